Context: an optimization exercise on an open-source flow, tuned for small area and few clock cycles. The choices shown serve that exercise and are no tape-out recipe. RTL that was checked went through simulation tests only; none was proved equivalent to the original. Order is by start time. A run may have started before the one above it ended, and the first run may already hold edits. The series may have gaps, and a smaller design here may also do less where the tests do not look. For runs 1, 2 and 12, only the layout was checked, not whether the RTL still works. No activity file was given, so power comes from the tool's default toggle rates.

## config.mk

```make
export PLATFORM = sky130hd
export DESIGN_NAME = text_to_lcd_command_stream
export DESIGN_NICKNAME = text_to_lcd_command_stream
export VERILOG_FILES = /design/flow/design.v
export SDC_FILE = /design/flow/constraint.sdc
export NUM_CORES = 4
export LEC_CHECK = 0
export CAP_MARGIN = 20
export CORE_MARGIN = 2
export CORE_UTILIZATION = 40
export SLEW_MARGIN = 20
export SYNTH_MEMORY_MAX_BITS = 16384
```

## constraint.sdc

```tcl
create_clock -name core_clock -period 5.0 [get_ports {clk}]
set_input_delay 1.0000 -clock core_clock [delete_from_list [all_inputs] [get_ports {clk}]]
set_output_delay 1.0000 -clock core_clock [all_outputs]
set_load 0.01 [all_outputs]
```

## design.v

```verilog
package ttlcd_pkg;
	localparam int unsigned PageCountDef = 8;
	localparam logic [7:0] LastColumn = 8'd131;
	localparam logic [7:0] WrapColumn = 8'd127;
	localparam logic [7:0] CmdPage = 8'hB0;
	localparam logic [7:0] CmdColHigh = 8'h10;
	localparam logic [7:0] CmdColLow = 8'h00;
	localparam logic [7:0] GlyphWidth = 8'd8;
	localparam logic [7:0] AlignMask = 8'hF8;
	localparam int unsigned GlyphDepth = 1024;
	localparam int unsigned GlyphAddrW = $clog2(GlyphDepth);
	localparam int unsigned ByteW = 8;
	localparam int unsigned RunBytes = 35;
	localparam int unsigned IdxW = $clog2(RunBytes);
	localparam logic [IdxW-1:0] LastIdx = IdxW'(RunBytes - 1);
	localparam logic [1:0] PosPage = 2'd0;
	localparam logic [1:0] PosColHigh = 2'd1;
	localparam logic [1:0] PosColLow = 2'd2;
	localparam logic [1:0] PosData = 2'd3;
	localparam logic [6:0] GlyphFirst = 7'd32;
	localparam int unsigned GlyphCount = 96;
	function automatic logic [39:0] font_core(input logic [6:0] idx);
		logic [39:0] row;
		case (idx)
			7'd0: row = 40'h0000000000;
			7'd1: row = 40'h00004F0000;
			7'd2: row = 40'h0000000000;
			7'd3: row = 40'h0000000000;
			7'd4: row = 40'h0000000000;
			7'd5: row = 40'h2313086462;
			7'd6: row = 40'h0000000000;
			7'd7: row = 40'h0000000000;
			7'd8: row = 40'h0000000000;
			7'd9: row = 40'h0000000000;
			7'd10: row = 40'h0000000000;
			7'd11: row = 40'h08083E0808;
			7'd12: row = 40'h0000000000;
			7'd13: row = 40'h0808080808;
			7'd14: row = 40'h6060000000;
			7'd15: row = 40'h0000000000;
			7'd16: row = 40'h3E4141413E;
			7'd17: row = 40'h44427F4040;
			7'd18: row = 40'h4261514946;
			7'd19: row = 40'h2141454B31;
			7'd20: row = 40'h1814127F10;
			7'd21: row = 40'h2745454539;
			7'd22: row = 40'h2C4A494930;
			7'd23: row = 40'h0301710907;
			7'd24: row = 40'h3649494936;
			7'd25: row = 40'h064949291E;
			7'd26: row = 40'h0036360000;
			7'd27: row = 40'h0000000000;
			7'd28: row = 40'h0000000000;
			7'd29: row = 40'h1414141414;
			7'd30: row = 40'h0000000000;
			7'd31: row = 40'h0201510906;
			7'd32: row = 40'h0000000000;
			7'd33: row = 40'h3C1211123C;
			7'd34: row = 40'h7F49494936;
			7'd35: row = 40'h3E41414122;
			7'd36: row = 40'h7F4141221C;
			7'd37: row = 40'h7F49494941;
			7'd38: row = 40'h7F09090901;
			7'd39: row = 40'h3F41494972;
			7'd40: row = 40'h7F0808087F;
			7'd41: row = 40'h00417F4100;
			7'd42: row = 40'h2040413F01;
			7'd43: row = 40'h7F08142241;
			7'd44: row = 40'h7F40404040;
			7'd45: row = 40'h7F020C027F;
			7'd46: row = 40'h7F0408027F;
			7'd47: row = 40'h3F4141413F;
			7'd48: row = 40'h7F09090906;
			7'd49: row = 40'h3F4151215E;
			7'd50: row = 40'h7F09192946;
			7'd51: row = 40'h2649494932;
			7'd52: row = 40'h01017F0101;
			7'd53: row = 40'h3F4040403F;
			7'd54: row = 40'h1F2040201F;
			7'd55: row = 40'h3F4038403F;
			7'd56: row = 40'h6314081463;
			7'd57: row = 40'h0708700807;
			7'd58: row = 40'h6151494543;
			7'd59: row = 40'h0000000000;
			7'd60: row = 40'h0000000000;
			7'd61: row = 40'h0000000000;
			7'd62: row = 40'h0000000000;
			7'd63: row = 40'h0000000000;
			7'd64: row = 40'h0000000000;
			7'd65: row = 40'h1054545478;
			7'd66: row = 40'h7F48444438;
			7'd67: row = 40'h3844444420;
			7'd68: row = 40'h384444487F;
			7'd69: row = 40'h3854545418;
			7'd70: row = 40'h087E090102;
			7'd71: row = 40'h0C5252523E;
			7'd72: row = 40'h7F08040478;
			7'd73: row = 40'h00447D4000;
			7'd74: row = 40'h2040443400;
			7'd75: row = 40'h7F10284400;
			7'd76: row = 40'h00417F4000;
			7'd77: row = 40'h7C04180478;
			7'd78: row = 40'h7C08040478;
			7'd79: row = 40'h3844444438;
			7'd80: row = 40'h7C14141408;
			7'd81: row = 40'h081414187C;
			7'd82: row = 40'h7C08040408;
			7'd83: row = 40'h4854545420;
			7'd84: row = 40'h043F444020;
			7'd85: row = 40'h3C4040207C;
			7'd86: row = 40'h1C2040201C;
			7'd87: row = 40'h3C4038403C;
			7'd88: row = 40'h4428102844;
			7'd89: row = 40'h0C5050503C;
			7'd90: row = 40'h4464544C44;
			7'd91: row = 40'h0000000000;
			7'd92: row = 40'h0000000000;
			7'd93: row = 40'h0000000000;
			7'd94: row = 40'h0000000000;
			7'd95: row = 40'h0705070000;
			default: row = 40'h0000000000;
		endcase
		font_core = row;
	endfunction
	function automatic logic [ByteW-1:0] glyph_byte(input logic [GlyphAddrW-1:0] addr);
		logic [6:0] code;
		logic [2:0] col;
		logic [39:0] row;
		logic [ByteW-1:0] res;
		code = addr[GlyphAddrW-1:3];
		col = addr[2:0];
		res = '0;
		if (code >= GlyphFirst && col >= 3'd1 && col <= 3'd5) begin
			row = font_core(7'(code - GlyphFirst));
			case (col)
				3'd1: res = row[39:32];
				3'd2: res = row[31:24];
				3'd3: res = row[23:16];
				3'd4: res = row[15:8];
				default: res = row[7:0];
			endcase
		end
		glyph_byte = res;
	endfunction
	typedef struct packed {
		logic valid;
		logic [ByteW-1:0] value;
		logic is_data;
		logic last;
		logic blank;
		logic [GlyphAddrW-1:0] rom_addr;
	} issue_t;
endpackage
module ttlcd_rom (
	input  logic                                clk,
	input  logic                                re,
	input  logic [ttlcd_pkg::GlyphAddrW-1:0]    raddr,
	output logic [ttlcd_pkg::ByteW-1:0]         rdata
);
	always_ff @(posedge clk) begin
		if (re) begin
			rdata <= ttlcd_pkg::glyph_byte(raddr);
		end
	end
endmodule
module ttlcd_seq #(
	parameter int unsigned PAGE_COUNT = ttlcd_pkg::PageCountDef
) (
	input  logic                  clk,
	input  logic                  arst_n,
	input  logic                  enable,
	input  logic                  in_valid,
	output logic                  in_ready,
	input  logic [7:0]            char_code,
	input  logic                  advance,
	output ttlcd_pkg::issue_t     issue
);
	localparam int unsigned PageW = (PAGE_COUNT > 1) ? $clog2(PAGE_COUNT) : 1;
	localparam logic [PageW-1:0] PageMax = PageW'(PAGE_COUNT - 1);
	logic                        pend_valid_q;
	logic [7:0]                  pend_code_q;
	logic                        active_q;
	logic [ttlcd_pkg::IdxW-1:0]  idx_q;
	logic [7:0]                  code_q;
	logic [7:0]                  col_q;
	logic [PageW-1:0]            page_q;
	logic [7:0]                  cur_col_q;
	logic [PageW-1:0]            cur_page_q;
	logic             take;
	logic [7:0]       start_col;
	logic [PageW-1:0] start_page;
	logic [3:0]       grp;
	logic [1:0]       pos;
	logic [7:0]       col_cur;
	logic [7:0]       mirrored;
	assign in_ready = enable && !pend_valid_q;
	assign take = pend_valid_q && (!active_q || (advance && idx_q == ttlcd_pkg::LastIdx));
	always_comb begin
		if (cur_col_q > ttlcd_pkg::WrapColumn) begin
			start_col = '0;
			start_page = (cur_page_q == PageMax) ? '0 : cur_page_q + PageW'(1);
		end else begin
			start_col = cur_col_q & ttlcd_pkg::AlignMask;
			start_page = cur_page_q;
		end
	end
	always_ff @(posedge clk or negedge arst_n) begin
		if (!arst_n) begin
			pend_valid_q <= 1'b0;
			active_q <= 1'b0;
			idx_q <= '0;
			cur_col_q <= '0;
			cur_page_q <= '0;
		end else begin
			if (in_valid && in_ready) begin
				pend_valid_q <= 1'b1;
			end else if (take) begin
				pend_valid_q <= 1'b0;
			end
			if (take) begin
				active_q <= 1'b1;
				idx_q <= '0;
				cur_col_q <= start_col + ttlcd_pkg::GlyphWidth;
				cur_page_q <= start_page;
			end else if (advance && active_q) begin
				if (idx_q == ttlcd_pkg::LastIdx) begin
					active_q <= 1'b0;
				end else begin
					idx_q <= idx_q + ttlcd_pkg::IdxW'(1);
				end
			end
		end
	end
	always_ff @(posedge clk) begin
		if (in_valid && in_ready) begin
			pend_code_q <= char_code;
		end
		if (take) begin
			code_q <= pend_code_q;
			col_q <= start_col;
			page_q <= start_page;
		end
	end
	assign grp = idx_q[ttlcd_pkg::IdxW-1:2];
	assign pos = idx_q[1:0];
	assign col_cur = col_q + {4'b0, grp};
	assign mirrored = ttlcd_pkg::LastColumn - col_cur;
	always_comb begin
		issue.valid = active_q;
		issue.is_data = (pos == ttlcd_pkg::PosData);
		issue.last = (idx_q == ttlcd_pkg::LastIdx);
		issue.blank = code_q[7];
		issue.rom_addr = {code_q[6:0], grp[2:0]};
		case (pos)
			ttlcd_pkg::PosPage: issue.value = ttlcd_pkg::CmdPage + 8'(page_q);
			ttlcd_pkg::PosColHigh: issue.value = ttlcd_pkg::CmdColHigh + {4'b0, mirrored[7:4]};
			ttlcd_pkg::PosColLow: issue.value = ttlcd_pkg::CmdColLow + {4'b0, mirrored[3:0]};
			default: issue.value = '0;
		endcase
	end
endmodule
module text_to_lcd_command_stream #(
	parameter int unsigned PAGE_COUNT = ttlcd_pkg::PageCountDef
) (
	input  logic       clk,
	input  logic       arst_n,
	input  logic       in_valid,
	output logic       in_ready,
	input  logic [7:0] char_code,
	output logic       out_valid,
	input  logic       out_ready,
	output logic [7:0] out_byte,
	output logic       is_data,
	output logic       last
);
	logic                               advance;
	ttlcd_pkg::issue_t                  issue;
	logic [ttlcd_pkg::ByteW-1:0]        rom_rdata;
	logic                               valid_s1;
	logic [ttlcd_pkg::ByteW-1:0]        value_s1;
	logic                               is_data_s1;
	logic                               last_s1;
	logic                               blank_s1;
	assign advance = !valid_s1 || out_ready;
	ttlcd_seq #(
		.PAGE_COUNT(PAGE_COUNT)
	) u_seq (
		.clk      (clk),
		.arst_n   (arst_n),
		.enable   (1'b1),
		.in_valid (in_valid),
		.in_ready (in_ready),
		.char_code(char_code),
		.advance  (advance),
		.issue    (issue)
	);
	ttlcd_rom u_glyph_rom (
		.clk  (clk),
		.re   (advance && issue.valid),
		.raddr(issue.rom_addr),
		.rdata(rom_rdata)
	);
	always_ff @(posedge clk or negedge arst_n) begin
		if (!arst_n) begin
			valid_s1 <= 1'b0;
		end else if (advance) begin
			valid_s1 <= issue.valid;
		end
	end
	always_ff @(posedge clk) begin
		if (advance) begin
			value_s1 <= issue.value;
			is_data_s1 <= issue.is_data;
			last_s1 <= issue.last;
			blank_s1 <= issue.blank;
		end
	end
	assign out_valid = valid_s1;
	assign is_data = is_data_s1;
	assign last = last_s1;
	assign out_byte = is_data_s1 ? (blank_s1 ? '0 : rom_rdata) : value_s1;
endmodule
```

## run.sh

```bash
#!/bin/bash
# synth_recipe.tcl (not shown) runs the flow's synth.tcl, then flattens the netlist and writes it again
# the make line also repeats each setting of config.mk as NAME=value (left out here)
make -C /OpenROAD-flow-scripts/flow DESIGN_CONFIG=/design/flow/config.mk WORK_HOME=/design/flow/orfs CLKGATE_MAP_FILE= SYNTH_SCRIPT=/design/flow/synth_recipe.tcl finish
```

==> results of run 1 <==
-- per-stage QoR --
stage                     hold slack, ns  std cells
final                              0.427        987
after global routing               0.433        987
after CTS                          0.426        987
after detailed placement           0.407        979
after global placement             0.402        979
after floorplan                    0.400        798
-- layer usage --
| layer | share of wire [%] | global-route usage, % | vias to the layer above |
|---|---|---|---|
| met5 | 0 | 0 | - |
| met2 | 42 | 49.8 | 541 |
| met1 | 40 | 47.3 | 3295 |
| li1 | - | - | 2956 |
| met4 | 6.3 | 17.8 | 0 |
| met3 | 11 | 6.90 | 114 |
-- final cells by class --
cell class / instances / area share, %
Multi-Input combinational cell: 632 / 61.9
Sequential cell: 56 / 23.7
Timing Repair Buffer: 48 / 6.58
Tap cell: 211 / 3.92
Clock buffer: 6 / 1.91
Inverter: 32 / 1.78
Clock inverter: 2 / 0.241
-- worst min-delay path by stage --
stage / from / end / slack, ns / depth (start not counted)
finish: u_seq.pend_code_q[5] / u_seq.code_q[5] / 0.43 / 0
global route: u_seq.pend_code_q[1] / u_seq.code_q[1] / 0.43 / 0
CTS: u_seq.pend_code_q[3] / u_seq.code_q[3] / 0.43 / 0
detailed placement: u_seq.pend_code_q[3] / u_seq.code_q[3] / 0.41 / 0
global placement: u_seq.pend_code_q[1] / u_seq.code_q[1] / 0.40 / 0
floorplan: u_seq.code_q[7] / blank_s1 / 0.40 / 0
-- cells in the final DEF (no fill, tap or decap), drive strengths merged, types with 22 or more instances in the layout --
master | netlist | layout
buf | 56 | 25
o21ai | 62 | 62
a21oi | 66 | 66
nor3 | 22 | 22
nand2 | 62 | 62
inv | 32 | 32
edfxtp | 39 | 39
clkdlybuf4s50 | 0 | 23
nand2b | 38 | 38
nand3 | 29 | 29
ha | 36 | 36
nor2b | 25 | 25
nor2 | 48 | 48
-- cell usage after synthesis, drive strengths merged, types with 11 or more instances --
| cell | number | share of area, % |
|---|---|---|
| a21oi | 66 | 5.3 |
| nand2 | 62 | 3.7 |
| o21ai | 62 | 4.9 |
| buf | 56 | 5.3 |
| nor2 | 48 | 3.0 |
| edfxtp | 39 | 19 |
| nand2b | 38 | 3.8 |
| ha | 36 | 7.1 |
| inv | 32 | 1.9 |
| nand3 | 29 | 2.3 |
| nor2b | 25 | 2.5 |
| clkbuf | 22 | 1.3 |
| nor3 | 22 | 1.7 |
| a211oi | 17 | 2.0 |
| dfrtp | 17 | 6.7 |
| a311oi | 13 | 1.8 |
| a31oi | 12 | 1.2 |
| mux2i | 11 | 1.7 |
-- power by group --
group          internal, W  switching (W)  total (W)
Sequential        0.000629      0.0000915   0.000720
Clock             0.000188       0.000184   0.000372
Combinational     0.000389       0.000691    0.00108
-- cells by family after synthesis --
family,share of synthesized area [%]
compound gates,31.4
xor+xnor,1.39
fa+ha+maj,7.15
buf+inv,8.55
flops,25.3
mux,3.71
simple gates,22.4
-- state kept, by name (all words and copies together) (netlist names) --
name,count
u_seq.active_q,1
u_seq.pend_valid_q,1
value_s1,6
u_seq.col_q,4
u_seq.code_q,8
u_seq.idx_q,6
blank_s1,1
u_seq.cur_page_q,3
last_s1,1
u_glyph_rom.rdata,7
u_seq.cur_col_q,5
is_data_s1,1
u_seq.page_q,3
valid_s1,1
u_seq.pend_code_q,8
-- critical path: stages, from the launching register on --
cell and delay [ns]:
edfxtp_1 0.92, inv_1 0.37, ha_1 0.91, nand2_1 0.37, and3_1 0.30, a2111oi_0 0.52, o21a_1 0.17, nor4_1 0.05
a311oi_1 0.40
==> metrics.md, run 1 <==
| Metric | Value |
|---|---|
| CP required | 5.08 ns |
| WL final | 28100 microns |
| Seq/Total Area, Yosys | 25.3% |
| Cell Rows | 45 |
| R2R Setup Slk | 0.74 ns |
| Syn Inst Count | between 700 and 800 |
| CP Max Fanout | 19 |
| CP startpoint kind | flop |
| GRT Total Usage | 34.0% |
| Worst slack at placement | 0.903 ns |
| Clock latency on the worst-skew pair | 0.32 ns |
| Total CTS buffers | 5 |
| Initial Util | about two fifths |
| PostCTS Resize Cnt | 0 |
| ANT nets after route | 0 |
| Syn_nets | 846 |
| Drt drc | 0 |
| Total iterations of the first detailed-routing run | 6 |
| Hold_buf cts | 0 |
| Final setup viols | 0 |
| Crit path arrival time | 4.35 ns |
| Cell area after layout | 6740 sq um |
| Clock-pin slew on the worst setup and hold paths | 0.08 ns |
| Final net count | 823 |
| Detailed Place HPWL | 20000 microns |
| # IOs | 24 |
| Power Total | 0.00217 W |
| Number of flops mapped to enable cells by yosys | 39 |
| Vias in the first global route | 6371 |
| Clk buf depth | 2 |
| PortBufs | 23 |
| Reg2reg end | u_glyph_rom.rdata[1] |
| Sequential cell area | 1600 sq um |
| Drt wl/cell | 28.5 microns |
| Vias | 6906 |
| Mapped Area | 6300 sq um |
| Avg Vias per Cell | around 7.0 |
| H-tree levels | 2 |
| WS Path Type | reg -> reg |
| RR Startpoint | u_seq.code_q[0] |
| Pleak | around 2.5 nW |
| Top_reg_cell synth | edfxtp_1 |
| Postcts setup bufs | 0 |
| CP Capture Type | flop |
| R2r worst-path depth | 8 |
| Die Height | 130 microns |
| Worst vdd ir | 0.201 mV |
| Initial antenna violation count | 0 |
| Antenna fix cells | 0 |
| DRT iter0 DRCs | 1329 |
| Global-route wire length before repair | 41700 microns |
| Worst Tran Pin Value | roughly 1.1 ns |
| Largest net degree at the start of global routing | 120 |
| Max Slew Vio Count | 0 |
| Crit path capture | u_glyph_rom.rdata[1] |
| Die W | 130 microns |
| Setup TNS | 0 ns |
| Area of the multi-input gates | 4170 sq um |
| Filler Cell Count | 1614 |
| CTS Sinks | 56 |
| Final setup margin | 0.735 ns |
| Placed instance area | 6590 sq um |
| Fin crit period | 4.26 ns |
| Status | complete, no violations |
| Total gr overflow | 0 |
| Share of post-route cells with drive strength above 1 | 7.35% |
| P&R area growth vs syn | 6.87% |
| Final Hold Viols | 0 |
| Synth warn | 3 |
| Core area | 15300 sq um |
| CTS tree | built |
| Max Freq | 234 MHz |
| Tightest Hold Check Type | reg -> reg |
| Post-layout util | between 40% and 50% |
| Max transition margin | about 23% |
| GPL Wtd Cong | 1.12 |
| Pwr/cell area | between 300 and 400 nW/um^2 |
| Clk_skew | roughly 0.014 ns |
| Cell variety after synth | 75 |
| Die area | 16800 sq um |
| Max-cap viol count | 0 |
| FFs w/ async S/R, synth | between 30% and 40% |
| Period utilization | between 80% and 90% |
| RSZ-0062 raised after global routing | false |
| Synthesized flop and latch total | 56 |
| CP startpoint | u_seq.code_q[0] |
| Root buffer cell | clkbuf_16 |
| Mean Syn Cell Area | 7.90 sq um |
==> run 2, diff against run 1 <==
==> design.v (replaced) <==
package ttlcd_pkg;
	localparam int unsigned PageCountDef = 8;
	localparam logic [7:0] LastColumn = 8'd131;
	localparam logic [7:0] WrapColumn = 8'd127;
	localparam logic [7:0] CmdPage = 8'hB0;
	localparam logic [7:0] CmdColHigh = 8'h10;
	localparam logic [7:0] CmdColLow = 8'h00;
	localparam logic [7:0] GlyphWidth = 8'd8;
	localparam logic [7:0] AlignMask = 8'hF8;
	localparam int unsigned GlyphDepth = 1024;
	localparam int unsigned GlyphAddrW = $clog2(GlyphDepth);
	localparam int unsigned ByteW = 8;
	localparam int unsigned RunBytes = 35;
	localparam int unsigned IdxW = $clog2(RunBytes);
	localparam logic [IdxW-1:0] LastIdx = IdxW'(RunBytes - 1);
	localparam logic [1:0] PosPage = 2'd0;
	localparam logic [1:0] PosColHigh = 2'd1;
	localparam logic [1:0] PosColLow = 2'd2;
	localparam logic [1:0] PosData = 2'd3;
	localparam logic [6:0] GlyphFirst = 7'd32;
	localparam int unsigned GlyphCount = 96;
	function automatic logic [39:0] font_core(input logic [6:0] idx);
		logic [39:0] row;
		case (idx)
			7'd0: row = 40'h0000000000;
			7'd1: row = 40'h00004F0000;
			7'd2: row = 40'h0000000000;
			7'd3: row = 40'h0000000000;
			7'd4: row = 40'h0000000000;
			7'd5: row = 40'h2313086462;
			7'd6: row = 40'h0000000000;
			7'd7: row = 40'h0000000000;
			7'd8: row = 40'h0000000000;
			7'd9: row = 40'h0000000000;
			7'd10: row = 40'h0000000000;
			7'd11: row = 40'h08083E0808;
			7'd12: row = 40'h0000000000;
			7'd13: row = 40'h0808080808;
			7'd14: row = 40'h6060000000;
			7'd15: row = 40'h0000000000;
			7'd16: row = 40'h3E4141413E;
			7'd17: row = 40'h44427F4040;
			7'd18: row = 40'h4261514946;
			7'd19: row = 40'h2141454B31;
			7'd20: row = 40'h1814127F10;
			7'd21: row = 40'h2745454539;
			7'd22: row = 40'h2C4A494930;
			7'd23: row = 40'h0301710907;
			7'd24: row = 40'h3649494936;
			7'd25: row = 40'h064949291E;
			7'd26: row = 40'h0036360000;
			7'd27: row = 40'h0000000000;
			7'd28: row = 40'h0000000000;
			7'd29: row = 40'h1414141414;
			7'd30: row = 40'h0000000000;
			7'd31: row = 40'h0201510906;
			7'd32: row = 40'h0000000000;
			7'd33: row = 40'h3C1211123C;
			7'd34: row = 40'h7F49494936;
			7'd35: row = 40'h3E41414122;
			7'd36: row = 40'h7F4141221C;
			7'd37: row = 40'h7F49494941;
			7'd38: row = 40'h7F09090901;
			7'd39: row = 40'h3F41494972;
			7'd40: row = 40'h7F0808087F;
			7'd41: row = 40'h00417F4100;
			7'd42: row = 40'h2040413F01;
			7'd43: row = 40'h7F08142241;
			7'd44: row = 40'h7F40404040;
			7'd45: row = 40'h7F020C027F;
			7'd46: row = 40'h7F0408027F;
			7'd47: row = 40'h3F4141413F;
			7'd48: row = 40'h7F09090906;
			7'd49: row = 40'h3F4151215E;
			7'd50: row = 40'h7F09192946;
			7'd51: row = 40'h2649494932;
			7'd52: row = 40'h01017F0101;
			7'd53: row = 40'h3F4040403F;
			7'd54: row = 40'h1F2040201F;
			7'd55: row = 40'h3F4038403F;
			7'd56: row = 40'h6314081463;
			7'd57: row = 40'h0708700807;
			7'd58: row = 40'h6151494543;
			7'd59: row = 40'h0000000000;
			7'd60: row = 40'h0000000000;
			7'd61: row = 40'h0000000000;
			7'd62: row = 40'h0000000000;
			7'd63: row = 40'h0000000000;
			7'd64: row = 40'h0000000000;
			7'd65: row = 40'h1054545478;
			7'd66: row = 40'h7F48444438;
			7'd67: row = 40'h3844444420;
			7'd68: row = 40'h384444487F;
			7'd69: row = 40'h3854545418;
			7'd70: row = 40'h087E090102;
			7'd71: row = 40'h0C5252523E;
			7'd72: row = 40'h7F08040478;
			7'd73: row = 40'h00447D4000;
			7'd74: row = 40'h2040443400;
			7'd75: row = 40'h7F10284400;
			7'd76: row = 40'h00417F4000;
			7'd77: row = 40'h7C04180478;
			7'd78: row = 40'h7C08040478;
			7'd79: row = 40'h3844444438;
			7'd80: row = 40'h7C14141408;
			7'd81: row = 40'h081414187C;
			7'd82: row = 40'h7C08040408;
			7'd83: row = 40'h4854545420;
			7'd84: row = 40'h043F444020;
			7'd85: row = 40'h3C4040207C;
			7'd86: row = 40'h1C2040201C;
			7'd87: row = 40'h3C4038403C;
			7'd88: row = 40'h4428102844;
			7'd89: row = 40'h0C5050503C;
			7'd90: row = 40'h4464544C44;
			7'd91: row = 40'h0000000000;
			7'd92: row = 40'h0000000000;
			7'd93: row = 40'h0000000000;
			7'd94: row = 40'h0000000000;
			7'd95: row = 40'h0705070000;
			default: row = 40'h0000000000;
		endcase
		font_core = row;
	endfunction
	function automatic logic [ByteW-1:0] glyph_byte(input logic [GlyphAddrW-1:0] addr);
		logic [6:0] code;
		logic [2:0] col;
		logic [39:0] row;
		logic [ByteW-1:0] res;
		code = addr[GlyphAddrW-1:3];
		col = addr[2:0];
		res = '0;
		if (code >= GlyphFirst && col >= 3'd1 && col <= 3'd5) begin
			row = font_core(7'(code - GlyphFirst));
			case (col)
				3'd1: res = row[39:32];
				3'd2: res = row[31:24];
				3'd3: res = row[23:16];
				3'd4: res = row[15:8];
				default: res = row[7:0];
			endcase
		end
		glyph_byte = res;
	endfunction
	typedef struct packed {
		logic valid;
		logic [ByteW-1:0] value;
		logic is_data;
		logic last;
		logic blank;
		logic [GlyphAddrW-1:0] rom_addr;
	} issue_t;
endpackage
module ttlcd_rom (
	input  logic [6:0] code,
	input  logic [2:0] col,
	output logic [6:0] data
);
	logic new_n18;
	logic new_n19;
	logic new_n20;
	logic new_n21;
	logic new_n22;
	logic new_n23;
	logic new_n24;
	logic new_n25;
	logic new_n26;
	logic new_n27;
	logic new_n28;
	logic new_n29;
	logic new_n30;
	logic new_n31;
	logic new_n32;
	logic new_n33;
	logic new_n34;
	logic new_n35;
	logic new_n36;
	logic new_n37;
	logic new_n38;
	logic new_n39;
	logic new_n40;
	logic new_n41;
	logic new_n42;
	logic new_n43;
	logic new_n44;
	logic new_n45;
	logic new_n46;
	logic new_n47;
	logic new_n48;
	logic new_n49;
	logic new_n50;
	logic new_n51;
	logic new_n52;
	logic new_n53;
	logic new_n54;
	logic new_n55;
	logic new_n56;
	logic new_n57;
	logic new_n58;
	logic new_n59;
	logic new_n60;
	logic new_n61;
	logic new_n62;
	logic new_n63;
	logic new_n64;
	logic new_n65;
	logic new_n66;
	logic new_n67;
	logic new_n68;
	logic new_n69;
	logic new_n70;
	logic new_n71;
	logic new_n72;
	logic new_n73;
	logic new_n74;
	logic new_n75;
	logic new_n76;
	logic new_n77;
	logic new_n78;
	logic new_n79;
	logic new_n80;
	logic new_n81;
	logic new_n82;
	logic new_n83;
	logic new_n84;
	logic new_n85;
	logic new_n86;
	logic new_n87;
	logic new_n88;
	logic new_n89;
	logic new_n90;
	logic new_n91;
	logic new_n92;
	logic new_n93;
	logic new_n94;
	logic new_n95;
	logic new_n96;
	logic new_n97;
	logic new_n98;
	logic new_n99;
	logic new_n100;
	logic new_n101;
	logic new_n102;
	logic new_n103;
	logic new_n104;
	logic new_n105;
	logic new_n106;
	logic new_n107;
	logic new_n108;
	logic new_n109;
	logic new_n110;
	logic new_n111;
	logic new_n112;
	logic new_n113;
	logic new_n114;
	logic new_n115;
	logic new_n116;
	logic new_n117;
	logic new_n118;
	logic new_n119;
	logic new_n120;
	logic new_n121;
	logic new_n122;
	logic new_n123;
	logic new_n124;
	logic new_n125;
	logic new_n126;
	logic new_n127;
	logic new_n128;
	logic new_n129;
	logic new_n130;
	logic new_n131;
	logic new_n132;
	logic new_n133;
	logic new_n134;
	logic new_n135;
	logic new_n136;
	logic new_n137;
	logic new_n138;
	logic new_n139;
	logic new_n140;
	logic new_n141;
	logic new_n142;
	logic new_n143;
	logic new_n144;
	logic new_n145;
	logic new_n146;
	logic new_n147;
	logic new_n148;
	logic new_n149;
	logic new_n150;
	logic new_n151;
	logic new_n152;
	logic new_n153;
	logic new_n154;
	logic new_n155;
	logic new_n156;
	logic new_n157;
	logic new_n158;
	logic new_n159;
	logic new_n160;
	logic new_n161;
	logic new_n162;
	logic new_n163;
	logic new_n164;
	logic new_n165;
	logic new_n166;
	logic new_n167;
	logic new_n168;
	logic new_n169;
	logic new_n170;
	logic new_n171;
	logic new_n172;
	logic new_n173;
	logic new_n174;
	logic new_n175;
	logic new_n176;
	logic new_n177;
	logic new_n178;
	logic new_n179;
	logic new_n180;
	logic new_n181;
	logic new_n182;
	logic new_n183;
	logic new_n184;
	logic new_n185;
	logic new_n186;
	logic new_n187;
	logic new_n188;
	logic new_n189;
	logic new_n190;
	logic new_n191;
	logic new_n192;
	logic new_n193;
	logic new_n194;
	logic new_n195;
	logic new_n196;
	logic new_n197;
	logic new_n198;
	logic new_n199;
	logic new_n200;
	logic new_n201;
	logic new_n202;
	logic new_n203;
	logic new_n204;
	logic new_n205;
	logic new_n206;
	logic new_n207;
	logic new_n208;
	logic new_n209;
	logic new_n210;
	logic new_n211;
	logic new_n212;
	logic new_n213;
	logic new_n214;
	logic new_n215;
	logic new_n216;
	logic new_n217;
	logic new_n218;
	logic new_n219;
	logic new_n220;
	logic new_n221;
	logic new_n222;
	logic new_n223;
	logic new_n224;
	logic new_n225;
	logic new_n226;
	logic new_n227;
	logic new_n228;
	logic new_n230;
	logic new_n231;
	logic new_n232;
	logic new_n233;
	logic new_n234;
	logic new_n235;
	logic new_n236;
	logic new_n237;
	logic new_n238;
	logic new_n239;
	logic new_n240;
	logic new_n241;
	logic new_n242;
	logic new_n243;
	logic new_n244;
	logic new_n245;
	logic new_n246;
	logic new_n247;
	logic new_n248;
	logic new_n249;
	logic new_n250;
	logic new_n251;
	logic new_n252;
	logic new_n253;
	logic new_n254;
	logic new_n255;
	logic new_n256;
	logic new_n257;
	logic new_n258;
	logic new_n259;
	logic new_n260;
	logic new_n261;
	logic new_n262;
	logic new_n263;
	logic new_n264;
	logic new_n265;
	logic new_n266;
	logic new_n267;
	logic new_n268;
	logic new_n269;
	logic new_n270;
	logic new_n271;
	logic new_n272;
	logic new_n273;
	logic new_n274;
	logic new_n275;
	logic new_n276;
	logic new_n277;
	logic new_n278;
	logic new_n279;
	logic new_n280;
	logic new_n281;
	logic new_n282;
	logic new_n283;
	logic new_n284;
	logic new_n285;
	logic new_n286;
	logic new_n287;
	logic new_n288;
	logic new_n289;
	logic new_n290;
	logic new_n291;
	logic new_n292;
	logic new_n293;
	logic new_n294;
	logic new_n295;
	logic new_n296;
	logic new_n297;
	logic new_n298;
	logic new_n299;
	logic new_n300;
	logic new_n301;
	logic new_n302;
	logic new_n303;
	logic new_n304;
	logic new_n305;
	logic new_n306;
	logic new_n307;
	logic new_n308;
	logic new_n310;
	logic new_n311;
	logic new_n312;
	logic new_n313;
	logic new_n314;
	logic new_n315;
	logic new_n316;
	logic new_n317;
	logic new_n318;
	logic new_n319;
	logic new_n320;
	logic new_n321;
	logic new_n322;
	logic new_n323;
	logic new_n324;
	logic new_n325;
	logic new_n326;
	logic new_n327;
	logic new_n328;
	logic new_n329;
	logic new_n330;
	logic new_n331;
	logic new_n332;
	logic new_n333;
	logic new_n334;
	logic new_n335;
	logic new_n336;
	logic new_n337;
	logic new_n338;
	logic new_n339;
	logic new_n340;
	logic new_n341;
	logic new_n342;
	logic new_n343;
	logic new_n344;
	logic new_n345;
	logic new_n346;
	logic new_n347;
	logic new_n348;
	logic new_n349;
	logic new_n350;
	logic new_n351;
	logic new_n352;
	logic new_n353;
	logic new_n354;
	logic new_n355;
	logic new_n356;
	logic new_n357;
	logic new_n358;
	logic new_n359;
	logic new_n360;
	logic new_n361;
	logic new_n362;
	logic new_n363;
	logic new_n364;
	logic new_n365;
	logic new_n366;
	logic new_n367;
	logic new_n368;
	logic new_n369;
	logic new_n370;
	logic new_n371;
	logic new_n372;
	logic new_n373;
	logic new_n374;
	logic new_n375;
	logic new_n376;
	logic new_n377;
	logic new_n378;
	logic new_n379;
	logic new_n380;
	logic new_n381;
	logic new_n382;
	logic new_n383;
	logic new_n384;
	logic new_n385;
	logic new_n386;
	logic new_n387;
	logic new_n388;
	logic new_n389;
	logic new_n390;
	logic new_n391;
	logic new_n393;
	logic new_n394;
	logic new_n395;
	logic new_n396;
	logic new_n397;
	logic new_n398;
	logic new_n399;
	logic new_n400;
	logic new_n401;
	logic new_n402;
	logic new_n403;
	logic new_n404;
	logic new_n405;
	logic new_n406;
	logic new_n407;
	logic new_n408;
	logic new_n409;
	logic new_n410;
	logic new_n411;
	logic new_n412;
	logic new_n413;
	logic new_n414;
	logic new_n415;
	logic new_n416;
	logic new_n417;
	logic new_n418;
	logic new_n419;
	logic new_n420;
	logic new_n421;
	logic new_n422;
	logic new_n423;
	logic new_n424;
	logic new_n425;
	logic new_n426;
	logic new_n427;
	logic new_n428;
	logic new_n429;
	logic new_n430;
	logic new_n431;
	logic new_n432;
	logic new_n433;
	logic new_n434;
	logic new_n435;
	logic new_n436;
	logic new_n437;
	logic new_n438;
	logic new_n439;
	logic new_n440;
	logic new_n441;
	logic new_n442;
	logic new_n443;
	logic new_n444;
	logic new_n445;
	logic new_n446;
	logic new_n447;
	logic new_n448;
	logic new_n449;
	logic new_n450;
	logic new_n451;
	logic new_n452;
	logic new_n453;
	logic new_n454;
	logic new_n455;
	logic new_n456;
	logic new_n457;
	logic new_n458;
	logic new_n459;
	logic new_n460;
	logic new_n461;
	logic new_n462;
	logic new_n463;
	logic new_n464;
	logic new_n465;
	logic new_n466;
	logic new_n467;
	logic new_n468;
	logic new_n469;
	logic new_n470;
	logic new_n471;
	logic new_n472;
	logic new_n473;
	logic new_n474;
	logic new_n475;
	logic new_n476;
	logic new_n477;
	logic new_n478;
	logic new_n479;
	logic new_n480;
	logic new_n481;
	logic new_n482;
	logic new_n483;
	logic new_n484;
	logic new_n485;
	logic new_n486;
	logic new_n488;
	logic new_n489;
	logic new_n490;
	logic new_n491;
	logic new_n492;
	logic new_n493;
	logic new_n494;
	logic new_n495;
	logic new_n496;
	logic new_n497;
	logic new_n498;
	logic new_n499;
	logic new_n500;
	logic new_n501;
	logic new_n502;
	logic new_n503;
	logic new_n504;
	logic new_n505;
	logic new_n506;
	logic new_n507;
	logic new_n508;
	logic new_n509;
	logic new_n510;
	logic new_n511;
	logic new_n512;
	logic new_n513;
	logic new_n514;
	logic new_n515;
	logic new_n516;
	logic new_n517;
	logic new_n518;
	logic new_n519;
	logic new_n520;
	logic new_n521;
	logic new_n522;
	logic new_n523;
	logic new_n524;
	logic new_n525;
	logic new_n526;
	logic new_n527;
	logic new_n528;
	logic new_n529;
	logic new_n530;
	logic new_n531;
	logic new_n532;
	logic new_n533;
	logic new_n534;
	logic new_n535;
	logic new_n536;
	logic new_n537;
	logic new_n538;
	logic new_n539;
	logic new_n540;
	logic new_n541;
	logic new_n542;
	logic new_n543;
	logic new_n544;
	logic new_n545;
	logic new_n546;
	logic new_n547;
	logic new_n548;
	logic new_n549;
	logic new_n550;
	logic new_n551;
	logic new_n552;
	logic new_n553;
	logic new_n554;
	logic new_n555;
	logic new_n556;
	logic new_n557;
	logic new_n558;
	logic new_n559;
	logic new_n560;
	logic new_n561;
	logic new_n562;
	logic new_n563;
	logic new_n565;
	logic new_n566;
	logic new_n567;
	logic new_n568;
	logic new_n569;
	logic new_n570;
	logic new_n571;
	logic new_n572;
	logic new_n573;
	logic new_n574;
	logic new_n575;
	logic new_n576;
	logic new_n577;
	logic new_n578;
	logic new_n579;
	logic new_n580;
	logic new_n581;
	logic new_n582;
	logic new_n583;
	logic new_n584;
	logic new_n585;
	logic new_n586;
	logic new_n587;
	logic new_n588;
	logic new_n589;
	logic new_n590;
	logic new_n591;
	logic new_n592;
	logic new_n593;
	logic new_n594;
	logic new_n595;
	logic new_n596;
	logic new_n597;
	logic new_n598;
	logic new_n599;
	logic new_n600;
	logic new_n601;
	logic new_n602;
	logic new_n603;
	logic new_n604;
	logic new_n605;
	logic new_n606;
	logic new_n607;
	logic new_n608;
	logic new_n609;
	logic new_n610;
	logic new_n611;
	logic new_n612;
	logic new_n613;
	logic new_n614;
	logic new_n615;
	logic new_n616;
	logic new_n617;
	logic new_n618;
	logic new_n619;
	logic new_n620;
	logic new_n621;
	logic new_n623;
	logic new_n624;
	logic new_n625;
	logic new_n626;
	logic new_n627;
	logic new_n628;
	logic new_n629;
	logic new_n630;
	logic new_n631;
	logic new_n632;
	logic new_n633;
	logic new_n634;
	logic new_n635;
	logic new_n636;
	logic new_n637;
	logic new_n638;
	logic new_n639;
	logic new_n640;
	logic new_n641;
	logic new_n642;
	logic new_n643;
	logic new_n644;
	logic new_n645;
	logic new_n646;
	logic new_n647;
	logic new_n648;
	logic new_n649;
	logic new_n650;
	logic new_n651;
	logic new_n652;
	logic new_n653;
	logic new_n654;
	logic new_n655;
	logic new_n656;
	logic new_n657;
	logic new_n658;
	logic new_n659;
	logic new_n660;
	logic new_n661;
	logic new_n662;
	logic new_n663;
	logic new_n664;
	logic new_n665;
	logic new_n666;
	logic new_n667;
	logic new_n668;
	logic new_n669;
	logic new_n670;
	assign new_n18 = ~code[0] & ~col[0];
	assign new_n19 = code[6] & ~new_n18;
	assign new_n20 = ~code[2] & code[1];
	assign new_n21 = ~code[4] & code[3];
	assign new_n22 = ~col[0] & new_n21;
	assign new_n23 = new_n20 & ~new_n22;
	assign new_n24 = code[4] & ~code[3];
	assign new_n25 = ~code[1] & new_n24;
	assign new_n26 = ~new_n23 & ~new_n25;
	assign new_n27 = ~code[4] & code[0];
	assign new_n28 = code[4] & ~code[0];
	assign new_n29 = ~new_n27 & ~new_n28;
	assign new_n30 = code[4] & code[2];
	assign new_n31 = ~code[3] & new_n30;
	assign new_n32 = ~new_n21 & ~new_n31;
	assign new_n33 = ~new_n29 & ~new_n32;
	assign new_n34 = ~new_n26 & new_n33;
	assign new_n35 = ~code[4] & code[2];
	assign new_n36 = col[0] & ~new_n35;
	assign new_n37 = code[2] & code[0];
	assign new_n38 = code[1] & new_n37;
	assign new_n39 = new_n36 & new_n38;
	assign new_n40 = ~new_n34 & ~new_n39;
	assign new_n41 = ~new_n19 & ~new_n40;
	assign new_n42 = ~code[6] & ~code[3];
	assign new_n43 = ~new_n37 & new_n42;
	assign new_n44 = ~new_n41 & ~new_n43;
	assign new_n45 = col[1] & ~new_n44;
	assign new_n46 = ~col[1] & col[0];
	assign new_n47 = ~code[3] & ~code[2];
	assign new_n48 = ~code[0] & new_n47;
	assign new_n49 = new_n46 & new_n48;
	assign new_n50 = ~code[6] & code[4];
	assign new_n51 = ~code[1] & new_n50;
	assign new_n52 = ~code[1] & code[0];
	assign new_n53 = code[2] & ~code[1];
	assign new_n54 = ~new_n52 & ~new_n53;
	assign new_n55 = ~new_n47 & ~new_n54;
	assign new_n56 = ~new_n51 & ~new_n55;
	assign new_n57 = ~new_n49 & new_n56;
	assign new_n58 = ~new_n45 & new_n57;
	assign new_n59 = code[5] & ~col[2];
	assign new_n60 = code[0] & ~new_n47;
	assign new_n61 = code[1] & ~code[0];
	assign new_n62 = code[4] & ~code[2];
	assign new_n63 = code[3] & new_n62;
	assign new_n64 = ~new_n61 & new_n63;
	assign new_n65 = ~new_n24 & ~new_n64;
	assign new_n66 = ~new_n60 & ~new_n65;
	assign new_n67 = ~code[3] & new_n52;
	assign new_n68 = code[2] & new_n67;
	assign new_n69 = ~new_n66 & ~new_n68;
	assign new_n70 = ~code[1] & ~code[0];
	assign new_n71 = ~code[3] & code[2];
	assign new_n72 = new_n70 & new_n71;
	assign new_n73 = code[6] & ~new_n72;
	assign new_n74 = col[2] & ~col[1];
	assign new_n75 = code[5] & new_n74;
	assign new_n76 = ~new_n73 & new_n75;
	assign new_n77 = ~new_n69 & new_n76;
	assign new_n78 = ~new_n59 & ~new_n77;
	assign new_n79 = ~code[3] & code[0];
	assign new_n80 = ~code[2] & ~code[1];
	assign new_n81 = col[0] & new_n80;
	assign new_n82 = new_n79 & new_n81;
	assign new_n83 = code[2] & ~new_n79;
	assign new_n84 = col[1] & ~new_n83;
	assign new_n85 = ~code[1] & ~new_n84;
	assign new_n86 = code[4] & ~new_n85;
	assign new_n87 = ~new_n82 & ~new_n86;
	assign new_n88 = ~new_n78 & ~new_n87;
	assign new_n89 = ~new_n58 & new_n88;
	assign new_n90 = ~new_n36 & new_n77;
	assign new_n91 = code[5] & col[2];
	assign new_n92 = code[1] & ~new_n79;
	assign new_n93 = ~code[2] & ~new_n29;
	assign new_n94 = new_n92 & new_n93;
	assign new_n95 = ~new_n91 & new_n94;
	assign new_n96 = ~code[4] & code[1];
	assign new_n97 = ~new_n37 & new_n96;
	assign new_n98 = new_n21 & new_n52;
	assign new_n99 = code[2] & new_n98;
	assign new_n100 = ~new_n97 & ~new_n99;
	assign new_n101 = code[3] & ~code[2];
	assign new_n102 = code[0] & new_n101;
	assign new_n103 = code[4] & new_n72;
	assign new_n104 = ~new_n102 & ~new_n103;
	assign new_n105 = new_n61 & new_n101;
	assign new_n106 = new_n35 & new_n70;
	assign new_n107 = ~new_n105 & ~new_n106;
	assign new_n108 = ~new_n32 & new_n107;
	assign new_n109 = new_n104 & new_n108;
	assign new_n110 = ~new_n100 & new_n109;
	assign new_n111 = ~new_n95 & ~new_n110;
	assign new_n112 = ~col[2] & col[1];
	assign new_n113 = ~col[0] & new_n74;
	assign new_n114 = ~new_n112 & ~new_n113;
	assign new_n115 = code[6] & new_n27;
	assign new_n116 = code[3] & new_n115;
	assign new_n117 = ~new_n114 & new_n116;
	assign new_n118 = new_n111 & new_n117;
	assign new_n119 = ~new_n90 & ~new_n118;
	assign new_n120 = code[6] & new_n46;
	assign new_n121 = ~new_n28 & ~new_n61;
	assign new_n122 = code[5] & code[4];
	assign new_n123 = code[1] & new_n122;
	assign new_n124 = new_n121 & ~new_n123;
	assign new_n125 = ~code[3] & ~col[2];
	assign new_n126 = ~code[2] & new_n125;
	assign new_n127 = ~new_n124 & new_n126;
	assign new_n128 = ~code[3] & col[2];
	assign new_n129 = ~code[0] & ~new_n128;
	assign new_n130 = ~code[1] & new_n101;
	assign new_n131 = ~code[4] & ~code[3];
	assign new_n132 = ~code[5] & code[2];
	assign new_n133 = new_n131 & new_n132;
	assign new_n134 = ~new_n130 & ~new_n133;
	assign new_n135 = new_n129 & ~new_n134;
	assign new_n136 = ~code[5] & ~new_n62;
	assign new_n137 = ~new_n35 & ~new_n136;
	assign new_n138 = col[2] & new_n67;
	assign new_n139 = new_n137 & new_n138;
	assign new_n140 = ~new_n135 & ~new_n139;
	assign new_n141 = ~new_n127 & new_n140;
	assign new_n142 = new_n111 & new_n141;
	assign new_n143 = new_n120 & ~new_n142;
	assign new_n144 = code[6] & new_n112;
	assign new_n145 = code[3] & ~new_n81;
	assign new_n146 = code[0] & col[0];
	assign new_n147 = ~new_n18 & ~new_n146;
	assign new_n148 = ~code[4] & ~code[0];
	assign new_n149 = code[2] & ~new_n148;
	assign new_n150 = new_n147 & new_n149;
	assign new_n151 = code[4] & code[0];
	assign new_n152 = ~code[5] & new_n151;
	assign new_n153 = ~code[1] & new_n152;
	assign new_n154 = new_n20 & ~new_n28;
	assign new_n155 = ~code[5] & ~code[2];
	assign new_n156 = new_n27 & ~new_n155;
	assign new_n157 = ~new_n154 & ~new_n156;
	assign new_n158 = ~new_n153 & new_n157;
	assign new_n159 = ~new_n150 & new_n158;
	assign new_n160 = ~new_n145 & ~new_n159;
	assign new_n161 = new_n107 & ~new_n160;
	assign new_n162 = new_n144 & ~new_n161;
	assign new_n163 = new_n46 & ~new_n133;
	assign new_n164 = code[5] & code[2];
	assign new_n165 = new_n70 & new_n164;
	assign new_n166 = ~new_n20 & ~new_n165;
	assign new_n167 = ~new_n35 & ~new_n131;
	assign new_n168 = ~new_n166 & ~new_n167;
	assign new_n169 = ~code[1] & new_n122;
	assign new_n170 = new_n79 & ~new_n80;
	assign new_n171 = ~new_n169 & new_n170;
	assign new_n172 = new_n52 & ~new_n164;
	assign new_n173 = code[5] & ~new_n24;
	assign new_n174 = new_n172 & new_n173;
	assign new_n175 = ~new_n171 & ~new_n174;
	assign new_n176 = ~new_n168 & new_n175;
	assign new_n177 = ~new_n163 & ~new_n176;
	assign new_n178 = new_n61 & new_n63;
	assign new_n179 = ~code[5] & code[3];
	assign new_n180 = new_n106 & new_n179;
	assign new_n181 = ~new_n178 & ~new_n180;
	assign new_n182 = ~new_n177 & new_n181;
	assign new_n183 = code[1] & ~col[2];
	assign new_n184 = code[6] & ~new_n183;
	assign new_n185 = ~new_n46 & ~new_n74;
	assign new_n186 = new_n184 & ~new_n185;
	assign new_n187 = ~new_n182 & new_n186;
	assign new_n188 = ~new_n162 & ~new_n187;
	assign new_n189 = ~new_n143 & new_n188;
	assign new_n190 = new_n119 & new_n189;
	assign new_n191 = ~new_n89 & new_n190;
	assign new_n192 = col[1] & new_n183;
	assign new_n193 = ~code[1] & new_n46;
	assign new_n194 = ~new_n192 & ~new_n193;
	assign new_n195 = new_n146 & ~new_n194;
	assign new_n196 = code[6] & ~code[1];
	assign new_n197 = new_n74 & new_n196;
	assign new_n198 = ~new_n18 & new_n197;
	assign new_n199 = ~new_n195 & ~new_n198;
	assign new_n200 = ~new_n27 & ~new_n199;
	assign new_n201 = new_n18 & new_n144;
	assign new_n202 = ~new_n121 & new_n201;
	assign new_n203 = ~code[6] & ~code[1];
	assign new_n204 = ~new_n185 & new_n203;
	assign new_n205 = code[4] & new_n18;
	assign new_n206 = ~new_n27 & ~new_n205;
	assign new_n207 = new_n204 & ~new_n206;
	assign new_n208 = new_n50 & new_n61;
	assign new_n209 = new_n46 & new_n208;
	assign new_n210 = new_n71 & ~new_n209;
	assign new_n211 = ~new_n207 & new_n210;
	assign new_n212 = ~new_n202 & new_n211;
	assign new_n213 = ~new_n200 & new_n212;
	assign new_n214 = ~code[6] & code[1];
	assign new_n215 = col[1] & ~col[0];
	assign new_n216 = ~new_n46 & ~new_n215;
	assign new_n217 = new_n214 & ~new_n216;
	assign new_n218 = col[0] & new_n196;
	assign new_n219 = col[1] & new_n218;
	assign new_n220 = ~new_n217 & ~new_n219;
	assign new_n221 = ~col[2] & new_n148;
	assign new_n222 = ~new_n220 & new_n221;
	assign new_n223 = code[3] & code[2];
	assign new_n224 = ~new_n222 & new_n223;
	assign new_n225 = code[5] & ~new_n224;
	assign new_n226 = ~new_n213 & new_n225;
	assign new_n227 = ~code[0] & new_n226;
	assign new_n228 = new_n35 & new_n227;
	assign data[6] = ~(new_n191 & ~new_n228);
	assign new_n230 = code[3] & new_n122;
	assign new_n231 = ~code[5] & ~col[2];
	assign new_n232 = new_n70 & ~new_n231;
	assign new_n233 = code[1] & code[0];
	assign new_n234 = ~code[3] & ~new_n233;
	assign new_n235 = ~new_n232 & ~new_n234;
	assign new_n236 = ~new_n125 & ~new_n235;
	assign new_n237 = code[2] & ~new_n183;
	assign new_n238 = code[5] & ~code[3];
	assign new_n239 = new_n183 & ~new_n238;
	assign new_n240 = ~new_n237 & ~new_n239;
	assign new_n241 = ~new_n236 & ~new_n240;
	assign new_n242 = new_n141 & ~new_n241;
	assign new_n243 = ~new_n30 & ~new_n151;
	assign new_n244 = ~new_n242 & new_n243;
	assign new_n245 = ~new_n230 & new_n244;
	assign new_n246 = new_n52 & new_n63;
	assign new_n247 = code[4] & new_n80;
	assign new_n248 = new_n79 & new_n247;
	assign new_n249 = ~code[3] & new_n106;
	assign new_n250 = ~new_n248 & ~new_n249;
	assign new_n251 = col[2] & ~new_n250;
	assign new_n252 = ~new_n246 & ~new_n251;
	assign new_n253 = ~new_n35 & ~new_n59;
	assign new_n254 = new_n79 & new_n253;
	assign new_n255 = new_n252 & new_n254;
	assign new_n256 = ~new_n245 & ~new_n255;
	assign new_n257 = new_n20 & new_n131;
	assign new_n258 = new_n256 & ~new_n257;
	assign new_n259 = new_n46 & ~new_n258;
	assign new_n260 = code[6] & new_n259;
	assign new_n261 = ~new_n72 & ~new_n233;
	assign new_n262 = ~code[4] & ~new_n261;
	assign new_n263 = new_n24 & ~new_n70;
	assign new_n264 = ~new_n262 & ~new_n263;
	assign new_n265 = ~code[5] & ~new_n264;
	assign new_n266 = ~new_n32 & new_n61;
	assign new_n267 = ~new_n265 & ~new_n266;
	assign new_n268 = code[6] & new_n74;
	assign new_n269 = ~new_n144 & ~new_n268;
	assign new_n270 = ~col[0] & ~new_n269;
	assign new_n271 = ~new_n267 & new_n270;
	assign new_n272 = new_n256 & new_n271;
	assign new_n273 = code[6] & col[0];
	assign new_n274 = ~col[2] & new_n273;
	assign new_n275 = new_n24 & new_n38;
	assign new_n276 = ~code[1] & ~new_n122;
	assign new_n277 = ~new_n120 & new_n276;
	assign new_n278 = ~new_n104 & new_n277;
	assign new_n279 = ~new_n275 & ~new_n278;
	assign new_n280 = new_n274 & ~new_n279;
	assign new_n281 = new_n52 & new_n113;
	assign new_n282 = new_n61 & new_n112;
	assign new_n283 = ~new_n281 & ~new_n282;
	assign new_n284 = code[3] & ~new_n283;
	assign new_n285 = code[3] & ~code[0];
	assign new_n286 = ~col[0] & new_n285;
	assign new_n287 = ~new_n92 & ~new_n286;
	assign new_n288 = new_n46 & ~new_n52;
	assign new_n289 = new_n287 & new_n288;
	assign new_n290 = ~new_n284 & ~new_n289;
	assign new_n291 = new_n50 & ~new_n290;
	assign new_n292 = code[6] & ~code[3];
	assign new_n293 = new_n205 & ~new_n292;
	assign new_n294 = col[1] & ~new_n21;
	assign new_n295 = ~new_n203 & new_n294;
	assign new_n296 = new_n146 & ~new_n295;
	assign new_n297 = ~new_n293 & ~new_n296;
	assign new_n298 = ~code[6] & ~new_n79;
	assign new_n299 = new_n112 & ~new_n298;
	assign new_n300 = ~new_n197 & ~new_n299;
	assign new_n301 = code[4] & ~new_n300;
	assign new_n302 = ~new_n192 & ~new_n301;
	assign new_n303 = ~new_n297 & ~new_n302;
	assign new_n304 = ~code[2] & ~new_n303;
	assign new_n305 = ~new_n291 & new_n304;
	assign new_n306 = new_n226 & ~new_n305;
	assign new_n307 = ~new_n280 & ~new_n306;
	assign new_n308 = ~new_n272 & new_n307;
	assign data[5] = ~(~new_n260 & new_n308);
	assign new_n310 = code[2] & ~new_n259;
	assign new_n311 = code[1] & col[1];
	assign new_n312 = code[4] & ~col[0];
	assign new_n313 = ~new_n216 & ~new_n312;
	assign new_n314 = ~new_n311 & ~new_n313;
	assign new_n315 = ~new_n29 & new_n125;
	assign new_n316 = ~new_n314 & new_n315;
	assign new_n317 = code[0] & ~col[2];
	assign new_n318 = new_n96 & new_n317;
	assign new_n319 = ~code[3] & code[1];
	assign new_n320 = new_n148 & new_n319;
	assign new_n321 = ~new_n318 & ~new_n320;
	assign new_n322 = ~new_n316 & new_n321;
	assign new_n323 = ~code[5] & ~new_n131;
	assign new_n324 = col[1] & ~new_n323;
	assign new_n325 = col[0] & ~new_n324;
	assign new_n326 = ~new_n322 & new_n325;
	assign new_n327 = code[1] & new_n113;
	assign new_n328 = ~new_n193 & ~new_n327;
	assign new_n329 = code[3] & ~new_n328;
	assign new_n330 = new_n148 & new_n329;
	assign new_n331 = ~new_n114 & new_n122;
	assign new_n332 = new_n287 & new_n331;
	assign new_n333 = ~code[2] & ~new_n332;
	assign new_n334 = ~new_n330 & new_n333;
	assign new_n335 = ~new_n326 & new_n334;
	assign new_n336 = code[6] & ~new_n335;
	assign new_n337 = ~col[0] & ~new_n131;
	assign new_n338 = new_n52 & ~new_n337;
	assign new_n339 = code[5] & new_n233;
	assign new_n340 = new_n22 & new_n339;
	assign new_n341 = new_n179 & new_n205;
	assign new_n342 = ~new_n340 & ~new_n341;
	assign new_n343 = ~new_n338 & new_n342;
	assign new_n344 = ~new_n269 & ~new_n329;
	assign new_n345 = ~new_n343 & new_n344;
	assign new_n346 = ~new_n336 & ~new_n345;
	assign new_n347 = ~new_n310 & ~new_n346;
	assign new_n348 = ~new_n130 & ~new_n306;
	assign new_n349 = col[2] & new_n46;
	assign new_n350 = ~new_n70 & new_n122;
	assign new_n351 = new_n349 & new_n350;
	assign new_n352 = ~new_n348 & new_n351;
	assign new_n353 = code[5] & new_n112;
	assign new_n354 = new_n83 & ~new_n285;
	assign new_n355 = ~code[0] & col[0];
	assign new_n356 = ~code[2] & new_n355;
	assign new_n357 = ~new_n354 & ~new_n356;
	assign new_n358 = code[2] & code[1];
	assign new_n359 = ~new_n71 & ~new_n358;
	assign new_n360 = ~new_n81 & new_n359;
	assign new_n361 = ~new_n357 & new_n360;
	assign new_n362 = ~new_n82 & ~new_n361;
	assign new_n363 = new_n50 & ~new_n362;
	assign new_n364 = ~code[3] & col[0];
	assign new_n365 = code[6] & ~col[0];
	assign new_n366 = new_n178 & ~new_n365;
	assign new_n367 = code[6] & new_n319;
	assign new_n368 = ~new_n67 & ~new_n218;
	assign new_n369 = ~new_n367 & new_n368;
	assign new_n370 = new_n35 & ~new_n369;
	assign new_n371 = ~new_n366 & ~new_n370;
	assign new_n372 = ~new_n364 & ~new_n371;
	assign new_n373 = ~new_n41 & ~new_n372;
	assign new_n374 = ~new_n363 & new_n373;
	assign new_n375 = new_n353 & ~new_n374;
	assign new_n376 = new_n152 & ~new_n183;
	assign new_n377 = new_n30 & ~new_n70;
	assign new_n378 = ~new_n106 & ~new_n377;
	assign new_n379 = ~new_n376 & new_n378;
	assign new_n380 = new_n120 & ~new_n379;
	assign new_n381 = ~new_n280 & ~new_n380;
	assign new_n382 = ~code[3] & ~new_n381;
	assign new_n383 = new_n131 & new_n164;
	assign new_n384 = code[0] & new_n383;
	assign new_n385 = ~new_n269 & new_n384;
	assign new_n386 = new_n122 & new_n204;
	assign new_n387 = ~new_n357 & new_n386;
	assign new_n388 = ~new_n385 & ~new_n387;
	assign new_n389 = ~new_n382 & new_n388;
	assign new_n390 = ~new_n375 & new_n389;
	assign new_n391 = ~new_n352 & new_n390;
	assign data[4] = ~(~new_n347 & new_n391);
	assign new_n393 = new_n101 & new_n112;
	assign new_n394 = ~new_n19 & new_n393;
	assign new_n395 = ~new_n49 & ~new_n394;
	assign new_n396 = ~new_n259 & new_n395;
	assign new_n397 = new_n169 & ~new_n396;
	assign new_n398 = ~new_n30 & new_n146;
	assign new_n399 = new_n314 & ~new_n398;
	assign new_n400 = ~new_n33 & ~new_n314;
	assign new_n401 = ~new_n38 & ~new_n48;
	assign new_n402 = ~new_n130 & new_n401;
	assign new_n403 = new_n59 & new_n402;
	assign new_n404 = ~new_n400 & new_n403;
	assign new_n405 = ~new_n399 & new_n404;
	assign new_n406 = new_n346 & new_n405;
	assign new_n407 = ~new_n91 & ~new_n141;
	assign new_n408 = ~new_n247 & ~new_n407;
	assign new_n409 = ~new_n122 & ~new_n408;
	assign new_n410 = new_n148 & new_n358;
	assign new_n411 = ~new_n103 & ~new_n410;
	assign new_n412 = code[5] & ~new_n411;
	assign new_n413 = new_n94 & ~new_n156;
	assign new_n414 = ~new_n412 & ~new_n413;
	assign new_n415 = ~new_n409 & new_n414;
	assign new_n416 = new_n101 & new_n205;
	assign new_n417 = new_n250 & ~new_n416;
	assign new_n418 = code[2] & new_n131;
	assign new_n419 = col[0] & ~new_n418;
	assign new_n420 = new_n144 & ~new_n419;
	assign new_n421 = new_n417 & new_n420;
	assign new_n422 = ~new_n415 & new_n421;
	assign new_n423 = ~new_n132 & ~new_n233;
	assign new_n424 = ~new_n319 & new_n423;
	assign new_n425 = ~code[4] & ~new_n424;
	assign new_n426 = ~col[1] & ~new_n127;
	assign new_n427 = ~new_n425 & new_n426;
	assign new_n428 = ~new_n79 & ~new_n148;
	assign new_n429 = new_n358 & ~new_n428;
	assign new_n430 = ~new_n24 & ~new_n101;
	assign new_n431 = new_n70 & ~new_n430;
	assign new_n432 = ~new_n429 & ~new_n431;
	assign new_n433 = code[5] & ~new_n275;
	assign new_n434 = ~new_n432 & ~new_n433;
	assign new_n435 = new_n21 & new_n165;
	assign new_n436 = new_n28 & new_n155;
	assign new_n437 = col[1] & ~new_n98;
	assign new_n438 = ~new_n436 & new_n437;
	assign new_n439 = ~new_n435 & new_n438;
	assign new_n440 = ~new_n434 & new_n439;
	assign new_n441 = new_n274 & ~new_n440;
	assign new_n442 = ~new_n427 & new_n441;
	assign new_n443 = code[6] & new_n417;
	assign new_n444 = ~new_n38 & ~new_n319;
	assign new_n445 = ~new_n72 & ~new_n130;
	assign new_n446 = new_n444 & new_n445;
	assign new_n447 = new_n312 & ~new_n446;
	assign new_n448 = ~code[6] & ~new_n99;
	assign new_n449 = ~code[2] & new_n233;
	assign new_n450 = new_n21 & new_n449;
	assign new_n451 = ~new_n246 & ~new_n450;
	assign new_n452 = new_n448 & new_n451;
	assign new_n453 = ~new_n447 & new_n452;
	assign new_n454 = new_n75 & ~new_n453;
	assign new_n455 = ~new_n443 & new_n454;
	assign new_n456 = ~new_n442 & ~new_n455;
	assign new_n457 = ~code[2] & ~new_n233;
	assign new_n458 = ~new_n151 & ~new_n319;
	assign new_n459 = code[5] & ~new_n458;
	assign new_n460 = new_n457 & new_n459;
	assign new_n461 = ~new_n59 & new_n80;
	assign new_n462 = ~new_n164 & ~new_n461;
	assign new_n463 = new_n79 & ~new_n462;
	assign new_n464 = ~new_n249 & ~new_n463;
	assign new_n465 = ~new_n460 & new_n464;
	assign new_n466 = ~new_n109 & new_n465;
	assign new_n467 = new_n120 & ~new_n466;
	assign new_n468 = code[4] & code[3];
	assign new_n469 = new_n52 & new_n167;
	assign new_n470 = ~new_n468 & ~new_n469;
	assign new_n471 = new_n62 & new_n470;
	assign new_n472 = new_n101 & new_n148;
	assign new_n473 = ~new_n246 & ~new_n472;
	assign new_n474 = ~col[1] & ~new_n473;
	assign new_n475 = new_n27 & new_n71;
	assign new_n476 = ~new_n311 & new_n475;
	assign new_n477 = ~new_n320 & ~new_n476;
	assign new_n478 = ~new_n474 & new_n477;
	assign new_n479 = ~new_n471 & new_n478;
	assign new_n480 = code[6] & ~code[5];
	assign new_n481 = ~new_n114 & new_n480;
	assign new_n482 = ~new_n479 & new_n481;
	assign new_n483 = ~new_n467 & ~new_n482;
	assign new_n484 = new_n456 & new_n483;
	assign new_n485 = ~new_n422 & new_n484;
	assign new_n486 = ~new_n406 & new_n485;
	assign data[3] = ~(~new_n397 & new_n486);
	assign new_n488 = new_n64 & new_n245;
	assign new_n489 = new_n105 & ~new_n245;
	assign new_n490 = new_n231 & new_n410;
	assign new_n491 = ~new_n91 & ~new_n490;
	assign new_n492 = new_n70 & new_n430;
	assign new_n493 = new_n470 & ~new_n492;
	assign new_n494 = ~new_n491 & new_n493;
	assign new_n495 = ~new_n489 & ~new_n494;
	assign new_n496 = ~new_n488 & new_n495;
	assign new_n497 = ~new_n71 & new_n270;
	assign new_n498 = ~new_n496 & new_n497;
	assign new_n499 = ~new_n263 & ~new_n339;
	assign new_n500 = new_n71 & ~new_n499;
	assign new_n501 = new_n252 & ~new_n500;
	assign new_n502 = ~new_n409 & new_n501;
	assign new_n503 = col[2] & ~new_n457;
	assign new_n504 = ~code[5] & ~code[3];
	assign new_n505 = ~new_n70 & new_n504;
	assign new_n506 = new_n111 & ~new_n505;
	assign new_n507 = ~new_n503 & ~new_n506;
	assign new_n508 = new_n179 & new_n244;
	assign new_n509 = ~new_n507 & ~new_n508;
	assign new_n510 = new_n502 & new_n509;
	assign new_n511 = new_n101 & ~new_n121;
	assign new_n512 = new_n120 & ~new_n511;
	assign new_n513 = ~new_n510 & new_n512;
	assign new_n514 = ~new_n146 & ~new_n196;
	assign new_n515 = new_n24 & ~new_n514;
	assign new_n516 = ~code[1] & ~new_n146;
	assign new_n517 = ~new_n96 & ~new_n516;
	assign new_n518 = ~new_n67 & ~new_n285;
	assign new_n519 = new_n517 & ~new_n518;
	assign new_n520 = ~new_n515 & ~new_n519;
	assign new_n521 = ~new_n41 & new_n520;
	assign new_n522 = ~code[2] & ~new_n521;
	assign new_n523 = code[0] & ~col[0];
	assign new_n524 = ~new_n71 & ~new_n523;
	assign new_n525 = ~code[4] & new_n196;
	assign new_n526 = ~new_n524 & new_n525;
	assign new_n527 = new_n19 & ~new_n71;
	assign new_n528 = ~new_n444 & new_n527;
	assign new_n529 = ~new_n526 & ~new_n528;
	assign new_n530 = ~new_n522 & new_n529;
	assign new_n531 = new_n353 & ~new_n530;
	assign new_n532 = ~code[2] & new_n183;
	assign new_n533 = ~new_n237 & ~new_n532;
	assign new_n534 = ~code[6] & ~new_n533;
	assign new_n535 = ~code[2] & ~new_n214;
	assign new_n536 = code[3] & ~new_n535;
	assign new_n537 = ~new_n534 & ~new_n536;
	assign new_n538 = new_n355 & ~new_n537;
	assign new_n539 = new_n53 & ~new_n285;
	assign new_n540 = ~new_n114 & new_n539;
	assign new_n541 = new_n214 & new_n317;
	assign new_n542 = new_n46 & ~new_n541;
	assign new_n543 = ~new_n138 & new_n542;
	assign new_n544 = ~new_n540 & ~new_n543;
	assign new_n545 = ~new_n129 & new_n184;
	assign new_n546 = new_n122 & ~new_n449;
	assign new_n547 = ~new_n545 & new_n546;
	assign new_n548 = ~new_n544 & new_n547;
	assign new_n549 = ~new_n538 & new_n548;
	assign new_n550 = ~new_n201 & ~new_n281;
	assign new_n551 = new_n383 & ~new_n550;
	assign new_n552 = code[5] & ~code[0];
	assign new_n553 = ~new_n172 & ~new_n552;
	assign new_n554 = new_n21 & ~new_n553;
	assign new_n555 = new_n102 & ~new_n137;
	assign new_n556 = ~new_n103 & ~new_n555;
	assign new_n557 = ~new_n554 & new_n556;
	assign new_n558 = new_n112 & new_n273;
	assign new_n559 = ~new_n557 & new_n558;
	assign new_n560 = ~new_n551 & ~new_n559;
	assign new_n561 = ~new_n549 & new_n560;
	assign new_n562 = ~new_n531 & new_n561;
	assign new_n563 = ~new_n513 & new_n562;
	assign data[2] = ~(~new_n498 & new_n563);
	assign new_n565 = ~new_n102 & ~new_n132;
	assign new_n566 = ~new_n256 & ~new_n565;
	assign new_n567 = ~new_n409 & ~new_n566;
	assign new_n568 = new_n120 & ~new_n567;
	assign new_n569 = ~new_n27 & new_n261;
	assign new_n570 = ~new_n60 & ~new_n569;
	assign new_n571 = new_n100 & ~new_n570;
	assign new_n572 = ~code[6] & new_n122;
	assign new_n573 = ~code[4] & ~new_n319;
	assign new_n574 = new_n480 & new_n573;
	assign new_n575 = ~new_n572 & ~new_n574;
	assign new_n576 = new_n113 & ~new_n575;
	assign new_n577 = ~new_n571 & new_n576;
	assign new_n578 = ~code[6] & new_n164;
	assign new_n579 = new_n67 & new_n578;
	assign new_n580 = ~new_n253 & new_n579;
	assign new_n581 = ~new_n402 & new_n572;
	assign new_n582 = ~new_n580 & ~new_n581;
	assign new_n583 = new_n46 & ~new_n582;
	assign new_n584 = code[1] & new_n385;
	assign new_n585 = ~new_n383 & ~new_n436;
	assign new_n586 = new_n268 & new_n355;
	assign new_n587 = ~new_n585 & new_n586;
	assign new_n588 = new_n319 & new_n480;
	assign new_n589 = new_n163 & new_n588;
	assign new_n590 = new_n38 & new_n230;
	assign new_n591 = new_n274 & new_n590;
	assign new_n592 = ~new_n589 & ~new_n591;
	assign new_n593 = ~new_n587 & new_n592;
	assign new_n594 = ~new_n584 & new_n593;
	assign new_n595 = ~new_n583 & new_n594;
	assign new_n596 = ~new_n577 & new_n595;
	assign new_n597 = ~new_n568 & new_n596;
	assign new_n598 = code[2] & ~new_n228;
	assign new_n599 = new_n375 & ~new_n598;
	assign new_n600 = new_n191 & new_n599;
	assign new_n601 = new_n147 & ~new_n468;
	assign new_n602 = new_n119 & ~new_n601;
	assign new_n603 = ~new_n148 & new_n480;
	assign new_n604 = ~new_n602 & new_n603;
	assign new_n605 = ~new_n36 & ~new_n523;
	assign new_n606 = ~code[6] & new_n238;
	assign new_n607 = ~new_n605 & new_n606;
	assign new_n608 = ~new_n227 & ~new_n607;
	assign new_n609 = ~new_n604 & new_n608;
	assign new_n610 = ~new_n101 & ~new_n137;
	assign new_n611 = ~col[0] & ~new_n122;
	assign new_n612 = ~new_n610 & new_n611;
	assign new_n613 = ~new_n54 & new_n112;
	assign new_n614 = ~new_n133 & new_n613;
	assign new_n615 = ~new_n500 & new_n614;
	assign new_n616 = ~new_n612 & new_n615;
	assign new_n617 = ~new_n609 & new_n616;
	assign new_n618 = code[2] & new_n217;
	assign new_n619 = ~new_n191 & new_n618;
	assign new_n620 = ~new_n617 & ~new_n619;
	assign new_n621 = ~new_n600 & new_n620;
	assign data[1] = ~(new_n597 & new_n621);
	assign new_n623 = ~new_n216 & new_n579;
	assign new_n624 = ~new_n568 & ~new_n623;
	assign new_n625 = ~col[2] & ~new_n624;
	assign new_n626 = ~new_n80 & new_n572;
	assign new_n627 = code[6] & new_n410;
	assign new_n628 = ~new_n626 & ~new_n627;
	assign new_n629 = ~new_n355 & ~new_n628;
	assign new_n630 = ~new_n228 & ~new_n629;
	assign new_n631 = ~code[3] & new_n74;
	assign new_n632 = ~new_n630 & new_n631;
	assign new_n633 = new_n35 & new_n290;
	assign new_n634 = ~new_n101 & ~new_n633;
	assign new_n635 = new_n327 & new_n457;
	assign new_n636 = ~new_n349 & ~new_n635;
	assign new_n637 = ~new_n634 & ~new_n636;
	assign new_n638 = ~new_n31 & ~new_n63;
	assign new_n639 = new_n46 & ~new_n638;
	assign new_n640 = ~new_n637 & ~new_n639;
	assign new_n641 = new_n62 & new_n233;
	assign new_n642 = new_n27 & new_n80;
	assign new_n643 = new_n480 & ~new_n642;
	assign new_n644 = ~new_n641 & new_n643;
	assign new_n645 = ~new_n640 & new_n644;
	assign new_n646 = ~new_n112 & new_n290;
	assign new_n647 = new_n517 & new_n607;
	assign new_n648 = ~new_n646 & new_n647;
	assign new_n649 = ~new_n60 & new_n480;
	assign new_n650 = ~new_n26 & new_n649;
	assign new_n651 = new_n80 & new_n179;
	assign new_n652 = new_n360 & ~new_n651;
	assign new_n653 = code[5] & ~new_n101;
	assign new_n654 = new_n115 & ~new_n653;
	assign new_n655 = ~new_n652 & new_n654;
	assign new_n656 = ~new_n581 & ~new_n655;
	assign new_n657 = ~new_n650 & new_n656;
	assign new_n658 = ~new_n114 & ~new_n657;
	assign new_n659 = ~new_n133 & ~new_n435;
	assign new_n660 = new_n72 & new_n312;
	assign new_n661 = new_n364 & new_n410;
	assign new_n662 = ~new_n590 & ~new_n661;
	assign new_n663 = ~new_n660 & new_n662;
	assign new_n664 = new_n659 & new_n663;
	assign new_n665 = new_n144 & ~new_n664;
	assign new_n666 = ~new_n591 & ~new_n665;
	assign new_n667 = ~new_n658 & new_n666;
	assign new_n668 = ~new_n648 & new_n667;
	assign new_n669 = ~new_n645 & new_n668;
	assign new_n670 = ~new_n632 & new_n669;
	assign data[0] = ~(~new_n625 & new_n670);
endmodule
module text_to_lcd_command_stream #(
	parameter int unsigned PAGE_COUNT = ttlcd_pkg::PageCountDef
) (
	input  logic       clk,
	input  logic       arst_n,
	input  logic       in_valid,
	output logic       in_ready,
	input  logic [7:0] char_code,
	output logic       out_valid,
	input  logic       out_ready,
	output logic [7:0] out_byte,
	output logic       is_data,
	output logic       last
);
	localparam int unsigned PageW = (PAGE_COUNT > 1) ? $clog2(PAGE_COUNT) : 1;
	localparam logic [PageW-1:0] PageMax = PageW'(PAGE_COUNT - 1);
	logic [3:0]       grp_q;
	logic [1:0]       pos_q;
	logic [6:0]       code_q;    
	logic [3:0]       cell_q;    
	logic [PageW-1:0] page_q;
	logic       idle;
	logic       last_byte;
	logic       take;
	logic       step;
	logic [7:0] col_cur;
	logic [7:0] mirrored;
	logic [6:0] glyph;
	assign idle = grp_q[3] & (pos_q == 2'd3);
	assign last_byte = grp_q[3] & (pos_q == 2'd2);
	assign in_ready = idle | (last_byte & out_ready);
	assign take = in_valid & in_ready;
	assign step = out_ready & ~idle;
	always_ff @(posedge clk or negedge arst_n) begin
		if (!arst_n) begin
			grp_q <= 4'd8;
			pos_q <= 2'd3;
			cell_q <= '0;
			page_q <= '0;
		end else begin
			if (take) begin
				grp_q <= '0;
				pos_q <= '0;
			end else if (step) begin
				{grp_q, pos_q} <= {grp_q, pos_q} + 6'd1;
			end
			if (step & last_byte) begin
				cell_q <= cell_q + 4'd1;
				if (cell_q == 4'd15) begin
					page_q <= (page_q == PageMax) ? '0 : page_q + PageW'(1);
				end
			end
		end
	end
	always_ff @(posedge clk) begin
		if (in_ready) begin
			code_q <= char_code[7] ? 7'd0 : char_code[6:0];
		end
	end
	assign col_cur = {1'b0, cell_q, 3'b000} + {4'b0, grp_q};
	assign mirrored = ttlcd_pkg::LastColumn - col_cur;
	ttlcd_rom u_font (
		.code(code_q),
		.col (grp_q[2:0]),
		.data(glyph)
	);
	assign out_valid = ~idle;
	assign is_data = (pos_q == 2'd3);
	assign last = last_byte;
	always_comb begin
		case (pos_q)
			2'd0: out_byte = ttlcd_pkg::CmdPage + 8'(page_q);
			2'd1: out_byte = ttlcd_pkg::CmdColHigh + {4'b0, mirrored[7:4]};
			2'd2: out_byte = ttlcd_pkg::CmdColLow + {4'b0, mirrored[3:0]};
			default: out_byte = {1'b0, glyph};
		endcase
	end
endmodule
--- a/config.mk
+++ b/config.mk
@@ -5,6 +5,7 @@
 export SDC_FILE = /design/flow/constraint.sdc
 export NUM_CORES = 4
 export LEC_CHECK = 0
+export ABC_AREA = 1
 export CAP_MARGIN = 20
 export CORE_MARGIN = 2
 export CORE_UTILIZATION = 40
==> run 2 against run 1 <==
Compared with the run above:
- critical path depth up 11
- global-route usage up 8.9 points
- sequential share of layout area down 12 points
- critical endpoint is now out_byte[1]
- highest routed layer unchanged
==> metrics.md, run 2 <==
| Metric | Value |
|---|---|
| Final Hold Viols | 0 |
| RSZ-0062 raised after global routing | false |
| Core area | 9680 sq um |
| Cell Rows | 36 |
| Fin crit period | 4.56 ns |
| Total CTS buffers | 3 |
| Most frequent cell after synthesis | nand2_1 |
| Max transition margin | between 40% and 50% |
| Area of the multi-input gates | 2910 sq um |
| Final setup margin | approximately 0.44 ns |
| Period utilization | about 91% |
| Detailed Place HPWL | 16800 microns |
| Pleak | 2.32 nW |
| Syn Inst Count | 717 |
| DR top layer | met4 |
| Syn_nets | ~760 |
| Initial Util | 40.8% |
| Max Slew Vio Count | 0 |
| Max Freq | 219 MHz |
| Max-cap viol count | 0 |
| CTS Sinks | 20 |
| # IOs | 24 |
| Met3 WL | between 2000 and 3000 microns |
| Total iterations of the first detailed-routing run | 6 |
| Tightest Hold Check Type | reg -> reg |
| CP Capture Type | primary output |
| Antenna fix cells | 0 |
| Cell taking the most area after synthesis | nand2_1 |
| Crit path arrival time | ~3.6 ns |
| Post-layout util | between 40 and 50% |
| Top flop regs | code_q (7), cell_q (4), grp_q (4) |
| Power Total | 0.00216 W |
| Final net count | 790 |
| Die Height | between 100 and 150 microns |
| Initial antenna violation count | 1 |
| Mapped Area | 3950 sq um |
| CP delay by family, top | simple AND/OR/NAND/NOR gates |
| Mean Syn Cell Area | 5.51 sq um |
| Vias | 5672 |
| P&R area growth vs syn | 13.5% |
| Slowest Stage Delay on Critical Path | 0.67 ns |
| PortBufs | 23 |
| GRT Total Usage | 42.9% |
| Largest net degree at the start of global routing | 24 |
| Final setup viols | 0 |
| Die area | 10700 sq um |
| Worst slack at placement | 0.928 ns |
| ANT nets after route | 0 |
| WL final | 21800 microns |
| Synthesized flop and latch total | 20 |
| Worst Tran Pin Value | 0.769 ns |
| Cell variety after synth | 43 |
| Pwr/cell area | between 400 and 500 nW/um^2 |
| H-tree levels | 1 |
| CP required | 4.00 ns |
| Post-placement cell count | 877 |
| CP cell instances | buf_4, buf_4, nand2_1, nand2_1, nand2_1, nor2_1, nand2_1, nand2_1, nand2_1, nand2_1, nand2_1, nand2_1, nand2_1, nand3_1, nand2_1, nand3_1, nor2_1, nor2_1, clkdlybuf4s50_1 |
| WL met1 | 7700 microns |
| Drt drc | 0 |
| Vias in the first global route | 5485 |
| Share of the synthesized area in the top cell type | 20.8% |
| Finished Layout Cells | 881 |
| Total gr overflow | 0 |
| PostCTS Resize Cnt | 0 |
| Clk buf depth | 2 |
| CTS tree | built |
| Largest register FFs | 7 |
| WP buf/inv | 3 |
| DRT iter0 DRCs | approximately 860 |
| WS Path Type | reg -> out |
| Worst path slowest cell | edfxtp_1 |
| Clock latency on the worst-skew pair | between 0.2 and 0.3 ns |
| Clock-pin slew on the worst setup and hold paths | roughly 0.08 ns |
| Register with the most flip-flops | code_q |
| CP Max Fanout | 12 |
| Hold_buf cts | 0 |
| Worst vdd ir | 0.371 mV |
| Leading cell types in the layout, fill and taps excluded | nand2_1, nor2_1, inv_1 |
| CP startpoint kind | flop |
| Share of post-route cells with drive strength above 1 | roughly 8.2% |
| Root buffer cell | clkbuf_8 |
| Setup TNS | 0 ns |
| Synth area leaders | nand2_1, ha_1, nand3_1, nor2_1, inv_1 |
| Synth warn | 1 |
| WL met2 | 9230 microns |
| Clk_skew | 0.00803 ns |
| Synth cell count leaders | nand2_1, nor2_1, inv_1 |
| Filler Cell Count | 1065 |
| Global-route wire length before repair | roughly 33000 microns |
| Top_reg_cell synth | dfrtp_1 |
| Most common cell after layout, fill and taps aside | nand2_1 |
| Avg Vias per Cell | 6.44 |
| Number of flops mapped to enable cells by yosys | 7 |
| Status | complete, no violations |
| GPL Wtd Cong | 1.20 |
| Die W | just over 100 microns |
| Sequential cell area | 539 sq um |
| Seq/Total Area, Yosys | 13.7% |
| FFs w/ async S/R, synth | 65.0% |
| Most common cell on crit path | nand2_1 |
| Postcts setup bufs | 0 |
| Drt wl/cell | 24.8 microns |
[run 2: cell count changes after synthesis, moves of 12 or more]
cell	before	now
edfxtp_1	39	7
nand2_1	62	219
inv_1	31	81
a21oi_1	65	38
o21ai_0	61	49
a211oi_1	17	2
nand2b_1	38	0
nor2_1	47	84
nor2b_1	25	0
buf_2	35	11
a311oi_1	13	0
nand3_1	29	65
clkbuf_1	22	7
[run 2: cell families after synthesis]
| group | share of synthesized area [%] |
|---|---|
| compound gates | 20.0 |
| xor+xnor | 0.665 |
| fa+ha+maj | 9.19 |
| buf+inv | 12.7 |
| flops | 13.7 |
| simple gates | 43.8 |
[run 2: routing by layer]
metal / track usage, % / vias to the layer above
li1: - / 2431
met1: 53.1 / 2557
met2: 65.3 / 519
met3: 10.7 / 165
met4: 29.8 / 0
met5: 0 / -
[run 2: worst paths after layout]
check / start / endpoint / slack (ns) / depth (start not counted)
max: code_q[2] / out_byte[1] / 0.44 / 19
max in group asynchronous: arst_n / grp_q[2] / 3.49 / 1
min: page_q[2] / page_q[2] / 0.54 / 2
min in group asynchronous: arst_n / cell_q[3] / 1.11 / 1
min reg2reg: page_q[2] / page_q[2] / 0.54 / 2
max reg2reg: pos_q[1] / page_q[0] / 2.86 / 11
[run 2: through the flow]
stage	area, sq um	hold WS (ns)
3_5_place_dp	4430	0.527
2_1_floorplan	3950	0.475
4_1_cts	4480	0.544
6_report	4480	0.544
5_1_grt	4480	0.561
3_3_place_gp	4430	0.503
[run 2: worst reg2reg max path, stage by stage, from the launching register on]
cell     delay, ns
dfstp_2       0.56
ha_1          0.26
nand2_1       0.10
nor2_1        0.09
inv_1         0.08
nor2_1        0.30
nand2_1       0.14
inv_1         0.08
nand2_1       0.09
inv_1         0.12
o21ai_0       0.11
o21a_1        0.11
[run 2: where the power goes]
group	internal [W]	switching (W)
registers	0.000231	0.0000714
logic	0.000571	0.00116
clock network	0.0000704	0.0000576
[run 2: cell type report]
cell class                 instances  share of cell area, %
multi-input combinational        579                   64.9
sequential                        20                   12.0
timing repair buffer              55                   10.5
inverter                          90                   7.65
tap                              133                   3.71
clock buffer                       4                   1.23
==> run 3, diff against run 2 <==
==> design.v (replaced) <==
package ttlcd_pkg;
	localparam int unsigned PageCountDef = 8;
	localparam logic [7:0] LastColumn = 8'd131;
	localparam logic [7:0] WrapColumn = 8'd127;
	localparam logic [7:0] CmdPage = 8'hB0;
	localparam logic [7:0] CmdColHigh = 8'h10;
	localparam logic [7:0] CmdColLow = 8'h00;
	localparam logic [7:0] GlyphWidth = 8'd8;
	localparam logic [7:0] AlignMask = 8'hF8;
	localparam int unsigned GlyphDepth = 1024;
	localparam int unsigned GlyphAddrW = $clog2(GlyphDepth);
	localparam int unsigned ByteW = 8;
	localparam int unsigned RunBytes = 35;
	localparam int unsigned IdxW = $clog2(RunBytes);
	localparam logic [IdxW-1:0] LastIdx = IdxW'(RunBytes - 1);
	localparam logic [1:0] PosPage = 2'd0;
	localparam logic [1:0] PosColHigh = 2'd1;
	localparam logic [1:0] PosColLow = 2'd2;
	localparam logic [1:0] PosData = 2'd3;
	localparam logic [6:0] GlyphFirst = 7'd32;
	localparam int unsigned GlyphCount = 96;
	function automatic logic [39:0] font_core(input logic [6:0] idx);
		logic [39:0] row;
		case (idx)
			7'd0: row = 40'h0000000000;
			7'd1: row = 40'h00004F0000;
			7'd2: row = 40'h0000000000;
			7'd3: row = 40'h0000000000;
			7'd4: row = 40'h0000000000;
			7'd5: row = 40'h2313086462;
			7'd6: row = 40'h0000000000;
			7'd7: row = 40'h0000000000;
			7'd8: row = 40'h0000000000;
			7'd9: row = 40'h0000000000;
			7'd10: row = 40'h0000000000;
			7'd11: row = 40'h08083E0808;
			7'd12: row = 40'h0000000000;
			7'd13: row = 40'h0808080808;
			7'd14: row = 40'h6060000000;
			7'd15: row = 40'h0000000000;
			7'd16: row = 40'h3E4141413E;
			7'd17: row = 40'h44427F4040;
			7'd18: row = 40'h4261514946;
			7'd19: row = 40'h2141454B31;
			7'd20: row = 40'h1814127F10;
			7'd21: row = 40'h2745454539;
			7'd22: row = 40'h2C4A494930;
			7'd23: row = 40'h0301710907;
			7'd24: row = 40'h3649494936;
			7'd25: row = 40'h064949291E;
			7'd26: row = 40'h0036360000;
			7'd27: row = 40'h0000000000;
			7'd28: row = 40'h0000000000;
			7'd29: row = 40'h1414141414;
			7'd30: row = 40'h0000000000;
			7'd31: row = 40'h0201510906;
			7'd32: row = 40'h0000000000;
			7'd33: row = 40'h3C1211123C;
			7'd34: row = 40'h7F49494936;
			7'd35: row = 40'h3E41414122;
			7'd36: row = 40'h7F4141221C;
			7'd37: row = 40'h7F49494941;
			7'd38: row = 40'h7F09090901;
			7'd39: row = 40'h3F41494972;
			7'd40: row = 40'h7F0808087F;
			7'd41: row = 40'h00417F4100;
			7'd42: row = 40'h2040413F01;
			7'd43: row = 40'h7F08142241;
			7'd44: row = 40'h7F40404040;
			7'd45: row = 40'h7F020C027F;
			7'd46: row = 40'h7F0408027F;
			7'd47: row = 40'h3F4141413F;
			7'd48: row = 40'h7F09090906;
			7'd49: row = 40'h3F4151215E;
			7'd50: row = 40'h7F09192946;
			7'd51: row = 40'h2649494932;
			7'd52: row = 40'h01017F0101;
			7'd53: row = 40'h3F4040403F;
			7'd54: row = 40'h1F2040201F;
			7'd55: row = 40'h3F4038403F;
			7'd56: row = 40'h6314081463;
			7'd57: row = 40'h0708700807;
			7'd58: row = 40'h6151494543;
			7'd59: row = 40'h0000000000;
			7'd60: row = 40'h0000000000;
			7'd61: row = 40'h0000000000;
			7'd62: row = 40'h0000000000;
			7'd63: row = 40'h0000000000;
			7'd64: row = 40'h0000000000;
			7'd65: row = 40'h1054545478;
			7'd66: row = 40'h7F48444438;
			7'd67: row = 40'h3844444420;
			7'd68: row = 40'h384444487F;
			7'd69: row = 40'h3854545418;
			7'd70: row = 40'h087E090102;
			7'd71: row = 40'h0C5252523E;
			7'd72: row = 40'h7F08040478;
			7'd73: row = 40'h00447D4000;
			7'd74: row = 40'h2040443400;
			7'd75: row = 40'h7F10284400;
			7'd76: row = 40'h00417F4000;
			7'd77: row = 40'h7C04180478;
			7'd78: row = 40'h7C08040478;
			7'd79: row = 40'h3844444438;
			7'd80: row = 40'h7C14141408;
			7'd81: row = 40'h081414187C;
			7'd82: row = 40'h7C08040408;
			7'd83: row = 40'h4854545420;
			7'd84: row = 40'h043F444020;
			7'd85: row = 40'h3C4040207C;
			7'd86: row = 40'h1C2040201C;
			7'd87: row = 40'h3C4038403C;
			7'd88: row = 40'h4428102844;
			7'd89: row = 40'h0C5050503C;
			7'd90: row = 40'h4464544C44;
			7'd91: row = 40'h0000000000;
			7'd92: row = 40'h0000000000;
			7'd93: row = 40'h0000000000;
			7'd94: row = 40'h0000000000;
			7'd95: row = 40'h0705070000;
			default: row = 40'h0000000000;
		endcase
		font_core = row;
	endfunction
	function automatic logic [ByteW-1:0] glyph_byte(input logic [GlyphAddrW-1:0] addr);
		logic [6:0] code;
		logic [2:0] col;
		logic [39:0] row;
		logic [ByteW-1:0] res;
		code = addr[GlyphAddrW-1:3];
		col = addr[2:0];
		res = '0;
		if (code >= GlyphFirst && col >= 3'd1 && col <= 3'd5) begin
			row = font_core(7'(code - GlyphFirst));
			case (col)
				3'd1: res = row[39:32];
				3'd2: res = row[31:24];
				3'd3: res = row[23:16];
				3'd4: res = row[15:8];
				default: res = row[7:0];
			endcase
		end
		glyph_byte = res;
	endfunction
	typedef struct packed {
		logic valid;
		logic [ByteW-1:0] value;
		logic is_data;
		logic last;
		logic blank;
		logic [GlyphAddrW-1:0] rom_addr;
	} issue_t;
endpackage
module ttlcd_rom (
	input  logic [6:0] code,
	input  logic [2:0] col,
	output logic [6:0] data
);
	logic new_n18;
	logic new_n19;
	logic new_n20;
	logic new_n21;
	logic new_n22;
	logic new_n23;
	logic new_n24;
	logic new_n25;
	logic new_n26;
	logic new_n27;
	logic new_n28;
	logic new_n29;
	logic new_n30;
	logic new_n31;
	logic new_n32;
	logic new_n33;
	logic new_n34;
	logic new_n35;
	logic new_n36;
	logic new_n37;
	logic new_n38;
	logic new_n39;
	logic new_n40;
	logic new_n41;
	logic new_n42;
	logic new_n43;
	logic new_n44;
	logic new_n45;
	logic new_n46;
	logic new_n47;
	logic new_n48;
	logic new_n49;
	logic new_n50;
	logic new_n51;
	logic new_n52;
	logic new_n53;
	logic new_n54;
	logic new_n55;
	logic new_n56;
	logic new_n57;
	logic new_n58;
	logic new_n59;
	logic new_n60;
	logic new_n61;
	logic new_n62;
	logic new_n63;
	logic new_n64;
	logic new_n65;
	logic new_n66;
	logic new_n67;
	logic new_n68;
	logic new_n69;
	logic new_n70;
	logic new_n71;
	logic new_n72;
	logic new_n73;
	logic new_n74;
	logic new_n75;
	logic new_n76;
	logic new_n77;
	logic new_n78;
	logic new_n79;
	logic new_n80;
	logic new_n81;
	logic new_n82;
	logic new_n83;
	logic new_n84;
	logic new_n85;
	logic new_n86;
	logic new_n87;
	logic new_n88;
	logic new_n89;
	logic new_n90;
	logic new_n91;
	logic new_n92;
	logic new_n93;
	logic new_n94;
	logic new_n95;
	logic new_n96;
	logic new_n97;
	logic new_n98;
	logic new_n99;
	logic new_n100;
	logic new_n101;
	logic new_n102;
	logic new_n103;
	logic new_n104;
	logic new_n105;
	logic new_n106;
	logic new_n107;
	logic new_n108;
	logic new_n109;
	logic new_n110;
	logic new_n111;
	logic new_n112;
	logic new_n113;
	logic new_n114;
	logic new_n115;
	logic new_n116;
	logic new_n117;
	logic new_n118;
	logic new_n119;
	logic new_n120;
	logic new_n121;
	logic new_n122;
	logic new_n123;
	logic new_n124;
	logic new_n125;
	logic new_n126;
	logic new_n127;
	logic new_n128;
	logic new_n129;
	logic new_n130;
	logic new_n131;
	logic new_n132;
	logic new_n133;
	logic new_n134;
	logic new_n135;
	logic new_n136;
	logic new_n137;
	logic new_n138;
	logic new_n139;
	logic new_n140;
	logic new_n141;
	logic new_n142;
	logic new_n143;
	logic new_n144;
	logic new_n145;
	logic new_n146;
	logic new_n147;
	logic new_n148;
	logic new_n149;
	logic new_n150;
	logic new_n151;
	logic new_n152;
	logic new_n153;
	logic new_n154;
	logic new_n155;
	logic new_n156;
	logic new_n157;
	logic new_n158;
	logic new_n159;
	logic new_n160;
	logic new_n161;
	logic new_n162;
	logic new_n163;
	logic new_n164;
	logic new_n165;
	logic new_n166;
	logic new_n167;
	logic new_n168;
	logic new_n169;
	logic new_n170;
	logic new_n171;
	logic new_n172;
	logic new_n173;
	logic new_n174;
	logic new_n175;
	logic new_n176;
	logic new_n177;
	logic new_n178;
	logic new_n179;
	logic new_n180;
	logic new_n181;
	logic new_n182;
	logic new_n183;
	logic new_n184;
	logic new_n185;
	logic new_n186;
	logic new_n187;
	logic new_n188;
	logic new_n189;
	logic new_n190;
	logic new_n191;
	logic new_n192;
	logic new_n193;
	logic new_n194;
	logic new_n195;
	logic new_n196;
	logic new_n197;
	logic new_n198;
	logic new_n199;
	logic new_n200;
	logic new_n201;
	logic new_n202;
	logic new_n203;
	logic new_n204;
	logic new_n205;
	logic new_n206;
	logic new_n207;
	logic new_n208;
	logic new_n209;
	logic new_n210;
	logic new_n211;
	logic new_n212;
	logic new_n213;
	logic new_n214;
	logic new_n215;
	logic new_n217;
	logic new_n218;
	logic new_n219;
	logic new_n220;
	logic new_n221;
	logic new_n222;
	logic new_n223;
	logic new_n224;
	logic new_n225;
	logic new_n226;
	logic new_n227;
	logic new_n228;
	logic new_n229;
	logic new_n230;
	logic new_n231;
	logic new_n232;
	logic new_n233;
	logic new_n234;
	logic new_n235;
	logic new_n236;
	logic new_n237;
	logic new_n238;
	logic new_n239;
	logic new_n240;
	logic new_n241;
	logic new_n242;
	logic new_n243;
	logic new_n244;
	logic new_n245;
	logic new_n246;
	logic new_n247;
	logic new_n248;
	logic new_n249;
	logic new_n250;
	logic new_n251;
	logic new_n252;
	logic new_n253;
	logic new_n254;
	logic new_n255;
	logic new_n256;
	logic new_n257;
	logic new_n258;
	logic new_n259;
	logic new_n260;
	logic new_n261;
	logic new_n262;
	logic new_n263;
	logic new_n264;
	logic new_n265;
	logic new_n266;
	logic new_n267;
	logic new_n268;
	logic new_n269;
	logic new_n270;
	logic new_n271;
	logic new_n272;
	logic new_n273;
	logic new_n274;
	logic new_n275;
	logic new_n276;
	logic new_n277;
	logic new_n278;
	logic new_n279;
	logic new_n280;
	logic new_n281;
	logic new_n282;
	logic new_n283;
	logic new_n284;
	logic new_n285;
	logic new_n286;
	logic new_n287;
	logic new_n288;
	logic new_n289;
	logic new_n290;
	logic new_n291;
	logic new_n292;
	logic new_n293;
	logic new_n294;
	logic new_n295;
	logic new_n296;
	logic new_n297;
	logic new_n298;
	logic new_n299;
	logic new_n300;
	logic new_n301;
	logic new_n302;
	logic new_n303;
	logic new_n304;
	logic new_n305;
	logic new_n306;
	logic new_n307;
	logic new_n308;
	logic new_n309;
	logic new_n310;
	logic new_n311;
	logic new_n312;
	logic new_n313;
	logic new_n314;
	logic new_n315;
	logic new_n316;
	logic new_n317;
	logic new_n318;
	logic new_n319;
	logic new_n320;
	logic new_n321;
	logic new_n322;
	logic new_n323;
	logic new_n324;
	logic new_n325;
	logic new_n326;
	logic new_n327;
	logic new_n328;
	logic new_n329;
	logic new_n330;
	logic new_n331;
	logic new_n332;
	logic new_n333;
	logic new_n334;
	logic new_n335;
	logic new_n336;
	logic new_n337;
	logic new_n338;
	logic new_n339;
	logic new_n340;
	logic new_n341;
	logic new_n342;
	logic new_n343;
	logic new_n344;
	logic new_n345;
	logic new_n346;
	logic new_n347;
	logic new_n348;
	logic new_n349;
	logic new_n350;
	logic new_n351;
	logic new_n352;
	logic new_n353;
	logic new_n354;
	logic new_n355;
	logic new_n356;
	logic new_n357;
	logic new_n358;
	logic new_n359;
	logic new_n360;
	logic new_n361;
	logic new_n362;
	logic new_n363;
	logic new_n364;
	logic new_n365;
	logic new_n366;
	logic new_n367;
	logic new_n368;
	logic new_n369;
	logic new_n370;
	logic new_n371;
	logic new_n373;
	logic new_n374;
	logic new_n375;
	logic new_n376;
	logic new_n377;
	logic new_n378;
	logic new_n379;
	logic new_n380;
	logic new_n381;
	logic new_n382;
	logic new_n383;
	logic new_n384;
	logic new_n385;
	logic new_n386;
	logic new_n387;
	logic new_n388;
	logic new_n389;
	logic new_n390;
	logic new_n391;
	logic new_n393;
	logic new_n394;
	logic new_n395;
	logic new_n396;
	logic new_n397;
	logic new_n398;
	logic new_n399;
	logic new_n400;
	logic new_n401;
	logic new_n402;
	logic new_n403;
	logic new_n404;
	logic new_n405;
	logic new_n406;
	logic new_n407;
	logic new_n408;
	logic new_n409;
	logic new_n410;
	logic new_n411;
	logic new_n412;
	logic new_n413;
	logic new_n414;
	logic new_n415;
	logic new_n416;
	logic new_n417;
	logic new_n418;
	logic new_n419;
	logic new_n420;
	logic new_n421;
	logic new_n422;
	logic new_n423;
	logic new_n424;
	logic new_n425;
	logic new_n426;
	logic new_n427;
	logic new_n428;
	logic new_n429;
	logic new_n430;
	logic new_n431;
	logic new_n432;
	logic new_n433;
	logic new_n434;
	logic new_n435;
	logic new_n436;
	logic new_n437;
	logic new_n438;
	logic new_n439;
	logic new_n440;
	logic new_n441;
	logic new_n442;
	logic new_n443;
	logic new_n444;
	logic new_n445;
	logic new_n446;
	logic new_n447;
	logic new_n448;
	logic new_n449;
	logic new_n450;
	logic new_n451;
	logic new_n452;
	logic new_n454;
	logic new_n455;
	logic new_n456;
	logic new_n457;
	logic new_n458;
	logic new_n459;
	logic new_n460;
	logic new_n461;
	logic new_n462;
	logic new_n463;
	logic new_n464;
	logic new_n465;
	logic new_n466;
	logic new_n467;
	logic new_n468;
	logic new_n469;
	logic new_n470;
	logic new_n471;
	logic new_n472;
	logic new_n473;
	logic new_n474;
	logic new_n475;
	logic new_n476;
	logic new_n477;
	logic new_n478;
	logic new_n479;
	logic new_n480;
	logic new_n481;
	logic new_n482;
	logic new_n483;
	logic new_n484;
	logic new_n485;
	logic new_n486;
	logic new_n487;
	logic new_n488;
	logic new_n489;
	logic new_n490;
	logic new_n491;
	logic new_n492;
	logic new_n493;
	logic new_n494;
	logic new_n495;
	logic new_n496;
	logic new_n497;
	logic new_n498;
	logic new_n499;
	logic new_n500;
	logic new_n501;
	logic new_n502;
	logic new_n503;
	logic new_n504;
	logic new_n505;
	logic new_n506;
	logic new_n507;
	logic new_n508;
	logic new_n509;
	logic new_n510;
	logic new_n511;
	logic new_n512;
	logic new_n513;
	logic new_n514;
	logic new_n515;
	logic new_n517;
	logic new_n518;
	logic new_n519;
	logic new_n520;
	logic new_n521;
	logic new_n522;
	logic new_n523;
	logic new_n524;
	logic new_n525;
	logic new_n526;
	logic new_n527;
	logic new_n528;
	logic new_n529;
	logic new_n530;
	logic new_n531;
	logic new_n532;
	logic new_n533;
	logic new_n534;
	logic new_n535;
	logic new_n536;
	logic new_n537;
	logic new_n538;
	logic new_n539;
	logic new_n540;
	logic new_n541;
	logic new_n542;
	logic new_n543;
	logic new_n544;
	logic new_n545;
	logic new_n546;
	logic new_n548;
	logic new_n549;
	logic new_n550;
	logic new_n551;
	logic new_n552;
	logic new_n553;
	logic new_n554;
	logic new_n555;
	logic new_n556;
	logic new_n557;
	logic new_n558;
	logic new_n559;
	logic new_n560;
	logic new_n561;
	logic new_n562;
	logic new_n563;
	logic new_n564;
	logic new_n565;
	logic new_n566;
	logic new_n567;
	logic new_n568;
	logic new_n569;
	logic new_n570;
	logic new_n571;
	logic new_n572;
	logic new_n573;
	logic new_n574;
	logic new_n575;
	logic new_n576;
	logic new_n577;
	logic new_n578;
	logic new_n579;
	logic new_n580;
	logic new_n581;
	logic new_n582;
	logic new_n583;
	logic new_n584;
	logic new_n585;
	logic new_n586;
	logic new_n587;
	logic new_n588;
	assign new_n18 = ~code[4] & code[2];
	assign new_n19 = ~col[2] & new_n18;
	assign new_n20 = ~col[1] & col[0];
	assign new_n21 = code[6] & new_n20;
	assign new_n22 = ~code[5] & new_n21;
	assign new_n23 = new_n19 & new_n22;
	assign new_n24 = code[5] & code[4];
	assign new_n25 = ~code[2] & new_n24;
	assign new_n26 = ~col[2] & col[1];
	assign new_n27 = ~code[6] & new_n26;
	assign new_n28 = new_n25 & new_n27;
	assign new_n29 = code[3] & code[2];
	assign new_n30 = ~code[3] & new_n21;
	assign new_n31 = col[2] & new_n30;
	assign new_n32 = code[0] & ~new_n31;
	assign new_n33 = ~code[3] & ~code[2];
	assign new_n34 = new_n26 & ~new_n33;
	assign new_n35 = new_n32 & ~new_n34;
	assign new_n36 = ~new_n29 & ~new_n35;
	assign new_n37 = new_n24 & new_n36;
	assign new_n38 = code[6] & new_n26;
	assign new_n39 = ~col[0] & new_n38;
	assign new_n40 = col[2] & ~col[1];
	assign new_n41 = ~col[0] & new_n40;
	assign new_n42 = ~new_n26 & ~new_n41;
	assign new_n43 = code[6] & ~new_n42;
	assign new_n44 = ~code[2] & new_n43;
	assign new_n45 = ~new_n39 & new_n44;
	assign new_n46 = ~code[0] & ~new_n41;
	assign new_n47 = ~new_n45 & ~new_n46;
	assign new_n48 = new_n37 & new_n47;
	assign new_n49 = ~new_n28 & ~new_n48;
	assign new_n50 = ~new_n23 & new_n49;
	assign new_n51 = ~code[1] & ~new_n50;
	assign new_n52 = code[5] & code[0];
	assign new_n53 = ~code[6] & new_n40;
	assign new_n54 = new_n52 & new_n53;
	assign new_n55 = ~code[3] & code[2];
	assign new_n56 = ~code[4] & ~code[1];
	assign new_n57 = new_n55 & new_n56;
	assign new_n58 = new_n54 & new_n57;
	assign new_n59 = ~code[4] & code[3];
	assign new_n60 = ~col[2] & col[0];
	assign new_n61 = ~new_n53 & ~new_n60;
	assign new_n62 = ~new_n27 & new_n61;
	assign new_n63 = new_n59 & ~new_n62;
	assign new_n64 = col[1] & col[0];
	assign new_n65 = ~code[0] & ~new_n64;
	assign new_n66 = code[1] & ~col[2];
	assign new_n67 = code[5] & code[2];
	assign new_n68 = new_n66 & new_n67;
	assign new_n69 = new_n65 & new_n68;
	assign new_n70 = new_n63 & new_n69;
	assign new_n71 = ~new_n58 & ~new_n70;
	assign new_n72 = ~code[1] & ~code[0];
	assign new_n73 = code[1] & code[0];
	assign new_n74 = ~new_n72 & ~new_n73;
	assign new_n75 = ~code[5] & ~code[0];
	assign new_n76 = ~new_n74 & ~new_n75;
	assign new_n77 = col[0] & ~new_n76;
	assign new_n78 = ~col[0] & ~new_n74;
	assign new_n79 = ~new_n77 & ~new_n78;
	assign new_n80 = code[6] & new_n40;
	assign new_n81 = new_n18 & new_n80;
	assign new_n82 = ~code[6] & new_n24;
	assign new_n83 = new_n20 & new_n82;
	assign new_n84 = ~code[3] & new_n83;
	assign new_n85 = ~new_n81 & ~new_n84;
	assign new_n86 = ~new_n55 & ~new_n85;
	assign new_n87 = ~new_n79 & new_n86;
	assign new_n88 = ~code[2] & ~new_n74;
	assign new_n89 = new_n59 & new_n88;
	assign new_n90 = new_n22 & new_n89;
	assign new_n91 = ~code[1] & col[0];
	assign new_n92 = new_n27 & new_n91;
	assign new_n93 = ~new_n29 & ~new_n33;
	assign new_n94 = ~code[1] & code[0];
	assign new_n95 = code[2] & new_n94;
	assign new_n96 = new_n52 & ~new_n95;
	assign new_n97 = ~new_n93 & new_n96;
	assign new_n98 = new_n92 & new_n97;
	assign new_n99 = ~code[3] & code[0];
	assign new_n100 = code[5] & ~code[4];
	assign new_n101 = new_n99 & new_n100;
	assign new_n102 = new_n43 & new_n101;
	assign new_n103 = ~new_n98 & ~new_n102;
	assign new_n104 = ~new_n90 & new_n103;
	assign new_n105 = ~new_n87 & new_n104;
	assign new_n106 = new_n71 & new_n105;
	assign new_n107 = new_n21 & new_n63;
	assign new_n108 = new_n38 & new_n100;
	assign new_n109 = new_n55 & new_n108;
	assign new_n110 = new_n65 & new_n109;
	assign new_n111 = ~new_n107 & ~new_n110;
	assign new_n112 = code[2] & new_n74;
	assign new_n113 = ~new_n88 & ~new_n112;
	assign new_n114 = ~new_n111 & ~new_n113;
	assign new_n115 = code[1] & ~code[0];
	assign new_n116 = ~code[4] & new_n115;
	assign new_n117 = ~new_n73 & ~new_n116;
	assign new_n118 = new_n33 & ~new_n117;
	assign new_n119 = code[2] & new_n73;
	assign new_n120 = ~code[2] & ~code[1];
	assign new_n121 = code[3] & new_n120;
	assign new_n122 = ~new_n119 & ~new_n121;
	assign new_n123 = ~code[4] & ~new_n72;
	assign new_n124 = ~new_n122 & new_n123;
	assign new_n125 = ~new_n118 & ~new_n124;
	assign new_n126 = new_n24 & new_n26;
	assign new_n127 = ~new_n43 & ~new_n126;
	assign new_n128 = ~new_n125 & ~new_n127;
	assign new_n129 = code[4] & col[0];
	assign new_n130 = code[0] & new_n129;
	assign new_n131 = ~code[0] & ~new_n129;
	assign new_n132 = new_n55 & ~new_n131;
	assign new_n133 = ~new_n130 & new_n132;
	assign new_n134 = ~code[5] & code[4];
	assign new_n135 = ~code[3] & new_n94;
	assign new_n136 = new_n134 & new_n135;
	assign new_n137 = code[2] & new_n72;
	assign new_n138 = ~code[4] & new_n137;
	assign new_n139 = ~new_n136 & ~new_n138;
	assign new_n140 = ~new_n133 & new_n139;
	assign new_n141 = new_n38 & ~new_n140;
	assign new_n142 = code[5] & ~code[3];
	assign new_n143 = new_n72 & new_n142;
	assign new_n144 = new_n81 & new_n143;
	assign new_n145 = code[4] & new_n80;
	assign new_n146 = ~new_n38 & ~new_n145;
	assign new_n147 = ~code[2] & code[1];
	assign new_n148 = code[3] & ~code[0];
	assign new_n149 = new_n147 & new_n148;
	assign new_n150 = ~new_n146 & new_n149;
	assign new_n151 = ~new_n144 & ~new_n150;
	assign new_n152 = ~new_n141 & new_n151;
	assign new_n153 = ~new_n128 & new_n152;
	assign new_n154 = ~new_n114 & new_n153;
	assign new_n155 = new_n106 & new_n154;
	assign new_n156 = ~code[2] & ~col[1];
	assign new_n157 = code[0] & ~new_n119;
	assign new_n158 = code[6] & code[4];
	assign new_n159 = new_n60 & new_n158;
	assign new_n160 = ~new_n157 & new_n159;
	assign new_n161 = new_n156 & new_n160;
	assign new_n162 = ~col[0] & new_n115;
	assign new_n163 = code[2] & new_n162;
	assign new_n164 = col[0] & new_n137;
	assign new_n165 = ~code[2] & new_n94;
	assign new_n166 = ~new_n156 & ~new_n165;
	assign new_n167 = ~new_n164 & new_n166;
	assign new_n168 = ~new_n163 & new_n167;
	assign new_n169 = code[3] & new_n91;
	assign new_n170 = code[6] & new_n169;
	assign new_n171 = ~new_n168 & new_n170;
	assign new_n172 = new_n36 & new_n171;
	assign new_n173 = ~new_n161 & ~new_n172;
	assign new_n174 = new_n21 & new_n33;
	assign new_n175 = code[3] & ~col[0];
	assign new_n176 = new_n45 & new_n175;
	assign new_n177 = ~new_n174 & ~new_n176;
	assign new_n178 = ~code[1] & col[2];
	assign new_n179 = code[4] & new_n66;
	assign new_n180 = ~new_n178 & ~new_n179;
	assign new_n181 = new_n52 & ~new_n180;
	assign new_n182 = ~new_n177 & new_n181;
	assign new_n183 = new_n173 & ~new_n182;
	assign new_n184 = ~code[2] & new_n21;
	assign new_n185 = col[2] & ~new_n134;
	assign new_n186 = new_n184 & ~new_n185;
	assign new_n187 = ~new_n42 & new_n82;
	assign new_n188 = ~new_n23 & ~new_n187;
	assign new_n189 = ~new_n186 & new_n188;
	assign new_n190 = ~col[2] & new_n184;
	assign new_n191 = code[0] & new_n190;
	assign new_n192 = new_n74 & ~new_n191;
	assign new_n193 = ~new_n189 & new_n192;
	assign new_n194 = ~col[0] & new_n147;
	assign new_n195 = ~new_n91 & ~new_n194;
	assign new_n196 = new_n25 & ~new_n195;
	assign new_n197 = code[6] & ~code[5];
	assign new_n198 = code[2] & new_n197;
	assign new_n199 = ~new_n129 & new_n198;
	assign new_n200 = ~new_n196 & ~new_n199;
	assign new_n201 = code[0] & new_n40;
	assign new_n202 = ~new_n200 & new_n201;
	assign new_n203 = ~new_n193 & ~new_n202;
	assign new_n204 = ~code[3] & ~new_n203;
	assign new_n205 = code[3] & ~new_n100;
	assign new_n206 = ~col[0] & ~new_n205;
	assign new_n207 = new_n80 & new_n206;
	assign new_n208 = ~new_n83 & ~new_n187;
	assign new_n209 = code[2] & ~new_n208;
	assign new_n210 = new_n64 & new_n209;
	assign new_n211 = ~new_n207 & ~new_n210;
	assign new_n212 = new_n73 & ~new_n211;
	assign new_n213 = ~new_n204 & ~new_n212;
	assign new_n214 = new_n183 & new_n213;
	assign new_n215 = new_n155 & new_n214;
	assign data[6] = ~(~new_n51 & new_n215);
	assign new_n217 = ~new_n99 & ~new_n148;
	assign new_n218 = code[1] & new_n217;
	assign new_n219 = ~new_n162 & ~new_n218;
	assign new_n220 = ~new_n212 & ~new_n219;
	assign new_n221 = new_n209 & new_n217;
	assign new_n222 = code[4] & new_n44;
	assign new_n223 = ~code[0] & new_n175;
	assign new_n224 = ~code[5] & ~new_n223;
	assign new_n225 = code[5] & new_n223;
	assign new_n226 = ~new_n224 & ~new_n225;
	assign new_n227 = new_n222 & new_n226;
	assign new_n228 = ~new_n221 & ~new_n227;
	assign new_n229 = ~new_n220 & ~new_n228;
	assign new_n230 = new_n116 & ~new_n177;
	assign new_n231 = ~code[0] & new_n33;
	assign new_n232 = new_n122 & ~new_n231;
	assign new_n233 = new_n83 & ~new_n232;
	assign new_n234 = new_n72 & new_n233;
	assign new_n235 = ~code[3] & ~col[0];
	assign new_n236 = ~new_n217 & ~new_n235;
	assign new_n237 = new_n126 & new_n236;
	assign new_n238 = new_n119 & new_n237;
	assign new_n239 = ~new_n234 & ~new_n238;
	assign new_n240 = ~new_n230 & new_n239;
	assign new_n241 = code[4] & ~code[3];
	assign new_n242 = ~code[5] & new_n43;
	assign new_n243 = new_n241 & new_n242;
	assign new_n244 = ~code[2] & new_n243;
	assign new_n245 = ~new_n28 & ~new_n244;
	assign new_n246 = ~code[3] & col[0];
	assign new_n247 = ~new_n148 & ~new_n246;
	assign new_n248 = new_n74 & ~new_n247;
	assign new_n249 = ~new_n245 & new_n248;
	assign new_n250 = new_n84 & ~new_n113;
	assign new_n251 = col[2] & new_n250;
	assign new_n252 = code[4] & new_n65;
	assign new_n253 = new_n38 & new_n143;
	assign new_n254 = new_n252 & new_n253;
	assign new_n255 = ~code[4] & ~code[3];
	assign new_n256 = ~new_n72 & new_n255;
	assign new_n257 = new_n190 & new_n256;
	assign new_n258 = ~new_n254 & ~new_n257;
	assign new_n259 = ~code[2] & new_n185;
	assign new_n260 = new_n55 & new_n60;
	assign new_n261 = ~new_n259 & ~new_n260;
	assign new_n262 = ~new_n59 & new_n94;
	assign new_n263 = code[6] & ~col[1];
	assign new_n264 = new_n262 & new_n263;
	assign new_n265 = ~new_n261 & new_n264;
	assign new_n266 = ~code[5] & ~code[2];
	assign new_n267 = code[4] & new_n148;
	assign new_n268 = new_n266 & new_n267;
	assign new_n269 = new_n39 & new_n268;
	assign new_n270 = ~new_n265 & ~new_n269;
	assign new_n271 = new_n258 & new_n270;
	assign new_n272 = ~new_n251 & new_n271;
	assign new_n273 = ~new_n249 & new_n272;
	assign new_n274 = new_n164 & new_n243;
	assign new_n275 = ~col[2] & new_n52;
	assign new_n276 = new_n64 & new_n275;
	assign new_n277 = new_n89 & new_n276;
	assign new_n278 = ~new_n43 & new_n277;
	assign new_n279 = ~new_n274 & ~new_n278;
	assign new_n280 = ~new_n114 & new_n279;
	assign new_n281 = ~code[3] & new_n22;
	assign new_n282 = ~new_n38 & ~new_n281;
	assign new_n283 = col[0] & new_n266;
	assign new_n284 = code[5] & new_n194;
	assign new_n285 = ~new_n283 & ~new_n284;
	assign new_n286 = new_n59 & ~new_n285;
	assign new_n287 = ~col[0] & ~new_n255;
	assign new_n288 = new_n120 & ~new_n287;
	assign new_n289 = code[4] & col[2];
	assign new_n290 = ~new_n288 & ~new_n289;
	assign new_n291 = ~new_n286 & new_n290;
	assign new_n292 = ~new_n282 & ~new_n291;
	assign new_n293 = ~new_n109 & ~new_n292;
	assign new_n294 = code[0] & ~new_n293;
	assign new_n295 = new_n280 & ~new_n294;
	assign new_n296 = new_n273 & new_n295;
	assign new_n297 = new_n240 & new_n296;
	assign new_n298 = ~new_n229 & new_n297;
	assign new_n299 = new_n121 & new_n222;
	assign new_n300 = new_n298 & new_n299;
	assign new_n301 = code[5] & new_n300;
	assign new_n302 = new_n111 & new_n258;
	assign new_n303 = code[1] & ~new_n302;
	assign new_n304 = new_n30 & new_n138;
	assign new_n305 = ~new_n23 & ~new_n304;
	assign new_n306 = ~col[2] & ~new_n305;
	assign new_n307 = code[6] & new_n156;
	assign new_n308 = ~code[6] & code[2];
	assign new_n309 = new_n20 & new_n308;
	assign new_n310 = ~new_n307 & ~new_n309;
	assign new_n311 = new_n135 & ~new_n310;
	assign new_n312 = new_n67 & new_n311;
	assign new_n313 = ~new_n94 & new_n246;
	assign new_n314 = ~new_n115 & ~new_n246;
	assign new_n315 = ~new_n313 & ~new_n314;
	assign new_n316 = new_n28 & new_n315;
	assign new_n317 = ~new_n312 & ~new_n316;
	assign new_n318 = ~new_n277 & new_n317;
	assign new_n319 = ~new_n306 & new_n318;
	assign new_n320 = ~new_n303 & new_n319;
	assign new_n321 = ~new_n301 & new_n320;
	assign new_n322 = ~new_n24 & ~new_n173;
	assign new_n323 = new_n32 & new_n281;
	assign new_n324 = col[0] & new_n265;
	assign new_n325 = new_n25 & new_n94;
	assign new_n326 = new_n53 & new_n175;
	assign new_n327 = new_n325 & new_n326;
	assign new_n328 = ~new_n250 & ~new_n327;
	assign new_n329 = ~new_n324 & new_n328;
	assign new_n330 = ~new_n323 & new_n329;
	assign new_n331 = new_n21 & new_n168;
	assign new_n332 = new_n59 & new_n331;
	assign new_n333 = ~new_n274 & ~new_n332;
	assign new_n334 = new_n330 & new_n333;
	assign new_n335 = new_n241 & new_n331;
	assign new_n336 = code[0] & new_n335;
	assign new_n337 = code[5] & new_n38;
	assign new_n338 = new_n93 & new_n337;
	assign new_n339 = code[1] & new_n55;
	assign new_n340 = new_n242 & new_n339;
	assign new_n341 = ~new_n338 & ~new_n340;
	assign new_n342 = new_n252 & ~new_n341;
	assign new_n343 = ~new_n336 & ~new_n342;
	assign new_n344 = new_n334 & new_n343;
	assign new_n345 = new_n240 & new_n344;
	assign new_n346 = ~new_n322 & new_n345;
	assign new_n347 = ~code[4] & new_n147;
	assign new_n348 = new_n185 & ~new_n206;
	assign new_n349 = new_n43 & new_n348;
	assign new_n350 = new_n347 & new_n349;
	assign new_n351 = ~code[3] & col[2];
	assign new_n352 = ~code[4] & new_n242;
	assign new_n353 = ~new_n187 & ~new_n352;
	assign new_n354 = new_n351 & ~new_n353;
	assign new_n355 = new_n63 & new_n337;
	assign new_n356 = ~new_n354 & ~new_n355;
	assign new_n357 = new_n137 & ~new_n356;
	assign new_n358 = ~new_n350 & ~new_n357;
	assign new_n359 = ~new_n99 & new_n177;
	assign new_n360 = new_n160 & ~new_n359;
	assign new_n361 = ~new_n67 & ~new_n266;
	assign new_n362 = new_n241 & ~new_n361;
	assign new_n363 = ~code[0] & ~new_n67;
	assign new_n364 = new_n313 & ~new_n363;
	assign new_n365 = ~new_n362 & ~new_n364;
	assign new_n366 = new_n80 & ~new_n365;
	assign new_n367 = new_n79 & new_n366;
	assign new_n368 = new_n71 & ~new_n367;
	assign new_n369 = ~new_n360 & new_n368;
	assign new_n370 = new_n358 & new_n369;
	assign new_n371 = new_n346 & new_n370;
	assign data[5] = ~(new_n321 & new_n371);
	assign new_n373 = ~code[1] & new_n52;
	assign new_n374 = new_n27 & new_n373;
	assign new_n375 = new_n321 & ~new_n374;
	assign new_n376 = new_n18 & new_n235;
	assign new_n377 = ~new_n375 & new_n376;
	assign new_n378 = ~new_n52 & new_n369;
	assign new_n379 = ~code[3] & new_n81;
	assign new_n380 = ~new_n378 & new_n379;
	assign new_n381 = ~code[4] & new_n172;
	assign new_n382 = ~new_n332 & ~new_n335;
	assign new_n383 = ~new_n381 & new_n382;
	assign new_n384 = new_n18 & new_n337;
	assign new_n385 = ~new_n202 & ~new_n384;
	assign new_n386 = new_n169 & ~new_n385;
	assign new_n387 = new_n305 & ~new_n386;
	assign new_n388 = ~new_n360 & new_n387;
	assign new_n389 = new_n383 & new_n388;
	assign new_n390 = new_n298 & new_n389;
	assign new_n391 = ~new_n380 & new_n390;
	assign data[4] = ~(~new_n377 & new_n391);
	assign new_n393 = ~new_n83 & ~new_n128;
	assign new_n394 = new_n60 & ~new_n393;
	assign new_n395 = new_n115 & ~new_n189;
	assign new_n396 = ~new_n394 & ~new_n395;
	assign new_n397 = new_n55 & ~new_n396;
	assign new_n398 = new_n38 & new_n89;
	assign new_n399 = ~new_n79 & new_n398;
	assign new_n400 = ~new_n397 & ~new_n399;
	assign new_n401 = ~new_n52 & ~new_n400;
	assign new_n402 = new_n52 & ~new_n113;
	assign new_n403 = new_n63 & new_n402;
	assign new_n404 = ~new_n21 & ~new_n92;
	assign new_n405 = new_n66 & ~new_n148;
	assign new_n406 = code[4] & ~new_n142;
	assign new_n407 = new_n405 & ~new_n406;
	assign new_n408 = new_n18 & new_n52;
	assign new_n409 = ~new_n325 & ~new_n408;
	assign new_n410 = ~new_n407 & new_n409;
	assign new_n411 = ~new_n404 & ~new_n410;
	assign new_n412 = col[2] & new_n24;
	assign new_n413 = ~new_n283 & ~new_n412;
	assign new_n414 = ~new_n31 & new_n413;
	assign new_n415 = new_n311 & ~new_n414;
	assign new_n416 = ~new_n411 & ~new_n415;
	assign new_n417 = ~new_n403 & new_n416;
	assign new_n418 = new_n109 & new_n115;
	assign new_n419 = ~new_n144 & ~new_n418;
	assign new_n420 = ~new_n98 & new_n419;
	assign new_n421 = ~new_n274 & new_n420;
	assign new_n422 = new_n417 & new_n421;
	assign new_n423 = ~new_n401 & new_n422;
	assign new_n424 = new_n67 & new_n354;
	assign new_n425 = ~new_n20 & ~new_n53;
	assign new_n426 = new_n33 & ~new_n425;
	assign new_n427 = ~new_n200 & new_n426;
	assign new_n428 = ~new_n244 & ~new_n427;
	assign new_n429 = ~new_n424 & new_n428;
	assign new_n430 = ~new_n94 & ~new_n429;
	assign new_n431 = new_n36 & new_n349;
	assign new_n432 = ~new_n430 & ~new_n431;
	assign new_n433 = new_n204 & new_n352;
	assign new_n434 = ~new_n122 & ~new_n405;
	assign new_n435 = new_n187 & new_n434;
	assign new_n436 = code[2] & ~new_n258;
	assign new_n437 = ~new_n435 & ~new_n436;
	assign new_n438 = ~new_n433 & new_n437;
	assign new_n439 = code[5] & ~new_n177;
	assign new_n440 = ~new_n39 & ~new_n242;
	assign new_n441 = ~new_n439 & new_n440;
	assign new_n442 = ~new_n18 & ~new_n231;
	assign new_n443 = ~new_n52 & ~new_n442;
	assign new_n444 = ~new_n268 & ~new_n443;
	assign new_n445 = ~code[5] & new_n175;
	assign new_n446 = new_n74 & ~new_n445;
	assign new_n447 = ~new_n444 & new_n446;
	assign new_n448 = ~new_n441 & new_n447;
	assign new_n449 = new_n438 & ~new_n448;
	assign new_n450 = new_n432 & new_n449;
	assign new_n451 = new_n389 & new_n450;
	assign new_n452 = new_n423 & new_n451;
	assign data[3] = ~(~new_n300 & new_n452);
	assign new_n454 = ~code[0] & ~new_n423;
	assign new_n455 = data[5] & new_n454;
	assign new_n456 = ~code[5] & ~new_n383;
	assign new_n457 = ~new_n92 & ~new_n160;
	assign new_n458 = new_n97 & ~new_n457;
	assign new_n459 = ~new_n23 & ~new_n458;
	assign new_n460 = ~new_n456 & new_n459;
	assign new_n461 = ~new_n75 & ~new_n119;
	assign new_n462 = ~new_n402 & new_n461;
	assign new_n463 = new_n63 & new_n462;
	assign new_n464 = new_n29 & new_n116;
	assign new_n465 = ~new_n63 & new_n464;
	assign new_n466 = ~new_n462 & new_n465;
	assign new_n467 = ~new_n463 & ~new_n466;
	assign new_n468 = ~new_n97 & new_n467;
	assign new_n469 = new_n38 & ~new_n468;
	assign new_n470 = ~new_n54 & ~new_n187;
	assign new_n471 = code[2] & new_n235;
	assign new_n472 = ~new_n470 & new_n471;
	assign new_n473 = ~new_n109 & ~new_n269;
	assign new_n474 = ~new_n102 & new_n473;
	assign new_n475 = ~new_n472 & new_n474;
	assign new_n476 = ~code[1] & ~new_n475;
	assign new_n477 = new_n95 & new_n187;
	assign new_n478 = ~col[0] & new_n94;
	assign new_n479 = new_n108 & new_n478;
	assign new_n480 = ~new_n477 & ~new_n479;
	assign new_n481 = new_n147 & new_n237;
	assign new_n482 = ~code[3] & new_n413;
	assign new_n483 = new_n184 & new_n262;
	assign new_n484 = ~new_n482 & new_n483;
	assign new_n485 = ~new_n481 & ~new_n484;
	assign new_n486 = new_n480 & new_n485;
	assign new_n487 = ~new_n323 & new_n486;
	assign new_n488 = ~new_n233 & ~new_n304;
	assign new_n489 = col[2] & ~new_n488;
	assign new_n490 = ~code[4] & ~new_n73;
	assign new_n491 = new_n142 & ~new_n490;
	assign new_n492 = new_n331 & new_n491;
	assign new_n493 = ~new_n489 & ~new_n492;
	assign new_n494 = new_n487 & new_n493;
	assign new_n495 = ~new_n476 & new_n494;
	assign new_n496 = new_n280 & new_n495;
	assign new_n497 = ~new_n469 & new_n496;
	assign new_n498 = new_n21 & new_n37;
	assign new_n499 = ~code[1] & new_n83;
	assign new_n500 = ~new_n207 & ~new_n499;
	assign new_n501 = ~new_n83 & new_n165;
	assign new_n502 = ~new_n137 & ~new_n501;
	assign new_n503 = ~new_n500 & new_n502;
	assign new_n504 = ~new_n498 & ~new_n503;
	assign new_n505 = ~new_n351 & ~new_n504;
	assign new_n506 = ~new_n75 & ~new_n162;
	assign new_n507 = ~new_n177 & ~new_n506;
	assign new_n508 = ~new_n94 & new_n142;
	assign new_n509 = new_n45 & new_n508;
	assign new_n510 = ~new_n253 & ~new_n509;
	assign new_n511 = ~new_n507 & new_n510;
	assign new_n512 = ~new_n56 & ~new_n511;
	assign new_n513 = ~new_n505 & ~new_n512;
	assign new_n514 = new_n497 & new_n513;
	assign new_n515 = new_n460 & new_n514;
	assign data[2] = ~(~new_n455 & new_n515);
	assign new_n517 = new_n21 & new_n89;
	assign new_n518 = ~new_n312 & ~new_n517;
	assign new_n519 = ~new_n230 & new_n518;
	assign new_n520 = ~col[2] & ~new_n519;
	assign new_n521 = new_n460 & ~new_n520;
	assign new_n522 = ~new_n364 & new_n467;
	assign new_n523 = new_n81 & ~new_n522;
	assign new_n524 = ~new_n93 & new_n478;
	assign new_n525 = new_n352 & new_n524;
	assign new_n526 = ~col[1] & ~new_n73;
	assign new_n527 = ~code[3] & ~new_n526;
	assign new_n528 = new_n187 & new_n527;
	assign new_n529 = ~new_n168 & new_n528;
	assign new_n530 = ~new_n233 & ~new_n529;
	assign new_n531 = ~new_n436 & new_n530;
	assign new_n532 = ~new_n525 & new_n531;
	assign new_n533 = code[3] & code[1];
	assign new_n534 = ~new_n56 & ~new_n533;
	assign new_n535 = new_n151 & ~new_n534;
	assign new_n536 = ~new_n317 & new_n535;
	assign new_n537 = new_n102 & ~new_n361;
	assign new_n538 = new_n21 & new_n266;
	assign new_n539 = ~new_n537 & ~new_n538;
	assign new_n540 = ~new_n535 & ~new_n539;
	assign new_n541 = new_n279 & ~new_n540;
	assign new_n542 = ~new_n536 & new_n541;
	assign new_n543 = new_n532 & new_n542;
	assign new_n544 = ~new_n523 & new_n543;
	assign new_n545 = new_n358 & new_n544;
	assign new_n546 = new_n521 & new_n545;
	assign data[1] = ~(~new_n377 & new_n546);
	assign new_n548 = ~code[3] & ~code[0];
	assign new_n549 = ~new_n49 & new_n548;
	assign new_n550 = ~new_n377 & ~new_n549;
	assign new_n551 = ~code[6] & ~new_n550;
	assign new_n552 = new_n45 & new_n236;
	assign new_n553 = ~new_n128 & ~new_n552;
	assign new_n554 = code[5] & ~new_n172;
	assign new_n555 = ~new_n553 & ~new_n554;
	assign new_n556 = ~code[3] & ~new_n120;
	assign new_n557 = ~new_n65 & new_n556;
	assign new_n558 = ~new_n208 & new_n557;
	assign new_n559 = ~new_n269 & ~new_n558;
	assign new_n560 = ~new_n555 & new_n559;
	assign new_n561 = ~new_n72 & ~new_n560;
	assign new_n562 = col[0] & ~new_n419;
	assign new_n563 = ~new_n115 & ~new_n347;
	assign new_n564 = col[2] & ~new_n563;
	assign new_n565 = code[4] & ~new_n73;
	assign new_n566 = ~new_n95 & ~new_n565;
	assign new_n567 = ~new_n564 & new_n566;
	assign new_n568 = new_n22 & ~new_n29;
	assign new_n569 = ~new_n567 & new_n568;
	assign new_n570 = ~new_n562 & ~new_n569;
	assign new_n571 = col[2] & new_n33;
	assign new_n572 = ~new_n570 & ~new_n571;
	assign new_n573 = ~new_n126 & ~new_n337;
	assign new_n574 = new_n29 & ~new_n123;
	assign new_n575 = ~new_n565 & new_n574;
	assign new_n576 = ~new_n573 & new_n575;
	assign new_n577 = code[2] & ~new_n72;
	assign new_n578 = code[4] & ~new_n577;
	assign new_n579 = ~new_n19 & ~new_n578;
	assign new_n580 = new_n242 & ~new_n579;
	assign new_n581 = new_n81 & new_n162;
	assign new_n582 = ~new_n580 & ~new_n581;
	assign new_n583 = ~code[3] & ~new_n582;
	assign new_n584 = ~new_n576 & ~new_n583;
	assign new_n585 = ~new_n572 & new_n584;
	assign new_n586 = new_n438 & new_n585;
	assign new_n587 = ~new_n561 & new_n586;
	assign new_n588 = new_n521 & new_n587;
	assign data[0] = ~(~new_n551 & new_n588);
endmodule
module text_to_lcd_command_stream #(
	parameter int unsigned PAGE_COUNT = ttlcd_pkg::PageCountDef
) (
	input  logic       clk,
	input  logic       arst_n,
	input  logic       in_valid,
	output logic       in_ready,
	input  logic [7:0] char_code,
	output logic       out_valid,
	input  logic       out_ready,
	output logic [7:0] out_byte,
	output logic       is_data,
	output logic       last
);
	localparam int unsigned PageW = (PAGE_COUNT > 1) ? $clog2(PAGE_COUNT) : 1;
	localparam logic [PageW-1:0] PageMax = PageW'(PAGE_COUNT - 1);
	logic [3:0]       grp_q;
	logic [1:0]       pos_q;
	logic [6:0]       code_q;    
	logic [3:0]       cell_q;    
	logic [PageW-1:0] page_q;
	logic       idle;
	logic       last_byte;
	logic       take;
	logic       step;
	logic [7:0] col_cur;
	logic [7:0] mirrored;
	logic [6:0] glyph;
	assign idle = grp_q[3] & (pos_q == 2'd3);
	assign last_byte = grp_q[3] & (pos_q == 2'd2);
	assign in_ready = idle | (last_byte & out_ready);
	assign take = in_valid & in_ready;
	assign step = out_ready & ~idle;
	always_ff @(posedge clk or negedge arst_n) begin
		if (!arst_n) begin
			grp_q <= 4'd8;
			pos_q <= 2'd3;
			cell_q <= '0;
			page_q <= '0;
		end else begin
			if (take) begin
				grp_q <= '0;
				pos_q <= '0;
			end else if (step) begin
				{grp_q, pos_q} <= {grp_q, pos_q} + 6'd1;
			end
			if (step & last_byte) begin
				cell_q <= cell_q + 4'd1;
				if (cell_q == 4'd15) begin
					page_q <= (page_q == PageMax) ? '0 : page_q + PageW'(1);
				end
			end
		end
	end
	always_ff @(posedge clk) begin
		if (in_ready) begin
			code_q <= char_code[7] ? 7'd0 : char_code[6:0];
		end
	end
	assign col_cur = {1'b0, cell_q, 3'b000} + {4'b0, grp_q};
	assign mirrored = ttlcd_pkg::LastColumn - col_cur;
	ttlcd_rom u_font (
		.code(code_q),
		.col (grp_q[2:0]),
		.data(glyph)
	);
	assign out_valid = ~idle;
	assign is_data = (pos_q == 2'd3);
	assign last = last_byte;
	always_comb begin
		case (pos_q)
			2'd0: out_byte = ttlcd_pkg::CmdPage + 8'(page_q);
			2'd1: out_byte = ttlcd_pkg::CmdColHigh + {4'b0, mirrored[7:4]};
			2'd2: out_byte = ttlcd_pkg::CmdColLow + {4'b0, mirrored[3:0]};
			default: out_byte = {1'b0, glyph};
		endcase
	end
endmodule
==> run 3 against run 2 <==
Compared with the run above:
- sequential share of layout area rose by 0.34 points
- clock power increased by 31%
- flip-flop and latch count stayed put
- fmax fell by 3.3%
- count of clock-buffer cells in the layout fell by 1
- via count shrank 11%
- critical endpoint is now out_byte[2]
- total power about the same
- register-to-register slack lost 0.05 ns
- first-iteration DRC count is 23% higher
- critical path depth fell by 3
- synthesized area decreased by 1.2%
==> metrics.md, run 3 <==
| Metric | Value |
|---|---|
| Largest net degree at the start of global routing | 18 |
| Max Freq | 212 MHz |
| WP buf/inv | 3 |
| Share of post-route cells with drive strength above 1 | between 10 and 15% |
| Max-cap viol count | 0 |
| Synth area leaders | nand2_1, ha_1, inv_1, nor2_1, dfrtp_1 |
| Die W | 103 microns |
| WL final | 19500 microns |
| Cell taking the most area after synthesis | nand2_1 |
| GRT Total Usage | 38.2% |
| Register with the most flip-flops | code_q |
| Postcts setup bufs | 0 |
| Number of flops mapped to enable cells by yosys | 7 |
| Final Hold Viols | 0 |
| Setup TNS | 0 ns |
| DRT iter0 DRCs | 1060 |
| Total iterations of the first detailed-routing run | 8 |
| Share of the synthesized area in the top cell type | a little over an eighth |
| GPL Wtd Cong | 1.27 |
| Root buffer cell | clkbuf_8 |
| Crit path arrival time | ~3.7 ns |
| Final net count | 708 |
| Clk buf depth | 2 |
| Max transition margin | 57.8% |
| Vias | 5066 |
| Antenna fix cells | 0 |
| Logic pwr share | 78.5% |
| Synth warn | 1 |
| Int Power | between 0.0008 and 0.0009 W |
| Pleak | 2.16 nW |
| Cell variety after synth | 53 |
| CP cell instances | inv_1, ha_1, inv_1, nor2_1, nor3_2, o21ai_2, nor2_4, nand3_1, nand3_1, nor2_1, nand2_1, nor2_1, nand4_1, nand2_1, a21oi_2, clkdlybuf4s50_1 |
| ANT nets after route | 0 |
| Clock power frac | 7.8% |
| CP Max Fanout | 8 |
| RSZ-0062 raised after global routing | false |
| Leading cell types in the layout, fill and taps excluded | nand2_1, inv_1, nor2_1 |
| Clk_skew | 0.00271 ns |
| Filler Cell Count | 1040 |
| Tightest Hold Check Type | reg -> reg |
| Core area | between 9000 and 10000 sq um |
| Simple-gate area share of the yosys netlist | 42.6% |
| Most frequent cell after synthesis | nand2_1 |
| CP required | around 4.0 ns |
| Worst vdd ir | approximately 0.4 mV |
| Power Total | about 0.0022 W |
| Cell Rows | 36 |
| Die area | about 11000 sq um |
| Vias in the first global route | 4950 |
| CP delay by family, top | simple AND/OR/NAND/NOR gates |
| Post-layout util | 45.2% |
| Total CTS buffers | 3 |
| Worst Tran Pin Value | 0.626 ns |
| Fin crit period | approximately 4.7 ns |
| Sw power | between 0.001 and 0.0015 W |
| CP startpoint kind | flop |
| Largest register FFs | 7 |
| Mean Syn Cell Area | between 6 and 7 sq um |
| Seq/Total Area, Yosys | 13.8% |
| CTS tree | built |
| Clock latency on the worst-skew pair | 0.27 ns |
| Period utilization | 94.2% |
| PostCTS Resize Cnt | 0 |
| Synthesized flop and latch total | 20 |
| Drt drc | 0 |
| CP Capture Type | primary output |
| Top flop regs | code_q (7), cell_q (4), grp_q (4) |
| PortBufs | 23 |
| CTS Sinks | 20 |
| Initial Util | between 40% and 50% |
| Synth cell count leaders | nand2_1, inv_1, nor2_1 |
| Total gr overflow | 0 |
| Mux contribution to synthesized area | 0% |
| Final setup viols | 0 |
| Hold_buf cts | 0 |
| XOR/XNOR share of the synthesized area | 0.897% |
| Pwr/cell area | 496 nW/um^2 |
| Mapped Area | 3900 sq um |
| Die Height | 103 microns |
| Syn_nets | 679 |
| Status | complete, no violations |
| Detailed Place HPWL | roughly 15000 microns |
| Largest family of logic cells by synthesized area | simple AND/OR/NAND/NOR gates |
| FFs w/ async S/R, synth | 65.0% |
| Switching Share | 59.1% |
| Sequential power share | between 10% and 20% |
| WS Path Type | reg -> out |
| Top_reg_cell synth | dfrtp_1 |
| Syn Inst Count | 636 |
| # IOs | 24 |
| WHS | 0.536 ns |
| Clock-pin slew on the worst setup and hold paths | 0.08 ns |
| Avg Vias per Cell | between 6 and 7 |
| Adder-Cell Fraction of Synth Area | roughly a tenth |
| Slowest Stage Delay on Critical Path | 0.48 ns |
| Most common cell on crit path | nor2_1 |
| Global-route wire length before repair | 29200 microns |
| H-tree levels | 1 |
| Compound-Gate Fraction of Synth Area | 18.4% |
| P&R area growth vs syn | 11.7% |
| Initial antenna violation count | 0 |
| Most common cell after layout, fill and taps aside | nand2_1 |
| Max Slew Vio Count | 0 |
| Drt wl/cell | 24.5 microns |
| Worst path slowest cell | clkdlybuf4s50_1 |
-- run 3: cell count changes in the layout (fill, tap and decap cells not counted), moves of 5 or more --
cell     delta
nor2_1      -6
o22ai_1     -6
inv_2       +5
nand3_1    -22
o21ai_0     -6
nor2_2      +6
nand4_1     +7
a21oi_1    -16
buf_4      -11
a21oi_2     +5
nand2_2     +7
nand2_4     +7
nand2_1    -78
-- run 3: metal layers --
metal	up-vias	track usage (%)	wire, microns
met1	2281	45.8	6870
li1	2161	-	-
met5	-	0	0
met2	465	60.7	8350
met4	0	29.4	2020
met3	159	6.78	2300
-- run 3: path summary, 6_finish.rpt --
kind / slack, ns / endpoint / from / cells after the start
max: 0.29 / out_byte[2] / code_q[1] / 16
min: 0.54 / cell_q[0] / cell_q[0] / 1
max reg2reg: 2.81 / grp_q[3] / pos_q[0] / 10
min reg2reg: 0.54 / cell_q[0] / cell_q[0] / 1
max in group asynchronous: 3.51 / grp_q[0] / arst_n / 1
min in group asynchronous: 1.10 / page_q[1] / arst_n / 1
-- run 3: layout make-up --
| type | instances | area [sq um] | area share [%] |
|---|---|---|---|
| Multi-Input combinational cell | 496 | 2810 | 64.4 |
| Sequential cell | 20 | 539 | 12.4 |
| Timing Repair Buffer | 44 | 388 | 8.90 |
| Inverter | 100 | 388 | 8.90 |
| Tap cell | 133 | 166 | 3.82 |
| Clock buffer | 3 | 41.3 | 0.947 |
| Clock inverter | 1 | 30.0 | 0.689 |
-- run 3: cell families (layout without fill, tap and decap cells) --
kind of cell    Yosys count  in the layout
simple gates            345            345
fa+ha+maj                31             31
flops                    20             20
xor+xnor                  4              4
buf+inv                 120            148
compound gates          116            116
-- run 3: worst register-to-register path: cells and delay by family, from the launching register on --
| family | cells | cell delay (ns) |
|---|---|---|
| flops | 1 | 0.56 |
| simple gates | 3 | 0.46 |
| compound gates | 3 | 0.32 |
| buf+inv | 3 | 0.50 |
| fa+ha+maj | 1 | 0.28 |
-- run 3: through the flow --
step           worst slack (ns)  area, sq um  cells
2_1_floorplan              1.56         3900    636
3_3_place_gp              0.783         4290    793
3_5_place_dp              0.901         4290    793
4_1_cts                   0.596         4360    797
5_1_grt                   0.233         4360    797
6_report                  0.288         4360    797
-- run 3: power by group through the flow --
stage | sequential (W) | combinational [W] | clock, W
2_1_floorplan | 0.000274 | 0.00108 | 0
3_3_place_gp | 0.000295 | 0.00162 | 0
3_5_place_dp | 0.000299 | 0.00160 | 0
4_1_cts | 0.000296 | 0.00161 | 0.000170
5_1_grt | 0.000305 | 0.00181 | 0.000175
6_report | 0.000296 | 0.00170 | 0.000168
Testbench counts for the RTL of run 3, summed over its fixed seeds: cycles 84,008.
## Run 4: large edit since run 3, in outline
design.v: 1374 -> 1297 lines; modules unchanged: 0
  ttlcd_rom: edited, 1143 -> 1065 lines, shown in part
  text_to_lcd_command_stream: edited, 78 -> 79 lines
==> module ttlcd_rom, changes in run 4, first 96 of 1246 lines <==
@@ -1,8 +1,26 @@
 module ttlcd_rom (
 	input  logic [6:0] code,
-	input  logic [2:0] col,
+	input  logic [3:0] col,
 	output logic [6:0] data
 );
+	logic [2:0] cc;
+	logic       shown;
+	logic [6:0] core;
+	always_comb begin
+		shown = code[6] | code[5];
+		case (col)
+			4'd1: cc = 3'd1;
+			4'd2: cc = 3'd2;
+			4'd3: cc = 3'd3;
+			4'd4: cc = 3'd4;
+			4'd5: cc = 3'd5;
+			default: begin
+				cc = 3'd1;
+				shown = 1'b0;
+			end
+		endcase
+	end
+	assign data = shown ? core : 7'd0;
 	logic new_n18;
 	logic new_n19;
 	logic new_n20;
@@ -187,7 +205,6 @@
 	logic new_n199;
 	logic new_n200;
 	logic new_n201;
-	logic new_n202;
 	logic new_n203;
 	logic new_n204;
 	logic new_n205;
@@ -201,6 +218,7 @@
 	logic new_n213;
 	logic new_n214;
 	logic new_n215;
+	logic new_n216;
 	logic new_n217;
 	logic new_n218;
 	logic new_n219;
@@ -321,7 +339,6 @@
 	logic new_n334;
 	logic new_n335;
 	logic new_n336;
-	logic new_n337;
 	logic new_n338;
 	logic new_n339;
 	logic new_n340;
@@ -356,6 +373,7 @@
 	logic new_n369;
 	logic new_n370;
 	logic new_n371;
+	logic new_n372;
 	logic new_n373;
 	logic new_n374;
 	logic new_n375;
@@ -375,6 +393,7 @@
 	logic new_n389;
 	logic new_n390;
 	logic new_n391;
+	logic new_n392;
 	logic new_n393;
 	logic new_n394;
 	logic new_n395;
@@ -413,13 +432,11 @@
 	logic new_n428;
 	logic new_n429;
 	logic new_n430;
-	logic new_n431;
 	logic new_n432;
 	logic new_n433;
 	logic new_n434;
 	logic new_n435;
 	logic new_n436;
-	logic new_n437;
 	logic new_n438;
 	logic new_n439;
 	logic new_n440;
@@ -435,6 +452,7 @@
 	logic new_n450;
 	logic new_n451;
 	logic new_n452;
+	logic new_n453;
 	logic new_n454;
 	logic new_n455;
 	logic new_n456;
@@ -494,9 +512,8 @@
 	logic new_n510;
 	logic new_n511;
 	logic new_n512;
-	logic new_n513;
-	logic new_n514;
==> module text_to_lcd_command_stream, changes in run 4 <==
@@ -26,6 +26,7 @@
 	logic [7:0] col_cur;
 	logic [7:0] mirrored;
 	logic [6:0] glyph;
+	logic [6:0] glyph_q;
 	assign idle = grp_q[3] & (pos_q == 2'd3);
 	assign last_byte = grp_q[3] & (pos_q == 2'd2);
 	assign in_ready = idle | (last_byte & out_ready);
@@ -45,25 +46,25 @@
 				{grp_q, pos_q} <= {grp_q, pos_q} + 6'd1;
 			end
 			if (step & last_byte) begin
-				cell_q <= cell_q + 4'd1;
-				if (cell_q == 4'd15) begin
-					page_q <= (page_q == PageMax) ? '0 : page_q + PageW'(1);
-				end
+				{page_q, cell_q} <= {page_q, cell_q} + 7'd1;
 			end
 		end
 	end
 	always_ff @(posedge clk) begin
 		if (in_ready) begin
-			code_q <= char_code[7] ? 7'd0 : char_code[6:0];
+			code_q <= {char_code[6:5] & ~{2{char_code[7]}}, char_code[4:0]};
 		end
 	end
 	assign col_cur = {1'b0, cell_q, 3'b000} + {4'b0, grp_q};
 	assign mirrored = ttlcd_pkg::LastColumn - col_cur;
 	ttlcd_rom u_font (
 		.code(code_q),
-		.col (grp_q[2:0]),
+		.col (grp_q),
 		.data(glyph)
 	);
+	always_ff @(posedge clk) begin
+		glyph_q <= glyph;
+	end
 	assign out_valid = ~idle;
 	assign is_data = (pos_q == 2'd3);
 	assign last = last_byte;
@@ -72,7 +73,7 @@
 			2'd0: out_byte = ttlcd_pkg::CmdPage + 8'(page_q);
 			2'd1: out_byte = ttlcd_pkg::CmdColHigh + {4'b0, mirrored[7:4]};
 			2'd2: out_byte = ttlcd_pkg::CmdColLow + {4'b0, mirrored[3:0]};
-			default: out_byte = {1'b0, glyph};
+			default: out_byte = {1'b0, glyph_q};
 		endcase
 	end
 endmodule
removed: run.sh
==> flow/run.sh (new file) <==
#!/bin/bash
# Layout flow: the standard layout (standard.sh) with these changes to how it is made:
#  - synthesis: ABC maps the combinational logic with flow/abc_area_map.script (choices,
#    then area-oriented mapping) in place of ORFS's abc_area.script, and Yosys's half/full
#    adder extraction is skipped (ADDER_MAP_FILE empty) so ABC optimises those gates with
#    the rest. Registers are mapped by dfflibmap before either step, exactly as in the
#    standard synthesis, and synth_recipe.tcl's flatten and renaming are kept as they are;
#  - every input and output port still gets its own buffer, a sky130_fd_sc_hd__buf_1
#    (BUFFER_PORTS_ARGS) instead of the larger cell buffer_ports picks by default.
# Each tool's output goes to ORFS's logs under orfs/logs/; make's own output to
# make_finish.log here.
set -euo pipefail
W=$(pwd)
sed -e 's#log_cmd abc {\*}$abc_args#log_cmd abc {*}[lreplace $abc_args 1 1 '"$W"'/flow/abc_area_map.script]#' \
	"$FLOW_HOME/scripts/synth.tcl" > "$W/synth_area.tcl"
grep -q 'abc_area_map.script' "$W/synth_area.tcl"
sed -e "s#\$::env(SCRIPTS_DIR)/synth.tcl#$W/synth_area.tcl#" "$W/synth_recipe.tcl" > "$W/synth_wrap.tcl"
grep -q 'synth_area.tcl' "$W/synth_wrap.tcl"
bash "$W/standard.sh" SYNTH_SCRIPT="$W/synth_wrap.tcl" ADDER_MAP_FILE= \
	BUFFER_PORTS_ARGS="-buffer_cell sky130_fd_sc_hd__buf_1" finish > "$W/make_finish.log" 2>&1
==> flow/abc_area_map.script (new file) <==
strash
 &get -n
 &dch -f
 &nf -D 3000 -R 1000
 &put
 topo
 stime -c
==> standard.sh (new file) <==
#!/bin/bash
# synth_recipe.tcl (not shown) runs the flow's synth.tcl, then flattens the netlist and writes it again
# the make line also repeats each setting of config.mk as NAME=value (left out here)
make -C /OpenROAD-flow-scripts/flow DESIGN_CONFIG=/design/flow/config.mk WORK_HOME=/design/flow/orfs CLKGATE_MAP_FILE= SYNTH_SCRIPT=/design/flow/synth_recipe.tcl "${@:-finish}"
--- a/config.mk
+++ b/config.mk
@@ -5,9 +5,10 @@
 export SDC_FILE = /design/flow/constraint.sdc
 export NUM_CORES = 4
 export LEC_CHECK = 0
-export ABC_AREA = 1
 export CAP_MARGIN = 20
 export CORE_MARGIN = 2
-export CORE_UTILIZATION = 40
+export CORE_UTILIZATION = 30
+export GPL_TIMING_DRIVEN = 0
+export PLACE_DENSITY = 0.5
 export SLEW_MARGIN = 20
 export SYNTH_MEMORY_MAX_BITS = 16384
==> run 4 against run 3 <==
Compared with the run above:
- still clean
- synthesized area shrank 26%
- cell count shrank 22%
- clock skew grew 0.0051 ns
- design area shrank 16%
- setup slack lost 0.15 ns
- clock power shrank 28%
- via count shrank 18%
- worst hold slack lost 0.042 ns
- highest routed layer unchanged
==> metrics.md, run 4 <==
| Metric | Value |
|---|---|
| Period utilization | a little over nine tenths |
| WL met2 | approximately 5800 microns |
| Die W | 102 microns |
| Drt wl/cell | 23.8 microns |
| Mux contribution to synthesized area | 1.13% |
| Crit path arrival time | 5.07 ns |
| Core area | 9280 sq um |
| FFs w/ async S/R, synth | 48.1% |
| Mean Syn Cell Area | 6.80 sq um |
| XOR/XNOR share of the synthesized area | 4.26% |
| Met3 WL | between 2000 and 2500 microns |
| Cell Rows | 35 |
| Fin crit period | between 4 and 5 ns |
| Setup TNS | 0 ns |
| Share of the synthesized area in the top cell type | 8.68% |
| Largest family of logic cells by synthesized area | simple AND/OR/NAND/NOR gates |
| Clk buf depth | 2 |
| Most common cell after layout, fill and taps aside | nand2_1 |
| Worst vdd ir | 0.223 mV |
| Mapped Area | 2880 sq um |
| Worst Tran Pin Value | roughly 0.77 ns |
| Syn Inst Count | 424 |
| Synth area leaders | dfrtp_1, o21ai_0, nand2_1, edfxtp_1, nor2_1 |
| Worst path slowest cell | a211oi_1 |
| Compound-Gate Fraction of Synth Area | a little under a third |
| CP cell instances | or3b_4, and2_0, nand2_1, a21boi_0, a211oi_1, o211ai_1, nand2b_1, a21oi_1, o21ai_0, or4_1, o2111ai_1, nor4_2, nor2_1, nor3_2, a2111oi_2, o21ai_0, a21oi_1 |
| Antenna fix cells | 0 |
| Filler Cell Count | 1004 |
| Total iterations of the first detailed-routing run | 9 |
| Vias in the first global route | 3766 |
| CTS tree | built |
| Status | complete, no violations |
| WL final | 14800 microns |
| Die Height | 102 microns |
| Total gr overflow | 0 |
| Die area | 10400 sq um |
| Final setup viols | 0 |
| R2r worst-path depth | 17 |
| Detailed Place HPWL | 9890 microns |
| Total CTS buffers | 3 |
| Cell taking the most area after synthesis | dfrtp_1 |
| CP Capture Type | flop |
| Root buffer cell | clkbuf_8 |
| WL met1 | roughly 5400 microns |
| DRT iter0 DRCs | 741 |
| # IOs | 24 |
| Top_reg_cell synth | dfrtp_1 |
| CP startpoint kind | flop |
| P&R area growth vs syn | 27.6% |
| Drt drc | 0 |
| Clock-pin slew on the worst setup and hold paths | 0.09 ns |
| Reg2reg end | glyph_q[2] |
| Max-cap viol count | 0 |
| Max Slew Vio Count | 0 |
| WS Path Type | reg -> reg |
| Avg Vias per Cell | 6.72 |
| PortBufs | 23 |
| Tightest Hold Check Type | reg -> reg |
| Simple-gate area share of the yosys netlist | 39.2% |
| Cell variety after synth | 50 |
| CP required | between 5 and 6 ns |
| Max Freq | 206 MHz |
| Most frequent cell after synthesis | nand2_1 |
| Leading cell types in the layout, fill and taps excluded | nand2_1, o21ai_0, nor2_1 |
| ANT nets after route | 0 |
| Max transition margin | 48.3% |
| Final net count | 503 |
| Clk_skew | 0.00784 ns |
| Adder-Cell Fraction of Synth Area | 0% |
| Synth warn | 2 |
| R2R Setup Slk | 0.14 ns |
| Crit path capture | glyph_q[2] |
| Pwr/cell area | 521 nW/um^2 |
| Hold_buf cts | 0 |
| Synthesized flop and latch total | 27 |
| RR Startpoint | grp_q[1] |
| Seq/Total Area, Yosys | 23.6% |
| Syn_nets | approximately 440 |
| Initial Util | 31.0% |
| WHS | 0.494 ns |
| CTS Sinks | 27 |
| CP Max Fanout | 8 |
| Share of post-route cells with drive strength above 1 | 16.9% |
| Pleak | between 1 and 1.5 nW |
| Global-route wire length before repair | 22000 microns |
| Initial antenna violation count | 1 |
| Hold_sp | page_q[2] |
| CP startpoint | grp_q[1] |
| H-tree levels | 1 |
| Clock latency on the worst-skew pair | ~0.27 ns |
| Largest net degree at the start of global routing | 19 |
| GRT Total Usage | 27.8% |
| Vias | 4159 |
| DR top layer | met4 |
| Top flop regs | code_q (7), glyph_q (7) |
| Final Hold Viols | 0 |
| Slowest Stage Delay on Critical Path | 0.69 ns |
| Synth cell count leaders | nand2_1, nor2_1, o21ai_0 |
| Number of flops mapped to enable cells by yosys | 7 |
| GPL Wtd Cong | 1.05 |
## run 4: cell families after synthesis
logic type             Yosys count
multiplexers                     3
buffers and inverters            3
AND/OR/NAND/NOR                231
AO/OA/AOI/OAI                  146
XOR/XNOR                        14
flip-flops                      27
## run 4: power by group
part           switching [W]  internal (W)  total (W)
Sequential         0.0000929      0.000297   0.000390
Combinational       0.000909      0.000495    0.00140
Clock              0.0000639     0.0000571   0.000121
Total                0.00107      0.000848    0.00191
## run 4: worst min-delay path by stage
stage | end | slack (ns) | cells past startpoint
floorplan | page_q[2] | 0.45 | 1
global placement | page_q[2] | 0.47 | 1
detailed placement | page_q[2] | 0.48 | 1
CTS | page_q[2] | 0.49 | 1
global route | page_q[2] | 0.51 | 1
finish | page_q[2] | 0.49 | 1
## run 4: per-layer routing
| metal | vias to the layer above | track usage [%] |
|---|---|---|
| li1 | 1771 | - |
| met4 | 0 | 16.0 |
| met1 | 1828 | 36.5 |
| met2 | 416 | 40.1 |
| met5 | - | 0 |
| met3 | 144 | 8.89 |
## run 4: layout make-up
| class | instances | area [sq um] | share of cell area (%) |
|---|---|---|---|
| sequential | 27 | 683 | 18.6 |
| clock buffer | 4 | 45.0 | 1.23 |
| multi-input combinational | 394 | 2370 | 64.4 |
| timing repair buffer | 62 | 407 | 11.1 |
| tap | 129 | 161 | 4.39 |
| inverter | 3 | 12.5 | 0.340 |
## run 4: critical path, delay by kind of cell, from the launching register on
family,cells,cell delay (ns)
AO/OA/AOI/OAI,9,2.21
flip-flops,1,0.48
AND/OR/NAND/NOR,8,2.12
## run 4: through the flow
stage,util [%],cells,power (W),area [sq um],setup slack [ns]
floorplan,-,424,0.00108,2880,0.223
global placement,33.7,576,0.00149,3130,-2.45
detailed placement,34.0,578,0.00146,3160,-1.40
CTS,36.9,600,0.00169,3420,0.000346
global route,39.6,619,0.00200,3680,-0.0245
finish,39.6,619,0.00191,3680,0.135
## run 4: repair_timing
item,CTS,global route
setup endpoints to repair,4,4
resized for setup,21,31
pin swaps,3,7
setup buffers,18,19
Testbench counts for the RTL of run 4, summed over its fixed seeds: cycles 84,008.
==> run 5, diff against run 4 <==
==> flow/abc_area_map.script (replaced) <==
strash
 dc2
 &get -n
 &dch -f
 &nf -R 1000
 &put
 topo
 stime -c
 upsize -D 2000
 dnsize -D 2000
--- a/config.mk
+++ b/config.mk
@@ -7,8 +7,8 @@
 export LEC_CHECK = 0
 export CAP_MARGIN = 20
 export CORE_MARGIN = 2
-export CORE_UTILIZATION = 30
+export CORE_UTILIZATION = 35
 export GPL_TIMING_DRIVEN = 0
-export PLACE_DENSITY = 0.5
+export PLACE_DENSITY = 0.65
 export SLEW_MARGIN = 20
 export SYNTH_MEMORY_MAX_BITS = 16384
==> run 5 against run 4 <==
Compared with the run above:
- the layout now fails its checks (setup timing)
- wire length grew 5.2%
- total power grew 1.1%
- global-route usage grew 4.1 points
- design area shrank 3.2%
- synthesized cell count grew 3.3%
- synthesized area grew 5.0%
- first-iteration DRC count shrank 9.3%
- clock power is essentially flat
- combinational power is essentially flat
- critical path type unchanged
- highest routed layer unchanged
==> metrics.md, run 5 <==
| Metric | Value |
|---|---|
| WL met1 | 6110 microns |
| Synth cell count leaders | nor2_1, nand2_1, a21oi_1 |
| Cell area after layout | 3560 sq um |
| Drt drc | 0 |
| RSZ-0062 raised after global routing | false |
| Number of flops mapped to enable cells by yosys | 7 |
| Synth area leaders | dfrtp_1, nor2_1, a21oi_1, nand2_1, edfxtp_1 |
| Die Height | slightly below 100 microns |
| Worst vdd ir | 0.225 mV |
| CTS Sinks | 27 |
| CP delay by family, top | simple AND/OR/NAND/NOR gates |
| Filler Cell Count | just under 900 |
| Total iterations of the first detailed-routing run | 7 |
| Leading cell types in the layout, fill and taps excluded | nor2_1, nand2_1, a21oi_1 |
| Mapped Area | 3030 sq um |
| DRT iter0 DRCs | roughly 670 |
| PortBufs | 23 |
| Final Hold Viols | 0 |
| WS Path Type | reg -> reg |
| R2r worst-path depth | 19 |
| Max Slew Vio Count | 0 |
| Total gr overflow | 0 |
| Period utilization | 102% |
| Worst path slowest cell | edfxtp_1 |
| Slowest Stage Delay on Critical Path | 0.70 ns |
| Crit path arrival time | about 5.2 ns |
| H-tree levels | 1 |
| Core area | 8300 sq um |
| Seq/Total Area, Yosys | 22.4% |
| CP Capture Type | flop |
| Post-layout util | 42.9% |
| Hold_buf cts | 0 |
| Share of post-route cells with drive strength above 1 | approximately an eighth |
| Syn_nets | 450 |
| Mean Syn Cell Area | 6.91 sq um |
| Detailed Place HPWL | 10900 microns |
| Global-route wire length before repair | 23300 microns |
| Clock latency on the worst-skew pair | 0.27 ns |
| Top_reg_cell synth | dfrtp_1 |
| Clk buf depth | 2 |
| FFs w/ async S/R, synth | 48.1% |
| Levels on crit path | 19 |
| Die area | 9410 sq um |
| Largest net degree at the start of global routing | 22 |
| Drt wl/cell | 26.1 microns |
| Vias | 4132 |
| Most frequent cell after synthesis | nor2_1 |
| GPL Wtd Cong | approximately 1.1 |
| WL met2 | 6270 microns |
| Pwr/cell area | ~540 nW/um^2 |
| Final net count | 502 |
| Root buffer cell | clkbuf_8 |
| Max transition margin | 21.2% |
| GRT Total Usage | 32.0% |
| Fail Reasons | setup timing |
| Final setup viols | 1 |
| CP required | ~5 ns |
| Avg Vias per Cell | 6.96 |
| Clk_skew | 0.00681 ns |
| Fin crit period | 5.08 ns |
| # IOs | 24 |
| Clock-pin slew on the worst setup and hold paths | 0.09 ns |
| CP Max Fanout | 15 |
| Share of the synthesized area in the top cell type | 8.27% |
| P&R area growth vs syn | 17.5% |
| Status | finished with violations |
| Die W | between 90 and 100 microns |
| Total CTS buffers | 3 |
| Syn Inst Count | 438 |
| CTS tree | built |
| Synthesized flop and latch total | 27 |
| DR top layer | met4 |
| Pleak | 1.28 nW |
| WP buf/inv | 0 |
| CP cell instances | nand2b_1, nand2_1, a21oi_1, a21oi_1, o41ai_1, o211ai_1, nor3_1, nor2_1, nand3_1, nand2_1, nor4_2, nand4_1, and3_1, a311oi_2, nand4_1, a211oi_2, a2111oi_0, o21ai_1, a21oi_1 |
| Hold path depth | 1 |
| ANT nets after route | 0 |
| Cell taking the most area after synthesis | dfrtp_1 |
| Top flop regs | code_q (7), glyph_q (7) |
| Met3 WL | about 2200 microns |
| Initial Util | 36.5% |
| Most common cell after layout, fill and taps aside | nor2_1 |
| WL final | 15500 microns |
| Final setup margin | -0.0801 ns |
| Worst Tran Pin Value | 1.18 ns |
| Cell Rows | 33 |
| Tightest Hold Check Type | reg -> reg |
| Cell variety after synth | 66 |
| Synth warn | 2 |
| Max Freq | around 200 MHz |
| WHS | a little over 0.5 ns |
| Antenna fix cells | 0 |
| CP startpoint kind | flop |
| Max-cap viol count | 0 |
| Initial antenna violation count | 0 |
| Most common cell on crit path | a21oi_1 |
| Vias in the first global route | 3802 |
| Placed instance area | 3260 sq um |
==> run 5: logic make-up (layout without fill, tap and decap cells) <==
kind of cell / after synthesis / count (layout) / share of synthesized area, %
AND/OR/NAND/NOR: 243 / 243 / 40.7
AO/OA/AOI/OAI: 144 / 144 / 31.0
flip-flops: 27 / 27 / 22.4
XOR/XNOR: 13 / 13 / 3.76
buffers and inverters: 8 / 59 / 0.992
multiplexers: 3 / 3 / 1.07
==> run 5: worst paths after layout <==
kind	from	end	slack [ns]
max	code_q[6]	glyph_q[2]	-0.08
min	page_q[2]	page_q[2]	0.50
max reg2reg	code_q[6]	glyph_q[2]	-0.08
min reg2reg	page_q[2]	page_q[2]	0.50
max in group asynchronous	arst_n	grp_q[2]	3.73
min in group asynchronous	arst_n	page_q[2]	0.75
==> run 5: layer usage <==
layer,up-vias,track usage (%)
li1,1770,-
met1,1890,43.7
met2,373,45.9
met3,99,9.61
met4,0,15.0
met5,-,0
==> run 5: timing repair <==
action | CTS | global route
gates resized for setup | 4 | 8
pin swaps | 0 | 1
setup buffers | 10 | 13
endpoints found under the setup margin | 4 | 4
gates cloned | 0 | 0
==> run 5: area by class of cell <==
| cell class | instances | area [sq um] | area share (%) |
|---|---|---|---|
| multi-input combinational | 403 | 2370 | 66.7 |
| sequential | 27 | 681 | 19.1 |
| timing repair buffer | 47 | 298 | 8.37 |
| tap | 105 | 131 | 3.69 |
| clock buffer | 4 | 45.0 | 1.27 |
| inverter | 8 | 30.0 | 0.844 |
==> run 5: stage by stage <==
stage | total power (W) | setup slack (ns) | TNS, ns | instances
finish | 0.00194 | -0.0801 | -0.0801 | 594
floorplan | 0.00121 | 1.20 | 0 | 438
global placement | 0.00167 | -0.773 | -2.15 | 566
CTS | 0.00181 | 0.00412 | 0 | 581
detailed placement | 0.00163 | -0.442 | -0.858 | 567
global route | 0.00204 | 0.0108 | 0 | 594
==> run 5: where the power goes <==
group / internal, W / switching (W) / leakage [nW] / total (W)
Combinational: 0.000445 / 0.000938 / 0.974 / 0.00138
Sequential: 0.000300 / 0.000129 / 0.284 / 0.000429
Clock: 0.0000571 / 0.0000664 / 0.0228 / 0.000123
==> run 6, diff against run 5 <==
==> design.v (replaced) <==
package ttlcd_pkg;
	localparam int unsigned PageCountDef = 8;
	localparam logic [7:0] LastColumn = 8'd131;
	localparam logic [7:0] WrapColumn = 8'd127;
	localparam logic [7:0] CmdPage = 8'hB0;
	localparam logic [7:0] CmdColHigh = 8'h10;
	localparam logic [7:0] CmdColLow = 8'h00;
	localparam logic [7:0] GlyphWidth = 8'd8;
	localparam logic [7:0] AlignMask = 8'hF8;
	localparam int unsigned GlyphDepth = 1024;
	localparam int unsigned GlyphAddrW = $clog2(GlyphDepth);
	localparam int unsigned ByteW = 8;
	localparam int unsigned RunBytes = 35;
	localparam int unsigned IdxW = $clog2(RunBytes);
	localparam logic [IdxW-1:0] LastIdx = IdxW'(RunBytes - 1);
	localparam logic [1:0] PosPage = 2'd0;
	localparam logic [1:0] PosColHigh = 2'd1;
	localparam logic [1:0] PosColLow = 2'd2;
	localparam logic [1:0] PosData = 2'd3;
	localparam logic [6:0] GlyphFirst = 7'd32;
	localparam int unsigned GlyphCount = 96;
	function automatic logic [39:0] font_core(input logic [6:0] idx);
		logic [39:0] row;
		case (idx)
			7'd0: row = 40'h0000000000;
			7'd1: row = 40'h00004F0000;
			7'd2: row = 40'h0000000000;
			7'd3: row = 40'h0000000000;
			7'd4: row = 40'h0000000000;
			7'd5: row = 40'h2313086462;
			7'd6: row = 40'h0000000000;
			7'd7: row = 40'h0000000000;
			7'd8: row = 40'h0000000000;
			7'd9: row = 40'h0000000000;
			7'd10: row = 40'h0000000000;
			7'd11: row = 40'h08083E0808;
			7'd12: row = 40'h0000000000;
			7'd13: row = 40'h0808080808;
			7'd14: row = 40'h6060000000;
			7'd15: row = 40'h0000000000;
			7'd16: row = 40'h3E4141413E;
			7'd17: row = 40'h44427F4040;
			7'd18: row = 40'h4261514946;
			7'd19: row = 40'h2141454B31;
			7'd20: row = 40'h1814127F10;
			7'd21: row = 40'h2745454539;
			7'd22: row = 40'h2C4A494930;
			7'd23: row = 40'h0301710907;
			7'd24: row = 40'h3649494936;
			7'd25: row = 40'h064949291E;
			7'd26: row = 40'h0036360000;
			7'd27: row = 40'h0000000000;
			7'd28: row = 40'h0000000000;
			7'd29: row = 40'h1414141414;
			7'd30: row = 40'h0000000000;
			7'd31: row = 40'h0201510906;
			7'd32: row = 40'h0000000000;
			7'd33: row = 40'h3C1211123C;
			7'd34: row = 40'h7F49494936;
			7'd35: row = 40'h3E41414122;
			7'd36: row = 40'h7F4141221C;
			7'd37: row = 40'h7F49494941;
			7'd38: row = 40'h7F09090901;
			7'd39: row = 40'h3F41494972;
			7'd40: row = 40'h7F0808087F;
			7'd41: row = 40'h00417F4100;
			7'd42: row = 40'h2040413F01;
			7'd43: row = 40'h7F08142241;
			7'd44: row = 40'h7F40404040;
			7'd45: row = 40'h7F020C027F;
			7'd46: row = 40'h7F0408027F;
			7'd47: row = 40'h3F4141413F;
			7'd48: row = 40'h7F09090906;
			7'd49: row = 40'h3F4151215E;
			7'd50: row = 40'h7F09192946;
			7'd51: row = 40'h2649494932;
			7'd52: row = 40'h01017F0101;
			7'd53: row = 40'h3F4040403F;
			7'd54: row = 40'h1F2040201F;
			7'd55: row = 40'h3F4038403F;
			7'd56: row = 40'h6314081463;
			7'd57: row = 40'h0708700807;
			7'd58: row = 40'h6151494543;
			7'd59: row = 40'h0000000000;
			7'd60: row = 40'h0000000000;
			7'd61: row = 40'h0000000000;
			7'd62: row = 40'h0000000000;
			7'd63: row = 40'h0000000000;
			7'd64: row = 40'h0000000000;
			7'd65: row = 40'h1054545478;
			7'd66: row = 40'h7F48444438;
			7'd67: row = 40'h3844444420;
			7'd68: row = 40'h384444487F;
			7'd69: row = 40'h3854545418;
			7'd70: row = 40'h087E090102;
			7'd71: row = 40'h0C5252523E;
			7'd72: row = 40'h7F08040478;
			7'd73: row = 40'h00447D4000;
			7'd74: row = 40'h2040443400;
			7'd75: row = 40'h7F10284400;
			7'd76: row = 40'h00417F4000;
			7'd77: row = 40'h7C04180478;
			7'd78: row = 40'h7C08040478;
			7'd79: row = 40'h3844444438;
			7'd80: row = 40'h7C14141408;
			7'd81: row = 40'h081414187C;
			7'd82: row = 40'h7C08040408;
			7'd83: row = 40'h4854545420;
			7'd84: row = 40'h043F444020;
			7'd85: row = 40'h3C4040207C;
			7'd86: row = 40'h1C2040201C;
			7'd87: row = 40'h3C4038403C;
			7'd88: row = 40'h4428102844;
			7'd89: row = 40'h0C5050503C;
			7'd90: row = 40'h4464544C44;
			7'd91: row = 40'h0000000000;
			7'd92: row = 40'h0000000000;
			7'd93: row = 40'h0000000000;
			7'd94: row = 40'h0000000000;
			7'd95: row = 40'h0705070000;
			default: row = 40'h0000000000;
		endcase
		font_core = row;
	endfunction
	function automatic logic [ByteW-1:0] glyph_byte(input logic [GlyphAddrW-1:0] addr);
		logic [6:0] code;
		logic [2:0] col;
		logic [39:0] row;
		logic [ByteW-1:0] res;
		code = addr[GlyphAddrW-1:3];
		col = addr[2:0];
		res = '0;
		if (code >= GlyphFirst && col >= 3'd1 && col <= 3'd5) begin
			row = font_core(7'(code - GlyphFirst));
			case (col)
				3'd1: res = row[39:32];
				3'd2: res = row[31:24];
				3'd3: res = row[23:16];
				3'd4: res = row[15:8];
				default: res = row[7:0];
			endcase
		end
		glyph_byte = res;
	endfunction
	typedef struct packed {
		logic valid;
		logic [ByteW-1:0] value;
		logic is_data;
		logic last;
		logic blank;
		logic [GlyphAddrW-1:0] rom_addr;
	} issue_t;
endpackage
module ttlcd_rom (
	input  logic [6:0] code,
	input  logic [3:0] col,
	output logic [6:0] data
);
	logic [2:0] cc;
	logic       shown;
	logic [6:0] core;
	always_comb begin
		shown = code[6] | code[5];
		case (col)
			4'd1: cc = 3'd1;
			4'd2: cc = 3'd2;
			4'd3: cc = 3'd3;
			4'd4: cc = 3'd4;
			4'd5: cc = 3'd5;
			default: begin
				cc = 3'd1;
				shown = 1'b0;
			end
		endcase
	end
	assign data = shown ? core : 7'd0;
	logic new_n18;
	logic new_n19;
	logic new_n20;
	logic new_n21;
	logic new_n22;
	logic new_n23;
	logic new_n24;
	logic new_n25;
	logic new_n26;
	logic new_n27;
	logic new_n28;
	logic new_n29;
	logic new_n30;
	logic new_n31;
	logic new_n32;
	logic new_n33;
	logic new_n34;
	logic new_n35;
	logic new_n36;
	logic new_n37;
	logic new_n38;
	logic new_n39;
	logic new_n40;
	logic new_n41;
	logic new_n42;
	logic new_n43;
	logic new_n44;
	logic new_n45;
	logic new_n46;
	logic new_n47;
	logic new_n48;
	logic new_n49;
	logic new_n50;
	logic new_n51;
	logic new_n52;
	logic new_n53;
	logic new_n54;
	logic new_n55;
	logic new_n56;
	logic new_n57;
	logic new_n58;
	logic new_n59;
	logic new_n60;
	logic new_n61;
	logic new_n62;
	logic new_n63;
	logic new_n64;
	logic new_n65;
	logic new_n66;
	logic new_n67;
	logic new_n68;
	logic new_n69;
	logic new_n70;
	logic new_n71;
	logic new_n72;
	logic new_n73;
	logic new_n74;
	logic new_n75;
	logic new_n76;
	logic new_n77;
	logic new_n78;
	logic new_n79;
	logic new_n80;
	logic new_n81;
	logic new_n82;
	logic new_n83;
	logic new_n84;
	logic new_n85;
	logic new_n86;
	logic new_n87;
	logic new_n88;
	logic new_n89;
	logic new_n90;
	logic new_n91;
	logic new_n92;
	logic new_n93;
	logic new_n94;
	logic new_n95;
	logic new_n96;
	logic new_n97;
	logic new_n98;
	logic new_n99;
	logic new_n100;
	logic new_n101;
	logic new_n102;
	logic new_n103;
	logic new_n104;
	logic new_n105;
	logic new_n106;
	logic new_n107;
	logic new_n108;
	logic new_n109;
	logic new_n110;
	logic new_n111;
	logic new_n112;
	logic new_n113;
	logic new_n114;
	logic new_n115;
	logic new_n116;
	logic new_n117;
	logic new_n118;
	logic new_n119;
	logic new_n120;
	logic new_n121;
	logic new_n122;
	logic new_n123;
	logic new_n124;
	logic new_n125;
	logic new_n126;
	logic new_n127;
	logic new_n128;
	logic new_n129;
	logic new_n130;
	logic new_n131;
	logic new_n132;
	logic new_n133;
	logic new_n134;
	logic new_n135;
	logic new_n136;
	logic new_n137;
	logic new_n138;
	logic new_n139;
	logic new_n140;
	logic new_n141;
	logic new_n142;
	logic new_n143;
	logic new_n144;
	logic new_n145;
	logic new_n146;
	logic new_n147;
	logic new_n148;
	logic new_n149;
	logic new_n150;
	logic new_n151;
	logic new_n152;
	logic new_n153;
	logic new_n154;
	logic new_n155;
	logic new_n156;
	logic new_n157;
	logic new_n158;
	logic new_n159;
	logic new_n160;
	logic new_n161;
	logic new_n162;
	logic new_n163;
	logic new_n164;
	logic new_n165;
	logic new_n166;
	logic new_n167;
	logic new_n168;
	logic new_n169;
	logic new_n170;
	logic new_n171;
	logic new_n172;
	logic new_n173;
	logic new_n174;
	logic new_n175;
	logic new_n176;
	logic new_n177;
	logic new_n178;
	logic new_n179;
	logic new_n180;
	logic new_n181;
	logic new_n182;
	logic new_n183;
	logic new_n184;
	logic new_n185;
	logic new_n186;
	logic new_n187;
	logic new_n188;
	logic new_n189;
	logic new_n190;
	logic new_n191;
	logic new_n192;
	logic new_n193;
	logic new_n194;
	logic new_n195;
	logic new_n196;
	logic new_n197;
	logic new_n198;
	logic new_n199;
	logic new_n200;
	logic new_n201;
	logic new_n202;
	logic new_n204;
	logic new_n205;
	logic new_n206;
	logic new_n207;
	logic new_n208;
	logic new_n209;
	logic new_n210;
	logic new_n211;
	logic new_n212;
	logic new_n213;
	logic new_n214;
	logic new_n215;
	logic new_n216;
	logic new_n217;
	logic new_n218;
	logic new_n219;
	logic new_n220;
	logic new_n221;
	logic new_n222;
	logic new_n223;
	logic new_n224;
	logic new_n225;
	logic new_n226;
	logic new_n227;
	logic new_n228;
	logic new_n229;
	logic new_n230;
	logic new_n231;
	logic new_n232;
	logic new_n233;
	logic new_n234;
	logic new_n235;
	logic new_n236;
	logic new_n237;
	logic new_n238;
	logic new_n239;
	logic new_n240;
	logic new_n241;
	logic new_n242;
	logic new_n243;
	logic new_n244;
	logic new_n245;
	logic new_n246;
	logic new_n247;
	logic new_n248;
	logic new_n249;
	logic new_n250;
	logic new_n251;
	logic new_n252;
	logic new_n253;
	logic new_n254;
	logic new_n255;
	logic new_n256;
	logic new_n257;
	logic new_n258;
	logic new_n259;
	logic new_n260;
	logic new_n261;
	logic new_n262;
	logic new_n263;
	logic new_n264;
	logic new_n265;
	logic new_n266;
	logic new_n267;
	logic new_n268;
	logic new_n269;
	logic new_n270;
	logic new_n271;
	logic new_n272;
	logic new_n273;
	logic new_n274;
	logic new_n275;
	logic new_n276;
	logic new_n277;
	logic new_n278;
	logic new_n279;
	logic new_n280;
	logic new_n281;
	logic new_n282;
	logic new_n283;
	logic new_n284;
	logic new_n285;
	logic new_n286;
	logic new_n287;
	logic new_n288;
	logic new_n289;
	logic new_n290;
	logic new_n291;
	logic new_n292;
	logic new_n293;
	logic new_n294;
	logic new_n295;
	logic new_n296;
	logic new_n297;
	logic new_n298;
	logic new_n299;
	logic new_n300;
	logic new_n301;
	logic new_n302;
	logic new_n303;
	logic new_n304;
	logic new_n305;
	logic new_n306;
	logic new_n307;
	logic new_n309;
	logic new_n310;
	logic new_n311;
	logic new_n312;
	logic new_n313;
	logic new_n314;
	logic new_n315;
	logic new_n316;
	logic new_n317;
	logic new_n318;
	logic new_n319;
	logic new_n320;
	logic new_n321;
	logic new_n322;
	logic new_n323;
	logic new_n324;
	logic new_n325;
	logic new_n326;
	logic new_n327;
	logic new_n328;
	logic new_n329;
	logic new_n330;
	logic new_n331;
	logic new_n332;
	logic new_n333;
	logic new_n334;
	logic new_n335;
	logic new_n336;
	logic new_n337;
	logic new_n338;
	logic new_n339;
	logic new_n340;
	logic new_n341;
	logic new_n342;
	logic new_n343;
	logic new_n344;
	logic new_n345;
	logic new_n346;
	logic new_n347;
	logic new_n348;
	logic new_n349;
	logic new_n350;
	logic new_n351;
	logic new_n352;
	logic new_n353;
	logic new_n354;
	logic new_n355;
	logic new_n356;
	logic new_n357;
	logic new_n358;
	logic new_n359;
	logic new_n360;
	logic new_n361;
	logic new_n362;
	logic new_n363;
	logic new_n364;
	logic new_n365;
	logic new_n366;
	logic new_n367;
	logic new_n368;
	logic new_n369;
	logic new_n370;
	logic new_n371;
	logic new_n372;
	logic new_n373;
	logic new_n374;
	logic new_n375;
	logic new_n376;
	logic new_n377;
	logic new_n379;
	logic new_n380;
	logic new_n381;
	logic new_n382;
	logic new_n383;
	logic new_n384;
	logic new_n385;
	logic new_n386;
	logic new_n387;
	logic new_n388;
	logic new_n389;
	logic new_n390;
	logic new_n391;
	logic new_n392;
	logic new_n393;
	logic new_n394;
	logic new_n395;
	logic new_n396;
	logic new_n397;
	logic new_n398;
	logic new_n399;
	logic new_n400;
	logic new_n401;
	logic new_n402;
	logic new_n403;
	logic new_n404;
	logic new_n405;
	logic new_n406;
	logic new_n407;
	logic new_n408;
	logic new_n409;
	logic new_n410;
	logic new_n411;
	logic new_n412;
	logic new_n413;
	logic new_n414;
	logic new_n416;
	logic new_n417;
	logic new_n418;
	logic new_n419;
	logic new_n420;
	logic new_n421;
	logic new_n422;
	logic new_n423;
	logic new_n424;
	logic new_n425;
	logic new_n426;
	logic new_n427;
	logic new_n428;
	logic new_n429;
	logic new_n430;
	logic new_n431;
	logic new_n432;
	logic new_n433;
	logic new_n434;
	logic new_n435;
	logic new_n436;
	logic new_n437;
	logic new_n438;
	logic new_n439;
	logic new_n441;
	logic new_n442;
	logic new_n443;
	logic new_n444;
	logic new_n445;
	logic new_n446;
	logic new_n447;
	logic new_n448;
	logic new_n449;
	logic new_n450;
	logic new_n451;
	logic new_n452;
	logic new_n453;
	logic new_n454;
	logic new_n455;
	logic new_n456;
	logic new_n457;
	logic new_n458;
	logic new_n459;
	logic new_n460;
	logic new_n461;
	logic new_n462;
	logic new_n463;
	logic new_n464;
	logic new_n465;
	logic new_n466;
	logic new_n467;
	logic new_n468;
	logic new_n469;
	logic new_n470;
	logic new_n471;
	logic new_n472;
	logic new_n473;
	logic new_n474;
	logic new_n475;
	logic new_n476;
	logic new_n477;
	logic new_n478;
	logic new_n479;
	logic new_n480;
	logic new_n482;
	logic new_n483;
	logic new_n484;
	logic new_n485;
	logic new_n486;
	logic new_n487;
	logic new_n488;
	logic new_n489;
	logic new_n490;
	logic new_n491;
	logic new_n492;
	logic new_n493;
	logic new_n494;
	logic new_n495;
	logic new_n496;
	logic new_n497;
	logic new_n498;
	logic new_n499;
	logic new_n500;
	logic new_n501;
	logic new_n502;
	logic new_n503;
	logic new_n504;
	logic new_n505;
	logic new_n506;
	logic new_n507;
	logic new_n508;
	assign new_n18 = ~code[1] & ~code[0];
	assign new_n19 = code[1] & code[0];
	assign new_n20 = ~new_n18 & ~new_n19;
	assign new_n21 = ~cc[2] & ~cc[1];
	assign new_n22 = cc[2] & cc[0];
	assign new_n23 = ~new_n21 & ~new_n22;
	assign new_n24 = ~new_n20 & new_n23;
	assign new_n25 = ~code[5] & new_n18;
	assign new_n26 = ~new_n24 & ~new_n25;
	assign new_n27 = ~code[3] & cc[2];
	assign new_n28 = code[6] & ~code[4];
	assign new_n29 = code[2] & new_n28;
	assign new_n30 = ~new_n27 & new_n29;
	assign new_n31 = ~code[3] & code[2];
	assign new_n32 = code[5] & ~code[4];
	assign new_n33 = new_n31 & new_n32;
	assign new_n34 = cc[2] & ~cc[0];
	assign new_n35 = code[6] & code[3];
	assign new_n36 = code[6] & code[2];
	assign new_n37 = code[5] & code[4];
	assign new_n38 = ~code[6] & new_n37;
	assign new_n39 = ~code[2] & new_n38;
	assign new_n40 = code[3] & new_n39;
	assign new_n41 = code[6] & ~code[2];
	assign new_n42 = ~code[5] & code[4];
	assign new_n43 = new_n41 & new_n42;
	assign new_n44 = ~new_n40 & ~new_n43;
	assign new_n45 = ~new_n36 & new_n44;
	assign new_n46 = ~new_n35 & ~new_n45;
	assign new_n47 = ~new_n21 & new_n46;
	assign new_n48 = ~code[1] & cc[0];
	assign new_n49 = code[1] & ~cc[0];
	assign new_n50 = ~new_n48 & ~new_n49;
	assign new_n51 = new_n37 & new_n50;
	assign new_n52 = cc[0] & ~new_n37;
	assign new_n53 = code[2] & ~new_n52;
	assign new_n54 = ~new_n51 & new_n53;
	assign new_n55 = ~code[5] & ~code[4];
	assign new_n56 = ~code[1] & ~cc[2];
	assign new_n57 = ~new_n55 & ~new_n56;
	assign new_n58 = ~new_n54 & new_n57;
	assign new_n59 = new_n47 & ~new_n58;
	assign new_n60 = code[6] & code[0];
	assign new_n61 = code[3] & ~code[2];
	assign new_n62 = code[1] & ~new_n61;
	assign new_n63 = ~code[2] & ~code[1];
	assign new_n64 = code[3] & new_n63;
	assign new_n65 = ~new_n62 & ~new_n64;
	assign new_n66 = new_n60 & ~new_n65;
	assign new_n67 = ~code[1] & code[0];
	assign new_n68 = code[4] & new_n67;
	assign new_n69 = new_n66 & ~new_n68;
	assign new_n70 = ~code[3] & code[0];
	assign new_n71 = new_n48 & new_n70;
	assign new_n72 = ~new_n69 & ~new_n71;
	assign new_n73 = ~cc[2] & cc[1];
	assign new_n74 = ~new_n31 & new_n73;
	assign new_n75 = ~new_n72 & new_n74;
	assign new_n76 = ~code[4] & ~code[1];
	assign new_n77 = ~new_n61 & new_n76;
	assign new_n78 = code[6] & ~code[3];
	assign new_n79 = ~new_n28 & ~new_n78;
	assign new_n80 = ~new_n31 & ~new_n79;
	assign new_n81 = ~new_n77 & new_n80;
	assign new_n82 = new_n34 & ~new_n67;
	assign new_n83 = new_n81 & new_n82;
	assign new_n84 = ~cc[0] & ~new_n21;
	assign new_n85 = new_n67 & new_n84;
	assign new_n86 = code[3] & ~code[0];
	assign new_n87 = new_n20 & new_n34;
	assign new_n88 = new_n86 & new_n87;
	assign new_n89 = ~new_n85 & ~new_n88;
	assign new_n90 = ~code[3] & new_n41;
	assign new_n91 = code[2] & ~new_n78;
	assign new_n92 = ~new_n90 & ~new_n91;
	assign new_n93 = new_n28 & ~new_n92;
	assign new_n94 = ~new_n89 & new_n93;
	assign new_n95 = ~new_n83 & ~new_n94;
	assign new_n96 = ~new_n75 & new_n95;
	assign new_n97 = ~code[2] & new_n32;
	assign new_n98 = ~new_n96 & new_n97;
	assign new_n99 = ~new_n59 & ~new_n98;
	assign new_n100 = ~new_n34 & new_n99;
	assign new_n101 = new_n33 & ~new_n100;
	assign new_n102 = new_n61 & ~new_n76;
	assign new_n103 = code[2] & cc[2];
	assign new_n104 = ~code[0] & ~new_n103;
	assign new_n105 = ~new_n77 & new_n104;
	assign new_n106 = ~new_n102 & new_n105;
	assign new_n107 = new_n101 & new_n106;
	assign new_n108 = ~code[3] & new_n39;
	assign new_n109 = new_n20 & new_n108;
	assign new_n110 = ~code[0] & new_n31;
	assign new_n111 = ~cc[0] & new_n110;
	assign new_n112 = new_n51 & new_n111;
	assign new_n113 = ~new_n106 & new_n112;
	assign new_n114 = ~new_n109 & ~new_n113;
	assign new_n115 = ~new_n107 & new_n114;
	assign new_n116 = code[6] & new_n55;
	assign new_n117 = code[6] & ~code[0];
	assign new_n118 = ~new_n116 & ~new_n117;
	assign new_n119 = new_n61 & ~new_n118;
	assign new_n120 = ~code[4] & ~new_n73;
	assign new_n121 = new_n20 & new_n120;
	assign new_n122 = ~new_n24 & ~new_n121;
	assign new_n123 = new_n119 & new_n122;
	assign new_n124 = cc[0] & new_n73;
	assign new_n125 = ~code[0] & new_n124;
	assign new_n126 = code[4] & code[2];
	assign new_n127 = new_n78 & new_n126;
	assign new_n128 = new_n125 & new_n127;
	assign new_n129 = new_n21 & ~new_n37;
	assign new_n130 = code[1] & ~new_n22;
	assign new_n131 = ~new_n129 & new_n130;
	assign new_n132 = new_n22 & new_n67;
	assign new_n133 = ~new_n55 & new_n132;
	assign new_n134 = ~new_n131 & ~new_n133;
	assign new_n135 = code[4] & ~code[0];
	assign new_n136 = new_n90 & ~new_n135;
	assign new_n137 = ~new_n134 & new_n136;
	assign new_n138 = ~new_n128 & ~new_n137;
	assign new_n139 = ~new_n123 & new_n138;
	assign new_n140 = new_n115 & new_n139;
	assign new_n141 = ~code[3] & new_n134;
	assign new_n142 = code[3] & ~new_n85;
	assign new_n143 = ~new_n125 & new_n142;
	assign new_n144 = new_n34 & new_n39;
	assign new_n145 = ~new_n43 & ~new_n144;
	assign new_n146 = ~new_n143 & ~new_n145;
	assign new_n147 = ~new_n141 & new_n146;
	assign new_n148 = new_n19 & new_n103;
	assign new_n149 = ~new_n64 & ~new_n148;
	assign new_n150 = new_n23 & ~new_n149;
	assign new_n151 = ~new_n32 & ~new_n63;
	assign new_n152 = new_n60 & ~new_n151;
	assign new_n153 = new_n150 & new_n152;
	assign new_n154 = ~new_n147 & new_n153;
	assign new_n155 = new_n140 & ~new_n154;
	assign new_n156 = ~code[5] & new_n41;
	assign new_n157 = ~code[6] & code[5];
	assign new_n158 = code[0] & new_n157;
	assign new_n159 = new_n126 & new_n158;
	assign new_n160 = ~new_n156 & ~new_n159;
	assign new_n161 = new_n62 & ~new_n160;
	assign new_n162 = new_n155 & ~new_n161;
	assign new_n163 = new_n37 & ~new_n78;
	assign new_n164 = ~new_n63 & new_n163;
	assign new_n165 = ~new_n155 & ~new_n164;
	assign new_n166 = new_n124 & ~new_n165;
	assign new_n167 = ~new_n162 & new_n166;
	assign new_n168 = ~new_n30 & ~new_n167;
	assign new_n169 = ~new_n26 & ~new_n168;
	assign new_n170 = code[0] & ~new_n99;
	assign new_n171 = new_n32 & new_n47;
	assign new_n172 = new_n18 & new_n171;
	assign new_n173 = ~code[3] & new_n157;
	assign new_n174 = new_n67 & new_n173;
	assign new_n175 = new_n103 & new_n174;
	assign new_n176 = code[1] & ~code[0];
	assign new_n177 = code[2] & ~cc[2];
	assign new_n178 = new_n157 & new_n177;
	assign new_n179 = new_n176 & new_n178;
	assign new_n180 = new_n143 & new_n179;
	assign new_n181 = ~new_n175 & ~new_n180;
	assign new_n182 = ~code[4] & ~new_n181;
	assign new_n183 = new_n20 & ~new_n33;
	assign new_n184 = new_n30 & new_n183;
	assign new_n185 = new_n43 & new_n176;
	assign new_n186 = ~new_n23 & ~new_n185;
	assign new_n187 = ~new_n184 & new_n186;
	assign new_n188 = code[2] & ~new_n20;
	assign new_n189 = code[3] & ~new_n18;
	assign new_n190 = new_n38 & ~new_n189;
	assign new_n191 = new_n23 & ~new_n190;
	assign new_n192 = ~new_n188 & ~new_n191;
	assign new_n193 = ~new_n187 & new_n192;
	assign new_n194 = new_n21 & ~new_n86;
	assign new_n195 = ~new_n70 & new_n194;
	assign new_n196 = new_n81 & new_n195;
	assign new_n197 = ~new_n66 & new_n196;
	assign new_n198 = ~new_n193 & ~new_n197;
	assign new_n199 = ~new_n182 & new_n198;
	assign new_n200 = ~new_n172 & new_n199;
	assign new_n201 = ~new_n170 & new_n200;
	assign new_n202 = new_n155 & new_n201;
	assign core[6] = ~(~new_n169 & new_n202);
	assign new_n204 = ~new_n18 & ~new_n23;
	assign new_n205 = ~new_n56 & new_n204;
	assign new_n206 = new_n115 & ~new_n205;
	assign new_n207 = ~new_n50 & new_n73;
	assign new_n208 = new_n19 & new_n108;
	assign new_n209 = new_n38 & new_n110;
	assign new_n210 = ~new_n93 & ~new_n209;
	assign new_n211 = ~new_n208 & new_n210;
	assign new_n212 = ~new_n207 & new_n211;
	assign new_n213 = ~new_n206 & ~new_n212;
	assign new_n214 = new_n40 & new_n176;
	assign new_n215 = ~new_n112 & ~new_n214;
	assign new_n216 = new_n73 & ~new_n215;
	assign new_n217 = code[5] & code[1];
	assign new_n218 = new_n87 & ~new_n217;
	assign new_n219 = new_n58 & new_n218;
	assign new_n220 = ~new_n216 & ~new_n219;
	assign new_n221 = new_n46 & ~new_n220;
	assign new_n222 = new_n37 & new_n41;
	assign new_n223 = new_n84 & new_n86;
	assign new_n224 = ~new_n87 & new_n223;
	assign new_n225 = ~new_n132 & ~new_n224;
	assign new_n226 = new_n222 & ~new_n225;
	assign new_n227 = code[3] & new_n29;
	assign new_n228 = ~new_n127 & ~new_n227;
	assign new_n229 = ~new_n37 & ~new_n55;
	assign new_n230 = new_n18 & new_n229;
	assign new_n231 = ~new_n228 & new_n230;
	assign new_n232 = new_n124 & new_n231;
	assign new_n233 = new_n22 & new_n78;
	assign new_n234 = new_n19 & new_n233;
	assign new_n235 = ~new_n93 & new_n234;
	assign new_n236 = ~code[4] & ~new_n18;
	assign new_n237 = new_n31 & ~new_n236;
	assign new_n238 = ~code[4] & code[1];
	assign new_n239 = new_n61 & new_n238;
	assign new_n240 = ~new_n237 & ~new_n239;
	assign new_n241 = new_n34 & new_n116;
	assign new_n242 = ~new_n240 & new_n241;
	assign new_n243 = ~new_n235 & ~new_n242;
	assign new_n244 = ~new_n232 & new_n243;
	assign new_n245 = ~new_n226 & new_n244;
	assign new_n246 = ~new_n221 & new_n245;
	assign new_n247 = new_n204 & ~new_n228;
	assign new_n248 = ~code[4] & ~new_n20;
	assign new_n249 = code[3] & ~code[1];
	assign new_n250 = ~new_n130 & ~new_n249;
	assign new_n251 = ~new_n23 & new_n41;
	assign new_n252 = ~new_n250 & new_n251;
	assign new_n253 = new_n248 & new_n252;
	assign new_n254 = ~new_n247 & ~new_n253;
	assign new_n255 = ~new_n20 & new_n103;
	assign new_n256 = new_n28 & new_n250;
	assign new_n257 = ~new_n255 & new_n256;
	assign new_n258 = new_n254 & ~new_n257;
	assign new_n259 = code[2] & new_n21;
	assign new_n260 = ~code[1] & new_n259;
	assign new_n261 = ~new_n258 & new_n260;
	assign new_n262 = new_n84 & new_n176;
	assign new_n263 = code[0] & ~new_n23;
	assign new_n264 = ~new_n262 & ~new_n263;
	assign new_n265 = ~new_n37 & new_n252;
	assign new_n266 = new_n264 & new_n265;
	assign new_n267 = ~code[5] & new_n21;
	assign new_n268 = ~new_n126 & ~new_n267;
	assign new_n269 = new_n78 & ~new_n268;
	assign new_n270 = ~new_n264 & new_n269;
	assign new_n271 = ~new_n73 & ~new_n117;
	assign new_n272 = ~new_n176 & ~new_n271;
	assign new_n273 = code[5] & cc[0];
	assign new_n274 = ~new_n56 & new_n273;
	assign new_n275 = new_n272 & new_n274;
	assign new_n276 = ~new_n240 & new_n275;
	assign new_n277 = ~new_n270 & ~new_n276;
	assign new_n278 = ~new_n266 & new_n277;
	assign new_n279 = ~new_n182 & new_n278;
	assign new_n280 = ~new_n261 & new_n279;
	assign new_n281 = new_n246 & new_n280;
	assign new_n282 = ~new_n37 & new_n197;
	assign new_n283 = ~new_n116 & ~new_n174;
	assign new_n284 = new_n259 & ~new_n283;
	assign new_n285 = ~new_n282 & ~new_n284;
	assign new_n286 = new_n281 & new_n285;
	assign new_n287 = ~new_n213 & new_n286;
	assign new_n288 = new_n152 & new_n207;
	assign new_n289 = ~new_n211 & new_n250;
	assign new_n290 = ~new_n288 & ~new_n289;
	assign new_n291 = ~new_n211 & new_n248;
	assign new_n292 = ~new_n290 & ~new_n291;
	assign new_n293 = ~new_n37 & new_n292;
	assign new_n294 = ~new_n155 & new_n293;
	assign new_n295 = ~new_n233 & ~new_n252;
	assign new_n296 = new_n68 & ~new_n295;
	assign new_n297 = new_n41 & new_n88;
	assign new_n298 = ~new_n296 & ~new_n297;
	assign new_n299 = ~new_n66 & ~new_n175;
	assign new_n300 = cc[0] & ~new_n299;
	assign new_n301 = new_n298 & ~new_n300;
	assign new_n302 = ~new_n240 & ~new_n301;
	assign new_n303 = new_n18 & new_n39;
	assign new_n304 = ~new_n23 & new_n303;
	assign new_n305 = ~new_n197 & ~new_n304;
	assign new_n306 = ~new_n302 & new_n305;
	assign new_n307 = ~new_n294 & new_n306;
	assign core[5] = ~(new_n287 & new_n307);
	assign new_n309 = code[0] & new_n124;
	assign new_n310 = ~code[0] & new_n22;
	assign new_n311 = ~new_n309 & ~new_n310;
	assign new_n312 = new_n108 & ~new_n311;
	assign new_n313 = new_n204 & new_n269;
	assign new_n314 = ~new_n312 & ~new_n313;
	assign new_n315 = ~new_n197 & new_n314;
	assign new_n316 = new_n298 & new_n315;
	assign new_n317 = new_n67 & new_n316;
	assign new_n318 = ~new_n33 & ~new_n67;
	assign new_n319 = ~new_n317 & ~new_n318;
	assign new_n320 = ~new_n287 & new_n319;
	assign new_n321 = new_n22 & ~new_n240;
	assign new_n322 = new_n285 & ~new_n321;
	assign new_n323 = new_n29 & ~new_n322;
	assign new_n324 = ~new_n40 & ~new_n90;
	assign new_n325 = new_n132 & ~new_n324;
	assign new_n326 = ~new_n232 & new_n254;
	assign new_n327 = ~new_n325 & new_n326;
	assign new_n328 = ~new_n323 & new_n327;
	assign new_n329 = ~new_n320 & new_n328;
	assign new_n330 = ~new_n31 & ~new_n164;
	assign new_n331 = new_n66 & ~new_n330;
	assign new_n332 = ~new_n184 & ~new_n331;
	assign new_n333 = new_n21 & ~new_n332;
	assign new_n334 = cc[2] & ~new_n67;
	assign new_n335 = ~new_n73 & new_n222;
	assign new_n336 = ~new_n334 & new_n335;
	assign new_n337 = ~new_n333 & ~new_n336;
	assign new_n338 = new_n306 & new_n337;
	assign new_n339 = ~code[3] & ~new_n338;
	assign new_n340 = code[6] & ~code[5];
	assign new_n341 = new_n49 & new_n340;
	assign new_n342 = ~new_n273 & ~new_n341;
	assign new_n343 = ~cc[2] & ~new_n342;
	assign new_n344 = ~new_n157 & ~new_n343;
	assign new_n345 = ~code[4] & code[3];
	assign new_n346 = code[0] & new_n345;
	assign new_n347 = new_n65 & new_n346;
	assign new_n348 = ~new_n344 & new_n347;
	assign new_n349 = ~new_n339 & ~new_n348;
	assign new_n350 = new_n33 & new_n60;
	assign new_n351 = new_n349 & new_n350;
	assign new_n352 = ~code[6] & new_n276;
	assign new_n353 = new_n244 & ~new_n352;
	assign new_n354 = ~code[4] & ~new_n353;
	assign new_n355 = ~new_n119 & ~new_n354;
	assign new_n356 = new_n309 & ~new_n355;
	assign new_n357 = new_n159 & new_n249;
	assign new_n358 = ~new_n216 & ~new_n357;
	assign new_n359 = ~new_n356 & new_n358;
	assign new_n360 = code[1] & ~new_n70;
	assign new_n361 = new_n222 & ~new_n360;
	assign new_n362 = ~cc[2] & ~cc[0];
	assign new_n363 = new_n67 & new_n362;
	assign new_n364 = new_n33 & new_n363;
	assign new_n365 = ~new_n361 & ~new_n364;
	assign new_n366 = new_n23 & ~new_n365;
	assign new_n367 = new_n246 & new_n366;
	assign new_n368 = ~new_n23 & new_n365;
	assign new_n369 = ~new_n246 & new_n368;
	assign new_n370 = new_n43 & new_n224;
	assign new_n371 = ~new_n292 & ~new_n370;
	assign new_n372 = new_n306 & new_n371;
	assign new_n373 = ~new_n369 & new_n372;
	assign new_n374 = ~new_n367 & new_n373;
	assign new_n375 = new_n359 & new_n374;
	assign new_n376 = ~new_n351 & new_n375;
	assign new_n377 = ~new_n167 & new_n376;
	assign core[4] = ~(new_n329 & new_n377);
	assign new_n379 = ~new_n22 & new_n209;
	assign new_n380 = ~new_n101 & ~new_n379;
	assign new_n381 = new_n258 & ~core[5];
	assign new_n382 = ~new_n380 & ~new_n381;
	assign new_n383 = new_n81 & new_n125;
	assign new_n384 = new_n96 & ~new_n383;
	assign new_n385 = ~new_n354 & new_n384;
	assign new_n386 = code[5] & ~new_n385;
	assign new_n387 = ~new_n18 & new_n55;
	assign new_n388 = new_n93 & new_n387;
	assign new_n389 = ~new_n161 & new_n388;
	assign new_n390 = new_n384 & new_n389;
	assign new_n391 = ~new_n128 & ~new_n159;
	assign new_n392 = new_n134 & ~new_n391;
	assign new_n393 = code[5] & cc[2];
	assign new_n394 = new_n251 & ~new_n393;
	assign new_n395 = new_n106 & new_n394;
	assign new_n396 = ~new_n392 & ~new_n395;
	assign new_n397 = ~new_n333 & new_n396;
	assign new_n398 = new_n316 & new_n397;
	assign new_n399 = code[1] & ~new_n119;
	assign new_n400 = ~code[1] & new_n23;
	assign new_n401 = new_n61 & ~new_n400;
	assign new_n402 = new_n21 & new_n92;
	assign new_n403 = new_n73 & new_n90;
	assign new_n404 = ~new_n402 & ~new_n403;
	assign new_n405 = ~new_n401 & new_n404;
	assign new_n406 = ~new_n399 & ~new_n405;
	assign new_n407 = new_n37 & new_n406;
	assign new_n408 = new_n370 & ~new_n406;
	assign new_n409 = ~new_n407 & ~new_n408;
	assign new_n410 = new_n398 & new_n409;
	assign new_n411 = ~new_n323 & new_n410;
	assign new_n412 = ~new_n390 & new_n411;
	assign new_n413 = ~new_n386 & new_n412;
	assign new_n414 = new_n359 & new_n413;
	assign core[2] = ~(~new_n382 & new_n414);
	assign new_n416 = ~code[1] & new_n33;
	assign new_n417 = ~new_n106 & ~new_n416;
	assign new_n418 = code[6] & ~new_n126;
	assign new_n419 = ~new_n417 & new_n418;
	assign new_n420 = ~new_n226 & ~new_n419;
	assign new_n421 = ~core[2] & ~new_n420;
	assign new_n422 = new_n38 & new_n150;
	assign new_n423 = ~new_n22 & ~new_n362;
	assign new_n424 = new_n387 & new_n423;
	assign new_n425 = ~new_n184 & ~new_n424;
	assign new_n426 = ~new_n216 & new_n425;
	assign new_n427 = ~new_n99 & ~new_n426;
	assign new_n428 = ~new_n422 & ~new_n427;
	assign new_n429 = ~new_n229 & ~new_n298;
	assign new_n430 = ~new_n35 & ~new_n173;
	assign new_n431 = new_n76 & new_n309;
	assign new_n432 = ~new_n430 & new_n431;
	assign new_n433 = ~new_n272 & new_n379;
	assign new_n434 = ~new_n432 & ~new_n433;
	assign new_n435 = ~new_n147 & new_n434;
	assign new_n436 = ~new_n429 & new_n435;
	assign new_n437 = new_n428 & new_n436;
	assign new_n438 = new_n349 & new_n437;
	assign new_n439 = new_n329 & new_n438;
	assign core[3] = ~(~new_n421 & new_n439);
	assign new_n441 = new_n22 & new_n42;
	assign new_n442 = code[1] & new_n33;
	assign new_n443 = ~new_n441 & ~new_n442;
	assign new_n444 = core[6] & ~new_n443;
	assign new_n445 = cc[2] & new_n39;
	assign new_n446 = code[1] & new_n445;
	assign new_n447 = new_n140 & ~new_n446;
	assign new_n448 = ~code[1] & ~new_n445;
	assign new_n449 = ~new_n140 & ~new_n448;
	assign new_n450 = ~new_n156 & ~new_n171;
	assign new_n451 = ~new_n19 & ~new_n362;
	assign new_n452 = ~new_n450 & new_n451;
	assign new_n453 = ~new_n190 & ~new_n452;
	assign new_n454 = new_n23 & ~new_n453;
	assign new_n455 = ~new_n449 & new_n454;
	assign new_n456 = ~new_n447 & new_n455;
	assign new_n457 = ~new_n108 & ~new_n171;
	assign new_n458 = ~code[0] & ~new_n457;
	assign new_n459 = new_n44 & ~new_n182;
	assign new_n460 = ~code[1] & ~new_n459;
	assign new_n461 = ~new_n161 & ~new_n460;
	assign new_n462 = ~new_n458 & new_n461;
	assign new_n463 = ~new_n23 & ~new_n462;
	assign new_n464 = ~new_n281 & ~new_n396;
	assign new_n465 = new_n75 & new_n273;
	assign new_n466 = ~new_n333 & ~new_n364;
	assign new_n467 = ~new_n465 & new_n466;
	assign new_n468 = new_n79 & ~new_n467;
	assign new_n469 = new_n285 & ~new_n468;
	assign new_n470 = ~new_n464 & new_n469;
	assign new_n471 = ~new_n209 & new_n216;
	assign new_n472 = new_n207 & new_n209;
	assign new_n473 = ~new_n471 & ~new_n472;
	assign new_n474 = ~new_n94 & new_n254;
	assign new_n475 = ~code[5] & ~new_n474;
	assign new_n476 = ~new_n354 & ~new_n475;
	assign new_n477 = new_n473 & new_n476;
	assign new_n478 = new_n470 & new_n477;
	assign new_n479 = ~new_n463 & new_n478;
	assign new_n480 = ~new_n456 & new_n479;
	assign core[1] = ~(~new_n444 & new_n480);
	assign new_n482 = ~new_n90 & ~new_n258;
	assign new_n483 = new_n90 & new_n258;
	assign new_n484 = new_n28 & ~new_n72;
	assign new_n485 = ~new_n483 & ~new_n484;
	assign new_n486 = new_n23 & ~new_n485;
	assign new_n487 = ~new_n482 & ~new_n486;
	assign new_n488 = code[5] & ~new_n294;
	assign new_n489 = ~new_n487 & ~new_n488;
	assign new_n490 = code[3] & new_n156;
	assign new_n491 = new_n279 & ~new_n490;
	assign new_n492 = ~code[2] & ~new_n19;
	assign new_n493 = ~new_n28 & new_n492;
	assign new_n494 = ~new_n29 & ~new_n493;
	assign new_n495 = ~new_n491 & ~new_n494;
	assign new_n496 = ~new_n454 & ~new_n495;
	assign new_n497 = ~new_n303 & new_n400;
	assign new_n498 = new_n473 & ~new_n497;
	assign new_n499 = ~new_n496 & new_n498;
	assign new_n500 = ~code[0] & ~new_n34;
	assign new_n501 = new_n164 & ~new_n500;
	assign new_n502 = ~new_n231 & ~new_n501;
	assign new_n503 = new_n73 & new_n188;
	assign new_n504 = code[3] & ~new_n503;
	assign new_n505 = ~new_n502 & ~new_n504;
	assign new_n506 = new_n428 & ~new_n505;
	assign new_n507 = new_n470 & new_n506;
	assign new_n508 = ~new_n499 & new_n507;
	assign core[0] = ~(~new_n489 & new_n508);
endmodule
module text_to_lcd_command_stream #(
	parameter int unsigned PAGE_COUNT = ttlcd_pkg::PageCountDef
) (
	input  logic       clk,
	input  logic       arst_n,
	input  logic       in_valid,
	output logic       in_ready,
	input  logic [7:0] char_code,
	output logic       out_valid,
	input  logic       out_ready,
	output logic [7:0] out_byte,
	output logic       is_data,
	output logic       last
);
	localparam int unsigned PageW = (PAGE_COUNT > 1) ? $clog2(PAGE_COUNT) : 1;
	localparam logic [PageW-1:0] PageMax = PageW'(PAGE_COUNT - 1);
	logic [3:0]       grp_q;
	logic [1:0]       pos_q;
	logic [6:0]       code_q;    
	logic [3:0]       cell_q;    
	logic [PageW-1:0] page_q;
	logic       idle;
	logic       last_byte;
	logic       take;
	logic       step;
	logic [7:0] col_cur;
	logic [7:0] mirrored;
	logic [6:0] glyph;
	logic [6:0] glyph_q;
	assign idle = grp_q[3] & (pos_q == 2'd3);
	assign last_byte = grp_q[3] & (pos_q == 2'd2);
	assign in_ready = idle | (last_byte & out_ready);
	assign take = in_valid & in_ready;
	assign step = out_ready & ~idle;
	always_ff @(posedge clk or negedge arst_n) begin
		if (!arst_n) begin
			grp_q <= 4'd8;
			pos_q <= 2'd3;
			cell_q <= '0;
			page_q <= '0;
		end else begin
			if (take) begin
				grp_q <= '0;
				pos_q <= '0;
			end else if (step) begin
				{grp_q, pos_q} <= {grp_q, pos_q} + 6'd1;
			end
			if (step & last_byte) begin
				{page_q, cell_q} <= {page_q, cell_q} + 7'd1;
			end
		end
	end
	always_ff @(posedge clk) begin
		if (in_ready) begin
			code_q <= {char_code[6:5] & ~{2{char_code[7]}}, char_code[4:0]};
		end
	end
	assign col_cur = {1'b0, cell_q, 3'b000} + {4'b0, grp_q};
	assign mirrored = ttlcd_pkg::LastColumn - col_cur;
	ttlcd_rom u_font (
		.code(code_q),
		.col (grp_q),
		.data(glyph)
	);
	always_ff @(posedge clk) begin
		glyph_q <= glyph;
	end
	assign out_valid = ~idle;
	assign is_data = (pos_q == 2'd3);
	assign last = last_byte;
	always_comb begin
		case (pos_q)
			2'd0: out_byte = ttlcd_pkg::CmdPage + 8'(page_q);
			2'd1: out_byte = ttlcd_pkg::CmdColHigh + {4'b0, mirrored[7:4]};
			2'd2: out_byte = ttlcd_pkg::CmdColLow + {4'b0, mirrored[3:0]};
			default: out_byte = {1'b0, glyph_q};
		endcase
	end
endmodule
==> flow/abc_area_map.script (replaced) <==
strash
 dc2
 &get -n
 &syn2
 &dch -f
 &nf -R 1000
 &put
 topo
 stime -c
--- a/config.mk
+++ b/config.mk
@@ -7,8 +7,8 @@
 export LEC_CHECK = 0
 export CAP_MARGIN = 20
 export CORE_MARGIN = 2
-export CORE_UTILIZATION = 35
-export GPL_TIMING_DRIVEN = 0
-export PLACE_DENSITY = 0.65
+export CORE_UTILIZATION = 30
+export PLACE_DENSITY = 0.5
+export SETUP_SLACK_MARGIN = 0.2
 export SLEW_MARGIN = 20
 export SYNTH_MEMORY_MAX_BITS = 16384
==> run 6 against run 5 <==
Compared with the run above:
- the run now finishes clean
- die area rose by 12%
- cell count rose by 2.4%
- fmax rose by 14%
- total power fell by 13%
- clock power barely moved
- clock skew rose by 0.0058 ns
- critical endpoint is now glyph_q[3]
==> metrics.md, run 6 <==
| Metric | Value |
|---|---|
| Status | complete, no violations |
| Synth cell count leaders | nor2_1, nand2_1, o21ai_0 |
| Global-route wire length before repair | 21500 microns |
| Pwr/cell area | slightly below 500 nW/um^2 |
| WL final | between 10000 and 15000 microns |
| Period utilization | approximately 89% |
| Drt wl/cell | 23.2 microns |
| Cell taking the most area after synthesis | dfrtp_1 |
| Synth warn | 2 |
| Die W | 103 microns |
| CP Capture Type | flop |
| Die area | 10500 sq um |
| Fin crit period | 4.45 ns |
| Hold_sp | page_q[2] |
| FFs w/ async S/R, synth | between 40% and 50% |
| WHS | 0.495 ns |
| Cell Rows | 35 |
| PortBufs | 23 |
| Number of flops mapped to enable cells by yosys | 7 |
| Top_reg_cell synth | dfrtp_1 |
| WS Path Type | reg -> reg |
| Largest net degree at the start of global routing | 26 |
| ANT nets after route | 0 |
| Hold_buf cts | 0 |
| Pleak | 1.18 nW |
| Share of the synthesized area in the top cell type | ~8.6% |
| PostCTS Resize Cnt | 0 |
| RSZ-0062 raised after global routing | false |
| Syn Inst Count | 429 |
| CTS tree | built |
| Leading cell types in the layout, fill and taps excluded | nor2_1, nand2_1, o21ai_0 |
| DRT iter0 DRCs | approximately 640 |
| Total CTS buffers | 3 |
| P&R area growth vs syn | 16.5% |
| WL met1 | 5890 microns |
| Cell variety after synth | between 40 and 50 |
| Final Hold Viols | 0 |
| CP required | 5.22 ns |
| GPL Wtd Cong | between 1 and 1.5 |
| Top flop regs | code_q (7), glyph_q (7) |
| Drt drc | 0 |
| R2r worst-path depth | 19 |
| CP startpoint kind | flop |
| Postcts setup bufs | 0 |
| Syn_nets | 441 |
| DR top layer | met4 |
| Most frequent cell after synthesis | nor2_1 |
| Met3 WL | 1760 microns |
| Reg2reg end | glyph_q[3] |
| Clock latency on the worst-skew pair | 0.28 ns |
| # IOs | 24 |
| Clock-pin slew on the worst setup and hold paths | 0.10 ns |
| Avg Vias per Cell | between 6 and 7 |
| Post-placement cell count | between 600 and 700 |
| Hold path depth | 1 |
| Vias in the first global route | 3609 |
| Worst Tran Pin Value | 0.753 ns |
| Worst vdd ir | 0.178 mV |
| Antenna fix cells | 0 |
| Max Freq | 225 MHz |
| Root buffer cell | clkbuf_8 |
| Mean Syn Cell Area | 6.79 sq um |
| Max transition margin | about half |
| Crit path arrival time | around 4.7 ns |
| Core area | 9330 sq um |
| R2R Setup Slk | 0.55 ns |
| Most common cell after layout, fill and taps aside | nor2_1 |
| Hold EP | page_q[2] |
| Total gr overflow | 0 |
| Seq/Total Area, Yosys | 23.3% |
| Vias | 3949 |
| Tightest Hold Check Type | reg -> reg |
| Initial antenna violation count | 0 |
| CTS Sinks | 27 |
| CP startpoint | grp_q[1] |
| Clk buf depth | 2 |
| Max-cap viol count | 0 |
| Detailed Place HPWL | approximately 11000 microns |
| Synthesized flop and latch total | 27 |
| Final net count | 492 |
| Final setup viols | 0 |
| H-tree levels | 1 |
| Share of post-route cells with drive strength above 1 | under 10% |
| Finished Layout Cells | between 600 and 700 |
| Setup TNS | 0 ns |
| Initial Util | 31.2% |
| Max Slew Vio Count | 0 |
| WL met2 | 5820 microns |
| Total iterations of the first detailed-routing run | 5 |
| Clk_skew | around 0.013 ns |
| GRT Total Usage | 27.5% |
| Synth area leaders | dfrtp_1, nor2_1, nand2_1, edfxtp_1, o21ai_0 |
| RR Startpoint | grp_q[1] |
| CP Max Fanout | 7 |
| Die Height | 103 microns |
| Mapped Area | 2910 sq um |
## run 6: kinds of logic after synthesis
family          Yosys count  share of synthesized area [%]
xor+xnor                 15                           4.51
simple gates            242                           39.2
mux                       4                           2.28
compound gates          136                           30.1
flops                    27                           23.3
buf+inv                   5                          0.644
## run 6: area by class of cell
| type | count | area, sq um |
|---|---|---|
| Fill cell | 1042 | 5930 |
| Multi-Input combinational cell | 397 | 2230 |
| Sequential cell | 27 | 681 |
| Timing Repair Buffer | 46 | 259 |
| Tap cell | 129 | 161 |
| Clock buffer | 3 | 41.3 |
| Inverter | 5 | 18.8 |
| Clock inverter | 1 | 5.00 |
## run 6: through the flow
step	setup slack, ns	util [%]	total power (W)	area [sq um]
after floorplan	1.21	-	0.00109	2910
after global placement	0.657	35.8	0.00155	3340
after detailed placement	0.516	35.8	0.00151	3340
after CTS	0.475	36.3	0.00163	3390
after global routing	0.242	36.4	0.00179	3400
final	0.555	36.4	0.00168	3400
## run 6: worst max-delay path by stage
| stage | end | cells after the start | slack, ns |
|---|---|---|---|
| finish | glyph_q[3] | 19 | 0.55 |
| global route | glyph_q[3] | 19 | 0.24 |
| CTS | glyph_q[3] | 19 | 0.47 |
| detailed placement | glyph_q[3] | 19 | 0.52 |
| global placement | glyph_q[3] | 19 | 0.66 |
| floorplan | glyph_q[3] | 18 | 1.21 |
## run 6: worst max-delay path: stages, from the launching register on
cell	delay, ns
dfrtp_1	0.44
clkinv_1	0.22
or3_1	0.61
o21ai_0	0.24
buf_4	0.17
o32ai_1	0.09
and3_1	0.23
nor2_1	0.16
o31ai_1	0.15
o21a_1	0.23
nand2_1	0.09
nand4_1	0.15
a21oi_2	0.28
nor3_1	0.11
nor3_1	0.27
a21oi_1	0.10
or4b_1	0.54
a21oi_1	0.16
nor2_1	0.07
nor2_1	0.08
## run 6: per-layer routing
| layer | vias to the layer above | GRT usage [%] |
|---|---|---|
| met4 | 0 | 10.9 |
| met1 | 1798 | 40.0 |
| met3 | 69 | 5.56 |
| met5 | - | 0 |
| met2 | 342 | 39.8 |
| li1 | 1740 | - |
## run 6: power by group
group,total [W],internal [W],switching [W]
clock,0.000124,0.0000558,0.0000677
combinational,0.00114,0.000384,0.000759
sequential,0.000416,0.000296,0.000121
total,0.00168,0.000736,0.000947
Testbench counts for the RTL of run 6, summed over its fixed seeds: cycles 84,008.
==> run 7, diff against run 6 <==
==> design.v: back to that of run 4 <==
==> flow/abc_area_map.script (replaced) <==
strash
 dc2
 &get -n
 &dch -f
 &nf -D 3000 -R 1000
 &put
 topo
 stime -c
--- a/config.mk
+++ b/config.mk
@@ -8,7 +8,7 @@
 export CAP_MARGIN = 20
 export CORE_MARGIN = 2
 export CORE_UTILIZATION = 30
+export GPL_TIMING_DRIVEN = 0
 export PLACE_DENSITY = 0.5
-export SETUP_SLACK_MARGIN = 0.2
 export SLEW_MARGIN = 20
 export SYNTH_MEMORY_MAX_BITS = 16384
==> run 7 against run 6 <==
Compared with the run above:
- synthesized cell count is 2.1% higher
- via count is 4.2% higher
- still clean on timing, DRC and antenna
- cell count is 2.3% higher
- wire length is 5.4% higher
- first-iteration DRC count is 2.8% lower
- global-route usage is 0.63 points higher
- largest power group unchanged
- design area is 3.5% higher
- register-to-register slack worse by 0.40 ns
- highest routed layer unchanged
- critical endpoint is now glyph_q[2]
- sequential power is 2% higher
==> metrics.md, run 7 <==
| Metric | Value |
|---|---|
| Status | complete, no violations |
| Vias | 4116 |
| Total CTS buffers | 3 |
| Max Slew Vio Count | 0 |
| WS Path Type | reg -> reg |
| Clk_skew | 0.00627 ns |
| H-tree levels | 1 |
| Tightest Hold Check Type | reg -> reg |
| Compound-Gate Fraction of Synth Area | 31.0% |
| Syn_nets | 450 |
| Synth area leaders | nor2_1, dfrtp_1, a21oi_1, nand2_1, edfxtp_1 |
| Adder-Cell Fraction of Synth Area | 0% |
| Detailed Place HPWL | 10500 microns |
| Die Height | 103 microns |
| ANT nets after route | 0 |
| Cell Rows | 36 |
| Final Hold Viols | 0 |
| GPL Wtd Cong | 1.00 |
| Top flop regs | code_q (7), glyph_q (7) |
| Synthesized flop and latch total | 27 |
| DRT iter0 DRCs | 621 |
| Die area | roughly 11000 sq um |
| Mux contribution to synthesized area | under 10% |
| XOR/XNOR share of the synthesized area | 3.90% |
| Max Freq | around 210 MHz |
| Most frequent cell after synthesis | nor2_1 |
| Seq/Total Area, Yosys | 23.3% |
| CP Capture Type | flop |
| Mapped Area | between 2000 and 3000 sq um |
| Finished Layout Cells | 622 |
| Final setup viols | 0 |
| Mean Syn Cell Area | 6.66 sq um |
| Vias in the first global route | around 3800 |
| Max transition margin | between 10% and 20% |
| WL final | 14900 microns |
| Number of flops mapped to enable cells by yosys | 7 |
| Syn Inst Count | 438 |
| Initial Util | 30.4% |
| GRT Total Usage | 28.1% |
| Total iterations of the first detailed-routing run | 8 |
| Root buffer cell | clkbuf_8 |
| Filler Cell Count | about 1000 |
| Drt wl/cell | 23.9 microns |
| Global-route wire length before repair | 22100 microns |
| Die W | approximately 100 microns |
| CTS tree | built |
| Post-placement cell count | 595 |
| CP Max Fanout | 6 |
| Final net count | 502 |
| Top_reg_cell synth | dfrtp_1 |
| Clock-pin slew on the worst setup and hold paths | 0.09 ns |
| Crit path arrival time | 4.98 ns |
| Area of the multi-input gates | 2310 sq um |
| R2R Setup Slk | 0.16 ns |
| Worst slack at placement | -0.924 ns |
| Leading cell types in the layout, fill and taps excluded | nor2_1, nand2_1, a21oi_1 |
| Sequential cell area | 682 sq um |
| Antenna fix cells | 0 |
| Largest family of logic cells by synthesized area | simple AND/OR/NAND/NOR gates |
| CP required | 5.14 ns |
| Initial antenna violation count | 0 |
| Share of the synthesized area in the top cell type | 9.13% |
| Share of post-route cells with drive strength above 1 | 10.6% |
| Largest net degree at the start of global routing | 19 |
| Pleak | approximately 1.2 nW |
| Worst vdd ir | around 0.20 mV |
| Most common cell after layout, fill and taps aside | nor2_1 |
| PortBufs | 23 |
| Synth cell count leaders | nor2_1, nand2_1, a21oi_1 |
| CP startpoint kind | flop |
| Clock latency on the worst-skew pair | 0.27 ns |
| Pwr/cell area | 535 nW/um^2 |
| Cell variety after synth | 48 |
| Clk buf depth | 2 |
| FFs w/ async S/R, synth | 48.1% |
| CTS Sinks | 27 |
| Cell taking the most area after synthesis | nor2_1 |
| P&R area growth vs syn | 20.4% |
| Avg Vias per Cell | 6.62 |
| Drt drc | 0 |
| Simple-gate area share of the yosys netlist | 39.7% |
| # IOs | 24 |
| Period utilization | 96.8% |
| Total gr overflow | 0 |
| Synth warn | 2 |
| Core area | 9590 sq um |
| Max-cap viol count | 0 |
| Worst Tran Pin Value | roughly 1.3 ns |
| Final setup margin | 0.160 ns |
| Fin crit period | 4.84 ns |
run 7: critical path: stages (launching register included):
cell and delay (ns):
dfstp_2 0.64, nand3b_1 0.21, nor2_2 0.13, nor2_4 0.13
nor2_1 0.07, and3_1 0.30, a22oi_1 0.31, nor2_1 0.12
a21oi_2 0.21, a21oi_1 0.06, nor2_1 0.22, o32ai_2 0.17
a2111oi_2 0.45, nand4_1 0.23, and3_1 0.25, a311oi_1 0.34
a21oi_1 0.15, a21oi_1 0.16, nor2_1 0.07, nor4b_1 0.38
a21oi_1 0.11
run 7: cells by family after synthesis:
logic type	Yosys count
flip-flops	27
multiplexers	3
AO/OA/AOI/OAI	144
buffers and inverters	8
AND/OR/NAND/NOR	243
XOR/XNOR	13
run 7: power breakdown:
part / leakage (nW) / internal, W / total, W / switching [W]
clock: 0.0228 / 0.0000570 / 0.000123 / 0.0000656
combinational: 0.924 / 0.000435 / 0.00133 / 0.000897
sequential: 0.283 / 0.000301 / 0.000425 / 0.000124
run 7: final cells by class:
type / instances / area share (%)
clock buffers: 4 / 1.28
multi-input cells: 403 / 65.7
well taps: 133 / 4.74
repair buffers: 47 / 7.83
inverters: 8 / 1.07
flip-flops and latches: 27 / 19.4
run 7: final timing paths:
path / cells past startpoint / startpoint / to
max: 20 / grp_q[3] / glyph_q[2]
min: 1 / page_q[2] / page_q[2]
max reg2reg: 20 / grp_q[3] / glyph_q[2]
min reg2reg: 1 / page_q[2] / page_q[2]
max in group asynchronous: 1 / arst_n / grp_q[1]
min in group asynchronous: 1 / arst_n / cell_q[3]
run 7: metal layers:
layer	routed length, microns	global-route usage (%)
met2	5990	41.1
met4	1160	15.5
met5	0	0
met1	5820	37.5
met3	1920	7.53
run 7: metrics by stage:
step | instance area (sq um) | hold slack [ns] | TNS, ns | power (W) | util (%)
floorplan | 2920 | 0.446 | 0 | 0.00114 | -
global placement | 3170 | 0.465 | -6.92 | 0.00160 | 33.1
detailed placement | 3180 | 0.470 | -2.86 | 0.00156 | 33.2
CTS | 3350 | 0.486 | 0 | 0.00175 | 35.0
global route | 3510 | 0.523 | -0.00839 | 0.00199 | 36.6
finish | 3510 | 0.483 | 0 | 0.00188 | 36.6
run 7: repair_timing:
item	CTS	global route
setup buffers	9	14
endpoints found under the setup margin	4	4
pin swaps	1	1
hold buffers	0	0
gates resized for setup	13	17
Testbench counts for the RTL of run 7, summed over its fixed seeds: cycles 84,008.
==> run 8, diff against run 7 <==
==> design.v: back to that of run 6 <==
==> flow/abc_area_map.script (replaced) <==
strash
 dc2
 &get -n
 &syn2
 &dch -f
 &nf -R 1000
 &put
 topo
 stime -c
--- a/config.mk
+++ b/config.mk
@@ -10,5 +10,6 @@
 export CORE_UTILIZATION = 30
 export GPL_TIMING_DRIVEN = 0
 export PLACE_DENSITY = 0.5
+export SETUP_SLACK_MARGIN = 0.2
 export SLEW_MARGIN = 20
 export SYNTH_MEMORY_MAX_BITS = 16384
==> run 8 against run 7 <==
Compared with the run above:
- sequential power rose by 11%
- global-route usage fell by 2.6 points
- combinational power fell by 19%
- register-to-register slack improved by 0.19 ns
==> metrics.md, run 8 <==
| Metric | Value |
|---|---|
| Total gr overflow | 0 |
| Initial antenna violation count | 0 |
| CTS Sinks | 27 |
| Mapped Area | between 2000 and 3000 sq um |
| Most frequent cell after synthesis | nor2_1 |
| Drt wl/cell | 22.3 microns |
| Period utilization | 93.1% |
| Tightest Hold Check Type | reg -> reg |
| Top_reg_cell synth | dfrtp_1 |
| Final Hold Viols | 0 |
| Pwr/cell area | about 500 nW/um^2 |
| Filler Cell Count | approximately 1000 |
| Vias in the first global route | approximately 3700 |
| Largest net degree at the start of global routing | 27 |
| Total CTS buffers | 3 |
| Placed instance area | 3190 sq um |
| WS Path Type | reg -> reg |
| Worst vdd ir | 0.203 mV |
| Detailed Place HPWL | between 9000 and 10000 microns |
| Die W | 103 microns |
| Antenna fix cells | 0 |
| Initial Util | 31.2% |
| CP startpoint kind | flop |
| Final net count | about 480 |
| Die area | 10500 sq um |
| Core area | 9330 sq um |
| CTS tree | built |
| Status | complete, no violations |
| Number of flops mapped to enable cells by yosys | 7 |
| Most common cell after layout, fill and taps aside | nor2_1 |
| Total iterations of the first detailed-routing run | 7 |
| Synthesized flop and latch total | 27 |
| Seq/Total Area, Yosys | around a quarter |
| Share of post-route cells with drive strength above 1 | 6.45% |
| Syn_nets | around 440 |
| Final setup viols | 0 |
| Clock-pin slew on the worst setup and hold paths | around 0.10 ns |
| # IOs | 24 |
| Cell variety after synth | 49 |
| WHS | 0.469 ns |
| Max transition margin | between 30% and 40% |
| GRT Total Usage | around a quarter |
| Leading cell types in the layout, fill and taps excluded | nor2_1, nand2_1, o21ai_0 |
| WL final | 13300 microns |
| CP required | between 5 and 6 ns |
| Mean Syn Cell Area | just under 7 sq um |
| CP startpoint | code_q[0] |
| Setup TNS | 0 ns |
| PortBufs | 23 |
| Die Height | 103 microns |
| Cell Rows | 35 |
| Max-cap viol count | 0 |
| R2R Setup Slk | 0.35 ns |
| Fin crit period | 4.65 ns |
| Clock latency on the worst-skew pair | 0.28 ns |
| DRT iter0 DRCs | 657 |
| Root buffer cell | clkbuf_8 |
| CP Max Fanout | 15 |
| Clk buf depth | 2 |
| Cell taking the most area after synthesis | dfrtp_1 |
| P&R area growth vs syn | 15.4% |
| Max Freq | 215 MHz |
| Global-route wire length before repair | roughly 21000 microns |
| Crit path arrival time | 4.87 ns |
| R2r worst-path depth | 19 |
| Synth warn | 2 |
| Cell area after layout | 3360 sq um |
| RR Startpoint | code_q[0] |
| H-tree levels | 1 |
| Syn Inst Count | approximately 430 |
| Max Slew Vio Count | 0 |
| RSZ-0062 raised after global routing | false |
| Drt drc | 0 |
| Worst Tran Pin Value | roughly 0.92 ns |
| Crit path capture | glyph_q[3] |
| Final setup margin | 0.345 ns |
| CP Capture Type | flop |
| GPL Wtd Cong | 1.05 |
| Share of the synthesized area in the top cell type | 8.59% |
| Synth area leaders | dfrtp_1, nor2_1, nand2_1, edfxtp_1, o21ai_0 |
| Vias | 3952 |
| Reg2reg end | glyph_q[3] |
| Avg Vias per Cell | 6.65 |
| FFs w/ async S/R, synth | 48.1% |
| Pleak | 1.14 nW |
| Post-placement cell count | roughly 580 |
| Clk_skew | roughly 0.013 ns |
| Synth cell count leaders | nor2_1, nand2_1, o21ai_0 |
| Finished Layout Cells | 594 |
| ANT nets after route | 0 |
| Top flop regs | code_q (7), glyph_q (7) |
| Worst slack at placement | -0.295 ns |
## run 8: worst min path at each step
stage | startpoint | to | slack, ns | cells past startpoint
2_1_floorplan | page_q[2] | page_q[2] | 0.44 | 1
3_3_place_gp | page_q[2] | page_q[2] | 0.46 | 1
3_5_place_dp | page_q[2] | page_q[2] | 0.46 | 1
4_1_cts | page_q[2] | page_q[2] | 0.48 | 1
5_1_grt | page_q[2] | page_q[2] | 0.49 | 1
6_report | page_q[2] | page_q[2] | 0.47 | 1
## run 8: through the flow
step	power, W	utilization [%]
5_1_grt	0.00180	36.1
6_report	0.00168	36.1
3_5_place_dp	0.00145	34.2
2_1_floorplan	0.00109	-
4_1_cts	0.00160	35.2
3_3_place_gp	0.00147	33.9
## run 8: area by class of cell
class,count,area [sq um],share of cell area [%]
sequential,27,684,20.3
tap,129,161,4.80
inverter,5,18.8,0.558
multi-input combinational,397,2280,67.8
timing repair buffer,32,170,5.06
clock buffer,3,41.3,1.23
clock inverter,1,6.26,0.186
## run 8: cell families after synthesis
group	count (synthesis)	share of synthesized area [%]
DFF	27	23.3
xor gates and xnor gates	15	4.51
AOI/OAI and AO/OA	136	30.1
and+or+nand+nor	242	39.2
buffers and inverters	5	0.644
muxes	4	2.28
## run 8: what timing repair did
item | 4_1_cts | 5_1_grt
resized for setup | 7 | 8
endpoints found under the setup margin | 2 | 2
gates cloned | 0 | 0
setup buffers | 2 | 5
hold buffers | 0 | 0
endpoints found under the hold margin | 0 | 0
## run 8: where the power goes
group	internal (W)	switching [W]
Sequential	0.000299	0.000172
Clock	0.0000570	0.0000691
Combinational	0.000366	0.000715
## run 8: worst max-delay path, cell delays in order, from the launching register on
cell and delay (ns):
edfxtp_1 0.65, nand2b_1 0.44, nand2_1 0.23, nand2_1 0.18, nor2_1 0.08, o21ai_0 0.27
o31ai_1 0.12, nor2_1 0.15, o31ai_1 0.14, o21a_1 0.28, nand2_1 0.11, nand4_1 0.28
a21oi_4 0.29, nor3_1 0.11, nor3_2 0.27, a21oi_1 0.11, or4b_1 0.58, a21oi_1 0.18
nor2_1 0.07, nor2_1 0.07
## run 8: per-layer routing
| metal | routed length, microns | share of wire [%] | GRT usage [%] |
|---|---|---|---|
| met5 | 0 | 0 | 0 |
| met4 | 871 | 6.6 | 12.8 |
| met3 | 1770 | 13 | 6.03 |
| met2 | 5440 | 41 | 36.8 |
| met1 | 5170 | 39 | 35.5 |
Testbench counts for the RTL of run 8, summed over its fixed seeds: cycles 84,008.
==> run 9, diff against run 8 <==
--- a/config.mk
+++ b/config.mk
@@ -9,7 +9,7 @@
 export CORE_MARGIN = 2
 export CORE_UTILIZATION = 30
 export GPL_TIMING_DRIVEN = 0
-export PLACE_DENSITY = 0.5
-export SETUP_SLACK_MARGIN = 0.2
+export PLACE_DENSITY = 0.6
+export SETUP_SLACK_MARGIN = 0.1
 export SLEW_MARGIN = 20
 export SYNTH_MEMORY_MAX_BITS = 16384
==> run 9 against run 8 <==
Compared with the run above:
- still clean on timing, DRC and antenna
- non-clock buffer count is 3 higher
- via count grew 1.1%
- synthesized cell count unchanged
- count of clock-buffer cells in the layout unchanged
- worst hold slack improved by 0.019 ns
- setup slack worse by 0.0034 ns
- first-iteration DRC count grew 39%
- clock skew down 0.0070 ns
- sequential share of layout area down 0.13 points
- design area up 0.63%
- critical path depth unchanged
- register-to-register slack is essentially flat
- critical endpoint unchanged
- largest cell class unchanged
==> metrics.md, run 9 <==
| Metric | Value |
|---|---|
| Synth cell count leaders | nor2_1, nand2_1, o21ai_0 |
| Levels on crit path | 19 |
| Pleak | 1.15 nW |
| ANT nets after route | 0 |
| Cell Rows | 35 |
| Crit path arrival time | 4.87 ns |
| WL final | 13000 microns |
| FFs w/ async S/R, synth | 48.1% |
| Final Hold Viols | 0 |
| WHS | 0.488 ns |
| Max Slew Vio Count | 0 |
| Fin crit period | roughly 4.7 ns |
| Die Height | between 100 and 150 microns |
| Detailed Place HPWL | just over 9000 microns |
| Sequential power share | 27.5% |
| Mapped Area | 2910 sq um |
| CP delay by family, top | simple AND/OR/NAND/NOR gates |
| Synth area leaders | dfrtp_1, nor2_1, nand2_1, edfxtp_1, o21ai_0 |
| GRT Total Usage | 24.0% |
| Initial antenna violation count | 0 |
| Root buffer cell | clkbuf_8 |
| # IOs | 24 |
| Logic pwr share | 65.1% |
| WP buf/inv | 1 |
| Pwr/cell area | 497 nW/um^2 |
| Most frequent cell after synthesis | nor2_1 |
| Leading cell types in the layout, fill and taps excluded | nor2_1, nand2_1, o21ai_0 |
| Worst vdd ir | 0.185 mV |
| Largest net degree at the start of global routing | 33 |
| CTS Sinks | 27 |
| Syn_nets | 441 |
| Vias | 3994 |
| Avg Vias per Cell | 6.69 |
| Int Power | between 0.0007 and 0.0008 W |
| Drt drc | 0 |
| Synthesized flop and latch total | 27 |
| Final net count | between 400 and 500 |
| Total gr overflow | 0 |
| Power Total | between 0.0015 and 0.002 W |
| Initial Util | 31.2% |
| Clock-pin slew on the worst setup and hold paths | 0.09 ns |
| Top flop regs | code_q (7), glyph_q (7) |
| Final setup margin | roughly 0.34 ns |
| Worst path slowest cell | or4b_1 |
| Global-route wire length before repair | 19700 microns |
| Share of post-route cells with drive strength above 1 | 7.26% |
| Post-placement cell count | a little under 600 |
| Seq/Total Area, Yosys | 23.3% |
| Mean Syn Cell Area | 6.79 sq um |
| Cell variety after synth | roughly 50 |
| Slowest Stage Delay on Critical Path | between 0.5 and 0.6 ns |
| R2R Setup Slk | 0.34 ns |
| Most common cell after layout, fill and taps aside | nor2_1 |
| Core area | ~9300 sq um |
| Cell taking the most area after synthesis | dfrtp_1 |
| Worst Tran Pin Value | between 0.9 and 1 ns |
| Most Crowded Layer GR | met2 |
| GPL Wtd Cong | 1.08 |
| Switching Share | 56.7% |
| Crit path capture | glyph_q[3] |
| Most common cell on crit path | nor2_1 |
| Max transition margin | about 34% |
| CP Max Fanout | 8 |
| Number of flops mapped to enable cells by yosys | 7 |
| Drt wl/cell | 21.8 microns |
| RR Startpoint | grp_q[1] |
| Clock latency on the worst-skew pair | 0.28 ns |
| GR Util met1 | 31.4% |
| P&R area growth vs syn | 16.1% |
| Reg2reg end | glyph_q[3] |
| R2r worst-path depth | 19 |
| Met3 GRT Util | 6.85% |
| Status | complete, no violations |
| Setup TNS | 0 ns |
| GR Util met2 | 34.4% |
| Antenna fix cells | 0 |
| Tightest Hold Check Type | reg -> reg |
| Finished Layout Cells | just under 600 |
| Filler Cell Count | between 900 and 1000 |
| Vias in the first global route | 3643 |
| Max Freq | 215 MHz |
| CP required | 5.21 ns |
| Clock power frac | about 7.4% |
| CP startpoint kind | flop |
| WS Path Type | reg -> reg |
| RSZ-0062 raised after global routing | false |
| CTS tree | built |
| Total CTS buffers | 3 |
| CP startpoint | grp_q[1] |
| CP Capture Type | flop |
| CP cell instances | clkinv_1, nand2_2, or3_1, o21ai_4, o32ai_1, and3_1, nor2_1, o31ai_1, o21a_1, nand2_1, nand4_1, a21oi_2, nor3_1, nor3_2, a21oi_1, or4b_1, a21oi_1, nor2_1, nor2_1 |
| Max-cap viol count | 0 |
| Sw power | around 0.00095 W |
| Top_reg_cell synth | dfrtp_1 |
| Synth warn | 2 |
| Die W | approximately 100 microns |
| Final setup viols | 0 |
| Die area | 10500 sq um |
| Clk buf depth | 2 |
| Syn Inst Count | 429 |
| Clk_skew | 0.00568 ns |
| Period utilization | 93.2% |
| DRT iter0 DRCs | 913 |
| Total iterations of the first detailed-routing run | 10 |
| PortBufs | 23 |
| Worst slack at placement | -0.123 ns |
| H-tree levels | 1 |
| Share of the synthesized area in the top cell type | under 10% |
[run 9: cell families after synthesis]
kind of cell	Yosys count	synth area share (%)
AO/OA/AOI/OAI	136	30.1
XOR/XNOR	15	4.51
buffers and inverters	5	0.644
flip-flops	27	23.3
multiplexers	4	2.28
AND/OR/NAND/NOR	242	39.2
[run 9: layer usage]
layer | up-vias | routed length [microns]
li1 | 1723 | -
met1 | 1790 | 4840
met2 | 372 | 5310
met3 | 109 | 1850
met4 | 0 | 1010
met5 | - | 0
[run 9: worst min-delay path by stage]
stage          startpoint  slack [ns]         to  cells past startpoint
6_report        page_q[2]        0.49  page_q[2]                      1
3_3_place_gp    page_q[2]        0.47  page_q[2]                      1
2_1_floorplan   page_q[2]        0.44  page_q[2]                      1
3_5_place_dp    page_q[2]        0.48  page_q[2]                      1
5_1_grt         page_q[2]        0.52  page_q[2]                      1
4_1_cts         page_q[2]        0.49  page_q[2]                      1
[run 9: timing repair]
action | in CTS | in global routing
hold buffers | 0 | 0
pin swaps | 0 | 0
setup buffers | 0 | 10
endpoints found under the setup margin | 2 | 2
gates resized for setup | 5 | 11
[run 9: worst register-to-register path, stage by stage (launching register included)]
cell	delay, ns
dfrtp_1	0.45
clkinv_1	0.17
nand2_2	0.20
or3_1	0.56
o21ai_4	0.21
o32ai_1	0.15
and3_1	0.24
nor2_1	0.23
o31ai_1	0.15
o21a_1	0.25
nand2_1	0.11
nand4_1	0.21
a21oi_2	0.33
nor3_1	0.12
nor3_2	0.24
a21oi_1	0.10
or4b_1	0.57
a21oi_1	0.16
nor2_1	0.07
nor2_1	0.09
[run 9: stage by stage]
| step | utilization [%] | instance area (sq um) |
|---|---|---|
| 2_1_floorplan | - | 2910 |
| 3_3_place_gp | 33.9 | 3160 |
| 3_5_place_dp | 34.2 | 3190 |
| 4_1_cts | 34.8 | 3250 |
| 5_1_grt | 36.3 | 3380 |
| 6_report | 36.3 | 3380 |
[run 9: area by class of cell]
cell class                 count  area (sq um)  share of cell area [%]
tap                          129           161                    4.77
inverter                       5          18.8                   0.555
clock inverter                 1          5.00                   0.148
multi-input combinational    397          2280                    67.2
clock buffer                   3          41.3                    1.22
timing repair buffer          35           198                    5.84
sequential                    27           684                    20.2
[run 9: power by group through the flow]
stage | clock (W) | combinational (W) | sequential [W]
CTS | 0.000129 | 0.000977 | 0.000469
detailed placement | 0 | 0.000967 | 0.000472
global placement | 0 | 0.000981 | 0.000479
floorplan | 0 | 0.000672 | 0.000414
finish | 0.000125 | 0.00109 | 0.000462
global route | 0.000137 | 0.00117 | 0.000479
==> run 10, diff against run 9 <==
==> design.v (replaced) <==
package ttlcd_pkg;
	localparam int unsigned PageCountDef = 8;
	localparam logic [7:0] LastColumn = 8'd131;
	localparam logic [7:0] WrapColumn = 8'd127;
	localparam logic [7:0] CmdPage = 8'hB0;
	localparam logic [7:0] CmdColHigh = 8'h10;
	localparam logic [7:0] CmdColLow = 8'h00;
	localparam logic [7:0] GlyphWidth = 8'd8;
	localparam logic [7:0] AlignMask = 8'hF8;
	localparam int unsigned GlyphDepth = 1024;
	localparam int unsigned GlyphAddrW = $clog2(GlyphDepth);
	localparam int unsigned ByteW = 8;
	localparam int unsigned RunBytes = 35;
	localparam int unsigned IdxW = $clog2(RunBytes);
	localparam logic [IdxW-1:0] LastIdx = IdxW'(RunBytes - 1);
	localparam logic [1:0] PosPage = 2'd0;
	localparam logic [1:0] PosColHigh = 2'd1;
	localparam logic [1:0] PosColLow = 2'd2;
	localparam logic [1:0] PosData = 2'd3;
	localparam logic [6:0] GlyphFirst = 7'd32;
	localparam int unsigned GlyphCount = 96;
	function automatic logic [39:0] font_core(input logic [6:0] idx);
		logic [39:0] row;
		case (idx)
			7'd0: row = 40'h0000000000;
			7'd1: row = 40'h00004F0000;
			7'd2: row = 40'h0000000000;
			7'd3: row = 40'h0000000000;
			7'd4: row = 40'h0000000000;
			7'd5: row = 40'h2313086462;
			7'd6: row = 40'h0000000000;
			7'd7: row = 40'h0000000000;
			7'd8: row = 40'h0000000000;
			7'd9: row = 40'h0000000000;
			7'd10: row = 40'h0000000000;
			7'd11: row = 40'h08083E0808;
			7'd12: row = 40'h0000000000;
			7'd13: row = 40'h0808080808;
			7'd14: row = 40'h6060000000;
			7'd15: row = 40'h0000000000;
			7'd16: row = 40'h3E4141413E;
			7'd17: row = 40'h44427F4040;
			7'd18: row = 40'h4261514946;
			7'd19: row = 40'h2141454B31;
			7'd20: row = 40'h1814127F10;
			7'd21: row = 40'h2745454539;
			7'd22: row = 40'h2C4A494930;
			7'd23: row = 40'h0301710907;
			7'd24: row = 40'h3649494936;
			7'd25: row = 40'h064949291E;
			7'd26: row = 40'h0036360000;
			7'd27: row = 40'h0000000000;
			7'd28: row = 40'h0000000000;
			7'd29: row = 40'h1414141414;
			7'd30: row = 40'h0000000000;
			7'd31: row = 40'h0201510906;
			7'd32: row = 40'h0000000000;
			7'd33: row = 40'h3C1211123C;
			7'd34: row = 40'h7F49494936;
			7'd35: row = 40'h3E41414122;
			7'd36: row = 40'h7F4141221C;
			7'd37: row = 40'h7F49494941;
			7'd38: row = 40'h7F09090901;
			7'd39: row = 40'h3F41494972;
			7'd40: row = 40'h7F0808087F;
			7'd41: row = 40'h00417F4100;
			7'd42: row = 40'h2040413F01;
			7'd43: row = 40'h7F08142241;
			7'd44: row = 40'h7F40404040;
			7'd45: row = 40'h7F020C027F;
			7'd46: row = 40'h7F0408027F;
			7'd47: row = 40'h3F4141413F;
			7'd48: row = 40'h7F09090906;
			7'd49: row = 40'h3F4151215E;
			7'd50: row = 40'h7F09192946;
			7'd51: row = 40'h2649494932;
			7'd52: row = 40'h01017F0101;
			7'd53: row = 40'h3F4040403F;
			7'd54: row = 40'h1F2040201F;
			7'd55: row = 40'h3F4038403F;
			7'd56: row = 40'h6314081463;
			7'd57: row = 40'h0708700807;
			7'd58: row = 40'h6151494543;
			7'd59: row = 40'h0000000000;
			7'd60: row = 40'h0000000000;
			7'd61: row = 40'h0000000000;
			7'd62: row = 40'h0000000000;
			7'd63: row = 40'h0000000000;
			7'd64: row = 40'h0000000000;
			7'd65: row = 40'h1054545478;
			7'd66: row = 40'h7F48444438;
			7'd67: row = 40'h3844444420;
			7'd68: row = 40'h384444487F;
			7'd69: row = 40'h3854545418;
			7'd70: row = 40'h087E090102;
			7'd71: row = 40'h0C5252523E;
			7'd72: row = 40'h7F08040478;
			7'd73: row = 40'h00447D4000;
			7'd74: row = 40'h2040443400;
			7'd75: row = 40'h7F10284400;
			7'd76: row = 40'h00417F4000;
			7'd77: row = 40'h7C04180478;
			7'd78: row = 40'h7C08040478;
			7'd79: row = 40'h3844444438;
			7'd80: row = 40'h7C14141408;
			7'd81: row = 40'h081414187C;
			7'd82: row = 40'h7C08040408;
			7'd83: row = 40'h4854545420;
			7'd84: row = 40'h043F444020;
			7'd85: row = 40'h3C4040207C;
			7'd86: row = 40'h1C2040201C;
			7'd87: row = 40'h3C4038403C;
			7'd88: row = 40'h4428102844;
			7'd89: row = 40'h0C5050503C;
			7'd90: row = 40'h4464544C44;
			7'd91: row = 40'h0000000000;
			7'd92: row = 40'h0000000000;
			7'd93: row = 40'h0000000000;
			7'd94: row = 40'h0000000000;
			7'd95: row = 40'h0705070000;
			default: row = 40'h0000000000;
		endcase
		font_core = row;
	endfunction
	function automatic logic [ByteW-1:0] glyph_byte(input logic [GlyphAddrW-1:0] addr);
		logic [6:0] code;
		logic [2:0] col;
		logic [39:0] row;
		logic [ByteW-1:0] res;
		code = addr[GlyphAddrW-1:3];
		col = addr[2:0];
		res = '0;
		if (code >= GlyphFirst && col >= 3'd1 && col <= 3'd5) begin
			row = font_core(7'(code - GlyphFirst));
			case (col)
				3'd1: res = row[39:32];
				3'd2: res = row[31:24];
				3'd3: res = row[23:16];
				3'd4: res = row[15:8];
				default: res = row[7:0];
			endcase
		end
		glyph_byte = res;
	endfunction
	typedef struct packed {
		logic valid;
		logic [ByteW-1:0] value;
		logic is_data;
		logic last;
		logic blank;
		logic [GlyphAddrW-1:0] rom_addr;
	} issue_t;
endpackage
module ttlcd_rom (
	input  logic [6:0] code,
	input  logic [3:0] col,
	output logic [6:0] data,
	output logic       shown
);
	logic [2:0] cc;
	logic [6:0] core;
	assign cc = col[2:0];
	assign shown = (code[6] | code[5]) & (col >= 4'd1) & (col <= 4'd5);
	assign data = core;
	logic new_n18;
	logic new_n19;
	logic new_n20;
	logic new_n21;
	logic new_n22;
	logic new_n23;
	logic new_n24;
	logic new_n25;
	logic new_n26;
	logic new_n27;
	logic new_n28;
	logic new_n29;
	logic new_n30;
	logic new_n31;
	logic new_n32;
	logic new_n33;
	logic new_n34;
	logic new_n35;
	logic new_n36;
	logic new_n37;
	logic new_n38;
	logic new_n39;
	logic new_n40;
	logic new_n41;
	logic new_n42;
	logic new_n43;
	logic new_n44;
	logic new_n45;
	logic new_n46;
	logic new_n47;
	logic new_n48;
	logic new_n49;
	logic new_n50;
	logic new_n51;
	logic new_n52;
	logic new_n53;
	logic new_n54;
	logic new_n55;
	logic new_n56;
	logic new_n57;
	logic new_n58;
	logic new_n59;
	logic new_n60;
	logic new_n61;
	logic new_n62;
	logic new_n63;
	logic new_n64;
	logic new_n65;
	logic new_n66;
	logic new_n67;
	logic new_n68;
	logic new_n69;
	logic new_n70;
	logic new_n71;
	logic new_n72;
	logic new_n73;
	logic new_n74;
	logic new_n75;
	logic new_n76;
	logic new_n77;
	logic new_n78;
	logic new_n79;
	logic new_n80;
	logic new_n81;
	logic new_n82;
	logic new_n83;
	logic new_n84;
	logic new_n85;
	logic new_n86;
	logic new_n87;
	logic new_n88;
	logic new_n89;
	logic new_n90;
	logic new_n91;
	logic new_n92;
	logic new_n93;
	logic new_n94;
	logic new_n95;
	logic new_n96;
	logic new_n97;
	logic new_n98;
	logic new_n99;
	logic new_n100;
	logic new_n101;
	logic new_n102;
	logic new_n103;
	logic new_n104;
	logic new_n105;
	logic new_n106;
	logic new_n107;
	logic new_n108;
	logic new_n109;
	logic new_n110;
	logic new_n111;
	logic new_n112;
	logic new_n113;
	logic new_n114;
	logic new_n115;
	logic new_n116;
	logic new_n117;
	logic new_n118;
	logic new_n119;
	logic new_n120;
	logic new_n121;
	logic new_n122;
	logic new_n123;
	logic new_n124;
	logic new_n125;
	logic new_n126;
	logic new_n127;
	logic new_n128;
	logic new_n129;
	logic new_n130;
	logic new_n131;
	logic new_n132;
	logic new_n133;
	logic new_n134;
	logic new_n135;
	logic new_n136;
	logic new_n137;
	logic new_n138;
	logic new_n139;
	logic new_n140;
	logic new_n141;
	logic new_n142;
	logic new_n143;
	logic new_n144;
	logic new_n145;
	logic new_n146;
	logic new_n147;
	logic new_n148;
	logic new_n149;
	logic new_n150;
	logic new_n151;
	logic new_n152;
	logic new_n153;
	logic new_n154;
	logic new_n155;
	logic new_n156;
	logic new_n157;
	logic new_n158;
	logic new_n159;
	logic new_n160;
	logic new_n161;
	logic new_n162;
	logic new_n163;
	logic new_n164;
	logic new_n165;
	logic new_n166;
	logic new_n167;
	logic new_n168;
	logic new_n169;
	logic new_n170;
	logic new_n171;
	logic new_n172;
	logic new_n173;
	logic new_n174;
	logic new_n175;
	logic new_n176;
	logic new_n177;
	logic new_n178;
	logic new_n179;
	logic new_n180;
	logic new_n181;
	logic new_n182;
	logic new_n183;
	logic new_n184;
	logic new_n185;
	logic new_n186;
	logic new_n187;
	logic new_n188;
	logic new_n189;
	logic new_n190;
	logic new_n192;
	logic new_n193;
	logic new_n194;
	logic new_n195;
	logic new_n196;
	logic new_n197;
	logic new_n198;
	logic new_n199;
	logic new_n200;
	logic new_n201;
	logic new_n202;
	logic new_n203;
	logic new_n204;
	logic new_n205;
	logic new_n206;
	logic new_n207;
	logic new_n208;
	logic new_n209;
	logic new_n210;
	logic new_n211;
	logic new_n212;
	logic new_n213;
	logic new_n214;
	logic new_n215;
	logic new_n216;
	logic new_n217;
	logic new_n218;
	logic new_n219;
	logic new_n220;
	logic new_n221;
	logic new_n222;
	logic new_n223;
	logic new_n224;
	logic new_n225;
	logic new_n226;
	logic new_n227;
	logic new_n228;
	logic new_n229;
	logic new_n230;
	logic new_n231;
	logic new_n232;
	logic new_n233;
	logic new_n234;
	logic new_n235;
	logic new_n236;
	logic new_n237;
	logic new_n238;
	logic new_n239;
	logic new_n240;
	logic new_n241;
	logic new_n242;
	logic new_n243;
	logic new_n244;
	logic new_n245;
	logic new_n246;
	logic new_n247;
	logic new_n248;
	logic new_n249;
	logic new_n250;
	logic new_n251;
	logic new_n252;
	logic new_n253;
	logic new_n254;
	logic new_n255;
	logic new_n256;
	logic new_n257;
	logic new_n258;
	logic new_n259;
	logic new_n260;
	logic new_n261;
	logic new_n262;
	logic new_n263;
	logic new_n264;
	logic new_n265;
	logic new_n266;
	logic new_n267;
	logic new_n268;
	logic new_n269;
	logic new_n270;
	logic new_n271;
	logic new_n272;
	logic new_n273;
	logic new_n274;
	logic new_n275;
	logic new_n276;
	logic new_n277;
	logic new_n278;
	logic new_n279;
	logic new_n280;
	logic new_n281;
	logic new_n282;
	logic new_n283;
	logic new_n284;
	logic new_n285;
	logic new_n286;
	logic new_n287;
	logic new_n288;
	logic new_n289;
	logic new_n290;
	logic new_n291;
	logic new_n292;
	logic new_n293;
	logic new_n294;
	logic new_n295;
	logic new_n296;
	logic new_n297;
	logic new_n298;
	logic new_n299;
	logic new_n300;
	logic new_n301;
	logic new_n302;
	logic new_n303;
	logic new_n304;
	logic new_n305;
	logic new_n306;
	logic new_n307;
	logic new_n309;
	logic new_n310;
	logic new_n311;
	logic new_n312;
	logic new_n313;
	logic new_n314;
	logic new_n315;
	logic new_n316;
	logic new_n317;
	logic new_n318;
	logic new_n319;
	logic new_n320;
	logic new_n321;
	logic new_n322;
	logic new_n323;
	logic new_n324;
	logic new_n325;
	logic new_n326;
	logic new_n327;
	logic new_n328;
	logic new_n329;
	logic new_n330;
	logic new_n331;
	logic new_n332;
	logic new_n333;
	logic new_n334;
	logic new_n335;
	logic new_n336;
	logic new_n337;
	logic new_n338;
	logic new_n339;
	logic new_n340;
	logic new_n341;
	logic new_n342;
	logic new_n343;
	logic new_n344;
	logic new_n345;
	logic new_n346;
	logic new_n347;
	logic new_n348;
	logic new_n349;
	logic new_n350;
	logic new_n351;
	logic new_n352;
	logic new_n353;
	logic new_n354;
	logic new_n356;
	logic new_n357;
	logic new_n358;
	logic new_n359;
	logic new_n360;
	logic new_n361;
	logic new_n362;
	logic new_n363;
	logic new_n364;
	logic new_n365;
	logic new_n366;
	logic new_n367;
	logic new_n368;
	logic new_n369;
	logic new_n370;
	logic new_n371;
	logic new_n372;
	logic new_n373;
	logic new_n374;
	logic new_n375;
	logic new_n376;
	logic new_n377;
	logic new_n378;
	logic new_n379;
	logic new_n380;
	logic new_n381;
	logic new_n382;
	logic new_n383;
	logic new_n384;
	logic new_n385;
	logic new_n386;
	logic new_n387;
	logic new_n388;
	logic new_n389;
	logic new_n390;
	logic new_n391;
	logic new_n392;
	logic new_n393;
	logic new_n394;
	logic new_n395;
	logic new_n396;
	logic new_n397;
	logic new_n398;
	logic new_n399;
	logic new_n400;
	logic new_n401;
	logic new_n402;
	logic new_n403;
	logic new_n404;
	logic new_n405;
	logic new_n406;
	logic new_n407;
	logic new_n408;
	logic new_n409;
	logic new_n411;
	logic new_n412;
	logic new_n413;
	logic new_n414;
	logic new_n415;
	logic new_n416;
	logic new_n417;
	logic new_n418;
	logic new_n419;
	logic new_n420;
	logic new_n421;
	logic new_n422;
	logic new_n423;
	logic new_n424;
	logic new_n425;
	logic new_n426;
	logic new_n427;
	logic new_n428;
	logic new_n429;
	logic new_n430;
	logic new_n431;
	logic new_n432;
	logic new_n433;
	logic new_n434;
	logic new_n435;
	logic new_n436;
	logic new_n437;
	logic new_n438;
	logic new_n439;
	logic new_n440;
	logic new_n441;
	logic new_n442;
	logic new_n443;
	logic new_n445;
	logic new_n446;
	logic new_n447;
	logic new_n448;
	logic new_n449;
	logic new_n450;
	logic new_n451;
	logic new_n452;
	logic new_n453;
	logic new_n454;
	logic new_n455;
	logic new_n456;
	logic new_n457;
	logic new_n458;
	logic new_n459;
	logic new_n460;
	logic new_n461;
	logic new_n462;
	logic new_n463;
	logic new_n464;
	logic new_n465;
	logic new_n466;
	logic new_n467;
	logic new_n468;
	logic new_n469;
	logic new_n470;
	logic new_n471;
	logic new_n472;
	logic new_n473;
	logic new_n475;
	logic new_n476;
	logic new_n477;
	logic new_n478;
	logic new_n479;
	logic new_n480;
	logic new_n481;
	logic new_n482;
	logic new_n483;
	logic new_n484;
	logic new_n485;
	logic new_n486;
	logic new_n487;
	logic new_n488;
	logic new_n489;
	logic new_n490;
	logic new_n491;
	logic new_n492;
	logic new_n493;
	logic new_n494;
	logic new_n495;
	logic new_n496;
	logic new_n497;
	logic new_n498;
	logic new_n499;
	logic new_n500;
	assign new_n18 = code[1] & code[0];
	assign new_n19 = ~code[1] & ~code[0];
	assign new_n20 = ~new_n18 & ~new_n19;
	assign new_n21 = ~cc[2] & cc[1];
	assign new_n22 = cc[2] & ~cc[0];
	assign new_n23 = ~new_n21 & ~new_n22;
	assign new_n24 = ~new_n20 & ~new_n23;
	assign new_n25 = ~code[5] & new_n19;
	assign new_n26 = ~new_n24 & ~new_n25;
	assign new_n27 = ~code[3] & cc[2];
	assign new_n28 = code[6] & ~code[4];
	assign new_n29 = code[2] & new_n28;
	assign new_n30 = ~new_n27 & new_n29;
	assign new_n31 = code[6] & ~code[2];
	assign new_n32 = ~code[5] & new_n31;
	assign new_n33 = code[2] & code[0];
	assign new_n34 = code[5] & code[4];
	assign new_n35 = ~code[6] & new_n34;
	assign new_n36 = new_n33 & new_n35;
	assign new_n37 = ~new_n32 & ~new_n36;
	assign new_n38 = code[1] & ~new_n37;
	assign new_n39 = code[3] & ~code[2];
	assign new_n40 = ~code[4] & ~code[1];
	assign new_n41 = ~new_n39 & new_n40;
	assign new_n42 = code[2] & cc[2];
	assign new_n43 = new_n39 & ~new_n40;
	assign new_n44 = ~new_n42 & ~new_n43;
	assign new_n45 = ~new_n41 & new_n44;
	assign new_n46 = code[4] & ~code[1];
	assign new_n47 = code[5] & new_n46;
	assign new_n48 = ~cc[0] & new_n47;
	assign new_n49 = ~code[3] & code[2];
	assign new_n50 = ~code[0] & new_n49;
	assign new_n51 = new_n48 & new_n50;
	assign new_n52 = ~new_n45 & new_n51;
	assign new_n53 = ~code[2] & new_n35;
	assign new_n54 = code[5] & ~code[4];
	assign new_n55 = new_n49 & new_n54;
	assign new_n56 = code[5] & ~code[2];
	assign new_n57 = ~code[1] & code[0];
	assign new_n58 = ~code[3] & new_n57;
	assign new_n59 = cc[0] & new_n58;
	assign new_n60 = new_n18 & new_n39;
	assign new_n61 = code[3] & ~code[1];
	assign new_n62 = new_n33 & new_n61;
	assign new_n63 = ~new_n60 & ~new_n62;
	assign new_n64 = code[6] & code[0];
	assign new_n65 = ~new_n58 & new_n64;
	assign new_n66 = new_n63 & new_n65;
	assign new_n67 = ~new_n59 & ~new_n66;
	assign new_n68 = ~new_n22 & ~new_n46;
	assign new_n69 = new_n31 & ~new_n68;
	assign new_n70 = new_n21 & ~new_n49;
	assign new_n71 = ~new_n69 & new_n70;
	assign new_n72 = ~new_n67 & new_n71;
	assign new_n73 = ~new_n39 & ~new_n49;
	assign new_n74 = new_n28 & new_n73;
	assign new_n75 = ~cc[2] & ~cc[1];
	assign new_n76 = ~cc[0] & ~new_n75;
	assign new_n77 = new_n20 & new_n76;
	assign new_n78 = new_n74 & new_n77;
	assign new_n79 = ~new_n45 & new_n78;
	assign new_n80 = code[6] & ~code[3];
	assign new_n81 = ~new_n28 & ~new_n80;
	assign new_n82 = ~new_n41 & ~new_n49;
	assign new_n83 = ~new_n81 & new_n82;
	assign new_n84 = new_n22 & ~new_n57;
	assign new_n85 = new_n83 & new_n84;
	assign new_n86 = ~new_n79 & ~new_n85;
	assign new_n87 = ~new_n72 & new_n86;
	assign new_n88 = new_n56 & ~new_n87;
	assign new_n89 = ~code[4] & ~code[2];
	assign new_n90 = new_n80 & ~new_n89;
	assign new_n91 = ~new_n56 & new_n90;
	assign new_n92 = code[3] & new_n53;
	assign new_n93 = ~new_n91 & ~new_n92;
	assign new_n94 = ~new_n75 & ~new_n93;
	assign new_n95 = cc[0] & ~new_n47;
	assign new_n96 = code[2] & ~new_n95;
	assign new_n97 = ~new_n48 & new_n96;
	assign new_n98 = ~code[5] & ~code[4];
	assign new_n99 = ~code[1] & ~cc[2];
	assign new_n100 = ~new_n98 & ~new_n99;
	assign new_n101 = ~new_n97 & new_n100;
	assign new_n102 = new_n94 & ~new_n101;
	assign new_n103 = ~new_n88 & ~new_n102;
	assign new_n104 = new_n55 & ~new_n103;
	assign new_n105 = ~new_n53 & ~new_n104;
	assign new_n106 = new_n20 & new_n45;
	assign new_n107 = ~new_n105 & new_n106;
	assign new_n108 = ~new_n52 & ~new_n107;
	assign new_n109 = cc[0] & new_n21;
	assign new_n110 = ~code[0] & new_n109;
	assign new_n111 = code[4] & code[2];
	assign new_n112 = ~code[5] & new_n75;
	assign new_n113 = ~new_n111 & ~new_n112;
	assign new_n114 = new_n80 & ~new_n113;
	assign new_n115 = new_n110 & new_n114;
	assign new_n116 = ~new_n34 & new_n75;
	assign new_n117 = cc[2] & cc[0];
	assign new_n118 = code[1] & ~new_n117;
	assign new_n119 = ~new_n116 & new_n118;
	assign new_n120 = new_n57 & new_n117;
	assign new_n121 = ~new_n98 & new_n120;
	assign new_n122 = ~new_n119 & ~new_n121;
	assign new_n123 = ~code[3] & code[0];
	assign new_n124 = ~new_n74 & ~new_n123;
	assign new_n125 = new_n31 & ~new_n124;
	assign new_n126 = ~new_n122 & new_n125;
	assign new_n127 = ~new_n115 & ~new_n126;
	assign new_n128 = code[0] & ~new_n98;
	assign new_n129 = code[6] & new_n39;
	assign new_n130 = ~new_n128 & new_n129;
	assign new_n131 = ~code[4] & ~new_n21;
	assign new_n132 = new_n20 & new_n131;
	assign new_n133 = ~new_n24 & ~new_n132;
	assign new_n134 = new_n130 & new_n133;
	assign new_n135 = new_n127 & ~new_n134;
	assign new_n136 = new_n108 & new_n135;
	assign new_n137 = ~new_n38 & new_n136;
	assign new_n138 = code[3] & ~new_n34;
	assign new_n139 = new_n109 & ~new_n138;
	assign new_n140 = new_n127 & new_n139;
	assign new_n141 = ~new_n137 & new_n140;
	assign new_n142 = ~new_n30 & ~new_n141;
	assign new_n143 = ~new_n26 & ~new_n142;
	assign new_n144 = code[4] & new_n32;
	assign new_n145 = ~new_n72 & ~new_n110;
	assign new_n146 = new_n144 & ~new_n145;
	assign new_n147 = ~new_n19 & ~new_n23;
	assign new_n148 = new_n61 & new_n147;
	assign new_n149 = code[1] & new_n27;
	assign new_n150 = ~new_n148 & ~new_n149;
	assign new_n151 = ~new_n53 & ~new_n144;
	assign new_n152 = ~new_n150 & ~new_n151;
	assign new_n153 = ~cc[0] & new_n152;
	assign new_n154 = ~new_n146 & ~new_n153;
	assign new_n155 = new_n31 & new_n148;
	assign new_n156 = new_n154 & new_n155;
	assign new_n157 = new_n136 & ~new_n156;
	assign new_n158 = code[0] & ~new_n103;
	assign new_n159 = new_n54 & new_n94;
	assign new_n160 = ~new_n23 & new_n53;
	assign new_n161 = ~new_n20 & ~new_n160;
	assign new_n162 = ~new_n159 & new_n161;
	assign new_n163 = ~code[3] & new_n35;
	assign new_n164 = new_n147 & ~new_n163;
	assign new_n165 = ~new_n19 & new_n23;
	assign new_n166 = new_n20 & ~new_n55;
	assign new_n167 = new_n30 & new_n166;
	assign new_n168 = new_n165 & ~new_n167;
	assign new_n169 = ~new_n152 & new_n168;
	assign new_n170 = ~new_n164 & ~new_n169;
	assign new_n171 = ~new_n162 & new_n170;
	assign new_n172 = ~code[0] & new_n45;
	assign new_n173 = ~new_n111 & new_n172;
	assign new_n174 = ~code[1] & new_n55;
	assign new_n175 = ~new_n173 & ~new_n174;
	assign new_n176 = cc[2] & new_n57;
	assign new_n177 = code[3] & code[1];
	assign new_n178 = ~new_n176 & ~new_n177;
	assign new_n179 = ~code[6] & code[5];
	assign new_n180 = ~new_n178 & new_n179;
	assign new_n181 = ~new_n109 & new_n180;
	assign new_n182 = ~new_n175 & new_n181;
	assign new_n183 = ~code[0] & ~new_n177;
	assign new_n184 = ~new_n60 & ~new_n183;
	assign new_n185 = new_n75 & ~new_n184;
	assign new_n186 = new_n83 & new_n185;
	assign new_n187 = ~new_n182 & ~new_n186;
	assign new_n188 = ~new_n171 & new_n187;
	assign new_n189 = ~new_n158 & new_n188;
	assign new_n190 = new_n157 & new_n189;
	assign core[6] = ~(~new_n143 & new_n190);
	assign new_n192 = ~code[1] & new_n75;
	assign new_n193 = new_n165 & ~new_n192;
	assign new_n194 = new_n108 & ~new_n193;
	assign new_n195 = new_n53 & ~new_n57;
	assign new_n196 = new_n123 & new_n195;
	assign new_n197 = new_n35 & new_n50;
	assign new_n198 = ~new_n74 & ~new_n197;
	assign new_n199 = ~new_n196 & new_n198;
	assign new_n200 = code[1] & cc[0];
	assign new_n201 = ~code[1] & ~cc[0];
	assign new_n202 = new_n21 & ~new_n201;
	assign new_n203 = ~new_n200 & new_n202;
	assign new_n204 = new_n199 & ~new_n203;
	assign new_n205 = ~new_n194 & ~new_n204;
	assign new_n206 = ~code[4] & ~new_n20;
	assign new_n207 = ~new_n61 & ~new_n118;
	assign new_n208 = new_n23 & new_n31;
	assign new_n209 = ~new_n207 & new_n208;
	assign new_n210 = new_n206 & new_n209;
	assign new_n211 = new_n80 & new_n111;
	assign new_n212 = code[3] & new_n29;
	assign new_n213 = ~new_n211 & ~new_n212;
	assign new_n214 = new_n165 & ~new_n213;
	assign new_n215 = ~new_n210 & ~new_n214;
	assign new_n216 = code[1] & ~new_n123;
	assign new_n217 = new_n117 & new_n216;
	assign new_n218 = ~code[0] & cc[2];
	assign new_n219 = ~code[1] & new_n49;
	assign new_n220 = ~new_n218 & new_n219;
	assign new_n221 = ~new_n217 & ~new_n220;
	assign new_n222 = new_n28 & ~new_n221;
	assign new_n223 = new_n215 & ~new_n222;
	assign new_n224 = new_n192 & ~new_n223;
	assign new_n225 = code[1] & ~code[0];
	assign new_n226 = new_n92 & new_n225;
	assign new_n227 = ~new_n51 & ~new_n226;
	assign new_n228 = new_n21 & ~new_n227;
	assign new_n229 = new_n20 & new_n22;
	assign new_n230 = ~code[0] & new_n34;
	assign new_n231 = new_n229 & ~new_n230;
	assign new_n232 = new_n101 & new_n231;
	assign new_n233 = ~new_n228 & ~new_n232;
	assign new_n234 = new_n94 & ~new_n233;
	assign new_n235 = new_n31 & new_n34;
	assign new_n236 = code[3] & ~code[0];
	assign new_n237 = new_n76 & new_n236;
	assign new_n238 = ~new_n229 & new_n237;
	assign new_n239 = ~new_n120 & ~new_n238;
	assign new_n240 = new_n235 & ~new_n239;
	assign new_n241 = ~new_n34 & ~new_n98;
	assign new_n242 = new_n19 & new_n241;
	assign new_n243 = ~new_n213 & new_n242;
	assign new_n244 = new_n109 & new_n243;
	assign new_n245 = new_n89 & new_n177;
	assign new_n246 = ~code[4] & ~new_n19;
	assign new_n247 = new_n49 & ~new_n246;
	assign new_n248 = ~new_n245 & ~new_n247;
	assign new_n249 = code[6] & new_n98;
	assign new_n250 = new_n22 & new_n249;
	assign new_n251 = ~new_n248 & new_n250;
	assign new_n252 = new_n18 & new_n117;
	assign new_n253 = new_n90 & new_n252;
	assign new_n254 = ~new_n251 & ~new_n253;
	assign new_n255 = ~new_n244 & new_n254;
	assign new_n256 = ~new_n240 & new_n255;
	assign new_n257 = ~new_n234 & new_n256;
	assign new_n258 = ~new_n224 & new_n257;
	assign new_n259 = code[5] & cc[0];
	assign new_n260 = ~cc[0] & new_n32;
	assign new_n261 = ~new_n259 & ~new_n260;
	assign new_n262 = ~cc[2] & ~new_n261;
	assign new_n263 = ~new_n179 & ~new_n262;
	assign new_n264 = ~new_n18 & ~new_n263;
	assign new_n265 = ~new_n165 & new_n259;
	assign new_n266 = ~new_n248 & new_n265;
	assign new_n267 = ~new_n264 & new_n266;
	assign new_n268 = code[0] & new_n23;
	assign new_n269 = new_n76 & new_n225;
	assign new_n270 = ~new_n268 & ~new_n269;
	assign new_n271 = ~new_n209 & new_n270;
	assign new_n272 = ~new_n34 & new_n270;
	assign new_n273 = ~new_n114 & ~new_n272;
	assign new_n274 = ~new_n271 & ~new_n273;
	assign new_n275 = ~new_n182 & ~new_n274;
	assign new_n276 = ~new_n267 & new_n275;
	assign new_n277 = new_n58 & new_n179;
	assign new_n278 = ~new_n249 & ~new_n277;
	assign new_n279 = code[2] & new_n75;
	assign new_n280 = ~new_n278 & new_n279;
	assign new_n281 = ~new_n34 & new_n186;
	assign new_n282 = ~new_n280 & ~new_n281;
	assign new_n283 = new_n276 & new_n282;
	assign new_n284 = new_n258 & new_n283;
	assign new_n285 = ~new_n205 & new_n284;
	assign new_n286 = ~new_n199 & new_n206;
	assign new_n287 = ~new_n199 & new_n207;
	assign new_n288 = ~code[2] & ~code[1];
	assign new_n289 = ~new_n54 & ~new_n288;
	assign new_n290 = new_n64 & ~new_n289;
	assign new_n291 = new_n203 & new_n290;
	assign new_n292 = ~new_n287 & ~new_n291;
	assign new_n293 = ~new_n286 & ~new_n292;
	assign new_n294 = ~new_n34 & new_n293;
	assign new_n295 = ~new_n157 & new_n294;
	assign new_n296 = new_n19 & new_n53;
	assign new_n297 = ~new_n186 & ~new_n296;
	assign new_n298 = new_n23 & ~new_n297;
	assign new_n299 = ~new_n180 & ~new_n200;
	assign new_n300 = ~new_n67 & ~new_n299;
	assign new_n301 = ~code[3] & ~new_n117;
	assign new_n302 = new_n69 & ~new_n301;
	assign new_n303 = ~new_n270 & new_n302;
	assign new_n304 = ~new_n300 & ~new_n303;
	assign new_n305 = ~new_n248 & ~new_n304;
	assign new_n306 = ~new_n298 & ~new_n305;
	assign new_n307 = ~new_n295 & new_n306;
	assign core[5] = ~(new_n285 & new_n307);
	assign new_n309 = ~new_n55 & ~new_n57;
	assign new_n310 = code[0] & new_n109;
	assign new_n311 = new_n171 & new_n310;
	assign new_n312 = new_n114 & new_n165;
	assign new_n313 = ~new_n303 & ~new_n312;
	assign new_n314 = ~new_n311 & new_n313;
	assign new_n315 = new_n57 & new_n314;
	assign new_n316 = ~new_n309 & ~new_n315;
	assign new_n317 = ~new_n285 & new_n316;
	assign new_n318 = ~new_n92 & ~new_n125;
	assign new_n319 = new_n120 & ~new_n318;
	assign new_n320 = new_n215 & ~new_n244;
	assign new_n321 = ~new_n319 & new_n320;
	assign new_n322 = ~new_n317 & new_n321;
	assign new_n323 = ~code[4] & ~new_n255;
	assign new_n324 = new_n180 & new_n310;
	assign new_n325 = ~new_n248 & new_n324;
	assign new_n326 = ~new_n323 & ~new_n325;
	assign new_n327 = ~new_n130 & new_n326;
	assign new_n328 = new_n310 & ~new_n327;
	assign new_n329 = new_n117 & ~new_n248;
	assign new_n330 = new_n282 & ~new_n329;
	assign new_n331 = new_n29 & ~new_n330;
	assign new_n332 = new_n36 & new_n61;
	assign new_n333 = ~new_n228 & ~new_n332;
	assign new_n334 = ~new_n331 & new_n333;
	assign new_n335 = ~new_n328 & new_n334;
	assign new_n336 = ~new_n216 & new_n235;
	assign new_n337 = ~cc[2] & ~cc[0];
	assign new_n338 = new_n57 & new_n337;
	assign new_n339 = new_n55 & new_n338;
	assign new_n340 = ~new_n336 & ~new_n339;
	assign new_n341 = new_n23 & new_n340;
	assign new_n342 = ~new_n257 & new_n341;
	assign new_n343 = ~new_n23 & ~new_n340;
	assign new_n344 = new_n257 & new_n343;
	assign new_n345 = new_n144 & new_n238;
	assign new_n346 = ~new_n293 & ~new_n345;
	assign new_n347 = ~new_n159 & ~new_n174;
	assign new_n348 = new_n64 & ~new_n347;
	assign new_n349 = new_n306 & ~new_n348;
	assign new_n350 = new_n346 & new_n349;
	assign new_n351 = ~new_n344 & new_n350;
	assign new_n352 = ~new_n342 & new_n351;
	assign new_n353 = new_n335 & new_n352;
	assign new_n354 = ~new_n141 & new_n353;
	assign core[4] = ~(new_n322 & new_n354);
	assign new_n356 = code[6] & ~new_n175;
	assign new_n357 = ~new_n240 & ~new_n356;
	assign new_n358 = new_n223 & ~core[5];
	assign new_n359 = ~new_n22 & new_n103;
	assign new_n360 = new_n55 & ~new_n359;
	assign new_n361 = ~new_n117 & new_n197;
	assign new_n362 = ~new_n360 & ~new_n361;
	assign new_n363 = ~new_n358 & ~new_n362;
	assign new_n364 = ~new_n53 & ~new_n159;
	assign new_n365 = ~new_n123 & ~new_n364;
	assign new_n366 = ~new_n38 & ~new_n144;
	assign new_n367 = ~new_n182 & new_n366;
	assign new_n368 = ~new_n365 & new_n367;
	assign new_n369 = ~new_n111 & new_n177;
	assign new_n370 = new_n23 & ~new_n369;
	assign new_n371 = ~new_n368 & new_n370;
	assign new_n372 = ~new_n79 & new_n215;
	assign new_n373 = ~code[5] & ~new_n372;
	assign new_n374 = new_n326 & ~new_n373;
	assign new_n375 = ~new_n371 & new_n374;
	assign new_n376 = new_n172 & ~new_n375;
	assign new_n377 = ~new_n36 & ~new_n115;
	assign new_n378 = ~new_n376 & new_n377;
	assign new_n379 = new_n122 & ~new_n378;
	assign new_n380 = new_n83 & new_n110;
	assign new_n381 = new_n87 & ~new_n380;
	assign new_n382 = new_n326 & new_n381;
	assign new_n383 = ~code[5] & ~new_n382;
	assign new_n384 = ~new_n19 & new_n98;
	assign new_n385 = new_n74 & new_n384;
	assign new_n386 = new_n382 & ~new_n385;
	assign new_n387 = ~new_n38 & ~new_n386;
	assign new_n388 = ~new_n383 & new_n387;
	assign new_n389 = ~new_n27 & new_n288;
	assign new_n390 = new_n23 & new_n389;
	assign new_n391 = ~new_n80 & ~new_n390;
	assign new_n392 = ~new_n134 & new_n391;
	assign new_n393 = new_n21 & new_n288;
	assign new_n394 = new_n80 & ~new_n279;
	assign new_n395 = ~new_n393 & new_n394;
	assign new_n396 = ~new_n392 & ~new_n395;
	assign new_n397 = new_n345 & ~new_n396;
	assign new_n398 = new_n34 & new_n396;
	assign new_n399 = code[6] & new_n18;
	assign new_n400 = ~new_n138 & new_n399;
	assign new_n401 = ~new_n167 & ~new_n400;
	assign new_n402 = new_n279 & ~new_n401;
	assign new_n403 = ~new_n186 & ~new_n402;
	assign new_n404 = ~new_n398 & new_n403;
	assign new_n405 = ~new_n397 & new_n404;
	assign new_n406 = new_n314 & new_n405;
	assign new_n407 = new_n335 & new_n406;
	assign new_n408 = ~new_n388 & new_n407;
	assign new_n409 = ~new_n379 & new_n408;
	assign core[2] = ~(~new_n363 & new_n409);
	assign new_n411 = ~new_n357 & ~core[2];
	assign new_n412 = ~new_n117 & ~new_n337;
	assign new_n413 = new_n384 & new_n412;
	assign new_n414 = ~new_n167 & ~new_n413;
	assign new_n415 = ~new_n228 & new_n414;
	assign new_n416 = ~new_n103 & ~new_n415;
	assign new_n417 = new_n61 & new_n160;
	assign new_n418 = ~new_n36 & ~new_n197;
	assign new_n419 = new_n84 & ~new_n418;
	assign new_n420 = ~new_n417 & ~new_n419;
	assign new_n421 = ~new_n416 & new_n420;
	assign new_n422 = ~new_n75 & ~new_n176;
	assign new_n423 = new_n235 & ~new_n422;
	assign new_n424 = ~new_n402 & ~new_n423;
	assign new_n425 = new_n306 & new_n424;
	assign new_n426 = ~code[3] & ~new_n425;
	assign new_n427 = ~new_n20 & new_n21;
	assign new_n428 = new_n197 & ~new_n427;
	assign new_n429 = new_n45 & new_n428;
	assign new_n430 = ~new_n241 & new_n303;
	assign new_n431 = ~new_n429 & ~new_n430;
	assign new_n432 = new_n154 & new_n431;
	assign new_n433 = ~new_n63 & ~new_n263;
	assign new_n434 = ~new_n65 & ~new_n277;
	assign new_n435 = ~code[1] & new_n109;
	assign new_n436 = ~new_n434 & new_n435;
	assign new_n437 = ~new_n433 & ~new_n436;
	assign new_n438 = ~code[4] & ~new_n437;
	assign new_n439 = ~new_n331 & ~new_n438;
	assign new_n440 = new_n432 & new_n439;
	assign new_n441 = ~new_n426 & new_n440;
	assign new_n442 = new_n421 & new_n441;
	assign new_n443 = new_n322 & new_n442;
	assign core[3] = ~(~new_n411 & new_n443);
	assign new_n445 = code[1] & new_n55;
	assign new_n446 = ~code[5] & code[4];
	assign new_n447 = new_n117 & new_n446;
	assign new_n448 = ~new_n445 & ~new_n447;
	assign new_n449 = core[6] & ~new_n448;
	assign new_n450 = ~new_n258 & new_n379;
	assign new_n451 = new_n72 & new_n259;
	assign new_n452 = ~new_n339 & ~new_n402;
	assign new_n453 = ~new_n451 & new_n452;
	assign new_n454 = new_n81 & ~new_n453;
	assign new_n455 = new_n282 & ~new_n454;
	assign new_n456 = ~new_n450 & new_n455;
	assign new_n457 = cc[2] & new_n53;
	assign new_n458 = code[1] & new_n457;
	assign new_n459 = new_n136 & ~new_n458;
	assign new_n460 = ~code[1] & ~new_n457;
	assign new_n461 = ~new_n136 & ~new_n460;
	assign new_n462 = ~new_n32 & ~new_n159;
	assign new_n463 = ~new_n337 & ~new_n462;
	assign new_n464 = ~new_n163 & ~new_n463;
	assign new_n465 = ~new_n23 & ~new_n464;
	assign new_n466 = ~new_n461 & new_n465;
	assign new_n467 = ~new_n459 & new_n466;
	assign new_n468 = new_n197 & new_n203;
	assign new_n469 = ~new_n197 & new_n228;
	assign new_n470 = ~new_n468 & ~new_n469;
	assign new_n471 = new_n375 & new_n470;
	assign new_n472 = ~new_n467 & new_n471;
	assign new_n473 = new_n456 & new_n472;
	assign core[1] = ~(~new_n449 & new_n473);
	assign new_n475 = code[5] & ~new_n295;
	assign new_n476 = new_n80 & new_n82;
	assign new_n477 = ~new_n23 & new_n28;
	assign new_n478 = ~new_n67 & new_n477;
	assign new_n479 = ~new_n476 & ~new_n478;
	assign new_n480 = new_n223 & new_n479;
	assign new_n481 = ~new_n371 & ~new_n480;
	assign new_n482 = ~new_n475 & new_n481;
	assign new_n483 = new_n225 & ~new_n337;
	assign new_n484 = ~new_n195 & ~new_n483;
	assign new_n485 = new_n465 & ~new_n484;
	assign new_n486 = ~new_n29 & ~new_n69;
	assign new_n487 = ~new_n276 & ~new_n486;
	assign new_n488 = new_n144 & new_n396;
	assign new_n489 = code[2] & new_n427;
	assign new_n490 = code[3] & ~new_n489;
	assign new_n491 = code[0] & ~new_n80;
	assign new_n492 = new_n34 & ~new_n288;
	assign new_n493 = new_n491 & new_n492;
	assign new_n494 = ~new_n243 & ~new_n493;
	assign new_n495 = ~new_n490 & ~new_n494;
	assign new_n496 = ~new_n488 & ~new_n495;
	assign new_n497 = new_n421 & new_n496;
	assign new_n498 = ~new_n487 & new_n497;
	assign new_n499 = ~new_n485 & new_n498;
	assign new_n500 = new_n456 & new_n499;
	assign core[0] = ~(~new_n482 & new_n500);
endmodule
module text_to_lcd_command_stream #(
	parameter int unsigned PAGE_COUNT = ttlcd_pkg::PageCountDef
) (
	input  logic       clk,
	input  logic       arst_n,
	input  logic       in_valid,
	output logic       in_ready,
	input  logic [7:0] char_code,
	output logic       out_valid,
	input  logic       out_ready,
	output logic [7:0] out_byte,
	output logic       is_data,
	output logic       last
);
	localparam int unsigned PageW = (PAGE_COUNT > 1) ? $clog2(PAGE_COUNT) : 1;
	localparam logic [PageW-1:0] PageMax = PageW'(PAGE_COUNT - 1);
	logic [3:0]       grp_q;
	logic [1:0]       pos_q;
	logic [6:0]       code_q;    
	logic [3:0]       cell_q;    
	logic [PageW-1:0] page_q;
	logic       idle;
	logic       last_byte;
	logic       take;
	logic       step;
	logic [7:0] col_cur;
	logic [7:0] mirrored;
	logic [6:0] glyph;
	logic [6:0] glyph_q;
	logic       shown;
	assign idle = grp_q[3] & (pos_q == 2'd3);
	assign last_byte = grp_q[3] & (pos_q == 2'd2);
	assign in_ready = idle | (last_byte & out_ready);
	assign take = in_valid & in_ready;
	assign step = out_ready & ~idle;
	always_ff @(posedge clk or negedge arst_n) begin
		if (!arst_n) begin
			grp_q <= 4'd8;
			pos_q <= 2'd3;
			cell_q <= '0;
			page_q <= '0;
		end else begin
			if (take) begin
				grp_q <= '0;
				pos_q <= '0;
			end else if (step) begin
				{grp_q, pos_q} <= {grp_q, pos_q} + 6'd1;
			end
			if (step & last_byte) begin
				{page_q, cell_q} <= {page_q, cell_q} + 7'd1;
			end
		end
	end
	always_ff @(posedge clk) begin
		if (in_ready) begin
			code_q <= {char_code[6:5] & ~{2{char_code[7]}}, char_code[4:0]};
		end
	end
	assign col_cur = {1'b0, cell_q, 3'b000} + {4'b0, grp_q};
	assign mirrored = ttlcd_pkg::LastColumn - col_cur;
	ttlcd_rom u_font (
		.code(code_q),
		.col (grp_q),
		.data(glyph),
		.shown(shown)
	);
	always_ff @(posedge clk) begin
		glyph_q <= glyph;
	end
	assign out_valid = ~idle;
	assign is_data = (pos_q == 2'd3);
	assign last = last_byte;
	always_comb begin
		case (pos_q)
			2'd0: out_byte = ttlcd_pkg::CmdPage + 8'(page_q);
			2'd1: out_byte = ttlcd_pkg::CmdColHigh + {4'b0, mirrored[7:4]};
			2'd2: out_byte = ttlcd_pkg::CmdColLow + {4'b0, mirrored[3:0]};
			default: out_byte = {1'b0, shown ? glyph_q : 7'd0};
		endcase
	end
endmodule
--- a/config.mk
+++ b/config.mk
@@ -9,7 +9,7 @@
 export CORE_MARGIN = 2
 export CORE_UTILIZATION = 30
 export GPL_TIMING_DRIVEN = 0
-export PLACE_DENSITY = 0.6
-export SETUP_SLACK_MARGIN = 0.1
+export PLACE_DENSITY = 0.5
+export SETUP_SLACK_MARGIN = 0.2
 export SLEW_MARGIN = 20
 export SYNTH_MEMORY_MAX_BITS = 16384
==> run 10 against run 9 <==
Compared with the run above:
- non-clock buffer count increased by 17
- first-iteration DRC count decreased by 44%
- clock skew increased by 0.0024 ns
- flip-flop and latch count unchanged
- setup slack improved by 0.11 ns
- highest routed layer unchanged
==> metrics.md, run 10 <==
| Metric | Value |
|---|---|
| WP buf/inv | 1 |
| CP startpoint kind | flop |
| Drt drc | 0 |
| Slowest Stage Delay on Critical Path | 0.64 ns |
| Total CTS buffers | 3 |
| Cell variety after synth | 47 |
| RSZ-0062 raised after global routing | false |
| Die area | slightly above 10000 sq um |
| Worst vdd ir | 0.288 mV |
| Share of post-route cells with drive strength above 1 | 8.32% |
| Detailed Place HPWL | 10300 microns |
| Worst Tran Pin Value | just under 1 ns |
| Cell Rows | 35 |
| Fin crit period | 4.55 ns |
| Syn_nets | 449 |
| Initial antenna violation count | 0 |
| Top flop regs | code_q (7), glyph_q (7) |
| Cell taking the most area after synthesis | nor2_1 |
| Max transition margin | around a third |
| Final Hold Viols | 0 |
| Clock latency on the worst-skew pair | 0.27 ns |
| Synthesized flop and latch total | 27 |
| Die W | 101 microns |
| H-tree levels | 1 |
| Mapped Area | 2850 sq um |
| Pleak | around 1.2 nW |
| Most common cell after layout, fill and taps aside | nor2_1 |
| CP Capture Type | flop |
| GRT Total Usage | 28.3% |
| GPL Wtd Cong | 0.992 |
| Global-route wire length before repair | 21700 microns |
| Drt wl/cell | 23.3 microns |
| CP cell instances | clkinv_1, nand2_1, a21oi_4, or4_1, o311ai_0, nand3b_1, o21ai_1, a21oi_1, nor3_1, or4_1, a41oi_1, nor3_1, or3_1, o21ai_0, o2111ai_1, o21ai_0 |
| Status | complete, no violations |
| FFs w/ async S/R, synth | 48.1% |
| Post-layout util | 36.7% |
| Synth warn | 1 |
| Vias | 3959 |
| WL final | 14500 microns |
| Period utilization | 90.9% |
| PortBufs | 23 |
| Finished Layout Cells | around 620 |
| Vias in the first global route | 3573 |
| Worst slack at placement | -0.112 ns |
| CTS Sinks | 27 |
| CP required | 5.20 ns |
| Max-cap viol count | 0 |
| DRT iter0 DRCs | 512 |
| Tightest Hold Check Type | reg -> reg |
| Number of flops mapped to enable cells by yosys | 7 |
| Clk_skew | 0.00810 ns |
| Total iterations of the first detailed-routing run | 6 |
| Final setup margin | between 0.4 and 0.5 ns |
| Top_reg_cell synth | dfrtp_1 |
| Worst path slowest cell | or4_1 |
| Syn Inst Count | approximately 440 |
| Root buffer cell | clkbuf_8 |
| WS Path Type | reg -> reg |
| Largest net degree at the start of global routing | 28 |
| P&R area growth vs syn | 19.2% |
| Setup TNS | 0 ns |
| Clk buf depth | 2 |
| CP delay by family, top | simple AND/OR/NAND/NOR gates |
| Antenna fix cells | 0 |
| Initial Util | 30.8% |
| Pwr/cell area | 537 nW/um^2 |
| Max Freq | 220 MHz |
| Total gr overflow | 0 |
| Crit path arrival time | 4.74 ns |
| CTS tree | built |
| Hold_buf cts | 0 |
| Core area | 9240 sq um |
| CP Max Fanout | 16 |
| Share of the synthesized area in the top cell type | 9.50% |
| ANT nets after route | 0 |
| Final net count | 506 |
| Leading cell types in the layout, fill and taps excluded | nor2_1, nand2_1, a21oi_1 |
| Final setup viols | 0 |
| Synth cell count leaders | nor2_1, nand2_1, a21oi_1, o21ai_0, nor3_1 |
| Mean Syn Cell Area | 6.51 sq um |
| Synth area leaders | nor2_1, dfrtp_1, nand2_1, edfxtp_1, a21oi_1 |
| Seq/Total Area, Yosys | 23.9% |
| Post-placement cell count | between 500 and 600 |
| # IOs | 24 |
| Power Total | 0.00182 W |
| Die Height | 101 microns |
| Clock-pin slew on the worst setup and hold paths | 0.09 ns |
| Max Slew Vio Count | 0 |
| Avg Vias per Cell | 6.36 |
| Most frequent cell after synthesis | nor2_1 |
==> run 10: layer usage <==
metal  global-route usage (%)  vias up  wire length (microns)
met4                     9.46        0                    854
met2                     41.7      313                   5970
met5                     1.44        -                      0
li1                         -     1759                      -
met1                     39.4     1811                   5960
met3                     8.07       76                   1720
==> run 10: repair_timing <==
item                       in CTS  in global routing
setup buffers                  11                 16
setup endpoints to repair       4                  3
resized for setup               1                 10
hold endpoints to repair        0                  0
==> run 10: worst register-to-register path, cell delays in order, from the launching register on <==
cell and delay (ns):
dfrtp_2 0.56, clkinv_1 0.25, nand2_1 0.24, a21oi_4 0.26, or4_1 0.24, o311ai_0 0.27
nand3b_1 0.18, o21ai_1 0.17, a21oi_1 0.20, nor3_1 0.08, or4_1 0.64, a41oi_1 0.25
nor3_1 0.11, or3_1 0.41, o21ai_0 0.22, o2111ai_1 0.19, o21ai_0 0.21
==> run 10: final timing paths <==
check / cells past startpoint / slack, ns / from / to
max in group asynchronous: 1 / 3.70 / arst_n / grp_q[2]
max: 16 / 0.45 / grp_q[0] / glyph_q[3]
min: 1 / 0.49 / page_q[2] / page_q[2]
min reg2reg: 1 / 0.49 / page_q[2] / page_q[2]
min in group asynchronous: 1 / 0.75 / arst_n / cell_q[2]
max reg2reg: 16 / 0.45 / grp_q[0] / glyph_q[3]
==> run 10: cell type report <==
class / instances / area [sq um]
Tap cell: 129 / 161
Clock buffer: 4 / 45.0
Sequential cell: 27 / 684
Inverter: 10 / 37.5
Fill cell: 1043 / 5850
Multi-Input combinational cell: 400 / 2150
Timing Repair Buffer: 52 / 314
==> run 10: kinds of logic after synthesis <==
group / synth area share, %
xor+xnor: 2.77
simple gates: 41.4
compound gates: 30.6
flops: 23.9
buf+inv: 1.32
==> run 10: per-stage QoR <==
stage          hold slack [ns]  area, sq um
2_1_floorplan            0.446         2850
3_3_place_gp             0.465         3090
3_5_place_dp             0.474         3120
4_1_cts                  0.489         3260
5_1_grt                  0.515         3390
6_report                 0.494         3390
==> run 10: power by group <==
part	switching, W	internal, W
combinational	0.000821	0.000393
clock	0.0000637	0.0000570
sequential	0.000167	0.000318
total	0.00105	0.000768
Testbench counts for the RTL of run 10, summed over its fixed seeds: cycles 84,008.
==> run 11, diff against run 10 <==
--- a/config.mk
+++ b/config.mk
@@ -10,6 +10,6 @@
 export CORE_UTILIZATION = 30
 export GPL_TIMING_DRIVEN = 0
 export PLACE_DENSITY = 0.5
-export SETUP_SLACK_MARGIN = 0.2
+export SETUP_SLACK_MARGIN = 0.1
 export SLEW_MARGIN = 20
 export SYNTH_MEMORY_MAX_BITS = 16384
==> run 11 against run 10 <==
Compared with the run above:
- clock power about the same
- critical path type unchanged
- count of clock-buffer cells in the layout unchanged
- combinational power about the same
- via count increased by 1.8%
- critical path depth unchanged
- global-route usage decreased by 0.33 points
- non-clock buffer count increased by 5
- sequential power about the same
- synthesized area unchanged
==> metrics.md, run 11 <==
| Metric | Value |
|---|---|
| CP delay by family, top | compound AO/OA/AOI/OAI gates |
| CP Capture Type | flop |
| Pleak | 1.25 nW |
| Cell variety after synth | 47 |
| Worst slack at placement | -0.112 ns |
| Fin crit period | 4.64 ns |
| Worst vdd ir | 0.299 mV |
| Levels on crit path | 16 |
| Synth cell count leaders | nor2_1, nand2_1, a21oi_1, o21ai_0, nor3_1 |
| CP required | around 5.2 ns |
| Global-route wire length before repair | 21500 microns |
| Synthesized flop and latch total | 27 |
| Drt drc | 0 |
| RSZ-0062 raised after global routing | false |
| Leading cell types in the layout, fill and taps excluded | nor2_1, nand2_1, a21oi_1 |
| Vias | between 4000 and 5000 |
| R2r worst-path depth | 16 |
| Core area | 9240 sq um |
| GPL Wtd Cong | 0.992 |
| H-tree levels | 1 |
| Max Slew Vio Count | 0 |
| GRT Total Usage | between 20% and 30% |
| Cell Rows | 35 |
| Die Height | just over 100 microns |
| Max-cap viol count | 0 |
| Die area | 10300 sq um |
| RR Startpoint | grp_q[0] |
| PortBufs | 23 |
| Initial antenna violation count | 0 |
| P&R area growth vs syn | 20.4% |
| Total CTS buffers | 3 |
| Drt wl/cell | 23.2 microns |
| Synth area leaders | nor2_1, dfrtp_1, nand2_1, edfxtp_1, a21oi_1 |
| Syn_nets | between 400 and 500 |
| Slowest Stage Delay on Critical Path | 0.64 ns |
| Finished Layout Cells | 628 |
| CTS Sinks | 27 |
| Reg2reg end | glyph_q[3] |
| Largest net degree at the start of global routing | 28 |
| Top_reg_cell synth | dfrtp_1 |
| Clock-pin slew on the worst setup and hold paths | 0.09 ns |
| Share of the synthesized area in the top cell type | 9.50% |
| Crit path capture | glyph_q[3] |
| Pwr/cell area | approximately 530 nW/um^2 |
| # IOs | 24 |
| Clock latency on the worst-skew pair | 0.27 ns |
| Vias in the first global route | 3567 |
| Avg Vias per Cell | 6.42 |
| Mapped Area | 2850 sq um |
| Total iterations of the first detailed-routing run | 6 |
| Detailed Place HPWL | ~10000 microns |
| Final setup margin | 0.357 ns |
| FFs w/ async S/R, synth | 48.1% |
| Clk_skew | 0.00468 ns |
| Status | complete, no violations |
| Period utilization | between 90% and 100% |
| Mean Syn Cell Area | 6.51 sq um |
| Worst Tran Pin Value | between 0.9 and 1 ns |
| Final setup viols | 0 |
| WL final | 14500 microns |
| Most frequent cell after synthesis | nor2_1 |
| Most common cell after layout, fill and taps aside | nor2_1 |
| WHS | 0.492 ns |
| Max Freq | 215 MHz |
| Most common cell on crit path | o21ai_0 |
| Filler Cell Count | 1045 |
| Initial Util | between 30% and 40% |
| Total gr overflow | 0 |
| Die W | 101 microns |
| DRT iter0 DRCs | 492 |
| R2R Setup Slk | around 0.36 ns |
| CTS tree | built |
| Root buffer cell | clkbuf_8 |
| Post-layout util | between 30 and 40% |
| Crit path arrival time | 4.84 ns |
| Synth warn | 1 |
| CP startpoint | grp_q[0] |
| Max transition margin | 35.0% |
| Seq/Total Area, Yosys | 23.9% |
| Syn Inst Count | 437 |
| Top flop regs | code_q (7), glyph_q (7) |
| Worst path slowest cell | or4_1 |
| Clk buf depth | 2 |
| CP cell instances | clkinv_1, nand2_1, a21oi_2, or4_1, o311ai_0, nand3b_1, o21ai_0, a21oi_1, nor3_1, or4_1, a41oi_1, nor3_1, or3_1, o21ai_0, o2111ai_1, o21ai_0 |
| Cell taking the most area after synthesis | nor2_1 |
| CP startpoint kind | flop |
| Final Hold Viols | 0 |
| WP buf/inv | 1 |
| ANT nets after route | 0 |
| Tightest Hold Check Type | reg -> reg |
| Final net count | 511 |
| Number of flops mapped to enable cells by yosys | 7 |
| Share of post-route cells with drive strength above 1 | 9.24% |
| CP Max Fanout | 16 |
| WS Path Type | reg -> reg |
| Post-placement cell count | 591 |
==> run 11: cell types whose count changed in the layout (fill, tap and decap cells not counted), sizes merged <==
| cell | change |
|---|---|
| diode | +1 |
| buf | +5 |
==> run 11: through the flow <==
step	power (W)	instance area, sq um	setup TNS, ns
global placement	0.00160	3090	-1.92
floorplan	0.00115	2850	0
finish	0.00183	3430	0
CTS	0.00172	3230	0
detailed placement	0.00156	3120	-0.112
global route	0.00195	3420	0
==> run 11: repair_timing <==
item	in CTS	in global routing
setup buffers	8	24
hold buffers	0	0
resized for setup	1	8
gates cloned	0	0
endpoints found under the setup margin	2	4
==> run 11: layer usage <==
layer | global-route usage [%] | share of wire, % | vias up
met1 | 39.1 | 41 | 1851
met4 | 8.52 | 5.3 | 0
met5 | 1.44 | 0 | -
met2 | 41.1 | 41 | 331
met3 | 8.49 | 12 | 77
li1 | - | - | 1771
==> run 11: cell type report <==
class / instances / area [sq um] / area share (%)
multi-input combinational: 400 / 2140 / 62.5
clock buffer: 4 / 45.0 / 1.31
antenna: 1 / 2.50 / 0.0730
sequential: 27 / 684 / 20.0
tap: 129 / 161 / 4.71
timing repair buffer: 57 / 354 / 10.3
inverter: 10 / 37.5 / 1.10
==> run 11: how the worst min path moves through the flow <==
stage / start / endpoint / depth (start not counted)
after floorplan: page_q[2] / page_q[2] / 1
after global placement: page_q[2] / page_q[2] / 1
after detailed placement: page_q[2] / page_q[2] / 1
after CTS: page_q[2] / page_q[2] / 1
after global routing: page_q[2] / page_q[2] / 1
final: page_q[2] / page_q[2] / 1
==> run 11: logic make-up after synthesis <==
| kind of cell | count (synthesis) | synth area share, % |
|---|---|---|
| flip-flops | 27 | 23.9 |
| AO/OA/AOI/OAI | 141 | 30.6 |
| AND/OR/NAND/NOR | 250 | 41.4 |
| buffers and inverters | 10 | 1.32 |
| XOR/XNOR | 9 | 2.77 |
==> run 11: report_power, final <==
| group | internal [W] | total, W | switching, W |
|---|---|---|---|
| clock | 0.0000570 | 0.000122 | 0.0000650 |
| sequential | 0.000318 | 0.000488 | 0.000171 |
| combinational | 0.000402 | 0.00122 | 0.000820 |
==> run 12, diff against run 11 <==
==> design.v (replaced) <==
package ttlcd_pkg;
	localparam int unsigned PageCountDef = 8;
	localparam logic [7:0] LastColumn = 8'd131;
	localparam logic [7:0] WrapColumn = 8'd127;
	localparam logic [7:0] CmdPage = 8'hB0;
	localparam logic [7:0] CmdColHigh = 8'h10;
	localparam logic [7:0] CmdColLow = 8'h00;
	localparam logic [7:0] GlyphWidth = 8'd8;
	localparam logic [7:0] AlignMask = 8'hF8;
	localparam int unsigned GlyphDepth = 1024;
	localparam int unsigned GlyphAddrW = $clog2(GlyphDepth);
	localparam int unsigned ByteW = 8;
	localparam int unsigned RunBytes = 35;
	localparam int unsigned IdxW = $clog2(RunBytes);
	localparam logic [IdxW-1:0] LastIdx = IdxW'(RunBytes - 1);
	localparam logic [1:0] PosPage = 2'd0;
	localparam logic [1:0] PosColHigh = 2'd1;
	localparam logic [1:0] PosColLow = 2'd2;
	localparam logic [1:0] PosData = 2'd3;
	localparam logic [6:0] GlyphFirst = 7'd32;
	localparam int unsigned GlyphCount = 96;
	function automatic logic [39:0] font_core(input logic [6:0] idx);
		logic [39:0] row;
		case (idx)
			7'd0: row = 40'h0000000000;
			7'd1: row = 40'h00004F0000;
			7'd2: row = 40'h0000000000;
			7'd3: row = 40'h0000000000;
			7'd4: row = 40'h0000000000;
			7'd5: row = 40'h2313086462;
			7'd6: row = 40'h0000000000;
			7'd7: row = 40'h0000000000;
			7'd8: row = 40'h0000000000;
			7'd9: row = 40'h0000000000;
			7'd10: row = 40'h0000000000;
			7'd11: row = 40'h08083E0808;
			7'd12: row = 40'h0000000000;
			7'd13: row = 40'h0808080808;
			7'd14: row = 40'h6060000000;
			7'd15: row = 40'h0000000000;
			7'd16: row = 40'h3E4141413E;
			7'd17: row = 40'h44427F4040;
			7'd18: row = 40'h4261514946;
			7'd19: row = 40'h2141454B31;
			7'd20: row = 40'h1814127F10;
			7'd21: row = 40'h2745454539;
			7'd22: row = 40'h2C4A494930;
			7'd23: row = 40'h0301710907;
			7'd24: row = 40'h3649494936;
			7'd25: row = 40'h064949291E;
			7'd26: row = 40'h0036360000;
			7'd27: row = 40'h0000000000;
			7'd28: row = 40'h0000000000;
			7'd29: row = 40'h1414141414;
			7'd30: row = 40'h0000000000;
			7'd31: row = 40'h0201510906;
			7'd32: row = 40'h0000000000;
			7'd33: row = 40'h3C1211123C;
			7'd34: row = 40'h7F49494936;
			7'd35: row = 40'h3E41414122;
			7'd36: row = 40'h7F4141221C;
			7'd37: row = 40'h7F49494941;
			7'd38: row = 40'h7F09090901;
			7'd39: row = 40'h3F41494972;
			7'd40: row = 40'h7F0808087F;
			7'd41: row = 40'h00417F4100;
			7'd42: row = 40'h2040413F01;
			7'd43: row = 40'h7F08142241;
			7'd44: row = 40'h7F40404040;
			7'd45: row = 40'h7F020C027F;
			7'd46: row = 40'h7F0408027F;
			7'd47: row = 40'h3F4141413F;
			7'd48: row = 40'h7F09090906;
			7'd49: row = 40'h3F4151215E;
			7'd50: row = 40'h7F09192946;
			7'd51: row = 40'h2649494932;
			7'd52: row = 40'h01017F0101;
			7'd53: row = 40'h3F4040403F;
			7'd54: row = 40'h1F2040201F;
			7'd55: row = 40'h3F4038403F;
			7'd56: row = 40'h6314081463;
			7'd57: row = 40'h0708700807;
			7'd58: row = 40'h6151494543;
			7'd59: row = 40'h0000000000;
			7'd60: row = 40'h0000000000;
			7'd61: row = 40'h0000000000;
			7'd62: row = 40'h0000000000;
			7'd63: row = 40'h0000000000;
			7'd64: row = 40'h0000000000;
			7'd65: row = 40'h1054545478;
			7'd66: row = 40'h7F48444438;
			7'd67: row = 40'h3844444420;
			7'd68: row = 40'h384444487F;
			7'd69: row = 40'h3854545418;
			7'd70: row = 40'h087E090102;
			7'd71: row = 40'h0C5252523E;
			7'd72: row = 40'h7F08040478;
			7'd73: row = 40'h00447D4000;
			7'd74: row = 40'h2040443400;
			7'd75: row = 40'h7F10284400;
			7'd76: row = 40'h00417F4000;
			7'd77: row = 40'h7C04180478;
			7'd78: row = 40'h7C08040478;
			7'd79: row = 40'h3844444438;
			7'd80: row = 40'h7C14141408;
			7'd81: row = 40'h081414187C;
			7'd82: row = 40'h7C08040408;
			7'd83: row = 40'h4854545420;
			7'd84: row = 40'h043F444020;
			7'd85: row = 40'h3C4040207C;
			7'd86: row = 40'h1C2040201C;
			7'd87: row = 40'h3C4038403C;
			7'd88: row = 40'h4428102844;
			7'd89: row = 40'h0C5050503C;
			7'd90: row = 40'h4464544C44;
			7'd91: row = 40'h0000000000;
			7'd92: row = 40'h0000000000;
			7'd93: row = 40'h0000000000;
			7'd94: row = 40'h0000000000;
			7'd95: row = 40'h0705070000;
			default: row = 40'h0000000000;
		endcase
		font_core = row;
	endfunction
	function automatic logic [ByteW-1:0] glyph_byte(input logic [GlyphAddrW-1:0] addr);
		logic [6:0] code;
		logic [2:0] col;
		logic [39:0] row;
		logic [ByteW-1:0] res;
		code = addr[GlyphAddrW-1:3];
		col = addr[2:0];
		res = '0;
		if (code >= GlyphFirst && col >= 3'd1 && col <= 3'd5) begin
			row = font_core(7'(code - GlyphFirst));
			case (col)
				3'd1: res = row[39:32];
				3'd2: res = row[31:24];
				3'd3: res = row[23:16];
				3'd4: res = row[15:8];
				default: res = row[7:0];
			endcase
		end
		glyph_byte = res;
	endfunction
	typedef struct packed {
		logic valid;
		logic [ByteW-1:0] value;
		logic is_data;
		logic last;
		logic blank;
		logic [GlyphAddrW-1:0] rom_addr;
	} issue_t;
endpackage
module ttlcd_rom (
	input  logic [6:0] code,
	input  logic [3:0] col,
	output logic [6:0] data,
	output logic       shown
);
	logic [2:0] cc;
	logic [6:0] core;
	assign cc = col[2:0];
	assign shown = (code[6] | code[5]) & (col >= 4'd1) & (col <= 4'd5);
	assign data = core;
	logic new_n18;
	logic new_n19;
	logic new_n20;
	logic new_n21;
	logic new_n22;
	logic new_n23;
	logic new_n24;
	logic new_n25;
	logic new_n26;
	logic new_n27;
	logic new_n28;
	logic new_n29;
	logic new_n30;
	logic new_n31;
	logic new_n32;
	logic new_n33;
	logic new_n34;
	logic new_n35;
	logic new_n36;
	logic new_n37;
	logic new_n38;
	logic new_n39;
	logic new_n40;
	logic new_n41;
	logic new_n42;
	logic new_n43;
	logic new_n44;
	logic new_n45;
	logic new_n46;
	logic new_n47;
	logic new_n48;
	logic new_n49;
	logic new_n50;
	logic new_n51;
	logic new_n52;
	logic new_n53;
	logic new_n54;
	logic new_n55;
	logic new_n56;
	logic new_n57;
	logic new_n58;
	logic new_n59;
	logic new_n60;
	logic new_n61;
	logic new_n62;
	logic new_n63;
	logic new_n64;
	logic new_n65;
	logic new_n66;
	logic new_n67;
	logic new_n68;
	logic new_n69;
	logic new_n70;
	logic new_n71;
	logic new_n72;
	logic new_n73;
	logic new_n74;
	logic new_n75;
	logic new_n76;
	logic new_n77;
	logic new_n78;
	logic new_n79;
	logic new_n80;
	logic new_n81;
	logic new_n82;
	logic new_n83;
	logic new_n84;
	logic new_n85;
	logic new_n86;
	logic new_n87;
	logic new_n88;
	logic new_n89;
	logic new_n90;
	logic new_n91;
	logic new_n92;
	logic new_n93;
	logic new_n94;
	logic new_n95;
	logic new_n96;
	logic new_n97;
	logic new_n98;
	logic new_n99;
	logic new_n100;
	logic new_n101;
	logic new_n102;
	logic new_n103;
	logic new_n104;
	logic new_n105;
	logic new_n106;
	logic new_n107;
	logic new_n108;
	logic new_n109;
	logic new_n110;
	logic new_n111;
	logic new_n112;
	logic new_n113;
	logic new_n114;
	logic new_n115;
	logic new_n116;
	logic new_n117;
	logic new_n118;
	logic new_n119;
	logic new_n120;
	logic new_n121;
	logic new_n122;
	logic new_n123;
	logic new_n124;
	logic new_n125;
	logic new_n126;
	logic new_n127;
	logic new_n128;
	logic new_n129;
	logic new_n130;
	logic new_n131;
	logic new_n132;
	logic new_n133;
	logic new_n134;
	logic new_n135;
	logic new_n136;
	logic new_n137;
	logic new_n138;
	logic new_n139;
	logic new_n140;
	logic new_n141;
	logic new_n142;
	logic new_n143;
	logic new_n144;
	logic new_n145;
	logic new_n146;
	logic new_n147;
	logic new_n148;
	logic new_n149;
	logic new_n150;
	logic new_n151;
	logic new_n152;
	logic new_n153;
	logic new_n154;
	logic new_n155;
	logic new_n156;
	logic new_n157;
	logic new_n158;
	logic new_n159;
	logic new_n160;
	logic new_n161;
	logic new_n162;
	logic new_n163;
	logic new_n164;
	logic new_n165;
	logic new_n166;
	logic new_n167;
	logic new_n168;
	logic new_n169;
	logic new_n170;
	logic new_n171;
	logic new_n172;
	logic new_n173;
	logic new_n174;
	logic new_n175;
	logic new_n176;
	logic new_n177;
	logic new_n178;
	logic new_n179;
	logic new_n180;
	logic new_n181;
	logic new_n182;
	logic new_n183;
	logic new_n184;
	logic new_n185;
	logic new_n186;
	logic new_n187;
	logic new_n188;
	logic new_n189;
	logic new_n190;
	logic new_n191;
	logic new_n192;
	logic new_n193;
	logic new_n194;
	logic new_n195;
	logic new_n196;
	logic new_n197;
	logic new_n198;
	logic new_n199;
	logic new_n200;
	logic new_n201;
	logic new_n202;
	logic new_n203;
	logic new_n205;
	logic new_n206;
	logic new_n207;
	logic new_n208;
	logic new_n209;
	logic new_n210;
	logic new_n211;
	logic new_n212;
	logic new_n213;
	logic new_n214;
	logic new_n215;
	logic new_n216;
	logic new_n217;
	logic new_n218;
	logic new_n219;
	logic new_n220;
	logic new_n221;
	logic new_n222;
	logic new_n223;
	logic new_n224;
	logic new_n225;
	logic new_n226;
	logic new_n227;
	logic new_n228;
	logic new_n229;
	logic new_n230;
	logic new_n231;
	logic new_n232;
	logic new_n233;
	logic new_n234;
	logic new_n235;
	logic new_n236;
	logic new_n237;
	logic new_n238;
	logic new_n239;
	logic new_n240;
	logic new_n241;
	logic new_n242;
	logic new_n243;
	logic new_n244;
	logic new_n245;
	logic new_n246;
	logic new_n247;
	logic new_n248;
	logic new_n249;
	logic new_n250;
	logic new_n251;
	logic new_n252;
	logic new_n253;
	logic new_n254;
	logic new_n255;
	logic new_n256;
	logic new_n257;
	logic new_n258;
	logic new_n259;
	logic new_n260;
	logic new_n261;
	logic new_n262;
	logic new_n263;
	logic new_n264;
	logic new_n265;
	logic new_n266;
	logic new_n267;
	logic new_n268;
	logic new_n269;
	logic new_n270;
	logic new_n271;
	logic new_n272;
	logic new_n273;
	logic new_n274;
	logic new_n275;
	logic new_n276;
	logic new_n277;
	logic new_n278;
	logic new_n279;
	logic new_n280;
	logic new_n281;
	logic new_n282;
	logic new_n283;
	logic new_n284;
	logic new_n285;
	logic new_n286;
	logic new_n287;
	logic new_n288;
	logic new_n289;
	logic new_n290;
	logic new_n291;
	logic new_n292;
	logic new_n293;
	logic new_n294;
	logic new_n295;
	logic new_n296;
	logic new_n297;
	logic new_n298;
	logic new_n299;
	logic new_n300;
	logic new_n301;
	logic new_n302;
	logic new_n303;
	logic new_n304;
	logic new_n305;
	logic new_n306;
	logic new_n307;
	logic new_n308;
	logic new_n309;
	logic new_n310;
	logic new_n311;
	logic new_n312;
	logic new_n313;
	logic new_n314;
	logic new_n316;
	logic new_n317;
	logic new_n318;
	logic new_n319;
	logic new_n320;
	logic new_n321;
	logic new_n322;
	logic new_n323;
	logic new_n324;
	logic new_n325;
	logic new_n326;
	logic new_n327;
	logic new_n328;
	logic new_n329;
	logic new_n330;
	logic new_n331;
	logic new_n332;
	logic new_n333;
	logic new_n334;
	logic new_n335;
	logic new_n336;
	logic new_n337;
	logic new_n338;
	logic new_n339;
	logic new_n340;
	logic new_n341;
	logic new_n342;
	logic new_n343;
	logic new_n344;
	logic new_n345;
	logic new_n346;
	logic new_n347;
	logic new_n348;
	logic new_n349;
	logic new_n350;
	logic new_n351;
	logic new_n352;
	logic new_n353;
	logic new_n354;
	logic new_n355;
	logic new_n356;
	logic new_n357;
	logic new_n358;
	logic new_n359;
	logic new_n360;
	logic new_n361;
	logic new_n362;
	logic new_n363;
	logic new_n364;
	logic new_n365;
	logic new_n366;
	logic new_n367;
	logic new_n368;
	logic new_n369;
	logic new_n370;
	logic new_n371;
	logic new_n372;
	logic new_n373;
	logic new_n374;
	logic new_n375;
	logic new_n376;
	logic new_n377;
	logic new_n378;
	logic new_n379;
	logic new_n380;
	logic new_n382;
	logic new_n383;
	logic new_n384;
	logic new_n385;
	logic new_n386;
	logic new_n387;
	logic new_n388;
	logic new_n389;
	logic new_n390;
	logic new_n391;
	logic new_n392;
	logic new_n393;
	logic new_n394;
	logic new_n395;
	logic new_n396;
	logic new_n397;
	logic new_n398;
	logic new_n399;
	logic new_n400;
	logic new_n401;
	logic new_n402;
	logic new_n403;
	logic new_n404;
	logic new_n405;
	logic new_n406;
	logic new_n407;
	logic new_n408;
	logic new_n409;
	logic new_n410;
	logic new_n411;
	logic new_n412;
	logic new_n414;
	logic new_n415;
	logic new_n416;
	logic new_n417;
	logic new_n418;
	logic new_n419;
	logic new_n420;
	logic new_n421;
	logic new_n422;
	logic new_n423;
	logic new_n424;
	logic new_n425;
	logic new_n426;
	logic new_n427;
	logic new_n428;
	logic new_n429;
	logic new_n430;
	logic new_n431;
	logic new_n432;
	logic new_n433;
	logic new_n434;
	logic new_n435;
	logic new_n436;
	logic new_n437;
	logic new_n438;
	logic new_n439;
	logic new_n440;
	logic new_n441;
	logic new_n442;
	logic new_n443;
	logic new_n444;
	logic new_n445;
	logic new_n446;
	logic new_n447;
	logic new_n449;
	logic new_n450;
	logic new_n451;
	logic new_n452;
	logic new_n453;
	logic new_n454;
	logic new_n455;
	logic new_n456;
	logic new_n457;
	logic new_n458;
	logic new_n459;
	logic new_n460;
	logic new_n461;
	logic new_n462;
	logic new_n463;
	logic new_n464;
	logic new_n465;
	logic new_n466;
	logic new_n467;
	logic new_n468;
	logic new_n469;
	logic new_n470;
	logic new_n471;
	logic new_n472;
	logic new_n473;
	logic new_n474;
	logic new_n475;
	logic new_n477;
	logic new_n478;
	logic new_n479;
	logic new_n480;
	logic new_n481;
	logic new_n482;
	logic new_n483;
	logic new_n484;
	logic new_n485;
	logic new_n486;
	logic new_n487;
	logic new_n488;
	logic new_n489;
	logic new_n490;
	logic new_n491;
	logic new_n492;
	logic new_n493;
	logic new_n494;
	logic new_n495;
	logic new_n496;
	logic new_n497;
	assign new_n18 = ~code[3] & cc[2];
	assign new_n19 = code[6] & ~code[4];
	assign new_n20 = code[2] & new_n19;
	assign new_n21 = ~new_n18 & new_n20;
	assign new_n22 = ~code[3] & ~code[2];
	assign new_n23 = ~code[1] & ~code[0];
	assign new_n24 = code[1] & code[0];
	assign new_n25 = ~new_n23 & ~new_n24;
	assign new_n26 = new_n18 & ~new_n25;
	assign new_n27 = ~new_n22 & ~new_n26;
	assign new_n28 = ~code[3] & code[2];
	assign new_n29 = code[5] & code[4];
	assign new_n30 = ~code[1] & ~cc[0];
	assign new_n31 = new_n29 & new_n30;
	assign new_n32 = new_n28 & new_n31;
	assign new_n33 = ~code[6] & new_n29;
	assign new_n34 = code[3] & ~code[2];
	assign new_n35 = code[1] & new_n34;
	assign new_n36 = new_n33 & new_n35;
	assign new_n37 = ~new_n32 & ~new_n36;
	assign new_n38 = ~new_n27 & ~new_n37;
	assign new_n39 = ~code[2] & new_n33;
	assign new_n40 = code[5] & ~code[4];
	assign new_n41 = new_n28 & new_n40;
	assign new_n42 = cc[2] & ~cc[0];
	assign new_n43 = ~cc[2] & ~cc[1];
	assign new_n44 = code[6] & ~code[3];
	assign new_n45 = ~code[5] & code[4];
	assign new_n46 = ~new_n40 & ~new_n45;
	assign new_n47 = ~code[2] & new_n46;
	assign new_n48 = new_n44 & ~new_n47;
	assign new_n49 = code[3] & new_n39;
	assign new_n50 = ~new_n48 & ~new_n49;
	assign new_n51 = ~new_n43 & ~new_n50;
	assign new_n52 = ~code[1] & ~cc[2];
	assign new_n53 = ~code[5] & ~code[4];
	assign new_n54 = code[4] & ~code[1];
	assign new_n55 = code[5] & new_n54;
	assign new_n56 = cc[0] & ~new_n55;
	assign new_n57 = ~new_n31 & ~new_n56;
	assign new_n58 = ~new_n53 & ~new_n57;
	assign new_n59 = code[2] & ~new_n58;
	assign new_n60 = ~new_n52 & ~new_n59;
	assign new_n61 = new_n51 & ~new_n60;
	assign new_n62 = code[6] & code[0];
	assign new_n63 = ~code[1] & ~new_n34;
	assign new_n64 = ~new_n35 & ~new_n63;
	assign new_n65 = new_n62 & new_n64;
	assign new_n66 = ~code[1] & code[0];
	assign new_n67 = ~code[3] & new_n66;
	assign new_n68 = cc[0] & new_n67;
	assign new_n69 = ~new_n65 & ~new_n68;
	assign new_n70 = code[6] & ~code[2];
	assign new_n71 = ~new_n42 & ~new_n54;
	assign new_n72 = new_n70 & ~new_n71;
	assign new_n73 = ~cc[2] & cc[1];
	assign new_n74 = ~new_n28 & new_n73;
	assign new_n75 = ~new_n72 & new_n74;
	assign new_n76 = ~new_n69 & new_n75;
	assign new_n77 = ~code[4] & ~code[1];
	assign new_n78 = new_n22 & ~new_n77;
	assign new_n79 = new_n34 & new_n77;
	assign new_n80 = ~new_n78 & ~new_n79;
	assign new_n81 = ~code[4] & code[2];
	assign new_n82 = code[1] & ~cc[2];
	assign new_n83 = new_n81 & new_n82;
	assign new_n84 = new_n80 & ~new_n83;
	assign new_n85 = new_n19 & ~new_n28;
	assign new_n86 = ~new_n34 & new_n85;
	assign new_n87 = ~cc[0] & ~new_n43;
	assign new_n88 = new_n25 & new_n87;
	assign new_n89 = new_n86 & new_n88;
	assign new_n90 = new_n84 & new_n89;
	assign new_n91 = ~new_n19 & ~new_n44;
	assign new_n92 = code[3] & code[1];
	assign new_n93 = new_n80 & ~new_n92;
	assign new_n94 = ~new_n91 & ~new_n93;
	assign new_n95 = new_n42 & ~new_n66;
	assign new_n96 = new_n94 & new_n95;
	assign new_n97 = ~new_n90 & ~new_n96;
	assign new_n98 = ~new_n76 & new_n97;
	assign new_n99 = code[5] & ~code[2];
	assign new_n100 = ~new_n98 & new_n99;
	assign new_n101 = ~new_n61 & ~new_n100;
	assign new_n102 = ~new_n42 & new_n101;
	assign new_n103 = new_n41 & ~new_n102;
	assign new_n104 = cc[2] & cc[0];
	assign new_n105 = ~code[0] & new_n28;
	assign new_n106 = new_n33 & new_n105;
	assign new_n107 = ~new_n104 & new_n106;
	assign new_n108 = ~new_n103 & ~new_n107;
	assign new_n109 = ~new_n39 & new_n108;
	assign new_n110 = new_n25 & ~new_n84;
	assign new_n111 = ~new_n109 & new_n110;
	assign new_n112 = ~new_n38 & ~new_n111;
	assign new_n113 = ~new_n43 & ~new_n104;
	assign new_n114 = ~new_n25 & new_n113;
	assign new_n115 = code[0] & ~new_n53;
	assign new_n116 = code[6] & new_n34;
	assign new_n117 = ~new_n115 & new_n116;
	assign new_n118 = ~new_n114 & new_n117;
	assign new_n119 = ~code[4] & ~new_n73;
	assign new_n120 = new_n25 & new_n119;
	assign new_n121 = new_n118 & ~new_n120;
	assign new_n122 = new_n112 & ~new_n121;
	assign new_n123 = ~code[5] & new_n70;
	assign new_n124 = code[2] & code[0];
	assign new_n125 = new_n33 & new_n124;
	assign new_n126 = ~new_n123 & ~new_n125;
	assign new_n127 = code[1] & ~new_n126;
	assign new_n128 = new_n122 & ~new_n127;
	assign new_n129 = code[4] & code[2];
	assign new_n130 = new_n44 & new_n129;
	assign new_n131 = ~code[5] & new_n43;
	assign new_n132 = new_n44 & new_n131;
	assign new_n133 = ~new_n130 & ~new_n132;
	assign new_n134 = cc[0] & new_n73;
	assign new_n135 = ~code[0] & new_n134;
	assign new_n136 = ~new_n133 & new_n135;
	assign new_n137 = code[1] & ~new_n104;
	assign new_n138 = ~new_n29 & new_n43;
	assign new_n139 = new_n137 & ~new_n138;
	assign new_n140 = new_n66 & new_n104;
	assign new_n141 = ~new_n53 & new_n140;
	assign new_n142 = ~new_n139 & ~new_n141;
	assign new_n143 = ~code[2] & code[0];
	assign new_n144 = ~new_n86 & ~new_n143;
	assign new_n145 = new_n44 & ~new_n144;
	assign new_n146 = ~new_n142 & new_n145;
	assign new_n147 = ~new_n136 & ~new_n146;
	assign new_n148 = code[3] & ~new_n29;
	assign new_n149 = new_n134 & ~new_n148;
	assign new_n150 = new_n147 & new_n149;
	assign new_n151 = ~new_n128 & new_n150;
	assign new_n152 = ~new_n21 & ~new_n151;
	assign new_n153 = ~code[5] & new_n23;
	assign new_n154 = ~new_n114 & ~new_n153;
	assign new_n155 = ~new_n152 & ~new_n154;
	assign new_n156 = new_n122 & new_n147;
	assign new_n157 = code[4] & new_n123;
	assign new_n158 = ~new_n76 & ~new_n135;
	assign new_n159 = new_n157 & ~new_n158;
	assign new_n160 = ~new_n39 & ~new_n157;
	assign new_n161 = code[3] & ~code[1];
	assign new_n162 = code[0] & new_n113;
	assign new_n163 = new_n161 & new_n162;
	assign new_n164 = code[1] & new_n18;
	assign new_n165 = ~new_n163 & ~new_n164;
	assign new_n166 = ~new_n160 & ~new_n165;
	assign new_n167 = ~cc[0] & new_n166;
	assign new_n168 = ~new_n159 & ~new_n167;
	assign new_n169 = new_n70 & new_n163;
	assign new_n170 = new_n168 & new_n169;
	assign new_n171 = new_n156 & ~new_n170;
	assign new_n172 = code[0] & ~new_n101;
	assign new_n173 = new_n41 & new_n51;
	assign new_n174 = new_n39 & new_n113;
	assign new_n175 = ~new_n25 & ~new_n174;
	assign new_n176 = ~new_n173 & new_n175;
	assign new_n177 = new_n25 & ~new_n41;
	assign new_n178 = new_n21 & new_n177;
	assign new_n179 = ~new_n166 & ~new_n178;
	assign new_n180 = ~new_n113 & ~new_n179;
	assign new_n181 = ~code[3] & new_n33;
	assign new_n182 = new_n113 & new_n181;
	assign new_n183 = ~new_n23 & ~new_n182;
	assign new_n184 = ~new_n180 & new_n183;
	assign new_n185 = ~new_n176 & ~new_n184;
	assign new_n186 = ~new_n92 & ~new_n143;
	assign new_n187 = code[0] & new_n35;
	assign new_n188 = ~new_n186 & ~new_n187;
	assign new_n189 = new_n43 & ~new_n188;
	assign new_n190 = new_n94 & new_n189;
	assign new_n191 = ~code[1] & new_n41;
	assign new_n192 = ~code[0] & ~new_n84;
	assign new_n193 = ~new_n191 & ~new_n192;
	assign new_n194 = cc[2] & new_n66;
	assign new_n195 = ~new_n92 & ~new_n194;
	assign new_n196 = ~code[6] & code[5];
	assign new_n197 = ~new_n195 & new_n196;
	assign new_n198 = ~new_n134 & new_n197;
	assign new_n199 = ~new_n193 & new_n198;
	assign new_n200 = ~new_n190 & ~new_n199;
	assign new_n201 = ~new_n185 & new_n200;
	assign new_n202 = ~new_n172 & new_n201;
	assign new_n203 = new_n171 & new_n202;
	assign core[6] = ~(~new_n155 & new_n203);
	assign new_n205 = code[1] & cc[0];
	assign new_n206 = ~new_n30 & new_n73;
	assign new_n207 = ~new_n205 & new_n206;
	assign new_n208 = new_n40 & new_n62;
	assign new_n209 = new_n66 & new_n123;
	assign new_n210 = ~new_n208 & ~new_n209;
	assign new_n211 = new_n207 & ~new_n210;
	assign new_n212 = ~new_n137 & ~new_n161;
	assign new_n213 = ~code[2] & ~code[1];
	assign new_n214 = ~new_n44 & ~new_n213;
	assign new_n215 = code[0] & new_n29;
	assign new_n216 = new_n214 & new_n215;
	assign new_n217 = new_n22 & new_n216;
	assign new_n218 = ~new_n86 & ~new_n106;
	assign new_n219 = ~new_n217 & new_n218;
	assign new_n220 = new_n212 & ~new_n219;
	assign new_n221 = ~new_n211 & ~new_n220;
	assign new_n222 = ~code[4] & ~new_n25;
	assign new_n223 = ~new_n219 & new_n222;
	assign new_n224 = ~new_n221 & ~new_n223;
	assign new_n225 = ~new_n171 & new_n224;
	assign new_n226 = ~new_n23 & ~new_n113;
	assign new_n227 = ~new_n52 & new_n226;
	assign new_n228 = new_n112 & ~new_n227;
	assign new_n229 = ~new_n207 & new_n219;
	assign new_n230 = ~new_n228 & ~new_n229;
	assign new_n231 = code[2] & new_n86;
	assign new_n232 = ~new_n130 & ~new_n231;
	assign new_n233 = new_n226 & ~new_n232;
	assign new_n234 = new_n70 & ~new_n113;
	assign new_n235 = ~new_n212 & new_n234;
	assign new_n236 = new_n222 & new_n235;
	assign new_n237 = ~new_n233 & ~new_n236;
	assign new_n238 = new_n19 & new_n212;
	assign new_n239 = new_n27 & new_n238;
	assign new_n240 = new_n237 & ~new_n239;
	assign new_n241 = ~new_n94 & new_n113;
	assign new_n242 = ~code[1] & ~new_n18;
	assign new_n243 = ~new_n241 & new_n242;
	assign new_n244 = ~new_n240 & new_n243;
	assign new_n245 = new_n23 & ~new_n46;
	assign new_n246 = ~new_n232 & new_n245;
	assign new_n247 = new_n134 & new_n246;
	assign new_n248 = ~code[4] & ~new_n23;
	assign new_n249 = new_n28 & ~new_n248;
	assign new_n250 = ~code[4] & new_n35;
	assign new_n251 = ~new_n249 & ~new_n250;
	assign new_n252 = code[6] & new_n53;
	assign new_n253 = new_n42 & new_n252;
	assign new_n254 = ~new_n251 & new_n253;
	assign new_n255 = new_n24 & new_n44;
	assign new_n256 = new_n104 & new_n255;
	assign new_n257 = ~new_n86 & new_n256;
	assign new_n258 = ~new_n254 & ~new_n257;
	assign new_n259 = ~new_n247 & new_n258;
	assign new_n260 = ~code[0] & new_n73;
	assign new_n261 = ~new_n37 & new_n260;
	assign new_n262 = ~code[5] & ~code[2];
	assign new_n263 = ~new_n55 & ~new_n262;
	assign new_n264 = new_n25 & new_n42;
	assign new_n265 = ~new_n263 & new_n264;
	assign new_n266 = ~new_n261 & ~new_n265;
	assign new_n267 = new_n51 & ~new_n266;
	assign new_n268 = new_n29 & new_n70;
	assign new_n269 = code[1] & cc[2];
	assign new_n270 = code[3] & ~code[0];
	assign new_n271 = ~new_n269 & new_n270;
	assign new_n272 = new_n87 & new_n271;
	assign new_n273 = ~new_n140 & ~new_n272;
	assign new_n274 = new_n268 & ~new_n273;
	assign new_n275 = ~new_n267 & ~new_n274;
	assign new_n276 = new_n259 & new_n275;
	assign new_n277 = ~new_n244 & new_n276;
	assign new_n278 = new_n67 & new_n196;
	assign new_n279 = ~new_n252 & ~new_n278;
	assign new_n280 = code[2] & new_n43;
	assign new_n281 = ~new_n279 & new_n280;
	assign new_n282 = ~new_n29 & new_n190;
	assign new_n283 = ~new_n281 & ~new_n282;
	assign new_n284 = ~code[0] & ~new_n88;
	assign new_n285 = ~new_n162 & ~new_n284;
	assign new_n286 = ~new_n235 & ~new_n285;
	assign new_n287 = ~new_n29 & ~new_n285;
	assign new_n288 = new_n133 & ~new_n287;
	assign new_n289 = ~new_n286 & ~new_n288;
	assign new_n290 = ~new_n25 & new_n73;
	assign new_n291 = code[6] & ~code[1];
	assign new_n292 = ~new_n290 & ~new_n291;
	assign new_n293 = ~new_n251 & ~new_n292;
	assign new_n294 = code[5] & cc[0];
	assign new_n295 = ~new_n52 & new_n294;
	assign new_n296 = new_n293 & new_n295;
	assign new_n297 = ~new_n199 & ~new_n296;
	assign new_n298 = ~new_n289 & new_n297;
	assign new_n299 = new_n283 & new_n298;
	assign new_n300 = new_n277 & new_n299;
	assign new_n301 = ~new_n230 & new_n300;
	assign new_n302 = ~new_n197 & ~new_n205;
	assign new_n303 = ~new_n69 & ~new_n302;
	assign new_n304 = ~code[3] & ~new_n104;
	assign new_n305 = new_n72 & ~new_n304;
	assign new_n306 = new_n285 & new_n305;
	assign new_n307 = ~new_n303 & ~new_n306;
	assign new_n308 = ~new_n251 & ~new_n307;
	assign new_n309 = ~code[1] & ~new_n39;
	assign new_n310 = ~code[0] & ~new_n309;
	assign new_n311 = new_n175 & new_n310;
	assign new_n312 = ~new_n190 & ~new_n311;
	assign new_n313 = ~new_n308 & new_n312;
	assign new_n314 = new_n301 & new_n313;
	assign core[5] = ~(~new_n225 & new_n314);
	assign new_n316 = new_n240 & ~core[5];
	assign new_n317 = ~new_n108 & ~new_n316;
	assign new_n318 = ~new_n34 & new_n127;
	assign new_n319 = ~new_n39 & ~new_n173;
	assign new_n320 = ~code[3] & code[0];
	assign new_n321 = ~new_n319 & ~new_n320;
	assign new_n322 = ~new_n157 & ~new_n199;
	assign new_n323 = ~new_n321 & new_n322;
	assign new_n324 = ~new_n92 & ~new_n323;
	assign new_n325 = ~new_n318 & ~new_n324;
	assign new_n326 = ~new_n113 & ~new_n325;
	assign new_n327 = ~code[4] & ~new_n259;
	assign new_n328 = cc[0] & new_n197;
	assign new_n329 = new_n293 & new_n328;
	assign new_n330 = ~new_n327 & ~new_n329;
	assign new_n331 = ~new_n90 & new_n237;
	assign new_n332 = ~code[5] & ~new_n331;
	assign new_n333 = new_n330 & ~new_n332;
	assign new_n334 = ~new_n326 & new_n333;
	assign new_n335 = ~new_n193 & ~new_n334;
	assign new_n336 = ~new_n125 & ~new_n136;
	assign new_n337 = ~new_n335 & new_n336;
	assign new_n338 = new_n142 & ~new_n337;
	assign new_n339 = new_n94 & new_n135;
	assign new_n340 = new_n98 & ~new_n339;
	assign new_n341 = new_n330 & new_n340;
	assign new_n342 = ~new_n23 & new_n53;
	assign new_n343 = new_n86 & new_n342;
	assign new_n344 = new_n341 & new_n343;
	assign new_n345 = code[5] & ~new_n341;
	assign new_n346 = new_n157 & new_n272;
	assign new_n347 = ~new_n345 & ~new_n346;
	assign new_n348 = ~new_n344 & new_n347;
	assign new_n349 = ~new_n127 & ~new_n348;
	assign new_n350 = code[0] & new_n134;
	assign new_n351 = ~new_n117 & new_n330;
	assign new_n352 = new_n350 & ~new_n351;
	assign new_n353 = new_n104 & ~new_n251;
	assign new_n354 = new_n283 & ~new_n353;
	assign new_n355 = new_n20 & ~new_n354;
	assign new_n356 = new_n125 & new_n161;
	assign new_n357 = ~new_n261 & ~new_n356;
	assign new_n358 = ~new_n355 & new_n357;
	assign new_n359 = ~new_n352 & new_n358;
	assign new_n360 = new_n185 & new_n350;
	assign new_n361 = ~new_n133 & new_n226;
	assign new_n362 = ~new_n306 & ~new_n361;
	assign new_n363 = ~new_n360 & new_n362;
	assign new_n364 = code[6] & new_n24;
	assign new_n365 = ~new_n148 & new_n364;
	assign new_n366 = ~new_n178 & ~new_n365;
	assign new_n367 = new_n280 & ~new_n366;
	assign new_n368 = ~new_n43 & ~new_n194;
	assign new_n369 = new_n268 & ~new_n368;
	assign new_n370 = ~new_n367 & ~new_n369;
	assign new_n371 = ~new_n214 & new_n243;
	assign new_n372 = new_n370 & new_n371;
	assign new_n373 = ~new_n118 & ~new_n372;
	assign new_n374 = new_n29 & ~new_n373;
	assign new_n375 = ~new_n190 & ~new_n367;
	assign new_n376 = ~new_n374 & new_n375;
	assign new_n377 = new_n363 & new_n376;
	assign new_n378 = new_n359 & new_n377;
	assign new_n379 = ~new_n349 & new_n378;
	assign new_n380 = ~new_n338 & new_n379;
	assign core[2] = ~(~new_n317 & new_n380);
	assign new_n382 = code[6] & ~new_n193;
	assign new_n383 = ~new_n274 & ~new_n382;
	assign new_n384 = ~core[2] & ~new_n383;
	assign new_n385 = ~new_n173 & ~new_n384;
	assign new_n386 = code[0] & ~new_n385;
	assign new_n387 = ~new_n41 & ~new_n66;
	assign new_n388 = new_n66 & new_n363;
	assign new_n389 = ~new_n387 & ~new_n388;
	assign new_n390 = ~new_n301 & new_n389;
	assign new_n391 = ~new_n49 & ~new_n145;
	assign new_n392 = new_n140 & ~new_n391;
	assign new_n393 = new_n237 & ~new_n247;
	assign new_n394 = ~new_n392 & new_n393;
	assign new_n395 = ~new_n390 & new_n394;
	assign new_n396 = code[1] & ~new_n320;
	assign new_n397 = new_n268 & ~new_n396;
	assign new_n398 = ~cc[2] & ~cc[0];
	assign new_n399 = new_n66 & new_n398;
	assign new_n400 = new_n41 & new_n399;
	assign new_n401 = ~new_n397 & ~new_n400;
	assign new_n402 = new_n113 & ~new_n401;
	assign new_n403 = new_n276 & ~new_n402;
	assign new_n404 = ~new_n113 & new_n401;
	assign new_n405 = ~new_n276 & ~new_n404;
	assign new_n406 = ~new_n403 & ~new_n405;
	assign new_n407 = ~new_n224 & ~new_n346;
	assign new_n408 = new_n313 & new_n407;
	assign new_n409 = ~new_n406 & new_n408;
	assign new_n410 = new_n359 & new_n409;
	assign new_n411 = ~new_n151 & new_n410;
	assign new_n412 = new_n395 & new_n411;
	assign core[4] = ~(~new_n386 & new_n412);
	assign new_n414 = ~new_n104 & ~new_n398;
	assign new_n415 = new_n342 & new_n414;
	assign new_n416 = ~new_n178 & ~new_n415;
	assign new_n417 = ~new_n261 & new_n416;
	assign new_n418 = ~new_n101 & ~new_n417;
	assign new_n419 = new_n161 & new_n174;
	assign new_n420 = ~new_n106 & ~new_n125;
	assign new_n421 = new_n95 & ~new_n420;
	assign new_n422 = ~new_n419 & ~new_n421;
	assign new_n423 = ~new_n418 & new_n422;
	assign new_n424 = new_n313 & new_n370;
	assign new_n425 = ~code[3] & ~new_n424;
	assign new_n426 = code[5] & ~new_n64;
	assign new_n427 = ~new_n291 & ~new_n426;
	assign new_n428 = ~code[6] & code[3];
	assign new_n429 = ~new_n134 & ~new_n428;
	assign new_n430 = ~code[4] & ~new_n44;
	assign new_n431 = ~new_n429 & new_n430;
	assign new_n432 = ~new_n427 & ~new_n431;
	assign new_n433 = ~cc[2] & new_n117;
	assign new_n434 = ~new_n431 & new_n433;
	assign new_n435 = new_n427 & ~new_n434;
	assign new_n436 = code[0] & ~new_n435;
	assign new_n437 = ~new_n432 & new_n436;
	assign new_n438 = new_n46 & new_n306;
	assign new_n439 = ~cc[2] & new_n106;
	assign new_n440 = ~new_n290 & new_n439;
	assign new_n441 = ~new_n438 & ~new_n440;
	assign new_n442 = ~new_n437 & new_n441;
	assign new_n443 = new_n168 & new_n442;
	assign new_n444 = ~new_n355 & new_n443;
	assign new_n445 = ~new_n425 & new_n444;
	assign new_n446 = new_n423 & new_n445;
	assign new_n447 = new_n395 & new_n446;
	assign core[3] = ~(~new_n384 & new_n447);
	assign new_n449 = new_n45 & new_n104;
	assign new_n450 = code[1] & new_n41;
	assign new_n451 = ~new_n449 & ~new_n450;
	assign new_n452 = core[6] & ~new_n451;
	assign new_n453 = ~new_n52 & ~new_n309;
	assign new_n454 = ~new_n156 & new_n453;
	assign new_n455 = ~new_n123 & ~new_n173;
	assign new_n456 = ~new_n398 & ~new_n455;
	assign new_n457 = ~new_n181 & ~new_n456;
	assign new_n458 = new_n113 & ~new_n457;
	assign new_n459 = new_n39 & new_n269;
	assign new_n460 = new_n156 & ~new_n459;
	assign new_n461 = new_n458 & ~new_n460;
	assign new_n462 = ~new_n454 & new_n461;
	assign new_n463 = ~new_n277 & new_n338;
	assign new_n464 = new_n76 & new_n294;
	assign new_n465 = ~new_n367 & ~new_n400;
	assign new_n466 = ~new_n464 & new_n465;
	assign new_n467 = new_n91 & ~new_n466;
	assign new_n468 = new_n283 & ~new_n467;
	assign new_n469 = ~new_n463 & new_n468;
	assign new_n470 = ~new_n106 & ~new_n261;
	assign new_n471 = new_n106 & ~new_n207;
	assign new_n472 = ~new_n470 & ~new_n471;
	assign new_n473 = new_n334 & ~new_n472;
	assign new_n474 = new_n469 & new_n473;
	assign new_n475 = ~new_n462 & new_n474;
	assign core[1] = ~(~new_n452 & new_n475);
	assign new_n477 = code[5] & ~new_n225;
	assign new_n478 = ~code[4] & ~new_n69;
	assign new_n479 = ~new_n78 & ~new_n478;
	assign new_n480 = code[6] & new_n113;
	assign new_n481 = ~new_n479 & new_n480;
	assign new_n482 = ~new_n240 & ~new_n326;
	assign new_n483 = ~new_n481 & ~new_n482;
	assign new_n484 = ~new_n477 & ~new_n483;
	assign new_n485 = new_n310 & ~new_n472;
	assign new_n486 = new_n458 & new_n485;
	assign new_n487 = new_n157 & ~new_n373;
	assign new_n488 = new_n20 & ~new_n298;
	assign new_n489 = code[2] & new_n290;
	assign new_n490 = code[3] & ~new_n489;
	assign new_n491 = ~new_n216 & ~new_n246;
	assign new_n492 = ~new_n490 & ~new_n491;
	assign new_n493 = ~new_n488 & ~new_n492;
	assign new_n494 = ~new_n487 & new_n493;
	assign new_n495 = new_n423 & new_n494;
	assign new_n496 = ~new_n486 & new_n495;
	assign new_n497 = new_n469 & new_n496;
	assign core[0] = ~(~new_n484 & new_n497);
endmodule
module text_to_lcd_command_stream #(
	parameter int unsigned PAGE_COUNT = ttlcd_pkg::PageCountDef
) (
	input  logic       clk,
	input  logic       arst_n,
	input  logic       in_valid,
	output logic       in_ready,
	input  logic [7:0] char_code,
	output logic       out_valid,
	input  logic       out_ready,
	output logic [7:0] out_byte,
	output logic       is_data,
	output logic       last
);
	localparam int unsigned PageW = (PAGE_COUNT > 1) ? $clog2(PAGE_COUNT) : 1;
	localparam logic [PageW-1:0] PageMax = PageW'(PAGE_COUNT - 1);
	logic [3:0]       grp_q;
	logic [1:0]       pos_q;
	logic [6:0]       code_q;    
	logic [3:0]       cell_q;    
	logic [PageW-1:0] page_q;
	logic       idle;
	logic       last_byte;
	logic       take;
	logic       step;
	logic [7:0] col_cur;
	logic [7:0] mirrored;
	logic [6:0] glyph;
	logic [6:0] glyph_q;
	logic       shown;
	assign idle = grp_q[3] & (pos_q == 2'd3);
	assign last_byte = grp_q[3] & (pos_q == 2'd2);
	assign in_ready = idle | (last_byte & out_ready);
	assign take = in_valid & in_ready;
	assign step = out_ready & ~idle;
	always_ff @(posedge clk or negedge arst_n) begin
		if (!arst_n) begin
			grp_q <= 4'd8;
			pos_q <= 2'd3;
			cell_q <= '0;
			page_q <= '0;
		end else begin
			if (take) begin
				grp_q <= '0;
				pos_q <= '0;
			end else if (step) begin
				{grp_q, pos_q} <= {grp_q, pos_q} + 6'd1;
			end
			if (step & last_byte) begin
				{page_q, cell_q} <= {page_q, cell_q} + 7'd1;
			end
		end
	end
	always_ff @(posedge clk) begin
		if (in_ready) begin
			code_q <= {char_code[6:5] & ~{2{char_code[7]}}, char_code[4:0]};
		end
	end
	assign col_cur = {1'b0, cell_q, 3'b000} + {4'b0, grp_q};
	assign mirrored = ttlcd_pkg::LastColumn - col_cur;
	ttlcd_rom u_font (
		.code(code_q),
		.col (grp_q),
		.data(glyph),
		.shown(shown)
	);
	always_ff @(posedge clk) begin
		glyph_q <= glyph;
	end
	assign out_valid = ~idle;
	assign is_data = (pos_q == 2'd3);
	assign last = last_byte;
	always_comb begin
		case (pos_q)
			2'd0: out_byte = ttlcd_pkg::CmdPage + 8'(page_q);
			2'd1: out_byte = ttlcd_pkg::CmdColHigh + {4'b0, mirrored[7:4]};
			2'd2: out_byte = ttlcd_pkg::CmdColLow + {4'b0, mirrored[3:0]};
			default: out_byte = {1'b0, shown ? glyph_q : 7'd0};
		endcase
	end
endmodule
--- a/config.mk
+++ b/config.mk
@@ -10,6 +10,6 @@
 export CORE_UTILIZATION = 30
 export GPL_TIMING_DRIVEN = 0
 export PLACE_DENSITY = 0.5
-export SETUP_SLACK_MARGIN = 0.1
+export SETUP_SLACK_MARGIN = 0.2
 export SLEW_MARGIN = 20
 export SYNTH_MEMORY_MAX_BITS = 16384
==> run 12 against run 11 <==
Compared with the run above:
- still clean
- global-route usage shrank 1.5 points
- setup slack gained 0.0069 ns
- critical path type unchanged
- wire length shrank 6.2%
- register-to-register slack is essentially flat
- sequential power grew 1%
- count of clock-buffer cells in the layout shrank 1
- worst hold slack lost 0.016 ns
- clock skew is essentially flat
- core utilization grew 0.054 points
- total power shrank 0.87%
==> metrics.md, run 12 <==
| Metric | Value |
|---|---|
| WL final | 13600 microns |
| Detailed Place HPWL | between 9000 and 10000 microns |
| GR Util met1 | 35.6% |
| Clock latency on the worst-skew pair | 0.27 ns |
| Final Hold Viols | 0 |
| PortBufs | 23 |
| Number of flops mapped to enable cells by yosys | 7 |
| # IOs | 24 |
| Drt wl/cell | 22.3 microns |
| GPL Wtd Cong | approximately 1.0 |
| Status | complete, no violations |
| Top flop regs | code_q (7), glyph_q (7) |
| Worst slack at placement | -0.728 ns |
| Synth area leaders | nor2_1, dfrtp_1, edfxtp_1, nand2_1, o21ai_0 |
| ANT nets after route | 0 |
| XOR/XNOR share of the synthesized area | 4.29% |
| Total iterations of the first detailed-routing run | 7 |
| Post-layout util | between 30 and 40% |
| Worst path slowest cell | dfrtp_2 |
| Most frequent cell after synthesis | nor2_1 |
| Filler Cell Count | 1008 |
| CTS Sinks | 27 |
| Vias in the first global route | 3698 |
| Share of post-route cells with drive strength above 1 | 9.32% |
| Initial Util | 30.9% |
| Compound-Gate Fraction of Synth Area | 28.4% |
| Sw power | 0.00103 W |
| Most common cell after layout, fill and taps aside | nor2_1 |
| Worst vdd ir | roughly 0.26 mV |
| Seq/Total Area, Yosys | 23.8% |
| WS Path Type | reg -> reg |
| Total gr overflow | 0 |
| Synth cell count leaders | nor2_1, nand2_1, o21ai_0 |
| Period utilization | 92.7% |
| Vias | between 3000 and 4000 |
| P&R area growth vs syn | 20.0% |
| CP Max Fanout | 26 |
| Max-cap viol count | 0 |
| Mux contribution to synthesized area | less than 1% |
| H-tree levels | 1 |
| GRT Total Usage | 26.5% |
| CP cell instances | nor3_1, a211oi_1, and3_1, nor2_1, o21ai_1, a32oi_2, clkinv_1, o21ai_0, o21ai_1, nor2_1, nor3_1, a21oi_2, o31a_1, and2_1, o31ai_1, and2_0, nor3_2, nand2_1, nand2_1, nand3_1, or2_0, clkinv_1, o21ai_0, nand4_1 |
| Die Height | 102 microns |
| Sequential power share | 27.2% |
| Drt drc | 0 |
| Syn_nets | 444 |
| CP startpoint kind | flop |
| Syn Inst Count | 432 |
| CP Capture Type | flop |
| Mapped Area | 2860 sq um |
| Clock-pin slew on the worst setup and hold paths | ~0.090 ns |
| RSZ-0062 raised after global routing | false |
| Logic pwr share | 65.9% |
| Simple-gate area share of the yosys netlist | 41.9% |
| DRT iter0 DRCs | 690 |
| Worst Tran Pin Value | 1.20 ns |
| Pleak | 1.25 nW |
| WP buf/inv | 2 |
| Core area | 9240 sq um |
| Max Freq | ~220 MHz |
| Avg Vias per Cell | 6.50 |
| Share of the synthesized area in the top cell type | 8.93% |
| Synth warn | 1 |
| GR Util met2 | 38.8% |
| Mean Syn Cell Area | between 6 and 7 sq um |
| Hold_buf cts | 0 |
| Final setup viols | 0 |
| Area of the multi-input gates | 2210 sq um |
| Tightest Hold Check Type | reg -> reg |
| Root buffer cell | clkbuf_8 |
| Clk_skew | 0.00483 ns |
| FFs w/ async S/R, synth | roughly 48% |
| CP delay by family, top | simple AND/OR/NAND/NOR gates |
| Cell Rows | 35 |
| Initial antenna violation count | 0 |
| Largest family of logic cells by synthesized area | simple AND/OR/NAND/NOR gates |
| Final setup margin | ~0.36 ns |
| Max Slew Vio Count | 0 |
| Max transition margin | 19.1% |
| CP required | between 5 and 6 ns |
| Clk buf depth | 2 |
| Top_reg_cell synth | dfrtp_1 |
| Switching Share | 56.7% |
| CTS tree | built |
| Most Crowded Layer GR | met2 |
| Cell variety after synth | 51 |
| Global-route wire length before repair | 21000 microns |
| Largest net degree at the start of global routing | 27 |
| Final net count | between 400 and 500 |
| Die area | 10300 sq um |
| Sequential cell area | 682 sq um |
| Total CTS buffers | 3 |
| Crit path arrival time | 4.75 ns |
| Adder-Cell Fraction of Synth Area | 0% |
| Pwr/cell area | roughly 530 nW/um^2 |
| Leading cell types in the layout, fill and taps excluded | nor2_1, nand2_1, o21ai_0 |
| Met3 GRT Util | 6.69% |
| Slowest Stage Delay on Critical Path | 0.76 ns |
| Cell taking the most area after synthesis | nor2_1 |
| Antenna fix cells | 0 |
| Synthesized flop and latch total | 27 |
| Die W | 102 microns |
| Fin crit period | 4.64 ns |
| Int Power | around 0.0008 W |
| Clock power frac | 6.9% |
run 12: cell count changes in the layout (fill, tap and decap cells not counted), moves of 5 or more:
cell,delta
nor2_1,-6
buf_4,-11
nand2_1,-5
nand3_1,+5
nand4_1,+5
a31oi_1,-7
nor3_1,-9
run 12: repair_timing:
item | CTS | global route
pin swaps | 1 | 3
endpoints found under the setup margin | 6 | 3
resized for setup | 10 | 11
setup buffers | 18 | 4
run 12: cell families (layout without fill, tap and decap cells):
kind of cell,Yosys count,after routing
and+or+nand+nor,250,250
muxes,1,1
xor gates and xnor gates,14,14
DFF,27,27
buffers and inverters,10,61
AOI/OAI and AO/OA,130,130
run 12: routing by layer:
layer / vias to the layer above / share of wire, % / routed length (microns)
met4: 0 / 7.2 / 979
met1: 1797 / 40 / 5420
met5: - / 0 / 0
met3: 104 / 13 / 1740
met2: 354 / 40 / 5500
li1: 1726 / - / -
run 12: final cells by class:
class                   count  share of cell area (%)
flip-flops and latches     27                    19.9
well taps                 129                    4.70
inverters                  10                    1.13
multi-input cells         395                    64.3
clock inverters             1                   0.219
clock buffers               3                    1.20
repair buffers             47                    8.53
run 12: final timing paths:
check	start	end	slack (ns)	depth (start not counted)
min reg2reg	page_q[2]	page_q[2]	0.48	1
max	grp_q[2]	glyph_q[4]	0.36	24
min	page_q[2]	page_q[2]	0.48	1
min in group asynchronous	arst_n	page_q[0]	0.75	1
max in group asynchronous	arst_n	grp_q[0]	3.74	1
max reg2reg	grp_q[2]	glyph_q[4]	0.36	24
run 12: worst reg2reg max path: cells and delay by family (launching register included):
| kind | cells | cell delay, ns |
|---|---|---|
| AND/OR/NAND/NOR | 13 | 1.95 |
| AO/OA/AOI/OAI | 9 | 1.63 |
| flip-flops | 1 | 0.76 |
| buffers and inverters | 2 | 0.15 |
run 12: power groups by stage:
stage                     Combinational [W]  Sequential (W)  Clock [W]
final                               0.00120        0.000494   0.000126
after global routing                0.00127        0.000506   0.000143
after CTS                           0.00112        0.000485   0.000134
after detailed placement           0.000981        0.000539          0
after global placement             0.000996        0.000553          0
after floorplan                    0.000680        0.000456          0
run 12: stage by stage:
stage	hold WS, ns	instances	power (W)	cell area, sq um	TNS, ns
2_1_floorplan	0.439	432	0.00114	2860	0
3_3_place_gp	0.462	584	0.00155	3110	-3.37
3_5_place_dp	0.468	586	0.00152	3140	-1.86
4_1_cts	0.482	608	0.00174	3380	0
5_1_grt	0.505	612	0.00192	3430	0
6_report	0.476	612	0.00182	3430	0
==> run 13, diff against run 12 <==
==> design.v: back to that of run 10 <==
--- a/config.mk
+++ b/config.mk
@@ -8,6 +8,8 @@
 export CAP_MARGIN = 20
 export CORE_MARGIN = 2
 export CORE_UTILIZATION = 30
+export CTS_CLUSTER_DIAMETER = 200
+export CTS_CLUSTER_SIZE = 30
 export GPL_TIMING_DRIVEN = 0
 export PLACE_DENSITY = 0.5
 export SETUP_SLACK_MARGIN = 0.2
==> run 13 against run 12 <==
Compared with the run above:
- first-iteration DRC count decreased by 26%
- via count is 0.55% lower
- cell count increased by 1.6%
- synthesized area down 0.48%
==> metrics.md, run 13 <==
| Metric | Value |
|---|---|
| Hold_sp | page_q[2] |
| Core area | 9240 sq um |
| Max Freq | roughly 220 MHz |
| Max-cap viol count | 0 |
| CP startpoint kind | flop |
| Hold_buf cts | 0 |
| Pleak | approximately 1.2 nW |
| Post-layout util | 36.7% |
| Avg Vias per Cell | 6.36 |
| Number of flops mapped to enable cells by yosys | 7 |
| FFs w/ async S/R, synth | 48.1% |
| Share of the synthesized area in the top cell type | 9.50% |
| Mapped Area | roughly 2800 sq um |
| # IOs | 24 |
| Die W | a little over 100 microns |
| PortBufs | 23 |
| Max Slew Vio Count | 0 |
| Most frequent cell after synthesis | nor2_1 |
| Vias | 3959 |
| Clock-pin slew on the worst setup and hold paths | ~0.09 ns |
| Sequential cell area | a little under 700 sq um |
| Share of post-route cells with drive strength above 1 | 8.32% |
| WL final | 14500 microns |
| Worst slack at placement | -0.112 ns |
| Clk_skew | slightly above 0.008 ns |
| Final setup margin | 0.453 ns |
| Status | complete, no violations |
| Detailed Place HPWL | 10300 microns |
| CTS Sinks | 27 |
| Die Height | around 100 microns |
| Final setup viols | 0 |
| Total CTS buffers | 3 |
| Root buffer cell | clkbuf_8 |
| Area of the multi-input gates | 2150 sq um |
| WS Path Type | reg -> reg |
| Synth cell count leaders | nor2_1, nand2_1, a21oi_1, o21ai_0, nor3_1 |
| Syn Inst Count | around 440 |
| Initial antenna violation count | 0 |
| H-tree levels | 1 |
| Filler Cell Count | between 1000 and 1500 |
| Setup TNS | 0 ns |
| Top flop regs | code_q (7), glyph_q (7) |
| Max transition margin | 34.0% |
| Worst Tran Pin Value | 0.988 ns |
| Initial Util | 30.8% |
| Seq/Total Area, Yosys | 23.9% |
| Fin crit period | 4.55 ns |
| Global-route wire length before repair | 21700 microns |
| Worst vdd ir | about 0.29 mV |
| Die area | 10300 sq um |
| Largest net degree at the start of global routing | 28 |
| Total gr overflow | 0 |
| Top_reg_cell synth | dfrtp_1 |
| Period utilization | approximately nine tenths |
| CP Capture Type | flop |
| GPL Wtd Cong | 0.992 |
| Clk buf depth | 2 |
| Clock latency on the worst-skew pair | 0.27 ns |
| WHS | approximately 0.5 ns |
| Crit path arrival time | around 4.7 ns |
| Reg2reg end | glyph_q[3] |
| Cell taking the most area after synthesis | nor2_1 |
| Most common cell after layout, fill and taps aside | nor2_1 |
| RR Startpoint | grp_q[0] |
| Mean Syn Cell Area | 6.51 sq um |
| P&R area growth vs syn | 19.2% |
| Vias in the first global route | around 3600 |
| Final net count | 506 |
| RSZ-0062 raised after global routing | false |
| Placed instance area | about 3100 sq um |
| Synth warn | 1 |
| R2R Setup Slk | 0.45 ns |
| Syn_nets | 449 |
| Synthesized flop and latch total | 27 |
| Hold path depth | 1 |
| CTS tree | built |
| Cell variety after synth | 47 |
| CP Max Fanout | 16 |
| ANT nets after route | 0 |
| Drt wl/cell | 23.3 microns |
| Leading cell types in the layout, fill and taps excluded | nor2_1, nand2_1, a21oi_1 |
| Pwr/cell area | ~540 nW/um^2 |
| DRT iter0 DRCs | 512 |
| R2r worst-path depth | 16 |
| GRT Total Usage | between 20% and 30% |
| Cell area after layout | around 3400 sq um |
| Hold EP | page_q[2] |
| Tightest Hold Check Type | reg -> reg |
| Synth area leaders | nor2_1, dfrtp_1, nand2_1, edfxtp_1, a21oi_1 |
| CP required | 5.20 ns |
| Cell Rows | 35 |
| Drt drc | 0 |
| Final Hold Viols | 0 |
| Total iterations of the first detailed-routing run | 6 |
| Antenna fix cells | 0 |
[run 13: cell count changes in the layout (fill, tap and decap cells not counted), moves of 4 or more]
cell and change:
nand4_1 -5, xnor2_1 -4, o211ai_1 +4, nand2_1 +5, nor2_1 +5, o32ai_1 -4
and2_0 -4, buf_4 +5, and3_1 -4, nand2b_1 +4, nor3_1 +9, nand3_1 -5
a31oi_1 +7
[run 13: worst max-delay path by stage]
stage / start / cells after the start / end
4_1_cts: code_q[3] / 17 / glyph_q[3]
5_1_grt: code_q[3] / 17 / glyph_q[3]
3_5_place_dp: code_q[4] / 14 / glyph_q[3]
2_1_floorplan: code_q[1] / 15 / glyph_q[3]
6_report: grp_q[0] / 16 / glyph_q[3]
3_3_place_gp: code_q[1] / 15 / glyph_q[3]
[run 13: layout make-up]
| class | instances | area share [%] |
|---|---|---|
| multi-input cells | 400 | 63.4 |
| flip-flops and latches | 27 | 20.2 |
| repair buffers | 52 | 9.26 |
| well taps | 129 | 4.76 |
| clock buffers | 4 | 1.33 |
| inverters | 10 | 1.11 |
[run 13: layer usage]
| layer | routed length (microns) | track usage, % |
|---|---|---|
| met5 | 0 | 1.44 |
| met4 | 854 | 9.46 |
| met3 | 1720 | 8.07 |
| met2 | 5970 | 41.7 |
| met1 | 5960 | 39.4 |
[run 13: where the power goes]
part | leakage, nW | internal (W) | switching (W) | total [W]
Combinational | 0.916 | 0.000393 | 0.000821 | 0.00121
Clock | 0.0228 | 0.0000570 | 0.0000637 | 0.000121
Sequential | 0.282 | 0.000318 | 0.000167 | 0.000485
[run 13: critical path: stages (launching register included)]
cell and delay [ns]:
dfrtp_2 0.56, clkinv_1 0.25, nand2_1 0.24, a21oi_4 0.26, or4_1 0.24, o311ai_0 0.27
nand3b_1 0.18, o21ai_1 0.17, a21oi_1 0.20, nor3_1 0.08, or4_1 0.64, a41oi_1 0.25
nor3_1 0.11, or3_1 0.41, o21ai_0 0.22, o2111ai_1 0.19, o21ai_0 0.21
[run 13: per-stage QoR]
step           cells  total power (W)
2_1_floorplan    437          0.00115
4_1_cts          606          0.00173
3_5_place_dp     591          0.00156
5_1_grt          622          0.00194
3_3_place_gp     589          0.00160
6_report         622          0.00182
[run 13: kinds of logic (layout without fill, tap and decap cells)]
family	count (synthesis)	count (layout)	share of synthesized area, %
AND/OR/NAND/NOR	250	250	41.4
AO/OA/AOI/OAI	141	141	30.6
flip-flops	27	27	23.9
buffers and inverters	10	66	1.32
XOR/XNOR	9	9	2.77
[run 13: repair_timing]
action / CTS / global route
setup buffers: 11 / 16
endpoints found under the setup margin: 4 / 3
gates resized for setup: 1 / 10
Testbench counts for the RTL of run 13, summed over its fixed seeds: cycles 84,008.
==> run 14, diff against run 13 <==
==> design.v: back to that of run 6 <==
--- a/flow/run.sh
+++ b/flow/run.sh
@@ -5,6 +5,8 @@
 #    adder extraction is skipped (ADDER_MAP_FILE empty) so ABC optimises those gates with
 #    the rest. Registers are mapped by dfflibmap before either step, exactly as in the
 #    standard synthesis, and synth_recipe.tcl's flatten and renaming are kept as they are;
+#  - after global routing, cells off the critical paths are sized down again
+#    (RECOVER_POWER, OpenROAD's power recovery, which also recovers area);
 #  - every input and output port still gets its own buffer, a sky130_fd_sc_hd__buf_1
 #    (BUFFER_PORTS_ARGS) instead of the larger cell buffer_ports picks by default.
 # Each tool's output goes to ORFS's logs under orfs/logs/; make's own output to
@@ -17,4 +19,4 @@
 sed -e "s#\$::env(SCRIPTS_DIR)/synth.tcl#$W/synth_area.tcl#" "$W/synth_recipe.tcl" > "$W/synth_wrap.tcl"
 grep -q 'synth_area.tcl' "$W/synth_wrap.tcl"
 bash "$W/standard.sh" SYNTH_SCRIPT="$W/synth_wrap.tcl" ADDER_MAP_FILE= \
-	BUFFER_PORTS_ARGS="-buffer_cell sky130_fd_sc_hd__buf_1" finish > "$W/make_finish.log" 2>&1
+	BUFFER_PORTS_ARGS="-buffer_cell sky130_fd_sc_hd__buf_1" RECOVER_POWER=100 finish > "$W/make_finish.log" 2>&1
--- a/config.mk
+++ b/config.mk
@@ -8,8 +8,6 @@
 export CAP_MARGIN = 20
 export CORE_MARGIN = 2
 export CORE_UTILIZATION = 30
-export CTS_CLUSTER_DIAMETER = 200
-export CTS_CLUSTER_SIZE = 30
 export GPL_TIMING_DRIVEN = 0
 export PLACE_DENSITY = 0.5
 export SETUP_SLACK_MARGIN = 0.2
==> run 14 against run 13 <==
Compared with the run above:
- combinational power shrank 11%
- count of clock-buffer cells in the layout shrank 1
- clock skew grew 0.0044 ns
- sequential share of layout area grew 0.17 points
- design area shrank 0.85%
- cell count shrank 4.5%
- critical path type unchanged
- critical endpoint is now glyph_q[3]
- largest cell class unchanged
- largest power group unchanged
==> metrics.md, run 14 <==
| Metric | Value |
|---|---|
| CP Max Fanout | 15 |
| Top_reg_cell synth | dfrtp_1 |
| Avg Vias per Cell | roughly 6.6 |
| Syn_nets | between 400 and 500 |
| Detailed Place HPWL | 9410 microns |
| Largest net degree at the start of global routing | 27 |
| Synth warn | 2 |
| CP delay by family, top | simple AND/OR/NAND/NOR gates |
| Final setup viols | 0 |
| Cell variety after synth | 49 |
| WHS | 0.469 ns |
| CP required | 5.22 ns |
| Slowest Stage Delay on Critical Path | 0.65 ns |
| Pwr/cell area | approximately 500 nW/um^2 |
| Pleak | 1.14 nW |
| Final Hold Viols | 0 |
| Cell Rows | 35 |
| Final net count | 478 |
| WS Path Type | reg -> reg |
| Initial antenna violation count | 0 |
| Power Total | 0.00168 W |
| Clock-pin slew on the worst setup and hold paths | 0.10 ns |
| Total CTS buffers | 3 |
| Clk buf depth | 2 |
| Mapped Area | 2910 sq um |
| # IOs | 24 |
| WL final | 13300 microns |
| Synth area leaders | dfrtp_1, nor2_1, nand2_1, edfxtp_1, o21ai_0 |
| Die W | ~100 microns |
| Seq/Total Area, Yosys | about a quarter |
| DRT iter0 DRCs | 624 |
| Number of flops mapped to enable cells by yosys | 7 |
| Syn Inst Count | about 430 |
| Most common cell after layout, fill and taps aside | nor2_1 |
| Hold_buf cts | 0 |
| CP startpoint kind | flop |
| PortBufs | 23 |
| CP cell instances | nand2b_1, nand2_1, nand2_1, nor2_1, o21ai_0, o31ai_1, nor2_1, o31ai_1, o21a_1, nand2_1, nand4_1, a21oi_4, nor3_1, nor3_2, a21oi_1, or4b_1, a21oi_1, nor2_1, nor2_1 |
| Drt drc | 0 |
| Mean Syn Cell Area | 6.79 sq um |
| Worst path slowest cell | edfxtp_1 |
| Total iterations of the first detailed-routing run | 6 |
| Vias in the first global route | approximately 3700 |
| Die Height | between 100 and 150 microns |
| Max-cap viol count | 0 |
| Area of the multi-input gates | around 2300 sq um |
| GPL Wtd Cong | 1.05 |
| Leading cell types in the layout, fill and taps excluded | nor2_1, nand2_1, o21ai_0 |
| CTS Sinks | 27 |
| Total gr overflow | 0 |
| Clock latency on the worst-skew pair | roughly 0.28 ns |
| Most common cell on crit path | nor2_1 |
| Core area | 9330 sq um |
| Share of the synthesized area in the top cell type | approximately 8.6% |
| Synthesized flop and latch total | 27 |
| Period utilization | 93.0% |
| Initial Util | 31.2% |
| H-tree levels | 1 |
| Most frequent cell after synthesis | nor2_1 |
| FFs w/ async S/R, synth | 48.1% |
| Vias | 3916 |
| Cell taking the most area after synthesis | dfrtp_1 |
| Max Slew Vio Count | 0 |
| GRT Total Usage | 25.5% |
| Clk_skew | 0.0125 ns |
| Max Freq | 215 MHz |
| RSZ-0062 raised after global routing | false |
| P&R area growth vs syn | 15.4% |
| ANT nets after route | 0 |
| Max transition margin | between 30% and 40% |
| Crit path arrival time | 4.87 ns |
| Worst Tran Pin Value | 0.947 ns |
| Filler Cell Count | 1025 |
| CTS tree | built |
| Root buffer cell | clkbuf_8 |
| Global-route wire length before repair | 20500 microns |
| Sequential cell area | 684 sq um |
| Die area | 10500 sq um |
| Drt wl/cell | 22.3 microns |
| CP Capture Type | flop |
| Post-layout util | 36.1% |
| Status | complete, no violations |
| Synth cell count leaders | nor2_1, nand2_1, o21ai_0 |
| Antenna fix cells | 0 |
| Fin crit period | 4.65 ns |
| WP buf/inv | 0 |
| Share of post-route cells with drive strength above 1 | 6.24% |
| Tightest Hold Check Type | reg -> reg |
| Top flop regs | code_q (7), glyph_q (7) |
| Worst vdd ir | ~0.20 mV |
## run 14: cell count changes after synthesis, moves of 5 or more
cell / change
nor3_1: -8
clkinv_1: -5
a21oi_1: -7
nor2_1: -6
## run 14: metal layers
metal	global-route usage, %	wire length [microns]	up-vias
li1	-	-	1710
met1	35.5	5250	1751
met2	36.8	5410	370
met3	6.03	1730	85
met4	12.8	879	0
met5	0	0	-
## run 14: worst paths after layout
kind	cells past startpoint	end	from	slack (ns)
max in group asynchronous	1	grp_q[2]	arst_n	3.81
setup reg to reg	19	glyph_q[3]	code_q[0]	0.35
hold / removal	1	page_q[2]	page_q[2]	0.47
hold reg to reg	1	page_q[2]	page_q[2]	0.47
setup / recovery	19	glyph_q[3]	code_q[0]	0.35
min in group asynchronous	1	page_q[1]	arst_n	0.71
## run 14: cell type report
type	instances	share of cell area (%)
Multi-Input combinational cell	397	67.8
Sequential cell	27	20.3
Timing Repair Buffer	32	5.06
Tap cell	129	4.80
Clock buffer	3	1.23
Inverter	5	0.558
Clock inverter	1	0.186
## run 14: logic make-up after synthesis
| logic type | synth area share (%) |
|---|---|
| muxes | 2.28 |
| xor gates and xnor gates | 4.51 |
| and+or+nand+nor | 39.2 |
| buffers and inverters | 0.644 |
| DFF | 23.3 |
| AOI/OAI and AO/OA | 30.1 |
## run 14: what timing repair did
| action | CTS | global route |
|---|---|---|
| resized for setup | 7 | 8 |
| setup buffers | 2 | 5 |
| endpoints found under the setup margin | 2 | 2 |
| pin swaps | 0 | 0 |
## run 14: report_power, final
part	internal [W]	switching [W]	leakage, nW
logic	0.000366	0.000717	0.828
registers	0.000297	0.000172	0.282
clock network	0.0000570	0.0000690	0.0260
total	0.000720	0.000957	1.14
## run 14: per-stage QoR
stage	setup WS [ns]	cell area (sq um)	setup TNS [ns]	instances
6_report	0.350	3360	0	594
5_1_grt	0.217	3360	0	594
4_1_cts	0.200	3280	0	589
3_5_place_dp	-0.295	3190	-0.532	583
3_3_place_gp	-0.529	3160	-0.997	581
2_1_floorplan	1.21	2910	0	429
Testbench counts for the RTL of run 14, summed over its fixed seeds: cycles 84,008.
==> run 15, diff against run 14 <==
==> design.v: back to that of run 10 <==
--- a/flow/run.sh
+++ b/flow/run.sh
@@ -5,8 +5,6 @@
 #    adder extraction is skipped (ADDER_MAP_FILE empty) so ABC optimises those gates with
 #    the rest. Registers are mapped by dfflibmap before either step, exactly as in the
 #    standard synthesis, and synth_recipe.tcl's flatten and renaming are kept as they are;
-#  - after global routing, cells off the critical paths are sized down again
-#    (RECOVER_POWER, OpenROAD's power recovery, which also recovers area);
 #  - every input and output port still gets its own buffer, a sky130_fd_sc_hd__buf_1
 #    (BUFFER_PORTS_ARGS) instead of the larger cell buffer_ports picks by default.
 # Each tool's output goes to ORFS's logs under orfs/logs/; make's own output to
@@ -19,4 +17,4 @@
 sed -e "s#\$::env(SCRIPTS_DIR)/synth.tcl#$W/synth_area.tcl#" "$W/synth_recipe.tcl" > "$W/synth_wrap.tcl"
 grep -q 'synth_area.tcl' "$W/synth_wrap.tcl"
 bash "$W/standard.sh" SYNTH_SCRIPT="$W/synth_wrap.tcl" ADDER_MAP_FILE= \
-	BUFFER_PORTS_ARGS="-buffer_cell sky130_fd_sc_hd__buf_1" RECOVER_POWER=100 finish > "$W/make_finish.log" 2>&1
+	BUFFER_PORTS_ARGS="-buffer_cell sky130_fd_sc_hd__buf_1" finish > "$W/make_finish.log" 2>&1
==> flow/abc_area_map.script (replaced) <==
strash
 dc2
 &get -n
 &dch -f
 &nf -D 3000 -R 1000
 &put
 topo
 stime -c
==> run 15 against run 14 <==
Compared with the run above:
- still clean
- register-to-register slack better by 0.07 ns
- design area is 3.5% lower
- cell count is 2.7% lower
- sequential share of layout area is 0.66 points higher
- total power is 11% higher
- die area is 3.2% lower
- synthesized area is 3.3% lower
- core utilization is 0.76 points lower
- count of clock-buffer cells in the layout is 1 higher
- via count is 4.2% lower
- critical endpoint is now glyph_q[3]
- highest routed layer unchanged
==> metrics.md, run 15 <==
| Metric | Value |
|---|---|
| Drt drc | 0 |
| Seq/Total Area, Yosys | 24.1% |
| H-tree levels | 1 |
| Pwr/cell area | 571 nW/um^2 |
| Syn_nets | 433 |
| Clk_skew | 0.00571 ns |
| Max-cap viol count | 0 |
| CTS Sinks | 27 |
| RSZ-0062 raised after global routing | false |
| PortBufs | 23 |
| GRT Total Usage | 25.8% |
| Fin crit period | 4.58 ns |
| Total gr overflow | 0 |
| Period utilization | 91.5% |
| Pleak | 1.19 nW |
| FFs w/ async S/R, synth | 48.1% |
| CP required | slightly above 5 ns |
| Max Slew Vio Count | 0 |
| Global-route wire length before repair | about 20000 microns |
| Total iterations of the first detailed-routing run | 5 |
| Cell variety after synth | 55 |
| CP startpoint kind | flop |
| Hold path depth | 1 |
| Tightest Hold Check Type | reg -> reg |
| CP startpoint | code_q[4] |
| ANT nets after route | 0 |
| Post-layout util | between 30% and 40% |
| Reg2reg end | glyph_q[3] |
| RR Startpoint | code_q[4] |
| Core area | just over 9000 sq um |
| Status | complete, no violations |
| Final net count | roughly 480 |
| Cell Rows | 35 |
| Slowest Stage Delay on Critical Path | slightly below 0.7 ns |
| Filler Cell Count | 1027 |
| Vias in the first global route | 3466 |
| Clock latency on the worst-skew pair | 0.27 ns |
| Hold_sp | page_q[2] |
| Mapped Area | 2820 sq um |
| Detailed Place HPWL | 9680 microns |
| Mean Syn Cell Area | 6.69 sq um |
| R2R Setup Slk | 0.42 ns |
| Total CTS buffers | 3 |
| Final Hold Viols | 0 |
| Initial antenna violation count | 0 |
| GPL Wtd Cong | ~1.0 |
| WP buf/inv | 1 |
| XOR/XNOR share of the synthesized area | 4.04% |
| Cell area after layout | 3250 sq um |
| Crit path arrival time | 4.73 ns |
| Die Height | 101 microns |
| Compound-Gate Fraction of Synth Area | 29.7% |
| Top_reg_cell synth | dfrtp_1 |
| Adder-Cell Fraction of Synth Area | 0% |
| Die area | 10200 sq um |
| Synthesized flop and latch total | 27 |
| Initial Util | 30.6% |
| P&R area growth vs syn | 15.2% |
| Drt wl/cell | 23.3 microns |
| Hold EP | page_q[2] |
| Largest net degree at the start of global routing | 28 |
| CP Max Fanout | 13 |
| Worst path slowest cell | edfxtp_1 |
| Most common cell on crit path | nand2_1 |
| Share of post-route cells with drive strength above 1 | about 6.2% |
| Die W | 101 microns |
| Clock-pin slew on the worst setup and hold paths | 0.09 ns |
| Max Freq | 218 MHz |
| WS Path Type | reg -> reg |
| Top flop regs | code_q (7), glyph_q (7) |
| Synth cell count leaders | nor2_1, nand2_1, o21ai_0 |
| Worst vdd ir | 0.226 mV |
| Synth area leaders | nor2_1, dfrtp_1, nand2_1, edfxtp_1, o21ai_0 |
| Syn Inst Count | 421 |
| Clk buf depth | 2 |
| DRT iter0 DRCs | 413 |
| Cell taking the most area after synthesis | nor2_1 |
| Number of flops mapped to enable cells by yosys | 7 |
| R2r worst-path depth | 17 |
| CP cell instances | nand2_1, nor2_1, nand2_1, clkinv_1, o21ai_0, o22ai_1, nand2_1, a211oi_1, a31o_1, nor3_1, o31a_1, or3_1, nand3_1, o21ai_0, nand2_1, a21oi_1, or4_1 |
| Leading cell types in the layout, fill and taps excluded | nor2_1, nand2_1, o21ai_0 |
| Final setup viols | 0 |
| Share of the synthesized area in the top cell type | 9.59% |
| Vias | about 3800 |
| Worst Tran Pin Value | 0.820 ns |
| Root buffer cell | clkbuf_8 |
| Synth warn | 1 |
| CP Capture Type | flop |
| CTS tree | built |
| Max transition margin | 44.7% |
| Most common cell after layout, fill and taps aside | nor2_1 |
| CP delay by family, top | simple AND/OR/NAND/NOR gates |
| Avg Vias per Cell | ~6.5 |
| Largest family of logic cells by synthesized area | simple AND/OR/NAND/NOR gates |
| Placed instance area | 3050 sq um |
| Mux contribution to synthesized area | 1.15% |
| Simple-gate area share of the yosys netlist | 39.8% |
| # IOs | 24 |
| Most frequent cell after synthesis | nor2_1 |
| WL final | approximately 13000 microns |
-- run 15: changes by cell type in the layout (fill, tap and decap cells not counted), sizes merged, moves of 3 or more --
cell    change
nor3b       +3
and2        +3
buf        +11
a22o        +3
o21ai       +3
o31ai       -3
nor2b       -3
o211ai      -7
nor3        -5
nor2        +6
nand3       -8
o311ai      -5
xor2        -3
clkinv      +3
-- run 15: worst max-delay path by stage --
stage	endpoint	slack [ns]	depth (start not counted)
3_5_place_dp	glyph_q[3]	0.12	19
4_1_cts	glyph_q[3]	0.24	19
6_report	glyph_q[3]	0.42	17
2_1_floorplan	glyph_q[3]	1.35	19
3_3_place_gp	glyph_q[3]	-0.13	19
5_1_grt	glyph_q[3]	0.23	17
-- run 15: timing repair --
item | CTS | global route
setup buffers | 1 | 16
setup endpoints to repair | 1 | 5
resized for setup | 1 | 4
pin swaps | 0 | 0
hold buffers | 0 | 0
-- run 15: cell type report --
type | count | area, sq um | area share, %
Inverter | 9 | 37.5 | 1.16
Sequential cell | 27 | 682 | 21.0
Timing Repair Buffer | 41 | 230 | 7.09
Clock buffer | 4 | 45.0 | 1.39
Tap cell | 111 | 139 | 4.28
Antenna cell | 1 | 2.50 | 0.0771
Multi-Input combinational cell | 385 | 2110 | 65.0
-- run 15: worst reg2reg max path: cells and delay by family (launching register included) --
kind            cells  cell delay, ns
compound gates      7            1.35
buf+inv             1            0.13
flops               1            0.68
simple gates        9            2.29
-- run 15: routing by layer --
| metal | routed length (microns) | GRT usage, % |
|---|---|---|
| met1 | 5580 | 36.3 |
| met2 | 5700 | 38.5 |
| met3 | 1350 | 4.30 |
| met4 | 809 | 11.9 |
| met5 | 0 | 0 |
-- run 15: metrics by stage --
stage | total power [W] | instances | worst slack, ns | hold slack [ns] | setup TNS [ns]
2_1_floorplan | 0.00120 | 421 | 1.35 | 0.446 | 0
3_3_place_gp | 0.00167 | 555 | -0.132 | 0.469 | -0.132
3_5_place_dp | 0.00162 | 556 | 0.122 | 0.468 | 0
4_1_cts | 0.00176 | 561 | 0.239 | 0.489 | 0
5_1_grt | 0.00197 | 577 | 0.231 | 0.496 | 0
6_report | 0.00185 | 578 | 0.423 | 0.484 | 0
-- run 15: cells by family (layout without fill, tap and decap cells) --
kind of cell | Yosys count | count (layout)
XOR/XNOR | 13 | 13
AND/OR/NAND/NOR | 237 | 237
multiplexers | 3 | 3
other | 0 | 1
AO/OA/AOI/OAI | 132 | 132
buffers and inverters | 9 | 54
flip-flops | 27 | 27
-- run 15: report_power, final --
group          switching (W)  total [W]  internal [W]
Sequential          0.000164   0.000480      0.000316
Combinational       0.000844    0.00125      0.000409
Clock              0.0000646   0.000122     0.0000570
Testbench counts for the RTL of run 15, summed over its fixed seeds: cycles 84,008.
==> run 16, diff against run 15 <==
==> flow/abc_area_map.script (replaced) <==
strash
 &get -n
 &dch -f
 &nf -D 3000 -R 1000
 &put
 topo
 stime -c
==> run 16 against run 15 <==
Compared with the run above:
- total power shrank 10%
- still clean
- design area decreased by 1.5%
- fmax decreased by 5.5%
- worst hold slack better by 0.0021 ns
- critical endpoint unchanged
- sequential power is 9.8% lower
- synthesized cell count shrank 3.8%
- critical path depth is 1 higher
==> metrics.md, run 16 <==
| Metric | Value |
|---|---|
| Pwr/cell area | roughly 520 nW/um^2 |
| Status | complete, no violations |
| Synth warn | 1 |
| Die area | between 9000 and 10000 sq um |
| Syn Inst Count | 405 |
| Global-route wire length before repair | 20000 microns |
| Worst path slowest cell | or4_1 |
| Top flop regs | code_q (7), glyph_q (7) |
| GPL Wtd Cong | between 1 and 1.5 |
| Die W | 99.8 microns |
| Final Hold Viols | 0 |
| Tightest Hold Check Type | reg -> reg |
| Mean Syn Cell Area | ~6.8 sq um |
| P&R area growth vs syn | 16.1% |
| Core area | roughly 8800 sq um |
| Clk_skew | 0.00692 ns |
| Mapped Area | 2760 sq um |
| Max transition margin | 29.4% |
| Logic pwr share | 66.7% |
| Switching Share | roughly 57% |
| FFs w/ async S/R, synth | about 48% |
| # IOs | 24 |
| Syn_nets | 417 |
| Cell area after layout | between 3000 and 4000 sq um |
| Cell Rows | 34 |
| Slowest Stage Delay on Critical Path | approximately 0.6 ns |
| Setup TNS | 0 ns |
| Max Slew Vio Count | 0 |
| Clock power frac | 7.4% |
| GRT Total Usage | 25.9% |
| Total CTS buffers | 3 |
| Synth cell count leaders | nor2_1, nand2_1, a21oi_1 |
| Synth area leaders | dfrtp_1, nor2_1, nand2_1, edfxtp_1, a21oi_1 |
| CP Capture Type | flop |
| Crit path arrival time | 5.03 ns |
| CP delay by family, top | simple AND/OR/NAND/NOR gates |
| Clock latency on the worst-skew pair | 0.27 ns |
| Drt wl/cell | 23.7 microns |
| Clock-pin slew on the worst setup and hold paths | 0.09 ns |
| DRT iter0 DRCs | 627 |
| Sequential power share | between 20 and 30% |
| Sw power | 0.000954 W |
| Avg Vias per Cell | 6.84 |
| Final setup viols | 0 |
| Clk buf depth | 2 |
| CP startpoint kind | flop |
| WS Path Type | reg -> reg |
| Fin crit period | 4.84 ns |
| H-tree levels | 1 |
| Total iterations of the first detailed-routing run | 6 |
| Cell variety after synth | between 50 and 60 |
| Share of post-route cells with drive strength above 1 | roughly 6.6% |
| CP Max Fanout | 6 |
| Number of flops mapped to enable cells by yosys | 7 |
| RSZ-0062 raised after global routing | false |
| Synthesized flop and latch total | 27 |
| Final net count | between 400 and 500 |
| Most common cell after layout, fill and taps aside | nor2_1 |
| Most frequent cell after synthesis | nor2_1 |
| WL final | 13300 microns |
| Antenna fix cells | 0 |
| Placed instance area | 2980 sq um |
| Largest net degree at the start of global routing | 27 |
| Vias | 3838 |
| Int Power | 0.000714 W |
| Seq/Total Area, Yosys | 24.7% |
| ANT nets after route | 0 |
| Total gr overflow | 0 |
| Die Height | 99.8 microns |
| Max-cap viol count | 0 |
| CP required | about 5.2 ns |
| Initial antenna violation count | 0 |
| Worst vdd ir | ~0.24 mV |
| Leading cell types in the layout, fill and taps excluded | nor2_1, nand2_1, a21oi_1 |
| PortBufs | 23 |
| WP buf/inv | 1 |
| CTS Sinks | 27 |
| Share of the synthesized area in the top cell type | 9.08% |
| Max Freq | 206 MHz |
| Worst Tran Pin Value | 1.05 ns |
| CP cell instances | clkinv_1, nor2_2, or3_1, nand3_1, nand4_1, o311ai_0, a32o_1, a21oi_1, nor3_1, a41oi_1, nand3b_1, a31oi_1, or3_1, nand3_1, nor2_1, a21oi_1, or4_1, o211ai_1 |
| Drt drc | 0 |
| Detailed Place HPWL | 9240 microns |
| Period utilization | 96.9% |
| Vias in the first global route | 3564 |
| Pleak | 1.14 nW |
| Initial Util | a little under a third |
| Top_reg_cell synth | dfrtp_1 |
| Root buffer cell | clkbuf_8 |
| CTS tree | built |
| Cell taking the most area after synthesis | dfrtp_1 |
[run 16: power groups by stage]
stage | combinational [W] | sequential (W) | clock, W
2_1_floorplan | 0.000667 | 0.000407 | 0
3_3_place_gp | 0.000997 | 0.000475 | 0
3_5_place_dp | 0.000964 | 0.000472 | 0
4_1_cts | 0.00101 | 0.000443 | 0.000132
5_1_grt | 0.00118 | 0.000443 | 0.000140
6_report | 0.00111 | 0.000433 | 0.000123
[run 16: cell families (layout without fill, tap and decap cells)]
| logic type | count (synthesis) | count (layout) | synth area share, % |
|---|---|---|---|
| flip-flops | 27 | 27 | 24.7 |
| AND/OR/NAND/NOR | 218 | 218 | 37.0 |
| multiplexers | 2 | 2 | 0.817 |
| buffers and inverters | 9 | 57 | 1.23 |
| AO/OA/AOI/OAI | 135 | 135 | 31.8 |
| XOR/XNOR | 14 | 14 | 4.45 |
[run 16: timing repair]
action	in CTS	in global routing
setup buffers	7	14
hold buffers	0	0
setup endpoints to repair	3	3
resized for setup	2	0
[run 16: final timing paths]
check	from	to	slack [ns]	cells after the start
min reg2reg	page_q[2]	page_q[2]	0.49	1
max reg2reg	code_q[3]	glyph_q[3]	0.16	18
min	page_q[2]	page_q[2]	0.49	1
max in group asynchronous	arst_n	cell_q[3]	3.79	1
max	code_q[3]	glyph_q[3]	0.16	18
min in group asynchronous	arst_n	grp_q[2]	0.75	1
[run 16: layout make-up]
cell class                      instances  area, sq um
Sequential cell                        27          679
Multi-Input combinational cell        369         2050
Clock buffer                            3         41.3
Clock inverter                          1         7.51
Timing Repair Buffer                   44          251
Fill cell                             975         5610
Inverter                                9         33.8
Tap cell                              108          135
[run 16: routing by layer]
metal | routed length, microns | GRT usage (%) | vias up | share of wire, %
li1 | - | - | 1632 | -
met1 | 5280 | 35.6 | 1743 | 40
met2 | 5380 | 37.1 | 367 | 40
met3 | 1820 | 6.69 | 96 | 14
met4 | 805 | 13.6 | 0 | 6.1
met5 | 0 | 0 | - | 0
[run 16: worst register-to-register path, stage by stage (launching register included)]
cell      delay [ns]
edfxtp_1        0.39
clkinv_1        0.23
nor2_2          0.31
or3_1           0.20
nand3_1         0.34
nand4_1         0.30
o311ai_0        0.25
a32o_1          0.40
a21oi_1         0.17
nor3_1          0.06
a41oi_1         0.25
nand3b_1        0.21
a31oi_1         0.29
or3_1           0.22
nand3_1         0.11
nor2_1          0.14
a21oi_1         0.05
or4_1           0.60
o211ai_1        0.24
[run 16: through the flow]
step | hold slack (ns) | util, % | worst slack (ns) | instances | power (W)
2_1_floorplan | 0.445 | - | 1.12 | 405 | 0.00107
3_3_place_gp | 0.476 | 33.8 | -0.519 | 536 | 0.00147
3_5_place_dp | 0.474 | 33.8 | -0.325 | 536 | 0.00144
4_1_cts | 0.487 | 35.1 | 0.253 | 547 | 0.00159
5_1_grt | 0.545 | 36.3 | 0.210 | 561 | 0.00176
6_report | 0.486 | 36.3 | 0.156 | 561 | 0.00167
==> run 17, diff against run 16 <==
==> flow/abc_area_map.script (replaced) <==
strash
 dch -f
 amap
 topo
 stime -c
==> run 17 against run 16 <==
Compared with the run above:
- count of clock-buffer cells in the layout grew 1
- setup slack gained 0.10 ns
- via count is 0.47% lower
- still clean on timing, DRC and antenna
- largest power group unchanged
- core utilization increased by 0.86 points
- worst hold slack improved by 0.041 ns
- clock skew fell by 0.0017 ns
- flip-flop and latch count did not move
- non-clock buffer count fell by 4
- synthesized area decreased by 0.77%
- global-route usage rose by 3.3 points
- design area increased by 1.9%
==> metrics.md, run 17 <==
| Metric | Value |
|---|---|
| Status | complete, no violations |
| Worst slack at placement | -0.964 ns |
| Die W | 99.5 microns |
| Share of the synthesized area in the top cell type | 15.1% |
| Initial antenna violation count | 0 |
| Most frequent cell after synthesis | nor2_1 |
| Die Height | 99.5 microns |
| Cell variety after synth | 48 |
| Compound-Gate Fraction of Synth Area | 33.5% |
| Logic pwr share | 71.5% |
| Pleak | approximately 1.1 nW |
| Final setup margin | ~0.26 ns |
| Vias in the first global route | 3656 |
| Top_reg_cell synth | dfrtp_1 |
| Clk_skew | 0.00520 ns |
| Mapped Area | 2730 sq um |
| Drt wl/cell | 24.7 microns |
| Post-placement cell count | 566 |
| Cell area after layout | between 3000 and 4000 sq um |
| # IOs | 24 |
| Simple-gate area share of the yosys netlist | 33.5% |
| CP Max Fanout | 10 |
| Reg2reg end | glyph_q[3] |
| Syn Inst Count | 434 |
| P&R area growth vs syn | 19.2% |
| RR Startpoint | code_q[0] |
| Drt drc | 0 |
| CP startpoint | code_q[0] |
| Int Power | roughly 0.0008 W |
| CTS tree | built |
| Crit path arrival time | 4.89 ns |
| Finished Layout Cells | 586 |
| Largest family of logic cells by synthesized area | compound AO/OA/AOI/OAI gates |
| Number of flops mapped to enable cells by yosys | 7 |
| Mux contribution to synthesized area | 0% |
| ANT nets after route | 0 |
| Root buffer cell | clkbuf_8 |
| Core area | 8760 sq um |
| WS Path Type | reg -> reg |
| Detailed Place HPWL | 11100 microns |
| Syn_nets | between 400 and 500 |
| Clock latency on the worst-skew pair | 0.28 ns |
| Switching Share | between 50% and 60% |
| Largest net degree at the start of global routing | 16 |
| Total gr overflow | 0 |
| R2R Setup Slk | approximately 0.26 ns |
| Tightest Hold Check Type | reg -> reg |
| Period utilization | between 90% and 100% |
| Worst Tran Pin Value | 0.950 ns |
| GRT Total Usage | 29.2% |
| Hold path depth | 1 |
| Hold EP | page_q[1] |
| Initial Util | 31.2% |
| Avg Vias per Cell | 6.52 |
| Top flop regs | code_q (7), glyph_q (7) |
| Synth warn | 1 |
| Mean Syn Cell Area | 6.30 sq um |
| CP startpoint kind | flop |
| Clk buf depth | 2 |
| Most common cell after layout, fill and taps aside | nor2_1 |
| Pwr/cell area | 604 nW/um^2 |
| Final setup viols | 0 |
| Seq/Total Area, Yosys | 24.9% |
| XOR/XNOR share of the synthesized area | 0% |
| Fin crit period | roughly 4.7 ns |
| Total iterations of the first detailed-routing run | 5 |
| CTS Sinks | 27 |
| R2r worst-path depth | 18 |
| Cell Rows | 34 |
| GPL Wtd Cong | 1.06 |
| H-tree levels | 1 |
| Die area | 9890 sq um |
| Max Slew Vio Count | 0 |
| Adder-Cell Fraction of Synth Area | 0% |
| Final net count | between 400 and 500 |
| Hold_buf cts | 0 |
| FFs w/ async S/R, synth | 48.1% |
| Post-layout util | 37.2% |
| Sequential power share | ~22% |
| Hold_sp | page_q[1] |
| Antenna fix cells | 0 |
| Worst vdd ir | approximately 0.33 mV |
| Max-cap viol count | 0 |
| Global-route wire length before repair | 21800 microns |
| Synth cell count leaders | nor2_1, clkinv_1, nand2_1 |
| Sw power | between 0.001 and 0.0015 W |
| Leading cell types in the layout, fill and taps excluded | nor2_1, clkinv_1, nand2_1 |
| Filler Cell Count | slightly below 1000 |
| Synth area leaders | nor2_1, dfrtp_1, clkinv_1, edfxtp_1, o21ai_0 |
| PortBufs | 23 |
| Total CTS buffers | 3 |
| RSZ-0062 raised after global routing | false |
| Synthesized flop and latch total | 27 |
| Vias | 3820 |
| Placed instance area | 2970 sq um |
| CP required | between 5 and 6 ns |
| Cell taking the most area after synthesis | nor2_1 |
| CP Capture Type | flop |
| WL final | 14500 microns |
| Max transition margin | between 30% and 40% |
| Share of post-route cells with drive strength above 1 | a little under an eighth |
| DRT iter0 DRCs | 433 |
| Clock-pin slew on the worst setup and hold paths | about 0.090 ns |
| Clock power frac | 6.3% |
| Final Hold Viols | 0 |
| Max Freq | 211 MHz |
## run 17: layout make-up
type / instances / area [sq um] / area share (%)
tap: 108 / 135 / 4.15
inverter: 59 / 236 / 7.26
sequential: 27 / 682 / 20.9
timing repair buffer: 40 / 218 / 6.68
multi-input combinational: 348 / 1940 / 59.6
clock buffer: 4 / 45.0 / 1.38
## run 17: per-stage QoR
step / hold WS [ns] / power, W / setup TNS (ns)
after floorplan: 0.457 / 0.00121 / 0
after global placement: 0.480 / 0.00172 / -8.35
after detailed placement: 0.514 / 0.00167 / -4.11
after CTS: 0.532 / 0.00186 / 0
after global routing: 0.576 / 0.00208 / 0
final: 0.527 / 0.00197 / 0
## run 17: how the worst max path moves through the flow
stage	end	slack [ns]	depth (start not counted)
final	glyph_q[3]	0.26	18
after global routing	glyph_q[1]	0.19	17
after CTS	glyph_q[3]	0.19	19
after detailed placement	glyph_q[3]	-0.96	19
after global placement	glyph_q[1]	-1.50	20
after floorplan	glyph_q[3]	0.73	19
## run 17: critical path, cell delays in order (launching register included)
cell and delay, ns:
edfxtp_1 0.49, buf_4 0.18, buf_4 0.17, nor2_2 0.24, nor2_2 0.19, clkinv_1 0.20, nor4_1 0.12, or3_1 0.46
a32oi_4 0.28, nor2_1 0.10, nor2_1 0.13, o32ai_1 0.11, nor2_1 0.16, a21oi_1 0.06, or4b_1 0.54, o221a_1 0.15
or4_1 0.56, nor4b_2 0.33, o21ai_1 0.14
## run 17: cell families after synthesis
| logic type | after synthesis |
|---|---|
| flops | 27 |
| simple gates | 209 |
| buf+inv | 59 |
| compound gates | 139 |
## run 17: power by group through the flow
stage	Sequential [W]	Combinational (W)	Clock [W]
final	0.000435	0.00141	0.000125
after CTS	0.000432	0.00130	0.000129
after global routing	0.000447	0.00149	0.000139
after global placement	0.000460	0.00126	0
after floorplan	0.000404	0.000810	0
after detailed placement	0.000457	0.00121	0
## run 17: timing repair
action                     in CTS  in global routing
setup buffers                   9                  7
pin swaps                       0                  2
setup endpoints to repair       7                  6
hold endpoints to repair        0                  0
resized for setup              23                 16
## run 17: layer usage
layer | global-route usage [%] | wire [microns]
met3 | 9.14 | 1900
met5 | 0 | 0
met2 | 43.2 | 5910
met1 | 39.6 | 5920
met4 | 11.4 | 760
==> run 18, diff against run 17 <==
==> flow/abc_area_map.script (replaced) <==
strash
 &get -n
 &dch -f
 &nf -D 3000 -R 1000
 &put
 topo
 stime -c
--- a/config.mk
+++ b/config.mk
@@ -10,6 +10,6 @@
 export CORE_UTILIZATION = 30
 export GPL_TIMING_DRIVEN = 0
 export PLACE_DENSITY = 0.5
-export SETUP_SLACK_MARGIN = 0.2
+export SETUP_SLACK_MARGIN = 0.3
 export SLEW_MARGIN = 20
 export SYNTH_MEMORY_MAX_BITS = 16384
==> run 18 against run 17 <==
Compared with the run above:
- clock skew rose by 0.0014 ns
- total power is 15% lower
- highest routed layer unchanged
- largest cell class unchanged
- synthesized cell count is 6.7% lower
- cell count down 4.3%
- critical path type unchanged
- largest power group unchanged
- still clean
- combinational power fell by 21%
- non-clock buffer count rose by 4
- sequential power down 0.9%
- first-iteration DRC count rose by 58%
==> metrics.md, run 18 <==
| Metric | Value |
|---|---|
| Share of the synthesized area in the top cell type | under 10% |
| Max Slew Vio Count | 0 |
| Synth cell count leaders | nor2_1, nand2_1, a21oi_1 |
| CP Capture Type | flop |
| Final net count | 466 |
| Total CTS buffers | 3 |
| CP startpoint kind | flop |
| WS Path Type | reg -> reg |
| Total gr overflow | 0 |
| Crit path arrival time | 4.84 ns |
| Initial Util | a little under a third |
| Top_reg_cell synth | dfrtp_1 |
| Logic pwr share | 66.9% |
| Vias in the first global route | 3592 |
| Most frequent cell after synthesis | nor2_1 |
| Fin crit period | 4.65 ns |
| ANT nets after route | 0 |
| Number of flops mapped to enable cells by yosys | 7 |
| Mapped Area | 2760 sq um |
| Cell taking the most area after synthesis | dfrtp_1 |
| Sequential power share | 25.7% |
| Core area | 8810 sq um |
| GPL Wtd Cong | between 1 and 1.5 |
| Int Power | about 0.0007 W |
| # IOs | 24 |
| Die Height | 99.8 microns |
| FFs w/ async S/R, synth | 48.1% |
| Worst Tran Pin Value | 1.03 ns |
| Worst vdd ir | 0.246 mV |
| Sw power | 0.000959 W |
| Clock latency on the worst-skew pair | around 0.27 ns |
| Clock power frac | 7.3% |
| Top flop regs | code_q (7), glyph_q (7) |
| Final setup viols | 0 |
| WL met2 | between 5000 and 6000 microns |
| Period utilization | 93.1% |
| CTS Sinks | 27 |
| Die W | 99.8 microns |
| CP required | 5.18 ns |
| PortBufs | 23 |
| Max-cap viol count | 0 |
| Synth area leaders | dfrtp_1, nor2_1, nand2_1, edfxtp_1, a21oi_1 |
| RSZ-0062 raised after global routing | false |
| Leading cell types in the layout, fill and taps excluded | nor2_1, nand2_1, a21oi_1 |
| Power Total | 0.00167 W |
| Cell variety after synth | 53 |
| Seq/Total Area, Yosys | 24.7% |
| Global-route wire length before repair | roughly 20000 microns |
| Vias | 3840 |
| Tightest Hold Check Type | reg -> reg |
| Detailed Place HPWL | 9240 microns |
| CP Max Fanout | 6 |
| Drt drc | 0 |
| Pleak | 1.14 nW |
| Status | complete, no violations |
| Share of post-route cells with drive strength above 1 | 7.51% |
| Total iterations of the first detailed-routing run | 6 |
| Clk buf depth | 2 |
| Max transition margin | a little under a third |
| Die area | 9970 sq um |
| Mean Syn Cell Area | a little under 7 sq um |
| Avg Vias per Cell | 6.84 |
| Synth warn | 1 |
| Syn_nets | 417 |
| Antenna fix cells | 0 |
| Initial antenna violation count | 0 |
| Cell Rows | 34 |
| Most common cell after layout, fill and taps aside | nor2_1 |
| Max Freq | 215 MHz |
| Final Hold Viols | 0 |
| WL met1 | 5280 microns |
| Drt wl/cell | 23.8 microns |
| Largest net degree at the start of global routing | 27 |
| Synthesized flop and latch total | 27 |
| CTS tree | built |
| Root buffer cell | clkbuf_8 |
| R2R Setup Slk | 0.35 ns |
| H-tree levels | 1 |
| DR top layer | met4 |
| Switching Share | a little under three fifths |
| Pwr/cell area | approximately 520 nW/um^2 |
| P&R area growth vs syn | 16.4% |
| Clock-pin slew on the worst setup and hold paths | ~0.09 ns |
| Syn Inst Count | 405 |
| WHS | around 0.5 ns |
| GRT Total Usage | a little over a quarter |
| Met3 WL | between 1500 and 2000 microns |
| Clk_skew | 0.00661 ns |
| WL final | ~13000 microns |
| DRT iter0 DRCs | 682 |
run 18: metal layers:
metal,global-route usage [%],up-vias
met5,0,-
met1,36.0,1756
met3,6.89,102
met2,37.6,341
met4,14.6,0
li1,-,1641
run 18: worst paths after layout:
kind | startpoint | to | cells after the start
setup / recovery | code_q[3] | glyph_q[3] | 18
hold / removal | page_q[2] | page_q[2] | 1
setup reg to reg | code_q[3] | glyph_q[3] | 18
hold reg to reg | page_q[2] | page_q[2] | 1
max in group asynchronous | arst_n | grp_q[2] | 1
min in group asynchronous | arst_n | grp_q[1] | 1
run 18: cell families (layout without fill, tap and decap cells):
logic type | count (synthesis) | in the layout | share of synthesized area (%)
multiplexers | 2 | 2 | 0.817
AND/OR/NAND/NOR | 218 | 218 | 37.0
buffers and inverters | 9 | 57 | 1.23
flip-flops | 27 | 27 | 24.7
AO/OA/AOI/OAI | 135 | 135 | 31.8
XOR/XNOR | 14 | 14 | 4.45
run 18: per-stage QoR:
stage	instance area (sq um)	util, %	setup WS, ns	instances	TNS [ns]
2_1_floorplan	2760	-	1.12	405	0
3_3_place_gp	2980	33.8	-0.519	536	-0.872
3_5_place_dp	2980	33.8	-0.325	536	-0.471
4_1_cts	3110	35.3	0.304	550	0
5_1_grt	3210	36.4	0.313	561	0
6_report	3210	36.4	0.345	561	0
run 18: final cells by class:
| cell class | instances | area (sq um) |
|---|---|---|
| clock inverter | 1 | 7.51 |
| multi-input combinational | 369 | 2060 |
| tap | 108 | 135 |
| inverter | 9 | 33.8 |
| sequential | 27 | 681 |
| clock buffer | 3 | 41.3 |
| fill | 974 | 5600 |
| timing repair buffer | 44 | 248 |
run 18: worst max-delay path: stages (launching register included):
cell,delay [ns]
edfxtp_1,0.39
clkinv_1,0.23
nor2_2,0.30
or3_1,0.21
nand3_2,0.23
nand4_1,0.25
o311ai_0,0.24
a32o_1,0.39
a21oi_1,0.16
nor3_1,0.06
a41oi_1,0.25
nand3b_1,0.20
a31oi_1,0.29
or3_1,0.24
nand3_1,0.11
nor2_1,0.13
a21oi_1,0.05
or4_1,0.59
o211ai_1,0.24
run 18: repair_timing:
action,in CTS,in global routing
cloned,0,0
resized for setup,2,4
setup buffers,10,11
hold buffers,0,0
endpoints found under the setup margin,4,2
pin swaps,0,0
run 18: power groups by stage:
stage / clock, W / combinational (W) / sequential, W
after floorplan: 0 / 0.000667 / 0.000407
after global placement: 0 / 0.000997 / 0.000475
after detailed placement: 0 / 0.000964 / 0.000472
after CTS: 0.000132 / 0.00103 / 0.000435
after global routing: 0.000140 / 0.00119 / 0.000442
final: 0.000123 / 0.00112 / 0.000431
==> run 19, diff against run 18 <==
--- a/config.mk
+++ b/config.mk
@@ -9,7 +9,7 @@
 export CORE_MARGIN = 2
 export CORE_UTILIZATION = 30
 export GPL_TIMING_DRIVEN = 0
-export PLACE_DENSITY = 0.5
+export PLACE_DENSITY = 0.55
 export SETUP_SLACK_MARGIN = 0.3
 export SLEW_MARGIN = 20
 export SYNTH_MEMORY_MAX_BITS = 16384
==> run 19 against run 18 <==
Compared with the run above:
- combinational power hardly changed
- design area about the same
- non-clock buffer count is 2 lower
- worst hold slack improved by 0.0094 ns
- first-iteration DRC count rose by 5.3%
- largest power group unchanged
- fmax decreased by 0.38%
- synthesized area unchanged
- flip-flop and latch count unchanged
- highest routed layer unchanged
==> metrics.md, run 19 <==
| Metric | Value |
|---|---|
| Status | complete, no violations |
| GPL Wtd Cong | 1.06 |
| Switching Share | 57.4% |
| Die W | 99.8 microns |
| P&R area growth vs syn | 16.3% |
| Total gr overflow | 0 |
| Max-cap viol count | 0 |
| CP startpoint kind | flop |
| Root buffer cell | clkbuf_8 |
| CP Max Fanout | 14 |
| Finished Layout Cells | 559 |
| Placed instance area | 2980 sq um |
| Pleak | between 1 and 1.5 nW |
| Area of the multi-input gates | 2080 sq um |
| Post-placement cell count | 536 |
| PortBufs | 23 |
| Syn_nets | 417 |
| ANT nets after route | 0 |
| WL final | 13400 microns |
| Cell area after layout | roughly 3200 sq um |
| Leading cell types in the layout, fill and taps excluded | nor2_1, nand2_1, a21oi_1 |
| Die area | 9970 sq um |
| Core area | 8810 sq um |
| Max transition margin | 27.3% |
| Clock latency on the worst-skew pair | 0.27 ns |
| CTS tree | built |
| Total CTS buffers | 3 |
| Sw power | 0.000961 W |
| WS Path Type | reg -> reg |
| Hold_buf cts | 0 |
| Global-route wire length before repair | around 20000 microns |
| Tightest Hold Check Type | reg -> reg |
| Synthesized flop and latch total | 27 |
| Most frequent cell after synthesis | nor2_1 |
| Final Hold Viols | 0 |
| Seq/Total Area, Yosys | 24.7% |
| Fin crit period | 4.67 ns |
| Top_reg_cell synth | dfrtp_1 |
| Total iterations of the first detailed-routing run | 8 |
| Mapped Area | 2760 sq um |
| Logic pwr share | 66.7% |
| Share of post-route cells with drive strength above 1 | 7.76% |
| Most common cell after layout, fill and taps aside | nor2_1 |
| CP required | 5.13 ns |
| Number of flops mapped to enable cells by yosys | 7 |
| Synth cell count leaders | nor2_1, nand2_1, a21oi_1 |
| Vias | 3822 |
| GRT Total Usage | about a quarter |
| Largest net degree at the start of global routing | 27 |
| Avg Vias per Cell | 6.84 |
| Vias in the first global route | 3512 |
| Antenna fix cells | 0 |
| Final net count | 464 |
| CP Capture Type | flop |
| Pwr/cell area | 522 nW/um^2 |
| Clock power frac | 7.2% |
| FFs w/ async S/R, synth | 48.1% |
| Sequential cell area | 681 sq um |
| Clk buf depth | 2 |
| Worst slack at placement | -0.287 ns |
| Synth area leaders | dfrtp_1, nor2_1, nand2_1, edfxtp_1, a21oi_1 |
| Setup TNS | 0 ns |
| Post-layout util | 36.4% |
| H-tree levels | 1 |
| Clk_skew | roughly 0.0093 ns |
| Top flop regs | code_q (7), glyph_q (7) |
| Max Slew Vio Count | 0 |
| Initial antenna violation count | 0 |
| Filler Cell Count | 962 |
| Period utilization | 93.4% |
| Final setup margin | 0.328 ns |
| Drt drc | 0 |
| Worst Tran Pin Value | 1.08 ns |
| Drt wl/cell | 23.9 microns |
| Clock-pin slew on the worst setup and hold paths | 0.09 ns |
| Cell variety after synth | 53 |
| DRT iter0 DRCs | just over 700 |
| Share of the synthesized area in the top cell type | 9.08% |
| Syn Inst Count | 405 |
| Synth warn | 1 |
| Sequential power share | 26.1% |
| RSZ-0062 raised after global routing | false |
| Cell taking the most area after synthesis | dfrtp_1 |
| Die Height | 99.8 microns |
| Cell Rows | 34 |
| CTS Sinks | 27 |
| # IOs | 24 |
| Int Power | 0.000713 W |
| Crit path arrival time | ~4.8 ns |
| Mean Syn Cell Area | between 6 and 7 sq um |
| Max Freq | between 200 and 250 MHz |
| Worst vdd ir | 0.315 mV |
| Initial Util | 31.3% |
| Final setup viols | 0 |
| Detailed Place HPWL | 9380 microns |
run 19: critical path: stages, from the launching register on:
cell and delay (ns):
edfxtp_1 0.79, nand2_1 0.49, nor3_4 0.50, nand2_1 0.21, a21oi_1 0.45, a32o_2 0.29, a21oi_1 0.09, nor3_1 0.23
a41oi_2 0.10, nand3b_1 0.23, a31oi_1 0.08, or3_1 0.43, nand3_1 0.15, nor2_1 0.06, a21oi_1 0.12, or4_1 0.17
o211ai_1 0.12
run 19: per-layer routing:
layer	GRT usage (%)	routed length (microns)	part of all wire, %	vias to the layer above
li1	-	-	-	1638
met1	36.3	5460	41	1752
met2	38.3	5430	41	355
met3	8.57	1770	13	77
met4	10.2	710	5.3	0
met5	0	0	0	-
run 19: cell type report:
type	instances	area share (%)
clock buffer	3	1.29
clock inverter	1	0.234
inverter	9	1.05
multi-input combinational	369	64.8
sequential	27	21.2
tap	108	4.22
timing repair buffer	42	7.18
run 19: power by group through the flow:
stage,logic [W],registers (W),clock network (W)
CTS,0.00105,0.000429,0.000130
floorplan,0.000667,0.000407,0
finish,0.00112,0.000437,0.000121
detailed placement,0.000966,0.000469,0
global route,0.00118,0.000451,0.000139
global placement,0.00101,0.000472,0
run 19: cells by family (layout without fill, tap and decap cells):
family / Yosys count / count (layout) / share of synthesized area [%]
DFF: 27 / 27 / 24.7
AOI/OAI and AO/OA: 135 / 135 / 31.8
muxes: 2 / 2 / 0.817
xor gates and xnor gates: 14 / 14 / 4.45
and+or+nand+nor: 218 / 218 / 37.0
buffers and inverters: 9 / 55 / 1.23
run 19: stage by stage:
step | total power (W) | hold slack (ns)
after detailed placement | 0.00143 | 0.487
after floorplan | 0.00107 | 0.445
final | 0.00167 | 0.496
after global routing | 0.00177 | 0.520
after global placement | 0.00148 | 0.480
after CTS | 0.00160 | 0.499
run 19: final timing paths:
kind	slack, ns	depth (start not counted)	end	from
setup / recovery	0.33	16	glyph_q[3]	code_q[5]
hold / removal	0.50	1	page_q[2]	page_q[2]
setup reg to reg	0.33	16	glyph_q[3]	code_q[5]
hold reg to reg	0.50	1	page_q[2]	page_q[2]
max in group asynchronous	3.73	1	grp_q[2]	arst_n
min in group asynchronous	0.76	1	grp_q[1]	arst_n
run 19: what timing repair did:
action | in CTS | in global routing
gates resized for setup | 2 | 8
setup buffers | 16 | 2
endpoints found under the setup margin | 5 | 2

==> what the ideal ports hide <==
The flow's constraints put no driver on any port. The routed layouts listed below were extracted and timed again, unchanged, in two steps.
Step 1 sets driving cells, clkbuf_16 on the clock port and buf_2 on the other inputs (assumed; they add their load-dependent delay and slew).
Step 2 moves the port delays by t, midway between the first and last clock arrival at a register: inputs arrive t later, outputs are due t later. That takes back most of the time a late clock gives input paths.
Three values: ideal ports, drivers, drivers and shift; two values: the first two.
run | t (ns) | slack for setup (ns) | worst register clock-pin slew, ns
run 1 | 0.355 | 0.735 / 0.735 / 0.735 | 0.08 / 0.08
run 2 | 0.296 | 0.444 / 0.415 / 0.711 | 0.08 / 0.08
run 3 | 0.298 | 0.288 / 0.260 / 0.558 | 0.08 / 0.08
run 4 | 0.296 | 0.135 / 0.135 / 0.135 | 0.09 / 0.09
run 5 | 0.299 | -0.080 / -0.080 / -0.080 | 0.09 / 0.09
run 6 | 0.296 | 0.555 / 0.555 / 0.555 | 0.10 / 0.10
run 7 | 0.290 | 0.160 / 0.160 / 0.160 | 0.09 / 0.09
run 8 | 0.297 | 0.345 / 0.345 / 0.345 | 0.10 / 0.10
run 9 | 0.302 | 0.342 / 0.342 / 0.342 | 0.09 / 0.09
run 10 | 0.292 | 0.453 / 0.453 / 0.453 | 0.09 / 0.09
run 11 | 0.294 | 0.357 / 0.357 / 0.357 | 0.09 / 0.09
run 12 | 0.300 | 0.364 / 0.364 / 0.364 | 0.09 / 0.09
run 13 | 0.292 | 0.453 / 0.453 / 0.453 | 0.09 / 0.09
run 14 | 0.298 | 0.350 / 0.350 / 0.350 | 0.10 / 0.10
run 15 | 0.292 | 0.423 / 0.423 / 0.423 | 0.09 / 0.09
run 16 | 0.293 | 0.156 / 0.156 / 0.156 | 0.09 / 0.09
run 17 | 0.303 | 0.259 / 0.259 / 0.259 | 0.09 / 0.09
run 18 | 0.294 | 0.345 / 0.345 / 0.345 | 0.09 / 0.09
run 19 | 0.290 | 0.328 / 0.328 / 0.328 | 0.09 / 0.09
